From an optimization exercise on the open Yosys and OpenROAD flow, aimed at small area, a short achievable clock period and few clock cycles per item; shortcuts taken in it are not production practice. Where RTL was checked, it was by simulation tests only, not by an equivalence proof against the original. Runs are listed by start time; runs that overlapped did not see each other's results, and the first one shown may already differ from the original design. The series may have gaps, and a smaller design here may also do less where the tests do not look. Only the layout flow was run in runs 2 to 10, 15 to 23, 26 to 29, 33, 37 and 43; the RTL was not checked for function there. Power and IR drop assume default switching activity.

$ cat flow/constraint.sdc
create_clock -name core_clock -period 5.5 [get_ports {clk_i}]
set_input_delay 1.1000 -clock core_clock [delete_from_list [all_inputs] [get_ports {clk_i}]]
set_output_delay 1.1000 -clock core_clock [all_outputs]
set_load 0.01 [all_outputs]
$ cat flow/config.mk
export PLATFORM = sky130hd
export DESIGN_NAME = nearest_palette_color_unit
export DESIGN_NICKNAME = nearest_palette_color_unit
export VERILOG_FILES = /design/flow/design.v
export SDC_FILE = /design/flow/constraint.sdc
export NUM_CORES = 4
export LEC_CHECK = 0
export CAP_MARGIN = 20
export CORE_MARGIN = 2
export CORE_UTILIZATION = 40
export SLEW_MARGIN = 20
$ cat flow/design.v
package npc_pkg;
  localparam int unsigned TableLen = 22;
  localparam int unsigned MaskW    = 22;
  localparam int unsigned IdxW     = 5;
  localparam int unsigned ChanW    = 8;
  localparam int unsigned DistW    = 10;   
  localparam logic [TableLen*ChanW-1:0] PalR = {
    8'd255, 8'd165, 8'd144, 8'd143, 8'd135, 8'd186, 8'd128, 8'd128,
    8'd64, 8'd34, 8'd146, 8'd0, 8'd191, 8'd0, 8'd0, 8'd102,
    8'd187, 8'd0, 8'd0, 8'd255, 8'd255, 8'd0
  };
  localparam logic [TableLen*ChanW-1:0] PalG = {
    8'd255, 8'd42, 8'd238, 8'd21, 8'd206, 8'd184, 8'd0, 8'd0,
    8'd224, 8'd139, 8'd211, 8'd255, 8'd255, 8'd128, 8'd0, 8'd102,
    8'd0, 8'd0, 8'd255, 8'd0, 8'd255, 8'd0
  };
  localparam logic [TableLen*ChanW-1:0] PalB = {
    8'd0, 8'd42, 8'd144, 8'd0, 8'd235, 8'd108, 8'd128, 8'd0,
    8'd208, 8'd34, 8'd202, 8'd255, 8'd0, 8'd128, 8'd128, 8'd102,
    8'd0, 8'd255, 8'd0, 8'd0, 8'd255, 8'd0
  };
  localparam int unsigned CandW = 1 + DistW + IdxW;
  localparam logic [CandW-1:0] NoCand = '0;
endpackage
import npc_pkg::*;
module nearest_palette_color_unit #(
  parameter int unsigned PALETTE_SIZE = 22
) (
  input  logic                      clk_i,
  input  logic                      rst_ni,
  input  logic                      cfg_we_i,
  input  logic [npc_pkg::MaskW-1:0] cfg_wdata_i,
  input  logic                      pixel_valid_i,
  output logic                      pixel_ready_o,
  input  logic [31:0]               pixel_word_i,
  output logic                      result_valid_o,
  input  logic                      result_ready_i,
  output logic [npc_pkg::IdxW-1:0]  color_index_o,
  output logic                      none_enabled_o
);
  localparam int unsigned NumLanes = (PALETTE_SIZE < TableLen) ? PALETTE_SIZE : TableLen;
  localparam int unsigned N1 = (NumLanes + 3) / 4;
  localparam int unsigned N2 = (N1 + 3) / 4;
  logic [MaskW-1:0] enable_mask_q;
  always_ff @(posedge clk_i or negedge rst_ni) begin
    if (!rst_ni) begin
      enable_mask_q <= '1;
    end else if (cfg_we_i) begin
      enable_mask_q <= cfg_wdata_i;
    end
  end
  logic v1_q, v2_q, v3_q, vo_q;
  logic adv1, adv2, adv3, advo;
  assign advo = !vo_q || result_ready_i;
  assign adv3 = !v3_q || advo;
  assign adv2 = !v2_q || adv3;
  assign adv1 = !v1_q || adv2;
  assign pixel_ready_o = adv1;
  always_ff @(posedge clk_i or negedge rst_ni) begin
    if (!rst_ni) begin
      v1_q <= 1'b0;
      v2_q <= 1'b0;
      v3_q <= 1'b0;
      vo_q <= 1'b0;
    end else begin
      if (adv1) v1_q <= pixel_valid_i;
      if (adv2) v2_q <= v1_q;
      if (adv3) v3_q <= v2_q;
      if (advo) vo_q <= v3_q;
    end
  end
  function automatic logic [ChanW-1:0] abs_diff(input logic [ChanW-1:0] a,
                                                input logic [ChanW-1:0] b);
    abs_diff = (a > b) ? (a - b) : (b - a);
  endfunction
  function automatic logic [CandW-1:0] pick(input logic [CandW-1:0] a,
                                            input logic [CandW-1:0] b);
    if (a[CandW-1] && (!b[CandW-1] || (a[IdxW +: DistW] <= b[IdxW +: DistW]))) begin
      pick = a;
    end else begin
      pick = b;
    end
  endfunction
  function automatic logic [CandW-1:0] pick4(input logic [CandW-1:0] a,
                                             input logic [CandW-1:0] b,
                                             input logic [CandW-1:0] c,
                                             input logic [CandW-1:0] d);
    pick4 = pick(pick(a, b), pick(c, d));
  endfunction
  logic [NumLanes*CandW-1:0] s1_d;
  logic [NumLanes*CandW-1:0] s1_q;
  always_comb begin : p_dist
    logic [ChanW-1:0] red, green, blue;
    logic [CandW-1:0] c;
    red   = pixel_word_i[7:0];
    green = pixel_word_i[15:8];
    blue  = pixel_word_i[23:16];
    s1_d  = '0;
    for (int i = 0; i < NumLanes; i++) begin
      c[CandW-1]        = enable_mask_q[i];
      c[IdxW-1:0]       = IdxW'(i);
      c[IdxW +: DistW]  = DistW'(abs_diff(red, PalR[i*ChanW +: ChanW]))
                        + DistW'(abs_diff(green, PalG[i*ChanW +: ChanW]))
                        + DistW'(abs_diff(blue, PalB[i*ChanW +: ChanW]));
      s1_d[i*CandW +: CandW] = c;
    end
  end
  always_ff @(posedge clk_i) begin
    if (adv1) s1_q <= s1_d;
  end
  logic [N1*CandW-1:0] s2_d;
  logic [N1*CandW-1:0] s2_q;
  always_comb begin : p_red1
    logic [CandW-1:0] q0, q1, q2, q3;
    s2_d = '0;
    for (int g = 0; g < N1; g++) begin
      q0 = (g * 4 + 0 < NumLanes) ? s1_q[(g * 4 + 0)*CandW +: CandW] : NoCand;
      q1 = (g * 4 + 1 < NumLanes) ? s1_q[(g * 4 + 1)*CandW +: CandW] : NoCand;
      q2 = (g * 4 + 2 < NumLanes) ? s1_q[(g * 4 + 2)*CandW +: CandW] : NoCand;
      q3 = (g * 4 + 3 < NumLanes) ? s1_q[(g * 4 + 3)*CandW +: CandW] : NoCand;
      s2_d[g*CandW +: CandW] = pick4(q0, q1, q2, q3);
    end
  end
  always_ff @(posedge clk_i) begin
    if (adv2) s2_q <= s2_d;
  end
  logic [N2*CandW-1:0] s3_d;
  logic [N2*CandW-1:0] s3_q;
  always_comb begin : p_red2
    logic [CandW-1:0] q0, q1, q2, q3;
    s3_d = '0;
    for (int g = 0; g < N2; g++) begin
      q0 = (g * 4 + 0 < N1) ? s2_q[(g * 4 + 0)*CandW +: CandW] : NoCand;
      q1 = (g * 4 + 1 < N1) ? s2_q[(g * 4 + 1)*CandW +: CandW] : NoCand;
      q2 = (g * 4 + 2 < N1) ? s2_q[(g * 4 + 2)*CandW +: CandW] : NoCand;
      q3 = (g * 4 + 3 < N1) ? s2_q[(g * 4 + 3)*CandW +: CandW] : NoCand;
      s3_d[g*CandW +: CandW] = pick4(q0, q1, q2, q3);
    end
  end
  always_ff @(posedge clk_i) begin
    if (adv3) s3_q <= s3_d;
  end
  logic [CandW-1:0] fin;
  logic [IdxW-1:0] color_index_q;
  logic            none_enabled_q;
  always_comb begin : p_red3
    logic [CandW-1:0] q0, q1, q2, q3;
    q0 = (0 < N2) ? s3_q[0*CandW +: CandW] : NoCand;
    q1 = (1 < N2) ? s3_q[1*CandW +: CandW] : NoCand;
    q2 = (2 < N2) ? s3_q[2*CandW +: CandW] : NoCand;
    q3 = (3 < N2) ? s3_q[3*CandW +: CandW] : NoCand;
    fin = pick4(q0, q1, q2, q3);
  end
  always_ff @(posedge clk_i) begin
    if (advo) begin
      color_index_q  <= fin[CandW-1] ? fin[IdxW-1:0] : '0;
      none_enabled_q <= !fin[CandW-1];
    end
  end
  assign result_valid_o = vo_q;
  assign color_index_o  = color_index_q;
  assign none_enabled_o = none_enabled_q;
endmodule
$ cat flow/run.sh
#!/bin/bash
# synth_recipe.tcl (not shown) runs the flow's synth.tcl, then flattens the netlist and writes it again
# the make line also repeats each setting of config.mk as NAME=value (left out here)
make -C /OpenROAD-flow-scripts/flow DESIGN_CONFIG=/design/flow/config.mk WORK_HOME=/design/flow/orfs CLKGATE_MAP_FILE= SYNTH_SCRIPT=/design/flow/synth_recipe.tcl finish
==> key figures, run 1 <==
Floorplan
  – Floorplan die area: 91540 um2
  – Y dimension of the die: 302.6 um
  – Area of the core region: 88370 um2
  – Core Rows: 109
  – Starting Density: 40.35%
  – Overall die width: 302.6 um
  – Boundary pin count: 67

Synthesis
  – Combinational family with the most area after synthesis: adder cells
  – Number of register bits inferred by synthesis: 367
  – Proportion of synthesized area in mux cells: 8.341%
  – Number of synthesized flops with an enable pin: 341
  – Post-synth top flop: sky130_fd_sc_hd__edfxtp_1
  – Share of the synthesized area in compound gates (AO/OA/AOI/OAI): 13.72%
  – Commonest cells in the netlist: sky130_fd_sc_hd__inv_1, sky130_fd_sc_hd__ha_1, sky130_fd_sc_hd__edfxtp_1
  – Fraction of registers with async set/reset: 7.084%
  – Summed instance area of the synthesized netlist: 35660 um2
  – Count leader, synth: sky130_fd_sc_hd__inv_1
  – Cells after Synth: 3681
  – Sequential element share of the synthesized area: 30.62%
  – Area share of and/or/nand/nor cells after synthesis: 10.43%
  – Fraction of post-synthesis cell area in the top cell type by area: 28.72%
  – Adder-cell share of the synthesized area: 23.03%
  – Mean instance size in the synthesized netlist: 9.686 um2
  – Synthesis Warnings: 1
  – Number of distinct standard cells referenced by the synthesized netlist: 92
  – Area contributors post-synth: sky130_fd_sc_hd__edfxtp_1, sky130_fd_sc_hd__ha_1, sky130_fd_sc_hd__mux2i_1, sky130_fd_sc_hd__fa_1, sky130_fd_sc_hd__xnor2_1
  – Post-synthesis xor/xnor area fraction: 7.173%
  – Largest area contributor in the synthesized netlist: sky130_fd_sc_hd__edfxtp_1

STA
  – Post-route clock period utilization: 93.27%
  – Worst slew margin relative to its limit: 31.75%
  – Final number of hold-violating endpoints: 0
  – Final clock skew: 0.02087 ns
  – Maximum clock frequency: 0.1949 GHz
  – Actual transition at the worst max-transition pin: 1.024 ns
  – Pins over their slew limit: 0
  – Setup violations, final: 0
  – Setup total negative slack: 0 ns
  – Fin crit period: 5.130 ns
  – Worst path setup slack after routing: 0.3699 ns
  – Setup repair after global routing missed its margin: no
  – Worst Hold Slack: 0.4739 ns

Clock network
  – Number of buffers between clock root and the deepest sink: 3
  – # clock sinks: 367
  – Number of gates given a new drive strength after cts: 0
  – Hold Buf Count CTS: 0
  – CTS tree: done
  – Clock tree root driver cell: sky130_fd_sc_hd__clkbuf_16
  – Clock transition at the register clock pins on the worst setup and hold paths after CTS: 0.06 ns
  – Num CTS Buffers: 44
  – Source-to-sink clock delay at the later pin of the worst-skew pair: 0.58 ns
  – Maximum level of the CTS H-tree: 2
  – Post-CTS setup buffer count: 0

Global routing
  – Residual overflow from global routing: 0
  – Global-route wire length before repair: 173400 um
  – Number of antenna violations at the first check in global routing: 1
  – Pin count of the biggest net entering global routing: 80
  – Number of global-route vias before repair: 27557
  – Aggregate global-route resource usage: 25.70%

Route
  – Detail Route Antenna Nets: 0
  – Length of routed met2 wiring: 53310 um
  – Post-detailed-route wirelength per cell: 22.23 um
  – Vias per Instance: 5.379
  – Total Routed Length: 118200 um
  – Met3 WL post-DR: 6732 um
  – Met1 WL: 51530 um
  – Residual DRC count: 0
  – Top Layer Used: met4
  – Length of the first detailed-routing pass in iterations: 7
  – Total number of vias: 28604
  – Drt initial violations: 2039

Layout
  – Area of the multi-input gates: 22400 um2
  – Layout cell share with drive strength beyond 1: 15.56%
  – Area Overhead vs Synth: 17.89%
  – Number of filler cells placed in the layout: 8428
  – Antenna cell count: 0
  – Layout Cell Area excl Fill: 42040 um2
  – Number of nets in the finished design: 4758
  – Seq. cell area: 10920 um2

Placed design
  – Worst setup slack before clock tree synthesis: -0.1436 ns
  – Number of port buffers: 58
  – Cell area reported after detailed placement: 40620 um2
  – Final weighted congestion in routability-driven placement: 1.034
  – Total half-perimeter wirelength after legalization and detailed placement: 97710 um

Pwr
  – Worst vdd rail ir drop: 0.0002765 V
  – Total power of the final layout: 21.25 mW
  – Leakage power total: 19.39 nW
  – Power density of the placed cells: 505.5 nW/um2

Outcome
  – Result of the run: complete, no violations

Worst setup path
  – Crit. End Element: flip-flop
  – Data required time at the worst endpoint: 5.90 ns
  – Crit Path Category: in -> reg
  – Crit-path max FO: 4
  – CP Launch Type: primary input
  – Data arrival time of the worst path: 5.53 ns

Flow run
  – Reported max-cap violation count: 0

Hold path
  – Class of the tightest hold or removal check: reg -> reg
==> registers in the layout (all words and copies together) (netlist names) <==
signal	count
none_enabled_q	1
s2_q	78
s1_q	227
vo_q	1
enable_mask_q	22
s3_q	30
color_index_q	5
v3_q	1
v1_q	1
v2_q	1
==> final timing paths <==
check                                  from       end  slack (ns)  depth (start not counted)
setup / recovery           pixel_word_i[16]  s1_q[94]        0.37                         18
hold / removal                         v1_q      v2_q        0.47                          1
setup reg to reg                  s1_q[309]  s2_q[75]        0.61                         15
hold reg to reg                        v1_q      v2_q        0.47                          1
max in group asynchronous            rst_ni      vo_q        4.42                          1
min in group asynchronous            rst_ni      v3_q        0.61                          1
==> critical path, stage by stage <==
cell	delay [ns]
sky130_fd_sc_hd__clkdlybuf4s50_1	0.53
sky130_fd_sc_hd__inv_1	0.37
sky130_fd_sc_hd__ha_1	0.25
sky130_fd_sc_hd__nand3_1	0.11
sky130_fd_sc_hd__or3_1	0.36
sky130_fd_sc_hd__mux2_2	0.32
sky130_fd_sc_hd__inv_1	0.39
sky130_fd_sc_hd__fa_1	0.48
sky130_fd_sc_hd__inv_1	0.06
sky130_fd_sc_hd__ha_1	0.17
sky130_fd_sc_hd__inv_1	0.06
sky130_fd_sc_hd__fa_1	0.38
sky130_fd_sc_hd__nor2b_1	0.11
sky130_fd_sc_hd__o21ai_0	0.10
sky130_fd_sc_hd__a21boi_0	0.27
sky130_fd_sc_hd__o21a_1	0.17
sky130_fd_sc_hd__o21ai_0	0.07
sky130_fd_sc_hd__a21oi_1	0.22
==> area by class of cell <==
cell class	count	share of cell area (%)
Multi-Input combinational cell	2706	53.29
Clock buffer	62	2.929
Sequential cell	367	25.97
Tap cell	1165	3.468
Clock inverter	20	0.4405
Inverter	485	4.331
Timing Repair Buffer	513	9.573
==> kinds of logic after synthesis <==
| group | Yosys count |
|---|---|
| compound gates | 749 |
| xor+xnor | 292 |
| fa+ha+maj | 582 |
| buf+inv | 608 |
| flops | 367 |
| mux | 292 |
| simple gates | 791 |
==> layer usage <==
| metal | track usage (%) | vias up |
|---|---|---|
| li1 | - | 13751 |
| met1 | 34.38 | 13738 |
| met2 | 41.36 | 869 |
| met3 | 2.886 | 246 |
| met4 | 12.73 | 0 |
| met5 | 0 | - |
==> where the power goes <==
group	internal, mW	switching, mW	total [mW]
sequential	4.90	0.746	5.64
combinational	5.62	7.14	12.8
clock	1.67	1.18	2.85
total	12.2	9.06	21.2
==> cell usage in the layout (no fill, tap or decap), types with 41 or more instances in the layout <==
cell type	instances
sky130_fd_sc_hd__a21boi_0	51
sky130_fd_sc_hd__a21o_1	73
sky130_fd_sc_hd__a21oi_1	220
sky130_fd_sc_hd__buf_4	452
sky130_fd_sc_hd__clkbuf_16	46
sky130_fd_sc_hd__clkdlybuf4s50_1	56
sky130_fd_sc_hd__edfxtp_1	341
sky130_fd_sc_hd__fa_1	124
sky130_fd_sc_hd__ha_1	458
sky130_fd_sc_hd__inv_1	473
sky130_fd_sc_hd__mux2_2	41
sky130_fd_sc_hd__mux2i_1	251
sky130_fd_sc_hd__nand2_1	220
sky130_fd_sc_hd__nand2b_1	45
sky130_fd_sc_hd__nor2_1	242
sky130_fd_sc_hd__nor2b_1	64
sky130_fd_sc_hd__nor3_1	57
sky130_fd_sc_hd__o21ai_0	153
sky130_fd_sc_hd__xnor2_1	266
==> metrics by stage <==
| stage | util [%] | cells |
|---|---|---|
| 2_1_floorplan | - | 3681 |
| 3_3_place_gp | 45.95 | 5236 |
| 3_5_place_dp | 45.96 | 5236 |
| 4_1_cts | 47.56 | 5318 |
| 5_1_grt | 47.56 | 5318 |
| 6_report | 47.56 | 5318 |
Testbench counts, summed over its fixed seeds: cycles 16,032, items 16,000.
==> run 2, diff against run 1 <==
==> flow/design.v (replaced) <==
package npc_pkg;
  localparam int unsigned NumColors = 22;
endpackage
module nearest_palette_color_unit #(
  parameter int unsigned PALETTE_SIZE = 22
) (
  input  logic        clk_i,
  input  logic        rst_ni,
  input  logic        cfg_we_i,
  input  logic [21:0] cfg_wdata_i,
  input  logic        pixel_valid_i,
  output logic        pixel_ready_o,
  input  logic [31:0] pixel_word_i,
  output logic        result_valid_o,
  input  logic        result_ready_i,
  output logic [4:0]  color_index_o,
  output logic        none_enabled_o
);
  logic [21:0] enable_mask_q;
  always_ff @(posedge clk_i or negedge rst_ni) begin
    if (!rst_ni) enable_mask_q <= 22'h3fffff;
    else if (cfg_we_i) enable_mask_q <= cfg_wdata_i;
  end
  logic ready_q;
  logic take_px;
  assign pixel_ready_o = ready_q;
  assign take_px = pixel_valid_i & ready_q;
  logic [23:0] px_q;
  logic [21:0] en_q;
  logic        v0_q;
  always_ff @(posedge clk_i) begin
    px_q <= pixel_word_i[23:0];
    en_q <= enable_mask_q;
  end
  always_ff @(posedge clk_i or negedge rst_ni) begin
    if (!rst_ni) v0_q <= 1'b0;
    else v0_q <= take_px;
  end
  logic [7:0] px_r, px_g, px_b;
  assign px_r = px_q[7:0];
  assign px_g = px_q[15:8];
  assign px_b = px_q[23:16];
  logic [7:0] mn_r_187;
  assign mn_r_187 = (px_r < 8'd187) ? px_r : 8'd187;
  logic [7:0] mn_r_102;
  assign mn_r_102 = (px_r < 8'd102) ? px_r : 8'd102;
  logic [7:0] mn_g_102;
  assign mn_g_102 = (px_g < 8'd102) ? px_g : 8'd102;
  logic [7:0] mn_b_102;
  assign mn_b_102 = (px_b < 8'd102) ? px_b : 8'd102;
  logic [7:0] mn_b_128;
  assign mn_b_128 = (px_b < 8'd128) ? px_b : 8'd128;
  logic [7:0] mn_g_128;
  assign mn_g_128 = (px_g < 8'd128) ? px_g : 8'd128;
  logic [7:0] mn_r_191;
  assign mn_r_191 = (px_r < 8'd191) ? px_r : 8'd191;
  logic [7:0] mn_r_146;
  assign mn_r_146 = (px_r < 8'd146) ? px_r : 8'd146;
  logic [7:0] mn_g_211;
  assign mn_g_211 = (px_g < 8'd211) ? px_g : 8'd211;
  logic [7:0] mn_b_202;
  assign mn_b_202 = (px_b < 8'd202) ? px_b : 8'd202;
  logic [7:0] mn_r_34;
  assign mn_r_34 = (px_r < 8'd34) ? px_r : 8'd34;
  logic [7:0] mn_g_139;
  assign mn_g_139 = (px_g < 8'd139) ? px_g : 8'd139;
  logic [7:0] mn_b_34;
  assign mn_b_34 = (px_b < 8'd34) ? px_b : 8'd34;
  logic [7:0] mn_r_64;
  assign mn_r_64 = (px_r < 8'd64) ? px_r : 8'd64;
  logic [7:0] mn_g_224;
  assign mn_g_224 = (px_g < 8'd224) ? px_g : 8'd224;
  logic [7:0] mn_b_208;
  assign mn_b_208 = (px_b < 8'd208) ? px_b : 8'd208;
  logic [7:0] mn_r_128;
  assign mn_r_128 = (px_r < 8'd128) ? px_r : 8'd128;
  logic [7:0] mn_r_186;
  assign mn_r_186 = (px_r < 8'd186) ? px_r : 8'd186;
  logic [7:0] mn_g_184;
  assign mn_g_184 = (px_g < 8'd184) ? px_g : 8'd184;
  logic [7:0] mn_b_108;
  assign mn_b_108 = (px_b < 8'd108) ? px_b : 8'd108;
  logic [7:0] mn_r_135;
  assign mn_r_135 = (px_r < 8'd135) ? px_r : 8'd135;
  logic [7:0] mn_g_206;
  assign mn_g_206 = (px_g < 8'd206) ? px_g : 8'd206;
  logic [7:0] mn_b_235;
  assign mn_b_235 = (px_b < 8'd235) ? px_b : 8'd235;
  logic [7:0] mn_r_143;
  assign mn_r_143 = (px_r < 8'd143) ? px_r : 8'd143;
  logic [7:0] mn_g_21;
  assign mn_g_21 = (px_g < 8'd21) ? px_g : 8'd21;
  logic [7:0] mn_r_144;
  assign mn_r_144 = (px_r < 8'd144) ? px_r : 8'd144;
  logic [7:0] mn_g_238;
  assign mn_g_238 = (px_g < 8'd238) ? px_g : 8'd238;
  logic [7:0] mn_b_144;
  assign mn_b_144 = (px_b < 8'd144) ? px_b : 8'd144;
  logic [7:0] mn_r_165;
  assign mn_r_165 = (px_r < 8'd165) ? px_r : 8'd165;
  logic [7:0] mn_g_42;
  assign mn_g_42 = (px_g < 8'd42) ? px_g : 8'd42;
  logic [7:0] mn_b_42;
  assign mn_b_42 = (px_b < 8'd42) ? px_b : 8'd42;
  logic [9:0] g0;
  assign g0 = 10'd382;   
  logic [9:0] g1;
  assign g1 = 10'(px_r) + 10'(px_g) + 10'(px_b) + 10'd0;   
  logic [9:0] g2;
  assign g2 = 10'(px_r) + 10'd255;   
  logic [9:0] g3;
  assign g3 = 10'(px_g) + 10'd255;   
  logic [9:0] g4;
  assign g4 = 10'(px_b) + 10'd255;   
  logic [9:0] g5;
  assign g5 = 10'(mn_r_187) + 10'd289;   
  logic [9:0] g6;
  assign g6 = 10'(mn_r_102) + 10'(mn_g_102) + 10'(mn_b_102) + 10'd229;   
  logic [9:0] g7;
  assign g7 = 10'(mn_b_128) + 10'd318;   
  logic [9:0] g8;
  assign g8 = 10'(mn_g_128) + 10'(mn_b_128) + 10'd254;   
  logic [9:0] g9;
  assign g9 = 10'(mn_r_191) + 10'(px_g) + 10'd159;   
  logic [9:0] g10;
  assign g10 = 10'(px_g) + 10'(px_b) + 10'd127;   
  logic [9:0] g11;
  assign g11 = 10'(mn_r_146) + 10'(mn_g_211) + 10'(mn_b_202) + 10'd103;   
  logic [9:0] g12;
  assign g12 = 10'(mn_r_34) + 10'(mn_g_139) + 10'(mn_b_34) + 10'd279;   
  logic [9:0] g13;
  assign g13 = 10'(mn_r_64) + 10'(mn_g_224) + 10'(mn_b_208) + 10'd134;   
  logic [9:0] g14;
  assign g14 = 10'(mn_r_128) + 10'd318;   
  logic [9:0] g15;
  assign g15 = 10'(mn_r_128) + 10'(mn_b_128) + 10'd254;   
  logic [9:0] g16;
  assign g16 = 10'(mn_r_186) + 10'(mn_g_184) + 10'(mn_b_108) + 10'd143;   
  logic [9:0] g17;
  assign g17 = 10'(mn_r_135) + 10'(mn_g_206) + 10'(mn_b_235) + 10'd94;   
  logic [9:0] g18;
  assign g18 = 10'(mn_r_143) + 10'(mn_g_21) + 10'd300;   
  logic [9:0] g19;
  assign g19 = 10'(mn_r_144) + 10'(mn_g_238) + 10'(mn_b_144) + 10'd119;   
  logic [9:0] g20;
  assign g20 = 10'(mn_r_165) + 10'(mn_g_42) + 10'(mn_b_42) + 10'd258;   
  logic [9:0] g21;
  assign g21 = 10'(px_r) + 10'(px_g) + 10'd127;   
  logic [10:0] r0_0_val;
  logic r0_0_v;
  logic [10:0] r0_1_val;
  logic r0_1_v;
  logic [10:0] r0_2_val;
  logic r0_2_v;
  logic [10:0] r0_3_val;
  logic r0_3_v;
  logic [10:0] r0_4_val;
  logic r0_4_v;
  logic [10:0] r0_5_val;
  logic r0_5_v;
  logic [10:0] r0_6_val;
  logic r0_6_v;
  logic [10:0] r0_7_val;
  logic r0_7_v;
  logic [10:0] r0_8_val;
  logic r0_8_v;
  logic [10:0] r0_9_val;
  logic r0_9_v;
  logic [10:0] r0_10_val;
  logic r0_10_v;
  logic [10:0] r0_11_val;
  logic r0_11_v;
  logic [10:0] r0_12_val;
  logic r0_12_v;
  logic [10:0] r0_13_val;
  logic r0_13_v;
  logic [10:0] r0_14_val;
  logic r0_14_v;
  logic [10:0] r0_15_val;
  logic r0_15_v;
  logic [10:0] r0_16_val;
  logic r0_16_v;
  logic [10:0] r0_17_val;
  logic r0_17_v;
  logic [10:0] r0_18_val;
  logic r0_18_v;
  logic [10:0] r0_19_val;
  logic r0_19_v;
  logic [10:0] r0_20_val;
  logic r0_20_v;
  logic [10:0] r0_21_val;
  logic r0_21_v;
  logic vs0_q;
  always_ff @(posedge clk_i) begin
    r0_0_val <= {g0, 1'b1};
    r0_0_v <= en_q[0];
    r0_1_val <= {g1, 1'b0};
    r0_1_v <= en_q[1];
    r0_2_val <= {g2, 1'b0};
    r0_2_v <= en_q[2];
    r0_3_val <= {g3, 1'b0};
    r0_3_v <= en_q[3];
    r0_4_val <= {g4, 1'b0};
    r0_4_v <= en_q[4];
    r0_5_val <= {g5, 1'b0};
    r0_5_v <= en_q[5];
    r0_6_val <= {g6, 1'b1};
    r0_6_v <= en_q[6];
    r0_7_val <= {g7, 1'b1};
    r0_7_v <= en_q[7];
    r0_8_val <= {g8, 1'b1};
    r0_8_v <= en_q[8];
    r0_9_val <= {g9, 1'b1};
    r0_9_v <= en_q[9];
    r0_10_val <= {g10, 1'b1};
    r0_10_v <= en_q[10];
    r0_11_val <= {g11, 1'b0};
    r0_11_v <= en_q[11];
    r0_12_val <= {g12, 1'b0};
    r0_12_v <= en_q[12];
    r0_13_val <= {g13, 1'b1};
    r0_13_v <= en_q[13];
    r0_14_val <= {g14, 1'b1};
    r0_14_v <= en_q[14];
    r0_15_val <= {g15, 1'b1};
    r0_15_v <= en_q[15];
    r0_16_val <= {g16, 1'b1};
    r0_16_v <= en_q[16];
    r0_17_val <= {g17, 1'b1};
    r0_17_v <= en_q[17];
    r0_18_val <= {g18, 1'b1};
    r0_18_v <= en_q[18];
    r0_19_val <= {g19, 1'b1};
    r0_19_v <= en_q[19];
    r0_20_val <= {g20, 1'b0};
    r0_20_v <= en_q[20];
    r0_21_val <= {g21, 1'b1};
    r0_21_v <= en_q[21];
  end
  always_ff @(posedge clk_i or negedge rst_ni) begin
    if (!rst_ni) vs0_q <= 1'b0;
    else vs0_q <= v0_q;
  end
  logic t1_0_sa;
  logic [10:0] t1_0_val;
  logic t1_0_v;
  logic [0:0] t1_0_idx;
  assign t1_0_sa = !r0_1_v | (r0_0_v & (r0_0_val >= r0_1_val));
  assign t1_0_val = t1_0_sa ? r0_0_val : r0_1_val;
  assign t1_0_v = r0_0_v | r0_1_v;
  assign t1_0_idx = !t1_0_sa;
  logic t1_1_sa;
  logic [10:0] t1_1_val;
  logic t1_1_v;
  logic [0:0] t1_1_idx;
  assign t1_1_sa = !r0_3_v | (r0_2_v & (r0_2_val >= r0_3_val));
  assign t1_1_val = t1_1_sa ? r0_2_val : r0_3_val;
  assign t1_1_v = r0_2_v | r0_3_v;
  assign t1_1_idx = !t1_1_sa;
  logic t1_2_sa;
  logic [10:0] t1_2_val;
  logic t1_2_v;
  logic [0:0] t1_2_idx;
  assign t1_2_sa = !r0_5_v | (r0_4_v & (r0_4_val >= r0_5_val));
  assign t1_2_val = t1_2_sa ? r0_4_val : r0_5_val;
  assign t1_2_v = r0_4_v | r0_5_v;
  assign t1_2_idx = !t1_2_sa;
  logic t1_3_sa;
  logic [10:0] t1_3_val;
  logic t1_3_v;
  logic [0:0] t1_3_idx;
  assign t1_3_sa = !r0_7_v | (r0_6_v & (r0_6_val >= r0_7_val));
  assign t1_3_val = t1_3_sa ? r0_6_val : r0_7_val;
  assign t1_3_v = r0_6_v | r0_7_v;
  assign t1_3_idx = !t1_3_sa;
  logic t1_4_sa;
  logic [10:0] t1_4_val;
  logic t1_4_v;
  logic [0:0] t1_4_idx;
  assign t1_4_sa = !r0_9_v | (r0_8_v & (r0_8_val >= r0_9_val));
  assign t1_4_val = t1_4_sa ? r0_8_val : r0_9_val;
  assign t1_4_v = r0_8_v | r0_9_v;
  assign t1_4_idx = !t1_4_sa;
  logic t1_5_sa;
  logic [10:0] t1_5_val;
  logic t1_5_v;
  logic [0:0] t1_5_idx;
  assign t1_5_sa = !r0_11_v | (r0_10_v & (r0_10_val >= r0_11_val));
  assign t1_5_val = t1_5_sa ? r0_10_val : r0_11_val;
  assign t1_5_v = r0_10_v | r0_11_v;
  assign t1_5_idx = !t1_5_sa;
  logic t1_6_sa;
  logic [10:0] t1_6_val;
  logic t1_6_v;
  logic [0:0] t1_6_idx;
  assign t1_6_sa = !r0_13_v | (r0_12_v & (r0_12_val >= r0_13_val));
  assign t1_6_val = t1_6_sa ? r0_12_val : r0_13_val;
  assign t1_6_v = r0_12_v | r0_13_v;
  assign t1_6_idx = !t1_6_sa;
  logic t1_7_sa;
  logic [10:0] t1_7_val;
  logic t1_7_v;
  logic [0:0] t1_7_idx;
  assign t1_7_sa = !r0_15_v | (r0_14_v & (r0_14_val >= r0_15_val));
  assign t1_7_val = t1_7_sa ? r0_14_val : r0_15_val;
  assign t1_7_v = r0_14_v | r0_15_v;
  assign t1_7_idx = !t1_7_sa;
  logic t1_8_sa;
  logic [10:0] t1_8_val;
  logic t1_8_v;
  logic [0:0] t1_8_idx;
  assign t1_8_sa = !r0_17_v | (r0_16_v & (r0_16_val >= r0_17_val));
  assign t1_8_val = t1_8_sa ? r0_16_val : r0_17_val;
  assign t1_8_v = r0_16_v | r0_17_v;
  assign t1_8_idx = !t1_8_sa;
  logic t1_9_sa;
  logic [10:0] t1_9_val;
  logic t1_9_v;
  logic [0:0] t1_9_idx;
  assign t1_9_sa = !r0_19_v | (r0_18_v & (r0_18_val >= r0_19_val));
  assign t1_9_val = t1_9_sa ? r0_18_val : r0_19_val;
  assign t1_9_v = r0_18_v | r0_19_v;
  assign t1_9_idx = !t1_9_sa;
  logic t1_10_sa;
  logic [10:0] t1_10_val;
  logic t1_10_v;
  logic [0:0] t1_10_idx;
  assign t1_10_sa = !r0_21_v | (r0_20_v & (r0_20_val >= r0_21_val));
  assign t1_10_val = t1_10_sa ? r0_20_val : r0_21_val;
  assign t1_10_v = r0_20_v | r0_21_v;
  assign t1_10_idx = !t1_10_sa;
  logic t2_0_sa;
  logic [10:0] t2_0_val;
  logic t2_0_v;
  logic [1:0] t2_0_idx;
  assign t2_0_sa = !t1_1_v | (t1_0_v & (t1_0_val >= t1_1_val));
  assign t2_0_val = t2_0_sa ? t1_0_val : t1_1_val;
  assign t2_0_v = t1_0_v | t1_1_v;
  assign t2_0_idx = t2_0_sa ? {1'b0, t1_0_idx} : {1'b1, t1_1_idx};
  logic t2_1_sa;
  logic [10:0] t2_1_val;
  logic t2_1_v;
  logic [1:0] t2_1_idx;
  assign t2_1_sa = !t1_3_v | (t1_2_v & (t1_2_val >= t1_3_val));
  assign t2_1_val = t2_1_sa ? t1_2_val : t1_3_val;
  assign t2_1_v = t1_2_v | t1_3_v;
  assign t2_1_idx = t2_1_sa ? {1'b0, t1_2_idx} : {1'b1, t1_3_idx};
  logic t2_2_sa;
  logic [10:0] t2_2_val;
  logic t2_2_v;
  logic [1:0] t2_2_idx;
  assign t2_2_sa = !t1_5_v | (t1_4_v & (t1_4_val >= t1_5_val));
  assign t2_2_val = t2_2_sa ? t1_4_val : t1_5_val;
  assign t2_2_v = t1_4_v | t1_5_v;
  assign t2_2_idx = t2_2_sa ? {1'b0, t1_4_idx} : {1'b1, t1_5_idx};
  logic t2_3_sa;
  logic [10:0] t2_3_val;
  logic t2_3_v;
  logic [1:0] t2_3_idx;
  assign t2_3_sa = !t1_7_v | (t1_6_v & (t1_6_val >= t1_7_val));
  assign t2_3_val = t2_3_sa ? t1_6_val : t1_7_val;
  assign t2_3_v = t1_6_v | t1_7_v;
  assign t2_3_idx = t2_3_sa ? {1'b0, t1_6_idx} : {1'b1, t1_7_idx};
  logic t2_4_sa;
  logic [10:0] t2_4_val;
  logic t2_4_v;
  logic [1:0] t2_4_idx;
  assign t2_4_sa = !t1_9_v | (t1_8_v & (t1_8_val >= t1_9_val));
  assign t2_4_val = t2_4_sa ? t1_8_val : t1_9_val;
  assign t2_4_v = t1_8_v | t1_9_v;
  assign t2_4_idx = t2_4_sa ? {1'b0, t1_8_idx} : {1'b1, t1_9_idx};
  logic [10:0] r2_0_val;
  logic r2_0_v;
  logic [1:0] r2_0_idx;
  logic [10:0] r2_1_val;
  logic r2_1_v;
  logic [1:0] r2_1_idx;
  logic [10:0] r2_2_val;
  logic r2_2_v;
  logic [1:0] r2_2_idx;
  logic [10:0] r2_3_val;
  logic r2_3_v;
  logic [1:0] r2_3_idx;
  logic [10:0] r2_4_val;
  logic r2_4_v;
  logic [1:0] r2_4_idx;
  logic [10:0] r2_5_val;
  logic r2_5_v;
  logic [1:0] r2_5_idx;
  logic vs2_q;
  always_ff @(posedge clk_i) begin
    r2_0_val <= t2_0_val;
    r2_0_v <= t2_0_v;
    r2_0_idx <= t2_0_idx;
    r2_1_val <= t2_1_val;
    r2_1_v <= t2_1_v;
    r2_1_idx <= t2_1_idx;
    r2_2_val <= t2_2_val;
    r2_2_v <= t2_2_v;
    r2_2_idx <= t2_2_idx;
    r2_3_val <= t2_3_val;
    r2_3_v <= t2_3_v;
    r2_3_idx <= t2_3_idx;
    r2_4_val <= t2_4_val;
    r2_4_v <= t2_4_v;
    r2_4_idx <= t2_4_idx;
    r2_5_val <= t1_10_val;
    r2_5_v <= t1_10_v;
    r2_5_idx <= {1'b0, t1_10_idx};
  end
  always_ff @(posedge clk_i or negedge rst_ni) begin
    if (!rst_ni) vs2_q <= 1'b0;
    else vs2_q <= vs0_q;
  end
  logic t3_0_sa;
  logic [10:0] t3_0_val;
  logic t3_0_v;
  logic [2:0] t3_0_idx;
  assign t3_0_sa = !r2_1_v | (r2_0_v & (r2_0_val >= r2_1_val));
  assign t3_0_val = t3_0_sa ? r2_0_val : r2_1_val;
  assign t3_0_v = r2_0_v | r2_1_v;
  assign t3_0_idx = t3_0_sa ? {1'b0, r2_0_idx} : {1'b1, r2_1_idx};
  logic t3_1_sa;
  logic [10:0] t3_1_val;
  logic t3_1_v;
  logic [2:0] t3_1_idx;
  assign t3_1_sa = !r2_3_v | (r2_2_v & (r2_2_val >= r2_3_val));
  assign t3_1_val = t3_1_sa ? r2_2_val : r2_3_val;
  assign t3_1_v = r2_2_v | r2_3_v;
  assign t3_1_idx = t3_1_sa ? {1'b0, r2_2_idx} : {1'b1, r2_3_idx};
  logic t3_2_sa;
  logic [10:0] t3_2_val;
  logic t3_2_v;
  logic [2:0] t3_2_idx;
  assign t3_2_sa = !r2_5_v | (r2_4_v & (r2_4_val >= r2_5_val));
  assign t3_2_val = t3_2_sa ? r2_4_val : r2_5_val;
  assign t3_2_v = r2_4_v | r2_5_v;
  assign t3_2_idx = t3_2_sa ? {1'b0, r2_4_idx} : {1'b1, r2_5_idx};
  logic t4_0_sa;
  logic [10:0] t4_0_val;
  logic t4_0_v;
  logic [3:0] t4_0_idx;
  assign t4_0_sa = !t3_1_v | (t3_0_v & (t3_0_val >= t3_1_val));
  assign t4_0_val = t4_0_sa ? t3_0_val : t3_1_val;
  assign t4_0_v = t3_0_v | t3_1_v;
  assign t4_0_idx = t4_0_sa ? {1'b0, t3_0_idx} : {1'b1, t3_1_idx};
  logic [10:0] r4_0_val;
  logic r4_0_v;
  logic [3:0] r4_0_idx;
  logic [10:0] r4_1_val;
  logic r4_1_v;
  logic [3:0] r4_1_idx;
  logic vs4_q;
  always_ff @(posedge clk_i) begin
    r4_0_val <= t4_0_val;
    r4_0_v <= t4_0_v;
    r4_0_idx <= t4_0_idx;
    r4_1_val <= t3_2_val;
    r4_1_v <= t3_2_v;
    r4_1_idx <= {1'b0, t3_2_idx};
  end
  always_ff @(posedge clk_i or negedge rst_ni) begin
    if (!rst_ni) vs4_q <= 1'b0;
    else vs4_q <= vs2_q;
  end
  logic t5_0_sa;
  logic [10:0] t5_0_val;
  logic t5_0_v;
  logic [4:0] t5_0_idx;
  assign t5_0_sa = !r4_1_v | (r4_0_v & (r4_0_val >= r4_1_val));
  assign t5_0_val = t5_0_sa ? r4_0_val : r4_1_val;
  assign t5_0_v = r4_0_v | r4_1_v;
  assign t5_0_idx = t5_0_sa ? {1'b0, r4_0_idx} : {1'b1, r4_1_idx};
  logic [5:0] res;
  logic      res_v;
  assign res = {!t5_0_v, t5_0_idx};
  assign res_v = vs4_q;
  logic [5:0] q_v;
  logic [5:0] q0_q;
  logic [5:0] q1_q;
  logic [5:0] q2_q;
  logic [5:0] q3_q;
  logic [5:0] q4_q;
  logic [5:0] q5_q;
  logic take_res;
  assign take_res = q_v[0] & result_ready_i;
  assign result_valid_o = q_v[0];
  assign color_index_o = q0_q[4:0];
  assign none_enabled_o = q0_q[5];
  logic [5:0] sh_v;
  logic [5:0] nx_v;
  assign sh_v = take_res ? (q_v >> 1) : q_v;
  assign nx_v = sh_v | (res_v ? ((sh_v + 1'b1) & ~sh_v) : '0);
  always_ff @(posedge clk_i) begin
    q0_q <= sh_v[0] ? (take_res ? q1_q : q0_q) : res;
    q1_q <= sh_v[1] ? (take_res ? q2_q : q1_q) : res;
    q2_q <= sh_v[2] ? (take_res ? q3_q : q2_q) : res;
    q3_q <= sh_v[3] ? (take_res ? q4_q : q3_q) : res;
    q4_q <= sh_v[4] ? (take_res ? q5_q : q4_q) : res;
    q5_q <= sh_v[5] ? q5_q : res;
  end
  always_ff @(posedge clk_i or negedge rst_ni) begin
    if (!rst_ni) q_v <= '0;
    else q_v <= nx_v;
  end
  logic [3:0] occ_nx;
  always_comb begin
    occ_nx = 4'(take_px) + 4'($countones(nx_v));
    occ_nx = occ_nx + 4'(v0_q);
    occ_nx = occ_nx + 4'(vs0_q);
    occ_nx = occ_nx + 4'(vs2_q);
  end
  always_ff @(posedge clk_i or negedge rst_ni) begin
    if (!rst_ni) ready_q <= 1'b0;
    else ready_q <= occ_nx < 4'd6;
  end
endmodule
==> run 2 against run 1 <==
Effect of this change: worst hold slack worse by 0.16 ns; still clean on timing, DRC and antenna; critical path depth down 3; highest routed layer unchanged; global-route usage down 4.3 points.
==> key figures, run 2 <==
Hold path
  – Class of the tightest hold or removal check: reg -> reg

Synthesis
  – Cells after Synth: 2875 (-22%)
  – Largest area contributor in the synthesized netlist: sky130_fd_sc_hd__dfxtp_1
  – Number of register bits inferred by synthesis: 455 (+24%)
  – Summed instance area of the synthesized netlist: 27500 um2 (-23%)
  – Mean instance size in the synthesized netlist: 9.564 um2 (-1.3%)
  – Fraction of registers with async set/reset: 7.253% (+0.17 points)
  – Number of synthesized flops with an enable pin: 36 (-89%)
  – Synthesis Warnings: 1 (unchanged)
  – Area contributors post-synth: sky130_fd_sc_hd__dfxtp_1, sky130_fd_sc_hd__ha_1, sky130_fd_sc_hd__inv_1, sky130_fd_sc_hd__mux2i_1, sky130_fd_sc_hd__fa_1
  – Count leader, synth: sky130_fd_sc_hd__inv_1
  – Post-synth top flop: sky130_fd_sc_hd__dfxtp_1
  – Commonest cells in the netlist: sky130_fd_sc_hd__inv_1, sky130_fd_sc_hd__ha_1, sky130_fd_sc_hd__dfxtp_1
  – Number of distinct standard cells referenced by the synthesized netlist: 67 (-27%)
  – Sequential element share of the synthesized area: 35.14% (+4.5 points)
  – Fraction of post-synthesis cell area in the top cell type by area: 28.10% (-0.62 points)

Worst setup path
  – Crit Path Category: in -> reg
  – Data arrival time of the worst path: 5.38 ns (-0.15 ns)
  – Data required time at the worst endpoint: 6.01 ns (+0.11 ns)
  – Longest individual stage delay on the worst path: 0.51 ns (-0.02 ns)
  – Crit-path max FO: 3 (-1)
  – Cell Chain, Critical Path: clkdlybuf4s50_1 -> nand2b_1 -> nand3_1 -> or2_2 -> or2_2 -> o21ai_0 -> fa_1 -> inv_1 -> fa_1 -> fa_1 -> nor3_1 -> fa_1 -> a221oi_1 -> nor2_1 -> a31oi_1
  – Slowest cell on crit path: sky130_fd_sc_hd__fa_1
  – CP Launch Type: primary input
  – Crit. End Element: flip-flop
  – Most numerous cell on the critical path: sky130_fd_sc_hd__fa_1

STA
  – Worst path setup slack after routing: 0.6342 ns (+0.2643 ns)
  – Setup total negative slack: 0 ns (unchanged)
  – Final clock skew: 0.03265 ns (+0.01178 ns)
  – Final number of hold-violating endpoints: 0 (unchanged)
  – Actual transition at the worst max-transition pin: 1.020 ns (-0.003813 ns)
  – Setup violations, final: 0 (unchanged)
  – Maximum clock frequency: 0.2055 GHz (+5.4%)
  – Post-route clock period utilization: 88.47% (-4.8 points)
  – Worst slew margin relative to its limit: 31.69% (-0.063 points)
  – Pins over their slew limit: 0 (unchanged)
  – Setup repair after global routing missed its margin: no
  – Fin crit period: 4.866 ns (-0.2643 ns)

Floorplan
  – Starting Density: 40.23% (-0.11 points)
  – Area of the core region: 68350 um2 (-23%)
  – Y dimension of the die: 266.2 um (-12%)
  – Core Rows: 96 (-12%)
  – Floorplan die area: 70850 um2 (-23%)
  – Overall die width: 266.2 um (-12%)
  – Boundary pin count: 67 (unchanged)

Layout
  – Register with the most flip-flops: px_q
  – Number of filler cells placed in the layout: 6428 (-24%)
  – Layout cell share with drive strength beyond 1: 8.232% (-7.3 points)
  – Commonest non-fill, non-tap cell in the layout: sky130_fd_sc_hd__inv_1
  – Antenna cell count: 0 (unchanged)
  – Area Overhead vs Synth: 13.40%
  – Layout Cell Area excl Fill: 31180 um2 (-26%)
  – Largest registers: px_q (24), en_q (22), enable_mask_q (22)
  – Area of the multi-input gates: 15590 um2 (-30%)
  – Number of nets in the finished design: 3556 (-25%)
  – Commonest cells after routing, fill and taps aside: sky130_fd_sc_hd__inv_1, sky130_fd_sc_hd__ha_1, sky130_fd_sc_hd__dfxtp_1, sky130_fd_sc_hd__mux2i_1, sky130_fd_sc_hd__nand2_1
  – Seq. cell area: 9662 um2 (-12%)
  – Max reg flops: 24 (-89%)

Clock network
  – Post-CTS setup buffer count: 0 (unchanged)
  – Source-to-sink clock delay at the later pin of the worst-skew pair: 0.61 ns (+0.03 ns)
  – CTS tree: done
  – Number of buffers between clock root and the deepest sink: 3 (unchanged)
  – Number of gates given a new drive strength after cts: 0 (unchanged)
  – # clock sinks: 455 (+24%)
  – Clock transition at the register clock pins on the worst setup and hold paths after CTS: 0.06 ns (about the same)
  – Maximum level of the CTS H-tree: 2 (unchanged)
  – Clock tree root driver cell: sky130_fd_sc_hd__clkbuf_16
  – Num CTS Buffers: 50 (+14%)
  – Hold Buf Count CTS: 0 (unchanged)

Flow run
  – Reported max-cap violation count: 0 (unchanged)

Global routing
  – Global routing's busiest layer: met2
  – Met2 Use GR: 36.42% (-4.9 points)
  – Global-route wire length before repair: 116200 um (-33%)
  – Number of antenna violations at the first check in global routing: 3 (+2)
  – Aggregate global-route resource usage: 21.40% (-4.3 points)
  – Number of global-route vias before repair: 20947 (-24%)
  – GRT met1 Usage: 26.96% (-7.4 points)
  – Pin count of the biggest net entering global routing: 34 (-57%)
  – Grt met3 use: 2.930% (+0.044 points)
  – Residual overflow from global routing: 0 (unchanged)

Pwr
  – Switching fraction of total power: 38.01% (-4.6 points)
  – P_int: 9.997 mW (-18%)
  – Worst vdd rail ir drop: 0.0003001 V (+8.5%)
  – Proportion of power drawn by flip-flops and latches: 32.4% (+5.8 points)
  – Power spent charging and discharging nets: 6.131 mW (-32%)
  – Part of the total power dissipated in the clock network: 21.7% (+8.3 points)
  – Leakage power total: 15.66 nW (-19%)
  – Power density of the placed cells: 517.2 nW/um2 (+2.3%)
  – Relative contribution of combinational cells to total power: 45.9% (-14 points)

Placed design
  – Number of port buffers: 58 (unchanged)
  – Worst setup slack before clock tree synthesis: 0.02293 ns (+0.1665 ns)
  – Total half-perimeter wirelength after legalization and detailed placement: 59960 um (-39%)
  – Final weighted congestion in routability-driven placement: 0.9200 (-11%)
  – Cell area reported after detailed placement: 29450 um2 (-27%)

Route
  – Total number of vias: 19939 (-30%)
  – Detail Route Antenna Nets: 0 (unchanged)
  – Vias per Instance: 5.088 (-5.4%)
  – Residual DRC count: 0 (unchanged)
  – Length of the first detailed-routing pass in iterations: 5 (-2)
  – Post-detailed-route wirelength per cell: 18.99 um (-15%)
  – Drt initial violations: 1193 (-41%)
  – Total Routed Length: 74410 um (-37%)

Outcome
  – Result of the run: complete, no violations
## run 2: logic make-up (layout without fill, tap and decap cells)
kind of cell | Yosys count | in the layout | share of synthesized area (%)
and+or+nand+nor | 485 | 485 | 8.259
AOI/OAI and AO/OA | 481 | 481 | 11.03
DFF | 455 | 455 | 35.14
muxes | 222 | 222 | 8.345
buffers and inverters | 611 | 752 | 8.491
xor gates and xnor gates | 120 | 120 | 3.822
adders and majority gates | 499 | 499 | 24.89
other | 2 | 23 | 0.02731
## run 2: worst max-delay path: cells and delay by family
kind,cells,cell delay (ns)
fa+ha+maj,4,1.85
simple gates,6,1.13
compound gates,3,0.76
buf+inv,2,0.52
## run 2: power groups by stage
stage,Combinational (mW),Sequential [mW],Clock (mW)
after floorplan,5.49,4.94,0
after global placement,7.09,5.25,0
after detailed placement,7.40,5.28,0
after CTS,7.47,5.22,3.60
after global routing,8.37,5.31,3.74
final,7.41,5.22,3.50
## run 2: worst paths after layout
check                                from          end  slack, ns  cells past startpoint
max                        result_ready_i      ready_q       0.63                     15
min                               en_q[2]       r0_2_v       0.32                      0
max reg2reg                   r0_9_val[6]  r2_2_val[8]       0.92                     17
min reg2reg                       en_q[2]       r0_2_v       0.32                      0
max in group asynchronous          rst_ni        vs0_q       4.22                      1
min in group asynchronous          rst_ni       q_v[1]       0.66                      1
## run 2: area by class of cell
| cell class | instances | area share [%] |
|---|---|---|
| sequential | 455 | 30.99 |
| clock inverter | 21 | 0.9992 |
| timing repair buffer | 126 | 3.483 |
| clock buffer | 70 | 4.542 |
| tap | 882 | 3.539 |
| multi-input combinational | 1830 | 50.01 |
| inverter | 535 | 6.440 |
## run 2: layer usage
metal,wire (um),vias up
met1,32420,9505
met4,3517,0
met5,0,-
li1,-,9756
met2,34860,517
met3,3619,161
## run 2: metrics by stage
stage / power (mW) / instances / hold slack, ns / utilization, %
after global placement: 12.35 / 3828 / 0.3107 / 43.09
after detailed placement: 12.68 / 3828 / 0.3128 / 43.09
final: 16.13 / 3919 / 0.3177 / 45.62
after global routing: 17.42 / 3919 / 0.3329 / 45.62
after floorplan: 10.43 / 2896 / 0.3096 / -
after CTS: 16.28 / 3919 / 0.3238 / 45.62
--- run 3: outline of the changes from run 2 ---
flow/design.v: 517 -> 455 lines; modules unchanged: 0
  nearest_palette_color_unit: edited, 514 -> 452 lines, shown in part
==> module nearest_palette_color_unit as of run 3, first 32 of 452 lines <==
module nearest_palette_color_unit #(
  parameter int unsigned PALETTE_SIZE = 22
) (
  input  logic        clk_i,
  input  logic        rst_ni,
  input  logic        cfg_we_i,
  input  logic [21:0] cfg_wdata_i,
  input  logic        pixel_valid_i,
  output logic        pixel_ready_o,
  input  logic [31:0] pixel_word_i,
  output logic        result_valid_o,
  input  logic        result_ready_i,
  output logic [4:0]  color_index_o,
  output logic        none_enabled_o
);
  logic [21:0] enable_mask_q;
  always_ff @(posedge clk_i or negedge rst_ni) begin
    if (!rst_ni) enable_mask_q <= 22'h3fffff;
    else if (cfg_we_i) enable_mask_q <= cfg_wdata_i;
  end
  logic ready_q;
  logic take_px;
  assign pixel_ready_o = ready_q;
  assign take_px = pixel_valid_i & ready_q;
  logic [23:0] px_q;
  logic [21:0] en_q;
  logic        v0_q;
  always_ff @(posedge clk_i) begin
    px_q <= pixel_word_i[23:0];
    en_q <= enable_mask_q;
  end
  always_ff @(posedge clk_i or negedge rst_ni) begin
==> run 3 against run 2 <==
Effect of this change: clock power down 31%; wire length down 8.2%; highest routed layer unchanged; first-iteration DRC count down 9.6%; worst hold slack better by 0.065 ns; critical endpoint is now r1_3_val[1]; still clean on timing, DRC and antenna.
==> key figures, run 3 <==
Global routing
  – Residual overflow from global routing: 0 (unchanged)
  – Number of antenna violations at the first check in global routing: 0 (-3)
  – Aggregate global-route resource usage: 22.80% (+1.4 points)
  – Global-route wire length before repair: 106700 um (-8.1%)
  – Pin count of the biggest net entering global routing: 32 (-5.9%)
  – Number of global-route vias before repair: 19354 (-7.6%)

Route
  – Drt initial violations: 1079 (-9.6%)
  – Total number of vias: 18765 (-5.9%)
  – Detail Route Antenna Nets: 0 (unchanged)
  – Vias per Instance: 5.228 (+2.8%)
  – Post-detailed-route wirelength per cell: 19.04 um (+0.26%)
  – Total Routed Length: 68320 um (-8.2%)
  – Length of the first detailed-routing pass in iterations: 6 (+1)
  – Residual DRC count: 0 (unchanged)

Worst setup path
  – Cell Chain, Critical Path: buf_4 -> nor2_2 -> nand2_1 -> a31oi_1 -> nand2_1 -> fa_1 -> fa_1 -> ha_1 -> a21o_1 -> a21oi_1 -> nor2b_1 -> o21a_1 -> o41ai_1 -> xnor2_1 -> ha_1 -> nand3_1 -> nor2_1 -> a21oi_1 -> nand3_1 -> nor2_4 -> mux2_2
  – Crit. End Element: flip-flop
  – Data arrival time of the worst path: 5.71 ns (+0.33 ns)
  – Longest individual stage delay on the worst path: 0.54 ns (+0.03 ns)
  – Data required time at the worst endpoint: 5.94 ns (-0.07 ns)
  – Crit-path max FO: 20 (+17)
  – Combined buffer and inverter count along the critical path: 1 (-1)
  – Slowest cell on crit path: sky130_fd_sc_hd__fa_1
  – Worst reg2reg path depth: 21 (+4)
  – CP Launch Type: flip-flop
  – R2R Setup Slk: 0.23 ns (-0.69 ns)
  – Crit Path Category: reg -> reg
  – Reg-to-reg critical path startpoint: px_q[4]
  – Destination of the worst register-to-register timing path: r1_3_val[1]
  – Dominant delay contributor by cell family on the critical path: adder cells

Flow run
  – Reported max-cap violation count: 0 (unchanged)

Layout
  – Number of filler cells placed in the layout: 5669 (-12%)
  – Layout cell share with drive strength beyond 1: 11.65% (+3.4 points)
  – Commonest non-fill, non-tap cell in the layout: sky130_fd_sc_hd__inv_1
  – Register with the most flip-flops: px_q
  – Largest registers: px_q (24), en_q (22), enable_mask_q (22)
  – Commonest cells after routing, fill and taps aside: sky130_fd_sc_hd__inv_1, sky130_fd_sc_hd__ha_1, sky130_fd_sc_hd__dfxtp_1, sky130_fd_sc_hd__nand2_1, sky130_fd_sc_hd__nor2_1
  – Max reg flops: 24 (unchanged)
  – Number of nets in the finished design: 3346 (-5.9%)
  – Layout Cell Area excl Fill: 27180 um2 (-13%)
  – Area Overhead vs Synth: 14.46%
  – Antenna cell count: 0 (unchanged)
  – Final standard cell count with taps included and fillers excluded: 3589 (-8.4%)

Synthesis
  – Share of the synthesized area in compound gates (AO/OA/AOI/OAI): 12.90% (+1.9 points)
  – Count leader, synth: sky130_fd_sc_hd__inv_1
  – Area contributors post-synth: sky130_fd_sc_hd__ha_1, sky130_fd_sc_hd__dfxtp_1, sky130_fd_sc_hd__inv_1, sky130_fd_sc_hd__fa_1, sky130_fd_sc_hd__mux2i_1
  – Mean instance size in the synthesized netlist: 8.966 um2 (-6.2%)
  – Largest area contributor in the synthesized netlist: sky130_fd_sc_hd__ha_1
  – Proportion of synthesized area in mux cells: 8.453% (+0.11 points)
  – Combinational family with the most area after synthesis: adder cells
  – Post-synth top flop: sky130_fd_sc_hd__dfxtp_1
  – Fraction of post-synthesis cell area in the top cell type by area: 22.24% (-5.9 points)
  – Commonest cells in the netlist: sky130_fd_sc_hd__inv_1, sky130_fd_sc_hd__ha_1, sky130_fd_sc_hd__dfxtp_1
  – Fraction of registers with async set/reset: 10.88% (+3.6 points)
  – Synthesis Warnings: 1 (unchanged)
  – Sequential element share of the synthesized area: 26.06% (-9.1 points)
  – Number of synthesized flops with an enable pin: 30 (-17%)
  – Post-synthesis xor/xnor area fraction: 4.569% (+0.75 points)
  – Cells after Synth: 2648 (-7.9%)
  – Number of register bits inferred by synthesis: 285 (-37%)
  – Adder-cell share of the synthesized area: 28.82% (+3.9 points)
  – Summed instance area of the synthesized netlist: 23740 um2 (-14%)
  – Number of distinct standard cells referenced by the synthesized netlist: 78 (+16%)
  – Area share of and/or/nand/nor cells after synthesis: 10.78% (+2.5 points)

Outcome
  – Result of the run: complete, no violations

STA
  – Fin crit period: 5.267 ns (+0.4012 ns)
  – Setup total negative slack: 0 ns (unchanged)
  – Setup violations, final: 0 (unchanged)
  – Setup repair after global routing missed its margin: no
  – Final number of hold-violating endpoints: 0 (unchanged)
  – Worst slew margin relative to its limit: 30.36% (-1.3 points)
  – Post-route clock period utilization: 95.76% (+7.3 points)
  – Pins over their slew limit: 0 (unchanged)
  – Actual transition at the worst max-transition pin: 1.043 ns (+0.02297 ns)
  – Maximum clock frequency: 0.1899 GHz (-7.6%)
  – Final clock skew: 0.02877 ns (-0.003876 ns)

Hold path
  – Hold Path Sink: vs3_q
  – Min-Delay Startpoint: vs1_q
  – Class of the tightest hold or removal check: reg -> reg
  – Worst hold stages: 0 (unchanged)

Floorplan
  – Core Rows: 89 (-7.3%)
  – Floorplan die area: 61320 um2 (-13%)
  – Overall die width: 247.6 um (-7.0%)
  – Area of the core region: 58800 um2 (-14%)
  – Y dimension of the die: 247.6 um (-7.0%)
  – Boundary pin count: 67 (unchanged)
  – Starting Density: 40.38% (+0.15 points)

Placed design
  – Number of port buffers: 58 (unchanged)
  – Cell area reported after detailed placement: 25780 um2 (-12%)
  – Final weighted congestion in routability-driven placement: 0.9263 (+0.68%)
  – Total half-perimeter wirelength after legalization and detailed placement: 56070 um (-6.5%)
  – Placed cell count: 3515 (-8.2%)

Clock network
  – Source-to-sink clock delay at the later pin of the worst-skew pair: 0.57 ns (-0.04 ns)
  – Clock transition at the register clock pins on the worst setup and hold paths after CTS: 0.06 ns (about the same)
  – Maximum level of the CTS H-tree: 2 (unchanged)
  – CTS tree: done
  – Num CTS Buffers: 37 (-26%)
  – # clock sinks: 285 (-37%)
  – Number of buffers between clock root and the deepest sink: 3 (unchanged)
  – Hold Buf Count CTS: 0 (unchanged)
  – Clock tree root driver cell: sky130_fd_sc_hd__clkbuf_16

Pwr
  – Worst vdd rail ir drop: 0.0002746 V (-8.5%)
  – Power density of the placed cells: 491.3 nW/um2 (-5.0%)
  – Leakage power total: 13.57 nW (-13%)
[run 3: cell count changes after synthesis, sizes merged, moves of 19 or more]
cell / change
a21oi: -31
dfxtp: -162
inv: -92
mux2i: -46
nand2: +38
o21bai: -19
o31ai: +21
[run 3: worst max path at each step]
stage / from / to / slack [ns] / cells after the start
final: px_q[4] / r1_3_val[1] / 0.23 / 21
after global routing: px_q[6] / r1_9_val[7] / 0.003 / 20
after CTS: px_q[5] / r1_8_val[5] / 0.007 / 23
after detailed placement: px_q[4] / r1_6_val[8] / 0.007 / 19
after global placement: px_q[5] / r1_8_val[5] / 0.09 / 23
after floorplan: px_q[4] / r1_6_val[2] / 0.23 / 21
[run 3: routing by layer]
layer | GRT usage, % | vias up | part of all wire [%]
met2 | 38.79 | 442 | 46
met3 | 2.833 | 137 | 4.5
met4 | 10.20 | 0 | 4.8
met5 | 0 | - | 0
met1 | 28.86 | 8999 | 44
li1 | - | 9187 | -
[run 3: area by class of cell]
| cell class | count | area [um2] | area share, % |
|---|---|---|---|
| clock buffers | 52 | 1052 | 3.872 |
| repair buffers | 164 | 1381 | 5.083 |
| multi-input cells | 1859 | 15750 | 57.94 |
| flip-flops and latches | 285 | 6196 | 22.80 |
| inverters | 440 | 1659 | 6.105 |
| well taps | 773 | 967.2 | 3.559 |
| clock inverters | 16 | 175.2 | 0.6446 |
[run 3: worst reg2reg max path, stage by stage (launching register included)]
cell and delay (ns):
sky130_fd_sc_hd__dfxtp_1 0.32, sky130_fd_sc_hd__buf_4 0.23, sky130_fd_sc_hd__nor2_2 0.25, sky130_fd_sc_hd__nand2_1 0.09, sky130_fd_sc_hd__a31oi_1 0.25, sky130_fd_sc_hd__nand2_1 0.12
sky130_fd_sc_hd__fa_1 0.45, sky130_fd_sc_hd__fa_1 0.54, sky130_fd_sc_hd__ha_1 0.32, sky130_fd_sc_hd__a21o_1 0.16, sky130_fd_sc_hd__a21oi_1 0.23, sky130_fd_sc_hd__nor2b_1 0.08
sky130_fd_sc_hd__o21a_1 0.19, sky130_fd_sc_hd__o41ai_1 0.38, sky130_fd_sc_hd__xnor2_1 0.19, sky130_fd_sc_hd__ha_1 0.30, sky130_fd_sc_hd__nand3_1 0.09, sky130_fd_sc_hd__nor2_1 0.06
sky130_fd_sc_hd__a21oi_1 0.12, sky130_fd_sc_hd__nand3_1 0.16, sky130_fd_sc_hd__nor2_4 0.25, sky130_fd_sc_hd__mux2_2 0.37
[run 3: power breakdown]
part           leakage [nW]  total (mW)  internal, mW  switching (mW)
sequential             2.54        3.37          2.96           0.413
combinational          10.4        7.57          3.29            4.28
clock                 0.595        2.41          1.41           0.999
total                  13.6        13.4          7.66            5.70
[run 3: cells by family after synthesis]
logic type / count (synthesis)
AND/OR/NAND/NOR: 552
AO/OA/AOI/OAI: 470
adder cells (fa/ha/maj): 500
other: 2
buffers and inverters: 525
flip-flops: 285
XOR/XNOR: 123
multiplexers: 191
[run 3: what timing repair did]
action | 4_1_cts | 5_1_grt
pin swaps | 0 | 3
setup buffers | 0 | 6
resized for setup | 1 | 33
endpoints found under the setup margin | 5 | 68
gates cloned | 0 | 0
[run 3: through the flow]
stage	hold WS, ns	setup slack, ns	power (mW)	util, %
after floorplan	0.3537	0.2275	8.710	-
after global placement	0.3586	0.09398	10.60	43.85
after detailed placement	0.3689	0.007402	10.89	43.85
after CTS	0.3841	0.007473	13.40	45.95
after global routing	0.3980	0.003002	14.54	46.22
final	0.3828	0.2330	13.35	46.22
==> run 4, diff against run 3 <==
--- a/flow/config.mk
+++ b/flow/config.mk
@@ -5,7 +5,9 @@
 export SDC_FILE = /design/flow/constraint.sdc
 export NUM_CORES = 4
 export LEC_CHECK = 0
+export ABC_CLOCK_PERIOD_IN_PS = 3000
 export CAP_MARGIN = 20
 export CORE_MARGIN = 2
 export CORE_UTILIZATION = 40
+export SETUP_SLACK_MARGIN = 2.5
 export SLEW_MARGIN = 20
==> run 4 against run 3 <==
Effect of this change: sequential power rose by 5%; count of clock-buffer cells in the layout down 6; worst hold slack worse by 0.0094 ns; critical path type unchanged; largest power group unchanged.
==> key figures, run 4 <==
Outcome
  – Result of the run: complete, no violations

STA
  – Worst path setup slack after routing: 0.6105 ns (+0.3775 ns)
  – Actual transition at the worst max-transition pin: 0.6046 ns (-0.4383 ns)
  – Setup repair after global routing missed its margin: yes
  – Maximum clock frequency: 0.2045 GHz (+7.7%)
  – Worst Hold Slack: 0.3733 ns (-0.009406 ns)
  – Setup total negative slack: 0 ns (unchanged)
  – Final number of hold-violating endpoints: 0 (unchanged)
  – Pins over their slew limit: 0 (unchanged)
  – Final clock skew: 0.02814 ns (-0.0006341 ns)
  – Worst slew margin relative to its limit: 59.69% (+29 points)
  – Post-route clock period utilization: 88.90% (-6.9 points)
  – Setup violations, final: 0 (unchanged)
  – Fin crit period: 4.890 ns (-0.3775 ns)

Floorplan
  – Starting Density: 40.38% (unchanged)
  – Core Rows: 89 (unchanged)
  – Overall die width: 247.6 um (unchanged)
  – Floorplan die area: 61320 um2 (unchanged)
  – Y dimension of the die: 247.6 um (unchanged)
  – Boundary pin count: 67 (unchanged)
  – Area of the core region: 58800 um2 (unchanged)

Synthesis
  – Largest area contributor in the synthesized netlist: sky130_fd_sc_hd__ha_1
  – Cells after Synth: 2648 (unchanged)
  – Number of register bits inferred by synthesis: 285 (unchanged)
  – Count leader, synth: sky130_fd_sc_hd__inv_1
  – Area contributors post-synth: sky130_fd_sc_hd__ha_1, sky130_fd_sc_hd__dfxtp_1, sky130_fd_sc_hd__inv_1, sky130_fd_sc_hd__fa_1, sky130_fd_sc_hd__mux2i_1
  – Fraction of post-synthesis cell area in the top cell type by area: 22.24% (unchanged)
  – Summed instance area of the synthesized netlist: 23740 um2 (unchanged)
  – Number of distinct standard cells referenced by the synthesized netlist: 78 (unchanged)
  – Number of synthesized flops with an enable pin: 30 (unchanged)
  – Post-synth top flop: sky130_fd_sc_hd__dfxtp_1
  – Commonest cells in the netlist: sky130_fd_sc_hd__inv_1, sky130_fd_sc_hd__ha_1, sky130_fd_sc_hd__dfxtp_1
  – Sequential element share of the synthesized area: 26.06% (unchanged)
  – Fraction of registers with async set/reset: 10.88% (unchanged)
  – Synthesis Warnings: 1 (unchanged)
  – Mean instance size in the synthesized netlist: 8.966 um2 (unchanged)

Clock network
  – Source-to-sink clock delay at the later pin of the worst-skew pair: 0.56 ns (about the same)
  – Hold Buf Count CTS: 0 (unchanged)
  – # clock sinks: 285 (unchanged)
  – Num CTS Buffers: 35 (-5.4%)
  – Maximum level of the CTS H-tree: 2 (unchanged)
  – Clock tree root driver cell: sky130_fd_sc_hd__clkbuf_16
  – Number of buffers between clock root and the deepest sink: 3 (unchanged)
  – CTS tree: done
  – Clock transition at the register clock pins on the worst setup and hold paths after CTS: 0.06 ns (about the same)

Layout
  – Max reg flops: 24 (unchanged)
  – Layout Cell Area excl Fill: 33030 um2 (+22%)
  – Commonest non-fill, non-tap cell in the layout: sky130_fd_sc_hd__inv_1
  – Commonest cells after routing, fill and taps aside: sky130_fd_sc_hd__inv_1, sky130_fd_sc_hd__ha_1, sky130_fd_sc_hd__buf_4, sky130_fd_sc_hd__nand2_1, sky130_fd_sc_hd__dfxtp_1
  – Area Overhead vs Synth: 39.12%
  – Largest registers: px_q (24), en_q (22), enable_mask_q (22)
  – Layout cell share with drive strength beyond 1: 34.51% (+23 points)
  – Number of filler cells placed in the layout: 5049 (-11%)
  – Register with the most flip-flops: px_q
  – Final design utilization: 56.18% (+10 points)
  – Final standard cell count with taps included and fillers excluded: 3857 (+7.5%)
  – Number of nets in the finished design: 3615 (+8.0%)

Placed design
  – Worst setup slack before clock tree synthesis: 0.2650 ns (+0.2576 ns)
  – Final weighted congestion in routability-driven placement: 0.9362 (+1.1%)
  – Placed cell count: 3482 (-0.94%)
  – Total half-perimeter wirelength after legalization and detailed placement: 56940 um (+1.5%)
  – Number of port buffers: 58 (unchanged)
  – Cell area reported after detailed placement: 26190 um2 (+1.6%)

Hold path
  – Class of the tightest hold or removal check: reg -> reg
  – Min-Delay Startpoint: v0_q
  – Hold Path Sink: vs1_q
  – Worst hold stages: 0 (unchanged)

Pwr
  – Switching fraction of total power: 40.88% (-1.8 points)
  – Total power of the final layout: 18.33 mW (+37%)
  – Power spent charging and discharging nets: 7.492 mW (+32%)
  – Proportion of power drawn by flip-flops and latches: 19.3% (-5.9 points)
  – Power density of the placed cells: 554.9 nW/um2 (+13%)
  – Leakage power total: 15.62 nW (+15%)
  – Part of the total power dissipated in the clock network: 14.2% (-3.8 points)
  – Relative contribution of combinational cells to total power: 66.6% (+9.9 points)
  – P_int: 10.83 mW (+42%)
  – Worst vdd rail ir drop: 0.0004359 V (+59%)

Worst setup path
  – Most numerous cell on the critical path: sky130_fd_sc_hd__buf_4
  – Dominant delay contributor by cell family on the critical path: buffers and inverters
  – Crit-path max FO: 4 (-80%)
  – Data arrival time of the worst path: 5.37 ns (-0.34 ns)
  – Data required time at the worst endpoint: 5.98 ns (+0.04 ns)
  – Crit. End Element: flip-flop
  – Destination of the worst register-to-register timing path: r1_6_val[10]
  – Reg-to-reg critical path startpoint: px_q[4]
  – R2R Setup Slk: 0.61 ns (+0.38 ns)
  – Slowest cell on crit path: sky130_fd_sc_hd__or4_4
  – Worst reg2reg path depth: 27 (+29%)
  – CP Launch Type: flip-flop
  – Combined buffer and inverter count along the critical path: 14 (+13)
  – Longest individual stage delay on the worst path: 0.58 ns (+0.04 ns)
  – Crit Path Category: reg -> reg

Global routing
  – Residual overflow from global routing: 0 (unchanged)
  – Global-route wire length before repair: 118900 um (+11%)
  – Aggregate global-route resource usage: 25.45% (+2.6 points)
  – Pin count of the biggest net entering global routing: 32 (unchanged)
  – Number of global-route vias before repair: 21639 (+12%)
  – Number of antenna violations at the first check in global routing: 1 (+1)

Route
  – Residual DRC count: 0 (unchanged)
  – Total number of vias: 20274 (+8.0%)
  – Drt initial violations: 1194 (+11%)
  – Vias per Instance: 5.256 (+0.53%)
  – Post-detailed-route wirelength per cell: 19.99 um (+5.0%)
  – Detail Route Antenna Nets: 0 (unchanged)
  – Length of the first detailed-routing pass in iterations: 7 (+1)
  – Total Routed Length: 77110 um (+13%)

Flow run
  – Reported max-cap violation count: 0 (unchanged)
-- run 4: layout make-up --
class                      instances  area (um2)  area share, %
antenna                            1       2.502       0.007576
clock buffer                      46        1008          3.053
clock inverter                    18       297.8         0.9016
inverter                         440        1704          5.159
multi-input combinational       1861       18740          56.74
sequential                       285        6286          19.03
tap                              773       967.2          2.928
timing repair buffer             433        4024          12.18
-- run 4: cells by family after synthesis --
group                    count (synthesis)  share of synthesized area [%]
multiplexers                           191                          8.453
flip-flops                             285                          26.06
other                                    2                        0.03163
adder cells (fa/ha/maj)                500                          28.82
buffers and inverters                  525                          8.395
AND/OR/NAND/NOR                        552                          10.78
AO/OA/AOI/OAI                          470                          12.90
XOR/XNOR                               123                          4.569
-- run 4: worst reg2reg max path: cells and delay by family, from the launching register on --
family,cells,cell delay (ns)
AO/OA/AOI/OAI,5,0.63
flip-flops,1,0.36
XOR/XNOR,1,0.10
adder cells (fa/ha/maj),3,1.06
buffers and inverters,14,1.66
AND/OR/NAND/NOR,3,0.89
multiplexers,1,0.13
-- run 4: worst max-delay path by stage --
stage / cells past startpoint / endpoint / start / slack, ns
detailed placement: 19 / r1_6_val[1] / px_q[7] / 0.27
global route: 26 / r1_8_val[2] / px_q[4] / 0.40
finish: 27 / r1_6_val[10] / px_q[4] / 0.61
floorplan: 21 / r1_6_val[2] / px_q[2] / 0.83
CTS: 20 / r1_6_val[1] / px_q[2] / 0.63
global placement: 19 / r1_6_val[1] / px_q[7] / 0.30
-- run 4: what timing repair did --
action,in CTS,in global routing
setup buffers,266,40
pin swaps,173,123
resized for setup,502,179
cloned,4,0
endpoints found under the setup margin,189,189
-- run 4: power by group through the flow --
stage                     registers (mW)  clock network (mW)  logic (mW)
after floorplan                     3.24                   0        6.15
after global placement              3.44                   0        7.68
after detailed placement            3.46                   0        7.95
after CTS                           3.50                2.66        11.0
after global routing                3.60                2.74        13.3
final                               3.54                2.60        12.2
-- run 4: per-layer routing --
| metal | track usage (%) | vias to the layer above | routed length [um] | share of wire, % |
|---|---|---|---|---|
| met5 | 0 | - | 0 | 0 |
| met4 | 10.90 | 0 | 3847 | 5.0 |
| met3 | 3.882 | 203 | 4244 | 5.5 |
| met2 | 44.28 | 585 | 37120 | 48 |
| met1 | 31.16 | 9752 | 31890 | 41 |
| li1 | - | 9734 | - | - |
==> run 5, diff against run 4 <==
==> flow/design.v: back to that of run 2 <==
==> run 5 against run 4 <==
Effect of this change: sequential share of layout area grew 6.5 points; sequential power grew 52%; global-route usage shrank 1.7 points; first-iteration DRC count grew 7.4%; still clean; die area grew 16%; critical endpoint is now r2_3_idx[0].
==> key figures, run 5 <==
Outcome
  – Result of the run: complete, no violations

STA
  – Fin crit period: 4.171 ns (-0.7188 ns)
  – Maximum clock frequency: 0.2398 GHz (+17%)
  – Final number of hold-violating endpoints: 0 (unchanged)
  – Actual transition at the worst max-transition pin: 1.052 ns (+0.4471 ns)
  – Pins over their slew limit: 0 (unchanged)
  – Final clock skew: 0.04139 ns (+0.01325 ns)
  – Setup repair after global routing missed its margin: yes
  – Worst slew margin relative to its limit: 29.58% (-30 points)
  – Setup violations, final: 0 (unchanged)
  – Post-route clock period utilization: 75.83% (-13 points)
  – Setup total negative slack: 0 ns (unchanged)

Worst setup path
  – Crit-path max FO: 5 (+1)
  – CP Launch Type: flip-flop
  – Slowest cell on crit path: sky130_fd_sc_hd__or4_4
  – Data required time at the worst endpoint: 5.98 ns (about the same)
  – Worst Setup EP: r2_3_idx[0]
  – Longest individual stage delay on the worst path: 0.55 ns (-0.03 ns)
  – Cell count along the critical path: 15 (-44%)
  – Crit Path Category: reg -> reg
  – Dominant delay contributor by cell family on the critical path: compound AO/OA/AOI/OAI gates
  – Crit. End Element: flip-flop
  – Cell Chain, Critical Path: inv_2 -> ha_4 -> or4_4 -> o41ai_4 -> mux2i_1 -> ha_1 -> a21o_1 -> a21o_1 -> a21o_1 -> a21o_1 -> a211o_1 -> a221o_1 -> a31oi_4 -> buf_12 -> mux2_4
  – Data arrival time of the worst path: 4.65 ns (-0.72 ns)
  – R2R Setup Slk: 1.33 ns (+0.72 ns)
  – Worst setup startpoint: r0_15_val[7]
  – Reg-to-reg critical path startpoint: r0_15_val[7]
  – Combined buffer and inverter count along the critical path: 2 (-12)
  – Destination of the worst register-to-register timing path: r2_3_idx[0]
  – Most numerous cell on the critical path: sky130_fd_sc_hd__a21o_1
  – Worst reg2reg path depth: 15 (-44%)

Route
  – Total number of vias: 22160 (+9.3%)
  – Vias per Instance: 5.192 (-1.2%)
  – Detail Route Antenna Nets: 0 (unchanged)
  – Residual DRC count: 0 (unchanged)
  – Post-detailed-route wirelength per cell: 20.23 um (+1.2%)
  – Length of the first detailed-routing pass in iterations: 5 (-2)
  – Drt initial violations: 1282 (+7.4%)
  – Total Routed Length: 86330 um (+12%)

Synthesis
  – Fraction of post-synthesis cell area in the top cell type by area: 28.10% (+5.9 points)
  – Number of register bits inferred by synthesis: 455 (+60%)
  – Number of synthesized flops with an enable pin: 36 (+20%)
  – Summed instance area of the synthesized netlist: 27500 um2 (+16%)
  – Sequential element share of the synthesized area: 35.14% (+9.1 points)
  – Largest area contributor in the synthesized netlist: sky130_fd_sc_hd__dfxtp_1
  – Number of distinct standard cells referenced by the synthesized netlist: 67 (-14%)
  – Count leader, synth: sky130_fd_sc_hd__inv_1
  – Mean instance size in the synthesized netlist: 9.564 um2 (+6.7%)
  – Commonest cells in the netlist: sky130_fd_sc_hd__inv_1, sky130_fd_sc_hd__ha_1, sky130_fd_sc_hd__dfxtp_1
  – Post-synth top flop: sky130_fd_sc_hd__dfxtp_1
  – Synthesis Warnings: 1 (unchanged)
  – Area contributors post-synth: sky130_fd_sc_hd__dfxtp_1, sky130_fd_sc_hd__ha_1, sky130_fd_sc_hd__inv_1, sky130_fd_sc_hd__mux2i_1, sky130_fd_sc_hd__fa_1
  – Fraction of registers with async set/reset: 7.253% (-3.6 points)
  – Cells after Synth: 2875 (+8.6%)

Global routing
  – Pin count of the biggest net entering global routing: 34 (+6.3%)
  – Global-route wire length before repair: 129600 um (+9.0%)
  – Number of antenna violations at the first check in global routing: 2 (+1)
  – Number of global-route vias before repair: 22957 (+6.1%)
  – Residual overflow from global routing: 0 (unchanged)
  – Aggregate global-route resource usage: 23.79% (-1.7 points)

Floorplan
  – Y dimension of the die: 266.2 um (+7.5%)
  – Core Rows: 96 (+7.9%)
  – Area of the core region: 68350 um2 (+16%)
  – Overall die width: 266.2 um (+7.5%)
  – Boundary pin count: 67 (unchanged)
  – Floorplan die area: 70850 um2 (+16%)
  – Starting Density: 40.23% (-0.15 points)

Clock network
  – Num CTS Buffers: 51 (+46%)
  – Maximum level of the CTS H-tree: 2 (unchanged)
  – Source-to-sink clock delay at the later pin of the worst-skew pair: 0.63 ns (+0.07 ns)
  – Clock tree root driver cell: sky130_fd_sc_hd__clkbuf_16
  – Number of buffers between clock root and the deepest sink: 3 (unchanged)
  – Hold Buf Count CTS: 0 (unchanged)
  – Clock transition at the register clock pins on the worst setup and hold paths after CTS: 0.06 ns (about the same)
  – # clock sinks: 455 (+60%)
  – CTS tree: done

Pwr
  – Power density of the placed cells: 545.7 nW/um2 (-1.7%)
  – Worst vdd rail ir drop: 0.0004476 V (+2.7%)
  – Switching fraction of total power: 37.91% (-3.0 points)
  – Part of the total power dissipated in the clock network: 17.4% (+3.2 points)
  – Leakage power total: 17.96 nW (+15%)
  – P_int: 13.02 mW (+20%)
  – Power spent charging and discharging nets: 7.953 mW (+6.1%)
  – Proportion of power drawn by flip-flops and latches: 25.6% (+6.3 points)
  – Relative contribution of combinational cells to total power: 57.0% (-9.6 points)

Layout
  – Area Overhead vs Synth: 39.81%
  – Commonest cells after routing, fill and taps aside: sky130_fd_sc_hd__inv_1, sky130_fd_sc_hd__ha_1, sky130_fd_sc_hd__dfxtp_1, sky130_fd_sc_hd__buf_4, sky130_fd_sc_hd__nand2_1
  – Max reg flops: 24 (unchanged)
  – Number of nets in the finished design: 3902 (+7.9%)
  – Final standard cell count with taps included and fillers excluded: 4268 (+11%)
  – Layout cell share with drive strength beyond 1: 36.53% (+2.0 points)
  – Largest registers: px_q (24), en_q (22), enable_mask_q (22)
  – Antenna cell count: 0 (-1)
  – Layout Cell Area excl Fill: 38440 um2 (+16%)
  – Commonest non-fill, non-tap cell in the layout: sky130_fd_sc_hd__inv_1
  – Register with the most flip-flops: px_q

Flow run
  – Reported max-cap violation count: 0 (unchanged)

Placed design
  – Placed cell count: 3802 (+9.2%)
  – Final weighted congestion in routability-driven placement: 0.9313 (-0.52%)
  – Total half-perimeter wirelength after legalization and detailed placement: 59860 um (+5.1%)
  – Number of port buffers: 58 (unchanged)
  – Cell area reported after detailed placement: 29800 um2 (+14%)

Hold path
  – Class of the tightest hold or removal check: reg -> reg
-- run 5: cell types whose count changed in the layout (fill, tap and decap cells not counted), sizes merged, moves of 13 or more --
cell    delta
buf       +34
o31ai     -21
mux2i     +46
clkbuf    +26
mux2      -15
a21oi     +33
inv       +88
nand2     -38
a31oi     +16
o21bai    +19
dfxtp    +162
nand3     -13
-- run 5: through the flow --
stage | hold WS (ns) | worst slack (ns) | power [mW] | utilization, %
6_report | 0.3259 | 1.329 | 20.98 | 56.25
5_1_grt | 0.3308 | 1.192 | 22.28 | 56.25
4_1_cts | 0.3285 | 1.340 | 19.79 | 53.53
3_5_place_dp | 0.3143 | 0.3364 | 12.86 | 43.60
3_3_place_gp | 0.3110 | 0.2805 | 12.58 | 43.59
2_1_floorplan | 0.3096 | 1.101 | 10.78 | -
-- run 5: power by group through the flow --
stage               Clock [mW]  Combinational (mW)  Sequential, mW
finish                    3.66                12.0            5.37
global route              3.86                13.0            5.46
CTS                       3.73                10.7            5.33
detailed placement           0                7.54            5.32
global placement             0                7.29            5.29
floorplan                    0                5.83            4.95
-- run 5: timing repair --
action,CTS,global route
setup buffers,268,96
pin swaps,244,260
cloned,7,0
endpoints found under the setup margin,169,154
resized for setup,607,253
-- run 5: per-layer routing --
metal,global-route usage [%],wire (um)
met1,29.69,35800
met2,40.27,40570
met3,4.057,5643
met4,10.51,4312
met5,0,0
-- run 5: cell type report --
class / instances / area (um2)
clock inverter: 23 / 297.8
sequential: 455 / 9803
clock buffer: 72 / 1539
fill: 5568 / 29900
multi-input combinational: 1833 / 19170
tap: 882 / 1104
timing repair inverter: 1 / 6.256
inverter: 535 / 2107
timing repair buffer: 467 / 4420
-- run 5: how the worst min path moves through the flow --
stage                   from       to  slack (ns)  cells past startpoint
detailed placement  en_q[12]  r0_12_v        0.31                      0
finish              en_q[21]  r0_21_v        0.33                      0
CTS                 en_q[10]  r0_10_v        0.33                      0
global placement     en_q[6]   r0_6_v        0.31                      0
floorplan            en_q[0]   r0_0_v        0.31                      0
global route         en_q[6]   r0_6_v        0.33                      0
-- run 5: kinds of logic after synthesis --
logic type	count (synthesis)	share of synthesized area (%)
buffers and inverters	611	8.491
adders and majority gates	499	24.89
and+or+nand+nor	485	8.259
AOI/OAI and AO/OA	481	11.03
DFF	455	35.14
muxes	222	8.345
xor gates and xnor gates	120	3.822
other	2	0.02731
==> run 6: too many edits to list; what changed since run 5 <==
flow/design.v: 517 -> 473 lines; modules unchanged: 0
  nearest_palette_color_unit: edited, 514 -> 470 lines, shown in part
==> module nearest_palette_color_unit, changes in run 6, first 14 of 574 lines <==
@@ -13,6 +13,24 @@
   output logic [4:0]  color_index_o,
   output logic        none_enabled_o
 );
+  function automatic logic [1:0] cmp_join(input logic [1:0] hi, input logic [1:0] lo);
+    cmp_join = {hi[1] | (hi[0] & lo[1]), hi[1] | (hi[0] & lo[0])};
+  endfunction
+  function automatic logic ge11(input logic [10:0] x, input logic [10:0] y);
+    logic [21:0] p0;
+    logic [11:0] p1;
+    logic [5:0] p2;
+    logic [3:0] p3;
+    logic [1:0] r;
+    for (int k = 0; k < 11; k++) p0[2*k +: 2] = {x[k] & ~y[k], x[k] | ~y[k]};
--- a/flow/config.mk
+++ b/flow/config.mk
@@ -5,9 +5,10 @@
 export SDC_FILE = /design/flow/constraint.sdc
 export NUM_CORES = 4
 export LEC_CHECK = 0
-export ABC_CLOCK_PERIOD_IN_PS = 3000
+export ABC_AREA = 1
+export ABC_CLOCK_PERIOD_IN_PS = 3500
 export CAP_MARGIN = 20
 export CORE_MARGIN = 2
 export CORE_UTILIZATION = 40
-export SETUP_SLACK_MARGIN = 2.5
+export SETUP_SLACK_MARGIN = 1.5
 export SLEW_MARGIN = 20
==> run 6 against run 5 <==
Effect of this change: still clean; via count decreased by 3.3%; global-route usage down 0.67 points; total power is 34% lower; utilization decreased by 4.8 points; combinational power fell by 35%; critical path type unchanged; critical endpoint is now r1_8_val[5]; largest cell class unchanged.
==> key figures, run 6 <==
Pwr
  – Leakage power total: 14.82 nW (-17%)
  – Total power of the final layout: 13.74 mW (-34%)
  – Power density of the placed cells: 474.1 nW/um2 (-13%)
  – Worst vdd rail ir drop: 0.0002684 V (-40%)

Worst setup path
  – Cell count along the critical path: 26 (+11)
  – Worst Setup EP: r1_8_val[5]
  – Worst setup startpoint: px_q[1]
  – Data arrival time of the worst path: 4.75 ns (+0.10 ns)
  – Longest individual stage delay on the worst path: 0.47 ns (-0.08 ns)
  – CP Launch Type: flip-flop
  – Combined buffer and inverter count along the critical path: 7 (+5)
  – Slowest cell on crit path: sky130_fd_sc_hd__fa_1
  – Data required time at the worst endpoint: 5.93 ns (-0.05 ns)
  – Crit Path Category: reg -> reg
  – R2R Setup Slk: 1.18 ns (-0.15 ns)
  – Crit-path max FO: 7 (+2)
  – Worst reg2reg path depth: 26 (+11)
  – Reg-to-reg critical path startpoint: px_q[1]
  – Crit. End Element: flip-flop
  – Dominant delay contributor by cell family on the critical path: adder cells
  – Destination of the worst register-to-register timing path: r1_8_val[5]

Synthesis
  – Fraction of post-synthesis cell area in the top cell type by area: 19.67% (-8.4 points)
  – Number of synthesized flops with an enable pin: 30 (-17%)
  – Sequential element share of the synthesized area: 27.15% (-8.0 points)
  – Fraction of registers with async set/reset: 10.88% (+3.6 points)
  – Area contributors post-synth: sky130_fd_sc_hd__dfxtp_1, sky130_fd_sc_hd__nand2_1, sky130_fd_sc_hd__ha_1, sky130_fd_sc_hd__inv_1, sky130_fd_sc_hd__fa_1
  – Cells after Synth: 3238 (+13%)
  – Number of register bits inferred by synthesis: 285 (-37%)
  – Post-synth top flop: sky130_fd_sc_hd__dfxtp_1
  – Synthesis Warnings: 1 (unchanged)
  – Count leader, synth: sky130_fd_sc_hd__nand2_1
  – Commonest cells in the netlist: sky130_fd_sc_hd__nand2_1, sky130_fd_sc_hd__inv_1, sky130_fd_sc_hd__nor2_1
  – Mean instance size in the synthesized netlist: 7.040 um2 (-26%)
  – Summed instance area of the synthesized netlist: 22800 um2 (-17%)
  – Largest area contributor in the synthesized netlist: sky130_fd_sc_hd__dfxtp_1
  – Number of distinct standard cells referenced by the synthesized netlist: 65 (-3.0%)

STA
  – Setup repair after global routing missed its margin: yes
  – Worst slew margin relative to its limit: 45.69% (+16 points)
  – Setup violations, final: 0 (unchanged)
  – Maximum clock frequency: 0.2314 GHz (-3.5%)
  – Fin crit period: 4.321 ns (+0.1503 ns)
  – Setup total negative slack: 0 ns (unchanged)
  – Final clock skew: 0.01925 ns (-0.02214 ns)
  – Final number of hold-violating endpoints: 0 (unchanged)
  – Actual transition at the worst max-transition pin: 0.8146 ns (-0.2371 ns)
  – Post-route clock period utilization: 78.56% (+2.7 points)
  – Pins over their slew limit: 0 (unchanged)
  – Worst path setup slack after routing: 1.179 ns (-0.1503 ns)

Global routing
  – Aggregate global-route resource usage: 23.12% (-0.67 points)
  – Global-route wire length before repair: 107100 um (-17%)
  – Pin count of the biggest net entering global routing: 32 (-5.9%)
  – Number of antenna violations at the first check in global routing: 0 (-2)
  – Residual overflow from global routing: 0 (unchanged)
  – Number of global-route vias before repair: 19889 (-13%)

Layout
  – Max reg flops: 24 (unchanged)
  – Largest registers: px_q (24), en_q (22), enable_mask_q (22)
  – Register with the most flip-flops: px_q
  – Commonest cells after routing, fill and taps aside: sky130_fd_sc_hd__nand2_1, sky130_fd_sc_hd__inv_1, sky130_fd_sc_hd__dfxtp_1, sky130_fd_sc_hd__ha_1, sky130_fd_sc_hd__nor2_1
  – Commonest non-fill, non-tap cell in the layout: sky130_fd_sc_hd__nand2_1
  – Area Overhead vs Synth: 27.14%
  – Layout cell share with drive strength beyond 1: 20.85% (-16 points)
  – Antenna cell count: 0 (unchanged)
  – Number of nets in the finished design: 3876 (-0.67%)

Route
  – Total number of vias: 21434 (-3.3%)
  – Total Routed Length: 71650 um (-17%)
  – Vias per Instance: 4.989 (-3.9%)
  – Residual DRC count: 0 (unchanged)
  – Post-detailed-route wirelength per cell: 16.68 um (-18%)
  – Drt initial violations: 1679 (+31%)
  – Length of the first detailed-routing pass in iterations: 7 (+2)
  – Detail Route Antenna Nets: 0 (unchanged)

Clock network
  – Source-to-sink clock delay at the later pin of the worst-skew pair: 0.56 ns (-0.07 ns)
  – Maximum level of the CTS H-tree: 2 (unchanged)
  – Number of buffers between clock root and the deepest sink: 3 (unchanged)
  – CTS tree: done
  – Clock transition at the register clock pins on the worst setup and hold paths after CTS: 0.06 ns (about the same)
  – # clock sinks: 285 (-37%)
  – Num CTS Buffers: 36 (-29%)
  – Clock tree root driver cell: sky130_fd_sc_hd__clkbuf_16
  – Hold Buf Count CTS: 0 (unchanged)

Placed design
  – Worst setup slack before clock tree synthesis: 0.4685 ns (+0.1321 ns)
  – Number of port buffers: 58 (unchanged)
  – Final weighted congestion in routability-driven placement: 0.9992 (+7.3%)
  – Total half-perimeter wirelength after legalization and detailed placement: 52340 um (-13%)

Floorplan
  – Overall die width: 242.7 um (-8.8%)
  – Floorplan die area: 58920 um2 (-17%)
  – Core Rows: 87 (-9.4%)
  – Y dimension of the die: 242.7 um (-8.8%)
  – Starting Density: 40.43% (+0.20 points)
  – Area of the core region: 56390 um2 (-17%)
  – Boundary pin count: 67 (unchanged)

Hold path
  – Class of the tightest hold or removal check: reg -> reg

Flow run
  – Reported max-cap violation count: 0 (unchanged)

Outcome
  – Result of the run: complete, no violations
[run 6: metrics by stage]
step,cell area (um2),util (%),cells,hold WS (ns)
floorplan,23080,-,3254,0.3537
global placement,24410,43.29,4031,0.3590
detailed placement,24410,43.29,4031,0.3603
CTS,27720,49.15,4245,0.3733
global route,28980,51.40,4296,0.3929
finish,28980,51.40,4296,0.3726
[run 6: power by group]
group	total [mW]	leakage, nW	internal, mW	switching (mW)
Combinational	7.80	11.7	3.04	4.76
Clock	2.45	0.592	1.48	0.976
Sequential	3.49	2.55	2.94	0.548
Total	13.7	14.8	7.46	6.28
[run 6: how the worst min path moves through the flow]
stage                from     to  slack [ns]  cells past startpoint
floorplan            v0_q  vs1_q        0.35                      0
global placement     v0_q  vs1_q        0.36                      0
detailed placement   v0_q  vs1_q        0.36                      0
CTS                  v0_q  vs1_q        0.37                      0
global route        vs1_q  vs3_q        0.39                      0
finish               v0_q  vs1_q        0.37                      0
[run 6: cells by family after synthesis]
kind of cell / count (synthesis) / synth area share, %
AOI/OAI and AO/OA: 424 / 10.51
xor gates and xnor gates: 108 / 4.182
adders and majority gates: 308 / 19.44
buffers and inverters: 676 / 11.67
DFF: 285 / 27.15
muxes: 26 / 1.268
other: 2 / 0.03294
and+or+nand+nor: 1409 / 25.75
[run 6: layer usage]
metal	wire, um	GRT usage [%]	vias to the layer above
met2	31720	37.50	766
met3	5148	3.560	269
met1	30950	30.58	9717
met4	3831	9.816	0
li1	-	-	10682
met5	0	0	-
[run 6: area by class of cell]
cell class,count,area (um2)
Clock inverter,16,232.7
Sequential cell,285,6270
Timing Repair inverter,3,25.02
Timing Repair Buffer,289,2592
Clock buffer,50,994.7
Inverter,597,2325
Multi-Input combinational cell,2300,15600
Fill cell,5422,27400
Tap cell,756,945.9
[run 6: repair_timing]
action                                  4_1_cts  5_1_grt
pin swaps                                   101      145
resized for setup                           304      221
endpoints found under the setup margin       85      101
setup buffers                               140       48
cloned                                        8        3
==> run 7, diff against run 6 <==
--- a/flow/config.mk
+++ b/flow/config.mk
@@ -6,9 +6,8 @@
 export NUM_CORES = 4
 export LEC_CHECK = 0
 export ABC_AREA = 1
-export ABC_CLOCK_PERIOD_IN_PS = 3500
+export ABC_CLOCK_PERIOD_IN_PS = 4000
 export CAP_MARGIN = 20
 export CORE_MARGIN = 2
 export CORE_UTILIZATION = 40
-export SETUP_SLACK_MARGIN = 1.5
 export SLEW_MARGIN = 20
==> run 7 against run 6 <==
Effect of this change: still clean; register-to-register slack worse by 0.62 ns; via count shrank 7.7%; setup slack got worse by 0.62 ns; sequential share of layout area up 2.6 points; area after synthesis did not move; wire length is 10% lower; final cell count shrank 4.4%; sequential power about the same; design area is 12% lower; count of clock-buffer cells in the layout unchanged; critical endpoint is now r1_3_val[9].
==> key figures, run 7 <==
Placed design
  – Total half-perimeter wirelength after legalization and detailed placement: 52720 um (+0.72%)
  – Worst setup slack before clock tree synthesis: 0.4575 ns (-0.01098 ns)
  – Number of port buffers: 58 (unchanged)
  – Final weighted congestion in routability-driven placement: 1.010 (+1.1%)

Route
  – Post-detailed-route wirelength per cell: 15.65 um (-6.2%)
  – Detail Route Antenna Nets: 0 (unchanged)
  – Drt initial violations: 1428 (-15%)
  – Total Routed Length: 64300 um (-10%)
  – Total number of vias: 19786 (-7.7%)
  – Vias per Instance: 4.816 (-3.5%)
  – Residual DRC count: 0 (unchanged)
  – Length of the first detailed-routing pass in iterations: 6 (-1)

STA
  – Fin crit period: 4.941 ns (+0.6204 ns)
  – Worst path setup slack after routing: 0.5586 ns (-0.6204 ns)
  – Worst slew margin relative to its limit: 44.60% (-1.1 points)
  – Pins over their slew limit: 0 (unchanged)
  – Post-route clock period utilization: 89.84% (+11 points)
  – Final clock skew: 0.03352 ns (+0.01427 ns)
  – Maximum clock frequency: 0.2024 GHz (-13%)
  – Actual transition at the worst max-transition pin: 0.8309 ns (+0.01629 ns)
  – Setup total negative slack: 0 ns (unchanged)
  – Setup repair after global routing missed its margin: no
  – Final number of hold-violating endpoints: 0 (unchanged)
  – Setup violations, final: 0 (unchanged)

Synthesis
  – Number of register bits inferred by synthesis: 285 (unchanged)
  – Area contributors post-synth: sky130_fd_sc_hd__dfxtp_1, sky130_fd_sc_hd__nand2_1, sky130_fd_sc_hd__ha_1, sky130_fd_sc_hd__inv_1, sky130_fd_sc_hd__fa_1
  – Cells after Synth: 3238 (unchanged)
  – Sequential element share of the synthesized area: 27.15% (unchanged)
  – Summed instance area of the synthesized netlist: 22800 um2 (unchanged)
  – Number of synthesized flops with an enable pin: 30 (unchanged)
  – Fraction of post-synthesis cell area in the top cell type by area: 19.67% (unchanged)
  – Fraction of registers with async set/reset: 10.88% (unchanged)
  – Number of distinct standard cells referenced by the synthesized netlist: 65 (unchanged)
  – Count leader, synth: sky130_fd_sc_hd__nand2_1
  – Post-synth top flop: sky130_fd_sc_hd__dfxtp_1
  – Synthesis Warnings: 1 (unchanged)
  – Mean instance size in the synthesized netlist: 7.040 um2 (unchanged)
  – Largest area contributor in the synthesized netlist: sky130_fd_sc_hd__dfxtp_1
  – Commonest cells in the netlist: sky130_fd_sc_hd__nand2_1, sky130_fd_sc_hd__inv_1, sky130_fd_sc_hd__nor2_1

Floorplan
  – Overall die width: 242.7 um (unchanged)
  – Floorplan die area: 58920 um2 (unchanged)
  – Starting Density: 40.43% (unchanged)
  – Boundary pin count: 67 (unchanged)
  – Area of the core region: 56390 um2 (unchanged)
  – Y dimension of the die: 242.7 um (unchanged)
  – Core Rows: 87 (unchanged)

Pwr
  – P_int: 6.826 mW (-8.4%)
  – Power spent charging and discharging nets: 5.750 mW (-8.5%)
  – Proportion of power drawn by flip-flops and latches: 27.7% (+2.3 points)
  – Power density of the placed cells: 491.6 nW/um2 (+3.7%)
  – Worst vdd rail ir drop: 0.0003792 V (+41%)
  – Leakage power total: 13.65 nW (-7.9%)
  – Total power of the final layout: 12.58 mW (-8.5%)
  – Relative contribution of combinational cells to total power: 53.1% (-3.6 points)
  – Part of the total power dissipated in the clock network: 19.2% (+1.3 points)
  – Switching fraction of total power: 45.72% (about the same)

Global routing
  – Number of antenna violations at the first check in global routing: 0 (unchanged)
  – Residual overflow from global routing: 0 (unchanged)
  – GRT met1 Usage: 30.26% (-0.32 points)
  – Met2 Use GR: 34.96% (-2.5 points)
  – Aggregate global-route resource usage: 21.96% (-1.2 points)
  – Number of global-route vias before repair: 18490 (-7.0%)
  – Global routing's busiest layer: met2
  – Pin count of the biggest net entering global routing: 32 (unchanged)
  – Global-route wire length before repair: 101000 um (-5.7%)
  – Grt met3 use: 3.041% (-0.52 points)

Clock network
  – CTS tree: done
  – Hold Buf Count CTS: 0 (unchanged)
  – Maximum level of the CTS H-tree: 2 (unchanged)
  – Number of buffers between clock root and the deepest sink: 3 (unchanged)
  – # clock sinks: 285 (unchanged)
  – Clock tree root driver cell: sky130_fd_sc_hd__clkbuf_16
  – Clock transition at the register clock pins on the worst setup and hold paths after CTS: 0.06 ns (about the same)
  – Number of gates given a new drive strength after cts: 0 (-100%)
  – Post-CTS setup buffer count: 0 (-100%)
  – Source-to-sink clock delay at the later pin of the worst-skew pair: 0.57 ns (about the same)
  – Num CTS Buffers: 36 (unchanged)

Layout
  – Area Overhead vs Synth: 12.21%
  – Antenna cell count: 0 (unchanged)
  – Register with the most flip-flops: px_q
  – Largest registers: px_q (24), en_q (22), enable_mask_q (22)
  – Commonest non-fill, non-tap cell in the layout: sky130_fd_sc_hd__nand2_1
  – Commonest cells after routing, fill and taps aside: sky130_fd_sc_hd__nand2_1, sky130_fd_sc_hd__inv_1, sky130_fd_sc_hd__nor2_1, sky130_fd_sc_hd__ha_1, sky130_fd_sc_hd__dfxtp_1
  – Number of filler cells placed in the layout: 5881 (+8.5%)
  – Max reg flops: 24 (unchanged)
  – Number of nets in the finished design: 3689 (-4.8%)
  – Layout cell share with drive strength beyond 1: 7.130% (-14 points)

Hold path
  – Class of the tightest hold or removal check: reg -> reg

Worst setup path
  – Crit Path Category: reg -> reg
  – Data arrival time of the worst path: 5.37 ns (+0.62 ns)
  – Crit-path max FO: 9 (+2)
  – Data required time at the worst endpoint: 5.93 ns (about the same)
  – Crit. End Element: flip-flop
  – CP Launch Type: flip-flop

Flow run
  – Reported max-cap violation count: 0 (unchanged)

Outcome
  – Result of the run: complete, no violations
[run 7: cell types whose count changed in the layout (fill, tap and decap cells not counted), moves of 26 or more]
| cell | change |
|---|---|
| sky130_fd_sc_hd__inv_1 | +44 |
| sky130_fd_sc_hd__o21ai_0 | +60 |
| sky130_fd_sc_hd__nor2_4 | -26 |
| sky130_fd_sc_hd__buf_4 | -126 |
| sky130_fd_sc_hd__ha_4 | -28 |
| sky130_fd_sc_hd__nand2_2 | -52 |
| sky130_fd_sc_hd__buf_6 | -38 |
| sky130_fd_sc_hd__inv_2 | -32 |
| sky130_fd_sc_hd__nor2_1 | +42 |
| sky130_fd_sc_hd__o21ai_1 | -39 |
| sky130_fd_sc_hd__nand2_1 | +69 |
| sky130_fd_sc_hd__ha_1 | +34 |
[run 7: final timing paths]
check / startpoint / endpoint / depth (start not counted) / slack [ns]
setup / recovery: px_q[12] / r1_3_val[9] / 23 / 0.56
hold / removal: vs1_q / vs3_q / 0 / 0.38
setup reg to reg: px_q[12] / r1_3_val[9] / 23 / 0.56
hold reg to reg: vs1_q / vs3_q / 0 / 0.38
max in group asynchronous: rst_ni / q_v[1] / 2 / 4.45
min in group asynchronous: rst_ni / ready_q / 2 / 0.66
[run 7: final cells by class]
| type | instances | area (um2) | share of cell area (%) |
|---|---|---|---|
| Clock buffer | 50 | 1033 | 4.040 |
| Inverter | 597 | 2241 | 8.761 |
| Clock inverter | 15 | 187.7 | 0.7337 |
| Multi-Input combinational cell | 2293 | 14010 | 54.76 |
| Sequential cell | 285 | 6188 | 24.19 |
| Timing Repair Buffer | 112 | 975.9 | 3.815 |
| Tap cell | 756 | 945.9 | 3.698 |
[run 7: cells by family after synthesis]
group	count (synthesis)	share of synthesized area (%)
buffers and inverters	676	11.67
other	2	0.03294
AND/OR/NAND/NOR	1409	25.75
adder cells (fa/ha/maj)	308	19.44
AO/OA/AOI/OAI	424	10.51
multiplexers	26	1.268
flip-flops	285	27.15
XOR/XNOR	108	4.182
[run 7: power groups by stage]
stage | clock network [mW] | logic (mW) | registers (mW)
2_1_floorplan | 0 | 5.33 | 3.23
3_3_place_gp | 0 | 6.58 | 3.52
3_5_place_dp | 0 | 6.66 | 3.52
4_1_cts | 2.49 | 6.69 | 3.48
5_1_grt | 2.57 | 7.76 | 3.55
6_report | 2.42 | 6.68 | 3.48
[run 7: worst max-delay path: stages (launching register included)]
cell and delay (ns):
sky130_fd_sc_hd__dfxtp_1 0.69, sky130_fd_sc_hd__buf_4 0.27, sky130_fd_sc_hd__nor2_1 0.07, sky130_fd_sc_hd__a211oi_1 0.40
sky130_fd_sc_hd__nor2_1 0.13, sky130_fd_sc_hd__inv_1 0.13, sky130_fd_sc_hd__nor2_1 0.05, sky130_fd_sc_hd__ha_1 0.30
sky130_fd_sc_hd__inv_1 0.05, sky130_fd_sc_hd__fa_1 0.47, sky130_fd_sc_hd__ha_1 0.36, sky130_fd_sc_hd__a21oi_1 0.16
sky130_fd_sc_hd__nand2_1 0.09, sky130_fd_sc_hd__a21oi_1 0.15, sky130_fd_sc_hd__o21bai_1 0.11, sky130_fd_sc_hd__a21oi_1 0.26
sky130_fd_sc_hd__o21ai_0 0.14, sky130_fd_sc_hd__xor2_1 0.21, sky130_fd_sc_hd__o2111ai_1 0.14, sky130_fd_sc_hd__nand3_1 0.10
sky130_fd_sc_hd__nand2_1 0.05, sky130_fd_sc_hd__nand2_1 0.07, sky130_fd_sc_hd__inv_1 0.11, sky130_fd_sc_hd__or2_2 0.28
[run 7: routing by layer]
metal,vias to the layer above,share of wire (%)
met5,-,0
met4,0,3.9
met3,141,5.6
met2,521,44
met1,8828,47
li1,10296,-
[run 7: metrics by stage]
stage | instance area [um2] | std cells | utilization, % | hold WS, ns
2_1_floorplan | 22860 | 3254 | - | 0.3537
3_3_place_gp | 24360 | 4043 | 43.20 | 0.3591
3_5_place_dp | 24360 | 4043 | 43.20 | 0.3659
4_1_cts | 25580 | 4108 | 45.36 | 0.3786
5_1_grt | 25580 | 4108 | 45.36 | 0.3983
6_report | 25580 | 4108 | 45.36 | 0.3751
==> run 8: too many edits to list; what changed since run 7 <==
flow/design.v: 473 -> 397 lines; modules unchanged: 0
  nearest_palette_color_unit: edited, 470 -> 394 lines, shown in part
==> module nearest_palette_color_unit, changes in run 8, first 22 of 760 lines <==
@@ -16,20 +16,24 @@
   function automatic logic [1:0] cmp_join(input logic [1:0] hi, input logic [1:0] lo);
     cmp_join = {hi[1] | (hi[0] & lo[1]), hi[1] | (hi[0] & lo[0])};
   endfunction
-  function automatic logic ge11(input logic [10:0] x, input logic [10:0] y);
-    logic [21:0] p0;
-    logic [11:0] p1;
-    logic [5:0] p2;
-    logic [3:0] p3;
-    logic [1:0] r;
-    for (int k = 0; k < 11; k++) p0[2*k +: 2] = {x[k] & ~y[k], x[k] | ~y[k]};
-    for (int k = 0; k < 5; k++) p1[2*k +: 2] = cmp_join(p0[4*k+2 +: 2], p0[4*k +: 2]);
-    p1[11:10] = p0[21:20];
-    for (int k = 0; k < 3; k++) p2[2*k +: 2] = cmp_join(p1[4*k+2 +: 2], p1[4*k +: 2]);
-    p3[1:0] = cmp_join(p2[3:2], p2[1:0]);
-    p3[3:2] = p2[5:4];
-    r = cmp_join(p3[3:2], p3[1:0]);
-    ge11 = r[0];
+  function automatic logic ge_key(input logic [11:0] x, input logic [11:0] y);
+    logic [23:0] p;
+    logic [23:0] q;
+    q = '0;
==> run 8 against run 7 <==
Effect of this change: fmax shrank 6.4%; critical path type is now in -> reg; combinational power is 53% higher; setup slack got worse by 0.34 ns; register-to-register slack better by 1.5 ns; die area shrank 4.3%; wire length grew 25%; total power is 4.5% higher; critical path depth grew 7; via count is 26% higher.
==> key figures, run 8 <==
Clock network
  – Clock tree root driver cell: sky130_fd_sc_hd__clkbuf_16
  – Num CTS Buffers: 17 (-53%)
  – Maximum level of the CTS H-tree: 4 (+2)
  – # clock sinks: 126 (-56%)
  – Clock transition at the register clock pins on the worst setup and hold paths after CTS: 0.07 ns (about the same)
  – CTS tree: done
  – Number of buffers between clock root and the deepest sink: 2 (-1)
  – Source-to-sink clock delay at the later pin of the worst-skew pair: 0.47 ns (-0.10 ns)

Outcome
  – Result of the run: complete, no violations

Floorplan
  – Boundary pin count: 67 (unchanged)
  – Overall die width: 237.4 um (-2.2%)
  – Floorplan die area: 56370 um2 (-4.3%)
  – Core Rows: 85 (-2.3%)
  – Area of the core region: 53810 um2 (-4.6%)
  – Y dimension of the die: 237.4 um (-2.2%)
  – Starting Density: 40.50% (+0.075 points)

Placed design
  – Total half-perimeter wirelength after legalization and detailed placement: 66970 um (+27%)
  – Worst setup slack before clock tree synthesis: -0.9067 ns (-1.364 ns)
  – Final weighted congestion in routability-driven placement: 1.026 (+1.6%)
  – Number of port buffers: 58 (unchanged)

Route
  – Vias per Instance: 5.104 (+6.0%)
  – Residual DRC count: 0 (unchanged)
  – Drt initial violations: 1910 (+34%)
  – Post-detailed-route wirelength per cell: 16.39 um (+4.7%)
  – Length of the first detailed-routing pass in iterations: 5 (-1)
  – Detail Route Antenna Nets: 0 (unchanged)
  – Total number of vias: 24929 (+26%)
  – Total Routed Length: 80070 um (+25%)

Synthesis
  – Area contributors post-synth: sky130_fd_sc_hd__nand2_1, sky130_fd_sc_hd__ha_1, sky130_fd_sc_hd__inv_1, sky130_fd_sc_hd__dfxtp_1, sky130_fd_sc_hd__nor2_1
  – Cells after Synth: 3650 (+13%)
  – Number of distinct standard cells referenced by the synthesized netlist: 71 (+9.2%)
  – Mean instance size in the synthesized netlist: 5.971 um2 (-15%)
  – Summed instance area of the synthesized netlist: 21800 um2 (-4.4%)
  – Commonest cells in the netlist: sky130_fd_sc_hd__nand2_1, sky130_fd_sc_hd__inv_1, sky130_fd_sc_hd__nor2_1
  – Sequential element share of the synthesized area: 13.15% (-14 points)
  – Fraction of post-synthesis cell area in the top cell type by area: 16.22% (-3.4 points)
  – Number of synthesized flops with an enable pin: 18 (-40%)
  – Fraction of registers with async set/reset: 21.43% (+11 points)
  – Number of register bits inferred by synthesis: 126 (-56%)
  – Post-synth top flop: sky130_fd_sc_hd__dfxtp_1
  – Count leader, synth: sky130_fd_sc_hd__nand2_1
  – Synthesis Warnings: 1 (unchanged)
  – Largest area contributor in the synthesized netlist: sky130_fd_sc_hd__nand2_1

STA
  – Maximum clock frequency: 0.1894 GHz (-6.4%)
  – Worst Hold Slack: 0.4817 ns (+0.1066 ns)
  – Post-route clock period utilization: 95.97% (+6.1 points)
  – Pins over their slew limit: 0 (unchanged)
  – Setup violations, final: 0 (unchanged)
  – Final clock skew: 0.01681 ns (-0.01670 ns)
  – Worst slew margin relative to its limit: 38.92% (-5.7 points)
  – Worst path setup slack after routing: 0.2214 ns (-0.3372 ns)
  – Actual transition at the worst max-transition pin: 0.9163 ns (+0.08533 ns)
  – Final number of hold-violating endpoints: 0 (unchanged)
  – Fin crit period: 5.279 ns (+0.3372 ns)

Global routing
  – Aggregate global-route resource usage: 28.00% (+6.0 points)
  – Pin count of the biggest net entering global routing: 43 (+34%)
  – Number of global-route vias before repair: 22675 (+23%)
  – Global-route wire length before repair: 123500 um (+22%)
  – Number of antenna violations at the first check in global routing: 0 (unchanged)
  – Residual overflow from global routing: 0 (unchanged)

Pwr
  – Power density of the placed cells: 467.6 nW/um2 (-4.9%)
  – Part of the total power dissipated in the clock network: 8.7% (-11 points)
  – Switching fraction of total power: 53.73% (+8.0 points)
  – Proportion of power drawn by flip-flops and latches: 14.1% (-14 points)
  – Worst vdd rail ir drop: 0.0003915 V (+3.2%)
  – P_int: 6.083 mW (-11%)
  – Power spent charging and discharging nets: 7.064 mW (+23%)
  – Leakage power total: 15.31 nW (+12%)
  – Relative contribution of combinational cells to total power: 77.2% (+24 points)

Layout
  – Commonest cells after routing, fill and taps aside: sky130_fd_sc_hd__nand2_1, sky130_fd_sc_hd__inv_1, sky130_fd_sc_hd__buf_4, sky130_fd_sc_hd__nor2_1, sky130_fd_sc_hd__nand3_1
  – Commonest non-fill, non-tap cell in the layout: sky130_fd_sc_hd__nand2_1
  – Final design utilization: 52.24% (+6.9 points)
  – Area Overhead vs Synth: 28.99%
  – Antenna cell count: 0 (unchanged)
  – Max reg flops: 22 (-8.3%)
  – Register with the most flip-flops: enable_mask_q
  – Layout cell share with drive strength beyond 1: 19.01% (+12 points)
  – Number of nets in the finished design: 4521 (+23%)

Worst setup path
  – Crit. End Element: flip-flop
  – R2R Setup Slk: 2.02 ns (+1.46 ns)
  – Data arrival time of the worst path: 5.64 ns (+0.27 ns)
  – Slowest cell on crit path: sky130_fd_sc_hd__clkdlybuf4s50_1
  – Data required time at the worst endpoint: 5.86 ns (-0.07 ns)
  – Crit-path max FO: 6 (-3)
  – Longest individual stage delay on the worst path: 0.48 ns (-0.21 ns)
  – Crit Path Category: in -> reg
  – CP Launch Type: primary input

Hold path
  – Class of the tightest hold or removal check: reg -> reg

Flow run
  – Reported max-cap violation count: 0 (unchanged)
==> run 8: cell families (layout without fill, tap and decap cells) <==
family,after synthesis,after routing,share of synthesized area [%]
AOI/OAI and AO/OA,608,608,16.17
xor gates and xnor gates,90,90,3.720
adders and majority gates,291,291,18.97
buffers and inverters,788,1326,13.98
DFF,126,126,13.15
muxes,2,2,0.1033
other,1,1,0.01721
and+or+nand+nor,1744,1744,33.89
==> run 8: critical path, delay by kind of cell <==
kind	cells	cell delay, ns
buffers and inverters	9	1.31
and+or+nand+nor	11	1.24
AOI/OAI and AO/OA	7	1.00
adders and majority gates	3	0.96
==> run 8: layer usage <==
layer  GRT usage [%]  up-vias  share of wire (%)
met4           9.987        0                3.9
met3           3.902      148                5.7
met2           45.61      708                 44
met1           37.80    11296                 46
li1                -    12777                  -
met5               0        -                  0
==> run 8: cell type report <==
cell class	count	area [um2]
fillers	5584	25700
multi-input cells	2736	16320
repair buffers	592	4815
flip-flops and latches	126	2865
inverters	701	2644
well taps	696	870.8
clock buffers	17	425.4
clock inverters	15	170.2
repair inverters	1	7.507
==> run 8: timing repair <==
item	4_1_cts	5_1_grt
endpoints found under the setup margin	50	78
setup buffers	3	31
hold buffers	0	0
gates resized for setup	30	173
endpoints found under the hold margin	0	0
cloned	0	3
pin swaps	4	52
==> run 8: power by group through the flow <==
stage	registers [mW]	logic, mW	clock network [mW]
after detailed placement	1.85	9.59	0
final	1.85	10.2	1.14
after global placement	1.85	9.55	0
after global routing	1.87	11.3	1.20
after CTS	1.83	9.73	1.17
after floorplan	1.61	6.31	0
==> run 8: final timing paths <==
check | startpoint | cells after the start | endpoint
min in group asynchronous | rst_ni | 1 | q_v[0]
hold / removal | vs1_q | 2 | q_v[0]
max in group asynchronous | rst_ni | 1 | q_v[2]
setup reg to reg | r1_4_key[6] | 23 | q1_q[0]
hold reg to reg | vs1_q | 2 | q_v[0]
setup / recovery | pixel_word_i[22] | 30 | r1_4_key[10]
==> run 8: metrics by stage <==
stage	std cells	TNS [ns]	cell area, um2	power [mW]
final	4884	0	28110	13.15
after global routing	4884	-0.4506	28110	14.42
after detailed placement	4816	-40.25	26630	11.45
after floorplan	3650	0	21800	7.911
after global placement	4816	-37.61	26630	11.40
after CTS	4851	0	27340	12.73
--- run 9: outline of the changes from run 8 ---
flow/design.v: 397 -> 488 lines; modules unchanged: 0
  nearest_palette_color_unit: edited, 394 -> 485 lines, not shown
--- a/flow/config.mk
+++ b/flow/config.mk
@@ -6,7 +6,6 @@
 export NUM_CORES = 4
 export LEC_CHECK = 0
 export ABC_AREA = 1
-export ABC_CLOCK_PERIOD_IN_PS = 4000
 export CAP_MARGIN = 20
 export CORE_MARGIN = 2
 export CORE_UTILIZATION = 40
==> run 9 against run 8 <==
Effect of this change: combinational power down 13%; critical path depth down 3; synthesized cell count down 14%; area after synthesis down 2.6%; sequential cell count up 107; non-clock buffer count down 242; fmax up 2.6%; setup slack better by 0.13 ns; clock skew about the same; count of clock-buffer cells in the layout up 28; critical endpoint is now r1_10_key[9]; largest cell class unchanged; largest power group unchanged; highest routed layer unchanged.
==> key figures, run 9 <==
Outcome
  – Result of the run: complete, no violations

Route
  – Drt initial violations: 1423 (-25%)
  – Length of the first detailed-routing pass in iterations: 6 (+1)
  – Vias per Instance: 4.795 (-6.1%)
  – Total Routed Length: 62670 um (-22%)
  – Post-detailed-route wirelength per cell: 15.10 um (-7.9%)
  – Residual DRC count: 0 (unchanged)
  – Detail Route Antenna Nets: 0 (unchanged)
  – Total number of vias: 19900 (-20%)

STA
  – Worst slew margin relative to its limit: 37.93% (-0.98 points)
  – Fin crit period: 5.147 ns (-0.1314 ns)
  – Actual transition at the worst max-transition pin: 0.9310 ns (+0.01471 ns)
  – Setup violations, final: 0 (unchanged)
  – Post-route clock period utilization: 93.59% (-2.4 points)
  – Setup repair after global routing missed its margin: no
  – Final clock skew: 0.01636 ns (-0.0004520 ns)
  – Final number of hold-violating endpoints: 0 (unchanged)
  – Pins over their slew limit: 0 (unchanged)
  – Maximum clock frequency: 0.1943 GHz (+2.6%)

Clock network
  – Post-CTS setup buffer count: 0 (-3)
  – Maximum level of the CTS H-tree: 1 (-3)
  – # clock sinks: 233 (+85%)
  – Num CTS Buffers: 29 (+12)
  – Clock transition at the register clock pins on the worst setup and hold paths after CTS: 0.06 ns (about the same)
  – Clock tree root driver cell: sky130_fd_sc_hd__clkbuf_16
  – CTS tree: done
  – Source-to-sink clock delay at the later pin of the worst-skew pair: 0.59 ns (+0.12 ns)
  – Number of buffers between clock root and the deepest sink: 3 (+1)

Layout
  – Final standard cell count with taps included and fillers excluded: 4150 (-15%)
  – Area Overhead vs Synth: 20.00%
  – Layout cell share with drive strength beyond 1: 13.37% (-5.6 points)
  – Number of nets in the finished design: 3795 (-16%)
  – Antenna cell count: 0 (unchanged)
  – Commonest cells after routing, fill and taps aside: sky130_fd_sc_hd__nand2_1, sky130_fd_sc_hd__inv_1, sky130_fd_sc_hd__buf_4, sky130_fd_sc_hd__nor2_1, sky130_fd_sc_hd__ha_1
  – Register with the most flip-flops: enable_mask_q
  – Layout Cell Area excl Fill: 25470 um2 (-9.4%)
  – Max reg flops: 22 (unchanged)
  – Commonest non-fill, non-tap cell in the layout: sky130_fd_sc_hd__nand2_1
  – Final design utilization: 48.47% (-3.8 points)
  – Number of filler cells placed in the layout: 5401 (-3.3%)

Worst setup path
  – Data required time at the worst endpoint: 5.96 ns (+0.10 ns)
  – Data arrival time of the worst path: 5.61 ns (-0.03 ns)
  – Crit-path max FO: 14 (+8)
  – Crit Path Category: in -> reg
  – Destination of the worst register-to-register timing path: r3_2_key[4]
  – R2R Setup Slk: 1.67 ns (-0.35 ns)
  – Reg-to-reg critical path startpoint: r1_8_key[7]
  – Crit. End Element: flip-flop
  – Worst reg2reg path depth: 16 (-30%)
  – CP Launch Type: primary input

Synthesis
  – Fraction of registers with async set/reset: 13.73% (-7.7 points)
  – Summed instance area of the synthesized netlist: 21230 um2 (-2.6%)
  – Post-synth top flop: sky130_fd_sc_hd__dfxtp_1
  – Commonest cells in the netlist: sky130_fd_sc_hd__nand2_1, sky130_fd_sc_hd__inv_1, sky130_fd_sc_hd__nor2_1
  – Fraction of post-synthesis cell area in the top cell type by area: 16.69% (+0.47 points)
  – Area contributors post-synth: sky130_fd_sc_hd__dfxtp_1, sky130_fd_sc_hd__nand2_1, sky130_fd_sc_hd__ha_1, sky130_fd_sc_hd__inv_1, sky130_fd_sc_hd__fa_1
  – Cells after Synth: 3131 (-14%)
  – Synthesis Warnings: 1 (unchanged)
  – Mean instance size in the synthesized netlist: 6.780 um2 (+14%)
  – Largest area contributor in the synthesized netlist: sky130_fd_sc_hd__dfxtp_1
  – Sequential element share of the synthesized area: 23.99% (+11 points)
  – Count leader, synth: sky130_fd_sc_hd__nand2_1
  – Number of register bits inferred by synthesis: 233 (+85%)
  – Number of synthesized flops with an enable pin: 24 (+6)
  – Number of distinct standard cells referenced by the synthesized netlist: 61 (-14%)

Hold path
  – Worst hold stages: 0 (-2)
  – Hold Path Sink: vs3_q
  – Min-Delay Startpoint: vs1_q
  – Class of the tightest hold or removal check: reg -> reg

Floorplan
  – Area of the core region: 52550 um2 (-2.3%)
  – Overall die width: 234.4 um (-1.3%)
  – Boundary pin count: 67 (unchanged)
  – Floorplan die area: 54930 um2 (-2.6%)
  – Y dimension of the die: 234.4 um (-1.3%)
  – Core Rows: 84 (-1.2%)
  – Starting Density: 40.40% (-0.11 points)

Global routing
  – Number of antenna violations at the first check in global routing: 0 (unchanged)
  – Residual overflow from global routing: 0 (unchanged)
  – Global-route wire length before repair: 98800 um (-20%)
  – Aggregate global-route resource usage: 23.31% (-4.7 points)
  – Number of global-route vias before repair: 18648 (-18%)
  – Pin count of the biggest net entering global routing: 43 (unchanged)

Pwr
  – Worst vdd rail ir drop: 0.0002686 V (-31%)
  – Leakage power total: 13.93 nW (-9.0%)
  – Power density of the placed cells: 547.1 nW/um2 (+17%)

Flow run
  – Reported max-cap violation count: 0 (unchanged)

Placed design
  – Total half-perimeter wirelength after legalization and detailed placement: 52440 um (-22%)
  – Number of port buffers: 58 (unchanged)
  – Cell area reported after detailed placement: 24480 um2 (-8.1%)
  – Final weighted congestion in routability-driven placement: 0.9846 (-4.0%)
  – Placed cell count: 4097 (-15%)
[run 9: cell types whose count changed after synthesis, sizes merged, moves of 33 or more]
cell,delta
a21oi,-64
dfxtp,+96
inv,-123
nand2,-46
nand3,-77
nand4,-76
nor2,-166
o21ai,+33
o22ai,-35
[run 9: cells by family after synthesis]
kind of cell | count (synthesis) | share of synthesized area, %
AO/OA/AOI/OAI | 484 | 13.27
adder cells (fa/ha/maj) | 300 | 20.11
other | 2 | 0.03538
XOR/XNOR | 87 | 3.625
buffers and inverters | 656 | 12.21
flip-flops | 233 | 23.99
AND/OR/NAND/NOR | 1362 | 26.39
multiplexers | 7 | 0.3714
[run 9: worst max path at each step]
stage                          to              from  cells after the start
CTS                   r1_8_key[2]  pixel_word_i[11]                     26
detailed placement    r1_8_key[2]  pixel_word_i[11]                     26
global route        r1_10_key[10]  pixel_word_i[11]                     27
global placement      r1_8_key[7]   pixel_word_i[7]                     25
floorplan             r1_8_key[9]  pixel_word_i[11]                     25
finish               r1_10_key[9]  pixel_word_i[11]                     27
[run 9: what timing repair did]
item                       CTS  global route
gates resized for setup      0            14
setup endpoints to repair    0            43
hold buffers                 0             0
[run 9: stage by stage]
step                hold WS [ns]  setup WS [ns]  power [mW]  TNS [ns]
detailed placement        0.3504        -0.2832       12.00    -11.93
global route              0.3700       0.004471       15.50         0
CTS                       0.3593         0.3055       14.00         0
floorplan                 0.3312         0.3116       9.747         0
finish                    0.3539         0.3528       13.94         0
global placement          0.3358        -0.2811       11.89    -11.29
[run 9: metal layers]
layer / vias to the layer above / GRT usage (%) / wire (um)
met2: 450 / 38.40 / 28080
li1: 10444 / - / -
met1: 8909 / 31.88 / 29360
met3: 97 / 2.554 / 3207
met4: 0 / 7.488 / 2019
met5: - / 0 / 0
[run 9: worst max-delay path, stage by stage]
cell                              delay [ns]
sky130_fd_sc_hd__clkdlybuf4s50_1        0.57
sky130_fd_sc_hd__buf_4                  0.30
sky130_fd_sc_hd__nand2_1                0.09
sky130_fd_sc_hd__inv_1                  0.08
sky130_fd_sc_hd__o21ai_0                0.12
sky130_fd_sc_hd__and3_1                 0.20
sky130_fd_sc_hd__inv_1                  0.11
sky130_fd_sc_hd__nor2_1                 0.06
sky130_fd_sc_hd__ha_1                   0.30
sky130_fd_sc_hd__fa_1                   0.48
sky130_fd_sc_hd__inv_1                  0.07
sky130_fd_sc_hd__ha_1                   0.15
sky130_fd_sc_hd__inv_1                  0.05
sky130_fd_sc_hd__fa_1                   0.38
sky130_fd_sc_hd__o21ai_1                0.21
sky130_fd_sc_hd__a21oi_1                0.11
sky130_fd_sc_hd__o21bai_1               0.25
sky130_fd_sc_hd__xor2_1                 0.25
sky130_fd_sc_hd__o21ai_0                0.12
sky130_fd_sc_hd__nand2_1                0.07
sky130_fd_sc_hd__nand2_1                0.05
sky130_fd_sc_hd__nand2_1                0.06
sky130_fd_sc_hd__nand2_1                0.05
sky130_fd_sc_hd__nand2_1                0.13
sky130_fd_sc_hd__inv_1                  0.11
sky130_fd_sc_hd__nand2_1                0.06
sky130_fd_sc_hd__o21ai_0                0.07
[run 9: power by group]
part / switching (mW) / internal, mW / total, mW
logic: 5.62 / 3.26 / 8.88
registers: 0.504 / 2.60 / 3.10
clock network: 0.797 / 1.15 / 1.95
total: 6.93 / 7.01 / 13.9
[run 9: layout make-up]
class	instances	area, um2	area share [%]
Multi-Input combinational cell	2242	13570	53.25
Sequential cell	233	5092	19.99
Timing Repair Buffer	350	2790	10.95
Inverter	584	2192	8.606
Clock buffer	45	882.1	3.463
Tap cell	688	860.8	3.379
Clock inverter	8	90.09	0.3537
==> run 10, diff against run 9 <==
--- a/flow/design.v
+++ b/flow/design.v
@@ -157,221 +157,221 @@
   assign k20 = {enable_mask_q[20], 10'(mn_r_165) + 10'(mn_g_42) + 10'(mn_b_42) + 10'd259, 1'b0};
   logic [11:0] k21;
   assign k21 = {enable_mask_q[21], 10'(px_r) + 10'(px_g) + 10'd128, 1'b1};
+  logic [11:0] r0_0_key;
+  logic [11:0] r0_1_key;
+  logic [11:0] r0_2_key;
+  logic [11:0] r0_3_key;
+  logic [11:0] r0_4_key;
+  logic [11:0] r0_5_key;
+  logic [11:0] r0_6_key;
+  logic [11:0] r0_7_key;
+  logic [11:0] r0_8_key;
+  logic [11:0] r0_9_key;
+  logic [11:0] r0_10_key;
+  logic [11:0] r0_11_key;
+  logic [11:0] r0_12_key;
+  logic [11:0] r0_13_key;
+  logic [11:0] r0_14_key;
+  logic [11:0] r0_15_key;
+  logic [11:0] r0_16_key;
+  logic [11:0] r0_17_key;
+  logic [11:0] r0_18_key;
+  logic [11:0] r0_19_key;
+  logic [11:0] r0_20_key;
+  logic [11:0] r0_21_key;
+  logic vs0_q;
+  always_ff @(posedge clk_i) begin
+    r0_0_key <= k0;
+    r0_1_key <= k1;
+    r0_2_key <= k2;
+    r0_3_key <= k3;
+    r0_4_key <= k4;
+    r0_5_key <= k5;
+    r0_6_key <= k6;
+    r0_7_key <= k7;
+    r0_8_key <= k8;
+    r0_9_key <= k9;
+    r0_10_key <= k10;
+    r0_11_key <= k11;
+    r0_12_key <= k12;
+    r0_13_key <= k13;
+    r0_14_key <= k14;
+    r0_15_key <= k15;
+    r0_16_key <= k16;
+    r0_17_key <= k17;
+    r0_18_key <= k18;
+    r0_19_key <= k19;
+    r0_20_key <= k20;
+    r0_21_key <= k21;
+  end
+  always_ff @(posedge clk_i or negedge rst_ni) begin
+    if (!rst_ni) vs0_q <= 1'b0;
+    else vs0_q <= take_px;
+  end
   logic [11:0] t1_0_key;
   logic [0:0] t1_0_idx;
   logic t1_0_ge01;
-  assign t1_0_ge01 = ge_key(k0, k1);
+  assign t1_0_ge01 = ge_key(r0_0_key, r0_1_key);
   logic t1_0_w0;
   assign t1_0_w0 = t1_0_ge01;
   logic t1_0_w1;
   assign t1_0_w1 = !t1_0_ge01;
-  assign t1_0_key = t1_0_w0 ? k0 : k1;
+  assign t1_0_key = t1_0_w0 ? r0_0_key : r0_1_key;
   assign t1_0_idx = 1'(t1_0_w0 ? 1'd0 : 1'd1);
   logic [11:0] t1_1_key;
   logic [0:0] t1_1_idx;
   logic t1_1_ge01;
-  assign t1_1_ge01 = ge_key(k2, k3);
+  assign t1_1_ge01 = ge_key(r0_2_key, r0_3_key);
   logic t1_1_w0;
   assign t1_1_w0 = t1_1_ge01;
   logic t1_1_w1;
   assign t1_1_w1 = !t1_1_ge01;
-  assign t1_1_key = t1_1_w0 ? k2 : k3;
+  assign t1_1_key = t1_1_w0 ? r0_2_key : r0_3_key;
   assign t1_1_idx = 1'(t1_1_w0 ? 1'd0 : 1'd1);
   logic [11:0] t1_2_key;
   logic [0:0] t1_2_idx;
   logic t1_2_ge01;
-  assign t1_2_ge01 = ge_key(k4, k5);
+  assign t1_2_ge01 = ge_key(r0_4_key, r0_5_key);
   logic t1_2_w0;
   assign t1_2_w0 = t1_2_ge01;
   logic t1_2_w1;
   assign t1_2_w1 = !t1_2_ge01;
-  assign t1_2_key = t1_2_w0 ? k4 : k5;
+  assign t1_2_key = t1_2_w0 ? r0_4_key : r0_5_key;
   assign t1_2_idx = 1'(t1_2_w0 ? 1'd0 : 1'd1);
   logic [11:0] t1_3_key;
   logic [0:0] t1_3_idx;
   logic t1_3_ge01;
-  assign t1_3_ge01 = ge_key(k6, k7);
+  assign t1_3_ge01 = ge_key(r0_6_key, r0_7_key);
   logic t1_3_w0;
   assign t1_3_w0 = t1_3_ge01;
   logic t1_3_w1;
   assign t1_3_w1 = !t1_3_ge01;
-  assign t1_3_key = t1_3_w0 ? k6 : k7;
+  assign t1_3_key = t1_3_w0 ? r0_6_key : r0_7_key;
   assign t1_3_idx = 1'(t1_3_w0 ? 1'd0 : 1'd1);
   logic [11:0] t1_4_key;
   logic [0:0] t1_4_idx;
   logic t1_4_ge01;
-  assign t1_4_ge01 = ge_key(k8, k9);
+  assign t1_4_ge01 = ge_key(r0_8_key, r0_9_key);
   logic t1_4_w0;
   assign t1_4_w0 = t1_4_ge01;
   logic t1_4_w1;
   assign t1_4_w1 = !t1_4_ge01;
-  assign t1_4_key = t1_4_w0 ? k8 : k9;
+  assign t1_4_key = t1_4_w0 ? r0_8_key : r0_9_key;
   assign t1_4_idx = 1'(t1_4_w0 ? 1'd0 : 1'd1);
   logic [11:0] t1_5_key;
   logic [0:0] t1_5_idx;
   logic t1_5_ge01;
-  assign t1_5_ge01 = ge_key(k10, k11);
+  assign t1_5_ge01 = ge_key(r0_10_key, r0_11_key);
   logic t1_5_w0;
   assign t1_5_w0 = t1_5_ge01;
   logic t1_5_w1;
   assign t1_5_w1 = !t1_5_ge01;
-  assign t1_5_key = t1_5_w0 ? k10 : k11;
+  assign t1_5_key = t1_5_w0 ? r0_10_key : r0_11_key;
   assign t1_5_idx = 1'(t1_5_w0 ? 1'd0 : 1'd1);
   logic [11:0] t1_6_key;
   logic [0:0] t1_6_idx;
   logic t1_6_ge01;
-  assign t1_6_ge01 = ge_key(k12, k13);
+  assign t1_6_ge01 = ge_key(r0_12_key, r0_13_key);
   logic t1_6_w0;
   assign t1_6_w0 = t1_6_ge01;
   logic t1_6_w1;
   assign t1_6_w1 = !t1_6_ge01;
-  assign t1_6_key = t1_6_w0 ? k12 : k13;
+  assign t1_6_key = t1_6_w0 ? r0_12_key : r0_13_key;
   assign t1_6_idx = 1'(t1_6_w0 ? 1'd0 : 1'd1);
   logic [11:0] t1_7_key;
   logic [0:0] t1_7_idx;
   logic t1_7_ge01;
-  assign t1_7_ge01 = ge_key(k14, k15);
+  assign t1_7_ge01 = ge_key(r0_14_key, r0_15_key);
   logic t1_7_w0;
   assign t1_7_w0 = t1_7_ge01;
   logic t1_7_w1;
   assign t1_7_w1 = !t1_7_ge01;
-  assign t1_7_key = t1_7_w0 ? k14 : k15;
+  assign t1_7_key = t1_7_w0 ? r0_14_key : r0_15_key;
   assign t1_7_idx = 1'(t1_7_w0 ? 1'd0 : 1'd1);
   logic [11:0] t1_8_key;
   logic [0:0] t1_8_idx;
   logic t1_8_ge01;
-  assign t1_8_ge01 = ge_key(k16, k17);
+  assign t1_8_ge01 = ge_key(r0_16_key, r0_17_key);
   logic t1_8_w0;
   assign t1_8_w0 = t1_8_ge01;
   logic t1_8_w1;
   assign t1_8_w1 = !t1_8_ge01;
-  assign t1_8_key = t1_8_w0 ? k16 : k17;
+  assign t1_8_key = t1_8_w0 ? r0_16_key : r0_17_key;
   assign t1_8_idx = 1'(t1_8_w0 ? 1'd0 : 1'd1);
   logic [11:0] t1_9_key;
   logic [0:0] t1_9_idx;
   logic t1_9_ge01;
-  assign t1_9_ge01 = ge_key(k18, k19);
+  assign t1_9_ge01 = ge_key(r0_18_key, r0_19_key);
   logic t1_9_w0;
   assign t1_9_w0 = t1_9_ge01;
   logic t1_9_w1;
   assign t1_9_w1 = !t1_9_ge01;
-  assign t1_9_key = t1_9_w0 ? k18 : k19;
+  assign t1_9_key = t1_9_w0 ? r0_18_key : r0_19_key;
   assign t1_9_idx = 1'(t1_9_w0 ? 1'd0 : 1'd1);
   logic [11:0] t1_10_key;
   logic [0:0] t1_10_idx;
   logic t1_10_ge01;
-  assign t1_10_ge01 = ge_key(k20, k21);
+  assign t1_10_ge01 = ge_key(r0_20_key, r0_21_key);
   logic t1_10_w0;
   assign t1_10_w0 = t1_10_ge01;
   logic t1_10_w1;
   assign t1_10_w1 = !t1_10_ge01;
-  assign t1_10_key = t1_10_w0 ? k20 : k21;
+  assign t1_10_key = t1_10_w0 ? r0_20_key : r0_21_key;
   assign t1_10_idx = 1'(t1_10_w0 ? 1'd0 : 1'd1);
-  logic [11:0] r1_0_key;
-  logic [0:0] r1_0_idx;
-  logic [11:0] r1_1_key;
-  logic [0:0] r1_1_idx;
-  logic [11:0] r1_2_key;
-  logic [0:0] r1_2_idx;
-  logic [11:0] r1_3_key;
-  logic [0:0] r1_3_idx;
-  logic [11:0] r1_4_key;
-  logic [0:0] r1_4_idx;
-  logic [11:0] r1_5_key;
-  logic [0:0] r1_5_idx;
-  logic [11:0] r1_6_key;
-  logic [0:0] r1_6_idx;
-  logic [11:0] r1_7_key;
-  logic [0:0] r1_7_idx;
-  logic [11:0] r1_8_key;
-  logic [0:0] r1_8_idx;
-  logic [11:0] r1_9_key;
-  logic [0:0] r1_9_idx;
-  logic [11:0] r1_10_key;
-  logic [0:0] r1_10_idx;
-  logic vs1_q;
-  always_ff @(posedge clk_i) begin
-    r1_0_key <= t1_0_key;
-    r1_0_idx <= t1_0_idx;
-    r1_1_key <= t1_1_key;
-    r1_1_idx <= t1_1_idx;
-    r1_2_key <= t1_2_key;
-    r1_2_idx <= t1_2_idx;
-    r1_3_key <= t1_3_key;
-    r1_3_idx <= t1_3_idx;
-    r1_4_key <= t1_4_key;
-    r1_4_idx <= t1_4_idx;
-    r1_5_key <= t1_5_key;
-    r1_5_idx <= t1_5_idx;
-    r1_6_key <= t1_6_key;
-    r1_6_idx <= t1_6_idx;
-    r1_7_key <= t1_7_key;
-    r1_7_idx <= t1_7_idx;
-    r1_8_key <= t1_8_key;
-    r1_8_idx <= t1_8_idx;
-    r1_9_key <= t1_9_key;
-    r1_9_idx <= t1_9_idx;
-    r1_10_key <= t1_10_key;
-    r1_10_idx <= t1_10_idx;
-  end
-  always_ff @(posedge clk_i or negedge rst_ni) begin
-    if (!rst_ni) vs1_q <= 1'b0;
-    else vs1_q <= take_px;
-  end
   logic [11:0] t2_0_key;
   logic [1:0] t2_0_idx;
   logic t2_0_ge01;
-  assign t2_0_ge01 = ge_key(r1_0_key, r1_1_key);
+  assign t2_0_ge01 = ge_key(t1_0_key, t1_1_key);
   logic t2_0_w0;
   assign t2_0_w0 = t2_0_ge01;
   logic t2_0_w1;
   assign t2_0_w1 = !t2_0_ge01;
-  assign t2_0_key = t2_0_w0 ? r1_0_key : r1_1_key;
-  assign t2_0_idx = 2'(t2_0_w0 ? {1'd0, r1_0_idx} : {1'd1, r1_1_idx});
+  assign t2_0_key = t2_0_w0 ? t1_0_key : t1_1_key;
+  assign t2_0_idx = 2'(t2_0_w0 ? {1'd0, t1_0_idx} : {1'd1, t1_1_idx});
   logic [11:0] t2_1_key;
   logic [1:0] t2_1_idx;
   logic t2_1_ge01;
-  assign t2_1_ge01 = ge_key(r1_2_key, r1_3_key);
+  assign t2_1_ge01 = ge_key(t1_2_key, t1_3_key);
   logic t2_1_w0;
   assign t2_1_w0 = t2_1_ge01;
   logic t2_1_w1;
   assign t2_1_w1 = !t2_1_ge01;
-  assign t2_1_key = t2_1_w0 ? r1_2_key : r1_3_key;
-  assign t2_1_idx = 2'(t2_1_w0 ? {1'd0, r1_2_idx} : {1'd1, r1_3_idx});
+  assign t2_1_key = t2_1_w0 ? t1_2_key : t1_3_key;
+  assign t2_1_idx = 2'(t2_1_w0 ? {1'd0, t1_2_idx} : {1'd1, t1_3_idx});
   logic [11:0] t2_2_key;
   logic [1:0] t2_2_idx;
   logic t2_2_ge01;
-  assign t2_2_ge01 = ge_key(r1_4_key, r1_5_key);
+  assign t2_2_ge01 = ge_key(t1_4_key, t1_5_key);
   logic t2_2_w0;
   assign t2_2_w0 = t2_2_ge01;
   logic t2_2_w1;
   assign t2_2_w1 = !t2_2_ge01;
-  assign t2_2_key = t2_2_w0 ? r1_4_key : r1_5_key;
-  assign t2_2_idx = 2'(t2_2_w0 ? {1'd0, r1_4_idx} : {1'd1, r1_5_idx});
+  assign t2_2_key = t2_2_w0 ? t1_4_key : t1_5_key;
+  assign t2_2_idx = 2'(t2_2_w0 ? {1'd0, t1_4_idx} : {1'd1, t1_5_idx});
   logic [11:0] t2_3_key;
   logic [1:0] t2_3_idx;
   logic t2_3_ge01;
-  assign t2_3_ge01 = ge_key(r1_6_key, r1_7_key);
+  assign t2_3_ge01 = ge_key(t1_6_key, t1_7_key);
   logic t2_3_w0;
   assign t2_3_w0 = t2_3_ge01;
   logic t2_3_w1;
   assign t2_3_w1 = !t2_3_ge01;
-  assign t2_3_key = t2_3_w0 ? r1_6_key : r1_7_key;
-  assign t2_3_idx = 2'(t2_3_w0 ? {1'd0, r1_6_idx} : {1'd1, r1_7_idx});
+  assign t2_3_key = t2_3_w0 ? t1_6_key : t1_7_key;
+  assign t2_3_idx = 2'(t2_3_w0 ? {1'd0, t1_6_idx} : {1'd1, t1_7_idx});
   logic [11:0] t2_4_key;
   logic [1:0] t2_4_idx;
   logic t2_4_ge01;
-  assign t2_4_ge01 = ge_key(r1_8_key, r1_9_key);
+  assign t2_4_ge01 = ge_key(t1_8_key, t1_9_key);
   logic t2_4_w0;
   assign t2_4_w0 = t2_4_ge01;
   logic t2_4_w1;
   assign t2_4_w1 = !t2_4_ge01;
-  assign t2_4_key = t2_4_w0 ? r1_8_key : r1_9_key;
-  assign t2_4_idx = 2'(t2_4_w0 ? {1'd0, r1_8_idx} : {1'd1, r1_9_idx});
+  assign t2_4_key = t2_4_w0 ? t1_8_key : t1_9_key;
+  assign t2_4_idx = 2'(t2_4_w0 ? {1'd0, t1_8_idx} : {1'd1, t1_9_idx});
   logic [11:0] t2_5_key;
   logic [1:0] t2_5_idx;
-  assign t2_5_key = r1_10_key;
-  assign t2_5_idx = 2'(r1_10_idx);
+  assign t2_5_key = t1_10_key;
+  assign t2_5_idx = 2'(t1_10_idx);
   logic [11:0] t3_0_key;
   logic [2:0] t3_0_idx;
   logic t3_0_ge01;
@@ -419,7 +419,7 @@
   end
   always_ff @(posedge clk_i or negedge rst_ni) begin
     if (!rst_ni) vs3_q <= 1'b0;
-    else vs3_q <= vs1_q;
+    else vs3_q <= vs0_q;
   end
   logic [11:0] t4_0_key;
   logic [3:0] t4_0_idx;
==> run 10 against run 9 <==
Effect of this change: design area increased by 5.6%; count of clock-buffer cells in the layout increased by 10; synthesized cell count increased by 10%; utilization decreased by 2.9 points; setup slack improved by 0.59 ns; global-route usage decreased by 0.81 points; clock skew decreased by 0.0013 ns; area after synthesis increased by 12%; largest cell class unchanged; still clean on timing, DRC and antenna; fmax increased by 13%.
==> key figures, run 10 <==
Route
  – Length of the first detailed-routing pass in iterations: 5 (-1)
  – Post-detailed-route wirelength per cell: 15.59 um (+3.2%)
  – Met3 WL post-DR: 4754 um (+48%)
  – Met1 WL: 31180 um (+6.2%)
  – Vias per Instance: 4.808 (+0.26%)
  – Detail Route Antenna Nets: 0 (unchanged)
  – Total Routed Length: 68130 um (+8.7%)
  – Drt initial violations: 1464 (+2.9%)
  – Total number of vias: 21014 (+5.6%)
  – Top Layer Used: met4
  – Length of routed met2 wiring: 29410 um (+4.7%)
  – Residual DRC count: 0 (unchanged)

Synthesis
  – Synthesis Warnings: 1 (unchanged)
  – Cells after Synth: 3458 (+10%)
  – Post-synthesis xor/xnor area fraction: 3.489% (-0.14 points)
  – Count leader, synth: sky130_fd_sc_hd__nand2_1
  – Number of synthesized flops with an enable pin: 24 (unchanged)
  – Fraction of post-synthesis cell area in the top cell type by area: 22.75% (+6.1 points)
  – Number of distinct standard cells referenced by the synthesized netlist: 49 (-20%)
  – Area share of and/or/nand/nor cells after synthesis: 28.15% (+1.8 points)
  – Number of register bits inferred by synthesis: 327 (+40%)
  – Post-synth top flop: sky130_fd_sc_hd__dfxtp_1
  – Sequential element share of the synthesized area: 29.24% (+5.3 points)
  – Adder-cell share of the synthesized area: 16.93% (-3.2 points)
  – Largest area contributor in the synthesized netlist: sky130_fd_sc_hd__dfxtp_1
  – Fraction of registers with async set/reset: 9.786% (-3.9 points)
  – Commonest cells in the netlist: sky130_fd_sc_hd__nand2_1, sky130_fd_sc_hd__inv_1, sky130_fd_sc_hd__dfxtp_1
  – Combinational family with the most area after synthesis: simple AND/OR/NAND/NOR gates
  – Mean instance size in the synthesized netlist: 6.897 um2 (+1.7%)
  – Proportion of synthesized area in mux cells: 1.180% (+0.81 points)
  – Area contributors post-synth: sky130_fd_sc_hd__dfxtp_1, sky130_fd_sc_hd__nand2_1, sky130_fd_sc_hd__ha_1, sky130_fd_sc_hd__inv_1, sky130_fd_sc_hd__fa_1
  – Share of the synthesized area in compound gates (AO/OA/AOI/OAI): 9.506% (-3.8 points)
  – Summed instance area of the synthesized netlist: 23850 um2 (+12%)

STA
  – Setup total negative slack: 0 ns (unchanged)
  – Final number of hold-violating endpoints: 0 (unchanged)
  – Final clock skew: 0.01502 ns (-0.001343 ns)
  – Post-route clock period utilization: 82.81% (-11 points)
  – Pins over their slew limit: 0 (unchanged)
  – Fin crit period: 4.555 ns (-0.5927 ns)
  – Worst slew margin relative to its limit: 38.23% (+0.29 points)
  – Actual transition at the worst max-transition pin: 0.9169 ns (-0.01411 ns)
  – Maximum clock frequency: 0.2196 GHz (+13%)
  – Setup violations, final: 0 (unchanged)
  – Setup repair after global routing missed its margin: no

Clock network
  – Number of buffers between clock root and the deepest sink: 3 (unchanged)
  – Post-CTS setup buffer count: 0 (unchanged)
  – Num CTS Buffers: 41 (+41%)
  – CTS tree: done
  – Source-to-sink clock delay at the later pin of the worst-skew pair: 0.58 ns (about the same)
  – Number of gates given a new drive strength after cts: 0 (unchanged)
  – # clock sinks: 327 (+40%)
  – Maximum level of the CTS H-tree: 2 (+1)
  – Clock tree root driver cell: sky130_fd_sc_hd__clkbuf_16
  – Hold Buf Count CTS: 0 (unchanged)
  – Clock transition at the register clock pins on the worst setup and hold paths after CTS: 0.06 ns (about the same)

Worst setup path
  – Data arrival time of the worst path: 5.06 ns (-0.55 ns)
  – Data required time at the worst endpoint: 6.01 ns (+0.05 ns)
  – Reg-to-reg critical path startpoint: r0_13_key[10]
  – CP Launch Type: primary input
  – Crit Path Category: in -> reg
  – Crit. End Element: flip-flop
  – Crit-path max FO: 9 (-5)
  – Worst setup startpoint: pixel_word_i[10]

Layout
  – Register with the most flip-flops: enable_mask_q
  – Commonest non-fill, non-tap cell in the layout: sky130_fd_sc_hd__nand2_1
  – Area Overhead vs Synth: 12.78%
  – Commonest cells after routing, fill and taps aside: sky130_fd_sc_hd__nand2_1, sky130_fd_sc_hd__inv_1, sky130_fd_sc_hd__dfxtp_1, sky130_fd_sc_hd__nor2_1, sky130_fd_sc_hd__nand3_1
  – Max reg flops: 22 (unchanged)
  – Number of nets in the finished design: 3902 (+2.8%)
  – Layout cell share with drive strength beyond 1: 7.258% (-6.1 points)

Global routing
  – Pin count of the biggest net entering global routing: 33 (-23%)
  – Global-route wire length before repair: 106100 um (+7.4%)
  – Aggregate global-route resource usage: 22.50% (-0.81 points)
  – Number of global-route vias before repair: 19400 (+4.0%)
  – Number of antenna violations at the first check in global routing: 4 (+4)
  – Residual overflow from global routing: 0 (unchanged)

Floorplan
  – Core Rows: 89 (+6.0%)
  – Floorplan die area: 61600 um2 (+12%)
  – Boundary pin count: 67 (unchanged)
  – Starting Density: 40.41% (about the same)
  – Overall die width: 248.2 um (+5.9%)
  – Area of the core region: 59020 um2 (+12%)
  – Y dimension of the die: 248.2 um (+5.9%)

Outcome
  – Result of the run: complete, no violations

Placed design
  – Final weighted congestion in routability-driven placement: 0.9708 (-1.4%)
  – Number of port buffers: 58 (unchanged)
  – Total half-perimeter wirelength after legalization and detailed placement: 55150 um (+5.2%)

Hold path
  – Class of the tightest hold or removal check: reg -> reg
  – Min-Delay Startpoint: vs0_q

Flow run
  – Reported max-cap violation count: 0 (unchanged)
[run 10: area by class of cell]
| type | count | area [um2] |
|---|---|---|
| fill | 6054 | 32120 |
| multi-input combinational | 2440 | 14150 |
| sequential | 327 | 6974 |
| inverter | 630 | 2365 |
| clock buffer | 55 | 1159 |
| timing repair buffer | 123 | 1071 |
| tap | 773 | 967.2 |
| clock inverter | 21 | 203.9 |
| antenna | 2 | 5.005 |
[run 10: per-stage QoR]
step	area [um2]	util, %	setup WS (ns)	hold slack, ns	cells
floorplan	23870	-	1.237	0.3312	3462
global placement	25530	43.26	0.3803	0.3332	4293
detailed placement	25530	43.26	0.4142	0.3413	4293
CTS	26890	45.57	1.024	0.3549	4369
global route	26900	45.57	0.6221	0.3624	4370
finish	26900	45.58	0.9455	0.3527	4371
[run 10: path summary, 6_finish.rpt]
| check | endpoint | slack, ns | cells past startpoint |
|---|---|---|---|
| worst max-delay path | r0_17_key[10] | 0.95 | 17 |
| worst min-delay path | vs3_q | 0.35 | 0 |
| worst max register to register | r3_1_key[1] | 1.07 | 21 |
| worst min register to register | vs3_q | 0.35 | 0 |
| max in group asynchronous | enable_mask_q[18] | 4.50 | 2 |
| min in group asynchronous | q_v[0] | 0.61 | 2 |
[run 10: kinds of logic (layout without fill, tap and decap cells)]
group	after synthesis	in the layout
fa+ha+maj	281	281
compound gates	399	399
simple gates	1634	1634
flops	327	327
other cells	2	8
xor+xnor	95	95
buf+inv	695	829
mux	25	25
[run 10: routing by layer]
layer	global-route usage, %	vias up
met5	0	-
li1	-	10960
met1	30.47	9406
met3	4.633	118
met4	8.736	0
met2	35.12	530
[run 10: critical path, cell delays in order]
cell,delay [ns]
sky130_fd_sc_hd__clkdlybuf4s50_1,0.81
sky130_fd_sc_hd__nand3_1,0.21
sky130_fd_sc_hd__a21oi_1,0.44
sky130_fd_sc_hd__nor2_1,0.08
sky130_fd_sc_hd__ha_1,0.29
sky130_fd_sc_hd__inv_1,0.05
sky130_fd_sc_hd__fa_1,0.54
sky130_fd_sc_hd__ha_1,0.18
sky130_fd_sc_hd__inv_1,0.06
sky130_fd_sc_hd__fa_1,0.39
sky130_fd_sc_hd__o21ai_0,0.28
sky130_fd_sc_hd__a21oi_1,0.14
sky130_fd_sc_hd__nor2_1,0.14
sky130_fd_sc_hd__nor2_1,0.05
sky130_fd_sc_hd__nor2_1,0.12
sky130_fd_sc_hd__nor2_1,0.06
sky130_fd_sc_hd__o21bai_1,0.12
Power of run 10 is not shown: the default activity estimate is doubtful for this run.
==> run 11, diff against run 10 <==
--- a/flow/design.v
+++ b/flow/design.v
@@ -47,116 +47,161 @@
   logic take_px;
   assign pixel_ready_o = ready_q;
   assign take_px = pixel_valid_i & ready_q;
+  logic [23:0] px_q;
+  logic [21:0] en_q;
+  logic        vin_q;
+  logic [30:0] lt_q;
+  always_ff @(posedge clk_i) begin
+    lt_q[0] <= pixel_word_i[7:0] < 8'd187;
+    lt_q[1] <= pixel_word_i[7:0] < 8'd102;
+    lt_q[2] <= pixel_word_i[15:8] < 8'd102;
+    lt_q[3] <= pixel_word_i[23:16] < 8'd102;
+    lt_q[4] <= pixel_word_i[23:16] < 8'd128;
+    lt_q[5] <= pixel_word_i[15:8] < 8'd128;
+    lt_q[6] <= pixel_word_i[7:0] < 8'd191;
+    lt_q[7] <= pixel_word_i[7:0] < 8'd146;
+    lt_q[8] <= pixel_word_i[15:8] < 8'd211;
+    lt_q[9] <= pixel_word_i[23:16] < 8'd202;
+    lt_q[10] <= pixel_word_i[7:0] < 8'd34;
+    lt_q[11] <= pixel_word_i[15:8] < 8'd139;
+    lt_q[12] <= pixel_word_i[23:16] < 8'd34;
+    lt_q[13] <= pixel_word_i[7:0] < 8'd64;
+    lt_q[14] <= pixel_word_i[15:8] < 8'd224;
+    lt_q[15] <= pixel_word_i[23:16] < 8'd208;
+    lt_q[16] <= pixel_word_i[7:0] < 8'd128;
+    lt_q[17] <= pixel_word_i[7:0] < 8'd186;
+    lt_q[18] <= pixel_word_i[15:8] < 8'd184;
+    lt_q[19] <= pixel_word_i[23:16] < 8'd108;
+    lt_q[20] <= pixel_word_i[7:0] < 8'd135;
+    lt_q[21] <= pixel_word_i[15:8] < 8'd206;
+    lt_q[22] <= pixel_word_i[23:16] < 8'd235;
+    lt_q[23] <= pixel_word_i[7:0] < 8'd143;
+    lt_q[24] <= pixel_word_i[15:8] < 8'd21;
+    lt_q[25] <= pixel_word_i[7:0] < 8'd144;
+    lt_q[26] <= pixel_word_i[15:8] < 8'd238;
+    lt_q[27] <= pixel_word_i[23:16] < 8'd144;
+    lt_q[28] <= pixel_word_i[7:0] < 8'd165;
+    lt_q[29] <= pixel_word_i[15:8] < 8'd42;
+    lt_q[30] <= pixel_word_i[23:16] < 8'd42;
+  end
+  always_ff @(posedge clk_i) begin
+    px_q <= pixel_word_i[23:0];
+    en_q <= enable_mask_q;
+  end
+  always_ff @(posedge clk_i or negedge rst_ni) begin
+    if (!rst_ni) vin_q <= 1'b0;
+    else vin_q <= take_px;
+  end
   logic [7:0] px_r, px_g, px_b;
-  assign px_r = pixel_word_i[7:0];
-  assign px_g = pixel_word_i[15:8];
-  assign px_b = pixel_word_i[23:16];
+  assign px_r = px_q[7:0];
+  assign px_g = px_q[15:8];
+  assign px_b = px_q[23:16];
   logic [7:0] mn_r_187;
-  assign mn_r_187 = (px_r < 8'd187) ? px_r[7:0] : 8'd187;
+  assign mn_r_187 = lt_q[0] ? px_r[7:0] : 8'd187;
   logic [6:0] mn_r_102;
-  assign mn_r_102 = (px_r < 8'd102) ? px_r[6:0] : 7'd102;
+  assign mn_r_102 = lt_q[1] ? px_r[6:0] : 7'd102;
   logic [6:0] mn_g_102;
-  assign mn_g_102 = (px_g < 8'd102) ? px_g[6:0] : 7'd102;
+  assign mn_g_102 = lt_q[2] ? px_g[6:0] : 7'd102;
   logic [6:0] mn_b_102;
-  assign mn_b_102 = (px_b < 8'd102) ? px_b[6:0] : 7'd102;
+  assign mn_b_102 = lt_q[3] ? px_b[6:0] : 7'd102;
   logic [7:0] mn_b_128;
-  assign mn_b_128 = (px_b < 8'd128) ? px_b[7:0] : 8'd128;
+  assign mn_b_128 = lt_q[4] ? px_b[7:0] : 8'd128;
   logic [7:0] mn_g_128;
-  assign mn_g_128 = (px_g < 8'd128) ? px_g[7:0] : 8'd128;
+  assign mn_g_128 = lt_q[5] ? px_g[7:0] : 8'd128;
   logic [7:0] mn_r_191;
-  assign mn_r_191 = (px_r < 8'd191) ? px_r[7:0] : 8'd191;
+  assign mn_r_191 = lt_q[6] ? px_r[7:0] : 8'd191;
   logic [7:0] mn_r_146;
-  assign mn_r_146 = (px_r < 8'd146) ? px_r[7:0] : 8'd146;
+  assign mn_r_146 = lt_q[7] ? px_r[7:0] : 8'd146;
   logic [7:0] mn_g_211;
-  assign mn_g_211 = (px_g < 8'd211) ? px_g[7:0] : 8'd211;
+  assign mn_g_211 = lt_q[8] ? px_g[7:0] : 8'd211;
   logic [7:0] mn_b_202;
-  assign mn_b_202 = (px_b < 8'd202) ? px_b[7:0] : 8'd202;
+  assign mn_b_202 = lt_q[9] ? px_b[7:0] : 8'd202;
   logic [5:0] mn_r_34;
-  assign mn_r_34 = (px_r < 8'd34) ? px_r[5:0] : 6'd34;
+  assign mn_r_34 = lt_q[10] ? px_r[5:0] : 6'd34;
   logic [7:0] mn_g_139;
-  assign mn_g_139 = (px_g < 8'd139) ? px_g[7:0] : 8'd139;
+  assign mn_g_139 = lt_q[11] ? px_g[7:0] : 8'd139;
   logic [5:0] mn_b_34;
-  assign mn_b_34 = (px_b < 8'd34) ? px_b[5:0] : 6'd34;
+  assign mn_b_34 = lt_q[12] ? px_b[5:0] : 6'd34;
   logic [6:0] mn_r_64;
-  assign mn_r_64 = (px_r < 8'd64) ? px_r[6:0] : 7'd64;
+  assign mn_r_64 = lt_q[13] ? px_r[6:0] : 7'd64;
   logic [7:0] mn_g_224;
-  assign mn_g_224 = (px_g < 8'd224) ? px_g[7:0] : 8'd224;
+  assign mn_g_224 = lt_q[14] ? px_g[7:0] : 8'd224;
   logic [7:0] mn_b_208;
-  assign mn_b_208 = (px_b < 8'd208) ? px_b[7:0] : 8'd208;
+  assign mn_b_208 = lt_q[15] ? px_b[7:0] : 8'd208;
   logic [7:0] mn_r_128;
-  assign mn_r_128 = (px_r < 8'd128) ? px_r[7:0] : 8'd128;
+  assign mn_r_128 = lt_q[16] ? px_r[7:0] : 8'd128;
   logic [7:0] mn_r_186;
-  assign mn_r_186 = (px_r < 8'd186) ? px_r[7:0] : 8'd186;
+  assign mn_r_186 = lt_q[17] ? px_r[7:0] : 8'd186;
   logic [7:0] mn_g_184;
-  assign mn_g_184 = (px_g < 8'd184) ? px_g[7:0] : 8'd184;
+  assign mn_g_184 = lt_q[18] ? px_g[7:0] : 8'd184;
   logic [6:0] mn_b_108;
-  assign mn_b_108 = (px_b < 8'd108) ? px_b[6:0] : 7'd108;
+  assign mn_b_108 = lt_q[19] ? px_b[6:0] : 7'd108;
   logic [7:0] mn_r_135;
-  assign mn_r_135 = (px_r < 8'd135) ? px_r[7:0] : 8'd135;
+  assign mn_r_135 = lt_q[20] ? px_r[7:0] : 8'd135;
   logic [7:0] mn_g_206;
-  assign mn_g_206 = (px_g < 8'd206) ? px_g[7:0] : 8'd206;
+  assign mn_g_206 = lt_q[21] ? px_g[7:0] : 8'd206;
   logic [7:0] mn_b_235;
-  assign mn_b_235 = (px_b < 8'd235) ? px_b[7:0] : 8'd235;
+  assign mn_b_235 = lt_q[22] ? px_b[7:0] : 8'd235;
   logic [7:0] mn_r_143;
-  assign mn_r_143 = (px_r < 8'd143) ? px_r[7:0] : 8'd143;
+  assign mn_r_143 = lt_q[23] ? px_r[7:0] : 8'd143;
   logic [4:0] mn_g_21;
-  assign mn_g_21 = (px_g < 8'd21) ? px_g[4:0] : 5'd21;
+  assign mn_g_21 = lt_q[24] ? px_g[4:0] : 5'd21;
   logic [7:0] mn_r_144;
-  assign mn_r_144 = (px_r < 8'd144) ? px_r[7:0] : 8'd144;
+  assign mn_r_144 = lt_q[25] ? px_r[7:0] : 8'd144;
   logic [7:0] mn_g_238;
-  assign mn_g_238 = (px_g < 8'd238) ? px_g[7:0] : 8'd238;
+  assign mn_g_238 = lt_q[26] ? px_g[7:0] : 8'd238;
   logic [7:0] mn_b_144;
-  assign mn_b_144 = (px_b < 8'd144) ? px_b[7:0] : 8'd144;
+  assign mn_b_144 = lt_q[27] ? px_b[7:0] : 8'd144;
   logic [7:0] mn_r_165;
-  assign mn_r_165 = (px_r < 8'd165) ? px_r[7:0] : 8'd165;
+  assign mn_r_165 = lt_q[28] ? px_r[7:0] : 8'd165;
   logic [5:0] mn_g_42;
-  assign mn_g_42 = (px_g < 8'd42) ? px_g[5:0] : 6'd42;
+  assign mn_g_42 = lt_q[29] ? px_g[5:0] : 6'd42;
   logic [5:0] mn_b_42;
-  assign mn_b_42 = (px_b < 8'd42) ? px_b[5:0] : 6'd42;
+  assign mn_b_42 = lt_q[30] ? px_b[5:0] : 6'd42;
   logic [11:0] k0;
-  assign k0 = {enable_mask_q[0], 10'd383, 1'b1};
+  assign k0 = {en_q[0], 10'd383, 1'b1};
   logic [11:0] k1;
-  assign k1 = {enable_mask_q[1], 10'(px_r) + 10'(px_g) + 10'(px_b) + 10'd1, 1'b0};
+  assign k1 = {en_q[1], 10'(px_r) + 10'(px_g) + 10'(px_b) + 10'd1, 1'b0};
   logic [11:0] k2;
-  assign k2 = {enable_mask_q[2], 10'(px_r) + 10'd256, 1'b0};
+  assign k2 = {en_q[2], 10'(px_r) + 10'd256, 1'b0};
   logic [11:0] k3;
-  assign k3 = {enable_mask_q[3], 10'(px_g) + 10'd256, 1'b0};
+  assign k3 = {en_q[3], 10'(px_g) + 10'd256, 1'b0};
   logic [11:0] k4;
-  assign k4 = {enable_mask_q[4], 10'(px_b) + 10'd256, 1'b0};
+  assign k4 = {en_q[4], 10'(px_b) + 10'd256, 1'b0};
   logic [11:0] k5;
-  assign k5 = {enable_mask_q[5], 10'(mn_r_187) + 10'd290, 1'b0};
+  assign k5 = {en_q[5], 10'(mn_r_187) + 10'd290, 1'b0};
   logic [11:0] k6;
-  assign k6 = {enable_mask_q[6], 10'(mn_r_102) + 10'(mn_g_102) + 10'(mn_b_102) + 10'd230, 1'b1};
+  assign k6 = {en_q[6], 10'(mn_r_102) + 10'(mn_g_102) + 10'(mn_b_102) + 10'd230, 1'b1};
   logic [11:0] k7;
-  assign k7 = {enable_mask_q[7], 10'(mn_b_128) + 10'd319, 1'b1};
+  assign k7 = {en_q[7], 10'(mn_b_128) + 10'd319, 1'b1};
   logic [11:0] k8;
-  assign k8 = {enable_mask_q[8], 10'(mn_g_128) + 10'(mn_b_128) + 10'd255, 1'b1};
+  assign k8 = {en_q[8], 10'(mn_g_128) + 10'(mn_b_128) + 10'd255, 1'b1};
   logic [11:0] k9;
-  assign k9 = {enable_mask_q[9], 10'(mn_r_191) + 10'(px_g) + 10'd160, 1'b1};
+  assign k9 = {en_q[9], 10'(mn_r_191) + 10'(px_g) + 10'd160, 1'b1};
   logic [11:0] k10;
-  assign k10 = {enable_mask_q[10], 10'(px_g) + 10'(px_b) + 10'd128, 1'b1};
+  assign k10 = {en_q[10], 10'(px_g) + 10'(px_b) + 10'd128, 1'b1};
   logic [11:0] k11;
-  assign k11 = {enable_mask_q[11], 10'(mn_r_146) + 10'(mn_g_211) + 10'(mn_b_202) + 10'd104, 1'b0};
+  assign k11 = {en_q[11], 10'(mn_r_146) + 10'(mn_g_211) + 10'(mn_b_202) + 10'd104, 1'b0};
   logic [11:0] k12;
-  assign k12 = {enable_mask_q[12], 10'(mn_r_34) + 10'(mn_g_139) + 10'(mn_b_34) + 10'd280, 1'b0};
+  assign k12 = {en_q[12], 10'(mn_r_34) + 10'(mn_g_139) + 10'(mn_b_34) + 10'd280, 1'b0};
   logic [11:0] k13;
-  assign k13 = {enable_mask_q[13], 10'(mn_r_64) + 10'(mn_g_224) + 10'(mn_b_208) + 10'd135, 1'b1};
+  assign k13 = {en_q[13], 10'(mn_r_64) + 10'(mn_g_224) + 10'(mn_b_208) + 10'd135, 1'b1};
   logic [11:0] k14;
-  assign k14 = {enable_mask_q[14], 10'(mn_r_128) + 10'd319, 1'b1};
+  assign k14 = {en_q[14], 10'(mn_r_128) + 10'd319, 1'b1};
   logic [11:0] k15;
-  assign k15 = {enable_mask_q[15], 10'(mn_r_128) + 10'(mn_b_128) + 10'd255, 1'b1};
+  assign k15 = {en_q[15], 10'(mn_r_128) + 10'(mn_b_128) + 10'd255, 1'b1};
   logic [11:0] k16;
-  assign k16 = {enable_mask_q[16], 10'(mn_r_186) + 10'(mn_g_184) + 10'(mn_b_108) + 10'd144, 1'b1};
+  assign k16 = {en_q[16], 10'(mn_r_186) + 10'(mn_g_184) + 10'(mn_b_108) + 10'd144, 1'b1};
   logic [11:0] k17;
-  assign k17 = {enable_mask_q[17], 10'(mn_r_135) + 10'(mn_g_206) + 10'(mn_b_235) + 10'd95, 1'b1};
+  assign k17 = {en_q[17], 10'(mn_r_135) + 10'(mn_g_206) + 10'(mn_b_235) + 10'd95, 1'b1};
   logic [11:0] k18;
-  assign k18 = {enable_mask_q[18], 10'(mn_r_143) + 10'(mn_g_21) + 10'd301, 1'b1};
+  assign k18 = {en_q[18], 10'(mn_r_143) + 10'(mn_g_21) + 10'd301, 1'b1};
   logic [11:0] k19;
-  assign k19 = {enable_mask_q[19], 10'(mn_r_144) + 10'(mn_g_238) + 10'(mn_b_144) + 10'd120, 1'b1};
+  assign k19 = {en_q[19], 10'(mn_r_144) + 10'(mn_g_238) + 10'(mn_b_144) + 10'd120, 1'b1};
   logic [11:0] k20;
-  assign k20 = {enable_mask_q[20], 10'(mn_r_165) + 10'(mn_g_42) + 10'(mn_b_42) + 10'd259, 1'b0};
+  assign k20 = {en_q[20], 10'(mn_r_165) + 10'(mn_g_42) + 10'(mn_b_42) + 10'd259, 1'b0};
   logic [11:0] k21;
-  assign k21 = {enable_mask_q[21], 10'(px_r) + 10'(px_g) + 10'd128, 1'b1};
+  assign k21 = {en_q[21], 10'(px_r) + 10'(px_g) + 10'd128, 1'b1};
   logic [11:0] r0_0_key;
   logic [11:0] r0_1_key;
   logic [11:0] r0_2_key;
@@ -206,7 +251,7 @@
   end
   always_ff @(posedge clk_i or negedge rst_ni) begin
     if (!rst_ni) vs0_q <= 1'b0;
-    else vs0_q <= take_px;
+    else vs0_q <= vin_q;
   end
   logic [11:0] t1_0_key;
   logic [0:0] t1_0_idx;
@@ -449,25 +494,27 @@
   logic      res_v;
   assign res = {!t5_0_key[11], t5_0_key[11] ? 5'(t5_0_idx) : 5'd0};
   assign res_v = vs3_q;
-  logic [3:0] q_v;
+  logic [4:0] q_v;
   logic [5:0] q0_q;
   logic [5:0] q1_q;
   logic [5:0] q2_q;
   logic [5:0] q3_q;
+  logic [5:0] q4_q;
   logic take_res;
   assign take_res = q_v[0] & result_ready_i;
   assign result_valid_o = q_v[0];
   assign color_index_o = q0_q[4:0];
   assign none_enabled_o = q0_q[5];
-  logic [3:0] sh_v;
-  logic [3:0] nx_v;
+  logic [4:0] sh_v;
+  logic [4:0] nx_v;
   assign sh_v = take_res ? (q_v >> 1) : q_v;
   assign nx_v = sh_v | (res_v ? ((sh_v + 1'b1) & ~sh_v) : '0);
   always_ff @(posedge clk_i) begin
     q0_q <= sh_v[0] ? (take_res ? q1_q : q0_q) : res;
     q1_q <= sh_v[1] ? (take_res ? q2_q : q1_q) : res;
     q2_q <= sh_v[2] ? (take_res ? q3_q : q2_q) : res;
-    q3_q <= sh_v[3] ? q3_q : res;
+    q3_q <= sh_v[3] ? (take_res ? q4_q : q3_q) : res;
+    q4_q <= sh_v[4] ? q4_q : res;
   end
   always_ff @(posedge clk_i or negedge rst_ni) begin
     if (!rst_ni) q_v <= '0;
@@ -482,7 +529,7 @@
       ready_q <= 1'b0;
     end else begin
       occ_q   <= occ_nx;
-      ready_q <= occ_nx < 3'd4;
+      ready_q <= occ_nx < 3'd5;
     end
   end
 endmodule
==> run 11 against run 10 <==
Effect of this change: clock skew up 0.011 ns; count of clock-buffer cells in the layout up 10; sequential cell count up 85; design area up 8.2%; sequential share of layout area up 4.1 points; register-to-register slack better by 0.21 ns; area after synthesis up 9.6%; setup slack better by 0.34 ns; critical endpoint is now r3_0_key[8].
==> key figures, run 11 <==
Hold path
  – Class of the tightest hold or removal check: reg -> reg
  – Min-Delay Startpoint: en_q[17]

Floorplan
  – Starting Density: 40.47% (+0.058 points)
  – Y dimension of the die: 259.6 um (+4.6%)
  – Boundary pin count: 67 (unchanged)
  – Core Rows: 93 (+4.5%)
  – Area of the core region: 64580 um2 (+9.4%)
  – Floorplan die area: 67400 um2 (+9.4%)
  – Overall die width: 259.6 um (+4.6%)

Route
  – Total number of vias: 21830 (+3.9%)
  – Total Routed Length: 69660 um (+2.3%)
  – Post-detailed-route wirelength per cell: 15.18 um (-2.6%)
  – Drt initial violations: 1224 (-16%)
  – Detail Route Antenna Nets: 0 (unchanged)
  – Length of the first detailed-routing pass in iterations: 5 (unchanged)
  – Vias per Instance: 4.756 (-1.1%)
  – Residual DRC count: 0 (unchanged)
  – Top Layer Used: met4
  – Length of routed met2 wiring: 31170 um (+6.0%)
  – Met3 WL post-DR: 3221 um (-32%)
  – Met1 WL: 32860 um (+5.4%)

Synthesis
  – Commonest cells in the netlist: sky130_fd_sc_hd__nand2_1, sky130_fd_sc_hd__inv_1, sky130_fd_sc_hd__dfxtp_1
  – Count leader, synth: sky130_fd_sc_hd__nand2_1
  – Number of synthesized flops with an enable pin: 30 (+25%)
  – Area contributors post-synth: sky130_fd_sc_hd__dfxtp_1, sky130_fd_sc_hd__nand2_1, sky130_fd_sc_hd__ha_1, sky130_fd_sc_hd__inv_1, sky130_fd_sc_hd__fa_1
  – Fraction of registers with async set/reset: 8.252% (-1.5 points)
  – Summed instance area of the synthesized netlist: 26140 um2 (+9.6%)
  – Number of register bits inferred by synthesis: 412 (+26%)
  – Largest area contributor in the synthesized netlist: sky130_fd_sc_hd__dfxtp_1
  – Fraction of post-synthesis cell area in the top cell type by area: 26.66% (+3.9 points)
  – Number of distinct standard cells referenced by the synthesized netlist: 54 (+10%)
  – Post-synth top flop: sky130_fd_sc_hd__dfxtp_1
  – Synthesis Warnings: 1 (unchanged)
  – Mean instance size in the synthesized netlist: 7.182 um2 (+4.1%)
  – Sequential element share of the synthesized area: 33.46% (+4.2 points)
  – Cells after Synth: 3639 (+5.2%)

Layout
  – Number of nets in the finished design: 4040 (+3.5%)
  – Commonest non-fill, non-tap cell in the layout: sky130_fd_sc_hd__nand2_1
  – Antenna cell count: 0 (-2)
  – Register with the most flip-flops: lt_q
  – Layout cell share with drive strength beyond 1: 6.238% (-1.0 points)
  – Largest registers: lt_q (31), px_q (24)
  – Max reg flops: 31 (+41%)
  – Area Overhead vs Synth: 11.37%
  – Commonest cells after routing, fill and taps aside: sky130_fd_sc_hd__nand2_1, sky130_fd_sc_hd__inv_1, sky130_fd_sc_hd__dfxtp_1, sky130_fd_sc_hd__nand3_1, sky130_fd_sc_hd__nor2_1

Outcome
  – Result of the run: complete, no violations

Clock network
  – # clock sinks: 412 (+26%)
  – CTS tree: done
  – Source-to-sink clock delay at the later pin of the worst-skew pair: 0.60 ns (+0.02 ns)
  – Clock transition at the register clock pins on the worst setup and hold paths after CTS: 0.06 ns (about the same)
  – Clock tree root driver cell: sky130_fd_sc_hd__clkbuf_16
  – Num CTS Buffers: 47 (+15%)
  – Hold Buf Count CTS: 0 (unchanged)
  – Post-CTS setup buffer count: 0 (unchanged)
  – Number of buffers between clock root and the deepest sink: 3 (unchanged)
  – Maximum level of the CTS H-tree: 2 (unchanged)
  – Number of gates given a new drive strength after cts: 0 (unchanged)

STA
  – Setup repair after global routing missed its margin: no
  – Pins over their slew limit: 0 (unchanged)
  – Final clock skew: 0.02587 ns (+0.01085 ns)
  – Setup violations, final: 0 (unchanged)
  – Maximum clock frequency: 0.2371 GHz (+8.0%)
  – Final number of hold-violating endpoints: 0 (unchanged)
  – Setup total negative slack: 0 ns (unchanged)
  – Post-route clock period utilization: 76.69% (-6.1 points)
  – Actual transition at the worst max-transition pin: 0.9984 ns (+0.08157 ns)
  – Worst slew margin relative to its limit: 33.35% (-4.9 points)
  – Fin crit period: 4.218 ns (-0.3368 ns)

Worst setup path
  – Reg-to-reg critical path startpoint: r0_6_key[5]
  – Data required time at the worst endpoint: 5.98 ns (-0.03 ns)
  – Crit. End Element: flip-flop
  – Data arrival time of the worst path: 4.70 ns (-0.36 ns)
  – Crit-path max FO: 20 (+11)
  – Crit Path Category: reg -> reg
  – Worst setup startpoint: r0_6_key[5]
  – CP Launch Type: flip-flop

Placed design
  – Number of port buffers: 58 (unchanged)
  – Total half-perimeter wirelength after legalization and detailed placement: 54300 um (-1.6%)
  – Final weighted congestion in routability-driven placement: 0.9050 (-6.8%)

Global routing
  – Global-route wire length before repair: 110800 um (+4.4%)
  – Number of antenna violations at the first check in global routing: 0 (-4)
  – Aggregate global-route resource usage: 21.03% (-1.5 points)
  – Residual overflow from global routing: 0 (unchanged)
  – Pin count of the biggest net entering global routing: 35 (+6.1%)
  – Number of global-route vias before repair: 20668 (+6.5%)

Flow run
  – Reported max-cap violation count: 0 (unchanged)
run 11: cell families after synthesis:
kind of cell               after synthesis  synth area share (%)
AOI/OAI and AO/OA                      401                 8.847
adders and majority gates              282                 15.50
xor gates and xnor gates                96                 3.217
and+or+nand+nor                       1700                 26.91
muxes                                   25                 1.077
buffers and inverters                  723                 10.98
DFF                                    412                 33.46
run 11: area by class of cell:
type                       instances  area, um2
inverter                         655       2459
multi-input combinational       2504      14520
fill                            6598      35470
timing repair buffer              80      735.7
tap                              855       1070
clock inverter                    19      229.0
sequential                       412       8746
clock buffer                      65       1349
run 11: worst paths after layout:
check | end | slack (ns) | cells past startpoint
hold / removal | r0_17_key[11] | 0.32 | 0
setup / recovery | r3_0_key[8] | 1.28 | 22
min in group asynchronous | q_v[0] | 0.62 | 2
max in group asynchronous | occ_q[1] | 4.48 | 2
setup reg to reg | r3_0_key[8] | 1.28 | 22
hold reg to reg | r0_17_key[11] | 0.32 | 0
run 11: through the flow:
| stage | utilization (%) | area, um2 | setup WS [ns] | std cells | hold WS (ns) |
|---|---|---|---|---|---|
| floorplan | - | 26140 | 2.461 | 3639 | 0.3096 |
| detailed placement | 42.63 | 27530 | 1.311 | 4506 | 0.3132 |
| finish | 45.07 | 29110 | 1.282 | 4590 | 0.3215 |
| global route | 45.07 | 29110 | 0.6231 | 4590 | 0.3316 |
| global placement | 42.63 | 27530 | 1.364 | 4506 | 0.3099 |
| CTS | 45.07 | 29110 | 1.309 | 4590 | 0.3257 |
run 11: critical path: stages, from the launching register on:
cell and delay, ns:
sky130_fd_sc_hd__dfxtp_1 0.32, sky130_fd_sc_hd__inv_1 0.07, sky130_fd_sc_hd__nand2_1 0.07, sky130_fd_sc_hd__nand3_1 0.07
sky130_fd_sc_hd__nand2_1 0.05, sky130_fd_sc_hd__a21oi_1 0.13, sky130_fd_sc_hd__nand2_1 0.07, sky130_fd_sc_hd__nand2_1 0.31
sky130_fd_sc_hd__nand2_1 0.46, sky130_fd_sc_hd__nand2_1 0.20, sky130_fd_sc_hd__o21ai_0 0.14, sky130_fd_sc_hd__nand2_1 0.11
sky130_fd_sc_hd__nand2_1 0.09, sky130_fd_sc_hd__a31oi_4 0.32, sky130_fd_sc_hd__nand2_4 0.18, sky130_fd_sc_hd__o21ai_0 0.42
sky130_fd_sc_hd__nand2_1 0.13, sky130_fd_sc_hd__nand2_1 0.10, sky130_fd_sc_hd__nand2_2 0.08, sky130_fd_sc_hd__a21oi_4 0.41
sky130_fd_sc_hd__nand2_4 0.21, sky130_fd_sc_hd__nand2_1 0.11, sky130_fd_sc_hd__nand2_1 0.05
run 11: layer usage:
layer  vias to the layer above  global-route usage, %
li1                      11443                      -
met1                      9837                  28.42
met2                       443                  34.56
met3                       107                  2.251
met4                         0                  7.966
met5                         -                      0
Testbench counts for the RTL of run 11, summed over its fixed seeds: cycles 16,032, items 16,000.
Power of run 11 is not shown: the default activity estimate is doubtful for this run.
==> run 12, diff against run 11 <==
--- a/flow/config.mk
+++ b/flow/config.mk
@@ -9,4 +9,5 @@
 export CAP_MARGIN = 20
 export CORE_MARGIN = 2
 export CORE_UTILIZATION = 40
+export SETUP_SLACK_MARGIN = 1.5
 export SLEW_MARGIN = 20
==> run 12 against run 11 <==
Effect of this change: sequential share of layout area decreased by 0.25 points; fmax increased by 16%; area after synthesis unchanged; design area increased by 0.83%; setup slack improved by 0.57 ns; register-to-register slack improved by 0.57 ns; first-iteration DRC count increased by 1.6%; worst hold slack improved by 0.00078 ns; sequential cell count unchanged; critical path depth increased by 3.
==> key figures, run 12 <==
Layout
  – Commonest cells after routing, fill and taps aside: sky130_fd_sc_hd__nand2_1, sky130_fd_sc_hd__inv_1, sky130_fd_sc_hd__dfxtp_1, sky130_fd_sc_hd__nand3_1, sky130_fd_sc_hd__nor2_1
  – Register with the most flip-flops: lt_q
  – Largest registers: lt_q (31), px_q (24)
  – Layout cell share with drive strength beyond 1: 6.909% (+0.67 points)
  – Area Overhead vs Synth: 12.29%
  – Commonest non-fill, non-tap cell in the layout: sky130_fd_sc_hd__nand2_1
  – Max reg flops: 31 (unchanged)
  – Number of nets in the finished design: 4054 (+0.35%)
  – Antenna cell count: 0 (unchanged)

Route
  – Drt initial violations: 1243 (+1.6%)
  – Detail Route Antenna Nets: 0 (unchanged)
  – Post-detailed-route wirelength per cell: 15.19 um (about the same)
  – Total number of vias: 21986 (+0.71%)
  – Length of the first detailed-routing pass in iterations: 5 (unchanged)
  – Vias per Instance: 4.775 (+0.41%)
  – Residual DRC count: 0 (unchanged)
  – Total Routed Length: 69940 um (+0.40%)

STA
  – Final clock skew: 0.02512 ns (-0.0007470 ns)
  – Fin crit period: 3.643 ns (-0.5745 ns)
  – Worst path setup slack after routing: 1.857 ns (+0.5745 ns)
  – Maximum clock frequency: 0.2745 GHz (+16%)
  – Final number of hold-violating endpoints: 0 (unchanged)
  – Setup repair after global routing missed its margin: no
  – Actual transition at the worst max-transition pin: 1.030 ns (+0.03195 ns)
  – Setup violations, final: 0 (unchanged)
  – Setup total negative slack: 0 ns (unchanged)
  – Worst slew margin relative to its limit: 31.21% (-2.1 points)
  – Post-route clock period utilization: 66.24% (-10 points)
  – Pins over their slew limit: 0 (unchanged)

Synthesis
  – Post-synth top flop: sky130_fd_sc_hd__dfxtp_1
  – Number of synthesized flops with an enable pin: 30 (unchanged)
  – Number of register bits inferred by synthesis: 412 (unchanged)
  – Fraction of post-synthesis cell area in the top cell type by area: 26.66% (unchanged)
  – Synthesis Warnings: 1 (unchanged)
  – Area contributors post-synth: sky130_fd_sc_hd__dfxtp_1, sky130_fd_sc_hd__nand2_1, sky130_fd_sc_hd__ha_1, sky130_fd_sc_hd__inv_1, sky130_fd_sc_hd__fa_1
  – Cells after Synth: 3639 (unchanged)
  – Mean instance size in the synthesized netlist: 7.182 um2 (unchanged)
  – Summed instance area of the synthesized netlist: 26140 um2 (unchanged)
  – Number of distinct standard cells referenced by the synthesized netlist: 54 (unchanged)
  – Largest area contributor in the synthesized netlist: sky130_fd_sc_hd__dfxtp_1
  – Sequential element share of the synthesized area: 33.46% (unchanged)
  – Count leader, synth: sky130_fd_sc_hd__nand2_1
  – Fraction of registers with async set/reset: 8.252% (unchanged)
  – Commonest cells in the netlist: sky130_fd_sc_hd__nand2_1, sky130_fd_sc_hd__inv_1, sky130_fd_sc_hd__dfxtp_1

Worst setup path
  – CP Launch Type: flip-flop
  – Dominant delay contributor by cell family on the critical path: simple AND/OR/NAND/NOR gates
  – Crit Path Category: reg -> reg
  – Longest individual stage delay on the worst path: 0.40 ns (-0.06 ns)
  – Most numerous cell on the critical path: sky130_fd_sc_hd__nand2_1
  – Crit. End Element: flip-flop
  – Slowest cell on crit path: sky130_fd_sc_hd__o21ai_1
  – Combined buffer and inverter count along the critical path: 1 (unchanged)
  – Data arrival time of the worst path: 4.11 ns (-0.59 ns)
  – Crit-path max FO: 17 (-15%)
  – Data required time at the worst endpoint: 5.96 ns (-0.02 ns)

Clock network
  – Clock tree root driver cell: sky130_fd_sc_hd__clkbuf_16
  – Num CTS Buffers: 47 (unchanged)
  – Number of buffers between clock root and the deepest sink: 3 (unchanged)
  – Maximum level of the CTS H-tree: 2 (unchanged)
  – Source-to-sink clock delay at the later pin of the worst-skew pair: 0.60 ns (about the same)
  – Clock transition at the register clock pins on the worst setup and hold paths after CTS: 0.06 ns (about the same)
  – CTS tree: done
  – # clock sinks: 412 (unchanged)

Global routing
  – Number of antenna violations at the first check in global routing: 0 (unchanged)
  – Residual overflow from global routing: 0 (unchanged)
  – Global-route wire length before repair: 110900 um (+0.10%)
  – Number of global-route vias before repair: 20690 (+0.11%)
  – Aggregate global-route resource usage: 21.04% (about the same)
  – Pin count of the biggest net entering global routing: 35 (unchanged)

Floorplan
  – Starting Density: 40.47% (unchanged)
  – Boundary pin count: 67 (unchanged)
  – Overall die width: 259.6 um (unchanged)
  – Area of the core region: 64580 um2 (unchanged)
  – Floorplan die area: 67400 um2 (unchanged)
  – Y dimension of the die: 259.6 um (unchanged)
  – Core Rows: 93 (unchanged)

Flow run
  – Reported max-cap violation count: 0 (unchanged)

Placed design
  – Number of port buffers: 58 (unchanged)
  – Total half-perimeter wirelength after legalization and detailed placement: 54300 um (unchanged)
  – Final weighted congestion in routability-driven placement: 0.9050 (unchanged)
  – Worst setup slack before clock tree synthesis: 1.311 ns (unchanged)

Hold path
  – Class of the tightest hold or removal check: reg -> reg

Outcome
  – Result of the run: complete, no violations
-- run 12: cell counts after synthesis --
No cell type changed its count.
-- run 12: metrics by stage --
stage	cell area [um2]	utilization [%]	hold WS, ns	cells
6_report	29350	45.44	0.3223	4604
5_1_grt	29350	45.44	0.3316	4604
4_1_cts	29120	45.10	0.3257	4590
3_5_place_dp	27530	42.63	0.3132	4506
3_3_place_gp	27530	42.63	0.3099	4506
2_1_floorplan	26140	-	0.3096	3639
-- run 12: layout make-up --
type	instances	area, um2
Clock buffer	65	1349
Clock inverter	19	229.0
Sequential cell	412	8746
Multi-Input combinational cell	2505	14660
Tap cell	855	1070
Inverter	655	2461
Timing Repair Buffer	93	833.3
Fill cell	6589	35230
-- run 12: worst register-to-register path: stages (launching register included) --
cell and delay [ns]:
sky130_fd_sc_hd__dfxtp_1 0.38, sky130_fd_sc_hd__nand2_1 0.09, sky130_fd_sc_hd__nand2_1 0.06, sky130_fd_sc_hd__nand2_1 0.07, sky130_fd_sc_hd__a21oi_1 0.16, sky130_fd_sc_hd__nand2_1 0.10
sky130_fd_sc_hd__nand2_4 0.11, sky130_fd_sc_hd__nand2_4 0.16, sky130_fd_sc_hd__o21ai_1 0.41, sky130_fd_sc_hd__nor2_1 0.12, sky130_fd_sc_hd__o21ai_2 0.21, sky130_fd_sc_hd__nand2_1 0.08
sky130_fd_sc_hd__clkinv_1 0.08, sky130_fd_sc_hd__nand2_4 0.08, sky130_fd_sc_hd__nand2_4 0.20, sky130_fd_sc_hd__nand2_1 0.09, sky130_fd_sc_hd__nand2_1 0.18, sky130_fd_sc_hd__nand2_1 0.08
sky130_fd_sc_hd__nand2_1 0.07, sky130_fd_sc_hd__nand2_1 0.06, sky130_fd_sc_hd__a21oi_1 0.15, sky130_fd_sc_hd__nand2_1 0.10, sky130_fd_sc_hd__nand2_4 0.16, sky130_fd_sc_hd__nand2_4 0.15
sky130_fd_sc_hd__nand2_1 0.09, sky130_fd_sc_hd__nand2_1 0.07
-- run 12: logic make-up (layout without fill, tap and decap cells) --
family,after synthesis,count (layout),share of synthesized area (%)
buffers and inverters,723,832,10.98
adders and majority gates,282,282,15.50
and+or+nand+nor,1700,1701,26.91
xor gates and xnor gates,96,96,3.217
DFF,412,412,33.46
muxes,25,25,1.077
AOI/OAI and AO/OA,401,401,8.847
-- run 12: final timing paths --
| kind | from | to | slack (ns) | cells after the start |
|---|---|---|---|---|
| max in group asynchronous | rst_ni | occ_q[1] | 4.47 | 2 |
| hold / removal | en_q[17] | r0_17_key[11] | 0.32 | 0 |
| min in group asynchronous | rst_ni | q_v[0] | 0.63 | 2 |
| setup / recovery | r0_11_key[7] | r3_1_key[2] | 1.86 | 25 |
| hold reg to reg | en_q[17] | r0_17_key[11] | 0.32 | 0 |
| setup reg to reg | r0_11_key[7] | r3_1_key[2] | 1.86 | 25 |
-- run 12: per-layer routing --
metal / track usage (%) / share of wire, % / up-vias
met5: 0 / 0 / -
met4: 7.886 / 3.5 / 0
met3: 2.368 / 4.5 / 112
met2: 34.67 / 45 / 447
met1: 28.34 / 47 / 9947
li1: - / - / 11480
-- run 12: repair_timing --
action                                  in CTS  in global routing
cloned                                       0                  1
resized for setup                            7                 34
endpoints found under the setup margin      40                 70
pin swaps                                    0                  5
setup buffers                                0                 13
hold buffers                                 0                  0
Power of run 12 is not shown: the default activity estimate is doubtful for this run.
==> run 13, diff against run 12 <==
--- a/flow/config.mk
+++ b/flow/config.mk
@@ -9,5 +9,5 @@
 export CAP_MARGIN = 20
 export CORE_MARGIN = 2
 export CORE_UTILIZATION = 40
-export SETUP_SLACK_MARGIN = 1.5
+export SETUP_SLACK_MARGIN = 2.5
 export SLEW_MARGIN = 20
==> run 13 against run 12 <==
Effect of this change: area after synthesis did not move; synthesized cell count did not move; wire length increased by 15%; worst hold slack worse by 0.0019 ns; global-route usage increased by 2.0 points; count of clock-buffer cells in the layout is 3 lower; via count up 9.1%; critical path depth is 3 higher; critical path type unchanged.
==> key figures, run 13 <==
Outcome
  – Result of the run: complete, no violations

Route
  – Met1 WL: 34810 um (+5.4%)
  – Length of routed met2 wiring: 37700 um (+20%)
  – Detail Route Antenna Nets: 0 (unchanged)
  – Total number of vias: 23986 (+9.1%)
  – Top Layer Used: met4
  – Residual DRC count: 0 (unchanged)
  – Drt initial violations: 1463 (+18%)
  – Post-detailed-route wirelength per cell: 16.42 um (+8.1%)
  – Total Routed Length: 80200 um (+15%)
  – Met3 WL post-DR: 4420 um (+41%)
  – Vias per Instance: 4.912 (+2.9%)
  – Length of the first detailed-routing pass in iterations: 6 (+1)

Worst setup path
  – Worst setup startpoint: r0_11_key[7]
  – R2R Setup Slk: 2.22 ns (+0.36 ns)
  – Crit-path max FO: 8 (-9)
  – Dominant delay contributor by cell family on the critical path: simple AND/OR/NAND/NOR gates
  – Destination of the worst register-to-register timing path: r3_1_key[5]
  – Worst Setup EP: r3_1_key[5]
  – CP Launch Type: flip-flop
  – Slowest cell on crit path: sky130_fd_sc_hd__dfxtp_2
  – Worst reg2reg path depth: 28 (+12%)
  – Cell count along the critical path: 28 (+12%)
  – Combined buffer and inverter count along the critical path: 12 (+11)
  – Data required time at the worst endpoint: 6.03 ns (+0.07 ns)
  – Crit Path Category: reg -> reg
  – Reg-to-reg critical path startpoint: r0_11_key[7]
  – Longest individual stage delay on the worst path: 0.35 ns (-0.05 ns)
  – Crit. End Element: flip-flop
  – Most numerous cell on the critical path: sky130_fd_sc_hd__nand2_1
  – Data arrival time of the worst path: 3.81 ns (-0.30 ns)

Synthesis
  – Synthesis Warnings: 1 (unchanged)
  – Cells after Synth: 3639 (unchanged)
  – Sequential element share of the synthesized area: 33.46% (unchanged)
  – Area contributors post-synth: sky130_fd_sc_hd__dfxtp_1, sky130_fd_sc_hd__nand2_1, sky130_fd_sc_hd__ha_1, sky130_fd_sc_hd__inv_1, sky130_fd_sc_hd__fa_1
  – Count leader, synth: sky130_fd_sc_hd__nand2_1
  – Fraction of registers with async set/reset: 8.252% (unchanged)
  – Fraction of post-synthesis cell area in the top cell type by area: 26.66% (unchanged)
  – Number of synthesized flops with an enable pin: 30 (unchanged)
  – Mean instance size in the synthesized netlist: 7.182 um2 (unchanged)
  – Summed instance area of the synthesized netlist: 26140 um2 (unchanged)
  – Largest area contributor in the synthesized netlist: sky130_fd_sc_hd__dfxtp_1
  – Commonest cells in the netlist: sky130_fd_sc_hd__nand2_1, sky130_fd_sc_hd__inv_1, sky130_fd_sc_hd__dfxtp_1
  – Post-synth top flop: sky130_fd_sc_hd__dfxtp_1
  – Number of register bits inferred by synthesis: 412 (unchanged)
  – Number of distinct standard cells referenced by the synthesized netlist: 54 (unchanged)

Clock network
  – Source-to-sink clock delay at the later pin of the worst-skew pair: 0.61 ns (about the same)
  – # clock sinks: 412 (unchanged)
  – Hold Buf Count CTS: 0 (unchanged)
  – Number of buffers between clock root and the deepest sink: 3 (unchanged)
  – Num CTS Buffers: 48 (+2.1%)
  – Maximum level of the CTS H-tree: 2 (unchanged)
  – Clock transition at the register clock pins on the worst setup and hold paths after CTS: 0.06 ns (about the same)
  – Clock tree root driver cell: sky130_fd_sc_hd__clkbuf_16
  – CTS tree: done

Flow run
  – Reported max-cap violation count: 0 (unchanged)

Layout
  – Area Overhead vs Synth: 35.06%
  – Commonest non-fill, non-tap cell in the layout: sky130_fd_sc_hd__nand2_1
  – Commonest cells after routing, fill and taps aside: sky130_fd_sc_hd__nand2_1, sky130_fd_sc_hd__inv_1, sky130_fd_sc_hd__nand2_2, sky130_fd_sc_hd__dfxtp_1, sky130_fd_sc_hd__ha_1
  – Register with the most flip-flops: lt_q
  – Largest registers: lt_q (31), px_q (24)
  – Number of nets in the finished design: 4328 (+6.8%)
  – Number of filler cells placed in the layout: 5861 (-11%)
  – Layout cell share with drive strength beyond 1: 30.54% (+24 points)
  – Max reg flops: 31 (unchanged)
  – Antenna cell count: 0 (unchanged)

STA
  – Setup total negative slack: 0 ns (unchanged)
  – Fin crit period: 3.279 ns (-0.3646 ns)
  – Maximum clock frequency: 0.3050 GHz (+11%)
  – Actual transition at the worst max-transition pin: 0.8969 ns (-0.1335 ns)
  – Setup violations, final: 0 (unchanged)
  – Pins over their slew limit: 0 (unchanged)
  – Final number of hold-violating endpoints: 0 (unchanged)
  – Post-route clock period utilization: 59.61% (-6.6 points)
  – Setup repair after global routing missed its margin: yes
  – Worst slew margin relative to its limit: 40.13% (+8.9 points)
  – Final clock skew: 0.02397 ns (-0.001156 ns)

Placed design
  – Final weighted congestion in routability-driven placement: 0.9172 (+1.3%)
  – Total half-perimeter wirelength after legalization and detailed placement: 54210 um (-0.16%)
  – Number of port buffers: 58 (unchanged)

Floorplan
  – Overall die width: 259.6 um (unchanged)
  – Starting Density: 40.47% (unchanged)
  – Y dimension of the die: 259.6 um (unchanged)
  – Core Rows: 93 (unchanged)
  – Floorplan die area: 67400 um2 (unchanged)
  – Area of the core region: 64580 um2 (unchanged)
  – Boundary pin count: 67 (unchanged)

Global routing
  – Number of antenna violations at the first check in global routing: 2 (+2)
  – Pin count of the biggest net entering global routing: 35 (unchanged)
  – Residual overflow from global routing: 0 (unchanged)
  – Number of global-route vias before repair: 23019 (+11%)
  – Global-route wire length before repair: 121800 um (+9.9%)
  – Aggregate global-route resource usage: 23.00% (+2.0 points)

Hold path
  – Class of the tightest hold or removal check: reg -> reg
-- run 13: cell counts after synthesis --
No cell type changed its count.
-- run 13: worst min-delay path by stage --
stage          slack, ns            end      from  cells after the start
3_3_place_gp        0.31  r0_16_key[11]  en_q[16]                      0
6_report            0.32  r0_18_key[11]  en_q[18]                      0
2_1_floorplan       0.31   r0_0_key[11]   en_q[0]                      0
4_1_cts             0.32  r0_18_key[11]  en_q[18]                      0
5_1_grt             0.33   r0_5_key[11]   en_q[5]                      0
3_5_place_dp        0.31  r0_18_key[11]  en_q[18]                      0
-- run 13: worst reg2reg max path: cells and delay by family (launching register included) --
| family | cells | cell delay, ns |
|---|---|---|
| compound gates | 1 | 0.16 |
| buf+inv | 12 | 1.18 |
| simple gates | 15 | 1.51 |
| flops | 1 | 0.35 |
-- run 13: final cells by class --
type	instances	area, um2	area share, %
well taps	855	1070	3.031
clock inverters	28	402.9	1.141
repair buffers	339	3228	9.145
multi-input cells	2532	17720	50.19
flip-flops and latches	412	8962	25.39
inverters	655	2524	7.149
clock buffers	62	1395	3.952
-- run 13: per-layer routing --
| layer | GRT usage (%) | vias up |
|---|---|---|
| met3 | 3.090 | 177 |
| li1 | - | 12093 |
| met1 | 29.85 | 11142 |
| met2 | 38.97 | 574 |
| met4 | 8.429 | 0 |
| met5 | 0 | - |
-- run 13: stage by stage --
step                hold slack (ns)  cell area (um2)  instances  worst slack (ns)  util, %
floorplan                    0.3096            26140       3639             2.543        -
global placement             0.3101            27530       4506             1.304    42.63
detailed placement           0.3121            27530       4506             1.314    42.63
CTS                          0.3196            32720       4792             2.361    50.66
global route                 0.3280            35300       4883             1.995    54.66
finish                       0.3204            35300       4883             2.221    54.66
-- run 13: what timing repair did --
| item | in CTS | in global routing |
|---|---|---|
| setup buffers | 170 | 85 |
| resized for setup | 520 | 566 |
| cloned | 26 | 6 |
| pin swaps | 142 | 269 |
| setup endpoints to repair | 130 | 101 |
-- run 13: kinds of logic (layout without fill, tap and decap cells) --
logic type	Yosys count	in the layout	synth area share (%)
simple gates	1700	1728	26.91
buf+inv	723	1084	10.98
compound gates	401	401	8.847
mux	25	25	1.077
flops	412	412	33.46
xor+xnor	96	96	3.217
fa+ha+maj	282	282	15.50
Power of run 13 is left out: the tool's default activity adds up to more than one toggle a clock period on the data nets, which glitch-free logic cannot reach.
==> run 14, diff against run 13 <==
--- a/flow/config.mk
+++ b/flow/config.mk
@@ -9,5 +9,5 @@
 export CAP_MARGIN = 20
 export CORE_MARGIN = 2
 export CORE_UTILIZATION = 40
-export SETUP_SLACK_MARGIN = 2.5
+export SETUP_SLACK_MARGIN = 2.0
 export SLEW_MARGIN = 20
==> run 14 against run 13 <==
Effect of this change: still clean; wire length shrank 10%; sequential cell count unchanged; die area unchanged; utilization is 7.1 points lower; area after synthesis unchanged; via count shrank 6.5%; largest cell class unchanged.
==> key figures, run 14 <==
Clock network
  – CTS tree: done
  – Source-to-sink clock delay at the later pin of the worst-skew pair: 0.60 ns (about the same)
  – Number of buffers between clock root and the deepest sink: 3 (unchanged)
  – Clock tree root driver cell: sky130_fd_sc_hd__clkbuf_16
  – Hold Buf Count CTS: 0 (unchanged)
  – Num CTS Buffers: 47 (-2.1%)
  – # clock sinks: 412 (unchanged)
  – Maximum level of the CTS H-tree: 2 (unchanged)
  – Clock transition at the register clock pins on the worst setup and hold paths after CTS: 0.06 ns (about the same)

Layout
  – Commonest cells after routing, fill and taps aside: sky130_fd_sc_hd__nand2_1, sky130_fd_sc_hd__inv_1, sky130_fd_sc_hd__dfxtp_1, sky130_fd_sc_hd__nand3_1, sky130_fd_sc_hd__nor2_1
  – Max reg flops: 31 (unchanged)
  – Commonest non-fill, non-tap cell in the layout: sky130_fd_sc_hd__nand2_1
  – Antenna cell count: 0 (unchanged)
  – Number of filler cells placed in the layout: 6434 (+9.8%)
  – Area Overhead vs Synth: 17.57%
  – Seq. cell area: 8782 um2 (-2.0%)
  – Register with the most flip-flops: lt_q
  – Largest registers: lt_q (31), px_q (24)
  – Layout cell share with drive strength beyond 1: 11.50% (-19 points)
  – Area of the multi-input gates: 15450 um2 (-13%)
  – Number of nets in the finished design: 4122 (-4.8%)

Floorplan
  – Overall die width: 259.6 um (unchanged)
  – Area of the core region: 64580 um2 (unchanged)
  – Y dimension of the die: 259.6 um (unchanged)
  – Starting Density: 40.47% (unchanged)
  – Floorplan die area: 67400 um2 (unchanged)
  – Core Rows: 93 (unchanged)
  – Boundary pin count: 67 (unchanged)

Synthesis
  – Area contributors post-synth: sky130_fd_sc_hd__dfxtp_1, sky130_fd_sc_hd__nand2_1, sky130_fd_sc_hd__ha_1, sky130_fd_sc_hd__inv_1, sky130_fd_sc_hd__fa_1
  – Fraction of post-synthesis cell area in the top cell type by area: 26.66% (unchanged)
  – Count leader, synth: sky130_fd_sc_hd__nand2_1
  – Mean instance size in the synthesized netlist: 7.182 um2 (unchanged)
  – Commonest cells in the netlist: sky130_fd_sc_hd__nand2_1, sky130_fd_sc_hd__inv_1, sky130_fd_sc_hd__dfxtp_1
  – Sequential element share of the synthesized area: 33.46% (unchanged)
  – Number of register bits inferred by synthesis: 412 (unchanged)
  – Cells after Synth: 3639 (unchanged)
  – Number of distinct standard cells referenced by the synthesized netlist: 54 (unchanged)
  – Summed instance area of the synthesized netlist: 26140 um2 (unchanged)
  – Synthesis Warnings: 1 (unchanged)
  – Number of synthesized flops with an enable pin: 30 (unchanged)
  – Fraction of registers with async set/reset: 8.252% (unchanged)
  – Largest area contributor in the synthesized netlist: sky130_fd_sc_hd__dfxtp_1
  – Post-synth top flop: sky130_fd_sc_hd__dfxtp_1

Route
  – Post-detailed-route wirelength per cell: 15.42 um (-6.1%)
  – Length of the first detailed-routing pass in iterations: 5 (-1)
  – Residual DRC count: 0 (unchanged)
  – Detail Route Antenna Nets: 0 (unchanged)
  – Vias per Instance: 4.800 (-2.3%)
  – Total number of vias: 22426 (-6.5%)
  – Drt initial violations: 1403 (-4.1%)
  – Total Routed Length: 72030 um (-10%)

Global routing
  – Aggregate global-route resource usage: 21.16% (-1.8 points)
  – Number of antenna violations at the first check in global routing: 0 (-2)
  – Residual overflow from global routing: 0 (unchanged)
  – Pin count of the biggest net entering global routing: 35 (unchanged)
  – Global-route wire length before repair: 111500 um (-8.5%)
  – Number of global-route vias before repair: 20817 (-9.6%)

STA
  – Maximum clock frequency: 0.2991 GHz (-1.9%)
  – Setup total negative slack: 0 ns (unchanged)
  – Final number of hold-violating endpoints: 0 (unchanged)
  – Actual transition at the worst max-transition pin: 0.8190 ns (-0.07785 ns)
  – Fin crit period: 3.343 ns (+0.06461 ns)
  – Post-route clock period utilization: 60.79% (+1.2 points)
  – Setup repair after global routing missed its margin: yes
  – Setup violations, final: 0 (unchanged)
  – Final clock skew: 0.02396 ns (-0.00001160 ns)
  – Pins over their slew limit: 0 (unchanged)
  – Worst slew margin relative to its limit: 45.32% (+5.2 points)

Worst setup path
  – Crit Path Category: reg -> reg
  – Worst reg2reg path depth: 27 (-3.6%)
  – Cell count along the critical path: 27 (-3.6%)
  – Data arrival time of the worst path: 3.80 ns (about the same)
  – Worst setup startpoint: r0_10_key[7]
  – Reg-to-reg critical path startpoint: r0_10_key[7]
  – Destination of the worst register-to-register timing path: r3_1_key[2]
  – Dominant delay contributor by cell family on the critical path: simple AND/OR/NAND/NOR gates
  – Crit-path max FO: 8 (unchanged)
  – Most numerous cell on the critical path: sky130_fd_sc_hd__nand2_1
  – Data required time at the worst endpoint: 5.96 ns (-0.07 ns)
  – R2R Setup Slk: 2.16 ns (-0.06 ns)
  – Crit. End Element: flip-flop
  – Slowest cell on crit path: sky130_fd_sc_hd__dfxtp_2
  – CP Launch Type: flip-flop
  – Combined buffer and inverter count along the critical path: 6 (-6)
  – Worst Setup EP: r3_1_key[2]
  – Longest individual stage delay on the worst path: 0.34 ns (about the same)

Flow run
  – Reported max-cap violation count: 0 (unchanged)

Placed design
  – Final weighted congestion in routability-driven placement: 0.9050 (-1.3%)
  – Number of port buffers: 58 (unchanged)
  – Total half-perimeter wirelength after legalization and detailed placement: 54300 um (+0.16%)

Hold path
  – Class of the tightest hold or removal check: reg -> reg

Outcome
  – Result of the run: complete, no violations
[run 14: cell counts after synthesis]
No cell type changed its count.
[run 14: logic make-up (layout without fill, tap and decap cells)]
group	Yosys count	in the layout	synth area share, %
DFF	412	412	33.46
adders and majority gates	282	282	15.50
AOI/OAI and AO/OA	401	401	8.847
muxes	25	25	1.077
xor gates and xnor gates	96	96	3.217
and+or+nand+nor	1700	1720	26.91
buffers and inverters	723	881	10.98
[run 14: through the flow]
| stage | hold WS, ns | setup WS (ns) | area, um2 | utilization [%] | cells |
|---|---|---|---|---|---|
| after floorplan | 0.3096 | 2.461 | 26140 | - | 3639 |
| after detailed placement | 0.3132 | 1.311 | 27530 | 42.63 | 4506 |
| final | 0.3223 | 2.157 | 30730 | 47.58 | 4672 |
| after CTS | 0.3257 | 2.008 | 29400 | 45.53 | 4604 |
| after global routing | 0.3316 | 1.917 | 30730 | 47.58 | 4672 |
| after global placement | 0.3099 | 1.364 | 27530 | 42.63 | 4506 |
[run 14: layout make-up]
type / instances / share of cell area [%]
clock inverter: 19 / 0.7451
multi-input combinational: 2524 / 50.28
clock buffer: 65 / 4.389
inverter: 655 / 8.038
timing repair buffer: 142 / 4.487
tap: 855 / 3.481
sequential: 412 / 28.58
[run 14: how the worst min path moves through the flow]
stage | cells past startpoint | slack, ns | start | endpoint
floorplan | 0 | 0.31 | en_q[0] | r0_0_key[11]
global placement | 0 | 0.31 | en_q[20] | r0_20_key[11]
detailed placement | 0 | 0.31 | en_q[8] | r0_8_key[11]
CTS | 0 | 0.33 | en_q[17] | r0_17_key[11]
global route | 0 | 0.33 | en_q[17] | r0_17_key[11]
finish | 0 | 0.32 | en_q[17] | r0_17_key[11]
[run 14: routing by layer]
metal  track usage, %  wire (um)
met4            7.535       2265
met5                0          0
met1            28.53      33900
met2            35.01      32810
met3            2.378       3056
[run 14: repair_timing]
action                     in CTS  in global routing
cloned                          3                 18
setup buffers                  11                 50
pin swaps                       9                 43
gates resized for setup        58                165
setup endpoints to repair      79                 86
Power of run 14 is not shown: the default activity estimate is doubtful for this run.
==> run 15, diff against run 14 <==
--- a/flow/design.v
+++ b/flow/design.v
@@ -417,96 +417,124 @@
   logic [1:0] t2_5_idx;
   assign t2_5_key = t1_10_key;
   assign t2_5_idx = 2'(t1_10_idx);
+  logic [11:0] r2_0_key;
+  logic [1:0] r2_0_idx;
+  logic [11:0] r2_1_key;
+  logic [1:0] r2_1_idx;
+  logic [11:0] r2_2_key;
+  logic [1:0] r2_2_idx;
+  logic [11:0] r2_3_key;
+  logic [1:0] r2_3_idx;
+  logic [11:0] r2_4_key;
+  logic [1:0] r2_4_idx;
+  logic [11:0] r2_5_key;
+  logic [1:0] r2_5_idx;
+  logic vs2_q;
+  always_ff @(posedge clk_i) begin
+    r2_0_key <= t2_0_key;
+    r2_0_idx <= t2_0_idx;
+    r2_1_key <= t2_1_key;
+    r2_1_idx <= t2_1_idx;
+    r2_2_key <= t2_2_key;
+    r2_2_idx <= t2_2_idx;
+    r2_3_key <= t2_3_key;
+    r2_3_idx <= t2_3_idx;
+    r2_4_key <= t2_4_key;
+    r2_4_idx <= t2_4_idx;
+    r2_5_key <= t2_5_key;
+    r2_5_idx <= t2_5_idx;
+  end
+  always_ff @(posedge clk_i or negedge rst_ni) begin
+    if (!rst_ni) vs2_q <= 1'b0;
+    else vs2_q <= vs0_q;
+  end
   logic [11:0] t3_0_key;
   logic [2:0] t3_0_idx;
   logic t3_0_ge01;
-  assign t3_0_ge01 = ge_key(t2_0_key, t2_1_key);
+  assign t3_0_ge01 = ge_key(r2_0_key, r2_1_key);
   logic t3_0_w0;
   assign t3_0_w0 = t3_0_ge01;
   logic t3_0_w1;
   assign t3_0_w1 = !t3_0_ge01;
-  assign t3_0_key = t3_0_w0 ? t2_0_key : t2_1_key;
-  assign t3_0_idx = 3'(t3_0_w0 ? {1'd0, t2_0_idx} : {1'd1, t2_1_idx});
+  assign t3_0_key = t3_0_w0 ? r2_0_key : r2_1_key;
+  assign t3_0_idx = 3'(t3_0_w0 ? {1'd0, r2_0_idx} : {1'd1, r2_1_idx});
   logic [11:0] t3_1_key;
   logic [2:0] t3_1_idx;
   logic t3_1_ge01;
-  assign t3_1_ge01 = ge_key(t2_2_key, t2_3_key);
+  assign t3_1_ge01 = ge_key(r2_2_key, r2_3_key);
   logic t3_1_w0;
   assign t3_1_w0 = t3_1_ge01;
   logic t3_1_w1;
   assign t3_1_w1 = !t3_1_ge01;
-  assign t3_1_key = t3_1_w0 ? t2_2_key : t2_3_key;
-  assign t3_1_idx = 3'(t3_1_w0 ? {1'd0, t2_2_idx} : {1'd1, t2_3_idx});
+  assign t3_1_key = t3_1_w0 ? r2_2_key : r2_3_key;
+  assign t3_1_idx = 3'(t3_1_w0 ? {1'd0, r2_2_idx} : {1'd1, r2_3_idx});
   logic [11:0] t3_2_key;
   logic [2:0] t3_2_idx;
   logic t3_2_ge01;
-  assign t3_2_ge01 = ge_key(t2_4_key, t2_5_key);
+  assign t3_2_ge01 = ge_key(r2_4_key, r2_5_key);
   logic t3_2_w0;
   assign t3_2_w0 = t3_2_ge01;
   logic t3_2_w1;
   assign t3_2_w1 = !t3_2_ge01;
-  assign t3_2_key = t3_2_w0 ? t2_4_key : t2_5_key;
-  assign t3_2_idx = 3'(t3_2_w0 ? {1'd0, t2_4_idx} : {1'd1, t2_5_idx});
-  logic [11:0] r3_0_key;
-  logic [2:0] r3_0_idx;
-  logic [11:0] r3_1_key;
-  logic [2:0] r3_1_idx;
-  logic [11:0] r3_2_key;
-  logic [2:0] r3_2_idx;
-  logic vs3_q;
-  always_ff @(posedge clk_i) begin
-    r3_0_key <= t3_0_key;
-    r3_0_idx <= t3_0_idx;
-    r3_1_key <= t3_1_key;
-    r3_1_idx <= t3_1_idx;
-    r3_2_key <= t3_2_key;
-    r3_2_idx <= t3_2_idx;
-  end
-  always_ff @(posedge clk_i or negedge rst_ni) begin
-    if (!rst_ni) vs3_q <= 1'b0;
-    else vs3_q <= vs0_q;
-  end
+  assign t3_2_key = t3_2_w0 ? r2_4_key : r2_5_key;
+  assign t3_2_idx = 3'(t3_2_w0 ? {1'd0, r2_4_idx} : {1'd1, r2_5_idx});
   logic [11:0] t4_0_key;
   logic [3:0] t4_0_idx;
   logic t4_0_ge01;
-  assign t4_0_ge01 = ge_key(r3_0_key, r3_1_key);
+  assign t4_0_ge01 = ge_key(t3_0_key, t3_1_key);
   logic t4_0_w0;
   assign t4_0_w0 = t4_0_ge01;
   logic t4_0_w1;
   assign t4_0_w1 = !t4_0_ge01;
-  assign t4_0_key = t4_0_w0 ? r3_0_key : r3_1_key;
-  assign t4_0_idx = 4'(t4_0_w0 ? {1'd0, r3_0_idx} : {1'd1, r3_1_idx});
+  assign t4_0_key = t4_0_w0 ? t3_0_key : t3_1_key;
+  assign t4_0_idx = 4'(t4_0_w0 ? {1'd0, t3_0_idx} : {1'd1, t3_1_idx});
   logic [11:0] t4_1_key;
   logic [3:0] t4_1_idx;
-  assign t4_1_key = r3_2_key;
-  assign t4_1_idx = 4'(r3_2_idx);
+  assign t4_1_key = t3_2_key;
+  assign t4_1_idx = 4'(t3_2_idx);
+  logic [11:0] r4_0_key;
+  logic [3:0] r4_0_idx;
+  logic [11:0] r4_1_key;
+  logic [3:0] r4_1_idx;
+  logic vs4_q;
+  always_ff @(posedge clk_i) begin
+    r4_0_key <= t4_0_key;
+    r4_0_idx <= t4_0_idx;
+    r4_1_key <= t4_1_key;
+    r4_1_idx <= t4_1_idx;
+  end
+  always_ff @(posedge clk_i or negedge rst_ni) begin
+    if (!rst_ni) vs4_q <= 1'b0;
+    else vs4_q <= vs2_q;
+  end
   logic [11:0] t5_0_key;
   logic [4:0] t5_0_idx;
   logic t5_0_ge01;
-  assign t5_0_ge01 = ge_key(t4_0_key, t4_1_key);
+  assign t5_0_ge01 = ge_key(r4_0_key, r4_1_key);
   logic t5_0_w0;
   assign t5_0_w0 = t5_0_ge01;
   logic t5_0_w1;
   assign t5_0_w1 = !t5_0_ge01;
-  assign t5_0_key = t5_0_w0 ? t4_0_key : t4_1_key;
-  assign t5_0_idx = 5'(t5_0_w0 ? {1'd0, t4_0_idx} : {1'd1, t4_1_idx});
+  assign t5_0_key = t5_0_w0 ? r4_0_key : r4_1_key;
+  assign t5_0_idx = 5'(t5_0_w0 ? {1'd0, r4_0_idx} : {1'd1, r4_1_idx});
   logic [5:0] res;
   logic      res_v;
   assign res = {!t5_0_key[11], t5_0_key[11] ? 5'(t5_0_idx) : 5'd0};
-  assign res_v = vs3_q;
-  logic [4:0] q_v;
+  assign res_v = vs4_q;
+  logic [5:0] q_v;
   logic [5:0] q0_q;
   logic [5:0] q1_q;
   logic [5:0] q2_q;
   logic [5:0] q3_q;
   logic [5:0] q4_q;
+  logic [5:0] q5_q;
   logic take_res;
   assign take_res = q_v[0] & result_ready_i;
   assign result_valid_o = q_v[0];
   assign color_index_o = q0_q[4:0];
   assign none_enabled_o = q0_q[5];
-  logic [4:0] sh_v;
-  logic [4:0] nx_v;
+  logic [5:0] sh_v;
+  logic [5:0] nx_v;
   assign sh_v = take_res ? (q_v >> 1) : q_v;
   assign nx_v = sh_v | (res_v ? ((sh_v + 1'b1) & ~sh_v) : '0);
   always_ff @(posedge clk_i) begin
@@ -514,7 +542,8 @@
     q1_q <= sh_v[1] ? (take_res ? q2_q : q1_q) : res;
     q2_q <= sh_v[2] ? (take_res ? q3_q : q2_q) : res;
     q3_q <= sh_v[3] ? (take_res ? q4_q : q3_q) : res;
-    q4_q <= sh_v[4] ? q4_q : res;
+    q4_q <= sh_v[4] ? (take_res ? q5_q : q4_q) : res;
+    q5_q <= sh_v[5] ? q5_q : res;
   end
   always_ff @(posedge clk_i or negedge rst_ni) begin
     if (!rst_ni) q_v <= '0;
@@ -529,7 +558,7 @@
       ready_q <= 1'b0;
     end else begin
       occ_q   <= occ_nx;
-      ready_q <= occ_nx < 3'd5;
+      ready_q <= occ_nx < 3'd6;
     end
   end
 endmodule
--- a/flow/config.mk
+++ b/flow/config.mk
@@ -9,5 +9,5 @@
 export CAP_MARGIN = 20
 export CORE_MARGIN = 2
 export CORE_UTILIZATION = 40
-export SETUP_SLACK_MARGIN = 2.0
+export SETUP_SLACK_MARGIN = 2.2
 export SLEW_MARGIN = 20
==> run 15 against run 14 <==
Effect of this change: final cell count increased by 1.9%; global-route usage decreased by 1.4 points; utilization decreased by 2.1 points; critical path type unchanged; still clean; largest cell class unchanged; critical endpoint is now r0_11_key[9]; register-to-register slack improved by 0.17 ns; fmax increased by 5.5%.
==> key figures, run 15 <==
Clock network
  – Maximum level of the CTS H-tree: 2 (unchanged)
  – CTS tree: done
  – Number of buffers between clock root and the deepest sink: 3 (unchanged)
  – Clock transition at the register clock pins on the worst setup and hold paths after CTS: 0.06 ns (about the same)
  – # clock sinks: 486 (+18%)
  – Num CTS Buffers: 52 (+11%)
  – Clock tree root driver cell: sky130_fd_sc_hd__clkbuf_16
  – Source-to-sink clock delay at the later pin of the worst-skew pair: 0.62 ns (+0.02 ns)
  – Hold Buf Count CTS: 0 (unchanged)

Worst setup path
  – Destination of the worst register-to-register timing path: r0_11_key[9]
  – CP Launch Type: flip-flop
  – Cell Chain, Critical Path: inv_1 -> nand2_1 -> fa_1 -> ha_1 -> ha_1 -> fa_1 -> a31oi_1 -> nor2_1 -> o21ai_0 -> nand2_1 -> xor2_1
  – Crit Path Category: reg -> reg
  – Crit. End Element: flip-flop
  – R2R Setup Slk: 2.33 ns (+0.17 ns)
  – Data required time at the worst endpoint: 6.00 ns (+0.04 ns)
  – Data arrival time of the worst path: 3.67 ns (-0.13 ns)
  – Reg-to-reg critical path startpoint: px_q[17]
  – Slowest cell on crit path: sky130_fd_sc_hd__dfxtp_2
  – Worst reg2reg path depth: 11 (-59%)
  – Crit-path max FO: 9 (+1)
  – Longest individual stage delay on the worst path: 0.59 ns (+0.25 ns)

STA
  – Setup violations, final: 0 (unchanged)
  – Final clock skew: 0.02838 ns (+0.004426 ns)
  – Pins over their slew limit: 0 (unchanged)
  – Actual transition at the worst max-transition pin: 1.050 ns (+0.2308 ns)
  – Post-route clock period utilization: 57.62% (-3.2 points)
  – Maximum clock frequency: 0.3155 GHz (+5.5%)
  – Worst slew margin relative to its limit: 29.92% (-15 points)
  – Setup repair after global routing missed its margin: no
  – Final number of hold-violating endpoints: 0 (unchanged)
  – Setup total negative slack: 0 ns (unchanged)
  – Fin crit period: 3.169 ns (-0.1741 ns)

Layout
  – Area Overhead vs Synth: 12.49%
  – Layout cell share with drive strength beyond 1: 6.897% (-4.6 points)
  – Commonest non-fill, non-tap cell in the layout: sky130_fd_sc_hd__nand2_1
  – Largest registers: lt_q (31), px_q (24)
  – Max reg flops: 31 (unchanged)
  – Register with the most flip-flops: lt_q
  – Number of filler cells placed in the layout: 6863 (+6.7%)
  – Number of nets in the finished design: 4125 (+0.073%)
  – Layout Cell Area excl Fill: 31180 um2 (+1.5%)
  – Commonest cells after routing, fill and taps aside: sky130_fd_sc_hd__nand2_1, sky130_fd_sc_hd__inv_1, sky130_fd_sc_hd__dfxtp_1, sky130_fd_sc_hd__nor2_1, sky130_fd_sc_hd__ha_1

Placed design
  – Total half-perimeter wirelength after legalization and detailed placement: 53100 um (-2.2%)
  – Number of port buffers: 58 (unchanged)
  – Final weighted congestion in routability-driven placement: 0.8724 (-3.6%)
  – Cell area reported after detailed placement: 29150 um2 (+5.9%)

Hold path
  – Class of the tightest hold or removal check: reg -> reg
  – Hold Path Sink: r0_9_key[11]
  – Worst hold stages: 0 (unchanged)
  – Min-Delay Startpoint: en_q[9]

Route
  – Detail Route Antenna Nets: 0 (unchanged)
  – Met3 WL post-DR: 3241 um (+6.1%)
  – Top Layer Used: met4
  – Post-detailed-route wirelength per cell: 14.55 um (-5.6%)
  – Met1 WL: 32950 um (-2.8%)
  – Length of the first detailed-routing pass in iterations: 5 (unchanged)
  – Vias per Instance: 4.654 (-3.1%)
  – Length of routed met2 wiring: 30680 um (-6.5%)
  – Residual DRC count: 0 (unchanged)
  – Total number of vias: 22151 (-1.2%)
  – Total Routed Length: 69260 um (-3.8%)
  – Drt initial violations: 1413 (+0.71%)

Synthesis
  – Largest area contributor in the synthesized netlist: sky130_fd_sc_hd__dfxtp_1
  – Sequential element share of the synthesized area: 37.15% (+3.7 points)
  – Number of distinct standard cells referenced by the synthesized netlist: 62 (+15%)
  – Fraction of registers with async set/reset: 7.407% (-0.85 points)
  – Cells after Synth: 3721 (+2.3%)
  – Post-synth top flop: sky130_fd_sc_hd__dfxtp_1
  – Synthesis Warnings: 1 (unchanged)
  – Fraction of post-synthesis cell area in the top cell type by area: 29.90% (+3.2 points)
  – Area contributors post-synth: sky130_fd_sc_hd__dfxtp_1, sky130_fd_sc_hd__nand2_1, sky130_fd_sc_hd__ha_1, sky130_fd_sc_hd__inv_1, sky130_fd_sc_hd__fa_1
  – Commonest cells in the netlist: sky130_fd_sc_hd__nand2_1, sky130_fd_sc_hd__inv_1, sky130_fd_sc_hd__dfxtp_1
  – Mean instance size in the synthesized netlist: 7.448 um2 (+3.7%)
  – Number of register bits inferred by synthesis: 486 (+18%)
  – Summed instance area of the synthesized netlist: 27720 um2 (+6.0%)
  – Number of synthesized flops with an enable pin: 36 (+20%)
  – Count leader, synth: sky130_fd_sc_hd__nand2_1

Pwr
  – Power density of the placed cells: 606.5 nW/um2
  – Leakage power total: 16.63 nW
  – Worst vdd rail ir drop: 0.0003255 V

Global routing
  – Global-route wire length before repair: 110400 um (-1.0%)
  – Pin count of the biggest net entering global routing: 37 (+5.7%)
  – Aggregate global-route resource usage: 19.73% (-1.4 points)
  – Number of antenna violations at the first check in global routing: 3 (+3)
  – Residual overflow from global routing: 0 (unchanged)
  – Number of global-route vias before repair: 20752 (-0.31%)

Floorplan
  – Overall die width: 267.2 um (+2.9%)
  – Boundary pin count: 67 (unchanged)
  – Starting Density: 40.41% (-0.059 points)
  – Floorplan die area: 71410 um2 (+6.0%)
  – Y dimension of the die: 267.2 um (+2.9%)
  – Core Rows: 96 (+3.2%)
  – Area of the core region: 68590 um2 (+6.2%)

Outcome
  – Result of the run: complete, no violations

Flow run
  – Reported max-cap violation count: 0 (unchanged)
-- run 15: power by group --
| part | leakage [nW] | internal [mW] | switching (mW) |
|---|---|---|---|
| Clock | 0.932 | 2.37 | 1.51 |
| Sequential | 4.29 | 4.84 | 0.670 |
| Combinational | 11.4 | 3.00 | 6.52 |
-- run 15: metal layers --
metal,vias to the layer above,GRT usage [%]
met5,-,0
met4,0,7.394
met3,122,2.437
met2,422,31.71
met1,9935,27.09
li1,11672,-
-- run 15: logic make-up (layout without fill, tap and decap cells) --
group	count (synthesis)	count (layout)	share of synthesized area (%)
and+or+nand+nor	1670	1670	24.92
buffers and inverters	748	855	10.68
DFF	486	486	37.15
AOI/OAI and AO/OA	418	418	8.736
adders and majority gates	281	281	14.58
xor gates and xnor gates	96	96	3.034
muxes	22	22	0.8939
other	0	1	0
-- run 15: how the worst max path moves through the flow --
stage / depth (start not counted) / slack, ns / endpoint / startpoint
global route: 13 / 2.20 / r0_16_key[9] / px_q[13]
CTS: 15 / 2.23 / r2_3_idx[0] / r0_15_key[11]
global placement: 10 / 1.93 / r0_20_key[8] / px_q[10]
detailed placement: 10 / 1.92 / r0_20_key[8] / px_q[10]
floorplan: 12 / 2.52 / r0_20_key[8] / px_q[9]
finish: 11 / 2.33 / r0_11_key[9] / px_q[17]
-- run 15: through the flow --
| step | utilization, % | hold WS (ns) | setup slack [ns] | std cells | power (mW) |
|---|---|---|---|---|---|
| 2_1_floorplan | - | 0.3096 | 2.524 | 3721 | 12.82 |
| 3_3_place_gp | 42.50 | 0.3105 | 1.935 | 4658 | 14.89 |
| 3_5_place_dp | 42.50 | 0.3121 | 1.919 | 4658 | 14.98 |
| 4_1_cts | 45.33 | 0.3255 | 2.226 | 4755 | 18.94 |
| 5_1_grt | 45.45 | 0.3266 | 2.201 | 4759 | 20.63 |
| 6_report | 45.46 | 0.3227 | 2.331 | 4760 | 18.91 |
-- run 15: area by class of cell --
| cell class | instances | area [um2] | area share, % |
|---|---|---|---|
| flip-flops and latches | 486 | 10320 | 33.12 |
| well taps | 931 | 1165 | 3.736 |
| inverters | 684 | 2575 | 8.259 |
| repair buffers | 74 | 694.4 | 2.227 |
| clock buffers | 65 | 1421 | 4.559 |
| diodes | 1 | 2.502 | 0.008026 |
| clock inverters | 32 | 499.2 | 1.601 |
| multi-input cells | 2487 | 14500 | 46.49 |
-- run 15: timing repair --
item	4_1_cts	5_1_grt
endpoints found under the setup margin	24	43
pin swaps	0	1
gates cloned	0	0
resized for setup	13	19
setup buffers	0	4
-- run 15: critical path: cells and delay by family, from the launching register on --
| kind | cells | cell delay, ns |
|---|---|---|
| fa+ha+maj | 4 | 1.25 |
| xor+xnor | 1 | 0.15 |
| buf+inv | 1 | 0.36 |
| compound gates | 2 | 0.38 |
| flops | 1 | 0.59 |
| simple gates | 3 | 0.31 |
==> run 16: too many edits to list; what changed since run 15 <==
flow/design.v: 564 -> 501 lines; modules unchanged: 0
  nearest_palette_color_unit: edited, 561 -> 498 lines, not shown
--- a/flow/config.mk
+++ b/flow/config.mk
@@ -9,5 +9,5 @@
 export CAP_MARGIN = 20
 export CORE_MARGIN = 2
 export CORE_UTILIZATION = 40
-export SETUP_SLACK_MARGIN = 2.2
+export SETUP_SLACK_MARGIN = 2.4
 export SLEW_MARGIN = 20
==> run 16 against run 15 <==
Effect of this change: still clean on timing, DRC and antenna; combinational power is 2.3% higher; wire length is 17% higher; utilization is 0.97 points higher; clock power is 12% lower; worst hold slack worse by 0.0066 ns; final cell count is 6.6% higher; clock skew is 0.011 ns lower; total power is 4.8% lower; critical path type unchanged; critical endpoint unchanged.
==> key figures, run 16 <==
Floorplan
  – Starting Density: 40.44% (about the same)
  – Y dimension of the die: 267.5 um (+0.12%)
  – Boundary pin count: 67 (unchanged)
  – Overall die width: 267.5 um (+0.12%)
  – Area of the core region: 68710 um2 (+0.18%)
  – Floorplan die area: 71580 um2 (+0.24%)
  – Core Rows: 96 (unchanged)

Clock network
  – # clock sinks: 412 (-15%)
  – Number of buffers between clock root and the deepest sink: 3 (unchanged)
  – CTS tree: done
  – Hold Buf Count CTS: 0 (unchanged)
  – Maximum level of the CTS H-tree: 2 (unchanged)
  – Source-to-sink clock delay at the later pin of the worst-skew pair: 0.60 ns (-0.02 ns)
  – Num CTS Buffers: 49 (-5.8%)
  – Clock tree root driver cell: sky130_fd_sc_hd__clkbuf_16
  – Clock transition at the register clock pins on the worst setup and hold paths after CTS: 0.06 ns (about the same)

Layout
  – Antenna cell count: 0 (-1)
  – Commonest cells after routing, fill and taps aside: sky130_fd_sc_hd__nand2_1, sky130_fd_sc_hd__inv_1, sky130_fd_sc_hd__nor2_1, sky130_fd_sc_hd__dfxtp_1, sky130_fd_sc_hd__nand3_1
  – Register with the most flip-flops: lt_q
  – Commonest non-fill, non-tap cell in the layout: sky130_fd_sc_hd__nand2_1
  – Max reg flops: 31 (unchanged)
  – Area Overhead vs Synth: 14.83%
  – Final design utilization: 46.43% (+0.97 points)
  – Number of nets in the finished design: 4440 (+7.6%)
  – Final standard cell count with taps included and fillers excluded: 5072 (+6.6%)
  – Layout cell share with drive strength beyond 1: 11.23% (+4.3 points)
  – Largest registers: lt_q (31), px_q (24)

STA
  – Final number of hold-violating endpoints: 0 (unchanged)
  – Setup repair after global routing missed its margin: yes
  – Setup total negative slack: 0 ns (unchanged)
  – Pins over their slew limit: 0 (unchanged)
  – Maximum clock frequency: 0.3363 GHz (+6.6%)
  – Setup violations, final: 0 (unchanged)
  – Final clock skew: 0.01730 ns (-0.01108 ns)
  – Worst slew margin relative to its limit: 34.86% (+4.9 points)
  – Fin crit period: 2.974 ns (-0.1953 ns)
  – Worst Hold Slack: 0.3161 ns (-0.006566 ns)
  – Post-route clock period utilization: 54.07% (-3.6 points)
  – Actual transition at the worst max-transition pin: 0.9770 ns (-0.07275 ns)

Flow run
  – Reported max-cap violation count: 0 (unchanged)

Route
  – Length of the first detailed-routing pass in iterations: 6 (+1)
  – Detail Route Antenna Nets: 0 (unchanged)
  – Post-detailed-route wirelength per cell: 15.99 um (+9.9%)
  – Total Routed Length: 81080 um (+17%)
  – Total number of vias: 25318 (+14%)
  – Drt initial violations: 1835 (+30%)
  – Vias per Instance: 4.992 (+7.3%)
  – Residual DRC count: 0 (unchanged)

Global routing
  – Global-route wire length before repair: 126300 um (+14%)
  – Number of global-route vias before repair: 23122 (+11%)
  – Aggregate global-route resource usage: 22.60% (+2.9 points)
  – Number of antenna violations at the first check in global routing: 1 (-2)
  – Residual overflow from global routing: 0 (unchanged)
  – Pin count of the biggest net entering global routing: 35 (-5.4%)

Synthesis
  – Count leader, synth: sky130_fd_sc_hd__nand2_1
  – Summed instance area of the synthesized netlist: 27780 um2 (+0.24%)
  – Area contributors post-synth: sky130_fd_sc_hd__dfxtp_1, sky130_fd_sc_hd__nand2_1, sky130_fd_sc_hd__ha_1, sky130_fd_sc_hd__inv_1, sky130_fd_sc_hd__fa_1
  – Number of distinct standard cells referenced by the synthesized netlist: 63 (+1.6%)
  – Sequential element share of the synthesized area: 31.48% (-5.7 points)
  – Commonest cells in the netlist: sky130_fd_sc_hd__nand2_1, sky130_fd_sc_hd__inv_1, sky130_fd_sc_hd__dfxtp_1
  – Number of register bits inferred by synthesis: 412 (-15%)
  – Number of synthesized flops with an enable pin: 30 (-17%)
  – Fraction of post-synthesis cell area in the top cell type by area: 25.08% (-4.8 points)
  – Cells after Synth: 3985 (+7.1%)
  – Mean instance size in the synthesized netlist: 6.972 um2 (-6.4%)
  – Largest area contributor in the synthesized netlist: sky130_fd_sc_hd__dfxtp_1
  – Post-synth top flop: sky130_fd_sc_hd__dfxtp_1
  – Fraction of registers with async set/reset: 8.252% (+0.85 points)
  – Synthesis Warnings: 1 (unchanged)

Placed design
  – Final weighted congestion in routability-driven placement: 0.9147 (+4.8%)
  – Total half-perimeter wirelength after legalization and detailed placement: 61890 um (+17%)
  – Number of port buffers: 58 (unchanged)
  – Placed cell count: 4938 (+6.0%)

Worst setup path
  – Crit. End Element: flip-flop
  – Data arrival time of the worst path: 3.46 ns (-0.21 ns)
  – CP Launch Type: flip-flop
  – Crit Path Category: reg -> reg
  – Data required time at the worst endpoint: 5.99 ns (about the same)
  – Crit-path max FO: 12 (+3)

Pwr
  – Power density of the placed cells: 564.5 nW/um2 (-6.9%)
  – Leakage power total: 16.84 nW (+1.3%)
  – Total power of the final layout: 18.01 mW (-4.8%)
  – Worst vdd rail ir drop: 0.0003502 V (+7.6%)

Hold path
  – Class of the tightest hold or removal check: reg -> reg

Outcome
  – Result of the run: complete, no violations
==> run 16: cell types whose count changed after synthesis, moves of 9 or more <==
cell,previous run,this run
sky130_fd_sc_hd__inv_1,666,622
sky130_fd_sc_hd__o21ai_0,169,145
sky130_fd_sc_hd__nand2_2,26,51
sky130_fd_sc_hd__inv_2,14,54
sky130_fd_sc_hd__a21oi_1,133,206
sky130_fd_sc_hd__nand3_1,205,254
sky130_fd_sc_hd__dfxtp_1,414,348
sky130_fd_sc_hd__nand2_1,1106,1167
sky130_fd_sc_hd__a31oi_1,15,28
sky130_fd_sc_hd__nand4_1,14,68
sky130_fd_sc_hd__nand3b_1,16,7
sky130_fd_sc_hd__nor2_1,247,341
==> run 16: repair_timing <==
item                       in CTS  in global routing
setup endpoints to repair      91                 87
pin swaps                       2                 19
setup buffers                   3                 37
gates cloned                    0                  2
resized for setup              46                120
==> run 16: cell families after synthesis <==
group                    after synthesis  synth area share [%]
AND/OR/NAND/NOR                     1960                 30.00
buffers and inverters                725                 10.11
AO/OA/AOI/OAI                        484                 9.760
flip-flops                           412                 31.48
adder cells (fa/ha/maj)              282                 14.58
XOR/XNOR                              97                 3.058
multiplexers                          25                 1.013
==> run 16: metrics by stage <==
| stage | cell area, um2 | setup slack [ns] |
|---|---|---|
| detailed placement | 29330 | 1.872 |
| finish | 31900 | 2.526 |
| CTS | 31160 | 2.404 |
| global route | 31900 | 2.374 |
| global placement | 29330 | 1.909 |
| floorplan | 27780 | 2.507 |
==> run 16: report_power, final <==
part | internal, mW | leakage, nW | switching (mW)
clock network | 2.02 | 0.820 | 1.37
registers | 3.96 | 3.65 | 0.918
logic | 3.34 | 12.4 | 6.39
total | 9.32 | 16.8 | 8.69
==> run 16: metal layers <==
metal | routed length, um | GRT usage (%) | part of all wire, %
met1 | 37130 | 30.77 | 46
met2 | 36160 | 36.45 | 45
met3 | 5134 | 3.522 | 6.3
met4 | 2657 | 7.640 | 3.3
met5 | 0 | 0 | 0
==> run 16: worst max-delay path: stages (launching register included) <==
cell and delay, ns:
sky130_fd_sc_hd__dfxtp_4 0.42, sky130_fd_sc_hd__buf_4 0.17, sky130_fd_sc_hd__nand2_1 0.05, sky130_fd_sc_hd__inv_1 0.06
sky130_fd_sc_hd__fa_1 0.44, sky130_fd_sc_hd__fa_1 0.53, sky130_fd_sc_hd__fa_1 0.49, sky130_fd_sc_hd__a31oi_2 0.23
sky130_fd_sc_hd__nor2_1 0.07, sky130_fd_sc_hd__o21ai_0 0.18, sky130_fd_sc_hd__nand2_1 0.09, sky130_fd_sc_hd__xor2_1 0.14
==> run 16: cell type report <==
type	instances	area, um2
clock inverter	23	296.5
fill	7008	36800
multi-input combinational	2850	16600
timing repair buffer	107	1033
inverter	680	2571
clock buffer	69	1393
tap	931	1165
sequential	412	8840
==> run 16: path summary, 6_finish.rpt <==
path | endpoint | slack [ns] | start | cells after the start
worst max register to register | r0_11_key[9] | 2.53 | px_q[2] | 11
worst max-delay path | r0_11_key[9] | 2.53 | px_q[2] | 11
min in group asynchronous | q_v[2] | 0.68 | rst_ni | 1
worst min register to register | r0_13_key[11] | 0.32 | en_q[13] | 0
max in group asynchronous | occ_q[2] | 4.22 | rst_ni | 1
worst min-delay path | r0_13_key[11] | 0.32 | en_q[13] | 0
==> run 17, diff against run 16 <==
==> flow/design.v: back to that of run 15 <==
--- a/flow/config.mk
+++ b/flow/config.mk
@@ -9,5 +9,5 @@
 export CAP_MARGIN = 20
 export CORE_MARGIN = 2
 export CORE_UTILIZATION = 40
-export SETUP_SLACK_MARGIN = 2.4
+export SETUP_SLACK_MARGIN = 2.6
 export SLEW_MARGIN = 20
==> run 17 against run 16 <==
Effect of this change: sequential power grew 13%; synthesized cell count shrank 6.6%; die area shrank 0.24%; clock skew grew 0.012 ns; still clean; register-to-register slack gained 0.12 ns.
==> key figures, run 17 <==
Pwr
  – Worst vdd rail ir drop: 0.0003852 V (+10%)
  – Total power of the final layout: 19.15 mW (+6.3%)
  – Leakage power total: 16.91 nW (+0.42%)
  – Power density of the placed cells: 597.5 nW/um2 (+5.9%)

Worst setup path
  – Worst setup startpoint: px_q[0]
  – Crit. End Element: flip-flop
  – Cell Chain, Critical Path: buf_6 -> ha_2 -> fa_2 -> inv_1 -> fa_1 -> o21ai_1 -> a21oi_1 -> o21bai_1 -> nand2_1 -> nand2_1 -> a21oi_1 -> xor2_1
  – Crit-path max FO: 13 (+1)
  – Combined buffer and inverter count along the critical path: 2 (unchanged)
  – CP Launch Type: flip-flop
  – Slowest cell on crit path: sky130_fd_sc_hd__fa_2
  – Longest individual stage delay on the worst path: 0.56 ns (+0.03 ns)
  – Cell count along the critical path: 12 (+1)
  – Reg-to-reg critical path startpoint: px_q[0]
  – Data required time at the worst endpoint: 5.99 ns (about the same)
  – Data arrival time of the worst path: 3.34 ns (-0.12 ns)
  – Crit Path Category: reg -> reg
  – Worst reg2reg path depth: 12 (+1)
  – Dominant delay contributor by cell family on the critical path: adder cells

STA
  – Actual transition at the worst max-transition pin: 1.014 ns (+0.03689 ns)
  – Pins over their slew limit: 0 (unchanged)
  – Post-route clock period utilization: 51.88% (-2.2 points)
  – Final clock skew: 0.02910 ns (+0.01180 ns)
  – Setup repair after global routing missed its margin: yes
  – Worst slew margin relative to its limit: 31.69% (-3.2 points)
  – Fin crit period: 2.853 ns (-0.1205 ns)
  – Setup total negative slack: 0 ns (unchanged)
  – Final number of hold-violating endpoints: 0 (unchanged)
  – Setup violations, final: 0 (unchanged)
  – Maximum clock frequency: 0.3505 GHz (+4.2%)

Synthesis
  – Number of synthesized flops with an enable pin: 36 (+20%)
  – Count leader, synth: sky130_fd_sc_hd__nand2_1
  – Synthesis Warnings: 1 (unchanged)
  – Fraction of registers with async set/reset: 7.407% (-0.85 points)
  – Mean instance size in the synthesized netlist: 7.448 um2 (+6.8%)
  – Commonest cells in the netlist: sky130_fd_sc_hd__nand2_1, sky130_fd_sc_hd__inv_1, sky130_fd_sc_hd__dfxtp_1
  – Sequential element share of the synthesized area: 37.15% (+5.7 points)
  – Summed instance area of the synthesized netlist: 27720 um2 (-0.24%)
  – Number of distinct standard cells referenced by the synthesized netlist: 62 (-1.6%)
  – Area contributors post-synth: sky130_fd_sc_hd__dfxtp_1, sky130_fd_sc_hd__nand2_1, sky130_fd_sc_hd__ha_1, sky130_fd_sc_hd__inv_1, sky130_fd_sc_hd__fa_1
  – Number of register bits inferred by synthesis: 486 (+18%)
  – Fraction of post-synthesis cell area in the top cell type by area: 29.90% (+4.8 points)
  – Cells after Synth: 3721 (-6.6%)
  – Post-synth top flop: sky130_fd_sc_hd__dfxtp_1
  – Largest area contributor in the synthesized netlist: sky130_fd_sc_hd__dfxtp_1

Clock network
  – CTS tree: done
  – Num CTS Buffers: 55 (+12%)
  – Source-to-sink clock delay at the later pin of the worst-skew pair: 0.62 ns (+0.02 ns)
  – # clock sinks: 486 (+18%)
  – Clock tree root driver cell: sky130_fd_sc_hd__clkbuf_16
  – Number of buffers between clock root and the deepest sink: 3 (unchanged)
  – Clock transition at the register clock pins on the worst setup and hold paths after CTS: 0.06 ns (about the same)
  – Maximum level of the CTS H-tree: 2 (unchanged)

Global routing
  – Residual overflow from global routing: 0 (unchanged)
  – Number of global-route vias before repair: 21105 (-8.7%)
  – Aggregate global-route resource usage: 19.94% (-2.7 points)
  – Global-route wire length before repair: 111400 um (-12%)
  – Pin count of the biggest net entering global routing: 37 (+5.7%)
  – Number of antenna violations at the first check in global routing: 3 (+2)

Floorplan
  – Floorplan die area: 71410 um2 (-0.24%)
  – Y dimension of the die: 267.2 um (-0.12%)
  – Boundary pin count: 67 (unchanged)
  – Area of the core region: 68590 um2 (-0.17%)
  – Starting Density: 40.41% (about the same)
  – Overall die width: 267.2 um (-0.12%)
  – Core Rows: 96 (unchanged)

Layout
  – Final design utilization: 46.73% (+0.29 points)
  – Commonest cells after routing, fill and taps aside: sky130_fd_sc_hd__nand2_1, sky130_fd_sc_hd__inv_1, sky130_fd_sc_hd__dfxtp_1, sky130_fd_sc_hd__nor2_1, sky130_fd_sc_hd__nand3_1
  – Largest registers: lt_q (31), px_q (24)
  – Max reg flops: 31 (unchanged)
  – Seq. cell area: 10360 um2 (+17%)
  – Layout Cell Area excl Fill: 32050 um2 (+0.46%)
  – Number of filler cells placed in the layout: 6777 (-3.3%)
  – Final standard cell count with taps included and fillers excluded: 4822 (-4.9%)
  – Area Overhead vs Synth: 15.63%
  – Area of the multi-input gates: 14900 um2 (-10%)
  – Number of nets in the finished design: 4184 (-5.8%)
  – Commonest non-fill, non-tap cell in the layout: sky130_fd_sc_hd__nand2_1
  – Layout cell share with drive strength beyond 1: 10.31% (-0.92 points)
  – Register with the most flip-flops: lt_q

Flow run
  – Reported max-cap violation count: 0 (unchanged)

Outcome
  – Result of the run: complete, no violations

Placed design
  – Final weighted congestion in routability-driven placement: 0.8737 (-4.5%)
  – Total half-perimeter wirelength after legalization and detailed placement: 53150 um (-14%)
  – Number of port buffers: 58 (unchanged)
  – Placed cell count: 4658 (-5.7%)
  – Cell area reported after detailed placement: 29150 um2 (-0.62%)

Hold path
  – Class of the tightest hold or removal check: reg -> reg
  – Worst hold stages: 0 (unchanged)
  – Min-Delay Startpoint: en_q[12]

Route
  – Length of the first detailed-routing pass in iterations: 5 (-1)
  – Total number of vias: 22540 (-11%)
  – Residual DRC count: 0 (unchanged)
  – Vias per Instance: 4.674 (-6.4%)
  – Drt initial violations: 1312 (-29%)
  – Detail Route Antenna Nets: 0 (unchanged)
  – Post-detailed-route wirelength per cell: 14.69 um (-8.1%)
  – Total Routed Length: 70830 um (-13%)
==> run 17: cell types whose count changed in the layout (fill, tap and decap cells not counted), moves of 31 or more <==
cell	previous run	this run
sky130_fd_sc_hd__dfxtp_1	293	390
sky130_fd_sc_hd__nor2_1	326	243
sky130_fd_sc_hd__a21oi_1	201	124
sky130_fd_sc_hd__nand2_1	1161	1100
sky130_fd_sc_hd__nand4_1	68	14
sky130_fd_sc_hd__nand3_1	252	205
sky130_fd_sc_hd__inv_1	615	658
sky130_fd_sc_hd__inv_2	56	18
sky130_fd_sc_hd__dfxtp_2	45	11
sky130_fd_sc_hd__nand2_2	54	23
==> run 17: through the flow <==
| step | setup WS, ns | hold slack (ns) |
|---|---|---|
| floorplan | 2.606 | 0.3096 |
| global placement | 1.942 | 0.3102 |
| detailed placement | 1.867 | 0.3121 |
| CTS | 2.572 | 0.3242 |
| global route | 2.523 | 0.3318 |
| finish | 2.647 | 0.3225 |
==> run 17: worst paths after layout <==
kind | end | slack, ns
min | r0_12_key[11] | 0.32
min in group asynchronous | q_v[4] | 0.59
min reg2reg | r0_12_key[11] | 0.32
max | r0_1_key[9] | 2.65
max reg2reg | r0_1_key[9] | 2.65
max in group asynchronous | ready_q | 4.51
==> run 17: cells by family (layout without fill, tap and decap cells) <==
| family | after synthesis | count (layout) | synth area share (%) |
|---|---|---|---|
| adders and majority gates | 281 | 281 | 14.58 |
| AOI/OAI and AO/OA | 418 | 418 | 8.736 |
| muxes | 22 | 22 | 0.8939 |
| buffers and inverters | 748 | 916 | 10.68 |
| DFF | 486 | 486 | 37.15 |
| and+or+nand+nor | 1670 | 1671 | 24.92 |
| xor gates and xnor gates | 96 | 96 | 3.034 |
| other | 0 | 1 | 0 |
==> run 17: area by class of cell <==
class                      instances  share of cell area, %
sequential                       486                  32.33
clock inverter                    32                  1.035
antenna                            1               0.007808
timing repair buffer             129                  3.736
clock buffer                      71                  4.704
tap                              931                  3.635
multi-input combinational       2488                  46.50
inverter                         684                  8.058
==> run 17: layer usage <==
| layer | track usage (%) | wire [um] | vias to the layer above | share of wire (%) |
|---|---|---|---|---|
| li1 | - | - | 11802 | - |
| met1 | 26.68 | 32380 | 10107 | 46 |
| met2 | 32.68 | 32130 | 493 | 45 |
| met3 | 2.740 | 3705 | 136 | 5.2 |
| met4 | 7.440 | 2597 | 2 | 3.7 |
| met5 | 0 | 16 | - | 0.023 |
==> run 17: worst reg2reg max path: cells and delay by family (launching register included) <==
kind	cells	cell delay, ns
adders and majority gates	3	1.23
AOI/OAI and AO/OA	4	0.59
buffers and inverters	2	0.26
DFF	1	0.31
xor gates and xnor gates	1	0.17
and+or+nand+nor	2	0.15
==> run 17: what timing repair did <==
item,4_1_cts,5_1_grt
hold buffers,0,0
gates resized for setup,73,87
setup buffers,27,32
endpoints found under the setup margin,120,111
gates cloned,0,1
pin swaps,5,20
==> run 17: report_power, final <==
| group | internal [mW] | leakage [nW] | switching, mW |
|---|---|---|---|
| logic | 3.30 | 11.7 | 6.70 |
| clock network | 2.11 | 0.887 | 1.55 |
| registers | 4.84 | 4.29 | 0.651 |
| total | 10.2 | 16.9 | 8.90 |
==> run 18, diff against run 17 <==
--- a/flow/config.mk
+++ b/flow/config.mk
@@ -8,6 +8,6 @@
 export ABC_AREA = 1
 export CAP_MARGIN = 20
 export CORE_MARGIN = 2
-export CORE_UTILIZATION = 40
+export CORE_UTILIZATION = 60
 export SETUP_SLACK_MARGIN = 2.6
 export SLEW_MARGIN = 20
==> run 18 against run 17 <==
Effect of this change: critical endpoint is now r0_8_key[10]; register-to-register slack got worse by 0.03 ns; largest cell class unchanged; highest routed layer is now met4; sequential cell count did not move; global-route usage rose by 11 points; total power barely moved; combinational power barely moved.
==> key figures, run 18 <==
Floorplan
  – Floorplan die area: 47930 um2 (-33%)
  – Core Rows: 78 (-19%)
  – Area of the core region: 45480 um2 (-34%)
  – Boundary pin count: 67 (unchanged)
  – Overall die width: 218.9 um (-18%)
  – Starting Density: 60.94% (+21 points)
  – Y dimension of the die: 218.9 um (-18%)

Synthesis
  – Largest area contributor in the synthesized netlist: sky130_fd_sc_hd__dfxtp_1
  – Number of synthesized flops with an enable pin: 36 (unchanged)
  – Proportion of synthesized area in mux cells: 0.8939% (unchanged)
  – Share of the synthesized area in compound gates (AO/OA/AOI/OAI): 8.735% (unchanged)
  – Count leader, synth: sky130_fd_sc_hd__nand2_1
  – Post-synth top flop: sky130_fd_sc_hd__dfxtp_1
  – Number of register bits inferred by synthesis: 486 (unchanged)
  – Commonest cells in the netlist: sky130_fd_sc_hd__nand2_1, sky130_fd_sc_hd__inv_1, sky130_fd_sc_hd__dfxtp_1
  – Number of distinct standard cells referenced by the synthesized netlist: 62 (unchanged)
  – Adder-cell share of the synthesized area: 14.58% (unchanged)
  – Area contributors post-synth: sky130_fd_sc_hd__dfxtp_1, sky130_fd_sc_hd__nand2_1, sky130_fd_sc_hd__ha_1, sky130_fd_sc_hd__inv_1, sky130_fd_sc_hd__fa_1
  – Combinational family with the most area after synthesis: simple AND/OR/NAND/NOR gates
  – Fraction of post-synthesis cell area in the top cell type by area: 29.90% (unchanged)
  – Summed instance area of the synthesized netlist: 27720 um2 (unchanged)
  – Post-synthesis xor/xnor area fraction: 3.034% (unchanged)
  – Mean instance size in the synthesized netlist: 7.448 um2 (unchanged)
  – Cells after Synth: 3721 (unchanged)
  – Area share of and/or/nand/nor cells after synthesis: 24.92% (unchanged)
  – Sequential element share of the synthesized area: 37.15% (unchanged)
  – Fraction of registers with async set/reset: 7.407% (unchanged)
  – Synthesis Warnings: 1 (unchanged)

Layout
  – Antenna cell count: 0 (-1)
  – Number of nets in the finished design: 4171 (-0.31%)
  – Area Overhead vs Synth: 13.70%
  – Register with the most flip-flops: lt_q
  – Number of filler cells placed in the layout: 3870 (-43%)
  – Commonest cells after routing, fill and taps aside: sky130_fd_sc_hd__nand2_1, sky130_fd_sc_hd__inv_1, sky130_fd_sc_hd__dfxtp_1, sky130_fd_sc_hd__nor2_1, sky130_fd_sc_hd__nand3_1
  – Layout Cell Area excl Fill: 31510 um2 (-1.7%)
  – Max reg flops: 31 (unchanged)
  – Commonest non-fill, non-tap cell in the layout: sky130_fd_sc_hd__nand2_1
  – Layout cell share with drive strength beyond 1: 10.07% (-0.23 points)
  – Largest registers: lt_q (31), px_q (24)

Global routing
  – Aggregate global-route resource usage: 30.45% (+11 points)
  – Global-route wire length before repair: 113200 um (+1.6%)
  – Number of global-route vias before repair: 22120 (+4.8%)
  – Number of antenna violations at the first check in global routing: 5 (+2)
  – Pin count of the biggest net entering global routing: 31 (-16%)
  – Residual overflow from global routing: 0 (unchanged)

Flow run
  – Reported max-cap violation count: 0 (unchanged)

STA
  – Final number of hold-violating endpoints: 0 (unchanged)
  – Setup violations, final: 0 (unchanged)
  – Worst slew margin relative to its limit: 47.23% (+16 points)
  – Setup repair after global routing missed its margin: yes
  – Final clock skew: 0.03702 ns (+0.007916 ns)
  – Actual transition at the worst max-transition pin: 0.7905 ns (-0.2234 ns)
  – Pins over their slew limit: 0 (unchanged)
  – Post-route clock period utilization: 52.51% (+0.63 points)
  – Fin crit period: 2.888 ns (+0.03480 ns)
  – Setup total negative slack: 0 ns (unchanged)
  – Maximum clock frequency: 0.3462 GHz (-1.2%)

Pwr
  – Leakage power total: 16.82 nW (-0.53%)
  – Power density of the placed cells: 607.6 nW/um2 (+1.7%)
  – Worst vdd rail ir drop: 0.001002 V (+160%)

Worst setup path
  – CP Launch Type: flip-flop
  – Slowest cell on crit path: sky130_fd_sc_hd__dfxtp_2
  – Crit. End Element: flip-flop
  – Crit Path Category: reg -> reg
  – Longest individual stage delay on the worst path: 0.58 ns (+0.02 ns)
  – Cell Chain, Critical Path: nand2_1 -> ha_1 -> inv_1 -> ha_1 -> inv_1 -> fa_1 -> o21ai_0 -> a21oi_1 -> o21bai_1 -> nand2_1 -> a21oi_1
  – Crit-path max FO: 11 (-2)
  – Data required time at the worst endpoint: 5.99 ns (about the same)
  – Data arrival time of the worst path: 3.38 ns (+0.04 ns)

Clock network
  – Hold Buf Count CTS: 0 (unchanged)
  – Clock tree root driver cell: sky130_fd_sc_hd__clkbuf_16
  – Maximum level of the CTS H-tree: 2 (unchanged)
  – CTS tree: done
  – Num CTS Buffers: 50 (-9.1%)
  – # clock sinks: 486 (unchanged)
  – Source-to-sink clock delay at the later pin of the worst-skew pair: 0.63 ns (about the same)
  – Clock transition at the register clock pins on the worst setup and hold paths after CTS: 0.06 ns (about the same)
  – Number of buffers between clock root and the deepest sink: 3 (unchanged)

Placed design
  – Number of port buffers: 58 (unchanged)
  – Total half-perimeter wirelength after legalization and detailed placement: 55050 um (+3.6%)
  – Final weighted congestion in routability-driven placement: 0.9322 (+6.7%)
  – Cell area reported after detailed placement: 28750 um2 (-1.4%)

Route
  – Residual DRC count: 0 (unchanged)
  – Total number of vias: 23438 (+4.0%)
  – Post-detailed-route wirelength per cell: 16.34 um (+11%)
  – Vias per Instance: 5.242 (+12%)
  – Length of the first detailed-routing pass in iterations: 5 (unchanged)
  – Drt initial violations: 1818 (+39%)
  – Total Routed Length: 73070 um (+3.2%)
  – Detail Route Antenna Nets: 0 (unchanged)

Hold path
  – Class of the tightest hold or removal check: reg -> reg

Outcome
  – Result of the run: complete, no violations
## run 18: cell types whose count changed in the layout (fill, tap and decap cells not counted), moves of 4 or more
cell | before | now
sky130_fd_sc_hd__clkinv_4 | 6 | 0
sky130_fd_sc_hd__dfxtp_2 | 11 | 15
sky130_fd_sc_hd__buf_4 | 61 | 52
sky130_fd_sc_hd__clkbuf_16 | 56 | 50
sky130_fd_sc_hd__inv_6 | 6 | 0
sky130_fd_sc_hd__a21oi_1 | 124 | 120
sky130_fd_sc_hd__clkbuf_1 | 10 | 15
sky130_fd_sc_hd__dfxtp_1 | 390 | 383
## run 18: cell type report
class,instances,area [um2],share of cell area [%]
Multi-Input combinational cell,2487,14940,47.42
Tap cell,600,750.7,2.382
Clock buffer,73,1409,4.471
Timing Repair Buffer,122,1177,3.736
Sequential cell,486,10380,32.93
Clock inverter,19,271.5,0.8616
Inverter,684,2585,8.203
## run 18: where the power goes
group | internal, mW | total (mW) | switching, mW | leakage [nW]
Sequential | 4.84 | 5.53 | 0.690 | 4.29
Combinational | 3.36 | 10.2 | 6.80 | 11.7
Clock | 2.03 | 3.46 | 1.43 | 0.813
## run 18: kinds of logic (layout without fill, tap and decap cells)
logic type / after synthesis / count (layout)
AO/OA/AOI/OAI: 418 / 418
buffers and inverters: 748 / 898
multiplexers: 22 / 22
AND/OR/NAND/NOR: 1670 / 1670
XOR/XNOR: 96 / 96
flip-flops: 486 / 486
adder cells (fa/ha/maj): 281 / 281
## run 18: timing repair
action / CTS / global route
resized for setup: 78 / 107
setup buffers: 23 / 28
endpoints found under the setup margin: 101 / 105
pin swaps: 6 / 35
## run 18: final timing paths
path                          start                 to  slack (ns)  depth (start not counted)
setup reg to reg           px_q[16]       r0_8_key[10]        2.61                         11
min in group asynchronous    rst_ni  enable_mask_q[13]        0.66                          1
hold reg to reg            en_q[13]      r0_13_key[11]        0.33                          0
hold / removal             en_q[13]      r0_13_key[11]        0.33                          0
max in group asynchronous    rst_ni   enable_mask_q[4]        4.25                          2
setup / recovery           px_q[16]       r0_8_key[10]        2.61                         11
## run 18: through the flow
stage / total power, mW / hold WS, ns / worst slack, ns / instances / util, %
floorplan: 12.82 / 0.3096 / 2.606 / 3721 / -
global placement: 14.69 / 0.3103 / 2.024 / 4328 / 63.21
detailed placement: 14.96 / 0.3121 / 1.944 / 4328 / 63.21
CTS: 18.59 / 0.3254 / 2.557 / 4443 / 67.82
global route: 20.70 / 0.3316 / 2.405 / 4471 / 69.29
finish: 19.15 / 0.3259 / 2.612 / 4471 / 69.29
## run 18: worst max-delay path, delay by kind of cell (launching register included)
family	cells	cell delay, ns
compound gates	4	0.89
fa+ha+maj	3	0.83
buf+inv	2	0.10
flops	1	0.58
simple gates	2	0.34
## run 18: metal layers
metal / GRT usage, % / vias to the layer above / wire [um]
met5: 0 / - / 0
met4: 10.77 / 0 / 2790
met3: 4.324 / 166 / 5281
met2: 49.62 / 715 / 32820
met1: 41.40 / 10791 / 32180
li1: - / 11766 / -
==> run 19, diff against run 18 <==
--- a/flow/config.mk
+++ b/flow/config.mk
@@ -8,6 +8,6 @@
 export ABC_AREA = 1
 export CAP_MARGIN = 20
 export CORE_MARGIN = 2
-export CORE_UTILIZATION = 60
-export SETUP_SLACK_MARGIN = 2.6
+export CORE_UTILIZATION = 40
+export SETUP_SLACK_MARGIN = 2.8
 export SLEW_MARGIN = 20
==> run 19 against run 18 <==
Effect of this change: combinational power increased by 9%; utilization decreased by 19 points; via count decreased by 1.1%; non-clock buffer count increased by 113; sequential cell count unchanged; largest cell class unchanged; die area increased by 49%; first-iteration DRC count decreased by 27%; area after synthesis unchanged; setup slack improved by 0.11 ns; critical path type unchanged; critical endpoint is now r0_1_key[9]; register-to-register slack improved by 0.11 ns.
==> key figures, run 19 <==
Clock network
  – Maximum level of the CTS H-tree: 2 (unchanged)
  – Clock transition at the register clock pins on the worst setup and hold paths after CTS: 0.06 ns (about the same)
  – Number of buffers between clock root and the deepest sink: 3 (unchanged)
  – Num CTS Buffers: 53 (+6.0%)
  – Source-to-sink clock delay at the later pin of the worst-skew pair: 0.61 ns (-0.02 ns)
  – Clock tree root driver cell: sky130_fd_sc_hd__clkbuf_16
  – CTS tree: done
  – Hold Buf Count CTS: 0 (unchanged)
  – # clock sinks: 486 (unchanged)

STA
  – Post-route clock period utilization: 50.50% (-2.0 points)
  – Worst path setup slack after routing: 2.722 ns (+0.1105 ns)
  – Final number of hold-violating endpoints: 0 (unchanged)
  – Fin crit period: 2.778 ns (-0.1105 ns)
  – Pins over their slew limit: 0 (unchanged)
  – Worst Hold Slack: 0.3239 ns (-0.001920 ns)
  – Worst slew margin relative to its limit: 43.04% (-4.2 points)
  – Setup repair after global routing missed its margin: yes
  – Final clock skew: 0.01881 ns (-0.01820 ns)
  – Maximum clock frequency: 0.3600 GHz (+4.0%)
  – Setup violations, final: 0 (unchanged)
  – Actual transition at the worst max-transition pin: 0.8545 ns (+0.06397 ns)
  – Setup total negative slack: 0 ns (unchanged)

Pwr
  – Leakage power total: 17.61 nW (+4.7%)
  – Total power of the final layout: 20.37 mW (+6.4%)
  – Worst vdd rail ir drop: 0.0003372 V (-66%)
  – Power density of the placed cells: 594.4 nW/um2 (-2.2%)

Layout
  – Area Overhead vs Synth: 23.63%
  – Layout cell share with drive strength beyond 1: 17.75% (+7.7 points)
  – Number of nets in the finished design: 4292 (+2.9%)
  – Commonest cells after routing, fill and taps aside: sky130_fd_sc_hd__nand2_1, sky130_fd_sc_hd__inv_1, sky130_fd_sc_hd__dfxtp_1, sky130_fd_sc_hd__nor2_1, sky130_fd_sc_hd__nand3_1
  – Max reg flops: 31 (unchanged)
  – Largest registers: lt_q (31), px_q (24)
  – Register with the most flip-flops: lt_q
  – Commonest non-fill, non-tap cell in the layout: sky130_fd_sc_hd__nand2_1

Worst setup path
  – Data arrival time of the worst path: 3.25 ns (-0.13 ns)
  – Crit. End Element: flip-flop
  – Worst reg2reg path depth: 17 (+6)
  – Data required time at the worst endpoint: 5.97 ns (-0.02 ns)
  – Destination of the worst register-to-register timing path: r0_1_key[9]
  – CP Launch Type: flip-flop
  – Reg-to-reg critical path startpoint: px_q[2]
  – Combined buffer and inverter count along the critical path: 4 (+2)
  – Crit Path Category: reg -> reg
  – Longest individual stage delay on the worst path: 0.39 ns (-0.19 ns)
  – Cell Chain, Critical Path: buf_8 -> buf_12 -> buf_6 -> ha_4 -> a21oi_2 -> nand2_2 -> xnor2_1 -> inv_1 -> ha_4 -> nand2_1 -> o21ai_2 -> a21oi_2 -> o21bai_2 -> nand2_2 -> nand2_2 -> a21oi_2 -> xor2_1
  – Dominant delay contributor by cell family on the critical path: compound AO/OA/AOI/OAI gates
  – Crit-path max FO: 6 (-5)
  – R2R Setup Slk: 2.72 ns (+0.11 ns)
  – Slowest cell on crit path: sky130_fd_sc_hd__dfxtp_4

Global routing
  – Number of global-route vias before repair: 21432 (-3.1%)
  – Pin count of the biggest net entering global routing: 37 (+19%)
  – Aggregate global-route resource usage: 20.23% (-10 points)
  – Residual overflow from global routing: 0 (unchanged)
  – Global-route wire length before repair: 112900 um (-0.29%)
  – Number of antenna violations at the first check in global routing: 1 (-4)

Synthesis
  – Fraction of post-synthesis cell area in the top cell type by area: 29.90% (unchanged)
  – Area contributors post-synth: sky130_fd_sc_hd__dfxtp_1, sky130_fd_sc_hd__nand2_1, sky130_fd_sc_hd__ha_1, sky130_fd_sc_hd__inv_1, sky130_fd_sc_hd__fa_1
  – Post-synth top flop: sky130_fd_sc_hd__dfxtp_1
  – Number of distinct standard cells referenced by the synthesized netlist: 62 (unchanged)
  – Synthesis Warnings: 1 (unchanged)
  – Largest area contributor in the synthesized netlist: sky130_fd_sc_hd__dfxtp_1
  – Summed instance area of the synthesized netlist: 27720 um2 (unchanged)
  – Mean instance size in the synthesized netlist: 7.448 um2 (unchanged)
  – Sequential element share of the synthesized area: 37.15% (unchanged)
  – Commonest cells in the netlist: sky130_fd_sc_hd__nand2_1, sky130_fd_sc_hd__inv_1, sky130_fd_sc_hd__dfxtp_1
  – Count leader, synth: sky130_fd_sc_hd__nand2_1
  – Number of register bits inferred by synthesis: 486 (unchanged)
  – Fraction of registers with async set/reset: 7.407% (unchanged)
  – Cells after Synth: 3721 (unchanged)
  – Number of synthesized flops with an enable pin: 36 (unchanged)

Placed design
  – Worst setup slack before clock tree synthesis: 1.891 ns (-0.05252 ns)
  – Final weighted congestion in routability-driven placement: 0.8733 (-6.3%)
  – Total half-perimeter wirelength after legalization and detailed placement: 53540 um (-2.7%)
  – Number of port buffers: 58 (unchanged)

Floorplan
  – Boundary pin count: 67 (unchanged)
  – Overall die width: 267.2 um (+22%)
  – Floorplan die area: 71410 um2 (+49%)
  – Core Rows: 96 (+23%)
  – Starting Density: 40.41% (-21 points)
  – Y dimension of the die: 267.2 um (+22%)
  – Area of the core region: 68590 um2 (+51%)

Route
  – Residual DRC count: 0 (unchanged)
  – Drt initial violations: 1320 (-27%)
  – Vias per Instance: 4.705 (-10%)
  – Detail Route Antenna Nets: 0 (unchanged)
  – Length of the first detailed-routing pass in iterations: 5 (unchanged)
  – Total number of vias: 23180 (-1.1%)
  – Post-detailed-route wirelength per cell: 15.11 um (-7.5%)
  – Total Routed Length: 74460 um (+1.9%)

Hold path
  – Min-Delay Startpoint: en_q[16]
  – Class of the tightest hold or removal check: reg -> reg
  – Worst hold stages: 0 (unchanged)
  – Hold Path Sink: r0_16_key[11]

Flow run
  – Reported max-cap violation count: 0 (unchanged)

Outcome
  – Result of the run: complete, no violations
[run 19: cell count changes in the layout (fill, tap and decap cells not counted), moves of 24 or more]
cell	change
sky130_fd_sc_hd__a21oi_1	-25
sky130_fd_sc_hd__inv_1	-30
sky130_fd_sc_hd__nand2_2	+32
sky130_fd_sc_hd__ha_4	+36
sky130_fd_sc_hd__nand2_1	-39
sky130_fd_sc_hd__ha_1	-40
sky130_fd_sc_hd__buf_4	+81
sky130_fd_sc_hd__inv_2	+24
[run 19: layer usage]
layer | share of wire [%] | vias to the layer above | global-route usage [%]
met1 | 45 | 10519 | 26.93
li1 | - | 12036 | -
met5 | 0 | - | 0
met4 | 3.9 | 0 | 7.759
met3 | 5.2 | 133 | 2.409
met2 | 46 | 492 | 33.54
[run 19: power breakdown]
| group | total [mW] | switching (mW) | internal [mW] |
|---|---|---|---|
| clock | 3.74 | 1.49 | 2.26 |
| sequential | 5.49 | 0.650 | 4.84 |
| combinational | 11.1 | 7.17 | 3.96 |
[run 19: worst max-delay path by stage]
stage                     cells past startpoint            end           start  slack, ns
after detailed placement                      7         q_v[5]  result_ready_i       1.89
after global placement                        7         q_v[5]  result_ready_i       1.94
after CTS                                    11   r0_16_key[9]        px_q[10]       2.76
final                                        17    r0_1_key[9]         px_q[2]       2.72
after global routing                         17    r0_1_key[9]         px_q[2]       2.57
after floorplan                              12  r0_16_key[10]        px_q[11]       2.80
[run 19: logic make-up after synthesis]
group	Yosys count	share of synthesized area (%)
AND/OR/NAND/NOR	1670	24.92
buffers and inverters	748	10.68
flip-flops	486	37.15
AO/OA/AOI/OAI	418	8.736
adder cells (fa/ha/maj)	281	14.58
XOR/XNOR	96	3.034
multiplexers	22	0.8939
[run 19: repair_timing]
action	4_1_cts	5_1_grt
setup buffers	81	82
endpoints found under the hold margin	0	0
gates cloned	0	6
endpoints found under the setup margin	153	129
gates resized for setup	168	278
pin swaps	65	121
[run 19: worst reg2reg max path, delay by kind of cell, from the launching register on]
family / cells / cell delay [ns]
AO/OA/AOI/OAI: 5 / 0.61
flip-flops: 1 / 0.39
buffers and inverters: 4 / 0.48
XOR/XNOR: 2 / 0.29
adder cells (fa/ha/maj): 2 / 0.55
AND/OR/NAND/NOR: 4 / 0.32
[run 19: final cells by class]
type                       count  area [um2]
antenna                        1       2.502
clock buffer                  73        1544
clock inverter                25       335.3
fill                        6447       34320
inverter                     684        2601
multi-input combinational   2492       16000
sequential                   486       10390
tap                          931        1165
timing repair buffer         235        2227
[run 19: stage by stage]
stage	cell area, um2	util [%]	cells
after global routing	34260	49.95	4926
final	34260	49.96	4927
after CTS	32420	47.27	4838
after floorplan	27850	-	3721
after global placement	29230	42.61	4659
after detailed placement	29230	42.61	4659
==> run 20, diff against run 19 <==
--- a/flow/design.v
+++ b/flow/design.v
@@ -202,52 +202,92 @@
   assign k20 = {en_q[20], 10'(mn_r_165) + 10'(mn_g_42) + 10'(mn_b_42) + 10'd259, 1'b0};
   logic [11:0] k21;
   assign k21 = {en_q[21], 10'(px_r) + 10'(px_g) + 10'd128, 1'b1};
+  logic [11:0] t1_1_key;
+  logic [0:0] t1_1_idx;
+  logic t1_1_ge01;
+  assign t1_1_ge01 = ge_key(k2, k3);
+  logic t1_1_w0;
+  assign t1_1_w0 = t1_1_ge01;
+  logic t1_1_w1;
+  assign t1_1_w1 = !t1_1_ge01;
+  assign t1_1_key = t1_1_w0 ? k2 : k3;
+  assign t1_1_idx = 1'(t1_1_w0 ? 1'd0 : 1'd1);
+  logic [11:0] t1_2_key;
+  logic [0:0] t1_2_idx;
+  logic t1_2_ge01;
+  assign t1_2_ge01 = ge_key(k4, k5);
+  logic t1_2_w0;
+  assign t1_2_w0 = t1_2_ge01;
+  logic t1_2_w1;
+  assign t1_2_w1 = !t1_2_ge01;
+  assign t1_2_key = t1_2_w0 ? k4 : k5;
+  assign t1_2_idx = 1'(t1_2_w0 ? 1'd0 : 1'd1);
+  logic [11:0] t1_4_key;
+  logic [0:0] t1_4_idx;
+  logic t1_4_ge01;
+  assign t1_4_ge01 = ge_key(k8, k9);
+  logic t1_4_w0;
+  assign t1_4_w0 = t1_4_ge01;
+  logic t1_4_w1;
+  assign t1_4_w1 = !t1_4_ge01;
+  assign t1_4_key = t1_4_w0 ? k8 : k9;
+  assign t1_4_idx = 1'(t1_4_w0 ? 1'd0 : 1'd1);
+  logic [11:0] t1_7_key;
+  logic [0:0] t1_7_idx;
+  logic t1_7_ge01;
+  assign t1_7_ge01 = ge_key(k14, k15);
+  logic t1_7_w0;
+  assign t1_7_w0 = t1_7_ge01;
+  logic t1_7_w1;
+  assign t1_7_w1 = !t1_7_ge01;
+  assign t1_7_key = t1_7_w0 ? k14 : k15;
+  assign t1_7_idx = 1'(t1_7_w0 ? 1'd0 : 1'd1);
   logic [11:0] r0_0_key;
   logic [11:0] r0_1_key;
   logic [11:0] r0_2_key;
+  logic [0:0] r0_2_idx;
   logic [11:0] r0_3_key;
+  logic [0:0] r0_3_idx;
   logic [11:0] r0_4_key;
   logic [11:0] r0_5_key;
   logic [11:0] r0_6_key;
+  logic [0:0] r0_6_idx;
   logic [11:0] r0_7_key;
   logic [11:0] r0_8_key;
   logic [11:0] r0_9_key;
   logic [11:0] r0_10_key;
   logic [11:0] r0_11_key;
+  logic [0:0] r0_11_idx;
   logic [11:0] r0_12_key;
   logic [11:0] r0_13_key;
   logic [11:0] r0_14_key;
   logic [11:0] r0_15_key;
   logic [11:0] r0_16_key;
   logic [11:0] r0_17_key;
-  logic [11:0] r0_18_key;
-  logic [11:0] r0_19_key;
-  logic [11:0] r0_20_key;
-  logic [11:0] r0_21_key;
   logic vs0_q;
   always_ff @(posedge clk_i) begin
     r0_0_key <= k0;
     r0_1_key <= k1;
-    r0_2_key <= k2;
-    r0_3_key <= k3;
-    r0_4_key <= k4;
-    r0_5_key <= k5;
-    r0_6_key <= k6;
-    r0_7_key <= k7;
-    r0_8_key <= k8;
-    r0_9_key <= k9;
-    r0_10_key <= k10;
-    r0_11_key <= k11;
-    r0_12_key <= k12;
-    r0_13_key <= k13;
-    r0_14_key <= k14;
-    r0_15_key <= k15;
-    r0_16_key <= k16;
-    r0_17_key <= k17;
-    r0_18_key <= k18;
-    r0_19_key <= k19;
-    r0_20_key <= k20;
-    r0_21_key <= k21;
+    r0_2_key <= t1_1_key;
+    r0_2_idx <= t1_1_idx;
+    r0_3_key <= t1_2_key;
+    r0_3_idx <= t1_2_idx;
+    r0_4_key <= k6;
+    r0_5_key <= k7;
+    r0_6_key <= t1_4_key;
+    r0_6_idx <= t1_4_idx;
+    r0_7_key <= k10;
+    r0_8_key <= k11;
+    r0_9_key <= k12;
+    r0_10_key <= k13;
+    r0_11_key <= t1_7_key;
+    r0_11_idx <= t1_7_idx;
+    r0_12_key <= k16;
+    r0_13_key <= k17;
+    r0_14_key <= k18;
+    r0_15_key <= k19;
+    r0_16_key <= k20;
+    r0_17_key <= k21;
   end
   always_ff @(posedge clk_i or negedge rst_ni) begin
     if (!rst_ni) vs0_q <= 1'b0;
@@ -263,146 +303,106 @@
   assign t1_0_w1 = !t1_0_ge01;
   assign t1_0_key = t1_0_w0 ? r0_0_key : r0_1_key;
   assign t1_0_idx = 1'(t1_0_w0 ? 1'd0 : 1'd1);
-  logic [11:0] t1_1_key;
-  logic [0:0] t1_1_idx;
-  logic t1_1_ge01;
-  assign t1_1_ge01 = ge_key(r0_2_key, r0_3_key);
-  logic t1_1_w0;
-  assign t1_1_w0 = t1_1_ge01;
-  logic t1_1_w1;
-  assign t1_1_w1 = !t1_1_ge01;
-  assign t1_1_key = t1_1_w0 ? r0_2_key : r0_3_key;
-  assign t1_1_idx = 1'(t1_1_w0 ? 1'd0 : 1'd1);
-  logic [11:0] t1_2_key;
-  logic [0:0] t1_2_idx;
-  logic t1_2_ge01;
-  assign t1_2_ge01 = ge_key(r0_4_key, r0_5_key);
-  logic t1_2_w0;
-  assign t1_2_w0 = t1_2_ge01;
-  logic t1_2_w1;
-  assign t1_2_w1 = !t1_2_ge01;
-  assign t1_2_key = t1_2_w0 ? r0_4_key : r0_5_key;
-  assign t1_2_idx = 1'(t1_2_w0 ? 1'd0 : 1'd1);
   logic [11:0] t1_3_key;
   logic [0:0] t1_3_idx;
   logic t1_3_ge01;
-  assign t1_3_ge01 = ge_key(r0_6_key, r0_7_key);
+  assign t1_3_ge01 = ge_key(r0_4_key, r0_5_key);
   logic t1_3_w0;
   assign t1_3_w0 = t1_3_ge01;
   logic t1_3_w1;
   assign t1_3_w1 = !t1_3_ge01;
-  assign t1_3_key = t1_3_w0 ? r0_6_key : r0_7_key;
+  assign t1_3_key = t1_3_w0 ? r0_4_key : r0_5_key;
   assign t1_3_idx = 1'(t1_3_w0 ? 1'd0 : 1'd1);
-  logic [11:0] t1_4_key;
-  logic [0:0] t1_4_idx;
-  logic t1_4_ge01;
-  assign t1_4_ge01 = ge_key(r0_8_key, r0_9_key);
-  logic t1_4_w0;
-  assign t1_4_w0 = t1_4_ge01;
-  logic t1_4_w1;
-  assign t1_4_w1 = !t1_4_ge01;
-  assign t1_4_key = t1_4_w0 ? r0_8_key : r0_9_key;
-  assign t1_4_idx = 1'(t1_4_w0 ? 1'd0 : 1'd1);
   logic [11:0] t1_5_key;
   logic [0:0] t1_5_idx;
   logic t1_5_ge01;
-  assign t1_5_ge01 = ge_key(r0_10_key, r0_11_key);
+  assign t1_5_ge01 = ge_key(r0_7_key, r0_8_key);
   logic t1_5_w0;
   assign t1_5_w0 = t1_5_ge01;
   logic t1_5_w1;
   assign t1_5_w1 = !t1_5_ge01;
-  assign t1_5_key = t1_5_w0 ? r0_10_key : r0_11_key;
+  assign t1_5_key = t1_5_w0 ? r0_7_key : r0_8_key;
   assign t1_5_idx = 1'(t1_5_w0 ? 1'd0 : 1'd1);
   logic [11:0] t1_6_key;
   logic [0:0] t1_6_idx;
   logic t1_6_ge01;
-  assign t1_6_ge01 = ge_key(r0_12_key, r0_13_key);
+  assign t1_6_ge01 = ge_key(r0_9_key, r0_10_key);
   logic t1_6_w0;
   assign t1_6_w0 = t1_6_ge01;
   logic t1_6_w1;
   assign t1_6_w1 = !t1_6_ge01;
-  assign t1_6_key = t1_6_w0 ? r0_12_key : r0_13_key;
+  assign t1_6_key = t1_6_w0 ? r0_9_key : r0_10_key;
   assign t1_6_idx = 1'(t1_6_w0 ? 1'd0 : 1'd1);
-  logic [11:0] t1_7_key;
-  logic [0:0] t1_7_idx;
-  logic t1_7_ge01;
-  assign t1_7_ge01 = ge_key(r0_14_key, r0_15_key);
-  logic t1_7_w0;
-  assign t1_7_w0 = t1_7_ge01;
-  logic t1_7_w1;
-  assign t1_7_w1 = !t1_7_ge01;
-  assign t1_7_key = t1_7_w0 ? r0_14_key : r0_15_key;
-  assign t1_7_idx = 1'(t1_7_w0 ? 1'd0 : 1'd1);
   logic [11:0] t1_8_key;
   logic [0:0] t1_8_idx;
   logic t1_8_ge01;
-  assign t1_8_ge01 = ge_key(r0_16_key, r0_17_key);
+  assign t1_8_ge01 = ge_key(r0_12_key, r0_13_key);
   logic t1_8_w0;
   assign t1_8_w0 = t1_8_ge01;
   logic t1_8_w1;
   assign t1_8_w1 = !t1_8_ge01;
-  assign t1_8_key = t1_8_w0 ? r0_16_key : r0_17_key;
+  assign t1_8_key = t1_8_w0 ? r0_12_key : r0_13_key;
   assign t1_8_idx = 1'(t1_8_w0 ? 1'd0 : 1'd1);
   logic [11:0] t1_9_key;
   logic [0:0] t1_9_idx;
   logic t1_9_ge01;
-  assign t1_9_ge01 = ge_key(r0_18_key, r0_19_key);
+  assign t1_9_ge01 = ge_key(r0_14_key, r0_15_key);
   logic t1_9_w0;
   assign t1_9_w0 = t1_9_ge01;
   logic t1_9_w1;
   assign t1_9_w1 = !t1_9_ge01;
-  assign t1_9_key = t1_9_w0 ? r0_18_key : r0_19_key;
+  assign t1_9_key = t1_9_w0 ? r0_14_key : r0_15_key;
   assign t1_9_idx = 1'(t1_9_w0 ? 1'd0 : 1'd1);
   logic [11:0] t1_10_key;
   logic [0:0] t1_10_idx;
   logic t1_10_ge01;
-  assign t1_10_ge01 = ge_key(r0_20_key, r0_21_key);
+  assign t1_10_ge01 = ge_key(r0_16_key, r0_17_key);
   logic t1_10_w0;
   assign t1_10_w0 = t1_10_ge01;
   logic t1_10_w1;
   assign t1_10_w1 = !t1_10_ge01;
-  assign t1_10_key = t1_10_w0 ? r0_20_key : r0_21_key;
+  assign t1_10_key = t1_10_w0 ? r0_16_key : r0_17_key;
   assign t1_10_idx = 1'(t1_10_w0 ? 1'd0 : 1'd1);
   logic [11:0] t2_0_key;
   logic [1:0] t2_0_idx;
   logic t2_0_ge01;
-  assign t2_0_ge01 = ge_key(t1_0_key, t1_1_key);
+  assign t2_0_ge01 = ge_key(t1_0_key, r0_2_key);
   logic t2_0_w0;
   assign t2_0_w0 = t2_0_ge01;
   logic t2_0_w1;
   assign t2_0_w1 = !t2_0_ge01;
-  assign t2_0_key = t2_0_w0 ? t1_0_key : t1_1_key;
-  assign t2_0_idx = 2'(t2_0_w0 ? {1'd0, t1_0_idx} : {1'd1, t1_1_idx});
+  assign t2_0_key = t2_0_w0 ? t1_0_key : r0_2_key;
+  assign t2_0_idx = 2'(t2_0_w0 ? {1'd0, t1_0_idx} : {1'd1, r0_2_idx});
   logic [11:0] t2_1_key;
   logic [1:0] t2_1_idx;
   logic t2_1_ge01;
-  assign t2_1_ge01 = ge_key(t1_2_key, t1_3_key);
+  assign t2_1_ge01 = ge_key(r0_3_key, t1_3_key);
   logic t2_1_w0;
   assign t2_1_w0 = t2_1_ge01;
   logic t2_1_w1;
   assign t2_1_w1 = !t2_1_ge01;
-  assign t2_1_key = t2_1_w0 ? t1_2_key : t1_3_key;
-  assign t2_1_idx = 2'(t2_1_w0 ? {1'd0, t1_2_idx} : {1'd1, t1_3_idx});
+  assign t2_1_key = t2_1_w0 ? r0_3_key : t1_3_key;
+  assign t2_1_idx = 2'(t2_1_w0 ? {1'd0, r0_3_idx} : {1'd1, t1_3_idx});
   logic [11:0] t2_2_key;
   logic [1:0] t2_2_idx;
   logic t2_2_ge01;
-  assign t2_2_ge01 = ge_key(t1_4_key, t1_5_key);
+  assign t2_2_ge01 = ge_key(r0_6_key, t1_5_key);
   logic t2_2_w0;
   assign t2_2_w0 = t2_2_ge01;
   logic t2_2_w1;
   assign t2_2_w1 = !t2_2_ge01;
-  assign t2_2_key = t2_2_w0 ? t1_4_key : t1_5_key;
-  assign t2_2_idx = 2'(t2_2_w0 ? {1'd0, t1_4_idx} : {1'd1, t1_5_idx});
+  assign t2_2_key = t2_2_w0 ? r0_6_key : t1_5_key;
+  assign t2_2_idx = 2'(t2_2_w0 ? {1'd0, r0_6_idx} : {1'd1, t1_5_idx});
   logic [11:0] t2_3_key;
   logic [1:0] t2_3_idx;
   logic t2_3_ge01;
-  assign t2_3_ge01 = ge_key(t1_6_key, t1_7_key);
+  assign t2_3_ge01 = ge_key(t1_6_key, r0_11_key);
   logic t2_3_w0;
   assign t2_3_w0 = t2_3_ge01;
   logic t2_3_w1;
   assign t2_3_w1 = !t2_3_ge01;
-  assign t2_3_key = t2_3_w0 ? t1_6_key : t1_7_key;
-  assign t2_3_idx = 2'(t2_3_w0 ? {1'd0, t1_6_idx} : {1'd1, t1_7_idx});
+  assign t2_3_key = t2_3_w0 ? t1_6_key : r0_11_key;
+  assign t2_3_idx = 2'(t2_3_w0 ? {1'd0, t1_6_idx} : {1'd1, r0_11_idx});
   logic [11:0] t2_4_key;
   logic [1:0] t2_4_idx;
   logic t2_4_ge01;
--- a/flow/config.mk
+++ b/flow/config.mk
@@ -9,5 +9,5 @@
 export CAP_MARGIN = 20
 export CORE_MARGIN = 2
 export CORE_UTILIZATION = 40
-export SETUP_SLACK_MARGIN = 2.8
+export SETUP_SLACK_MARGIN = 2.6
 export SLEW_MARGIN = 20
==> run 20 against run 19 <==
Effect of this change: clock power fell by 11%; final cell count fell by 4.6%; wire length rose by 0.98%; largest cell class unchanged; still clean on timing, DRC and antenna; worst hold slack got worse by 0.0012 ns; count of clock-buffer cells in the layout fell by 10; sequential power fell by 4.0%.
==> key figures, run 20 <==
STA
  – Setup violations, final: 0 (unchanged)
  – Maximum clock frequency: 0.3280 GHz (-8.9%)
  – Worst slew margin relative to its limit: 31.11% (-12 points)
  – Actual transition at the worst max-transition pin: 1.023 ns (+0.1681 ns)
  – Pins over their slew limit: 0 (unchanged)
  – Worst path setup slack after routing: 2.452 ns (-0.2707 ns)
  – Fin crit period: 3.048 ns (+0.2707 ns)
  – Setup repair after global routing missed its margin: yes
  – Final clock skew: 0.03786 ns (+0.01904 ns)
  – Final number of hold-violating endpoints: 0 (unchanged)
  – Setup total negative slack: 0 ns (unchanged)
  – Worst Hold Slack: 0.3228 ns (-0.001167 ns)
  – Post-route clock period utilization: 55.43% (+4.9 points)

Worst setup path
  – Data arrival time of the worst path: 3.55 ns (+0.30 ns)
  – Destination of the worst register-to-register timing path: r0_6_key[2]
  – Worst setup startpoint: px_q[17]
  – CP Launch Type: flip-flop
  – Worst Setup EP: r0_6_key[2]
  – Data required time at the worst endpoint: 6.00 ns (+0.03 ns)
  – R2R Setup Slk: 2.45 ns (-0.27 ns)
  – Crit-path max FO: 6 (unchanged)
  – Reg-to-reg critical path startpoint: px_q[17]
  – Crit Path Category: reg -> reg
  – Worst reg2reg path depth: 18 (+1)
  – Crit. End Element: flip-flop

Route
  – Vias per Instance: 4.830 (+2.7%)
  – Length of the first detailed-routing pass in iterations: 5 (unchanged)
  – Total Routed Length: 75190 um (+0.98%)
  – Drt initial violations: 1289 (-2.3%)
  – Residual DRC count: 0 (unchanged)
  – Met3 WL post-DR: 4489 um (+16%)
  – Total number of vias: 22710 (-2.0%)
  – Top Layer Used: met5
  – Detail Route Antenna Nets: 0 (unchanged)
  – Post-detailed-route wirelength per cell: 15.99 um (+5.8%)
  – Met1 WL: 32930 um (-1.6%)
  – Length of routed met2 wiring: 33920 um (-0.91%)

Pwr
  – Worst vdd rail ir drop: 0.0004152 V (+23%)
  – Part of the total power dissipated in the clock network: 17.8% (-0.6 points)
  – Switching fraction of total power: 46.80% (+1.1 points)
  – Leakage power total: 16.79 nW (-4.6%)
  – Proportion of power drawn by flip-flops and latches: 28.3% (+1.3 points)
  – Power density of the placed cells: 576.3 nW/um2 (-3.0%)
  – Total power of the final layout: 18.64 mW (-8.5%)
  – Relative contribution of combinational cells to total power: 54.0% (-0.7 points)
  – P_int: 9.917 mW (-10%)
  – Power spent charging and discharging nets: 8.722 mW (-6.3%)

Global routing
  – Aggregate global-route resource usage: 21.18% (+0.94 points)
  – Number of antenna violations at the first check in global routing: 3 (+2)
  – Global-route wire length before repair: 114800 um (+1.6%)
  – Residual overflow from global routing: 0 (unchanged)
  – Number of global-route vias before repair: 21144 (-1.3%)
  – Pin count of the biggest net entering global routing: 37 (unchanged)

Layout
  – Layout cell share with drive strength beyond 1: 15.69% (-2.1 points)
  – Number of filler cells placed in the layout: 6317 (-2.0%)
  – Max reg flops: 31 (unchanged)
  – Antenna cell count: 0 (-1)
  – Commonest non-fill, non-tap cell in the layout: sky130_fd_sc_hd__nand2_1
  – Commonest cells after routing, fill and taps aside: sky130_fd_sc_hd__nand2_1, sky130_fd_sc_hd__inv_1, sky130_fd_sc_hd__dfxtp_1, sky130_fd_sc_hd__nor2_1, sky130_fd_sc_hd__nand3_1
  – Largest registers: lt_q (31), px_q (24)
  – Number of nets in the finished design: 4152 (-3.3%)
  – Register with the most flip-flops: lt_q
  – Final design utilization: 49.02% (-0.94 points)
  – Final standard cell count with taps included and fillers excluded: 4702 (-4.6%)
  – Area Overhead vs Synth: 20.81%
  – Layout Cell Area excl Fill: 32340 um2 (-5.6%)

Placed design
  – Final weighted congestion in routability-driven placement: 0.9198 (+5.3%)
  – Number of port buffers: 58 (unchanged)
  – Worst setup slack before clock tree synthesis: 1.669 ns (-0.2225 ns)
  – Placed cell count: 4475 (-3.9%)
  – Total half-perimeter wirelength after legalization and detailed placement: 54960 um (+2.7%)
  – Cell area reported after detailed placement: 28210 um2 (-3.5%)

Synthesis
  – Fraction of registers with async set/reset: 7.982% (+0.57 points)
  – Area contributors post-synth: sky130_fd_sc_hd__dfxtp_1, sky130_fd_sc_hd__nand2_1, sky130_fd_sc_hd__ha_1, sky130_fd_sc_hd__inv_1, sky130_fd_sc_hd__fa_1
  – Count leader, synth: sky130_fd_sc_hd__nand2_1
  – Fraction of post-synthesis cell area in the top cell type by area: 28.34% (-1.6 points)
  – Commonest cells in the netlist: sky130_fd_sc_hd__nand2_1, sky130_fd_sc_hd__inv_1, sky130_fd_sc_hd__dfxtp_1
  – Largest area contributor in the synthesized netlist: sky130_fd_sc_hd__dfxtp_1
  – Cells after Synth: 3604 (-3.1%)
  – Number of synthesized flops with an enable pin: 36 (unchanged)
  – Post-synth top flop: sky130_fd_sc_hd__dfxtp_1
  – Number of register bits inferred by synthesis: 451 (-7.2%)
  – Mean instance size in the synthesized netlist: 7.429 um2 (-0.26%)
  – Synthesis Warnings: 1 (unchanged)
  – Sequential element share of the synthesized area: 35.84% (-1.3 points)
  – Number of distinct standard cells referenced by the synthesized netlist: 63 (+1.6%)
  – Summed instance area of the synthesized netlist: 26770 um2 (-3.4%)

Clock network
  – Hold Buf Count CTS: 0 (unchanged)
  – CTS tree: done
  – Source-to-sink clock delay at the later pin of the worst-skew pair: 0.62 ns (about the same)
  – Number of buffers between clock root and the deepest sink: 3 (unchanged)
  – Num CTS Buffers: 49 (-7.5%)
  – Clock tree root driver cell: sky130_fd_sc_hd__clkbuf_16
  – Maximum level of the CTS H-tree: 2 (unchanged)
  – Clock transition at the register clock pins on the worst setup and hold paths after CTS: 0.06 ns (about the same)
  – # clock sinks: 451 (-7.2%)

Outcome
  – Result of the run: complete, no violations

Floorplan
  – Area of the core region: 65980 um2 (-3.8%)
  – Overall die width: 262.7 um (-1.7%)
  – Floorplan die area: 69020 um2 (-3.3%)
  – Starting Density: 40.58% (+0.17 points)
  – Boundary pin count: 67 (unchanged)
  – Core Rows: 94 (-2.1%)
  – Y dimension of the die: 262.7 um (-1.7%)

Hold path
  – Class of the tightest hold or removal check: reg -> reg

Flow run
  – Reported max-cap violation count: 0 (unchanged)
## run 20: cell types whose count changed in the layout (fill, tap and decap cells not counted), sizes merged, moves of 8 or more
cell | before | now
nor2 | 249 | 228
clkinv | 14 | 22
o21ai | 206 | 233
inv | 678 | 645
or2 | 27 | 19
buf | 177 | 154
nand4 | 14 | 6
dfxtp | 414 | 379
a21oi | 143 | 152
nand2 | 1151 | 1075
clkbuf | 75 | 64
ha | 211 | 225
## run 20: power by group through the flow
| stage | sequential (mW) | clock (mW) | combinational, mW |
|---|---|---|---|
| global placement | 5.34 | 0 | 8.98 |
| floorplan | 5.06 | 0 | 7.19 |
| CTS | 5.27 | 3.38 | 9.44 |
| detailed placement | 5.34 | 0 | 9.09 |
| global route | 5.39 | 3.53 | 11.4 |
| finish | 5.27 | 3.31 | 10.1 |
## run 20: layout make-up
cell class,count,area [um2],area share [%]
multi-input cells,2433,15490,47.89
well taps,864,1081,3.342
flip-flops and latches,451,9686,29.95
clock buffers,63,1329,4.108
repair buffers,211,1979,6.120
clock inverters,28,302.8,0.9362
inverters,652,2476,7.656
## run 20: worst max-delay path, cell delays in order (launching register included)
cell                       delay (ns)
sky130_fd_sc_hd__dfxtp_4         0.43
sky130_fd_sc_hd__nand2_4         0.09
sky130_fd_sc_hd__ha_1            0.28
sky130_fd_sc_hd__inv_1           0.04
sky130_fd_sc_hd__ha_2            0.19
sky130_fd_sc_hd__fa_2            0.57
sky130_fd_sc_hd__inv_1           0.06
sky130_fd_sc_hd__nor2_1          0.11
sky130_fd_sc_hd__o21ai_1         0.09
sky130_fd_sc_hd__maj3_2          0.30
sky130_fd_sc_hd__nand2_1         0.06
sky130_fd_sc_hd__nand2_1         0.05
sky130_fd_sc_hd__o211ai_1        0.10
sky130_fd_sc_hd__nand2_2         0.10
sky130_fd_sc_hd__nand3_4         0.12
sky130_fd_sc_hd__nand2_8         0.10
sky130_fd_sc_hd__buf_4           0.15
sky130_fd_sc_hd__nand3_1         0.06
sky130_fd_sc_hd__nand2_1         0.06
## run 20: repair_timing
item                       4_1_cts  5_1_grt
pin swaps                       33      107
cloned                           2        1
setup endpoints to repair      132      127
resized for setup              163      202
setup buffers                   67       66
## run 20: routing by layer
metal	vias up	track usage, %
met5	-	0
met4	2	9.988
met3	199	2.820
met2	628	34.86
met1	10241	27.52
li1	11640	-
## run 20: cells by family (layout without fill, tap and decap cells)
logic type | count (synthesis) | count (layout) | share of synthesized area, %
xor gates and xnor gates | 91 | 91 | 2.977
DFF | 451 | 451 | 35.84
muxes | 22 | 22 | 0.9253
buffers and inverters | 722 | 954 | 10.59
adders and majority gates | 297 | 297 | 15.82
and+or+nand+nor | 1565 | 1567 | 24.11
AOI/OAI and AO/OA | 456 | 456 | 9.725
## run 20: worst min path at each step
stage,from,endpoint,depth (start not counted)
floorplan,en_q[0],r0_0_key[11],0
global placement,en_q[12],r0_9_key[11],0
detailed placement,en_q[16],r0_12_key[11],0
CTS,en_q[16],r0_12_key[11],0
global route,en_q[0],r0_0_key[11],0
finish,en_q[18],r0_14_key[11],0
==> run 21, diff against run 20 <==
--- a/flow/design.v
+++ b/flow/design.v
@@ -222,26 +222,6 @@
   assign t1_2_w1 = !t1_2_ge01;
   assign t1_2_key = t1_2_w0 ? k4 : k5;
   assign t1_2_idx = 1'(t1_2_w0 ? 1'd0 : 1'd1);
-  logic [11:0] t1_4_key;
-  logic [0:0] t1_4_idx;
-  logic t1_4_ge01;
-  assign t1_4_ge01 = ge_key(k8, k9);
-  logic t1_4_w0;
-  assign t1_4_w0 = t1_4_ge01;
-  logic t1_4_w1;
-  assign t1_4_w1 = !t1_4_ge01;
-  assign t1_4_key = t1_4_w0 ? k8 : k9;
-  assign t1_4_idx = 1'(t1_4_w0 ? 1'd0 : 1'd1);
-  logic [11:0] t1_7_key;
-  logic [0:0] t1_7_idx;
-  logic t1_7_ge01;
-  assign t1_7_ge01 = ge_key(k14, k15);
-  logic t1_7_w0;
-  assign t1_7_w0 = t1_7_ge01;
-  logic t1_7_w1;
-  assign t1_7_w1 = !t1_7_ge01;
-  assign t1_7_key = t1_7_w0 ? k14 : k15;
-  assign t1_7_idx = 1'(t1_7_w0 ? 1'd0 : 1'd1);
   logic [11:0] r0_0_key;
   logic [11:0] r0_1_key;
   logic [11:0] r0_2_key;
@@ -251,19 +231,19 @@
   logic [11:0] r0_4_key;
   logic [11:0] r0_5_key;
   logic [11:0] r0_6_key;
-  logic [0:0] r0_6_idx;
   logic [11:0] r0_7_key;
   logic [11:0] r0_8_key;
   logic [11:0] r0_9_key;
   logic [11:0] r0_10_key;
   logic [11:0] r0_11_key;
-  logic [0:0] r0_11_idx;
   logic [11:0] r0_12_key;
   logic [11:0] r0_13_key;
   logic [11:0] r0_14_key;
   logic [11:0] r0_15_key;
   logic [11:0] r0_16_key;
   logic [11:0] r0_17_key;
+  logic [11:0] r0_18_key;
+  logic [11:0] r0_19_key;
   logic vs0_q;
   always_ff @(posedge clk_i) begin
     r0_0_key <= k0;
@@ -274,20 +254,20 @@
     r0_3_idx <= t1_2_idx;
     r0_4_key <= k6;
     r0_5_key <= k7;
-    r0_6_key <= t1_4_key;
-    r0_6_idx <= t1_4_idx;
-    r0_7_key <= k10;
-    r0_8_key <= k11;
-    r0_9_key <= k12;
-    r0_10_key <= k13;
-    r0_11_key <= t1_7_key;
-    r0_11_idx <= t1_7_idx;
-    r0_12_key <= k16;
-    r0_13_key <= k17;
-    r0_14_key <= k18;
-    r0_15_key <= k19;
-    r0_16_key <= k20;
-    r0_17_key <= k21;
+    r0_6_key <= k8;
+    r0_7_key <= k9;
+    r0_8_key <= k10;
+    r0_9_key <= k11;
+    r0_10_key <= k12;
+    r0_11_key <= k13;
+    r0_12_key <= k14;
+    r0_13_key <= k15;
+    r0_14_key <= k16;
+    r0_15_key <= k17;
+    r0_16_key <= k18;
+    r0_17_key <= k19;
+    r0_18_key <= k20;
+    r0_19_key <= k21;
   end
   always_ff @(posedge clk_i or negedge rst_ni) begin
     if (!rst_ni) vs0_q <= 1'b0;
@@ -313,55 +293,75 @@
   assign t1_3_w1 = !t1_3_ge01;
   assign t1_3_key = t1_3_w0 ? r0_4_key : r0_5_key;
   assign t1_3_idx = 1'(t1_3_w0 ? 1'd0 : 1'd1);
+  logic [11:0] t1_4_key;
+  logic [0:0] t1_4_idx;
+  logic t1_4_ge01;
+  assign t1_4_ge01 = ge_key(r0_6_key, r0_7_key);
+  logic t1_4_w0;
+  assign t1_4_w0 = t1_4_ge01;
+  logic t1_4_w1;
+  assign t1_4_w1 = !t1_4_ge01;
+  assign t1_4_key = t1_4_w0 ? r0_6_key : r0_7_key;
+  assign t1_4_idx = 1'(t1_4_w0 ? 1'd0 : 1'd1);
   logic [11:0] t1_5_key;
   logic [0:0] t1_5_idx;
   logic t1_5_ge01;
-  assign t1_5_ge01 = ge_key(r0_7_key, r0_8_key);
+  assign t1_5_ge01 = ge_key(r0_8_key, r0_9_key);
   logic t1_5_w0;
   assign t1_5_w0 = t1_5_ge01;
   logic t1_5_w1;
   assign t1_5_w1 = !t1_5_ge01;
-  assign t1_5_key = t1_5_w0 ? r0_7_key : r0_8_key;
+  assign t1_5_key = t1_5_w0 ? r0_8_key : r0_9_key;
   assign t1_5_idx = 1'(t1_5_w0 ? 1'd0 : 1'd1);
   logic [11:0] t1_6_key;
   logic [0:0] t1_6_idx;
   logic t1_6_ge01;
-  assign t1_6_ge01 = ge_key(r0_9_key, r0_10_key);
+  assign t1_6_ge01 = ge_key(r0_10_key, r0_11_key);
   logic t1_6_w0;
   assign t1_6_w0 = t1_6_ge01;
   logic t1_6_w1;
   assign t1_6_w1 = !t1_6_ge01;
-  assign t1_6_key = t1_6_w0 ? r0_9_key : r0_10_key;
+  assign t1_6_key = t1_6_w0 ? r0_10_key : r0_11_key;
   assign t1_6_idx = 1'(t1_6_w0 ? 1'd0 : 1'd1);
+  logic [11:0] t1_7_key;
+  logic [0:0] t1_7_idx;
+  logic t1_7_ge01;
+  assign t1_7_ge01 = ge_key(r0_12_key, r0_13_key);
+  logic t1_7_w0;
+  assign t1_7_w0 = t1_7_ge01;
+  logic t1_7_w1;
+  assign t1_7_w1 = !t1_7_ge01;
+  assign t1_7_key = t1_7_w0 ? r0_12_key : r0_13_key;
+  assign t1_7_idx = 1'(t1_7_w0 ? 1'd0 : 1'd1);
   logic [11:0] t1_8_key;
   logic [0:0] t1_8_idx;
   logic t1_8_ge01;
-  assign t1_8_ge01 = ge_key(r0_12_key, r0_13_key);
+  assign t1_8_ge01 = ge_key(r0_14_key, r0_15_key);
   logic t1_8_w0;
   assign t1_8_w0 = t1_8_ge01;
   logic t1_8_w1;
   assign t1_8_w1 = !t1_8_ge01;
-  assign t1_8_key = t1_8_w0 ? r0_12_key : r0_13_key;
+  assign t1_8_key = t1_8_w0 ? r0_14_key : r0_15_key;
   assign t1_8_idx = 1'(t1_8_w0 ? 1'd0 : 1'd1);
   logic [11:0] t1_9_key;
   logic [0:0] t1_9_idx;
   logic t1_9_ge01;
-  assign t1_9_ge01 = ge_key(r0_14_key, r0_15_key);
+  assign t1_9_ge01 = ge_key(r0_16_key, r0_17_key);
   logic t1_9_w0;
   assign t1_9_w0 = t1_9_ge01;
   logic t1_9_w1;
   assign t1_9_w1 = !t1_9_ge01;
-  assign t1_9_key = t1_9_w0 ? r0_14_key : r0_15_key;
+  assign t1_9_key = t1_9_w0 ? r0_16_key : r0_17_key;
   assign t1_9_idx = 1'(t1_9_w0 ? 1'd0 : 1'd1);
   logic [11:0] t1_10_key;
   logic [0:0] t1_10_idx;
   logic t1_10_ge01;
-  assign t1_10_ge01 = ge_key(r0_16_key, r0_17_key);
+  assign t1_10_ge01 = ge_key(r0_18_key, r0_19_key);
   logic t1_10_w0;
   assign t1_10_w0 = t1_10_ge01;
   logic t1_10_w1;
   assign t1_10_w1 = !t1_10_ge01;
-  assign t1_10_key = t1_10_w0 ? r0_16_key : r0_17_key;
+  assign t1_10_key = t1_10_w0 ? r0_18_key : r0_19_key;
   assign t1_10_idx = 1'(t1_10_w0 ? 1'd0 : 1'd1);
   logic [11:0] t2_0_key;
   logic [1:0] t2_0_idx;
@@ -386,23 +386,23 @@
   logic [11:0] t2_2_key;
   logic [1:0] t2_2_idx;
   logic t2_2_ge01;
-  assign t2_2_ge01 = ge_key(r0_6_key, t1_5_key);
+  assign t2_2_ge01 = ge_key(t1_4_key, t1_5_key);
   logic t2_2_w0;
   assign t2_2_w0 = t2_2_ge01;
   logic t2_2_w1;
   assign t2_2_w1 = !t2_2_ge01;
-  assign t2_2_key = t2_2_w0 ? r0_6_key : t1_5_key;
-  assign t2_2_idx = 2'(t2_2_w0 ? {1'd0, r0_6_idx} : {1'd1, t1_5_idx});
+  assign t2_2_key = t2_2_w0 ? t1_4_key : t1_5_key;
+  assign t2_2_idx = 2'(t2_2_w0 ? {1'd0, t1_4_idx} : {1'd1, t1_5_idx});
   logic [11:0] t2_3_key;
   logic [1:0] t2_3_idx;
   logic t2_3_ge01;
-  assign t2_3_ge01 = ge_key(t1_6_key, r0_11_key);
+  assign t2_3_ge01 = ge_key(t1_6_key, t1_7_key);
   logic t2_3_w0;
   assign t2_3_w0 = t2_3_ge01;
   logic t2_3_w1;
   assign t2_3_w1 = !t2_3_ge01;
-  assign t2_3_key = t2_3_w0 ? t1_6_key : r0_11_key;
-  assign t2_3_idx = 2'(t2_3_w0 ? {1'd0, t1_6_idx} : {1'd1, r0_11_idx});
+  assign t2_3_key = t2_3_w0 ? t1_6_key : t1_7_key;
+  assign t2_3_idx = 2'(t2_3_w0 ? {1'd0, t1_6_idx} : {1'd1, t1_7_idx});
   logic [11:0] t2_4_key;
   logic [1:0] t2_4_idx;
   logic t2_4_ge01;
==> run 21 against run 20 <==
Effect of this change: still clean on timing, DRC and antenna; count of clock-buffer cells in the layout grew 6; clock skew down 0.0081 ns; die area increased by 1.6%; synthesized cell count is 1.0% higher; register-to-register slack better by 0.08 ns; sequential share of layout area up 1.5 points; first-iteration DRC count up 8.5%; sequential cell count is 20 higher; area after synthesis grew 1.6%; fmax rose by 2.6%; critical endpoint is now r0_1_key[9].
==> key figures, run 21 <==
Placed design
  – Cell area reported after detailed placement: 28630 um2 (+1.5%)
  – Total half-perimeter wirelength after legalization and detailed placement: 54780 um (-0.33%)
  – Number of port buffers: 58 (unchanged)
  – Worst setup slack before clock tree synthesis: 1.872 ns (+0.2031 ns)
  – Final weighted congestion in routability-driven placement: 0.9235 (+0.40%)

Clock network
  – Num CTS Buffers: 53 (+8.2%)
  – CTS tree: done
  – Maximum level of the CTS H-tree: 2 (unchanged)
  – Hold Buf Count CTS: 0 (unchanged)
  – Clock tree root driver cell: sky130_fd_sc_hd__clkbuf_16
  – Source-to-sink clock delay at the later pin of the worst-skew pair: 0.62 ns (about the same)
  – Clock transition at the register clock pins on the worst setup and hold paths after CTS: 0.06 ns (about the same)
  – # clock sinks: 471 (+4.4%)
  – Number of buffers between clock root and the deepest sink: 3 (unchanged)

Synthesis
  – Number of synthesized flops with an enable pin: 36 (unchanged)
  – Summed instance area of the synthesized netlist: 27200 um2 (+1.6%)
  – Mean instance size in the synthesized netlist: 7.472 um2 (+0.58%)
  – Sequential element share of the synthesized area: 36.76% (+0.91 points)
  – Area contributors post-synth: sky130_fd_sc_hd__dfxtp_1, sky130_fd_sc_hd__nand2_1, sky130_fd_sc_hd__ha_1, sky130_fd_sc_hd__inv_1, sky130_fd_sc_hd__fa_1
  – Number of register bits inferred by synthesis: 471 (+4.4%)
  – Fraction of registers with async set/reset: 7.643% (-0.34 points)
  – Number of distinct standard cells referenced by the synthesized netlist: 57 (-9.5%)
  – Largest area contributor in the synthesized netlist: sky130_fd_sc_hd__dfxtp_1
  – Commonest cells in the netlist: sky130_fd_sc_hd__nand2_1, sky130_fd_sc_hd__inv_1, sky130_fd_sc_hd__dfxtp_1
  – Synthesis Warnings: 1 (unchanged)
  – Post-synth top flop: sky130_fd_sc_hd__dfxtp_1
  – Cells after Synth: 3640 (+1.0%)
  – Count leader, synth: sky130_fd_sc_hd__nand2_1
  – Fraction of post-synthesis cell area in the top cell type by area: 29.37% (+1.0 points)

Layout
  – Number of nets in the finished design: 4138 (-0.34%)
  – Max reg flops: 31 (unchanged)
  – Commonest non-fill, non-tap cell in the layout: sky130_fd_sc_hd__nand2_1
  – Register with the most flip-flops: lt_q
  – Commonest cells after routing, fill and taps aside: sky130_fd_sc_hd__nand2_1, sky130_fd_sc_hd__inv_1, sky130_fd_sc_hd__dfxtp_1, sky130_fd_sc_hd__nor2_1, sky130_fd_sc_hd__ha_1
  – Number of filler cells placed in the layout: 6526 (+3.3%)
  – Area Overhead vs Synth: 17.85%
  – Layout Cell Area excl Fill: 32050 um2 (-0.90%)
  – Layout cell share with drive strength beyond 1: 11.65% (-4.0 points)
  – Final design utilization: 47.64% (-1.4 points)
  – Largest registers: lt_q (31), px_q (24)
  – Antenna cell count: 0 (unchanged)

Route
  – Vias per Instance: 4.769 (-1.3%)
  – Detail Route Antenna Nets: 0 (unchanged)
  – Total Routed Length: 72910 um (-3.0%)
  – Post-detailed-route wirelength per cell: 15.51 um (-3.0%)
  – Drt initial violations: 1399 (+8.5%)
  – Residual DRC count: 0 (unchanged)
  – Total number of vias: 22421 (-1.3%)
  – Length of the first detailed-routing pass in iterations: 6 (+1)

Hold path
  – Hold Path Sink: r0_9_key[11]
  – Class of the tightest hold or removal check: reg -> reg
  – Min-Delay Startpoint: en_q[11]
  – Worst hold stages: 0 (unchanged)

Floorplan
  – Floorplan die area: 70100 um2 (+1.6%)
  – Core Rows: 95 (+1.1%)
  – Starting Density: 40.43% (-0.15 points)
  – Area of the core region: 67280 um2 (+2.0%)
  – Y dimension of the die: 264.8 um (+0.78%)
  – Overall die width: 264.8 um (+0.78%)
  – Boundary pin count: 67 (unchanged)

Pwr
  – Worst vdd rail ir drop: 0.0003027 V (-27%)
  – Leakage power total: 16.83 nW (+0.25%)
  – Total power of the final layout: 19.15 mW (+2.7%)
  – Power density of the placed cells: 597.4 nW/um2 (+3.7%)
  – Switching fraction of total power: 46.07% (-0.72 points)
  – P_int: 10.33 mW (+4.1%)
  – Part of the total power dissipated in the clock network: 19.3% (+1.5 points)
  – Proportion of power drawn by flip-flops and latches: 28.0% (-0.3 points)
  – Relative contribution of combinational cells to total power: 52.6% (-1.4 points)
  – Power spent charging and discharging nets: 8.823 mW (+1.2%)

STA
  – Worst path setup slack after routing: 2.529 ns (+0.07699 ns)
  – Setup violations, final: 0 (unchanged)
  – Setup repair after global routing missed its margin: yes
  – Post-route clock period utilization: 54.03% (-1.4 points)
  – Worst slew margin relative to its limit: 36.48% (+5.4 points)
  – Setup total negative slack: 0 ns (unchanged)
  – Final clock skew: 0.02975 ns (-0.008107 ns)
  – Pins over their slew limit: 0 (unchanged)
  – Maximum clock frequency: 0.3365 GHz (+2.6%)
  – Actual transition at the worst max-transition pin: 0.9527 ns (-0.06986 ns)
  – Final number of hold-violating endpoints: 0 (unchanged)
  – Fin crit period: 2.971 ns (-0.07699 ns)

Worst setup path
  – CP Launch Type: flip-flop
  – Data arrival time of the worst path: 3.45 ns (-0.10 ns)
  – Reg-to-reg critical path startpoint: px_q[2]
  – Data required time at the worst endpoint: 5.98 ns (-0.02 ns)
  – Destination of the worst register-to-register timing path: r0_1_key[9]
  – R2R Setup Slk: 2.53 ns (+0.08 ns)
  – Crit Path Category: reg -> reg
  – Crit. End Element: flip-flop
  – Worst reg2reg path depth: 16 (-2)
  – Crit-path max FO: 9 (+3)

Global routing
  – Number of global-route vias before repair: 20862 (-1.3%)
  – Aggregate global-route resource usage: 20.49% (-0.69 points)
  – Number of antenna violations at the first check in global routing: 1 (-2)
  – Global-route wire length before repair: 112200 um (-2.2%)
  – Residual overflow from global routing: 0 (unchanged)
  – Pin count of the biggest net entering global routing: 37 (unchanged)

Flow run
  – Reported max-cap violation count: 0 (unchanged)

Outcome
  – Result of the run: complete, no violations
==> run 21: cell types whose count changed after synthesis, moves of 4 or more <==
cell and change:
sky130_fd_sc_hd__dfxtp_1 +20, sky130_fd_sc_hd__buf_2 -4, sky130_fd_sc_hd__nand3_1 -13, sky130_fd_sc_hd__nand4_1 +10, sky130_fd_sc_hd__nor2_1 -22, sky130_fd_sc_hd__o21ai_1 +15, sky130_fd_sc_hd__inv_1 +17, sky130_fd_sc_hd__o21ai_0 -33
sky130_fd_sc_hd__nand3b_1 +6, sky130_fd_sc_hd__nand2_1 +41, sky130_fd_sc_hd__o211ai_1 -4, sky130_fd_sc_hd__or2_1 +9
==> run 21: cell families after synthesis <==
group	Yosys count	synth area share (%)
xor gates and xnor gates	94	3.027
DFF	471	36.76
and+or+nand+nor	1587	24.10
muxes	22	0.9109
buffers and inverters	736	10.60
adders and majority gates	296	15.55
AOI/OAI and AO/OA	434	9.054
==> run 21: power by group through the flow <==
stage	sequential, mW	combinational, mW	clock, mW
2_1_floorplan	5.20	7.22	0
3_3_place_gp	5.43	9.22	0
3_5_place_dp	5.44	9.29	0
4_1_cts	5.37	9.55	3.80
5_1_grt	5.49	11.5	3.94
6_report	5.36	10.1	3.70
==> run 21: final cells by class <==
type                            count  area, um2  share of cell area (%)
Timing Repair Buffer              155       1510                   4.712
Sequential cell                   471      10070                   31.42
Multi-Input combinational cell   2433      14950                   46.64
Inverter                          669       2544                   7.936
Tap cell                          873       1092                   3.408
Clock inverter                     31      344.1                   1.074
Clock buffer                       69       1540                   4.805
==> run 21: critical path, stage by stage, from the launching register on <==
cell and delay (ns):
sky130_fd_sc_hd__dfxtp_2 0.35, sky130_fd_sc_hd__buf_12 0.15, sky130_fd_sc_hd__inv_2 0.07, sky130_fd_sc_hd__ha_4 0.30
sky130_fd_sc_hd__inv_1 0.07, sky130_fd_sc_hd__a221o_1 0.40, sky130_fd_sc_hd__xor2_1 0.16, sky130_fd_sc_hd__inv_1 0.11
sky130_fd_sc_hd__ha_4 0.30, sky130_fd_sc_hd__nand2_1 0.06, sky130_fd_sc_hd__o21ai_2 0.18, sky130_fd_sc_hd__a21oi_1 0.10
sky130_fd_sc_hd__o21bai_1 0.20, sky130_fd_sc_hd__nand2_1 0.10, sky130_fd_sc_hd__nand2_2 0.06, sky130_fd_sc_hd__a21oi_2 0.05
sky130_fd_sc_hd__xor2_1 0.15
==> run 21: worst max path at each step <==
stage,startpoint,end,slack [ns],cells past startpoint
after floorplan,px_q[9],r0_11_key[10],2.58,15
after global placement,px_q[17],r0_9_key[9],1.97,11
after detailed placement,px_q[17],r0_9_key[9],1.87,11
after CTS,px_q[1],r0_11_key[10],2.50,15
after global routing,px_q[10],r0_1_key[9],2.44,15
final,px_q[2],r0_1_key[9],2.53,16
==> run 21: per-layer routing <==
metal / routed length, um / GRT usage, %
met5: 0 / 0
met4: 3001 / 8.093
met3: 4244 / 3.363
met2: 33450 / 34.08
met1: 32200 / 26.57
==> run 21: repair_timing <==
item                       CTS  global route
setup endpoints to repair  109           111
pin swaps                    8            73
setup buffers               30            46
gates cloned                 0             2
gates resized for setup     83           135
==> run 21: through the flow <==
stage,hold slack (ns),cells
floorplan,0.3096,3640
global placement,0.3119,4523
detailed placement,0.3121,4523
CTS,0.3215,4653
global route,0.3276,4701
finish,0.3214,4701
==> run 22, diff against run 21 <==
==> flow/design.v: back to that of run 15 <==
--- a/flow/config.mk
+++ b/flow/config.mk
@@ -5,7 +5,6 @@
 export SDC_FILE = /design/flow/constraint.sdc
 export NUM_CORES = 4
 export LEC_CHECK = 0
-export ABC_AREA = 1
 export CAP_MARGIN = 20
 export CORE_MARGIN = 2
 export CORE_UTILIZATION = 40
==> run 22 against run 21 <==
Effect of this change: clock power up 3%; design area up 9.6%; synthesized cell count down 24%; area after synthesis down 1.6%; fmax down 18%; critical endpoint is now r2_5_key[6]; largest power group unchanged.
==> key figures, run 22 <==
Worst setup path
  – Worst reg2reg path depth: 12 (-4)
  – CP Launch Type: flip-flop
  – Crit. End Element: flip-flop
  – Cell count along the critical path: 12 (-4)
  – Data required time at the worst endpoint: 6.00 ns (+0.02 ns)
  – Crit Path Category: reg -> reg
  – Dominant delay contributor by cell family on the critical path: adder cells
  – Most numerous cell on the critical path: sky130_fd_sc_hd__maj3_2
  – Crit-path max FO: 5 (-4)
  – Combined buffer and inverter count along the critical path: 0 (-4)
  – Data arrival time of the worst path: 4.11 ns (+0.66 ns)
  – Longest individual stage delay on the worst path: 0.34 ns (-0.06 ns)
  – Cell Chain, Critical Path: nor2b_4 -> maj3_2 -> maj3_2 -> maj3_2 -> maj3_2 -> maj3_2 -> maj3_2 -> maj3_2 -> maj3_2 -> o211ai_2 -> and2_4 -> mux2_4
  – Slowest cell on crit path: sky130_fd_sc_hd__maj3_2

Synthesis
  – Synthesis Warnings: 1 (unchanged)
  – Sequential element share of the synthesized area: 38.46% (+1.7 points)
  – Number of synthesized flops with an enable pin: 36 (unchanged)
  – Fraction of registers with async set/reset: 7.407% (-0.24 points)
  – Commonest cells in the netlist: sky130_fd_sc_hd__dfxtp_1, sky130_fd_sc_hd__inv_1, sky130_fd_sc_hd__ha_1
  – Post-synth top flop: sky130_fd_sc_hd__dfxtp_1
  – Number of register bits inferred by synthesis: 486 (+3.2%)
  – Largest area contributor in the synthesized netlist: sky130_fd_sc_hd__dfxtp_1
  – Mean instance size in the synthesized netlist: 9.739 um2 (+30%)
  – Cells after Synth: 2749 (-24%)
  – Summed instance area of the synthesized netlist: 26770 um2 (-1.6%)
  – Number of distinct standard cells referenced by the synthesized netlist: 85 (+49%)
  – Count leader, synth: sky130_fd_sc_hd__dfxtp_1
  – Area contributors post-synth: sky130_fd_sc_hd__dfxtp_1, sky130_fd_sc_hd__ha_1, sky130_fd_sc_hd__inv_1, sky130_fd_sc_hd__fa_1, sky130_fd_sc_hd__mux2i_1
  – Fraction of post-synthesis cell area in the top cell type by area: 30.96% (+1.6 points)

Clock network
  – Hold Buf Count CTS: 0 (unchanged)
  – Maximum level of the CTS H-tree: 2 (unchanged)
  – # clock sinks: 486 (+3.2%)
  – Num CTS Buffers: 54 (+1.9%)
  – Clock transition at the register clock pins on the worst setup and hold paths after CTS: 0.06 ns (about the same)
  – Source-to-sink clock delay at the later pin of the worst-skew pair: 0.62 ns (about the same)
  – CTS tree: done
  – Clock tree root driver cell: sky130_fd_sc_hd__clkbuf_16
  – Number of buffers between clock root and the deepest sink: 3 (unchanged)

Pwr
  – Part of the total power dissipated in the clock network: 18.3% (-1.0 points)
  – Power spent charging and discharging nets: 7.703 mW (-13%)
  – Relative contribution of combinational cells to total power: 54.5% (+1.9 points)
  – Proportion of power drawn by flip-flops and latches: 27.2% (-0.8 points)
  – Switching fraction of total power: 36.90% (-9.2 points)
  – Power density of the placed cells: 594.4 nW/um2 (-0.51%)
  – Leakage power total: 15.69 nW (-6.8%)
  – P_int: 13.17 mW (+28%)
  – Worst vdd rail ir drop: 0.0003651 V (+21%)

Layout
  – Number of filler cells placed in the layout: 5642 (-14%)
  – Number of nets in the finished design: 3391 (-18%)
  – Largest registers: lt_q (31), px_q (24)
  – Layout cell share with drive strength beyond 1: 31.67% (+20 points)
  – Max reg flops: 31 (unchanged)
  – Register with the most flip-flops: lt_q
  – Commonest non-fill, non-tap cell in the layout: sky130_fd_sc_hd__inv_1
  – Commonest cells after routing, fill and taps aside: sky130_fd_sc_hd__inv_1, sky130_fd_sc_hd__dfxtp_1, sky130_fd_sc_hd__ha_1, sky130_fd_sc_hd__nand2_1, sky130_fd_sc_hd__buf_4
  – Area Overhead vs Synth: 31.16%

Global routing
  – Number of antenna violations at the first check in global routing: 1 (unchanged)
  – Global-route wire length before repair: 112400 um (+0.18%)
  – Number of global-route vias before repair: 20970 (+0.52%)
  – Aggregate global-route resource usage: 20.53% (+0.050 points)
  – Pin count of the biggest net entering global routing: 37 (unchanged)
  – Residual overflow from global routing: 0 (unchanged)

STA
  – Final clock skew: 0.03949 ns (+0.009741 ns)
  – Actual transition at the worst max-transition pin: 0.8655 ns (-0.08719 ns)
  – Maximum clock frequency: 0.2767 GHz (-18%)
  – Setup total negative slack: 0 ns (unchanged)
  – Fin crit period: 3.614 ns (+0.6425 ns)
  – Setup violations, final: 0 (unchanged)
  – Worst path setup slack after routing: 1.886 ns (-0.6425 ns)
  – Post-route clock period utilization: 65.71% (+12 points)
  – Worst slew margin relative to its limit: 42.16% (+5.7 points)
  – Setup repair after global routing missed its margin: yes
  – Pins over their slew limit: 0 (unchanged)
  – Final number of hold-violating endpoints: 0 (unchanged)

Route
  – Drt initial violations: 874 (-38%)
  – Post-detailed-route wirelength per cell: 18.64 um (+20%)
  – Residual DRC count: 0 (unchanged)
  – Total Routed Length: 73790 um (+1.2%)
  – Vias per Instance: 5.193 (+8.9%)
  – Length of the first detailed-routing pass in iterations: 5 (-1)
  – Detail Route Antenna Nets: 0 (unchanged)
  – Total number of vias: 20558 (-8.3%)

Floorplan
  – Starting Density: 40.58% (+0.15 points)
  – Area of the core region: 65980 um2 (-1.9%)
  – Overall die width: 262.7 um (-0.77%)
  – Core Rows: 94 (-1.1%)
  – Floorplan die area: 69010 um2 (-1.5%)
  – Boundary pin count: 67 (unchanged)
  – Y dimension of the die: 262.7 um (-0.77%)

Placed design
  – Number of port buffers: 58 (unchanged)
  – Total half-perimeter wirelength after legalization and detailed placement: 51470 um (-6.0%)
  – Final weighted congestion in routability-driven placement: 0.8662 (-6.2%)
  – Worst setup slack before clock tree synthesis: 1.049 ns (-0.8222 ns)

Hold path
  – Class of the tightest hold or removal check: reg -> reg
  – Worst hold stages: 0 (unchanged)

Outcome
  – Result of the run: complete, no violations

Flow run
  – Reported max-cap violation count: 0 (unchanged)
## run 22: worst register-to-register path, cell delays in order (launching register included)
cell                       delay (ns)
sky130_fd_sc_hd__dfxtp_2         0.32
sky130_fd_sc_hd__nor2b_4         0.12
sky130_fd_sc_hd__maj3_2          0.29
sky130_fd_sc_hd__maj3_2          0.29
sky130_fd_sc_hd__maj3_2          0.29
sky130_fd_sc_hd__maj3_2          0.30
sky130_fd_sc_hd__maj3_2          0.30
sky130_fd_sc_hd__maj3_2          0.31
sky130_fd_sc_hd__maj3_2          0.34
sky130_fd_sc_hd__maj3_2          0.32
sky130_fd_sc_hd__o211ai_2        0.08
sky130_fd_sc_hd__and2_4          0.24
sky130_fd_sc_hd__mux2_4          0.31
## run 22: timing repair
item	4_1_cts	5_1_grt
cloned	9	2
gates resized for setup	394	298
endpoints found under the setup margin	188	167
pin swaps	124	191
setup buffers	150	65
## run 22: worst paths after layout
path	from	end	slack (ns)
setup / recovery	r0_20_key[1]	r2_5_key[6]	1.89
max in group asynchronous	rst_ni	enable_mask_q[16]	4.48
hold / removal	en_q[12]	r0_12_key[11]	0.32
min in group asynchronous	rst_ni	q_v[4]	0.61
hold reg to reg	en_q[12]	r0_12_key[11]	0.32
setup reg to reg	r0_20_key[1]	r2_5_key[6]	1.89
## run 22: power by group through the flow
stage                     sequential, mW  clock (mW)  combinational, mW
after detailed placement            5.62           0               7.37
after floorplan                     5.28           0               6.00
after global routing                5.79        4.04               12.2
after global placement              5.58           0               7.18
after CTS                           5.61        3.89               10.1
final                               5.68        3.82               11.4
## run 22: through the flow
stage	power [mW]	hold slack [ns]	cell area, um2	std cells	utilization (%)
after global routing	22.03	0.3279	35110	3958	53.22
after detailed placement	12.99	0.3120	28640	3633	43.41
after floorplan	11.28	0.3095	27180	2749	-
after global placement	12.77	0.3105	28640	3633	43.40
after CTS	19.62	0.3240	33340	3891	50.53
final	20.87	0.3212	35110	3959	53.22
## run 22: cells by family (layout without fill, tap and decap cells)
kind of cell | after synthesis | count (layout) | synth area share (%)
AND/OR/NAND/NOR | 611 | 614 | 11.68
adder cells (fa/ha/maj) | 377 | 377 | 18.78
other | 0 | 1 | 0
AO/OA/AOI/OAI | 524 | 528 | 12.95
XOR/XNOR | 101 | 101 | 3.304
buffers and inverters | 441 | 779 | 6.449
flip-flops | 486 | 486 | 38.46
multiplexers | 209 | 209 | 8.375
## run 22: area by class of cell
class                      instances  area [um2]  area share [%]
sequential                       486       10500           29.90
inverter                         380        1430           4.073
multi-input combinational       1829       17280           49.20
clock buffer                      78        1580           4.500
tap                              864        1081           3.079
antenna                            1       2.502        0.007126
timing repair buffer             300        2918           8.309
clock inverter                    21       330.3          0.9407
## run 22: layer usage
metal / vias up / global-route usage, % / wire [um]
met4: 0 / 6.679 / 2244
met2: 464 / 35.72 / 35970
met3: 134 / 2.905 / 3086
met5: - / 0 / 0
li1: 9958 / - / -
met1: 10002 / 26.17 / 32480
==> run 23, diff against run 22 <==
--- a/flow/config.mk
+++ b/flow/config.mk
@@ -5,8 +5,9 @@
 export SDC_FILE = /design/flow/constraint.sdc
 export NUM_CORES = 4
 export LEC_CHECK = 0
+export ABC_AREA = 1
 export CAP_MARGIN = 20
 export CORE_MARGIN = 2
 export CORE_UTILIZATION = 40
-export SETUP_SLACK_MARGIN = 2.6
+export SETUP_SLACK_MARGIN = 2.5
 export SLEW_MARGIN = 20
==> run 23 against run 22 <==
Effect of this change: register-to-register slack improved by 0.69 ns; utilization down 7.2 points; via count rose by 8.3%; critical path type unchanged; critical endpoint is now r0_11_key[9].
==> key figures, run 23 <==
Worst setup path
  – Crit-path max FO: 10 (+5)
  – CP Launch Type: flip-flop
  – Crit Path Category: reg -> reg
  – Crit. End Element: flip-flop
  – Data arrival time of the worst path: 3.42 ns (-0.69 ns)
  – Data required time at the worst endpoint: 6.00 ns (about the same)

Hold path
  – Class of the tightest hold or removal check: reg -> reg

STA
  – Worst slew margin relative to its limit: 32.46% (-9.7 points)
  – Final clock skew: 0.02709 ns (-0.01240 ns)
  – Maximum clock frequency: 0.3426 GHz (+24%)
  – Pins over their slew limit: 0 (unchanged)
  – Worst Hold Slack: 0.3242 ns (+0.002967 ns)
  – Setup total negative slack: 0 ns (unchanged)
  – Post-route clock period utilization: 53.07% (-13 points)
  – Setup repair after global routing missed its margin: yes
  – Final number of hold-violating endpoints: 0 (unchanged)
  – Worst path setup slack after routing: 2.581 ns (+0.6948 ns)
  – Actual transition at the worst max-transition pin: 1.003 ns (+0.1370 ns)
  – Fin crit period: 2.919 ns (-0.6948 ns)
  – Setup violations, final: 0 (unchanged)

Floorplan
  – Starting Density: 40.41% (-0.17 points)
  – Core Rows: 96 (+2.1%)
  – Area of the core region: 68590 um2 (+3.9%)
  – Floorplan die area: 71410 um2 (+3.5%)
  – Y dimension of the die: 267.2 um (+1.7%)
  – Overall die width: 267.2 um (+1.7%)
  – Boundary pin count: 67 (unchanged)

Clock network
  – Source-to-sink clock delay at the later pin of the worst-skew pair: 0.62 ns (about the same)
  – Number of buffers between clock root and the deepest sink: 3 (unchanged)
  – # clock sinks: 486 (unchanged)
  – Maximum level of the CTS H-tree: 2 (unchanged)
  – Hold Buf Count CTS: 0 (unchanged)
  – CTS tree: done
  – Num CTS Buffers: 52 (-3.7%)
  – Clock transition at the register clock pins on the worst setup and hold paths after CTS: 0.06 ns (about the same)
  – Clock tree root driver cell: sky130_fd_sc_hd__clkbuf_16

Global routing
  – Aggregate global-route resource usage: 19.84% (-0.70 points)
  – Residual overflow from global routing: 0 (unchanged)
  – Number of global-route vias before repair: 20842 (-0.61%)
  – Number of antenna violations at the first check in global routing: 3 (+2)
  – Pin count of the biggest net entering global routing: 37 (unchanged)
  – Global-route wire length before repair: 110900 um (-1.3%)

Placed design
  – Cell area reported after detailed placement: 29150 um2 (+1.8%)
  – Worst setup slack before clock tree synthesis: 1.919 ns (+0.8693 ns)
  – Total half-perimeter wirelength after legalization and detailed placement: 53100 um (+3.2%)
  – Final weighted congestion in routability-driven placement: 0.8724 (+0.72%)
  – Number of port buffers: 58 (unchanged)
  – Placed cell count: 4658 (+28%)

Synthesis
  – Fraction of registers with async set/reset: 7.407% (unchanged)
  – Number of distinct standard cells referenced by the synthesized netlist: 62 (-27%)
  – Sequential element share of the synthesized area: 37.15% (-1.3 points)
  – Summed instance area of the synthesized netlist: 27720 um2 (+3.5%)
  – Area contributors post-synth: sky130_fd_sc_hd__dfxtp_1, sky130_fd_sc_hd__nand2_1, sky130_fd_sc_hd__ha_1, sky130_fd_sc_hd__inv_1, sky130_fd_sc_hd__fa_1
  – Fraction of post-synthesis cell area in the top cell type by area: 29.90% (-1.1 points)
  – Synthesis Warnings: 1 (unchanged)
  – Commonest cells in the netlist: sky130_fd_sc_hd__nand2_1, sky130_fd_sc_hd__inv_1, sky130_fd_sc_hd__dfxtp_1
  – Post-synth top flop: sky130_fd_sc_hd__dfxtp_1
  – Largest area contributor in the synthesized netlist: sky130_fd_sc_hd__dfxtp_1
  – Number of register bits inferred by synthesis: 486 (unchanged)
  – Mean instance size in the synthesized netlist: 7.448 um2 (-24%)
  – Cells after Synth: 3721 (+35%)
  – Number of synthesized flops with an enable pin: 36 (unchanged)
  – Count leader, synth: sky130_fd_sc_hd__nand2_1

Route
  – Length of the first detailed-routing pass in iterations: 5 (unchanged)
  – Total Routed Length: 69770 um (-5.4%)
  – Vias per Instance: 4.650 (-10%)
  – Total number of vias: 22259 (+8.3%)
  – Residual DRC count: 0 (unchanged)
  – Drt initial violations: 1395 (+60%)
  – Detail Route Antenna Nets: 0 (unchanged)
  – Post-detailed-route wirelength per cell: 14.57 um (-22%)

Layout
  – Layout Cell Area excl Fill: 31590 um2 (-10%)
  – Commonest non-fill, non-tap cell in the layout: sky130_fd_sc_hd__nand2_1
  – Area Overhead vs Synth: 13.97%
  – Max reg flops: 31 (unchanged)
  – Commonest cells after routing, fill and taps aside: sky130_fd_sc_hd__nand2_1, sky130_fd_sc_hd__inv_1, sky130_fd_sc_hd__dfxtp_1, sky130_fd_sc_hd__nor2_1, sky130_fd_sc_hd__ha_1
  – Number of nets in the finished design: 4153 (+22%)
  – Largest registers: lt_q (31), px_q (24)
  – Final design utilization: 46.05% (-7.2 points)
  – Antenna cell count: 0 (-1)
  – Layout cell share with drive strength beyond 1: 8.402% (-23 points)
  – Final standard cell count with taps included and fillers excluded: 4787 (+21%)
  – Register with the most flip-flops: lt_q

Pwr
  – Power density of the placed cells: 607.5 nW/um2 (+2.2%)
  – Worst vdd rail ir drop: 0.0003558 V (-2.5%)
  – Leakage power total: 16.79 nW (+7.0%)
  – Total power of the final layout: 19.19 mW (-8.1%)

Outcome
  – Result of the run: complete, no violations

Flow run
  – Reported max-cap violation count: 0 (unchanged)
[run 23: final timing paths]
kind,from,endpoint,slack [ns],depth (start not counted)
hold reg to reg,en_q[9],r0_9_key[11],0.32,0
setup / recovery,px_q[9],r0_11_key[9],2.58,11
setup reg to reg,px_q[9],r0_11_key[9],2.58,11
max in group asynchronous,rst_ni,ready_q,4.48,2
hold / removal,en_q[9],r0_9_key[11],0.32,0
min in group asynchronous,rst_ni,q_v[2],0.61,2
[run 23: critical path, stage by stage (launching register included)]
cell                      delay (ns)
sky130_fd_sc_hd__dfxtp_4        0.37
sky130_fd_sc_hd__buf_12         0.15
sky130_fd_sc_hd__or2_2          0.31
sky130_fd_sc_hd__fa_1           0.39
sky130_fd_sc_hd__ha_1           0.29
sky130_fd_sc_hd__ha_1           0.23
sky130_fd_sc_hd__fa_1           0.42
sky130_fd_sc_hd__a31oi_2        0.19
sky130_fd_sc_hd__nor2_1         0.05
sky130_fd_sc_hd__o21ai_0        0.15
sky130_fd_sc_hd__nand2_1        0.08
sky130_fd_sc_hd__xor2_1         0.15
[run 23: logic make-up (layout without fill, tap and decap cells)]
| family | after synthesis | after routing | synth area share [%] |
|---|---|---|---|
| multiplexers | 22 | 22 | 0.8939 |
| flip-flops | 486 | 486 | 37.15 |
| XOR/XNOR | 96 | 96 | 3.034 |
| AO/OA/AOI/OAI | 418 | 418 | 8.736 |
| adder cells (fa/ha/maj) | 281 | 281 | 14.58 |
| buffers and inverters | 748 | 883 | 10.68 |
| AND/OR/NAND/NOR | 1670 | 1670 | 24.92 |
[run 23: power by group]
part | leakage [nW] | internal, mW | total (mW) | switching, mW
logic | 11.6 | 3.18 | 9.80 | 6.63
registers | 4.29 | 4.84 | 5.50 | 0.661
clock network | 0.932 | 2.37 | 3.89 | 1.52
[run 23: metal layers]
layer | wire length, um | up-vias | track usage [%] | share of wire [%]
met2 | 30980 | 438 | 32.10 | 44
li1 | - | 11728 | - | -
met4 | 2546 | 0 | 7.425 | 3.6
met1 | 32740 | 9969 | 27.10 | 47
met5 | 0 | - | 0 | 0
met3 | 3500 | 124 | 2.372 | 5.0
[run 23: cell type report]
cell class	instances	area, um2
Multi-Input combinational cell	2487	14610
Tap cell	931	1165
Inverter	684	2586
Timing Repair Buffer	102	942.2
Sequential cell	486	10360
Clock inverter	32	499.2
Fill cell	6817	37000
Clock buffer	65	1421
[run 23: timing repair]
item                       in CTS  in global routing
pin swaps                       2                  5
setup endpoints to repair      93                102
setup buffers                   7                 25
gates resized for setup        49                 51
==> run 24, diff against run 23 <==
--- a/flow/design.v
+++ b/flow/design.v
@@ -523,11 +523,15 @@
   assign res_v = vs4_q;
   logic [5:0] q_v;
   logic [5:0] q0_q;
-  logic [5:0] q1_q;
-  logic [5:0] q2_q;
-  logic [5:0] q3_q;
-  logic [5:0] q4_q;
-  logic [5:0] q5_q;
+  logic [4:0] q1_q;
+  logic [4:0] q2_q;
+  logic [4:0] q3_q;
+  logic [4:0] q4_q;
+  logic [4:0] q5_q;
+  logic [4:0] res_code;
+  logic [5:0] q1_full;
+  assign res_code = res[4:0] | {5{res[5]}};
+  assign q1_full = {&q1_q, q1_q & {5{~&q1_q}}};
   logic take_res;
   assign take_res = q_v[0] & result_ready_i;
   assign result_valid_o = q_v[0];
@@ -538,12 +542,12 @@
   assign sh_v = take_res ? (q_v >> 1) : q_v;
   assign nx_v = sh_v | (res_v ? ((sh_v + 1'b1) & ~sh_v) : '0);
   always_ff @(posedge clk_i) begin
-    q0_q <= sh_v[0] ? (take_res ? q1_q : q0_q) : res;
-    q1_q <= sh_v[1] ? (take_res ? q2_q : q1_q) : res;
-    q2_q <= sh_v[2] ? (take_res ? q3_q : q2_q) : res;
-    q3_q <= sh_v[3] ? (take_res ? q4_q : q3_q) : res;
-    q4_q <= sh_v[4] ? (take_res ? q5_q : q4_q) : res;
-    q5_q <= sh_v[5] ? q5_q : res;
+    q0_q <= sh_v[0] ? (take_res ? q1_full : q0_q) : res;
+    q1_q <= sh_v[1] ? (take_res ? q2_q : q1_q) : res_code;
+    q2_q <= sh_v[2] ? (take_res ? q3_q : q2_q) : res_code;
+    q3_q <= sh_v[3] ? (take_res ? q4_q : q3_q) : res_code;
+    q4_q <= sh_v[4] ? (take_res ? q5_q : q4_q) : res_code;
+    q5_q <= sh_v[5] ? q5_q : res_code;
   end
   always_ff @(posedge clk_i or negedge rst_ni) begin
     if (!rst_ni) q_v <= '0;
--- a/flow/config.mk
+++ b/flow/config.mk
@@ -9,5 +9,5 @@
 export CAP_MARGIN = 20
 export CORE_MARGIN = 2
 export CORE_UTILIZATION = 40
-export SETUP_SLACK_MARGIN = 2.5
+export SETUP_SLACK_MARGIN = 2.6
 export SLEW_MARGIN = 20
==> run 24 against run 23 <==
Effect of this change: register-to-register slack better by 0.09 ns; largest power group unchanged; worst hold slack improved by 0.0011 ns; sequential share of layout area down 0.49 points; via count fell by 0.13%; first-iteration DRC count decreased by 12%; critical path type unchanged; global-route usage about the same; final cell count is 1.7% lower; combinational power fell by 3.2%; utilization is 0.88 points higher; critical endpoint is now r0_17_key[9]; setup slack improved by 0.085 ns.
==> key figures, run 24 <==
Layout
  – Max reg flops: 31 (unchanged)
  – Register with the most flip-flops: lt_q
  – Commonest cells after routing, fill and taps aside: sky130_fd_sc_hd__nand2_1, sky130_fd_sc_hd__inv_1, sky130_fd_sc_hd__dfxtp_1, sky130_fd_sc_hd__nor2_1, sky130_fd_sc_hd__nand3_1
  – Antenna cell count: 0 (unchanged)
  – Area Overhead vs Synth: 15.79%
  – Number of filler cells placed in the layout: 6615 (-3.0%)
  – Number of nets in the finished design: 4129 (-0.58%)
  – Commonest non-fill, non-tap cell in the layout: sky130_fd_sc_hd__nand2_1
  – Layout cell share with drive strength beyond 1: 10.41% (+2.0 points)
  – Final standard cell count with taps included and fillers excluded: 4706 (-1.7%)
  – Largest registers: lt_q (31), px_q (24)
  – Layout Cell Area excl Fill: 31630 um2 (+0.15%)

Floorplan
  – Area of the core region: 67400 um2 (-1.7%)
  – Starting Density: 40.53% (+0.12 points)
  – Floorplan die area: 70400 um2 (-1.4%)
  – Core Rows: 95 (-1.0%)
  – Overall die width: 265.3 um (-0.71%)
  – Boundary pin count: 67 (unchanged)
  – Y dimension of the die: 265.3 um (-0.71%)

Synthesis
  – Fraction of post-synthesis cell area in the top cell type by area: 30.34% (+0.43 points)
  – Mean instance size in the synthesized netlist: 7.434 um2 (-0.20%)
  – Adder-cell share of the synthesized area: 14.79% (+0.21 points)
  – Number of synthesized flops with an enable pin: 31 (-14%)
  – Proportion of synthesized area in mux cells: 0.9068% (+0.013 points)
  – Number of register bits inferred by synthesis: 481 (-1.0%)
  – Synthesis Warnings: 1 (unchanged)
  – Fraction of registers with async set/reset: 7.484% (+0.077 points)
  – Combinational family with the most area after synthesis: simple AND/OR/NAND/NOR gates
  – Area contributors post-synth: sky130_fd_sc_hd__dfxtp_1, sky130_fd_sc_hd__nand2_1, sky130_fd_sc_hd__ha_1, sky130_fd_sc_hd__inv_1, sky130_fd_sc_hd__fa_1
  – Share of the synthesized area in compound gates (AO/OA/AOI/OAI): 8.780% (+0.044 points)
  – Cells after Synth: 3675 (-1.2%)
  – Number of distinct standard cells referenced by the synthesized netlist: 62 (unchanged)
  – Largest area contributor in the synthesized netlist: sky130_fd_sc_hd__dfxtp_1
  – Summed instance area of the synthesized netlist: 27320 um2 (-1.4%)
  – Commonest cells in the netlist: sky130_fd_sc_hd__nand2_1, sky130_fd_sc_hd__inv_1, sky130_fd_sc_hd__dfxtp_1
  – Count leader, synth: sky130_fd_sc_hd__nand2_1
  – Post-synth top flop: sky130_fd_sc_hd__dfxtp_1
  – Post-synthesis xor/xnor area fraction: 3.142% (+0.11 points)
  – Sequential element share of the synthesized area: 37.14% (about the same)
  – Area share of and/or/nand/nor cells after synthesis: 24.67% (-0.25 points)

Worst setup path
  – Data arrival time of the worst path: 3.34 ns (-0.08 ns)
  – Longest individual stage delay on the worst path: 0.56 ns (+0.14 ns)
  – Dominant delay contributor by cell family on the critical path: adder cells
  – Crit. End Element: flip-flop
  – Worst reg2reg path depth: 15 (+4)
  – Slowest cell on crit path: sky130_fd_sc_hd__fa_1
  – CP Launch Type: flip-flop
  – Reg-to-reg critical path startpoint: px_q[3]
  – Data required time at the worst endpoint: 6.00 ns (about the same)
  – Destination of the worst register-to-register timing path: r0_17_key[9]
  – Cell Chain, Critical Path: buf_4 -> nand2_1 -> ha_1 -> inv_1 -> fa_1 -> ha_4 -> a21oi_1 -> nand2_1 -> a21oi_2 -> inv_1 -> a21oi_2 -> nor2_1 -> o21ai_0 -> nand2_1 -> xor2_1
  – Crit Path Category: reg -> reg
  – R2R Setup Slk: 2.67 ns (+0.09 ns)
  – Crit-path max FO: 5 (-5)
  – Combined buffer and inverter count along the critical path: 3 (+2)
  – Most numerous cell on the critical path: sky130_fd_sc_hd__nand2_1

Global routing
  – Number of antenna violations at the first check in global routing: 1 (-2)
  – Residual overflow from global routing: 0 (unchanged)
  – Global-route wire length before repair: 109200 um (-1.6%)
  – Aggregate global-route resource usage: 19.82% (-0.020 points)
  – Number of global-route vias before repair: 20503 (-1.6%)
  – Pin count of the biggest net entering global routing: 37 (unchanged)

Clock network
  – Clock tree root driver cell: sky130_fd_sc_hd__clkbuf_16
  – # clock sinks: 481 (-1.0%)
  – Maximum level of the CTS H-tree: 2 (unchanged)
  – Hold Buf Count CTS: 0 (unchanged)
  – Source-to-sink clock delay at the later pin of the worst-skew pair: 0.62 ns (about the same)
  – Num CTS Buffers: 54 (+3.8%)
  – Number of buffers between clock root and the deepest sink: 3 (unchanged)
  – CTS tree: done
  – Clock transition at the register clock pins on the worst setup and hold paths after CTS: 0.06 ns (about the same)

STA
  – Fin crit period: 2.834 ns (-0.08524 ns)
  – Setup total negative slack: 0 ns (unchanged)
  – Maximum clock frequency: 0.3529 GHz (+3.0%)
  – Final number of hold-violating endpoints: 0 (unchanged)
  – Setup violations, final: 0 (unchanged)
  – Post-route clock period utilization: 51.52% (-1.5 points)
  – Worst Hold Slack: 0.3253 ns (+0.001082 ns)
  – Actual transition at the worst max-transition pin: 0.7169 ns (-0.2856 ns)
  – Final clock skew: 0.02142 ns (-0.005674 ns)
  – Pins over their slew limit: 0 (unchanged)
  – Worst slew margin relative to its limit: 52.20% (+20 points)
  – Setup repair after global routing missed its margin: yes

Route
  – Residual DRC count: 0 (unchanged)
  – Length of the first detailed-routing pass in iterations: 7 (+2)
  – Total Routed Length: 70180 um (+0.58%)
  – Total number of vias: 22231 (-0.13%)
  – Detail Route Antenna Nets: 0 (unchanged)
  – Drt initial violations: 1228 (-12%)
  – Vias per Instance: 4.724 (+1.6%)
  – Post-detailed-route wirelength per cell: 14.91 um (+2.3%)

Pwr
  – Worst vdd rail ir drop: 0.0003479 V (-2.2%)
  – Power density of the placed cells: 589.4 nW/um2 (-3.0%)
  – Leakage power total: 16.73 nW (-0.32%)

Hold path
  – Worst hold stages: 0 (unchanged)
  – Hold Path Sink: r0_16_key[11]
  – Min-Delay Startpoint: en_q[16]
  – Class of the tightest hold or removal check: reg -> reg

Flow run
  – Reported max-cap violation count: 0 (unchanged)

Placed design
  – Final weighted congestion in routability-driven placement: 0.8881 (+1.8%)
  – Placed cell count: 4556 (-2.2%)
  – Number of port buffers: 58 (unchanged)
  – Total half-perimeter wirelength after legalization and detailed placement: 53630 um (+0.99%)
  – Cell area reported after detailed placement: 28710 um2 (-1.5%)

Outcome
  – Result of the run: complete, no violations
==> run 24: area by class of cell <==
type | instances | area, um2 | share of cell area, %
multi-input cells | 2464 | 14780 | 46.72
flip-flops and latches | 481 | 10220 | 32.30
inverters | 667 | 2522 | 7.974
clock buffers | 66 | 1498 | 4.735
repair buffers | 121 | 1156 | 3.655
well taps | 873 | 1092 | 3.453
clock inverters | 34 | 367.9 | 1.163
==> run 24: worst reg2reg max path: cells and delay by family (launching register included) <==
kind,cells,cell delay (ns)
XOR/XNOR,1,0.16
flip-flops,1,0.36
buffers and inverters,3,0.27
AO/OA/AOI/OAI,4,0.56
adder cells (fa/ha/maj),3,1.06
AND/OR/NAND/NOR,4,0.30
==> run 24: worst max path at each step <==
stage          startpoint            to  slack, ns  cells after the start
6_report          px_q[3]  r0_17_key[9]       2.67                     15
5_1_grt           px_q[2]  r0_13_key[9]       2.49                     16
4_1_cts           px_q[3]  r0_13_key[9]       2.47                     16
3_5_place_dp     px_q[11]  r0_13_key[9]       1.89                     15
3_3_place_gp     px_q[11]  r0_13_key[9]       1.98                     15
2_1_floorplan     px_q[9]  r0_20_key[8]       2.63                     12
==> run 24: metrics by stage <==
stage	setup WS, ns	power [mW]	util, %
3_5_place_dp	1.891	14.38	42.60
6_report	2.666	18.65	46.94
2_1_floorplan	2.625	12.33	-
4_1_cts	2.469	18.28	46.00
3_3_place_gp	1.978	14.29	42.60
5_1_grt	2.490	20.34	46.94
==> run 24: timing repair <==
item	in CTS	in global routing
setup endpoints to repair	116	96
gates cloned	0	2
pin swaps	7	29
setup buffers	23	25
gates resized for setup	72	115
==> run 24: cells by family after synthesis <==
kind of cell             after synthesis
AO/OA/AOI/OAI                        419
XOR/XNOR                              98
adder cells (fa/ha/maj)              281
buffers and inverters                732
flip-flops                           481
multiplexers                          22
AND/OR/NAND/NOR                     1642
==> run 24: per-layer routing <==
layer | vias to the layer above | global-route usage (%) | share of wire, %
met3 | 117 | 2.546 | 4.5
li1 | 11657 | - | -
met1 | 10000 | 27.96 | 48
met2 | 457 | 31.34 | 44
met4 | 0 | 6.520 | 3.1
met5 | - | 0 | 0
==> run 24: report_power, final <==
part / internal [mW] / switching (mW)
sequential: 4.78 / 0.681
combinational: 3.19 / 6.30
clock: 2.15 / 1.54
Testbench counts for the RTL of run 24, summed over its fixed seeds: cycles 16,040, items 16,000.
==> run 25, diff against run 24 <==
--- a/flow/config.mk
+++ b/flow/config.mk
@@ -9,5 +9,5 @@
 export CAP_MARGIN = 20
 export CORE_MARGIN = 2
 export CORE_UTILIZATION = 40
-export SETUP_SLACK_MARGIN = 2.6
+export SETUP_SLACK_MARGIN = 2.5
 export SLEW_MARGIN = 20
==> run 25 against run 24 <==
Effect of this change: final cell count shrank 0.13%; design area shrank 0.79%; non-clock buffer count shrank 1; setup slack lost 0.066 ns; fmax shrank 2.3%; highest routed layer unchanged; first-iteration DRC count grew 1.3%.
==> key figures, run 25 <==
Worst setup path
  – CP Launch Type: flip-flop
  – Data required time at the worst endpoint: 6.00 ns (about the same)
  – Crit Path Category: reg -> reg
  – Reg-to-reg critical path startpoint: px_q[18]
  – Combined buffer and inverter count along the critical path: 2 (-1)
  – Destination of the worst register-to-register timing path: r0_16_key[9]
  – Dominant delay contributor by cell family on the critical path: adder cells
  – Data arrival time of the worst path: 3.40 ns (+0.06 ns)
  – Cell Chain, Critical Path: buf_6 -> nor2_1 -> fa_1 -> inv_1 -> ha_1 -> ha_1 -> fa_1 -> a31oi_2 -> nor2_1 -> o21ai_0 -> nand2_1 -> xor2_1
  – Worst reg2reg path depth: 12 (-3)
  – Crit. End Element: flip-flop
  – Longest individual stage delay on the worst path: 0.48 ns (-0.08 ns)
  – Crit-path max FO: 7 (+2)
  – R2R Setup Slk: 2.60 ns (-0.07 ns)
  – Slowest cell on crit path: sky130_fd_sc_hd__fa_1

STA
  – Final clock skew: 0.02346 ns (+0.002039 ns)
  – Pins over their slew limit: 0 (unchanged)
  – Maximum clock frequency: 0.3449 GHz (-2.3%)
  – Setup violations, final: 0 (unchanged)
  – Post-route clock period utilization: 52.72% (+1.2 points)
  – Final number of hold-violating endpoints: 0 (unchanged)
  – Worst Hold Slack: 0.3228 ns (-0.002464 ns)
  – Fin crit period: 2.900 ns (+0.06582 ns)
  – Worst slew margin relative to its limit: 47.23% (-5.0 points)
  – Setup repair after global routing missed its margin: no
  – Setup total negative slack: 0 ns (unchanged)
  – Actual transition at the worst max-transition pin: 0.7915 ns (+0.07460 ns)

Clock network
  – Maximum level of the CTS H-tree: 2 (unchanged)
  – # clock sinks: 481 (unchanged)
  – CTS tree: done
  – Number of buffers between clock root and the deepest sink: 3 (unchanged)
  – Clock transition at the register clock pins on the worst setup and hold paths after CTS: 0.06 ns (about the same)
  – Num CTS Buffers: 52 (-3.7%)
  – Hold Buf Count CTS: 0 (unchanged)
  – Clock tree root driver cell: sky130_fd_sc_hd__clkbuf_16
  – Source-to-sink clock delay at the later pin of the worst-skew pair: 0.62 ns (about the same)

Layout
  – Register with the most flip-flops: lt_q
  – Max reg flops: 31 (unchanged)
  – Layout cell share with drive strength beyond 1: 9.255% (-1.2 points)
  – Number of nets in the finished design: 4124 (-0.12%)
  – Commonest non-fill, non-tap cell in the layout: sky130_fd_sc_hd__nand2_1
  – Number of filler cells placed in the layout: 6622 (+0.11%)
  – Largest registers: lt_q (31), px_q (24)
  – Area of the multi-input gates: 14620 um2 (-1.1%)
  – Commonest cells after routing, fill and taps aside: sky130_fd_sc_hd__nand2_1, sky130_fd_sc_hd__inv_1, sky130_fd_sc_hd__dfxtp_1, sky130_fd_sc_hd__nor2_1, sky130_fd_sc_hd__nand3_1
  – Final design utilization: 46.56% (-0.37 points)
  – Area Overhead vs Synth: 14.88%
  – Seq. cell area: 10210 um2 (about the same)

Synthesis
  – Area contributors post-synth: sky130_fd_sc_hd__dfxtp_1, sky130_fd_sc_hd__nand2_1, sky130_fd_sc_hd__ha_1, sky130_fd_sc_hd__inv_1, sky130_fd_sc_hd__fa_1
  – Number of synthesized flops with an enable pin: 31 (unchanged)
  – Summed instance area of the synthesized netlist: 27320 um2 (unchanged)
  – Count leader, synth: sky130_fd_sc_hd__nand2_1
  – Fraction of post-synthesis cell area in the top cell type by area: 30.34% (unchanged)
  – Cells after Synth: 3675 (unchanged)
  – Number of register bits inferred by synthesis: 481 (unchanged)
  – Mean instance size in the synthesized netlist: 7.434 um2 (unchanged)
  – Largest area contributor in the synthesized netlist: sky130_fd_sc_hd__dfxtp_1
  – Synthesis Warnings: 1 (unchanged)
  – Number of distinct standard cells referenced by the synthesized netlist: 62 (unchanged)
  – Post-synth top flop: sky130_fd_sc_hd__dfxtp_1
  – Commonest cells in the netlist: sky130_fd_sc_hd__nand2_1, sky130_fd_sc_hd__inv_1, sky130_fd_sc_hd__dfxtp_1
  – Sequential element share of the synthesized area: 37.14% (unchanged)
  – Fraction of registers with async set/reset: 7.484% (unchanged)

Hold path
  – Class of the tightest hold or removal check: reg -> reg
  – Hold Path Sink: r0_1_key[11]
  – Worst hold stages: 0 (unchanged)
  – Min-Delay Startpoint: en_q[1]

Route
  – Vias per Instance: 4.739 (+0.31%)
  – Length of the first detailed-routing pass in iterations: 6 (-1)
  – Total number of vias: 22272 (+0.18%)
  – Detail Route Antenna Nets: 0 (unchanged)
  – Drt initial violations: 1244 (+1.3%)
  – Residual DRC count: 0 (unchanged)
  – Post-detailed-route wirelength per cell: 15.08 um (+1.1%)
  – Total Routed Length: 70870 um (+0.99%)

Floorplan
  – Core Rows: 95 (unchanged)
  – Floorplan die area: 70400 um2 (unchanged)
  – Y dimension of the die: 265.3 um (unchanged)
  – Starting Density: 40.53% (unchanged)
  – Area of the core region: 67400 um2 (unchanged)
  – Overall die width: 265.3 um (unchanged)
  – Boundary pin count: 67 (unchanged)

Pwr
  – Leakage power total: 16.69 nW (-0.24%)
  – Power spent charging and discharging nets: 8.482 mW (-0.46%)
  – Switching fraction of total power: 45.71% (about the same)
  – Total power of the final layout: 18.56 mW (-0.47%)
  – Part of the total power dissipated in the clock network: 19.7% (about the same)
  – P_int: 10.08 mW (-0.48%)
  – Worst vdd rail ir drop: 0.0003166 V (-9.0%)
  – Power density of the placed cells: 591.3 nW/um2 (+0.32%)
  – Relative contribution of combinational cells to total power: 51.0% (about the same)
  – Proportion of power drawn by flip-flops and latches: 29.3% (about the same)

Global routing
  – Aggregate global-route resource usage: 20.03% (+0.22 points)
  – Global-route wire length before repair: 110500 um (+1.2%)
  – Number of global-route vias before repair: 20909 (+2.0%)
  – Number of antenna violations at the first check in global routing: 3 (+2)
  – Pin count of the biggest net entering global routing: 37 (unchanged)
  – Residual overflow from global routing: 0 (unchanged)

Outcome
  – Result of the run: complete, no violations

Placed design
  – Total half-perimeter wirelength after legalization and detailed placement: 53790 um (+0.31%)
  – Final weighted congestion in routability-driven placement: 0.8945 (+0.72%)
  – Number of port buffers: 58 (unchanged)

Flow run
  – Reported max-cap violation count: 0 (unchanged)
==> run 25: cell count changes in the layout (fill, tap and decap cells not counted), moves of 5 or more <==
| cell | before | now |
|---|---|---|
| sky130_fd_sc_hd__clkbuf_8 | 8 | 15 |
| sky130_fd_sc_hd__dfxtp_1 | 385 | 391 |
| sky130_fd_sc_hd__dfxtp_2 | 15 | 9 |
| sky130_fd_sc_hd__fa_1 | 60 | 65 |
| sky130_fd_sc_hd__fa_2 | 10 | 5 |
| sky130_fd_sc_hd__ha_1 | 195 | 201 |
| sky130_fd_sc_hd__ha_2 | 6 | 1 |
| sky130_fd_sc_hd__o21ai_0 | 117 | 125 |
| sky130_fd_sc_hd__o21ai_2 | 20 | 14 |
==> run 25: kinds of logic after synthesis <==
group | synth area share [%]
AND/OR/NAND/NOR | 24.67
buffers and inverters | 10.56
flip-flops | 37.14
AO/OA/AOI/OAI | 8.780
adder cells (fa/ha/maj) | 14.79
XOR/XNOR | 3.142
multiplexers | 0.9069
==> run 25: final cells by class <==
type | instances | share of cell area (%)
antenna | 2 | 0.01595
clock buffer | 74 | 4.956
clock inverter | 21 | 0.8612
inverter | 667 | 8.014
multi-input combinational | 2462 | 46.58
sequential | 481 | 32.54
tap | 873 | 3.481
timing repair buffer | 120 | 3.556
==> run 25: timing repair <==
| item | in CTS | in global routing |
|---|---|---|
| gates resized for setup | 47 | 80 |
| cloned | 0 | 0 |
| setup buffers | 16 | 29 |
| pin swaps | 2 | 18 |
| setup endpoints to repair | 98 | 92 |
==> run 25: per-layer routing <==
metal  share of wire (%)  wire [um]  vias to the layer above  GRT usage, %
li1                    -          -                    11646             -
met5                   0          0                        -             0
met1                  47      33630                    10016         27.28
met2                  44      31030                      483         32.06
met3                 5.2       3682                      127         3.111
met4                 3.6       2527                        0         7.452
==> run 25: how the worst max path moves through the flow <==
| stage | start | endpoint | slack [ns] | cells past startpoint |
|---|---|---|---|---|
| global route | px_q[11] | r0_6_key[9] | 2.48 | 11 |
| CTS | lt_q[14] | r0_13_key[9] | 2.44 | 15 |
| global placement | px_q[11] | r0_13_key[9] | 1.84 | 16 |
| floorplan | px_q[9] | r0_20_key[8] | 2.54 | 12 |
| detailed placement | px_q[11] | r0_13_key[9] | 1.89 | 16 |
| finish | px_q[18] | r0_16_key[9] | 2.60 | 12 |
==> run 25: power groups by stage <==
stage               combinational (mW)  clock, mW  sequential [mW]
CTS                               9.10       3.76             5.43
floorplan                         7.09          0             5.24
finish                            9.46       3.66             5.43
global route                      10.8       3.89             5.54
global placement                  8.89          0             5.50
detailed placement                8.96          0             5.51
==> run 25: per-stage QoR <==
step,std cells,cell area [um2],setup slack (ns)
after floorplan,3675,27320,2.542
after global placement,4558,28730,1.845
after detailed placement,4558,28730,1.893
after CTS,4669,30830,2.440
after global routing,4698,31380,2.482
final,4700,31380,2.600
--- run 26: outline of the changes from run 25 ---
flow/design.v: 568 -> 634 lines; modules unchanged: 0
  nearest_palette_color_unit: edited, 565 -> 631 lines, not shown
--- a/flow/config.mk
+++ b/flow/config.mk
@@ -9,5 +9,5 @@
 export CAP_MARGIN = 20
 export CORE_MARGIN = 2
 export CORE_UTILIZATION = 40
-export SETUP_SLACK_MARGIN = 2.5
+export SETUP_SLACK_MARGIN = 2.7
 export SLEW_MARGIN = 20
==> run 26 against run 25 <==
Effect of this change: synthesized cell count shrank 0.38%; non-clock buffer count increased by 31; fmax rose by 6.6%; wire length rose by 2.4%; utilization is 1.6 points higher; still clean on timing, DRC and antenna.
==> key figures, run 26 <==
Outcome
  – Result of the run: complete, no violations

Route
  – Vias per Instance: 4.705 (-0.71%)
  – Post-detailed-route wirelength per cell: 15.11 um (+0.22%)
  – Drt initial violations: 1432 (+15%)
  – Total Routed Length: 72570 um (+2.4%)
  – Length of the first detailed-routing pass in iterations: 6 (unchanged)
  – Residual DRC count: 0 (unchanged)
  – Total number of vias: 22593 (+1.4%)
  – Detail Route Antenna Nets: 0 (unchanged)

Synthesis
  – Synthesis Warnings: 1 (unchanged)
  – Number of distinct standard cells referenced by the synthesized netlist: 64 (+3.2%)
  – Sequential element share of the synthesized area: 39.90% (+2.8 points)
  – Cells after Synth: 3661 (-0.38%)
  – Area contributors post-synth: sky130_fd_sc_hd__dfxtp_1, sky130_fd_sc_hd__nand2_1, sky130_fd_sc_hd__inv_1, sky130_fd_sc_hd__fa_1, sky130_fd_sc_hd__ha_1
  – Summed instance area of the synthesized netlist: 27740 um2 (+1.5%)
  – Fraction of registers with async set/reset: 6.831% (-0.65 points)
  – Count leader, synth: sky130_fd_sc_hd__nand2_1
  – Post-synth top flop: sky130_fd_sc_hd__dfxtp_1
  – Largest area contributor in the synthesized netlist: sky130_fd_sc_hd__dfxtp_1
  – Commonest cells in the netlist: sky130_fd_sc_hd__nand2_1, sky130_fd_sc_hd__inv_1, sky130_fd_sc_hd__dfxtp_1
  – Mean instance size in the synthesized netlist: 7.576 um2 (+1.9%)
  – Fraction of post-synthesis cell area in the top cell type by area: 33.20% (+2.9 points)
  – Number of synthesized flops with an enable pin: 31 (unchanged)
  – Number of register bits inferred by synthesis: 527 (+9.6%)

Global routing
  – Number of antenna violations at the first check in global routing: 1 (-2)
  – Number of global-route vias before repair: 20954 (+0.22%)
  – Aggregate global-route resource usage: 20.18% (+0.15 points)
  – GRT met1 Usage: 27.63% (+0.35 points)
  – Met2 Use GR: 32.86% (+0.80 points)
  – Global routing's busiest layer: met2
  – Pin count of the biggest net entering global routing: 25 (-32%)
  – Grt met3 use: 2.896% (-0.21 points)
  – Residual overflow from global routing: 0 (unchanged)
  – Global-route wire length before repair: 111700 um (+1.1%)

Placed design
  – Number of port buffers: 58 (unchanged)
  – Placed cell count: 4597 (+0.86%)
  – Cell area reported after detailed placement: 29220 um2 (+1.7%)
  – Final weighted congestion in routability-driven placement: 0.8628 (-3.5%)
  – Total half-perimeter wirelength after legalization and detailed placement: 53130 um (-1.2%)

Layout
  – Commonest cells after routing, fill and taps aside: sky130_fd_sc_hd__nand2_1, sky130_fd_sc_hd__inv_1, sky130_fd_sc_hd__dfxtp_1, sky130_fd_sc_hd__nor2_1, sky130_fd_sc_hd__o21ai_0
  – Layout Cell Area excl Fill: 33070 um2 (+5.4%)
  – Register with the most flip-flops: lt_q
  – Max reg flops: 31 (unchanged)
  – Number of filler cells placed in the layout: 6663 (+0.62%)
  – Largest registers: lt_q (31), px_q (24)
  – Area of the multi-input gates: 14840 um2 (+1.5%)
  – Area Overhead vs Synth: 19.22%
  – Final standard cell count with taps included and fillers excluded: 4802 (+2.2%)
  – Commonest non-fill, non-tap cell in the layout: sky130_fd_sc_hd__nand2_1
  – Antenna cell count: 0 (-2)
  – Layout cell share with drive strength beyond 1: 13.23% (+4.0 points)
  – Number of nets in the finished design: 4089 (-0.85%)
  – Seq. cell area: 11150 um2 (+9.2%)

Clock network
  – Maximum level of the CTS H-tree: 2 (unchanged)
  – # clock sinks: 527 (+9.6%)
  – Number of buffers between clock root and the deepest sink: 3 (unchanged)
  – Source-to-sink clock delay at the later pin of the worst-skew pair: 0.62 ns (about the same)
  – Clock tree root driver cell: sky130_fd_sc_hd__clkbuf_16
  – Hold Buf Count CTS: 0 (unchanged)
  – CTS tree: done
  – Clock transition at the register clock pins on the worst setup and hold paths after CTS: 0.06 ns (about the same)
  – Num CTS Buffers: 58 (+12%)

Worst setup path
  – R2R Setup Slk: 2.78 ns (+0.18 ns)
  – Data arrival time of the worst path: 3.08 ns (-0.32 ns)
  – Crit-path max FO: 7 (unchanged)
  – Destination of the worst register-to-register timing path: q4_q[0]
  – Data required time at the worst endpoint: 5.86 ns (-0.14 ns)
  – CP Launch Type: flip-flop
  – Reg-to-reg critical path startpoint: r3_0_key[7]
  – Worst setup startpoint: r3_0_key[7]
  – Crit. End Element: flip-flop
  – Crit Path Category: reg -> reg
  – Worst Setup EP: q4_q[0]
  – Worst reg2reg path depth: 23 (+11)

STA
  – Setup violations, final: 0 (unchanged)
  – Actual transition at the worst max-transition pin: 0.8976 ns (+0.1060 ns)
  – Fin crit period: 2.719 ns (-0.1802 ns)
  – Setup total negative slack: 0 ns (unchanged)
  – Final number of hold-violating endpoints: 0 (unchanged)
  – Maximum clock frequency: 0.3677 GHz (+6.6%)
  – Setup repair after global routing missed its margin: yes
  – Post-route clock period utilization: 49.45% (-3.3 points)
  – Worst slew margin relative to its limit: 40.08% (-7.2 points)
  – Final clock skew: 0.01601 ns (-0.007450 ns)
  – Pins over their slew limit: 0 (unchanged)

Flow run
  – Reported max-cap violation count: 0 (unchanged)

Floorplan
  – Y dimension of the die: 267.3 um (+0.75%)
  – Overall die width: 267.3 um (+0.75%)
  – Boundary pin count: 67 (unchanged)
  – Starting Density: 40.44% (-0.094 points)
  – Floorplan die area: 71460 um2 (+1.5%)
  – Area of the core region: 68590 um2 (+1.8%)
  – Core Rows: 96 (+1.1%)

Hold path
  – Class of the tightest hold or removal check: reg -> reg
==> run 26: cell count changes after synthesis, sizes merged, moves of 22 or more <==
cell / delta
nand3: -55
ha: -84
xor2: +22
o21ai: +96
dfxtp: +46
nand2: -101
==> run 26: per-layer routing <==
metal,up-vias,wire (um)
met4,0,2205
met5,-,0
met1,10222,34340
met3,111,3529
met2,465,32490
li1,11795,-
==> run 26: worst max-delay path, cell delays in order, from the launching register on <==
cell and delay (ns):
sky130_fd_sc_hd__dfxtp_2 0.34, sky130_fd_sc_hd__inv_2 0.04, sky130_fd_sc_hd__or2_4 0.26, sky130_fd_sc_hd__nand2_4 0.08, sky130_fd_sc_hd__nand2_1 0.05, sky130_fd_sc_hd__inv_1 0.05
sky130_fd_sc_hd__nand2_1 0.05, sky130_fd_sc_hd__nand2_2 0.11, sky130_fd_sc_hd__nand2_8 0.11, sky130_fd_sc_hd__nand2_8 0.11, sky130_fd_sc_hd__buf_6 0.11, sky130_fd_sc_hd__nand2_4 0.04
sky130_fd_sc_hd__o21ai_4 0.08, sky130_fd_sc_hd__nor2_4 0.07, sky130_fd_sc_hd__a21oi_4 0.18, sky130_fd_sc_hd__nand2_1 0.08, sky130_fd_sc_hd__inv_2 0.07, sky130_fd_sc_hd__nand2_4 0.10
sky130_fd_sc_hd__nand2_8 0.12, sky130_fd_sc_hd__nand2_8 0.07, sky130_fd_sc_hd__nand2_8 0.14, sky130_fd_sc_hd__nand2_8 0.08, sky130_fd_sc_hd__nand2_1 0.06, sky130_fd_sc_hd__nand2_1 0.06
==> run 26: repair_timing <==
item,4_1_cts,5_1_grt
pin swaps,6,65
endpoints found under the setup margin,142,158
gates cloned,3,11
gates resized for setup,94,235
setup buffers,23,59
==> run 26: layout make-up <==
type / count / share of cell area, %
Multi-Input combinational cell: 2433 / 44.86
Sequential cell: 527 / 33.73
Inverter: 651 / 7.511
Clock buffer: 76 / 5.100
Timing Repair Buffer: 151 / 4.200
Tap cell: 931 / 3.523
Clock inverter: 33 / 1.071
==> run 26: worst min path at each step <==
| stage | cells past startpoint | slack, ns | end | start |
|---|---|---|---|---|
| 3_3_place_gp | 0 | 0.31 | r0_2_key[8] | en_q[2] |
| 2_1_floorplan | 0 | 0.31 | r0_0_key | en_q[0] |
| 5_1_grt | 0 | 0.33 | r0_5_key[8] | en_q[5] |
| 4_1_cts | 0 | 0.33 | r0_9_key[9] | en_q[9] |
| 3_5_place_dp | 0 | 0.31 | r0_9_key[9] | en_q[9] |
| 6_report | 0 | 0.32 | r0_21_key[9] | en_q[21] |
==> run 26: metrics by stage <==
step	setup WS, ns	hold slack, ns	utilization [%]
2_1_floorplan	2.809	0.3096	-
3_3_place_gp	2.016	0.3096	42.61
3_5_place_dp	1.985	0.3121	42.61
4_1_cts	2.686	0.3269	46.25
5_1_grt	2.616	0.3325	48.21
6_report	2.781	0.3250	48.21
==> run 26: cell families after synthesis <==
logic type                 count (synthesis)  synth area share (%)
AOI/OAI and AO/OA                        554                 11.27
DFF                                      527                 39.90
and+or+nand+nor                         1495                 21.93
xor gates and xnor gates                 139                 4.389
buffers and inverters                    715                 10.00
muxes                                     22                0.8932
adders and majority gates                209                 11.61
Power of run 26 is not shown: the default activity estimate is doubtful for this run.
==> run 27, diff against run 26 <==
--- a/flow/design.v
+++ b/flow/design.v
@@ -405,188 +405,164 @@
   assign t1_10_w1 = !t1_10_ge01;
   assign t1_10_key = t1_10_w0 ? k20 : k21;
   assign t1_10_idx = 1'(t1_10_w0 ? 1'd0 : 1'd1);
-  logic [11:0] r1_0_key;
-  logic [0:0] r1_0_idx;
-  logic [11:0] r1_1_key;
-  logic [0:0] r1_1_idx;
-  logic [11:0] r1_2_key;
-  logic [0:0] r1_2_idx;
-  logic [11:0] r1_3_key;
-  logic [0:0] r1_3_idx;
-  logic [11:0] r1_4_key;
-  logic [0:0] r1_4_idx;
-  logic [11:0] r1_5_key;
-  logic [0:0] r1_5_idx;
-  logic [11:0] r1_6_key;
-  logic [0:0] r1_6_idx;
-  logic [11:0] r1_7_key;
-  logic [0:0] r1_7_idx;
-  logic [11:0] r1_8_key;
-  logic [0:0] r1_8_idx;
-  logic [11:0] r1_9_key;
-  logic [0:0] r1_9_idx;
-  logic [11:0] r1_10_key;
-  logic [0:0] r1_10_idx;
-  logic vs1_q;
-  always_ff @(posedge clk_i) begin
-    r1_0_key <= t1_0_key;
-    r1_0_idx <= t1_0_idx;
-    r1_1_key <= t1_1_key;
-    r1_1_idx <= t1_1_idx;
-    r1_2_key <= t1_2_key;
-    r1_2_idx <= t1_2_idx;
-    r1_3_key <= t1_3_key;
-    r1_3_idx <= t1_3_idx;
-    r1_4_key <= t1_4_key;
-    r1_4_idx <= t1_4_idx;
-    r1_5_key <= t1_5_key;
-    r1_5_idx <= t1_5_idx;
-    r1_6_key <= t1_6_key;
-    r1_6_idx <= t1_6_idx;
-    r1_7_key <= t1_7_key;
-    r1_7_idx <= t1_7_idx;
-    r1_8_key <= t1_8_key;
-    r1_8_idx <= t1_8_idx;
-    r1_9_key <= t1_9_key;
-    r1_9_idx <= t1_9_idx;
-    r1_10_key <= t1_10_key;
-    r1_10_idx <= t1_10_idx;
-  end
-  always_ff @(posedge clk_i or negedge rst_ni) begin
-    if (!rst_ni) vs1_q <= 1'b0;
-    else vs1_q <= vs0_q;
-  end
   logic [11:0] t2_0_key;
   logic [1:0] t2_0_idx;
   logic t2_0_ge01;
-  assign t2_0_ge01 = ge_key(r1_0_key, r1_1_key);
+  assign t2_0_ge01 = ge_key(t1_0_key, t1_1_key);
   logic t2_0_w0;
   assign t2_0_w0 = t2_0_ge01;
   logic t2_0_w1;
   assign t2_0_w1 = !t2_0_ge01;
-  assign t2_0_key = t2_0_w0 ? r1_0_key : r1_1_key;
-  assign t2_0_idx = 2'(t2_0_w0 ? {1'd0, r1_0_idx} : {1'd1, r1_1_idx});
+  assign t2_0_key = t2_0_w0 ? t1_0_key : t1_1_key;
+  assign t2_0_idx = 2'(t2_0_w0 ? {1'd0, t1_0_idx} : {1'd1, t1_1_idx});
   logic [11:0] t2_1_key;
   logic [1:0] t2_1_idx;
   logic t2_1_ge01;
-  assign t2_1_ge01 = ge_key(r1_2_key, r1_3_key);
+  assign t2_1_ge01 = ge_key(t1_2_key, t1_3_key);
   logic t2_1_w0;
   assign t2_1_w0 = t2_1_ge01;
   logic t2_1_w1;
   assign t2_1_w1 = !t2_1_ge01;
-  assign t2_1_key = t2_1_w0 ? r1_2_key : r1_3_key;
-  assign t2_1_idx = 2'(t2_1_w0 ? {1'd0, r1_2_idx} : {1'd1, r1_3_idx});
+  assign t2_1_key = t2_1_w0 ? t1_2_key : t1_3_key;
+  assign t2_1_idx = 2'(t2_1_w0 ? {1'd0, t1_2_idx} : {1'd1, t1_3_idx});
   logic [11:0] t2_2_key;
   logic [1:0] t2_2_idx;
   logic t2_2_ge01;
-  assign t2_2_ge01 = ge_key(r1_4_key, r1_5_key);
+  assign t2_2_ge01 = ge_key(t1_4_key, t1_5_key);
   logic t2_2_w0;
   assign t2_2_w0 = t2_2_ge01;
   logic t2_2_w1;
   assign t2_2_w1 = !t2_2_ge01;
-  assign t2_2_key = t2_2_w0 ? r1_4_key : r1_5_key;
-  assign t2_2_idx = 2'(t2_2_w0 ? {1'd0, r1_4_idx} : {1'd1, r1_5_idx});
+  assign t2_2_key = t2_2_w0 ? t1_4_key : t1_5_key;
+  assign t2_2_idx = 2'(t2_2_w0 ? {1'd0, t1_4_idx} : {1'd1, t1_5_idx});
   logic [11:0] t2_3_key;
   logic [1:0] t2_3_idx;
   logic t2_3_ge01;
-  assign t2_3_ge01 = ge_key(r1_6_key, r1_7_key);
+  assign t2_3_ge01 = ge_key(t1_6_key, t1_7_key);
   logic t2_3_w0;
   assign t2_3_w0 = t2_3_ge01;
   logic t2_3_w1;
   assign t2_3_w1 = !t2_3_ge01;
-  assign t2_3_key = t2_3_w0 ? r1_6_key : r1_7_key;
-  assign t2_3_idx = 2'(t2_3_w0 ? {1'd0, r1_6_idx} : {1'd1, r1_7_idx});
+  assign t2_3_key = t2_3_w0 ? t1_6_key : t1_7_key;
+  assign t2_3_idx = 2'(t2_3_w0 ? {1'd0, t1_6_idx} : {1'd1, t1_7_idx});
   logic [11:0] t2_4_key;
   logic [1:0] t2_4_idx;
   logic t2_4_ge01;
-  assign t2_4_ge01 = ge_key(r1_8_key, r1_9_key);
+  assign t2_4_ge01 = ge_key(t1_8_key, t1_9_key);
   logic t2_4_w0;
   assign t2_4_w0 = t2_4_ge01;
   logic t2_4_w1;
   assign t2_4_w1 = !t2_4_ge01;
-  assign t2_4_key = t2_4_w0 ? r1_8_key : r1_9_key;
-  assign t2_4_idx = 2'(t2_4_w0 ? {1'd0, r1_8_idx} : {1'd1, r1_9_idx});
+  assign t2_4_key = t2_4_w0 ? t1_8_key : t1_9_key;
+  assign t2_4_idx = 2'(t2_4_w0 ? {1'd0, t1_8_idx} : {1'd1, t1_9_idx});
   logic [11:0] t2_5_key;
   logic [1:0] t2_5_idx;
-  assign t2_5_key = r1_10_key;
-  assign t2_5_idx = 2'(r1_10_idx);
+  assign t2_5_key = t1_10_key;
+  assign t2_5_idx = 2'(t1_10_idx);
+  logic [11:0] r2_0_key;
+  logic [1:0] r2_0_idx;
+  logic [11:0] r2_1_key;
+  logic [1:0] r2_1_idx;
+  logic [11:0] r2_2_key;
+  logic [1:0] r2_2_idx;
+  logic [11:0] r2_3_key;
+  logic [1:0] r2_3_idx;
+  logic [11:0] r2_4_key;
+  logic [1:0] r2_4_idx;
+  logic [11:0] r2_5_key;
+  logic [1:0] r2_5_idx;
+  logic vs2_q;
+  always_ff @(posedge clk_i) begin
+    r2_0_key <= t2_0_key;
+    r2_0_idx <= t2_0_idx;
+    r2_1_key <= t2_1_key;
+    r2_1_idx <= t2_1_idx;
+    r2_2_key <= t2_2_key;
+    r2_2_idx <= t2_2_idx;
+    r2_3_key <= t2_3_key;
+    r2_3_idx <= t2_3_idx;
+    r2_4_key <= t2_4_key;
+    r2_4_idx <= t2_4_idx;
+    r2_5_key <= t2_5_key;
+    r2_5_idx <= t2_5_idx;
+  end
+  always_ff @(posedge clk_i or negedge rst_ni) begin
+    if (!rst_ni) vs2_q <= 1'b0;
+    else vs2_q <= vs0_q;
+  end
   logic [11:0] t3_0_key;
   logic [2:0] t3_0_idx;
   logic t3_0_ge01;
-  assign t3_0_ge01 = ge_key(t2_0_key, t2_1_key);
+  assign t3_0_ge01 = ge_key(r2_0_key, r2_1_key);
   logic t3_0_w0;
   assign t3_0_w0 = t3_0_ge01;
   logic t3_0_w1;
   assign t3_0_w1 = !t3_0_ge01;
-  assign t3_0_key = t3_0_w0 ? t2_0_key : t2_1_key;
-  assign t3_0_idx = 3'(t3_0_w0 ? {1'd0, t2_0_idx} : {1'd1, t2_1_idx});
+  assign t3_0_key = t3_0_w0 ? r2_0_key : r2_1_key;
+  assign t3_0_idx = 3'(t3_0_w0 ? {1'd0, r2_0_idx} : {1'd1, r2_1_idx});
   logic [11:0] t3_1_key;
   logic [2:0] t3_1_idx;
   logic t3_1_ge01;
-  assign t3_1_ge01 = ge_key(t2_2_key, t2_3_key);
+  assign t3_1_ge01 = ge_key(r2_2_key, r2_3_key);
   logic t3_1_w0;
   assign t3_1_w0 = t3_1_ge01;
   logic t3_1_w1;
   assign t3_1_w1 = !t3_1_ge01;
-  assign t3_1_key = t3_1_w0 ? t2_2_key : t2_3_key;
-  assign t3_1_idx = 3'(t3_1_w0 ? {1'd0, t2_2_idx} : {1'd1, t2_3_idx});
+  assign t3_1_key = t3_1_w0 ? r2_2_key : r2_3_key;
+  assign t3_1_idx = 3'(t3_1_w0 ? {1'd0, r2_2_idx} : {1'd1, r2_3_idx});
   logic [11:0] t3_2_key;
   logic [2:0] t3_2_idx;
   logic t3_2_ge01;
-  assign t3_2_ge01 = ge_key(t2_4_key, t2_5_key);
+  assign t3_2_ge01 = ge_key(r2_4_key, r2_5_key);
   logic t3_2_w0;
   assign t3_2_w0 = t3_2_ge01;
   logic t3_2_w1;
   assign t3_2_w1 = !t3_2_ge01;
-  assign t3_2_key = t3_2_w0 ? t2_4_key : t2_5_key;
-  assign t3_2_idx = 3'(t3_2_w0 ? {1'd0, t2_4_idx} : {1'd1, t2_5_idx});
-  logic [11:0] r3_0_key;
-  logic [2:0] r3_0_idx;
-  logic [11:0] r3_1_key;
-  logic [2:0] r3_1_idx;
-  logic [11:0] r3_2_key;
-  logic [2:0] r3_2_idx;
-  logic vs3_q;
-  always_ff @(posedge clk_i) begin
-    r3_0_key <= t3_0_key;
-    r3_0_idx <= t3_0_idx;
-    r3_1_key <= t3_1_key;
-    r3_1_idx <= t3_1_idx;
-    r3_2_key <= t3_2_key;
-    r3_2_idx <= t3_2_idx;
-  end
-  always_ff @(posedge clk_i or negedge rst_ni) begin
-    if (!rst_ni) vs3_q <= 1'b0;
-    else vs3_q <= vs1_q;
-  end
+  assign t3_2_key = t3_2_w0 ? r2_4_key : r2_5_key;
+  assign t3_2_idx = 3'(t3_2_w0 ? {1'd0, r2_4_idx} : {1'd1, r2_5_idx});
   logic [11:0] t4_0_key;
   logic [3:0] t4_0_idx;
   logic t4_0_ge01;
-  assign t4_0_ge01 = ge_key(r3_0_key, r3_1_key);
+  assign t4_0_ge01 = ge_key(t3_0_key, t3_1_key);
   logic t4_0_w0;
   assign t4_0_w0 = t4_0_ge01;
   logic t4_0_w1;
   assign t4_0_w1 = !t4_0_ge01;
-  assign t4_0_key = t4_0_w0 ? r3_0_key : r3_1_key;
-  assign t4_0_idx = 4'(t4_0_w0 ? {1'd0, r3_0_idx} : {1'd1, r3_1_idx});
+  assign t4_0_key = t4_0_w0 ? t3_0_key : t3_1_key;
+  assign t4_0_idx = 4'(t4_0_w0 ? {1'd0, t3_0_idx} : {1'd1, t3_1_idx});
   logic [11:0] t4_1_key;
   logic [3:0] t4_1_idx;
-  assign t4_1_key = r3_2_key;
-  assign t4_1_idx = 4'(r3_2_idx);
+  assign t4_1_key = t3_2_key;
+  assign t4_1_idx = 4'(t3_2_idx);
+  logic [11:0] r4_0_key;
+  logic [3:0] r4_0_idx;
+  logic [11:0] r4_1_key;
+  logic [3:0] r4_1_idx;
+  logic vs4_q;
+  always_ff @(posedge clk_i) begin
+    r4_0_key <= t4_0_key;
+    r4_0_idx <= t4_0_idx;
+    r4_1_key <= t4_1_key;
+    r4_1_idx <= t4_1_idx;
+  end
+  always_ff @(posedge clk_i or negedge rst_ni) begin
+    if (!rst_ni) vs4_q <= 1'b0;
+    else vs4_q <= vs2_q;
+  end
   logic [11:0] t5_0_key;
   logic [4:0] t5_0_idx;
   logic t5_0_ge01;
-  assign t5_0_ge01 = ge_key(t4_0_key, t4_1_key);
+  assign t5_0_ge01 = ge_key(r4_0_key, r4_1_key);
   logic t5_0_w0;
   assign t5_0_w0 = t5_0_ge01;
   logic t5_0_w1;
   assign t5_0_w1 = !t5_0_ge01;
-  assign t5_0_key = t5_0_w0 ? t4_0_key : t4_1_key;
-  assign t5_0_idx = 5'(t5_0_w0 ? {1'd0, t4_0_idx} : {1'd1, t4_1_idx});
+  assign t5_0_key = t5_0_w0 ? r4_0_key : r4_1_key;
+  assign t5_0_idx = 5'(t5_0_w0 ? {1'd0, r4_0_idx} : {1'd1, r4_1_idx});
   logic [5:0] res;
   logic      res_v;
   assign res = {!t5_0_key[11], t5_0_key[11] ? 5'(t5_0_idx) : 5'd0};
-  assign res_v = vs3_q;
+  assign res_v = vs4_q;
   logic [5:0] q_v;
   logic [5:0] q0_q;
   logic [4:0] q1_q;
==> run 27 against run 26 <==
Effect of this change: critical path type unchanged; count of clock-buffer cells in the layout shrank 13; final cell count grew 7.1%; via count grew 8.9%; sequential share of layout area shrank 6.2 points; worst hold slack lost 0.0043 ns; clock skew grew 0.037 ns; sequential cell count shrank 66; wire length grew 9.3%; largest cell class unchanged; synthesized cell count grew 6.8%.
==> key figures, run 27 <==
Outcome
  – Result of the run: complete, no violations

Floorplan
  – Area of the core region: 68590 um2 (unchanged)
  – Floorplan die area: 71370 um2 (-0.13%)
  – Y dimension of the die: 267.2 um (about the same)
  – Boundary pin count: 67 (unchanged)
  – Starting Density: 40.39% (-0.053 points)
  – Overall die width: 267.2 um (about the same)
  – Core Rows: 96 (unchanged)

Route
  – Detail Route Antenna Nets: 0 (unchanged)
  – Total Routed Length: 79290 um (+9.3%)
  – Total number of vias: 24609 (+8.9%)
  – Residual DRC count: 0 (unchanged)
  – Vias per Instance: 4.787 (+1.7%)
  – Post-detailed-route wirelength per cell: 15.42 um (+2.1%)
  – Length of the first detailed-routing pass in iterations: 5 (-1)
  – Drt initial violations: 1539 (+7.5%)

Synthesis
  – Sequential element share of the synthesized area: 35.19% (-4.7 points)
  – Mean instance size in the synthesized netlist: 7.086 um2 (-6.5%)
  – Summed instance area of the synthesized netlist: 27700 um2 (-0.13%)
  – Largest area contributor in the synthesized netlist: sky130_fd_sc_hd__dfxtp_1
  – Share of the synthesized area in compound gates (AO/OA/AOI/OAI): 8.808% (-2.5 points)
  – Number of distinct standard cells referenced by the synthesized netlist: 60 (-6.3%)
  – Fraction of registers with async set/reset: 7.809% (+0.98 points)
  – Cells after Synth: 3909 (+6.8%)
  – Fraction of post-synthesis cell area in the top cell type by area: 28.47% (-4.7 points)
  – Number of synthesized flops with an enable pin: 31 (unchanged)
  – Count leader, synth: sky130_fd_sc_hd__nand2_1
  – Commonest cells in the netlist: sky130_fd_sc_hd__nand2_1, sky130_fd_sc_hd__inv_1, sky130_fd_sc_hd__dfxtp_1
  – Proportion of synthesized area in mux cells: 1.003% (+0.11 points)
  – Area share of and/or/nand/nor cells after synthesis: 28.53% (+6.6 points)
  – Post-synth top flop: sky130_fd_sc_hd__dfxtp_1
  – Number of register bits inferred by synthesis: 461 (-13%)
  – Post-synthesis xor/xnor area fraction: 3.758% (-0.63 points)
  – Synthesis Warnings: 1 (unchanged)
  – Adder-cell share of the synthesized area: 11.63% (+0.015 points)
  – Area contributors post-synth: sky130_fd_sc_hd__dfxtp_1, sky130_fd_sc_hd__nand2_1, sky130_fd_sc_hd__inv_1, sky130_fd_sc_hd__fa_1, sky130_fd_sc_hd__ha_1
  – Combinational family with the most area after synthesis: simple AND/OR/NAND/NOR gates

Global routing
  – Aggregate global-route resource usage: 21.42% (+1.2 points)
  – Number of global-route vias before repair: 22873 (+9.2%)
  – Residual overflow from global routing: 0 (unchanged)
  – Pin count of the biggest net entering global routing: 37 (+48%)
  – Number of antenna violations at the first check in global routing: 0 (-1)
  – Global-route wire length before repair: 120100 um (+7.6%)

STA
  – Setup repair after global routing missed its margin: yes
  – Setup total negative slack: 0 ns (unchanged)
  – Final number of hold-violating endpoints: 0 (unchanged)
  – Setup violations, final: 0 (unchanged)
  – Actual transition at the worst max-transition pin: 1.019 ns (+0.1211 ns)
  – Post-route clock period utilization: 54.06% (+4.6 points)
  – Pins over their slew limit: 0 (unchanged)
  – Final clock skew: 0.05299 ns (+0.03699 ns)
  – Fin crit period: 2.973 ns (+0.2538 ns)
  – Maximum clock frequency: 0.3363 GHz (-8.5%)
  – Worst slew margin relative to its limit: 31.99% (-8.1 points)

Worst setup path
  – CP Launch Type: flip-flop
  – Crit. End Element: flip-flop
  – Data required time at the worst endpoint: 5.96 ns (+0.10 ns)
  – Data arrival time of the worst path: 3.43 ns (+0.35 ns)
  – Crit-path max FO: 8 (+1)
  – Crit Path Category: reg -> reg

Placed design
  – Total half-perimeter wirelength after legalization and detailed placement: 55920 um (+5.2%)
  – Final weighted congestion in routability-driven placement: 0.8926 (+3.5%)
  – Number of port buffers: 58 (unchanged)

Layout
  – Register with the most flip-flops: lt_q
  – Number of filler cells placed in the layout: 6425 (-3.6%)
  – Number of nets in the finished design: 4432 (+8.4%)
  – Max reg flops: 31 (unchanged)
  – Area Overhead vs Synth: 29.26%
  – Layout cell share with drive strength beyond 1: 24.40% (+11 points)
  – Largest registers: lt_q (31), px_q (24)
  – Commonest non-fill, non-tap cell in the layout: sky130_fd_sc_hd__nand2_1
  – Commonest cells after routing, fill and taps aside: sky130_fd_sc_hd__nand2_1, sky130_fd_sc_hd__inv_1, sky130_fd_sc_hd__dfxtp_1, sky130_fd_sc_hd__nor2_1, sky130_fd_sc_hd__nand2_2

Clock network
  – CTS tree: done
  – Clock tree root driver cell: sky130_fd_sc_hd__clkbuf_16
  – Source-to-sink clock delay at the later pin of the worst-skew pair: 0.63 ns (about the same)
  – Maximum level of the CTS H-tree: 2 (unchanged)
  – # clock sinks: 461 (-13%)
  – Clock transition at the register clock pins on the worst setup and hold paths after CTS: 0.06 ns (about the same)
  – Num CTS Buffers: 52 (-10%)
  – Number of buffers between clock root and the deepest sink: 3 (unchanged)
  – Hold Buf Count CTS: 0 (unchanged)

Hold path
  – Class of the tightest hold or removal check: reg -> reg

Flow run
  – Reported max-cap violation count: 0 (unchanged)
[run 27: cell types whose count changed in the layout (fill, tap and decap cells not counted), moves of 33 or more]
cell,delta
sky130_fd_sc_hd__a21oi_1,-37
sky130_fd_sc_hd__o21ai_0,-101
sky130_fd_sc_hd__nand3_2,+49
sky130_fd_sc_hd__nand2_2,+156
sky130_fd_sc_hd__nand2_4,+33
sky130_fd_sc_hd__buf_4,+63
sky130_fd_sc_hd__nand3_1,+53
sky130_fd_sc_hd__dfxtp_1,-84
[run 27: area by class of cell]
| cell class | count | area, um2 | area share [%] |
|---|---|---|---|
| diodes | 1 | 2.502 | 0.006989 |
| repair buffers | 257 | 2496 | 6.971 |
| inverters | 711 | 2745 | 7.667 |
| clock inverters | 35 | 451.7 | 1.261 |
| clock buffers | 63 | 1444 | 4.032 |
| flip-flops and latches | 461 | 9863 | 27.55 |
| multi-input cells | 2682 | 17640 | 49.26 |
| well taps | 931 | 1165 | 3.253 |
[run 27: final timing paths]
path | start | endpoint | slack, ns | depth (start not counted)
setup / recovery | r0_8_key[0] | r2_2_key[8] | 2.53 | 22
hold / removal | en_q[18] | r0_18_key[8] | 0.32 | 0
setup reg to reg | r0_8_key[0] | r2_2_key[8] | 2.53 | 22
hold reg to reg | en_q[18] | r0_18_key[8] | 0.32 | 0
max in group asynchronous | rst_ni | ready_q | 4.49 | 2
min in group asynchronous | rst_ni | q_v[4] | 0.61 | 2
[run 27: worst max-delay path, cell delays in order (launching register included)]
cell and delay [ns]:
sky130_fd_sc_hd__dfxtp_2 0.33, sky130_fd_sc_hd__inv_2 0.08, sky130_fd_sc_hd__ha_4 0.13, sky130_fd_sc_hd__inv_2 0.04, sky130_fd_sc_hd__nor2_4 0.13, sky130_fd_sc_hd__nand3_4 0.11, sky130_fd_sc_hd__o21ai_4 0.16, sky130_fd_sc_hd__nand2_2 0.10
sky130_fd_sc_hd__nand2_2 0.09, sky130_fd_sc_hd__nand3_4 0.10, sky130_fd_sc_hd__nor2_4 0.11, sky130_fd_sc_hd__nor2_4 0.05, sky130_fd_sc_hd__buf_12 0.15, sky130_fd_sc_hd__nand2_8 0.13, sky130_fd_sc_hd__clkinv_8 0.08, sky130_fd_sc_hd__o21ai_4 0.17
sky130_fd_sc_hd__or2_1 0.16, sky130_fd_sc_hd__nand2_2 0.07, sky130_fd_sc_hd__a21oi_4 0.20, sky130_fd_sc_hd__buf_12 0.15, sky130_fd_sc_hd__nand2_8 0.10, sky130_fd_sc_hd__nand2_4 0.09, sky130_fd_sc_hd__nand2_4 0.07
[run 27: metal layers]
metal  GRT usage [%]  share of wire (%)
met1           28.57                 45
met2           35.65                 47
met3           2.933                5.2
met4           7.076                3.3
met5               0                  0
[run 27: stage by stage]
step                      area [um2]  hold WS [ns]  utilization, %  std cells  setup slack, ns
after global routing           35800        0.3238           52.20       5140            2.439
final                          35810        0.3207           52.21       5141            2.527
after global placement         29150        0.3103           42.51       4843            1.779
after floorplan                27700        0.3096               -       3909            2.833
after CTS                      32920        0.3257           48.00       5044            2.615
after detailed placement       29150        0.3136           42.51       4843            1.749
[run 27: repair_timing]
action | in CTS | in global routing
gates resized for setup | 292 | 581
gates cloned | 14 | 5
setup buffers | 89 | 91
pin swaps | 83 | 237
endpoints found under the setup margin | 148 | 132
[run 27: kinds of logic after synthesis]
kind of cell / count (synthesis)
buf+inv: 782
xor+xnor: 118
simple gates: 1891
mux: 25
fa+ha+maj: 209
flops: 461
compound gates: 423
Power of run 27 is not shown: the default activity estimate is doubtful for this run.
==> run 28, diff against run 27 <==
==> flow/design.v: back to that of run 26 <==
--- a/flow/config.mk
+++ b/flow/config.mk
@@ -9,5 +9,5 @@
 export CAP_MARGIN = 20
 export CORE_MARGIN = 2
 export CORE_UTILIZATION = 40
-export SETUP_SLACK_MARGIN = 2.7
+export SETUP_SLACK_MARGIN = 2.5
 export SLEW_MARGIN = 20
==> run 28 against run 27 <==
Effect of this change: still clean; wire length is 11% lower; area after synthesis grew 0.13%; clock skew down 0.034 ns; final cell count down 7.7%; critical path type unchanged.
==> key figures, run 28 <==
Outcome
  – Result of the run: complete, no violations

Synthesis
  – Number of distinct standard cells referenced by the synthesized netlist: 64 (+6.7%)
  – Area contributors post-synth: sky130_fd_sc_hd__dfxtp_1, sky130_fd_sc_hd__nand2_1, sky130_fd_sc_hd__inv_1, sky130_fd_sc_hd__fa_1, sky130_fd_sc_hd__ha_1
  – Count leader, synth: sky130_fd_sc_hd__nand2_1
  – Summed instance area of the synthesized netlist: 27740 um2 (+0.13%)
  – Number of synthesized flops with an enable pin: 31 (unchanged)
  – Commonest cells in the netlist: sky130_fd_sc_hd__nand2_1, sky130_fd_sc_hd__inv_1, sky130_fd_sc_hd__dfxtp_1
  – Mean instance size in the synthesized netlist: 7.576 um2 (+6.9%)
  – Sequential element share of the synthesized area: 39.90% (+4.7 points)
  – Fraction of registers with async set/reset: 6.831% (-0.98 points)
  – Largest area contributor in the synthesized netlist: sky130_fd_sc_hd__dfxtp_1
  – Cells after Synth: 3661 (-6.3%)
  – Post-synth top flop: sky130_fd_sc_hd__dfxtp_1
  – Number of register bits inferred by synthesis: 527 (+14%)
  – Fraction of post-synthesis cell area in the top cell type by area: 33.20% (+4.7 points)
  – Synthesis Warnings: 1 (unchanged)

Layout
  – Layout cell share with drive strength beyond 1: 8.812% (-16 points)
  – Area Overhead vs Synth: 15.09%
  – Number of nets in the finished design: 4031 (-9.0%)
  – Max reg flops: 31 (unchanged)
  – Largest registers: lt_q (31), px_q (24)
  – Number of filler cells placed in the layout: 6763 (+5.3%)
  – Commonest cells after routing, fill and taps aside: sky130_fd_sc_hd__nand2_1, sky130_fd_sc_hd__inv_1, sky130_fd_sc_hd__dfxtp_1, sky130_fd_sc_hd__nor2_1, sky130_fd_sc_hd__o21ai_0
  – Antenna cell count: 0 (-1)
  – Commonest non-fill, non-tap cell in the layout: sky130_fd_sc_hd__nand2_1
  – Register with the most flip-flops: lt_q
  – Final standard cell count with taps included and fillers excluded: 4744 (-7.7%)
  – Final design utilization: 46.54% (-5.7 points)

Floorplan
  – Floorplan die area: 71460 um2 (+0.13%)
  – Boundary pin count: 67 (unchanged)
  – Y dimension of the die: 267.3 um (about the same)
  – Starting Density: 40.44% (+0.053 points)
  – Overall die width: 267.3 um (about the same)
  – Area of the core region: 68590 um2 (unchanged)
  – Core Rows: 96 (unchanged)

Placed design
  – Placed cell count: 4597 (-5.1%)
  – Number of port buffers: 58 (unchanged)
  – Total half-perimeter wirelength after legalization and detailed placement: 53130 um (-5.0%)
  – Worst setup slack before clock tree synthesis: 1.985 ns (+0.2365 ns)
  – Final weighted congestion in routability-driven placement: 0.8628 (-3.3%)

STA
  – Setup repair after global routing missed its margin: yes
  – Final number of hold-violating endpoints: 0 (unchanged)
  – Setup violations, final: 0 (unchanged)
  – Maximum clock frequency: 0.3505 GHz (+4.2%)
  – Worst path setup slack after routing: 2.647 ns (+0.1204 ns)
  – Fin crit period: 2.853 ns (-0.1204 ns)
  – Pins over their slew limit: 0 (unchanged)
  – Actual transition at the worst max-transition pin: 0.9056 ns (-0.1131 ns)
  – Setup total negative slack: 0 ns (unchanged)
  – Worst slew margin relative to its limit: 39.54% (+7.5 points)
  – Post-route clock period utilization: 51.87% (-2.2 points)
  – Final clock skew: 0.01921 ns (-0.03378 ns)

Route
  – Total Routed Length: 70350 um (-11%)
  – Total number of vias: 22131 (-10%)
  – Post-detailed-route wirelength per cell: 14.83 um (-3.9%)
  – Vias per Instance: 4.665 (-2.5%)
  – Residual DRC count: 0 (unchanged)
  – Length of the first detailed-routing pass in iterations: 5 (unchanged)
  – Drt initial violations: 1369 (-11%)
  – Detail Route Antenna Nets: 0 (unchanged)

Worst setup path
  – Reg-to-reg critical path startpoint: px_q[2]
  – Data required time at the worst endpoint: 5.99 ns (+0.03 ns)
  – R2R Setup Slk: 2.65 ns (+0.12 ns)
  – Data arrival time of the worst path: 3.35 ns (-0.08 ns)
  – CP Launch Type: flip-flop
  – Destination of the worst register-to-register timing path: r0_16_key[8]
  – Crit-path max FO: 8 (unchanged)
  – Crit. End Element: flip-flop
  – Worst setup startpoint: px_q[2]
  – Worst reg2reg path depth: 13 (-41%)
  – Crit Path Category: reg -> reg

Hold path
  – Class of the tightest hold or removal check: reg -> reg
  – Hold Path Sink: r0_21_key[9]
  – Min-Delay Startpoint: en_q[21]
  – Worst hold stages: 0 (unchanged)

Clock network
  – Number of buffers between clock root and the deepest sink: 3 (unchanged)
  – CTS tree: done
  – Maximum level of the CTS H-tree: 2 (unchanged)
  – Clock tree root driver cell: sky130_fd_sc_hd__clkbuf_16
  – # clock sinks: 527 (+14%)
  – Num CTS Buffers: 58 (+12%)
  – Source-to-sink clock delay at the later pin of the worst-skew pair: 0.62 ns (about the same)
  – Clock transition at the register clock pins on the worst setup and hold paths after CTS: 0.06 ns (about the same)

Flow run
  – Reported max-cap violation count: 0 (unchanged)

Global routing
  – Aggregate global-route resource usage: 20.05% (-1.4 points)
  – Global-route wire length before repair: 110900 um (-7.7%)
  – Pin count of the biggest net entering global routing: 26 (-30%)
  – Number of global-route vias before repair: 20764 (-9.2%)
  – Residual overflow from global routing: 0 (unchanged)
  – Number of antenna violations at the first check in global routing: 0 (unchanged)
==> run 28: repair_timing <==
item | 4_1_cts | 5_1_grt
endpoints found under the setup margin | 109 | 112
hold buffers | 0 | 0
gates resized for setup | 39 | 85
gates cloned | 0 | 5
pin swaps | 3 | 13
setup buffers | 6 | 27
==> run 28: layer usage <==
layer / global-route usage [%] / vias to the layer above / routed length, um
met3: 2.915 / 118 / 3430
li1: - / 11663 / -
met4: 5.876 / 0 / 1939
met5: 0 / - / 0
met2: 32.66 / 424 / 31400
met1: 27.54 / 9926 / 33580
==> run 28: cell type report <==
| type | count | area (um2) | share of cell area (%) |
|---|---|---|---|
| clock buffers | 76 | 1687 | 5.283 |
| clock inverters | 33 | 354.1 | 1.109 |
| inverters | 651 | 2474 | 7.749 |
| multi-input cells | 2423 | 14180 | 44.43 |
| flip-flops and latches | 527 | 11120 | 34.82 |
| well taps | 931 | 1165 | 3.649 |
| repair buffers | 102 | 935.9 | 2.932 |
| repair inverters | 1 | 7.507 | 0.02352 |
==> run 28: worst max path at each step <==
stage | slack (ns) | end
final | 2.65 | r0_16_key[8]
after global routing | 2.48 | r0_16_key[8]
after CTS | 2.40 | r0_17_key[9]
after detailed placement | 1.99 | r0_17_key[9]
after global placement | 2.02 | r0_17_key[9]
after floorplan | 2.81 | r0_17_key[9]
==> run 28: cells by family (layout without fill, tap and decap cells) <==
kind of cell	count (synthesis)	in the layout	synth area share, %
xor gates and xnor gates	139	139	4.389
AOI/OAI and AO/OA	554	554	11.27
DFF	527	527	39.90
adders and majority gates	209	209	11.61
buffers and inverters	715	863	10.00
and+or+nand+nor	1495	1499	21.93
muxes	22	22	0.8932
==> run 28: per-stage QoR <==
step / hold slack (ns) / cell area, um2
6_report: 0.3248 / 31920
3_5_place_dp: 0.3121 / 29220
2_1_floorplan: 0.3096 / 27740
5_1_grt: 0.3325 / 31920
3_3_place_gp: 0.3096 / 29220
4_1_cts: 0.3269 / 31410
==> run 28: critical path, cell delays in order, from the launching register on <==
cell	delay [ns]
sky130_fd_sc_hd__dfxtp_4	0.46
sky130_fd_sc_hd__buf_6	0.20
sky130_fd_sc_hd__nand2_1	0.09
sky130_fd_sc_hd__fa_1	0.62
sky130_fd_sc_hd__inv_1	0.06
sky130_fd_sc_hd__ha_1	0.28
sky130_fd_sc_hd__nand3_1	0.08
sky130_fd_sc_hd__nand2_1	0.08
sky130_fd_sc_hd__a21oi_1	0.15
sky130_fd_sc_hd__inv_1	0.07
sky130_fd_sc_hd__a21oi_2	0.16
sky130_fd_sc_hd__o21ai_0	0.11
sky130_fd_sc_hd__a21oi_1	0.16
sky130_fd_sc_hd__xnor2_1	0.21
Power of run 28 is not shown: the default activity estimate is doubtful for this run.
==> run 29, diff against run 28 <==
--- a/flow/config.mk
+++ b/flow/config.mk
@@ -9,5 +9,5 @@
 export CAP_MARGIN = 20
 export CORE_MARGIN = 2
 export CORE_UTILIZATION = 40
-export SETUP_SLACK_MARGIN = 2.5
+export SETUP_SLACK_MARGIN = 2.6
 export SLEW_MARGIN = 20
==> run 29 against run 28 <==
Effect of this change: die area is the same; highest routed layer unchanged; worst hold slack is essentially flat; count of clock-buffer cells in the layout is the same; synthesized cell count is the same.
==> key figures, run 29 <==
Layout
  – Final standard cell count with taps included and fillers excluded: 4766 (+0.46%)
  – Area Overhead vs Synth: 16.21%
  – Largest registers: lt_q (31), px_q (24)
  – Register with the most flip-flops: lt_q
  – Layout cell share with drive strength beyond 1: 9.807% (+1.0 points)
  – Final design utilization: 47.00% (+0.45 points)
  – Number of nets in the finished design: 4052 (+0.52%)
  – Commonest non-fill, non-tap cell in the layout: sky130_fd_sc_hd__nand2_1
  – Max reg flops: 31 (unchanged)
  – Commonest cells after routing, fill and taps aside: sky130_fd_sc_hd__nand2_1, sky130_fd_sc_hd__inv_1, sky130_fd_sc_hd__dfxtp_1, sky130_fd_sc_hd__nor2_1, sky130_fd_sc_hd__o21ai_0

Route
  – Vias per Instance: 4.662 (about the same)
  – Total number of vias: 22220 (+0.40%)
  – Length of the first detailed-routing pass in iterations: 6 (+1)
  – Drt initial violations: 1282 (-6.4%)
  – Total Routed Length: 70910 um (+0.80%)
  – Residual DRC count: 0 (unchanged)
  – Detail Route Antenna Nets: 0 (unchanged)
  – Post-detailed-route wirelength per cell: 14.88 um (+0.34%)

Worst setup path
  – Longest individual stage delay on the worst path: 0.34 ns (-0.28 ns)
  – Data arrival time of the worst path: 3.28 ns (-0.07 ns)
  – Data required time at the worst endpoint: 6.01 ns (+0.02 ns)
  – Combined buffer and inverter count along the critical path: 4 (+1)
  – Dominant delay contributor by cell family on the critical path: compound AO/OA/AOI/OAI gates
  – Slowest cell on crit path: sky130_fd_sc_hd__dfxtp_1
  – CP Launch Type: flip-flop
  – Crit Path Category: reg -> reg
  – Cell Chain, Critical Path: inv_1 -> ha_1 -> inv_1 -> nor3_1 -> inv_1 -> or2_2 -> nand2_1 -> a21oi_1 -> xor2_1 -> nor2_1 -> o21ai_1 -> a21oi_1 -> a21o_1 -> nand2_4 -> clkinvlp_4 -> o21ai_1
  – Crit-path max FO: 12 (+4)
  – Most numerous cell on the critical path: sky130_fd_sc_hd__inv_1
  – Crit. End Element: flip-flop

STA
  – Worst slew margin relative to its limit: 39.63% (+0.093 points)
  – Post-route clock period utilization: 50.42% (-1.5 points)
  – Setup violations, final: 0 (unchanged)
  – Worst Hold Slack: 0.3248 ns (-0.00001100 ns)
  – Pins over their slew limit: 0 (unchanged)
  – Setup repair after global routing missed its margin: yes
  – Final clock skew: 0.01322 ns (-0.005997 ns)
  – Final number of hold-violating endpoints: 0 (unchanged)
  – Maximum clock frequency: 0.3606 GHz (+2.9%)
  – Setup total negative slack: 0 ns (unchanged)
  – Fin crit period: 2.773 ns (-0.07983 ns)
  – Actual transition at the worst max-transition pin: 0.9043 ns (-0.001390 ns)

Synthesis
  – Area contributors post-synth: sky130_fd_sc_hd__dfxtp_1, sky130_fd_sc_hd__nand2_1, sky130_fd_sc_hd__inv_1, sky130_fd_sc_hd__fa_1, sky130_fd_sc_hd__ha_1
  – Number of synthesized flops with an enable pin: 31 (unchanged)
  – Post-synth top flop: sky130_fd_sc_hd__dfxtp_1
  – Commonest cells in the netlist: sky130_fd_sc_hd__nand2_1, sky130_fd_sc_hd__inv_1, sky130_fd_sc_hd__dfxtp_1
  – Fraction of registers with async set/reset: 6.831% (unchanged)
  – Sequential element share of the synthesized area: 39.90% (unchanged)
  – Cells after Synth: 3661 (unchanged)
  – Synthesis Warnings: 1 (unchanged)
  – Number of register bits inferred by synthesis: 527 (unchanged)
  – Count leader, synth: sky130_fd_sc_hd__nand2_1
  – Summed instance area of the synthesized netlist: 27740 um2 (unchanged)
  – Fraction of post-synthesis cell area in the top cell type by area: 33.20% (unchanged)
  – Number of distinct standard cells referenced by the synthesized netlist: 64 (unchanged)
  – Largest area contributor in the synthesized netlist: sky130_fd_sc_hd__dfxtp_1
  – Mean instance size in the synthesized netlist: 7.576 um2 (unchanged)

Clock network
  – Source-to-sink clock delay at the later pin of the worst-skew pair: 0.61 ns (about the same)
  – Hold Buf Count CTS: 0 (unchanged)
  – Maximum level of the CTS H-tree: 2 (unchanged)
  – Num CTS Buffers: 58 (unchanged)
  – Number of buffers between clock root and the deepest sink: 3 (unchanged)
  – Clock tree root driver cell: sky130_fd_sc_hd__clkbuf_16
  – Clock transition at the register clock pins on the worst setup and hold paths after CTS: 0.06 ns (about the same)
  – CTS tree: done
  – # clock sinks: 527 (unchanged)

Global routing
  – Aggregate global-route resource usage: 20.10% (+0.053 points)
  – Pin count of the biggest net entering global routing: 25 (-3.8%)
  – Global-route wire length before repair: 111200 um (+0.27%)
  – Number of global-route vias before repair: 20852 (+0.42%)
  – Residual overflow from global routing: 0 (unchanged)
  – Number of antenna violations at the first check in global routing: 0 (unchanged)

Flow run
  – Reported max-cap violation count: 0 (unchanged)

Floorplan
  – Starting Density: 40.44% (unchanged)
  – Area of the core region: 68590 um2 (unchanged)
  – Floorplan die area: 71460 um2 (unchanged)
  – Core Rows: 96 (unchanged)
  – Y dimension of the die: 267.3 um (unchanged)
  – Boundary pin count: 67 (unchanged)
  – Overall die width: 267.3 um (unchanged)

Hold path
  – Class of the tightest hold or removal check: reg -> reg

Placed design
  – Placed cell count: 4597 (unchanged)
  – Total half-perimeter wirelength after legalization and detailed placement: 53130 um (unchanged)
  – Final weighted congestion in routability-driven placement: 0.8628 (unchanged)
  – Number of port buffers: 58 (unchanged)

Outcome
  – Result of the run: complete, no violations
## run 29: area by class of cell
cell class              instances  area (um2)
multi-input cells            2426       14300
repair buffers                121        1121
diodes                          1       2.502
fillers                      6746       36350
clock inverters                33       354.1
clock buffers                  76        1687
flip-flops and latches        527       11120
inverters                     651        2475
well taps                     931        1165
## run 29: path summary, 6_finish.rpt
check / cells after the start / to / slack, ns / startpoint
min in group asynchronous: 1 / enable_mask_q[7] / 0.75 / rst_ni
setup reg to reg: 16 / r1_8_key[5] / 2.73 / r0_17_key[0]
max in group asynchronous: 2 / enable_mask_q[13] / 4.24 / rst_ni
hold / removal: 0 / r0_21_key[9] / 0.32 / en_q[21]
hold reg to reg: 0 / r0_21_key[9] / 0.32 / en_q[21]
setup / recovery: 16 / r1_8_key[5] / 2.73 / r0_17_key[0]
## run 29: timing repair
| item | CTS | global route |
|---|---|---|
| gates cloned | 1 | 6 |
| gates resized for setup | 59 | 103 |
| setup endpoints to repair | 121 | 122 |
| pin swaps | 4 | 24 |
| setup buffers | 13 | 39 |
## run 29: logic make-up after synthesis
| logic type | count (synthesis) | share of synthesized area, % |
|---|---|---|
| AOI/OAI and AO/OA | 554 | 11.27 |
| xor gates and xnor gates | 139 | 4.389 |
| adders and majority gates | 209 | 11.61 |
| buffers and inverters | 715 | 10.00 |
| DFF | 527 | 39.90 |
| muxes | 22 | 0.8932 |
| and+or+nand+nor | 1495 | 21.93 |
## run 29: metal layers
metal	track usage [%]	vias up	wire (um)
met2	32.76	431	31400
li1	-	11705	-
met3	2.951	113	3480
met1	27.52	9971	33860
met4	6.058	0	2161
met5	0	-	0
## run 29: metrics by stage
| step | instance area (um2) | setup slack [ns] |
|---|---|---|
| after floorplan | 27740 | 2.809 |
| after global placement | 29220 | 2.016 |
| after detailed placement | 29220 | 1.985 |
| after CTS | 31530 | 2.554 |
| after global routing | 32230 | 2.567 |
| final | 32230 | 2.727 |
Power of run 29 is not shown: the default activity estimate is doubtful for this run.
==> run 30, diff against run 29 <==
==> flow/design.v: back to that of run 24 <==
--- a/flow/config.mk
+++ b/flow/config.mk
@@ -9,5 +9,7 @@
 export CAP_MARGIN = 20
 export CORE_MARGIN = 2
 export CORE_UTILIZATION = 40
+export CTS_BUF_LIST = sky130_fd_sc_hd__clkbuf_8
+export CTS_CLUSTER_SIZE = 20
 export SETUP_SLACK_MARGIN = 2.6
 export SLEW_MARGIN = 20
==> run 30 against run 29 <==
Effect of this change: register-to-register slack worse by 0.06 ns; global-route usage is 0.10 points lower; first-iteration DRC count is 13% lower; still clean on timing, DRC and antenna; design area is 1.6% lower; area after synthesis is 1.5% lower; clock skew is 0.028 ns higher; final cell count hardly changed; sequential share of layout area is 2.3 points lower; die area is 1.5% lower; critical path type unchanged; synthesized cell count is 0.38% higher; via count is 0.97% higher; count of clock-buffer cells in the layout is 27 higher.
==> key figures, run 30 <==
Worst setup path
  – R2R Setup Slk: 2.67 ns (-0.06 ns)
  – Crit Path Category: reg -> reg
  – Worst reg2reg path depth: 11 (-5)
  – Data arrival time of the worst path: 3.41 ns (+0.13 ns)
  – Destination of the worst register-to-register timing path: r0_12_key[9]
  – CP Launch Type: flip-flop
  – Crit. End Element: flip-flop
  – Crit-path max FO: 5 (-7)
  – Reg-to-reg critical path startpoint: px_q[10]
  – Data required time at the worst endpoint: 6.08 ns (+0.07 ns)
  – Slowest cell on crit path: sky130_fd_sc_hd__fa_1
  – Longest individual stage delay on the worst path: 0.54 ns (+0.20 ns)
  – Cell Chain, Critical Path: buf_12 -> buf_4 -> nand2_1 -> fa_1 -> inv_1 -> ha_1 -> ha_1 -> fa_1 -> a31oi_2 -> o21ai_0 -> a21oi_1

Route
  – Total Routed Length: 70780 um (-0.18%)
  – Total number of vias: 22435 (+0.97%)
  – Vias per Instance: 4.708 (+0.99%)
  – Post-detailed-route wirelength per cell: 14.85 um (-0.16%)
  – Detail Route Antenna Nets: 0 (unchanged)
  – Residual DRC count: 0 (unchanged)
  – Length of the first detailed-routing pass in iterations: 5 (-1)
  – Drt initial violations: 1115 (-13%)

Hold path
  – Worst hold stages: 0 (unchanged)
  – Class of the tightest hold or removal check: reg -> reg
  – Min-Delay Startpoint: en_q[5]
  – Hold Path Sink: r0_5_key[11]

Placed design
  – Total half-perimeter wirelength after legalization and detailed placement: 53630 um (+0.94%)
  – Placed cell count: 4556 (-0.89%)
  – Cell area reported after detailed placement: 28710 um2 (-1.8%)
  – Final weighted congestion in routability-driven placement: 0.8881 (+2.9%)
  – Number of port buffers: 58 (unchanged)

Layout
  – Final design utilization: 47.08% (+0.085 points)
  – Commonest non-fill, non-tap cell in the layout: sky130_fd_sc_hd__nand2_1
  – Number of nets in the finished design: 4163 (+2.7%)
  – Register with the most flip-flops: lt_q
  – Area Overhead vs Synth: 16.15% (about the same)
  – Max reg flops: 31 (unchanged)
  – Largest registers: lt_q (31), px_q (24)
  – Layout cell share with drive strength beyond 1: 11.31% (+1.5 points)
  – Final standard cell count with taps included and fillers excluded: 4765 (-0.021%)
  – Layout Cell Area excl Fill: 31730 um2 (-1.6%)
  – Commonest cells after routing, fill and taps aside: sky130_fd_sc_hd__nand2_1, sky130_fd_sc_hd__inv_1, sky130_fd_sc_hd__dfxtp_1, sky130_fd_sc_hd__nor2_1, sky130_fd_sc_hd__nand3_1

Global routing
  – Aggregate global-route resource usage: 20.00% (-0.10 points)
  – Global-route wire length before repair: 109600 um (-1.4%)
  – Pin count of the biggest net entering global routing: 37 (+48%)
  – Residual overflow from global routing: 0 (unchanged)
  – Number of global-route vias before repair: 20745 (-0.51%)
  – Number of antenna violations at the first check in global routing: 4 (+4)

Synthesis
  – Mean instance size in the synthesized netlist: 7.434 um2 (-1.9%)
  – Largest area contributor in the synthesized netlist: sky130_fd_sc_hd__dfxtp_1
  – Fraction of post-synthesis cell area in the top cell type by area: 30.34% (-2.9 points)
  – Cells after Synth: 3675 (+0.38%)
  – Area contributors post-synth: sky130_fd_sc_hd__dfxtp_1, sky130_fd_sc_hd__nand2_1, sky130_fd_sc_hd__ha_1, sky130_fd_sc_hd__inv_1, sky130_fd_sc_hd__fa_1
  – Number of register bits inferred by synthesis: 481 (-8.7%)
  – Synthesis Warnings: 1 (unchanged)
  – Fraction of registers with async set/reset: 7.484% (+0.65 points)
  – Count leader, synth: sky130_fd_sc_hd__nand2_1
  – Number of synthesized flops with an enable pin: 31 (unchanged)
  – Number of distinct standard cells referenced by the synthesized netlist: 62 (-3.1%)
  – Sequential element share of the synthesized area: 37.14% (-2.8 points)
  – Post-synth top flop: sky130_fd_sc_hd__dfxtp_1
  – Summed instance area of the synthesized netlist: 27320 um2 (-1.5%)
  – Commonest cells in the netlist: sky130_fd_sc_hd__nand2_1, sky130_fd_sc_hd__inv_1, sky130_fd_sc_hd__dfxtp_1

Clock network
  – # clock sinks: 481 (-8.7%)
  – Clock tree root driver cell: sky130_fd_sc_hd__clkbuf_8
  – Source-to-sink clock delay at the later pin of the worst-skew pair: 0.68 ns (+0.07 ns)
  – Maximum level of the CTS H-tree: 3 (+1)
  – Clock transition at the register clock pins on the worst setup and hold paths after CTS: 0.06 ns (about the same)
  – Number of buffers between clock root and the deepest sink: 3 (unchanged)
  – CTS tree: done
  – Hold Buf Count CTS: 0 (unchanged)
  – Num CTS Buffers: 83 (+43%)

Pwr
  – Power density of the placed cells: 583.6 nW/um2
  – Part of the total power dissipated in the clock network: 19.3%
  – Leakage power total: 16.89 nW
  – Switching fraction of total power: 45.89%
  – Proportion of power drawn by flip-flops and latches: 29.5%
  – Relative contribution of combinational cells to total power: 51.2%
  – P_int: 10.02 mW
  – Power spent charging and discharging nets: 8.499 mW
  – Worst vdd rail ir drop: 0.0003442 V

Floorplan
  – Boundary pin count: 67 (unchanged)
  – Floorplan die area: 70400 um2 (-1.5%)
  – Y dimension of the die: 265.3 um (-0.74%)
  – Overall die width: 265.3 um (-0.74%)
  – Area of the core region: 67400 um2 (-1.7%)
  – Core Rows: 95 (-1.0%)
  – Starting Density: 40.53% (+0.094 points)

STA
  – Fin crit period: 2.833 ns (+0.05956 ns)
  – Worst Hold Slack: 0.3193 ns (-0.005486 ns)
  – Worst slew margin relative to its limit: 52.02% (+12 points)
  – Setup violations, final: 0 (unchanged)
  – Final clock skew: 0.04168 ns (+0.02846 ns)
  – Pins over their slew limit: 0 (unchanged)
  – Maximum clock frequency: 0.3530 GHz (-2.1%)
  – Actual transition at the worst max-transition pin: 0.7197 ns (-0.1845 ns)
  – Setup repair after global routing missed its margin: yes
  – Post-route clock period utilization: 51.50% (+1.1 points)
  – Final number of hold-violating endpoints: 0 (unchanged)
  – Setup total negative slack: 0 ns (unchanged)

Flow run
  – Reported max-cap violation count: 0 (unchanged)

Outcome
  – Result of the run: complete, no violations
run 30: cell families after synthesis:
| family | synth area share, % |
|---|---|
| and+or+nand+nor | 24.67 |
| buffers and inverters | 10.56 |
| DFF | 37.14 |
| AOI/OAI and AO/OA | 8.780 |
| adders and majority gates | 14.79 |
| xor gates and xnor gates | 3.142 |
| muxes | 0.9069 |
run 30: cell type report:
type,count,area [um2]
fillers,6631,35670
multi-input cells,2464,14780
flip-flops and latches,481,10220
inverters,667,2522
clock buffers,103,1418
repair buffers,126,1232
well taps,873,1092
clock inverters,50,460.4
diodes,1,2.502
run 30: worst max-delay path: cells and delay by family, from the launching register on:
family          cells  cell delay (ns)
compound gates      3             0.46
simple gates        1             0.08
buf+inv             3             0.32
fa+ha+maj           4             1.50
flops               1             0.36
run 30: power by group through the flow:
stage / sequential (mW) / clock (mW) / combinational [mW]
after floorplan: 5.24 / 0 / 7.09
after global placement: 5.53 / 0 / 8.75
after detailed placement: 5.54 / 0 / 8.84
after CTS: 5.47 / 3.68 / 9.01
after global routing: 5.57 / 3.85 / 10.8
final: 5.46 / 3.58 / 9.47
run 30: per-stage QoR:
stage          setup slack (ns)  power [mW]
2_1_floorplan             2.625       12.33
3_3_place_gp              1.978       14.29
3_5_place_dp              1.891       14.38
4_1_cts                   2.484       18.16
5_1_grt                   2.532       20.23
6_report                  2.667       18.52
run 30: layer usage:
layer	up-vias	GRT usage (%)	share of wire (%)
met3	113	2.944	4.9
met1	10099	27.81	48
met2	485	31.17	44
met5	-	0	0
li1	11738	-	-
met4	0	8.016	3.0
run 30: how the worst max path moves through the flow:
stage	end	cells past startpoint	start	slack (ns)
4_1_cts	r0_13_key[9]	16	px_q[3]	2.48
5_1_grt	r0_13_key[9]	16	px_q[3]	2.53
6_report	r0_12_key[9]	11	px_q[10]	2.67
2_1_floorplan	r0_20_key[8]	12	px_q[9]	2.63
3_5_place_dp	r0_13_key[9]	15	px_q[11]	1.89
3_3_place_gp	r0_13_key[9]	15	px_q[11]	1.98
run 30: timing repair:
| item | 4_1_cts | 5_1_grt |
|---|---|---|
| endpoints found under the setup margin | 116 | 94 |
| gates resized for setup | 67 | 128 |
| setup buffers | 21 | 32 |
| pin swaps | 5 | 30 |
| gates cloned | 0 | 2 |
Testbench counts for the RTL of run 30, summed over its fixed seeds: cycles 16,040, items 16,000.
==> run 31, diff against run 30 <==
--- a/flow/config.mk
+++ b/flow/config.mk
@@ -9,7 +9,6 @@
 export CAP_MARGIN = 20
 export CORE_MARGIN = 2
 export CORE_UTILIZATION = 40
-export CTS_BUF_LIST = sky130_fd_sc_hd__clkbuf_8
-export CTS_CLUSTER_SIZE = 20
 export SETUP_SLACK_MARGIN = 2.6
 export SLEW_MARGIN = 20
+export TNS_END_PERCENT = 0
==> run 31 against run 30 <==
Effect of this change: count of clock-buffer cells in the layout fell by 40; first-iteration DRC count rose by 14%; final cell count fell by 1.7%; global-route usage barely moved; clock skew fell by 0.017 ns; combinational power fell by 2%; total power rose by 0.44%; critical path depth rose by 2; area after synthesis did not move; critical endpoint is now r0_11_key[10]; largest power group unchanged.
==> key figures, run 31 <==
Outcome
  – Result of the run: complete, no violations

Hold path
  – Min-Delay Startpoint: en_q[4]
  – Worst hold stages: 0 (unchanged)
  – Class of the tightest hold or removal check: reg -> reg
  – Hold Path Sink: r0_4_key[11]

Pwr
  – Power density of the placed cells: 593.5 nW/um2 (+1.7%)
  – Power spent charging and discharging nets: 8.514 mW (+0.18%)
  – Proportion of power drawn by flip-flops and latches: 29.2% (-0.3 points)
  – P_int: 10.09 mW (+0.67%)
  – Part of the total power dissipated in the clock network: 20.8% (+1.5 points)
  – Worst vdd rail ir drop: 0.0002894 V (-16%)
  – Leakage power total: 16.65 nW (-1.4%)
  – Switching fraction of total power: 45.77% (-0.12 points)
  – Relative contribution of combinational cells to total power: 50.0% (-1.2 points)

Synthesis
  – Share of the synthesized area in compound gates (AO/OA/AOI/OAI): 8.780% (unchanged)
  – Commonest cells in the netlist: sky130_fd_sc_hd__nand2_1, sky130_fd_sc_hd__inv_1, sky130_fd_sc_hd__dfxtp_1
  – Number of register bits inferred by synthesis: 481 (unchanged)
  – Post-synth top flop: sky130_fd_sc_hd__dfxtp_1
  – Post-synthesis xor/xnor area fraction: 3.142% (unchanged)
  – Count leader, synth: sky130_fd_sc_hd__nand2_1
  – Summed instance area of the synthesized netlist: 27320 um2 (unchanged)
  – Synthesis Warnings: 1 (unchanged)
  – Combinational family with the most area after synthesis: simple AND/OR/NAND/NOR gates
  – Largest area contributor in the synthesized netlist: sky130_fd_sc_hd__dfxtp_1
  – Area contributors post-synth: sky130_fd_sc_hd__dfxtp_1, sky130_fd_sc_hd__nand2_1, sky130_fd_sc_hd__ha_1, sky130_fd_sc_hd__inv_1, sky130_fd_sc_hd__fa_1
  – Number of synthesized flops with an enable pin: 31 (unchanged)
  – Mean instance size in the synthesized netlist: 7.434 um2 (unchanged)
  – Fraction of post-synthesis cell area in the top cell type by area: 30.34% (unchanged)
  – Cells after Synth: 3675 (unchanged)
  – Adder-cell share of the synthesized area: 14.79% (unchanged)
  – Number of distinct standard cells referenced by the synthesized netlist: 62 (unchanged)
  – Area share of and/or/nand/nor cells after synthesis: 24.67% (unchanged)
  – Sequential element share of the synthesized area: 37.14% (unchanged)
  – Fraction of registers with async set/reset: 7.484% (unchanged)
  – Proportion of synthesized area in mux cells: 0.9068% (unchanged)

Global routing
  – Aggregate global-route resource usage: 19.97% (-0.027 points)
  – Global-route wire length before repair: 109800 um (+0.20%)
  – Pin count of the biggest net entering global routing: 37 (unchanged)
  – Residual overflow from global routing: 0 (unchanged)
  – Number of antenna violations at the first check in global routing: 1 (-3)
  – Number of global-route vias before repair: 20362 (-1.8%)

Clock network
  – Source-to-sink clock delay at the later pin of the worst-skew pair: 0.63 ns (-0.05 ns)
  – Num CTS Buffers: 53 (-36%)
  – # clock sinks: 481 (unchanged)
  – Maximum level of the CTS H-tree: 2 (-1)
  – Clock transition at the register clock pins on the worst setup and hold paths after CTS: 0.06 ns (about the same)
  – Clock tree root driver cell: sky130_fd_sc_hd__clkbuf_16
  – Number of buffers between clock root and the deepest sink: 3 (unchanged)
  – CTS tree: done

Floorplan
  – Area of the core region: 67400 um2 (unchanged)
  – Starting Density: 40.53% (unchanged)
  – Y dimension of the die: 265.3 um (unchanged)
  – Overall die width: 265.3 um (unchanged)
  – Floorplan die area: 70400 um2 (unchanged)
  – Core Rows: 95 (unchanged)
  – Boundary pin count: 67 (unchanged)

STA
  – Worst path setup slack after routing: 2.574 ns (-0.09337 ns)
  – Setup violations, final: 0 (unchanged)
  – Setup repair after global routing missed its margin: yes
  – Setup total negative slack: 0 ns (unchanged)
  – Actual transition at the worst max-transition pin: 0.7511 ns (+0.03138 ns)
  – Final number of hold-violating endpoints: 0 (unchanged)
  – Worst slew margin relative to its limit: 49.92% (-2.1 points)
  – Maximum clock frequency: 0.3418 GHz (-3.2%)
  – Final clock skew: 0.02503 ns (-0.01665 ns)
  – Post-route clock period utilization: 53.20% (+1.7 points)
  – Fin crit period: 2.926 ns (+0.09337 ns)
  – Pins over their slew limit: 0 (unchanged)

Flow run
  – Reported max-cap violation count: 0 (unchanged)

Worst setup path
  – R2R Setup Slk: 2.57 ns (-0.09 ns)
  – Dominant delay contributor by cell family on the critical path: adder cells
  – Data arrival time of the worst path: 3.43 ns (+0.02 ns)
  – Longest individual stage delay on the worst path: 0.59 ns (+0.05 ns)
  – Cell Chain, Critical Path: buf_8 -> inv_1 -> nand2_1 -> fa_2 -> ha_1 -> ha_2 -> a21oi_1 -> nand2_1 -> a21oi_1 -> nor2_1 -> nor2_1 -> o21ai_0 -> a21o_1
  – Data required time at the worst endpoint: 6.00 ns (-0.08 ns)
  – Crit-path max FO: 11 (+6)
  – Crit. End Element: flip-flop
  – Crit Path Category: reg -> reg
  – CP Launch Type: flip-flop
  – Combined buffer and inverter count along the critical path: 2 (-1)
  – Reg-to-reg critical path startpoint: px_q[4]
  – Destination of the worst register-to-register timing path: r0_11_key[10]
  – Slowest cell on crit path: sky130_fd_sc_hd__fa_2
  – Worst reg2reg path depth: 13 (+2)

Layout
  – Commonest cells after routing, fill and taps aside: sky130_fd_sc_hd__nand2_1, sky130_fd_sc_hd__inv_1, sky130_fd_sc_hd__dfxtp_1, sky130_fd_sc_hd__nor2_1, sky130_fd_sc_hd__nand3_1
  – Final design utilization: 46.50% (-0.58 points)
  – Largest registers: lt_q (31), px_q (24)
  – Number of nets in the finished design: 4104 (-1.4%)
  – Number of filler cells placed in the layout: 6621 (-0.15%)
  – Register with the most flip-flops: lt_q
  – Commonest non-fill, non-tap cell in the layout: sky130_fd_sc_hd__nand2_1
  – Layout cell share with drive strength beyond 1: 8.929% (-2.4 points)
  – Area Overhead vs Synth: 14.72%
  – Max reg flops: 31 (unchanged)

Route
  – Vias per Instance: 4.711 (about the same)
  – Detail Route Antenna Nets: 0 (unchanged)
  – Post-detailed-route wirelength per cell: 15.08 um (+1.5%)
  – Total number of vias: 22058 (-1.7%)
  – Residual DRC count: 0 (unchanged)
  – Drt initial violations: 1276 (+14%)
  – Length of the first detailed-routing pass in iterations: 5 (unchanged)
  – Total Routed Length: 70600 um (-0.25%)

Placed design
  – Number of port buffers: 58 (unchanged)
  – Worst setup slack before clock tree synthesis: 1.948 ns (+0.05764 ns)
  – Total half-perimeter wirelength after legalization and detailed placement: 53920 um (+0.55%)
  – Final weighted congestion in routability-driven placement: 0.8883 (about the same)
-- run 31: changes by cell type in the layout (fill, tap and decap cells not counted), sizes merged, moves of 2 or more --
| cell | change |
|---|---|
| buf | -27 |
| clkbuf | -40 |
| clkinv | +4 |
| clkinvlp | -7 |
| inv | -12 |
| nand2 | -2 |
-- run 31: worst max path at each step --
stage,startpoint,endpoint,depth (start not counted),slack [ns]
2_1_floorplan,px_q[2],r0_11_key[9],12,2.57
3_3_place_gp,px_q[11],r0_13_key[9],15,1.91
3_5_place_dp,px_q[11],r0_13_key[9],15,1.95
4_1_cts,px_q[14],r0_11_key[10],10,2.46
5_1_grt,px_q[10],r0_1_key[9],13,2.45
6_report,px_q[4],r0_11_key[10],13,2.57
-- run 31: worst register-to-register path, delay by kind of cell, from the launching register on --
kind | cells | cell delay (ns)
adder cells (fa/ha/maj) | 3 | 1.18
AO/OA/AOI/OAI | 4 | 0.56
AND/OR/NAND/NOR | 4 | 0.39
flip-flops | 1 | 0.37
buffers and inverters | 2 | 0.31
-- run 31: metal layers --
| layer | vias to the layer above | GRT usage [%] | share of wire (%) |
|---|---|---|---|
| met5 | - | 0 | 0 |
| met4 | 0 | 7.238 | 3.4 |
| met3 | 133 | 3.009 | 5.2 |
| met2 | 479 | 31.85 | 44 |
| met1 | 9825 | 27.44 | 47 |
| li1 | 11621 | - | - |
-- run 31: cells by family (layout without fill, tap and decap cells) --
group / count (synthesis) / count (layout)
simple gates: 1642 / 1642
buf+inv: 732 / 865
flops: 481 / 481
compound gates: 419 / 419
fa+ha+maj: 281 / 281
xor+xnor: 98 / 98
mux: 22 / 22
other cells: 0 / 1
-- run 31: metrics by stage --
step,hold WS (ns),power [mW],std cells,cell area [um2]
finish,0.3172,18.60,4682,31340
global route,0.3233,20.27,4681,31340
CTS,0.3140,18.46,4665,30840
detailed placement,0.3132,14.49,4558,28730
global placement,0.3112,14.38,4558,28730
floorplan,0.3096,12.33,3675,27320
-- run 31: power by group through the flow --
stage / logic [mW] / clock network (mW) / registers, mW
2_1_floorplan: 7.09 / 0 / 5.24
3_3_place_gp: 8.88 / 0 / 5.49
3_5_place_dp: 8.98 / 0 / 5.51
4_1_cts: 9.07 / 3.96 / 5.44
5_1_grt: 10.6 / 4.09 / 5.55
6_report: 9.30 / 3.87 / 5.43
-- run 31: cell type report --
cell class / instances / area [um2] / share of cell area [%]
multi-input cells: 2462 / 14620 / 46.66
flip-flops and latches: 481 / 10210 / 32.58
inverters: 667 / 2515 / 8.024
clock buffers: 63 / 1435 / 4.579
well taps: 873 / 1092 / 3.485
repair buffers: 99 / 954.7 / 3.046
clock inverters: 36 / 506.7 / 1.617
diodes: 1 / 2.502 / 0.007984
-- run 31: timing repair --
item	in CTS	in global routing
setup buffers	8	16
setup endpoints to repair	115	102
hold buffers	0	0
gates resized for setup	40	99
pin swaps	0	12
==> run 32, diff against run 31 <==
--- a/flow/config.mk
+++ b/flow/config.mk
@@ -9,6 +9,8 @@
 export CAP_MARGIN = 20
 export CORE_MARGIN = 2
 export CORE_UTILIZATION = 40
+export CTS_BUF_LIST = sky130_fd_sc_hd__clkbuf_16
+export CTS_CLUSTER_DIAMETER = 80
+export CTS_CLUSTER_SIZE = 30
 export SETUP_SLACK_MARGIN = 2.6
 export SLEW_MARGIN = 20
-export TNS_END_PERCENT = 0
==> run 32 against run 31 <==
Effect of this change: critical path depth increased by 1; sequential share of layout area increased by 0.54 points; count of clock-buffer cells in the layout decreased by 35; non-clock buffer count increased by 28; sequential power about the same; clock power decreased by 36%.
==> key figures, run 32 <==
Clock network
  – Clock transition at the register clock pins on the worst setup and hold paths after CTS: 0.11 ns (+0.05 ns)
  – Hold Buf Count CTS: 0 (unchanged)
  – Number of buffers between clock root and the deepest sink: 3 (unchanged)
  – Clock tree root driver cell: sky130_fd_sc_hd__clkbuf_16
  – Num CTS Buffers: 28 (-47%)
  – # clock sinks: 481 (unchanged)
  – Source-to-sink clock delay at the later pin of the worst-skew pair: 0.62 ns (about the same)
  – Maximum level of the CTS H-tree: 1 (-1)
  – CTS tree: done

Pwr
  – Total power of the final layout: 17.43 mW (-6.3%)
  – Worst vdd rail ir drop: 0.0003432 V (+19%)
  – Power density of the placed cells: 565.0 nW/um2 (-4.8%)
  – Leakage power total: 16.37 nW (-1.7%)

STA
  – Worst slew margin relative to its limit: 52.30% (+2.4 points)
  – Post-route clock period utilization: 51.64% (-1.6 points)
  – Actual transition at the worst max-transition pin: 0.7155 ns (-0.03560 ns)
  – Fin crit period: 2.840 ns (-0.08601 ns)
  – Pins over their slew limit: 0 (unchanged)
  – Setup violations, final: 0 (unchanged)
  – Worst Hold Slack: 0.3257 ns (+0.008478 ns)
  – Setup repair after global routing missed its margin: yes
  – Setup total negative slack: 0 ns (unchanged)
  – Maximum clock frequency: 0.3521 GHz (+3.0%)
  – Final number of hold-violating endpoints: 0 (unchanged)
  – Final clock skew: 0.03837 ns (+0.01334 ns)

Worst setup path
  – Combined buffer and inverter count along the critical path: 3 (+1)
  – Crit-path max FO: 4 (-7)
  – Longest individual stage delay on the worst path: 0.54 ns (-0.05 ns)
  – Cell count along the critical path: 14 (+1)
  – Data required time at the worst endpoint: 6.00 ns (about the same)
  – Crit. End Element: flip-flop
  – Slowest cell on crit path: sky130_fd_sc_hd__fa_1
  – Cell Chain, Critical Path: buf_12 -> nand2_1 -> fa_1 -> inv_1 -> ha_1 -> ha_1 -> a21oi_1 -> o21ai_2 -> a21oi_1 -> inv_1 -> a21oi_2 -> nor2_1 -> nor2_1 -> o21bai_1
  – CP Launch Type: flip-flop
  – Data arrival time of the worst path: 3.34 ns (-0.09 ns)
  – Dominant delay contributor by cell family on the critical path: adder cells
  – R2R Setup Slk: 2.66 ns (+0.09 ns)
  – Reg-to-reg critical path startpoint: px_q[4]
  – Crit Path Category: reg -> reg
  – Worst reg2reg path depth: 14 (+1)
  – Worst setup startpoint: px_q[4]

Synthesis
  – Post-synth top flop: sky130_fd_sc_hd__dfxtp_1
  – Summed instance area of the synthesized netlist: 27320 um2 (unchanged)
  – Number of synthesized flops with an enable pin: 31 (unchanged)
  – Largest area contributor in the synthesized netlist: sky130_fd_sc_hd__dfxtp_1
  – Number of distinct standard cells referenced by the synthesized netlist: 62 (unchanged)
  – Fraction of post-synthesis cell area in the top cell type by area: 30.34% (unchanged)
  – Number of register bits inferred by synthesis: 481 (unchanged)
  – Sequential element share of the synthesized area: 37.14% (unchanged)
  – Commonest cells in the netlist: sky130_fd_sc_hd__nand2_1, sky130_fd_sc_hd__inv_1, sky130_fd_sc_hd__dfxtp_1
  – Area contributors post-synth: sky130_fd_sc_hd__dfxtp_1, sky130_fd_sc_hd__nand2_1, sky130_fd_sc_hd__ha_1, sky130_fd_sc_hd__inv_1, sky130_fd_sc_hd__fa_1
  – Cells after Synth: 3675 (unchanged)
  – Fraction of registers with async set/reset: 7.484% (unchanged)
  – Mean instance size in the synthesized netlist: 7.434 um2 (unchanged)
  – Count leader, synth: sky130_fd_sc_hd__nand2_1
  – Synthesis Warnings: 1 (unchanged)

Floorplan
  – Starting Density: 40.53% (unchanged)
  – Y dimension of the die: 265.3 um (unchanged)
  – Overall die width: 265.3 um (unchanged)
  – Core Rows: 95 (unchanged)
  – Area of the core region: 67400 um2 (unchanged)
  – Boundary pin count: 67 (unchanged)
  – Floorplan die area: 70400 um2 (unchanged)

Route
  – Detail Route Antenna Nets: 0 (unchanged)
  – Drt initial violations: 1238 (-3.0%)
  – Total number of vias: 22083 (+0.11%)
  – Post-detailed-route wirelength per cell: 14.94 um (-0.92%)
  – Residual DRC count: 0 (unchanged)
  – Length of the first detailed-routing pass in iterations: 7 (+2)
  – Vias per Instance: 4.735 (+0.50%)
  – Total Routed Length: 69690 um (-1.3%)

Global routing
  – Number of antenna violations at the first check in global routing: 1 (unchanged)
  – Pin count of the biggest net entering global routing: 37 (unchanged)
  – Global-route wire length before repair: 108000 um (-1.7%)
  – Aggregate global-route resource usage: 19.52% (-0.46 points)
  – Residual overflow from global routing: 0 (unchanged)
  – Number of global-route vias before repair: 20299 (-0.31%)

Hold path
  – Class of the tightest hold or removal check: reg -> reg
  – Worst hold stages: 0 (unchanged)
  – Min-Delay Startpoint: en_q[1]

Placed design
  – Cell area reported after detailed placement: 28710 um2 (about the same)
  – Final weighted congestion in routability-driven placement: 0.8881 (about the same)
  – Number of port buffers: 58 (unchanged)
  – Total half-perimeter wirelength after legalization and detailed placement: 53630 um (-0.55%)

Layout
  – Largest registers: lt_q (31), px_q (24)
  – Number of nets in the finished design: 4109 (+0.12%)
  – Final design utilization: 45.78% (-0.72 points)
  – Register with the most flip-flops: lt_q
  – Area Overhead vs Synth: 12.95%
  – Commonest non-fill, non-tap cell in the layout: sky130_fd_sc_hd__nand2_1
  – Layout Cell Area excl Fill: 30860 um2 (-1.5%)
  – Commonest cells after routing, fill and taps aside: sky130_fd_sc_hd__nand2_1, sky130_fd_sc_hd__inv_1, sky130_fd_sc_hd__dfxtp_1, sky130_fd_sc_hd__nor2_1, sky130_fd_sc_hd__nand3_1
  – Max reg flops: 31 (unchanged)
  – Antenna cell count: 0 (-1)
  – Layout cell share with drive strength beyond 1: 9.443% (+0.51 points)
  – Number of filler cells placed in the layout: 6679 (+0.88%)

Flow run
  – Reported max-cap violation count: 0 (unchanged)

Outcome
  – Result of the run: complete, no violations
[run 32: cell counts after synthesis]
No cell type changed its count.
[run 32: per-layer routing]
| layer | vias up | track usage, % | part of all wire, % |
|---|---|---|---|
| met5 | - | 0 | 0 |
| met4 | 0 | 6.596 | 3.2 |
| met3 | 96 | 2.222 | 5.2 |
| li1 | 11597 | - | - |
| met1 | 9922 | 27.57 | 48 |
| met2 | 468 | 30.97 | 44 |
[run 32: metrics by stage]
step	cells	worst slack, ns
CTS	4631	2.451
floorplan	3675	2.625
finish	4664	2.660
global placement	4556	1.978
detailed placement	4556	1.891
global route	4664	2.500
[run 32: power breakdown]
group / internal (mW) / total, mW / leakage (nW) / switching, mW
Combinational: 3.19 / 9.52 / 11.6 / 6.33
Clock: 1.07 / 2.46 / 0.511 / 1.39
Sequential: 4.77 / 5.45 / 4.23 / 0.677
Total: 9.04 / 17.4 / 16.4 / 8.39
[run 32: worst paths after layout]
| kind | end |
|---|---|
| min in group asynchronous | occ_q[0] |
| max | r0_13_key[10] |
| min reg2reg | r0_1_key[11] |
| max reg2reg | r0_13_key[10] |
| min | r0_1_key[11] |
| max in group asynchronous | enable_mask_q[18] |
[run 32: final cells by class]
class	instances	area (um2)	share of cell area, %
Clock inverter	24	339.1	1.099
Tap cell	873	1092	3.540
Multi-Input combinational cell	2464	14780	47.89
Clock buffer	28	700.7	2.271
Sequential cell	481	10220	33.12
Inverter	667	2522	8.175
Timing Repair Buffer	127	1206	3.909
[run 32: repair_timing]
item / 4_1_cts / 5_1_grt
setup buffers: 23 / 31
pin swaps: 5 / 28
endpoints found under the hold margin: 0 / 0
gates resized for setup: 67 / 127
gates cloned: 0 / 2
endpoints found under the setup margin: 114 / 97
[run 32: cells by family after synthesis]
kind of cell | synth area share, %
buffers and inverters | 10.56
AO/OA/AOI/OAI | 8.780
AND/OR/NAND/NOR | 24.67
XOR/XNOR | 3.142
multiplexers | 0.9069
flip-flops | 37.14
adder cells (fa/ha/maj) | 14.79
==> run 33, diff against run 32 <==
==> flow/design.v: back to that of run 26 <==
==> run 33 against run 32 <==
Effect of this change: fmax is essentially flat; via count about the same; die area grew 1.5%; synthesized cell count down 0.38%; area after synthesis up 1.5%; design area increased by 1.1%; final cell count grew 0.92%; global-route usage rose by 0.19 points; wire length grew 0.26%; sequential share of layout area rose by 2.6 points.
==> key figures, run 33 <==
Clock network
  – # clock sinks: 527 (+9.6%)
  – CTS tree: done
  – Source-to-sink clock delay at the later pin of the worst-skew pair: 0.62 ns (about the same)
  – Clock tree root driver cell: sky130_fd_sc_hd__clkbuf_16
  – Maximum level of the CTS H-tree: 1 (unchanged)
  – Clock transition at the register clock pins on the worst setup and hold paths after CTS: 0.10 ns (about the same)
  – Num CTS Buffers: 30 (+7.1%)
  – Number of buffers between clock root and the deepest sink: 3 (unchanged)

Worst setup path
  – Longest individual stage delay on the worst path: 0.93 ns (+0.39 ns)
  – Slowest cell on crit path: sky130_fd_sc_hd__dfxtp_1
  – CP Launch Type: flip-flop
  – Crit. End Element: flip-flop
  – Cell Chain, Critical Path: inv_1 -> nand2_1 -> fa_1 -> ha_1 -> a21oi_2 -> o21ai_0 -> a21oi_1 -> xnor2_1
  – Dominant delay contributor by cell family on the critical path: flip-flops
  – Data arrival time of the worst path: 3.35 ns (about the same)
  – Crit-path max FO: 11 (+7)
  – Combined buffer and inverter count along the critical path: 1 (-2)
  – Crit Path Category: reg -> reg
  – Data required time at the worst endpoint: 6.00 ns (about the same)

STA
  – Maximum clock frequency: 0.3518 GHz (about the same)
  – Setup repair after global routing missed its margin: yes
  – Pins over their slew limit: 0 (unchanged)
  – Fin crit period: 2.843 ns (+0.002730 ns)
  – Setup total negative slack: 0 ns (unchanged)
  – Worst slew margin relative to its limit: 38.92% (-13 points)
  – Final clock skew: 0.01929 ns (-0.01908 ns)
  – Setup violations, final: 0 (unchanged)
  – Post-route clock period utilization: 51.69% (about the same)
  – Actual transition at the worst max-transition pin: 0.9150 ns (+0.1995 ns)
  – Final number of hold-violating endpoints: 0 (unchanged)

Route
  – Detail Route Antenna Nets: 0 (unchanged)
  – Drt initial violations: 1358 (+9.7%)
  – Total Routed Length: 69870 um (+0.26%)
  – Post-detailed-route wirelength per cell: 14.84 um (-0.66%)
  – Residual DRC count: 0 (unchanged)
  – Length of the first detailed-routing pass in iterations: 5 (-2)
  – Vias per Instance: 4.688 (-0.99%)
  – Total number of vias: 22066 (-0.077%)

Floorplan
  – Core Rows: 96 (+1.1%)
  – Starting Density: 40.44% (-0.094 points)
  – Floorplan die area: 71460 um2 (+1.5%)
  – Area of the core region: 68590 um2 (+1.8%)
  – Y dimension of the die: 267.3 um (+0.75%)
  – Overall die width: 267.3 um (+0.75%)
  – Boundary pin count: 67 (unchanged)

Synthesis
  – Share of the synthesized area in compound gates (AO/OA/AOI/OAI): 11.27% (+2.5 points)
  – Number of register bits inferred by synthesis: 527 (+9.6%)
  – Fraction of post-synthesis cell area in the top cell type by area: 33.20% (+2.9 points)
  – Number of synthesized flops with an enable pin: 31 (unchanged)
  – Proportion of synthesized area in mux cells: 0.8932% (-0.014 points)
  – Synthesis Warnings: 1 (unchanged)
  – Summed instance area of the synthesized netlist: 27740 um2 (+1.5%)
  – Combinational family with the most area after synthesis: simple AND/OR/NAND/NOR gates
  – Adder-cell share of the synthesized area: 11.61% (-3.2 points)
  – Area contributors post-synth: sky130_fd_sc_hd__dfxtp_1, sky130_fd_sc_hd__nand2_1, sky130_fd_sc_hd__inv_1, sky130_fd_sc_hd__fa_1, sky130_fd_sc_hd__ha_1
  – Commonest cells in the netlist: sky130_fd_sc_hd__nand2_1, sky130_fd_sc_hd__inv_1, sky130_fd_sc_hd__dfxtp_1
  – Fraction of registers with async set/reset: 6.831% (-0.65 points)
  – Mean instance size in the synthesized netlist: 7.576 um2 (+1.9%)
  – Largest area contributor in the synthesized netlist: sky130_fd_sc_hd__dfxtp_1
  – Post-synth top flop: sky130_fd_sc_hd__dfxtp_1
  – Post-synthesis xor/xnor area fraction: 4.389% (+1.2 points)
  – Sequential element share of the synthesized area: 39.90% (+2.8 points)
  – Number of distinct standard cells referenced by the synthesized netlist: 64 (+3.2%)
  – Cells after Synth: 3661 (-0.38%)
  – Area share of and/or/nand/nor cells after synthesis: 21.93% (-2.7 points)
  – Count leader, synth: sky130_fd_sc_hd__nand2_1

Global routing
  – Pin count of the biggest net entering global routing: 31 (-16%)
  – Number of antenna violations at the first check in global routing: 1 (unchanged)
  – Number of global-route vias before repair: 20487 (+0.93%)
  – Global-route wire length before repair: 109700 um (+1.6%)
  – Aggregate global-route resource usage: 19.70% (+0.19 points)
  – Residual overflow from global routing: 0 (unchanged)

Flow run
  – Reported max-cap violation count: 0 (unchanged)

Layout
  – Number of filler cells placed in the layout: 6845 (+2.5%)
  – Antenna cell count: 0 (unchanged)
  – Register with the most flip-flops: lt_q
  – Seq. cell area: 11130 um2 (+8.9%)
  – Layout cell share with drive strength beyond 1: 8.501% (-0.94 points)
  – Largest registers: lt_q (31), px_q (24)
  – Commonest cells after routing, fill and taps aside: sky130_fd_sc_hd__nand2_1, sky130_fd_sc_hd__inv_1, sky130_fd_sc_hd__dfxtp_1, sky130_fd_sc_hd__nor2_1, sky130_fd_sc_hd__o21ai_0
  – Area Overhead vs Synth: 12.45%
  – Max reg flops: 31 (unchanged)
  – Commonest non-fill, non-tap cell in the layout: sky130_fd_sc_hd__nand2_1
  – Area of the multi-input gates: 14260 um2 (-3.5%)
  – Number of nets in the finished design: 4019 (-2.2%)
  – Final design utilization: 45.47% (-0.31 points)

Placed design
  – Total half-perimeter wirelength after legalization and detailed placement: 53130 um (-0.93%)
  – Number of port buffers: 58 (unchanged)
  – Final weighted congestion in routability-driven placement: 0.8628 (-2.8%)

Hold path
  – Class of the tightest hold or removal check: reg -> reg

Outcome
  – Result of the run: complete, no violations
-- run 33: cell type report --
cell class                 count  share of cell area [%]
clock buffer                  31                   2.487
inverter                     651                   7.935
clock inverter                25                  0.8946
sequential                   527                   35.68
multi-input combinational   2423                   45.72
tap                          931                   3.735
timing repair buffer         119                   3.550
-- run 33: kinds of logic (layout without fill, tap and decap cells) --
kind of cell             after synthesis  after routing
XOR/XNOR                             139            139
multiplexers                          22             22
flip-flops                           527            527
buffers and inverters                715            826
AO/OA/AOI/OAI                        554            554
AND/OR/NAND/NOR                     1495           1499
adder cells (fa/ha/maj)              209            209
-- run 33: worst paths after layout --
path | cells past startpoint | start | slack, ns | to
max in group asynchronous | 2 | rst_ni | 4.27 | enable_mask_q[13]
worst max-delay path | 8 | px_q[21] | 2.66 | r0_16_key[8]
worst max register to register | 8 | px_q[21] | 2.66 | r0_16_key[8]
min in group asynchronous | 1 | rst_ni | 0.73 | enable_mask_q[3]
worst min register to register | 0 | en_q[20] | 0.33 | r0_20_key[8]
worst min-delay path | 0 | en_q[20] | 0.33 | r0_20_key[8]
-- run 33: what timing repair did --
item                                    CTS  global route
gates cloned                              0             4
gates resized for setup                  63            96
pin swaps                                 3            19
setup buffers                            13            37
endpoints found under the setup margin  121           119
hold buffers                              0             0
-- run 33: per-layer routing --
layer | part of all wire [%] | GRT usage, % | vias up
met3 | 4.8 | 1.894 | 93
met4 | 2.7 | 5.071 | 0
li1 | - | - | 11622
met2 | 45 | 32.57 | 407
met1 | 48 | 27.55 | 9944
met5 | 0 | 0 | -
-- run 33: through the flow --
stage	setup slack, ns	instances	instance area (um2)	hold WS, ns
after floorplan	2.809	3661	27740	0.3096
after global placement	2.016	4597	29220	0.3096
after detailed placement	1.985	4597	29220	0.3121
after CTS	2.557	4666	30540	0.3338
after global routing	2.562	4707	31190	0.3319
final	2.657	4707	31190	0.3312
Power of run 33 is not shown: the default activity estimate is doubtful for this run.
==> run 34, diff against run 33 <==
==> flow/design.v: back to that of run 24 <==
--- a/flow/config.mk
+++ b/flow/config.mk
@@ -12,5 +12,5 @@
 export CTS_BUF_LIST = sky130_fd_sc_hd__clkbuf_16
 export CTS_CLUSTER_DIAMETER = 80
 export CTS_CLUSTER_SIZE = 30
-export SETUP_SLACK_MARGIN = 2.6
+export SETUP_SLACK_MARGIN = 2.5
 export SLEW_MARGIN = 20
==> run 34 against run 33 <==
Effect of this change: final cell count shrank 0.91%; sequential cell count shrank 46; die area is 1.5% lower; count of clock-buffer cells in the layout decreased by 1; critical path depth is 5 higher; area after synthesis decreased by 1.5%; utilization grew 0.14 points; first-iteration DRC count fell by 2.3%; fmax down 1.4%; wire length rose by 0.20%; register-to-register slack got worse by 0.04 ns; critical path type unchanged.
==> key figures, run 34 <==
Outcome
  – Result of the run: complete, no violations

Synthesis
  – Summed instance area of the synthesized netlist: 27320 um2 (-1.5%)
  – Proportion of synthesized area in mux cells: 0.9068% (+0.014 points)
  – Area contributors post-synth: sky130_fd_sc_hd__dfxtp_1, sky130_fd_sc_hd__nand2_1, sky130_fd_sc_hd__ha_1, sky130_fd_sc_hd__inv_1, sky130_fd_sc_hd__fa_1
  – Post-synth top flop: sky130_fd_sc_hd__dfxtp_1
  – Post-synthesis xor/xnor area fraction: 3.142% (-1.2 points)
  – Sequential element share of the synthesized area: 37.14% (-2.8 points)
  – Share of the synthesized area in compound gates (AO/OA/AOI/OAI): 8.780% (-2.5 points)
  – Largest area contributor in the synthesized netlist: sky130_fd_sc_hd__dfxtp_1
  – Count leader, synth: sky130_fd_sc_hd__nand2_1
  – Mean instance size in the synthesized netlist: 7.434 um2 (-1.9%)
  – Fraction of post-synthesis cell area in the top cell type by area: 30.34% (-2.9 points)
  – Number of register bits inferred by synthesis: 481 (-8.7%)
  – Combinational family with the most area after synthesis: simple AND/OR/NAND/NOR gates
  – Number of distinct standard cells referenced by the synthesized netlist: 62 (-3.1%)
  – Area share of and/or/nand/nor cells after synthesis: 24.67% (+2.7 points)
  – Synthesis Warnings: 1 (unchanged)
  – Number of synthesized flops with an enable pin: 31 (unchanged)
  – Cells after Synth: 3675 (+0.38%)
  – Commonest cells in the netlist: sky130_fd_sc_hd__nand2_1, sky130_fd_sc_hd__inv_1, sky130_fd_sc_hd__dfxtp_1
  – Fraction of registers with async set/reset: 7.484% (+0.65 points)
  – Adder-cell share of the synthesized area: 14.79% (+3.2 points)

STA
  – Setup total negative slack: 0 ns (unchanged)
  – Setup repair after global routing missed its margin: yes
  – Worst Hold Slack: 0.3281 ns (-0.003080 ns)
  – Worst path setup slack after routing: 2.618 ns (-0.03904 ns)
  – Fin crit period: 2.882 ns (+0.03904 ns)
  – Actual transition at the worst max-transition pin: 0.7698 ns (-0.1452 ns)
  – Setup violations, final: 0 (unchanged)
  – Maximum clock frequency: 0.3470 GHz (-1.4%)
  – Post-route clock period utilization: 52.40% (+0.71 points)
  – Worst slew margin relative to its limit: 48.68% (+9.8 points)
  – Final clock skew: 0.03420 ns (+0.01491 ns)
  – Final number of hold-violating endpoints: 0 (unchanged)
  – Pins over their slew limit: 0 (unchanged)

Worst setup path
  – R2R Setup Slk: 2.62 ns (-0.04 ns)
  – Crit-path max FO: 9 (-2)
  – Crit. End Element: flip-flop
  – Data required time at the worst endpoint: 6.06 ns (+0.06 ns)
  – Worst setup startpoint: px_q[2]
  – Reg-to-reg critical path startpoint: px_q[2]
  – Data arrival time of the worst path: 3.44 ns (+0.09 ns)
  – Crit Path Category: reg -> reg
  – CP Launch Type: flip-flop

Flow run
  – Reported max-cap violation count: 0 (unchanged)

Global routing
  – Aggregate global-route resource usage: 19.73% (+0.030 points)
  – Global-route wire length before repair: 109200 um (-0.46%)
  – Pin count of the biggest net entering global routing: 37 (+19%)
  – Number of antenna violations at the first check in global routing: 1 (unchanged)
  – Residual overflow from global routing: 0 (unchanged)
  – Number of global-route vias before repair: 20544 (+0.28%)

Layout
  – Area of the multi-input gates: 14620 um2 (+2.5%)
  – Commonest non-fill, non-tap cell in the layout: sky130_fd_sc_hd__nand2_1
  – Commonest cells after routing, fill and taps aside: sky130_fd_sc_hd__nand2_1, sky130_fd_sc_hd__inv_1, sky130_fd_sc_hd__dfxtp_1, sky130_fd_sc_hd__nor2_1, sky130_fd_sc_hd__nand3_1
  – Seq. cell area: 10210 um2 (-8.2%)
  – Register with the most flip-flops: lt_q
  – Number of nets in the finished design: 4105 (+2.1%)
  – Area Overhead vs Synth: 12.54% (about the same)
  – Number of filler cells placed in the layout: 6677 (-2.5%)
  – Layout Cell Area excl Fill: 30740 um2 (-1.4%)
  – Largest registers: lt_q (31), px_q (24)
  – Layout cell share with drive strength beyond 1: 8.789% (+0.29 points)
  – Max reg flops: 31 (unchanged)

Clock network
  – Clock transition at the register clock pins on the worst setup and hold paths after CTS: 0.10 ns (about the same)
  – Maximum level of the CTS H-tree: 1 (unchanged)
  – Hold Buf Count CTS: 0 (unchanged)
  – Clock tree root driver cell: sky130_fd_sc_hd__clkbuf_16
  – Source-to-sink clock delay at the later pin of the worst-skew pair: 0.64 ns (+0.02 ns)
  – Num CTS Buffers: 30 (unchanged)
  – # clock sinks: 481 (-8.7%)
  – CTS tree: done
  – Number of buffers between clock root and the deepest sink: 3 (unchanged)

Placed design
  – Total half-perimeter wirelength after legalization and detailed placement: 53790 um (+1.3%)
  – Worst setup slack before clock tree synthesis: 1.893 ns (-0.09192 ns)
  – Final weighted congestion in routability-driven placement: 0.8945 (+3.7%)
  – Cell area reported after detailed placement: 28730 um2 (-1.7%)
  – Number of port buffers: 58 (unchanged)

Pwr
  – Worst vdd rail ir drop: 0.0003142 V
  – Power density of the placed cells: 569.9 nW/um2
  – Leakage power total: 16.36 nW
  – Total power of the final layout: 17.52 mW

Route
  – Vias per Instance: 4.721 (+0.70%)
  – Detail Route Antenna Nets: 0 (unchanged)
  – Post-detailed-route wirelength per cell: 15.01 um (+1.1%)
  – Total Routed Length: 70010 um (+0.20%)
  – Length of the first detailed-routing pass in iterations: 5 (unchanged)
  – Total number of vias: 22017 (-0.22%)
  – Residual DRC count: 0 (unchanged)
  – Drt initial violations: 1327 (-2.3%)

Floorplan
  – Core Rows: 95 (-1.0%)
  – Y dimension of the die: 265.3 um (-0.74%)
  – Starting Density: 40.53% (+0.094 points)
  – Overall die width: 265.3 um (-0.74%)
  – Area of the core region: 67400 um2 (-1.7%)
  – Floorplan die area: 70400 um2 (-1.5%)
  – Boundary pin count: 67 (unchanged)

Hold path
  – Class of the tightest hold or removal check: reg -> reg
  – Min-Delay Startpoint: en_q[3]
[run 34: cell types whose count changed after synthesis, sizes merged, moves of 19 or more]
cell	delta
nand2	+101
xor2	-22
xnor2	-19
nand3	+55
dfxtp	-46
ha	+84
o21ai	-96
[run 34: critical path: stages (launching register included)]
cell	delay (ns)
sky130_fd_sc_hd__dfxtp_4	0.43
sky130_fd_sc_hd__buf_4	0.19
sky130_fd_sc_hd__ha_1	0.37
sky130_fd_sc_hd__nand3_1	0.10
sky130_fd_sc_hd__nand2_1	0.11
sky130_fd_sc_hd__a21oi_1	0.08
sky130_fd_sc_hd__o21ai_1	0.22
sky130_fd_sc_hd__a21oi_1	0.11
sky130_fd_sc_hd__o21bai_1	0.17
sky130_fd_sc_hd__xor2_1	0.24
sky130_fd_sc_hd__inv_1	0.12
sky130_fd_sc_hd__ha_1	0.33
sky130_fd_sc_hd__a21oi_1	0.19
sky130_fd_sc_hd__xor2_1	0.17
[run 34: cell type report]
class / count / share of cell area (%)
Clock buffer: 30 / 2.442
Antenna cell: 2 / 0.01628
Inverter: 667 / 8.193
Multi-Input combinational cell: 2462 / 47.56
Tap cell: 873 / 3.553
Timing Repair Buffer: 123 / 3.663
Sequential cell: 481 / 33.22
Clock inverter: 26 / 1.355
[run 34: report_power, final]
group / switching (mW) / total (mW) / internal (mW)
clock: 1.51 / 2.66 / 1.15
sequential: 0.644 / 5.41 / 4.77
combinational: 6.31 / 9.44 / 3.13
total: 8.47 / 17.5 / 9.05
[run 34: layer usage]
layer	wire, um	vias to the layer above	GRT usage (%)
met5	0	-	0
met1	33420	9913	27.26
li1	-	11574	-
met2	30870	420	31.90
met3	3575	110	2.685
met4	2139	0	6.276
[run 34: worst paths after layout]
kind                                end  cells after the start
max                         r0_1_key[9]                     13
min                        r0_3_key[11]                      0
max reg2reg                 r0_1_key[9]                     13
min reg2reg                r0_3_key[11]                      0
max in group asynchronous      occ_q[0]                      2
min in group asynchronous        q_v[4]                      2
[run 34: stage by stage]
step                cells  utilization [%]
floorplan            3675                -
global placement     4558            42.63
detailed placement   4558            42.63
CTS                  4631            44.75
global route         4662            45.61
finish               4664            45.62
[run 34: timing repair]
| item | 4_1_cts | 5_1_grt |
|---|---|---|
| setup buffers | 17 | 31 |
| resized for setup | 48 | 84 |
| pin swaps | 3 | 15 |
| endpoints found under the setup margin | 101 | 94 |
[run 34: cell families after synthesis]
logic type | count (synthesis)
xor gates and xnor gates | 98
AOI/OAI and AO/OA | 419
adders and majority gates | 281
DFF | 481
and+or+nand+nor | 1642
buffers and inverters | 732
muxes | 22
Testbench counts for the RTL of run 34, summed over its fixed seeds: cycles 16,040, items 16,000.
==> run 35, diff against run 34 <==
--- a/flow/config.mk
+++ b/flow/config.mk
@@ -12,5 +12,5 @@
 export CTS_BUF_LIST = sky130_fd_sc_hd__clkbuf_16
 export CTS_CLUSTER_DIAMETER = 80
 export CTS_CLUSTER_SIZE = 30
-export SETUP_SLACK_MARGIN = 2.5
+export SETUP_SLACK_MARGIN = 2.7
 export SLEW_MARGIN = 20
==> run 35 against run 34 <==
Effect of this change: non-clock buffer count rose by 89; combinational power grew 9%; highest routed layer unchanged; still clean on timing, DRC and antenna; setup slack gained 0.031 ns; final cell count up 1.9%; synthesized cell count is the same; design area is 4.8% higher.
==> key figures, run 35 <==
Outcome
  – Result of the run: complete, no violations

Hold path
  – Class of the tightest hold or removal check: reg -> reg
  – Worst hold stages: 0 (unchanged)
  – Hold Path Sink: r0_11_key[11]
  – Min-Delay Startpoint: en_q[11]

Floorplan
  – Floorplan die area: 70400 um2 (unchanged)
  – Core Rows: 95 (unchanged)
  – Boundary pin count: 67 (unchanged)
  – Starting Density: 40.53% (unchanged)
  – Area of the core region: 67400 um2 (unchanged)
  – Y dimension of the die: 265.3 um (unchanged)
  – Overall die width: 265.3 um (unchanged)

Global routing
  – Pin count of the biggest net entering global routing: 37 (unchanged)
  – Aggregate global-route resource usage: 19.91% (+0.18 points)
  – Residual overflow from global routing: 0 (unchanged)
  – Number of antenna violations at the first check in global routing: 0 (-1)
  – Number of global-route vias before repair: 20689 (+0.71%)
  – Global-route wire length before repair: 110800 um (+1.4%)

Synthesis
  – Count leader, synth: sky130_fd_sc_hd__nand2_1
  – Sequential element share of the synthesized area: 37.14% (unchanged)
  – Fraction of registers with async set/reset: 7.484% (unchanged)
  – Number of synthesized flops with an enable pin: 31 (unchanged)
  – Summed instance area of the synthesized netlist: 27320 um2 (unchanged)
  – Number of distinct standard cells referenced by the synthesized netlist: 62 (unchanged)
  – Synthesis Warnings: 1 (unchanged)
  – Mean instance size in the synthesized netlist: 7.434 um2 (unchanged)
  – Commonest cells in the netlist: sky130_fd_sc_hd__nand2_1, sky130_fd_sc_hd__inv_1, sky130_fd_sc_hd__dfxtp_1
  – Post-synth top flop: sky130_fd_sc_hd__dfxtp_1
  – Fraction of post-synthesis cell area in the top cell type by area: 30.34% (unchanged)
  – Number of register bits inferred by synthesis: 481 (unchanged)
  – Largest area contributor in the synthesized netlist: sky130_fd_sc_hd__dfxtp_1
  – Cells after Synth: 3675 (unchanged)
  – Area contributors post-synth: sky130_fd_sc_hd__dfxtp_1, sky130_fd_sc_hd__nand2_1, sky130_fd_sc_hd__ha_1, sky130_fd_sc_hd__inv_1, sky130_fd_sc_hd__fa_1

Worst setup path
  – Reg-to-reg critical path startpoint: px_q[1]
  – Crit-path max FO: 8 (-1)
  – Most numerous cell on the critical path: sky130_fd_sc_hd__nand2_1
  – Worst setup startpoint: px_q[1]
  – Crit. End Element: flip-flop
  – Data arrival time of the worst path: 3.38 ns (-0.06 ns)
  – Longest individual stage delay on the worst path: 0.49 ns (+0.06 ns)
  – Destination of the worst register-to-register timing path: r0_11_key[9]
  – Cell Chain, Critical Path: buf_12 -> buf_4 -> clkinvlp_4 -> nand2_1 -> fa_1 -> ha_1 -> ha_4 -> fa_2 -> a31oi_4 -> nor2_1 -> o21ai_0 -> nand2_1 -> xor2_1
  – Slowest cell on crit path: sky130_fd_sc_hd__fa_1
  – Data required time at the worst endpoint: 6.03 ns (-0.03 ns)
  – Worst reg2reg path depth: 13 (unchanged)
  – CP Launch Type: flip-flop
  – Crit Path Category: reg -> reg
  – R2R Setup Slk: 2.65 ns (+0.03 ns)

Layout
  – Commonest non-fill, non-tap cell in the layout: sky130_fd_sc_hd__nand2_1
  – Final standard cell count with taps included and fillers excluded: 4753 (+1.9%)
  – Largest registers: lt_q (31), px_q (24)
  – Antenna cell count: 0 (-2)
  – Commonest cells after routing, fill and taps aside: sky130_fd_sc_hd__nand2_1, sky130_fd_sc_hd__inv_1, sky130_fd_sc_hd__dfxtp_1, sky130_fd_sc_hd__nor2_1, sky130_fd_sc_hd__nand3_1
  – Number of nets in the finished design: 4196 (+2.2%)
  – Layout cell share with drive strength beyond 1: 13.79% (+5.0 points)
  – Final design utilization: 47.83% (+2.2 points)
  – Area Overhead vs Synth: 17.99%
  – Register with the most flip-flops: lt_q
  – Max reg flops: 31 (unchanged)

Pwr
  – Leakage power total: 16.89 nW (+3.2%)
  – Worst vdd rail ir drop: 0.0003604 V (+15%)
  – Power density of the placed cells: 567.1 nW/um2 (-0.50%)

STA
  – Setup total negative slack: 0 ns (unchanged)
  – Maximum clock frequency: 0.3508 GHz (+1.1%)
  – Setup violations, final: 0 (unchanged)
  – Pins over their slew limit: 0 (unchanged)
  – Fin crit period: 2.851 ns (-0.03077 ns)
  – Post-route clock period utilization: 51.84% (-0.56 points)
  – Setup repair after global routing missed its margin: yes
  – Worst slew margin relative to its limit: 49.30% (+0.62 points)
  – Final number of hold-violating endpoints: 0 (unchanged)
  – Final clock skew: 0.02576 ns (-0.008446 ns)
  – Actual transition at the worst max-transition pin: 0.7604 ns (-0.009342 ns)

Placed design
  – Final weighted congestion in routability-driven placement: 0.8817 (-1.4%)
  – Number of port buffers: 58 (unchanged)
  – Total half-perimeter wirelength after legalization and detailed placement: 53570 um (-0.41%)
  – Placed cell count: 4557 (-0.022%)

Clock network
  – Num CTS Buffers: 30 (unchanged)
  – Maximum level of the CTS H-tree: 1 (unchanged)
  – Hold Buf Count CTS: 0 (unchanged)
  – Clock transition at the register clock pins on the worst setup and hold paths after CTS: 0.09 ns (about the same)
  – Number of buffers between clock root and the deepest sink: 3 (unchanged)
  – Clock tree root driver cell: sky130_fd_sc_hd__clkbuf_16
  – Source-to-sink clock delay at the later pin of the worst-skew pair: 0.64 ns (about the same)
  – CTS tree: done
  – # clock sinks: 481 (unchanged)

Route
  – Vias per Instance: 4.755 (+0.73%)
  – Residual DRC count: 0 (unchanged)
  – Total Routed Length: 72010 um (+2.9%)
  – Length of the first detailed-routing pass in iterations: 7 (+2)
  – Total number of vias: 22602 (+2.7%)
  – Drt initial violations: 1394 (+5.0%)
  – Detail Route Antenna Nets: 0 (unchanged)
  – Post-detailed-route wirelength per cell: 15.15 um (+0.93%)

Flow run
  – Reported max-cap violation count: 0 (unchanged)
-- run 35: changes by cell type in the layout (fill, tap and decap cells not counted), moves of 13 or more --
cell	delta
sky130_fd_sc_hd__a21oi_2	+13
sky130_fd_sc_hd__buf_12	+14
sky130_fd_sc_hd__buf_4	+72
sky130_fd_sc_hd__dfxtp_1	-13
sky130_fd_sc_hd__ha_1	-27
sky130_fd_sc_hd__ha_4	+21
sky130_fd_sc_hd__inv_1	-13
sky130_fd_sc_hd__nand2_1	-14
-- run 35: worst max path at each step --
| stage | to | depth (start not counted) |
|---|---|---|
| floorplan | r0_20_key[8] | 12 |
| global placement | r0_16_key[9] | 10 |
| detailed placement | r0_16_key[9] | 10 |
| CTS | r0_16_key[9] | 11 |
| global route | r0_11_key[9] | 13 |
| finish | r0_11_key[9] | 13 |
-- run 35: power breakdown --
| group | total [mW] | internal (mW) | switching [mW] |
|---|---|---|---|
| clock | 2.60 | 1.13 | 1.46 |
| combinational | 10.3 | 3.64 | 6.63 |
| sequential | 5.41 | 4.77 | 0.642 |
-- run 35: cells by family after synthesis --
group | count (synthesis) | synth area share, %
buffers and inverters | 732 | 10.56
muxes | 22 | 0.9069
adders and majority gates | 281 | 14.79
xor gates and xnor gates | 98 | 3.142
and+or+nand+nor | 1642 | 24.67
AOI/OAI and AO/OA | 419 | 8.780
DFF | 481 | 37.14
-- run 35: layout make-up --
| type | instances | area (um2) |
|---|---|---|
| well taps | 873 | 1092 |
| clock buffers | 30 | 750.7 |
| repair buffers | 212 | 1984 |
| fillers | 6521 | 35160 |
| clock inverters | 26 | 377.9 |
| multi-input cells | 2464 | 15250 |
| flip-flops and latches | 481 | 10240 |
| inverters | 667 | 2531 |
-- run 35: per-stage QoR --
step | hold slack [ns] | instance area (um2) | setup WS, ns | power [mW]
4_1_cts | 0.3339 | 30640 | 2.596 | 17.42
3_3_place_gp | 0.3110 | 28740 | 1.959 | 14.39
2_1_floorplan | 0.3096 | 27350 | 2.696 | 12.34
6_report | 0.3312 | 32230 | 2.649 | 18.28
3_5_place_dp | 0.3121 | 28740 | 1.944 | 14.48
5_1_grt | 0.3358 | 32230 | 2.553 | 19.98
-- run 35: routing by layer --
metal	wire length [um]	vias up	global-route usage (%)
met5	0	-	0
met4	2525	0	6.551
met1	33920	10144	27.70
met3	3560	137	2.268
met2	32000	529	32.19
li1	-	11792	-
-- run 35: worst max-delay path: cells and delay by family, from the launching register on --
family | cells | cell delay [ns]
adders and majority gates | 4 | 1.33
buffers and inverters | 3 | 0.40
DFF | 1 | 0.34
AOI/OAI and AO/OA | 2 | 0.31
and+or+nand+nor | 3 | 0.22
xor gates and xnor gates | 1 | 0.14
-- run 35: timing repair --
| item | 4_1_cts | 5_1_grt |
|---|---|---|
| setup buffers | 46 | 92 |
| endpoints found under the setup margin | 145 | 117 |
| gates cloned | 0 | 2 |
| resized for setup | 117 | 193 |
| pin swaps | 23 | 92 |
| endpoints found under the hold margin | 0 | 0 |
==> run 36, diff against run 35 <==
--- a/flow/config.mk
+++ b/flow/config.mk
@@ -6,11 +6,11 @@
 export NUM_CORES = 4
 export LEC_CHECK = 0
 export ABC_AREA = 1
-export CAP_MARGIN = 20
+export CAP_MARGIN = 10
 export CORE_MARGIN = 2
 export CORE_UTILIZATION = 40
 export CTS_BUF_LIST = sky130_fd_sc_hd__clkbuf_16
 export CTS_CLUSTER_DIAMETER = 80
 export CTS_CLUSTER_SIZE = 30
-export SETUP_SLACK_MARGIN = 2.7
-export SLEW_MARGIN = 20
+export SETUP_SLACK_MARGIN = 2.6
+export SLEW_MARGIN = 10
==> run 36 against run 35 <==
Effect of this change: design area is 4.3% lower; via count fell by 2.3%; clock skew grew 0.013 ns; sequential share of layout area rose by 1.3 points; fmax rose by 0.39%; still clean; critical endpoint is now r0_13_key[10]; highest routed layer unchanged; wire length shrank 3.2%; sequential cell count stayed put; global-route usage fell by 0.39 points; critical path type unchanged.
==> key figures, run 36 <==
Global routing
  – Number of global-route vias before repair: 20299 (-1.9%)
  – Residual overflow from global routing: 0 (unchanged)
  – Global-route wire length before repair: 108000 um (-2.5%)
  – Pin count of the biggest net entering global routing: 37 (unchanged)
  – Aggregate global-route resource usage: 19.52% (-0.39 points)
  – Number of antenna violations at the first check in global routing: 1 (+1)

Worst setup path
  – R2R Setup Slk: 2.66 ns (about the same)
  – Crit. End Element: flip-flop
  – Data required time at the worst endpoint: 6.00 ns (-0.03 ns)
  – Data arrival time of the worst path: 3.34 ns (-0.04 ns)
  – Destination of the worst register-to-register timing path: r0_13_key[10]
  – Reg-to-reg critical path startpoint: px_q[4]
  – Crit-path max FO: 4 (-4)
  – Worst reg2reg path depth: 14 (+1)
  – CP Launch Type: flip-flop
  – Crit Path Category: reg -> reg

Layout
  – Final design utilization: 45.78% (-2.0 points)
  – Number of nets in the finished design: 4109 (-2.1%)
  – Max reg flops: 31 (unchanged)
  – Commonest non-fill, non-tap cell in the layout: sky130_fd_sc_hd__nand2_1
  – Final standard cell count with taps included and fillers excluded: 4664 (-1.9%)
  – Register with the most flip-flops: lt_q
  – Commonest cells after routing, fill and taps aside: sky130_fd_sc_hd__nand2_1, sky130_fd_sc_hd__inv_1, sky130_fd_sc_hd__dfxtp_1, sky130_fd_sc_hd__nor2_1, sky130_fd_sc_hd__nand3_1
  – Layout Cell Area excl Fill: 30860 um2 (-4.3%)
  – Layout cell share with drive strength beyond 1: 9.443% (-4.3 points)
  – Largest registers: lt_q (31), px_q (24)
  – Area Overhead vs Synth: 12.95%
  – Antenna cell count: 0 (unchanged)

Clock network
  – Number of buffers between clock root and the deepest sink: 3 (unchanged)
  – # clock sinks: 481 (unchanged)
  – Clock tree root driver cell: sky130_fd_sc_hd__clkbuf_16
  – Clock transition at the register clock pins on the worst setup and hold paths after CTS: 0.11 ns (+0.02 ns)
  – Num CTS Buffers: 28 (-6.7%)
  – Source-to-sink clock delay at the later pin of the worst-skew pair: 0.62 ns (-0.02 ns)
  – Maximum level of the CTS H-tree: 1 (unchanged)
  – CTS tree: done

Hold path
  – Class of the tightest hold or removal check: reg -> reg
  – Hold Path Sink: r0_1_key[11]
  – Worst hold stages: 0 (unchanged)
  – Min-Delay Startpoint: en_q[1]

Synthesis
  – Area contributors post-synth: sky130_fd_sc_hd__dfxtp_1, sky130_fd_sc_hd__nand2_1, sky130_fd_sc_hd__ha_1, sky130_fd_sc_hd__inv_1, sky130_fd_sc_hd__fa_1
  – Commonest cells in the netlist: sky130_fd_sc_hd__nand2_1, sky130_fd_sc_hd__inv_1, sky130_fd_sc_hd__dfxtp_1
  – Number of register bits inferred by synthesis: 481 (unchanged)
  – Count leader, synth: sky130_fd_sc_hd__nand2_1
  – Fraction of registers with async set/reset: 7.484% (unchanged)
  – Summed instance area of the synthesized netlist: 27320 um2 (unchanged)
  – Sequential element share of the synthesized area: 37.14% (unchanged)
  – Number of synthesized flops with an enable pin: 31 (unchanged)
  – Synthesis Warnings: 1 (unchanged)
  – Cells after Synth: 3675 (unchanged)
  – Largest area contributor in the synthesized netlist: sky130_fd_sc_hd__dfxtp_1
  – Number of distinct standard cells referenced by the synthesized netlist: 62 (unchanged)
  – Mean instance size in the synthesized netlist: 7.434 um2 (unchanged)
  – Fraction of post-synthesis cell area in the top cell type by area: 30.34% (unchanged)
  – Post-synth top flop: sky130_fd_sc_hd__dfxtp_1

STA
  – Post-route clock period utilization: 51.64% (-0.20 points)
  – Worst path setup slack after routing: 2.660 ns (+0.01100 ns)
  – Pins over their slew limit: 0 (unchanged)
  – Worst Hold Slack: 0.3257 ns (-0.005563 ns)
  – Worst slew margin relative to its limit: 52.30% (+3.0 points)
  – Actual transition at the worst max-transition pin: 0.7155 ns (-0.04491 ns)
  – Setup violations, final: 0 (unchanged)
  – Fin crit period: 2.840 ns (-0.01100 ns)
  – Setup repair after global routing missed its margin: yes
  – Final clock skew: 0.03837 ns (+0.01261 ns)
  – Final number of hold-violating endpoints: 0 (unchanged)
  – Setup total negative slack: 0 ns (unchanged)
  – Maximum clock frequency: 0.3521 GHz (+0.39%)

Outcome
  – Result of the run: complete, no violations

Pwr
  – P_int: 9.038 mW (-5.3%)
  – Switching fraction of total power: 48.15% (+0.36 points)
  – Part of the total power dissipated in the clock network: 14.1% (about the same)
  – Proportion of power drawn by flip-flops and latches: 31.3% (+1.7 points)
  – Relative contribution of combinational cells to total power: 54.6% (-1.6 points)
  – Power density of the placed cells: 565.0 nW/um2 (-0.38%)
  – Power spent charging and discharging nets: 8.394 mW (-3.9%)
  – Total power of the final layout: 17.43 mW (-4.6%)
  – Leakage power total: 16.37 nW (-3.0%)
  – Worst vdd rail ir drop: 0.0003432 V (-4.8%)

Floorplan
  – Starting Density: 40.53% (unchanged)
  – Floorplan die area: 70400 um2 (unchanged)
  – Core Rows: 95 (unchanged)
  – Boundary pin count: 67 (unchanged)
  – Overall die width: 265.3 um (unchanged)
  – Y dimension of the die: 265.3 um (unchanged)
  – Area of the core region: 67400 um2 (unchanged)

Route
  – Total Routed Length: 69690 um (-3.2%)
  – Residual DRC count: 0 (unchanged)
  – Length of the first detailed-routing pass in iterations: 7 (unchanged)
  – Post-detailed-route wirelength per cell: 14.94 um (-1.4%)
  – Total number of vias: 22083 (-2.3%)
  – Drt initial violations: 1238 (-11%)
  – Detail Route Antenna Nets: 0 (unchanged)
  – Vias per Instance: 4.735 (-0.43%)

Placed design
  – Cell area reported after detailed placement: 28710 um2 (about the same)
  – Number of port buffers: 58 (unchanged)
  – Final weighted congestion in routability-driven placement: 0.8881 (+0.73%)
  – Total half-perimeter wirelength after legalization and detailed placement: 53630 um (about the same)
  – Worst setup slack before clock tree synthesis: 1.891 ns (-0.05364 ns)
  – Placed cell count: 4556 (-0.022%)

Flow run
  – Reported max-cap violation count: 0 (unchanged)
==> run 36: cell counts after synthesis <==
No cell type changed its count.
==> run 36: how the worst max path moves through the flow <==
| stage | startpoint | to | slack, ns | cells past startpoint |
|---|---|---|---|---|
| 2_1_floorplan | px_q[9] | r0_20_key[8] | 2.63 | 12 |
| 3_3_place_gp | px_q[11] | r0_13_key[9] | 1.98 | 15 |
| 3_5_place_dp | px_q[11] | r0_13_key[9] | 1.89 | 15 |
| 4_1_cts | px_q[3] | r0_13_key[9] | 2.45 | 16 |
| 5_1_grt | px_q[19] | r0_13_key[9] | 2.50 | 16 |
| 6_report | px_q[4] | r0_13_key[10] | 2.66 | 14 |
==> run 36: power by group through the flow <==
| stage | sequential [mW] | combinational (mW) | clock [mW] |
|---|---|---|---|
| floorplan | 5.24 | 7.09 | 0 |
| global placement | 5.53 | 8.75 | 0 |
| detailed placement | 5.54 | 8.84 | 0 |
| CTS | 5.46 | 9.03 | 2.55 |
| global route | 5.56 | 10.9 | 2.67 |
| finish | 5.45 | 9.52 | 2.46 |
==> run 36: cell type report <==
cell class                 instances  area [um2]
clock inverter                    24       339.1
clock buffer                      28       700.7
tap                              873        1092
sequential                       481       10220
inverter                         667        2522
multi-input combinational       2464       14780
fill                            6679       36540
timing repair buffer             127        1206
==> run 36: critical path, cell delays in order (launching register included) <==
cell,delay [ns]
sky130_fd_sc_hd__dfxtp_4,0.41
sky130_fd_sc_hd__buf_12,0.12
sky130_fd_sc_hd__nand2_1,0.06
sky130_fd_sc_hd__fa_1,0.54
sky130_fd_sc_hd__inv_1,0.04
sky130_fd_sc_hd__ha_1,0.29
sky130_fd_sc_hd__ha_1,0.35
sky130_fd_sc_hd__a21oi_1,0.24
sky130_fd_sc_hd__o21ai_2,0.10
sky130_fd_sc_hd__a21oi_1,0.15
sky130_fd_sc_hd__inv_1,0.07
sky130_fd_sc_hd__a21oi_2,0.15
sky130_fd_sc_hd__nor2_1,0.05
sky130_fd_sc_hd__nor2_1,0.08
sky130_fd_sc_hd__o21bai_1,0.07
==> run 36: repair_timing <==
| action | CTS | global route |
|---|---|---|
| resized for setup | 67 | 127 |
| hold endpoints to repair | 0 | 0 |
| pin swaps | 5 | 28 |
| hold buffers | 0 | 0 |
| setup buffers | 23 | 31 |
| gates cloned | 0 | 2 |
| setup endpoints to repair | 114 | 97 |
==> run 36: logic make-up after synthesis <==
logic type               synth area share, %
AO/OA/AOI/OAI                          8.780
AND/OR/NAND/NOR                        24.67
buffers and inverters                  10.56
flip-flops                             37.14
XOR/XNOR                               3.142
adder cells (fa/ha/maj)                14.79
multiplexers                          0.9069
==> run 36: metal layers <==
metal  track usage (%)  wire (um)  vias to the layer above  share of wire [%]
met2             30.97      30710                      468                 44
li1                  -          -                    11597                  -
met4             6.596       2198                        0                3.2
met1             27.57      33120                     9922                 48
met5                 0          0                        -                  0
met3             2.222       3657                       96                5.2
==> run 37, diff against run 36 <==
==> flow/design.v: back to that of run 26 <==
--- a/flow/config.mk
+++ b/flow/config.mk
@@ -6,11 +6,11 @@
 export NUM_CORES = 4
 export LEC_CHECK = 0
 export ABC_AREA = 1
-export CAP_MARGIN = 10
+export CAP_MARGIN = 20
 export CORE_MARGIN = 2
 export CORE_UTILIZATION = 40
 export CTS_BUF_LIST = sky130_fd_sc_hd__clkbuf_16
 export CTS_CLUSTER_DIAMETER = 80
-export CTS_CLUSTER_SIZE = 30
+export CTS_CLUSTER_SIZE = 34
 export SETUP_SLACK_MARGIN = 2.6
-export SLEW_MARGIN = 10
+export SLEW_MARGIN = 20
==> run 37 against run 36 <==
Effect of this change: clock skew is 0.017 ns lower; final cell count increased by 0.92%; die area rose by 1.5%; sequential share of layout area rose by 2.5 points; global-route usage rose by 0.16 points; critical path type unchanged; design area is 1.1% higher; area after synthesis is 1.5% higher; setup slack worse by 0.0010 ns; via count fell by 0.35%; sequential cell count increased by 46; first-iteration DRC count rose by 6.1%; register-to-register slack about the same.
==> key figures, run 37 <==
Clock network
  – Clock tree root driver cell: sky130_fd_sc_hd__clkbuf_16
  – Maximum level of the CTS H-tree: 1 (unchanged)
  – Clock transition at the register clock pins on the worst setup and hold paths after CTS: 0.10 ns (about the same)
  – CTS tree: done
  – Hold Buf Count CTS: 0 (unchanged)
  – Num CTS Buffers: 30 (+7.1%)
  – Source-to-sink clock delay at the later pin of the worst-skew pair: 0.63 ns (about the same)
  – Number of buffers between clock root and the deepest sink: 3 (unchanged)
  – # clock sinks: 527 (+9.6%)

Floorplan
  – Floorplan die area: 71460 um2 (+1.5%)
  – Overall die width: 267.3 um (+0.75%)
  – Core Rows: 96 (+1.1%)
  – Starting Density: 40.44% (-0.094 points)
  – Y dimension of the die: 267.3 um (+0.75%)
  – Area of the core region: 68590 um2 (+1.8%)
  – Boundary pin count: 67 (unchanged)

Worst setup path
  – Crit Path Category: reg -> reg
  – Longest individual stage delay on the worst path: 0.93 ns (+0.39 ns)
  – Cell Chain, Critical Path: inv_1 -> nand2_1 -> fa_1 -> ha_1 -> a21oi_2 -> o21ai_0 -> a21oi_1 -> xnor2_1
  – Dominant delay contributor by cell family on the critical path: flip-flops
  – Reg-to-reg critical path startpoint: px_q[21]
  – CP Launch Type: flip-flop
  – Crit-path max FO: 11 (+7)
  – Data arrival time of the worst path: 3.34 ns (about the same)
  – Combined buffer and inverter count along the critical path: 1 (-2)
  – Worst setup startpoint: px_q[21]
  – Data required time at the worst endpoint: 6.00 ns (about the same)
  – Slowest cell on crit path: sky130_fd_sc_hd__dfxtp_1
  – Crit. End Element: flip-flop

STA
  – Worst path setup slack after routing: 2.659 ns (-0.001050 ns)
  – Final clock skew: 0.02095 ns (-0.01742 ns)
  – Actual transition at the worst max-transition pin: 0.9251 ns (+0.2096 ns)
  – Pins over their slew limit: 0 (unchanged)
  – Worst Hold Slack: 0.3311 ns (+0.005467 ns)
  – Setup total negative slack: 0 ns (unchanged)
  – Setup violations, final: 0 (unchanged)
  – Maximum clock frequency: 0.3520 GHz (about the same)
  – Post-route clock period utilization: 51.66% (about the same)
  – Worst slew margin relative to its limit: 38.24% (-14 points)
  – Fin crit period: 2.841 ns (+0.001050 ns)
  – Setup repair after global routing missed its margin: yes
  – Final number of hold-violating endpoints: 0 (unchanged)

Outcome
  – Result of the run: complete, no violations

Layout
  – Final standard cell count with taps included and fillers excluded: 4707 (+0.92%)
  – Layout cell share with drive strength beyond 1: 8.501% (-0.94 points)
  – Commonest cells after routing, fill and taps aside: sky130_fd_sc_hd__nand2_1, sky130_fd_sc_hd__inv_1, sky130_fd_sc_hd__dfxtp_1, sky130_fd_sc_hd__nor2_1, sky130_fd_sc_hd__o21ai_0
  – Antenna cell count: 0 (unchanged)
  – Register with the most flip-flops: lt_q
  – Largest registers: lt_q (31), px_q (24)
  – Area Overhead vs Synth: 12.48%
  – Commonest non-fill, non-tap cell in the layout: sky130_fd_sc_hd__nand2_1
  – Number of nets in the finished design: 4019 (-2.2%)
  – Max reg flops: 31 (unchanged)

Synthesis
  – Number of distinct standard cells referenced by the synthesized netlist: 64 (+3.2%)
  – Synthesis Warnings: 1 (unchanged)
  – Post-synth top flop: sky130_fd_sc_hd__dfxtp_1
  – Largest area contributor in the synthesized netlist: sky130_fd_sc_hd__dfxtp_1
  – Count leader, synth: sky130_fd_sc_hd__nand2_1
  – Sequential element share of the synthesized area: 39.90% (+2.8 points)
  – Summed instance area of the synthesized netlist: 27740 um2 (+1.5%)
  – Commonest cells in the netlist: sky130_fd_sc_hd__nand2_1, sky130_fd_sc_hd__inv_1, sky130_fd_sc_hd__dfxtp_1
  – Mean instance size in the synthesized netlist: 7.576 um2 (+1.9%)
  – Area contributors post-synth: sky130_fd_sc_hd__dfxtp_1, sky130_fd_sc_hd__nand2_1, sky130_fd_sc_hd__inv_1, sky130_fd_sc_hd__fa_1, sky130_fd_sc_hd__ha_1
  – Fraction of post-synthesis cell area in the top cell type by area: 33.20% (+2.9 points)
  – Number of synthesized flops with an enable pin: 31 (unchanged)
  – Cells after Synth: 3661 (-0.38%)
  – Number of register bits inferred by synthesis: 527 (+9.6%)
  – Fraction of registers with async set/reset: 6.831% (-0.65 points)

Route
  – Vias per Instance: 4.675 (-1.3%)
  – Total number of vias: 22006 (-0.35%)
  – Drt initial violations: 1314 (+6.1%)
  – Post-detailed-route wirelength per cell: 14.82 um (-0.80%)
  – Length of the first detailed-routing pass in iterations: 5 (-2)
  – Detail Route Antenna Nets: 0 (unchanged)
  – Residual DRC count: 0 (unchanged)
  – Total Routed Length: 69770 um (+0.11%)

Global routing
  – Met2 Use GR: 32.59% (+1.6 points)
  – Residual overflow from global routing: 0 (unchanged)
  – Number of global-route vias before repair: 20500 (+0.99%)
  – Global routing's busiest layer: met2
  – Grt met3 use: 1.848% (-0.37 points)
  – Number of antenna violations at the first check in global routing: 0 (-1)
  – Global-route wire length before repair: 109700 um (+1.6%)
  – Aggregate global-route resource usage: 19.68% (+0.16 points)
  – GRT met1 Usage: 27.52% (-0.050 points)
  – Pin count of the biggest net entering global routing: 32 (-14%)

Hold path
  – Class of the tightest hold or removal check: reg -> reg
  – Min-Delay Startpoint: en_q[20]

Placed design
  – Number of port buffers: 58 (unchanged)
  – Total half-perimeter wirelength after legalization and detailed placement: 53130 um (-0.93%)
  – Final weighted congestion in routability-driven placement: 0.8628 (-2.8%)
  – Placed cell count: 4597 (+0.90%)
  – Worst setup slack before clock tree synthesis: 1.985 ns (+0.09471 ns)

Flow run
  – Reported max-cap violation count: 0 (unchanged)
[run 37: changes by cell type after synthesis, sizes merged, moves of 12 or more]
cell | previous run | this run
o22ai | 8 | 22
nand3b | 14 | 2
nand2 | 1127 | 1026
xor2 | 76 | 98
nand3 | 205 | 150
o221ai | 1 | 14
nor3 | 7 | 19
ha | 211 | 127
o21ai | 185 | 281
inv | 663 | 648
dfxtp | 414 | 460
xnor2 | 22 | 41
[run 37: logic make-up (layout without fill, tap and decap cells)]
logic type                 count (synthesis)  in the layout  synth area share (%)
DFF                                      527            527                 39.90
xor gates and xnor gates                 139            139                 4.389
adders and majority gates                209            209                 11.61
buffers and inverters                    715            826                 10.00
AOI/OAI and AO/OA                        554            554                 11.27
and+or+nand+nor                         1495           1499                 21.93
muxes                                     22             22                0.8932
[run 37: timing repair]
action / 4_1_cts / 5_1_grt
pin swaps: 3 / 20
hold endpoints to repair: 0 / 0
gates resized for setup: 63 / 95
setup buffers: 13 / 37
setup endpoints to repair: 121 / 119
cloned: 0 / 4
[run 37: path summary, 6_finish.rpt]
check | endpoint | slack, ns | cells past startpoint
max | r0_16_key[8] | 2.66 | 8
min in group asynchronous | enable_mask_q[3] | 0.74 | 1
max reg2reg | r0_16_key[8] | 2.66 | 8
max in group asynchronous | enable_mask_q[13] | 4.26 | 2
min reg2reg | r0_20_key[8] | 0.33 | 0
min | r0_20_key[8] | 0.33 | 0
[run 37: layout make-up]
| type | count | area, um2 |
|---|---|---|
| inverters | 651 | 2475 |
| repair buffers | 119 | 1107 |
| fillers | 6845 | 37390 |
| flip-flops and latches | 527 | 11130 |
| well taps | 931 | 1165 |
| multi-input cells | 2423 | 14260 |
| clock inverters | 25 | 291.5 |
| clock buffers | 31 | 775.7 |
[run 37: stage by stage]
stage / utilization [%] / area, um2
finish: 45.49 / 31200
global route: 45.49 / 31200
CTS: 44.55 / 30560
detailed placement: 42.61 / 29220
global placement: 42.61 / 29220
floorplan: - / 27740
[run 37: layer usage]
metal | wire length [um] | part of all wire, % | vias up
li1 | - | - | 11616
met1 | 33910 | 49 | 9924
met2 | 31100 | 45 | 371
met3 | 2838 | 4.1 | 95
met4 | 1914 | 2.7 | 0
met5 | 0 | 0 | -
Power of run 37 is not shown: the default activity estimate is doubtful for this run.
==> run 38, diff against run 37 <==
==> flow/design.v: back to that of run 24 <==
--- a/flow/config.mk
+++ b/flow/config.mk
@@ -11,6 +11,6 @@
 export CORE_UTILIZATION = 40
 export CTS_BUF_LIST = sky130_fd_sc_hd__clkbuf_16
 export CTS_CLUSTER_DIAMETER = 80
-export CTS_CLUSTER_SIZE = 34
+export CTS_CLUSTER_SIZE = 38
 export SETUP_SLACK_MARGIN = 2.6
 export SLEW_MARGIN = 20
==> run 38 against run 37 <==
Effect of this change: worst hold slack lost 0.0047 ns; setup slack gained 0.0098 ns; final cell count shrank 0.62%; first-iteration DRC count down 5.2%; still clean on timing, DRC and antenna; utilization up 0.68 points; design area decreased by 0.27%; non-clock buffer count is 23 higher; sequential cell count shrank 46; register-to-register slack about the same; critical endpoint is now r0_13_key[10]; fmax rose by 0.35%.
==> key figures, run 38 <==
Outcome
  – Result of the run: complete, no violations

Synthesis
  – Post-synth top flop: sky130_fd_sc_hd__dfxtp_1
  – Commonest cells in the netlist: sky130_fd_sc_hd__nand2_1, sky130_fd_sc_hd__inv_1, sky130_fd_sc_hd__dfxtp_1
  – Synthesis Warnings: 1 (unchanged)
  – Fraction of post-synthesis cell area in the top cell type by area: 30.34% (-2.9 points)
  – Largest area contributor in the synthesized netlist: sky130_fd_sc_hd__dfxtp_1
  – Fraction of registers with async set/reset: 7.484% (+0.65 points)
  – Area contributors post-synth: sky130_fd_sc_hd__dfxtp_1, sky130_fd_sc_hd__nand2_1, sky130_fd_sc_hd__ha_1, sky130_fd_sc_hd__inv_1, sky130_fd_sc_hd__fa_1
  – Summed instance area of the synthesized netlist: 27320 um2 (-1.5%)
  – Cells after Synth: 3675 (+0.38%)
  – Sequential element share of the synthesized area: 37.14% (-2.8 points)
  – Number of distinct standard cells referenced by the synthesized netlist: 62 (-3.1%)
  – Number of synthesized flops with an enable pin: 31 (unchanged)
  – Mean instance size in the synthesized netlist: 7.434 um2 (-1.9%)
  – Number of register bits inferred by synthesis: 481 (-8.7%)
  – Count leader, synth: sky130_fd_sc_hd__nand2_1

Global routing
  – Aggregate global-route resource usage: 19.55% (-0.13 points)
  – Residual overflow from global routing: 0 (unchanged)
  – Pin count of the biggest net entering global routing: 39 (+22%)
  – Number of global-route vias before repair: 20388 (-0.55%)
  – Global-route wire length before repair: 108300 um (-1.3%)
  – Number of antenna violations at the first check in global routing: 1 (+1)

Worst setup path
  – Longest individual stage delay on the worst path: 0.56 ns (-0.37 ns)
  – Worst reg2reg path depth: 14 (+6)
  – Combined buffer and inverter count along the critical path: 3 (+2)
  – Cell Chain, Critical Path: nand2_1 -> ha_1 -> inv_2 -> fa_2 -> ha_1 -> inv_1 -> fa_1 -> o21ai_2 -> a21oi_1 -> inv_1 -> a21oi_1 -> nor2_1 -> nor2_1 -> o21bai_1
  – Cell count along the critical path: 14 (+6)
  – Data arrival time of the worst path: 3.38 ns (+0.04 ns)
  – Crit. End Element: flip-flop
  – Crit Path Category: reg -> reg
  – Slowest cell on crit path: sky130_fd_sc_hd__fa_2
  – Data required time at the worst endpoint: 6.05 ns (+0.05 ns)
  – CP Launch Type: flip-flop
  – Crit-path max FO: 7 (-4)
  – R2R Setup Slk: 2.67 ns (about the same)
  – Dominant delay contributor by cell family on the critical path: adder cells

STA
  – Setup repair after global routing missed its margin: yes
  – Setup total negative slack: 0 ns (unchanged)
  – Fin crit period: 2.831 ns (-0.009810 ns)
  – Maximum clock frequency: 0.3532 GHz (+0.35%)
  – Post-route clock period utilization: 51.48% (-0.18 points)
  – Final clock skew: 0.03313 ns (+0.01218 ns)
  – Worst path setup slack after routing: 2.669 ns (+0.009810 ns)
  – Setup violations, final: 0 (unchanged)
  – Pins over their slew limit: 0 (unchanged)
  – Worst Hold Slack: 0.3264 ns (-0.004701 ns)
  – Final number of hold-violating endpoints: 0 (unchanged)
  – Worst slew margin relative to its limit: 52.21% (+14 points)
  – Actual transition at the worst max-transition pin: 0.7169 ns (-0.2082 ns)

Layout
  – Layout cell share with drive strength beyond 1: 9.777% (+1.3 points)
  – Number of filler cells placed in the layout: 6651 (-2.8%)
  – Register with the most flip-flops: lt_q
  – Commonest cells after routing, fill and taps aside: sky130_fd_sc_hd__nand2_1, sky130_fd_sc_hd__inv_1, sky130_fd_sc_hd__dfxtp_1, sky130_fd_sc_hd__nor2_1, sky130_fd_sc_hd__nand3_1
  – Largest registers: lt_q (31), px_q (24)
  – Antenna cell count: 0 (unchanged)
  – Number of nets in the finished design: 4123 (+2.6%)
  – Commonest non-fill, non-tap cell in the layout: sky130_fd_sc_hd__nand2_1
  – Final design utilization: 46.17% (+0.68 points)
  – Area Overhead vs Synth: 13.89%
  – Final standard cell count with taps included and fillers excluded: 4678 (-0.62%)
  – Max reg flops: 31 (unchanged)

Clock network
  – Number of buffers between clock root and the deepest sink: 3 (unchanged)
  – # clock sinks: 481 (-8.7%)
  – Clock tree root driver cell: sky130_fd_sc_hd__clkbuf_16
  – Clock transition at the register clock pins on the worst setup and hold paths after CTS: 0.11 ns (about the same)
  – Num CTS Buffers: 28 (-6.7%)
  – Source-to-sink clock delay at the later pin of the worst-skew pair: 0.62 ns (about the same)
  – Maximum level of the CTS H-tree: 1 (unchanged)
  – Hold Buf Count CTS: 0 (unchanged)
  – CTS tree: done

Pwr
  – Power density of the placed cells: 566.4 nW/um2
  – Worst vdd rail ir drop: 0.0003432 V
  – Leakage power total: 16.50 nW

Floorplan
  – Y dimension of the die: 265.3 um (-0.74%)
  – Floorplan die area: 70400 um2 (-1.5%)
  – Starting Density: 40.53% (+0.094 points)
  – Core Rows: 95 (-1.0%)
  – Boundary pin count: 67 (unchanged)
  – Overall die width: 265.3 um (-0.74%)
  – Area of the core region: 67400 um2 (-1.7%)

Placed design
  – Worst setup slack before clock tree synthesis: 1.891 ns (-0.09471 ns)
  – Final weighted congestion in routability-driven placement: 0.8881 (+2.9%)
  – Total half-perimeter wirelength after legalization and detailed placement: 53630 um (+0.94%)
  – Number of port buffers: 58 (unchanged)
  – Placed cell count: 4556 (-0.89%)

Route
  – Residual DRC count: 0 (unchanged)
  – Total Routed Length: 69980 um (+0.30%)
  – Detail Route Antenna Nets: 0 (unchanged)
  – Drt initial violations: 1246 (-5.2%)
  – Length of the first detailed-routing pass in iterations: 5 (unchanged)
  – Post-detailed-route wirelength per cell: 14.96 um (+0.92%)
  – Total number of vias: 22147 (+0.64%)
  – Vias per Instance: 4.734 (+1.3%)

Hold path
  – Class of the tightest hold or removal check: reg -> reg
  – Worst hold stages: 0 (unchanged)

Flow run
  – Reported max-cap violation count: 0 (unchanged)
## run 38: changes by cell type after synthesis, sizes merged, moves of 11 or more
| cell | previous run | this run |
|---|---|---|
| ha | 127 | 211 |
| xnor2 | 41 | 22 |
| o221ai | 14 | 1 |
| nor3 | 19 | 7 |
| nand3 | 150 | 205 |
| nand3b | 2 | 14 |
| inv | 648 | 663 |
| fa | 81 | 70 |
| dfxtp | 460 | 414 |
| o22ai | 22 | 8 |
| a31oi | 17 | 28 |
| nand2 | 1026 | 1127 |
| o21ai | 281 | 185 |
| xor2 | 98 | 76 |
## run 38: area by class of cell
type                    instances  area [um2]  share of cell area (%)
multi-input cells            2463       14770                   47.47
well taps                     873        1092                   3.511
flip-flops and latches        481       10220                   32.85
repair buffers                142        1365                   4.387
clock buffers                  28       700.7                   2.252
clock inverters                24       440.4                   1.416
inverters                     667        2522                   8.107
## run 38: per-stage QoR
step | area [um2] | total power [mW]
final | 31110 | 17.62
after global routing | 31110 | 19.28
after CTS | 30280 | 17.16
after detailed placement | 28710 | 14.38
after global placement | 28710 | 14.29
after floorplan | 27330 | 12.33
## run 38: layer usage
layer,share of wire [%],track usage (%),wire (um)
met3,4.8,2.074,3334
met2,44,31.34,31030
met5,0,0,0
met1,48,27.63,33470
met4,3.1,6.154,2144
## run 38: kinds of logic after synthesis
logic type,count (synthesis),synth area share (%)
xor gates and xnor gates,98,3.142
AOI/OAI and AO/OA,419,8.780
muxes,22,0.9069
and+or+nand+nor,1642,24.67
DFF,481,37.14
adders and majority gates,281,14.79
buffers and inverters,732,10.56
## run 38: power breakdown
part,internal (mW),switching (mW)
Combinational,3.26,6.34
Sequential,4.77,0.679
Clock,1.11,1.47
Total,9.14,8.48
## run 38: path summary, 6_finish.rpt
check	startpoint	to
min reg2reg	en_q[1]	r0_1_key[11]
max in group asynchronous	rst_ni	enable_mask_q[19]
max reg2reg	px_q[9]	r0_13_key[10]
max	px_q[9]	r0_13_key[10]
min in group asynchronous	rst_ni	q_v[5]
min	en_q[1]	r0_1_key[11]
## run 38: what timing repair did
action | in CTS | in global routing
gates cloned | 0 | 1
gates resized for setup | 79 | 120
setup buffers | 25 | 44
pin swaps | 6 | 38
endpoints found under the setup margin | 122 | 96
endpoints found under the hold margin | 0 | 0
Testbench counts for the RTL of run 38, summed over its fixed seeds: cycles 16,040, items 16,000.
==> run 39, diff against run 38 <==
--- a/flow/config.mk
+++ b/flow/config.mk
@@ -11,6 +11,6 @@
 export CORE_UTILIZATION = 40
 export CTS_BUF_LIST = sky130_fd_sc_hd__clkbuf_16
 export CTS_CLUSTER_DIAMETER = 80
-export CTS_CLUSTER_SIZE = 38
+export CTS_CLUSTER_SIZE = 34
 export SETUP_SLACK_MARGIN = 2.6
 export SLEW_MARGIN = 20
==> run 39 against run 38 <==
Effect of this change: sequential power about the same; utilization decreased by 0.16 points; die area unchanged; largest cell class unchanged.
==> key figures, run 39 <==
Outcome
  – Result of the run: complete, no violations

Synthesis
  – Area contributors post-synth: sky130_fd_sc_hd__dfxtp_1, sky130_fd_sc_hd__nand2_1, sky130_fd_sc_hd__ha_1, sky130_fd_sc_hd__inv_1, sky130_fd_sc_hd__fa_1
  – Commonest cells in the netlist: sky130_fd_sc_hd__nand2_1, sky130_fd_sc_hd__inv_1, sky130_fd_sc_hd__dfxtp_1
  – Fraction of registers with async set/reset: 7.484% (unchanged)
  – Post-synth top flop: sky130_fd_sc_hd__dfxtp_1
  – Number of synthesized flops with an enable pin: 31 (unchanged)
  – Number of register bits inferred by synthesis: 481 (unchanged)
  – Mean instance size in the synthesized netlist: 7.434 um2 (unchanged)
  – Cells after Synth: 3675 (unchanged)
  – Number of distinct standard cells referenced by the synthesized netlist: 62 (unchanged)
  – Synthesis Warnings: 1 (unchanged)
  – Count leader, synth: sky130_fd_sc_hd__nand2_1
  – Largest area contributor in the synthesized netlist: sky130_fd_sc_hd__dfxtp_1
  – Summed instance area of the synthesized netlist: 27320 um2 (unchanged)
  – Fraction of post-synthesis cell area in the top cell type by area: 30.34% (unchanged)
  – Sequential element share of the synthesized area: 37.14% (unchanged)

Route
  – Top Layer Used: met4
  – Met1 WL: 33330 um (-0.40%)
  – Length of routed met2 wiring: 30840 um (-0.62%)
  – Vias per Instance: 4.745 (+0.23%)
  – Detail Route Antenna Nets: 0 (unchanged)
  – Length of the first detailed-routing pass in iterations: 6 (+1)
  – Total Routed Length: 69960 um (about the same)
  – Residual DRC count: 0 (unchanged)
  – Total number of vias: 22146 (-0.0045%)
  – Drt initial violations: 1249 (+0.24%)
  – Post-detailed-route wirelength per cell: 14.99 um (+0.21%)
  – Met3 WL post-DR: 3469 um (+4.0%)

Worst setup path
  – Worst reg2reg path depth: 8 (-6)
  – Crit-path max FO: 5 (-2)
  – R2R Setup Slk: 2.69 ns (+0.02 ns)
  – Data arrival time of the worst path: 3.33 ns (-0.05 ns)
  – Longest individual stage delay on the worst path: 0.71 ns (+0.15 ns)
  – Worst setup startpoint: px_q[23]
  – Crit Path Category: reg -> reg
  – Worst Setup EP: r0_17_key[9]
  – Cell Chain, Critical Path: inv_1 -> nand2_1 -> fa_1 -> ha_1 -> ha_1 -> o21ai_0 -> nand2_1 -> xor2_1
  – Destination of the worst register-to-register timing path: r0_17_key[9]
  – Slowest cell on crit path: sky130_fd_sc_hd__dfxtp_1
  – Crit. End Element: flip-flop
  – Data required time at the worst endpoint: 6.02 ns (-0.03 ns)
  – Reg-to-reg critical path startpoint: px_q[23]
  – CP Launch Type: flip-flop

Global routing
  – Global-route wire length before repair: 108300 um (about the same)
  – Aggregate global-route resource usage: 19.56% (about the same)
  – Pin count of the biggest net entering global routing: 37 (-5.1%)
  – Number of global-route vias before repair: 20407 (+0.093%)
  – Residual overflow from global routing: 0 (unchanged)
  – Number of antenna violations at the first check in global routing: 1 (unchanged)

Hold path
  – Worst hold stages: 0 (unchanged)
  – Class of the tightest hold or removal check: reg -> reg

Layout
  – Largest registers: lt_q (31), px_q (24)
  – Layout Cell Area excl Fill: 31010 um2 (-0.35%)
  – Max reg flops: 31 (unchanged)
  – Commonest cells after routing, fill and taps aside: sky130_fd_sc_hd__nand2_1, sky130_fd_sc_hd__inv_1, sky130_fd_sc_hd__dfxtp_1, sky130_fd_sc_hd__nor2_1, sky130_fd_sc_hd__nand3_1
  – Layout cell share with drive strength beyond 1: 9.623% (-0.15 points)
  – Area Overhead vs Synth: 13.50%
  – Final standard cell count with taps included and fillers excluded: 4667 (-0.24%)
  – Number of nets in the finished design: 4111 (-0.29%)
  – Final design utilization: 46.01% (-0.16 points)
  – Commonest non-fill, non-tap cell in the layout: sky130_fd_sc_hd__nand2_1
  – Register with the most flip-flops: lt_q

Flow run
  – Reported max-cap violation count: 0 (unchanged)

Placed design
  – Cell area reported after detailed placement: 28710 um2 (unchanged)
  – Number of port buffers: 58 (unchanged)
  – Final weighted congestion in routability-driven placement: 0.8881 (unchanged)
  – Placed cell count: 4556 (unchanged)
  – Total half-perimeter wirelength after legalization and detailed placement: 53630 um (unchanged)

Floorplan
  – Core Rows: 95 (unchanged)
  – Y dimension of the die: 265.3 um (unchanged)
  – Overall die width: 265.3 um (unchanged)
  – Boundary pin count: 67 (unchanged)
  – Starting Density: 40.53% (unchanged)
  – Area of the core region: 67400 um2 (unchanged)
  – Floorplan die area: 70400 um2 (unchanged)

Clock network
  – CTS tree: done
  – Num CTS Buffers: 28 (unchanged)
  – Maximum level of the CTS H-tree: 1 (unchanged)
  – Number of buffers between clock root and the deepest sink: 3 (unchanged)
  – # clock sinks: 481 (unchanged)
  – Source-to-sink clock delay at the later pin of the worst-skew pair: 0.62 ns (about the same)
  – Clock tree root driver cell: sky130_fd_sc_hd__clkbuf_16
  – Hold Buf Count CTS: 0 (unchanged)
  – Clock transition at the register clock pins on the worst setup and hold paths after CTS: 0.11 ns (about the same)

STA
  – Worst slew margin relative to its limit: 52.80% (+0.59 points)
  – Maximum clock frequency: 0.3554 GHz (+0.63%)
  – Setup violations, final: 0 (unchanged)
  – Fin crit period: 2.814 ns (-0.01768 ns)
  – Setup repair after global routing missed its margin: yes
  – Actual transition at the worst max-transition pin: 0.7080 ns (-0.008875 ns)
  – Setup total negative slack: 0 ns (unchanged)
  – Final clock skew: 0.03171 ns (-0.001420 ns)
  – Pins over their slew limit: 0 (unchanged)
  – Final number of hold-violating endpoints: 0 (unchanged)
  – Post-route clock period utilization: 51.16% (-0.32 points)

Pwr
  – Worst vdd rail ir drop: 0.0003433 V (about the same)
  – Power density of the placed cells: 565.8 nW/um2 (about the same)
  – Leakage power total: 16.41 nW (-0.50%)
[run 39: cell counts after synthesis]
Identical to the previous run, type by type.
[run 39: stage by stage]
stage	hold WS [ns]	total power, mW	setup WS (ns)
6_report	0.3295	17.54	2.686
5_1_grt	0.3345	19.20	2.467
4_1_cts	0.3286	17.09	2.474
3_5_place_dp	0.3121	14.38	1.891
3_3_place_gp	0.3108	14.29	1.978
2_1_floorplan	0.3096	12.33	2.625
[run 39: cells by family after synthesis]
family | after synthesis | share of synthesized area [%]
buffers and inverters | 732 | 10.56
and+or+nand+nor | 1642 | 24.67
adders and majority gates | 281 | 14.79
xor gates and xnor gates | 98 | 3.142
DFF | 481 | 37.14
AOI/OAI and AO/OA | 419 | 8.780
muxes | 22 | 0.9069
[run 39: layer usage]
layer,GRT usage (%),up-vias
met5,0,-
met4,6.505,0
met3,2.166,106
met2,31.19,442
met1,27.58,9988
li1,-,11610
[run 39: critical path: cells and delay by family (launching register included)]
family / cells / cell delay, ns
and+or+nand+nor: 2 / 0.26
buffers and inverters: 1 / 0.43
DFF: 1 / 0.71
adders and majority gates: 3 / 1.08
AOI/OAI and AO/OA: 1 / 0.08
xor gates and xnor gates: 1 / 0.15
[run 39: report_power, final]
| group | switching (mW) | internal (mW) | total (mW) |
|---|---|---|---|
| combinational | 6.33 | 3.24 | 9.57 |
| sequential | 0.680 | 4.77 | 5.45 |
| clock | 1.43 | 1.09 | 2.53 |
| total | 8.44 | 9.10 | 17.5 |
[run 39: timing repair]
item / 4_1_cts / 5_1_grt
gates cloned: 0 / 1
setup buffers: 26 / 31
endpoints found under the hold margin: 0 / 0
pin swaps: 3 / 39
gates resized for setup: 71 / 132
endpoints found under the setup margin: 117 / 96
[run 39: how the worst min path moves through the flow]
stage / startpoint / end / slack, ns
5_1_grt: en_q[1] / r0_1_key[11] / 0.33
4_1_cts: en_q[1] / r0_1_key[11] / 0.33
6_report: en_q[1] / r0_1_key[11] / 0.33
2_1_floorplan: en_q[0] / r0_0_key[11] / 0.31
3_3_place_gp: en_q[18] / r0_18_key[11] / 0.31
3_5_place_dp: en_q[15] / r0_15_key[11] / 0.31
[run 39: layout make-up]
cell class / count / area (um2)
inverter: 667 / 2522
fill: 6644 / 36390
sequential: 481 / 10220
tap: 873 / 1092
clock buffer: 28 / 700.7
multi-input combinational: 2463 / 14830
clock inverter: 24 / 390.4
antenna: 1 / 2.502
timing repair buffer: 130 / 1250
==> run 40, diff against run 39 <==
--- a/flow/config.mk
+++ b/flow/config.mk
@@ -8,7 +8,7 @@
 export ABC_AREA = 1
 export CAP_MARGIN = 20
 export CORE_MARGIN = 2
-export CORE_UTILIZATION = 40
+export CORE_UTILIZATION = 45
 export CTS_BUF_LIST = sky130_fd_sc_hd__clkbuf_16
 export CTS_CLUSTER_DIAMETER = 80
 export CTS_CLUSTER_SIZE = 34
==> run 40 against run 39 <==
Effect of this change: via count up 0.67%; wire length increased by 0.74%; register-to-register slack worse by 0.04 ns; largest cell class unchanged.
==> key figures, run 40 <==
Global routing
  – Number of antenna violations at the first check in global routing: 2 (+1)
  – Residual overflow from global routing: 0 (unchanged)
  – Global-route wire length before repair: 110400 um (+1.9%)
  – Number of global-route vias before repair: 20571 (+0.80%)
  – Aggregate global-route resource usage: 22.29% (+2.7 points)
  – Pin count of the biggest net entering global routing: 37 (unchanged)

STA
  – Maximum clock frequency: 0.3499 GHz (-1.6%)
  – Final number of hold-violating endpoints: 0 (unchanged)
  – Actual transition at the worst max-transition pin: 0.8693 ns (+0.1613 ns)
  – Setup violations, final: 0 (unchanged)
  – Fin crit period: 2.858 ns (+0.04444 ns)
  – Setup repair after global routing missed its margin: yes
  – Setup total negative slack: 0 ns (unchanged)
  – Worst path setup slack after routing: 2.642 ns (-0.04444 ns)
  – Worst slew margin relative to its limit: 42.04% (-11 points)
  – Post-route clock period utilization: 51.96% (+0.81 points)
  – Worst Hold Slack: 0.3282 ns (-0.001353 ns)
  – Final clock skew: 0.03128 ns (-0.0004285 ns)
  – Pins over their slew limit: 0 (unchanged)

Synthesis
  – Fraction of registers with async set/reset: 7.484% (unchanged)
  – Count leader, synth: sky130_fd_sc_hd__nand2_1
  – Mean instance size in the synthesized netlist: 7.434 um2 (unchanged)
  – Commonest cells in the netlist: sky130_fd_sc_hd__nand2_1, sky130_fd_sc_hd__inv_1, sky130_fd_sc_hd__dfxtp_1
  – Area share of and/or/nand/nor cells after synthesis: 24.67% (unchanged)
  – Synthesis Warnings: 1 (unchanged)
  – Fraction of post-synthesis cell area in the top cell type by area: 30.34% (unchanged)
  – Number of synthesized flops with an enable pin: 31 (unchanged)
  – Area contributors post-synth: sky130_fd_sc_hd__dfxtp_1, sky130_fd_sc_hd__nand2_1, sky130_fd_sc_hd__ha_1, sky130_fd_sc_hd__inv_1, sky130_fd_sc_hd__fa_1
  – Largest area contributor in the synthesized netlist: sky130_fd_sc_hd__dfxtp_1
  – Number of distinct standard cells referenced by the synthesized netlist: 62 (unchanged)
  – Summed instance area of the synthesized netlist: 27320 um2 (unchanged)
  – Post-synth top flop: sky130_fd_sc_hd__dfxtp_1
  – Adder-cell share of the synthesized area: 14.79% (unchanged)
  – Share of the synthesized area in compound gates (AO/OA/AOI/OAI): 8.780% (unchanged)
  – Cells after Synth: 3675 (unchanged)
  – Combinational family with the most area after synthesis: simple AND/OR/NAND/NOR gates
  – Sequential element share of the synthesized area: 37.14% (unchanged)
  – Number of register bits inferred by synthesis: 481 (unchanged)
  – Post-synthesis xor/xnor area fraction: 3.142% (unchanged)
  – Proportion of synthesized area in mux cells: 0.9068% (unchanged)

Outcome
  – Result of the run: complete, no violations

Layout
  – Register with the most flip-flops: lt_q
  – Final standard cell count with taps included and fillers excluded: 4598 (-1.5%)
  – Area Overhead vs Synth: 14.22%
  – Commonest non-fill, non-tap cell in the layout: sky130_fd_sc_hd__nand2_1
  – Max reg flops: 31 (unchanged)
  – Largest registers: lt_q (31), px_q (24)
  – Layout Cell Area excl Fill: 31200 um2 (+0.64%)
  – Layout cell share with drive strength beyond 1: 10.64% (+1.0 points)
  – Antenna cell count: 0 (-1)
  – Number of filler cells placed in the layout: 5867 (-12%)
  – Number of nets in the finished design: 4132 (+0.51%)
  – Commonest cells after routing, fill and taps aside: sky130_fd_sc_hd__nand2_1, sky130_fd_sc_hd__inv_1, sky130_fd_sc_hd__dfxtp_1, sky130_fd_sc_hd__nor2_1, sky130_fd_sc_hd__nand3_1

Worst setup path
  – Cell Chain, Critical Path: buf_4 -> inv_1 -> nand2_1 -> fa_1 -> ha_1 -> ha_1 -> inv_1 -> o21ai_0 -> a21o_1
  – Worst setup startpoint: px_q[7]
  – Data arrival time of the worst path: 3.39 ns (+0.06 ns)
  – Reg-to-reg critical path startpoint: px_q[7]
  – Crit. End Element: flip-flop
  – Data required time at the worst endpoint: 6.03 ns (about the same)
  – Slowest cell on crit path: sky130_fd_sc_hd__fa_1
  – Worst reg2reg path depth: 9 (+1)
  – R2R Setup Slk: 2.64 ns (-0.04 ns)
  – CP Launch Type: flip-flop
  – Crit Path Category: reg -> reg
  – Worst Setup EP: r0_17_key[10]
  – Crit-path max FO: 12 (+7)
  – Destination of the worst register-to-register timing path: r0_17_key[10]
  – Longest individual stage delay on the worst path: 0.66 ns (-0.05 ns)

Placed design
  – Total half-perimeter wirelength after legalization and detailed placement: 53340 um (-0.53%)
  – Placed cell count: 4464 (-2.0%)
  – Worst setup slack before clock tree synthesis: 1.990 ns (+0.09894 ns)
  – Cell area reported after detailed placement: 28590 um2 (-0.42%)
  – Final weighted congestion in routability-driven placement: 0.8974 (+1.0%)
  – Number of port buffers: 58 (unchanged)

Floorplan
  – Boundary pin count: 67 (unchanged)
  – Area of the core region: 60130 um2 (-11%)
  – Floorplan die area: 62700 um2 (-11%)
  – Overall die width: 250.4 um (-5.6%)
  – Starting Density: 45.43% (+4.9 points)
  – Y dimension of the die: 250.4 um (-5.6%)
  – Core Rows: 90 (-5.3%)

Clock network
  – Clock tree root driver cell: sky130_fd_sc_hd__clkbuf_16
  – Number of buffers between clock root and the deepest sink: 3 (unchanged)
  – Clock transition at the register clock pins on the worst setup and hold paths after CTS: 0.11 ns (about the same)
  – Hold Buf Count CTS: 0 (unchanged)
  – CTS tree: done
  – Source-to-sink clock delay at the later pin of the worst-skew pair: 0.64 ns (+0.02 ns)
  – Maximum level of the CTS H-tree: 1 (unchanged)
  – # clock sinks: 481 (unchanged)
  – Num CTS Buffers: 30 (+7.1%)

Route
  – Length of the first detailed-routing pass in iterations: 8 (+2)
  – Vias per Instance: 4.849 (+2.2%)
  – Drt initial violations: 1306 (+4.6%)
  – Length of routed met2 wiring: 31150 um (+1.0%)
  – Post-detailed-route wirelength per cell: 15.33 um (+2.3%)
  – Met1 WL: 33610 um (+0.81%)
  – Met3 WL post-DR: 3297 um (-5.0%)
  – Total Routed Length: 70480 um (+0.74%)
  – Detail Route Antenna Nets: 0 (unchanged)
  – Residual DRC count: 0 (unchanged)
  – Top Layer Used: met4
  – Total number of vias: 22294 (+0.67%)

Pwr
  – Worst vdd rail ir drop: 0.0003742 V (+9.0%)
  – Power density of the placed cells: 574.5 nW/um2 (+1.5%)
  – Leakage power total: 16.59 nW (+1.1%)

Flow run
  – Reported max-cap violation count: 0 (unchanged)

Hold path
  – Class of the tightest hold or removal check: reg -> reg
run 40: cell types whose count changed in the layout (fill, tap and decap cells not counted), sizes merged:
cell      previous run  this run
diode                1         0
clkinv              14        13
inv                671       676
buf                 74        91
clkinvlp             5         3
nand2             1128      1129
clkbuf              28        31
run 40: stage by stage:
| stage | total power, mW | util [%] |
|---|---|---|
| 2_1_floorplan | 12.33 | - |
| 3_3_place_gp | 14.44 | 47.55 |
| 3_5_place_dp | 14.51 | 47.55 |
| 4_1_cts | 17.49 | 50.28 |
| 5_1_grt | 19.60 | 51.89 |
| 6_report | 17.93 | 51.89 |
run 40: final cells by class:
| type | count | area (um2) | area share (%) |
|---|---|---|---|
| well taps | 782 | 978.4 | 3.136 |
| multi-input cells | 2464 | 14850 | 47.59 |
| inverters | 667 | 2515 | 8.060 |
| clock buffers | 30 | 750.7 | 2.406 |
| flip-flops and latches | 481 | 10230 | 32.80 |
| repair buffers | 148 | 1400 | 4.487 |
| clock inverters | 26 | 476.7 | 1.528 |
run 40: worst min-delay path by stage:
| stage | startpoint | to | slack [ns] | depth (start not counted) |
|---|---|---|---|---|
| after floorplan | en_q[0] | r0_0_key[11] | 0.31 | 0 |
| after global placement | en_q[18] | r0_18_key[11] | 0.31 | 0 |
| after detailed placement | en_q[3] | r0_3_key[11] | 0.31 | 0 |
| after CTS | en_q[19] | r0_19_key[11] | 0.33 | 0 |
| after global routing | en_q[19] | r0_19_key[11] | 0.34 | 0 |
| final | en_q[19] | r0_19_key[11] | 0.33 | 0 |
run 40: critical path: cells and delay by family, from the launching register on:
kind | cells | cell delay [ns]
AOI/OAI and AO/OA | 2 | 0.26
and+or+nand+nor | 1 | 0.18
DFF | 1 | 0.31
buffers and inverters | 3 | 0.77
adders and majority gates | 3 | 1.24
run 40: routing by layer:
layer / track usage [%] / up-vias
met3: 2.141 / 129
li1: - / 11634
met4: 7.049 / 0
met2: 36.21 / 465
met1: 31.28 / 10066
met5: 0 / -
run 40: report_power, final:
group / internal [mW] / switching (mW) / total, mW / leakage, nW
sequential: 4.77 / 0.627 / 5.40 / 4.23
clock: 1.22 / 1.54 / 2.75 / 0.587
combinational: 3.28 / 6.49 / 9.78 / 11.8
run 40: timing repair:
item                                    in CTS  in global routing
pin swaps                                    8                 52
cloned                                       0                  2
endpoints found under the setup margin     130                110
gates resized for setup                     75                137
setup buffers                               25                 51
run 40: kinds of logic after synthesis:
| logic type | after synthesis |
|---|---|
| AND/OR/NAND/NOR | 1642 |
| buffers and inverters | 732 |
| flip-flops | 481 |
| AO/OA/AOI/OAI | 419 |
| adder cells (fa/ha/maj) | 281 |
| XOR/XNOR | 98 |
| multiplexers | 22 |
==> run 41, diff against run 40 <==
--- a/flow/config.mk
+++ b/flow/config.mk
@@ -8,7 +8,7 @@
 export ABC_AREA = 1
 export CAP_MARGIN = 20
 export CORE_MARGIN = 2
-export CORE_UTILIZATION = 45
+export CORE_UTILIZATION = 35
 export CTS_BUF_LIST = sky130_fd_sc_hd__clkbuf_16
 export CTS_CLUSTER_DIAMETER = 80
 export CTS_CLUSTER_SIZE = 34
==> run 41 against run 40 <==
Effect of this change: still clean; wire length decreased by 0.22%; synthesized cell count unchanged; clock power increased by 2%; setup slack improved by 0.025 ns; sequential power about the same; final cell count increased by 5.3%; worst hold slack got worse by 0.0023 ns; register-to-register slack improved by 0.02 ns; clock skew increased by 0.010 ns; utilization decreased by 11 points; largest cell class unchanged.
==> key figures, run 41 <==
Outcome
  – Result of the run: complete, no violations

Floorplan
  – Starting Density: 35.32% (-10 points)
  – Core Rows: 102 (+13%)
  – Floorplan die area: 80300 um2 (+28%)
  – Overall die width: 283.4 um (+13%)
  – Y dimension of the die: 283.4 um (+13%)
  – Area of the core region: 77340 um2 (+29%)
  – Boundary pin count: 67 (unchanged)

Placed design
  – Final weighted congestion in routability-driven placement: 0.8926 (-0.53%)
  – Number of port buffers: 58 (unchanged)
  – Placed cell count: 4722 (+5.8%)
  – Total half-perimeter wirelength after legalization and detailed placement: 54080 um (+1.4%)

Route
  – Drt initial violations: 1388 (+6.3%)
  – Total number of vias: 22216 (-0.35%)
  – Length of the first detailed-routing pass in iterations: 7 (-1)
  – Detail Route Antenna Nets: 0 (unchanged)
  – Post-detailed-route wirelength per cell: 14.52 um (-5.2%)
  – Met3 WL post-DR: 3302 um (+0.15%)
  – Top Layer Used: met4
  – Vias per Instance: 4.588 (-5.4%)
  – Met1 WL: 32860 um (-2.2%)
  – Length of routed met2 wiring: 31110 um (-0.10%)
  – Residual DRC count: 0 (unchanged)
  – Total Routed Length: 70330 um (-0.22%)

Global routing
  – Pin count of the biggest net entering global routing: 37 (unchanged)
  – Number of antenna violations at the first check in global routing: 1 (-1)
  – Global-route wire length before repair: 109000 um (-1.2%)
  – Residual overflow from global routing: 0 (unchanged)
  – Number of global-route vias before repair: 20618 (+0.23%)
  – Aggregate global-route resource usage: 17.04% (-5.2 points)

Worst setup path
  – Longest individual stage delay on the worst path: 0.43 ns (-0.23 ns)
  – Destination of the worst register-to-register timing path: r0_11_key[9]
  – CP Launch Type: flip-flop
  – R2R Setup Slk: 2.67 ns (+0.02 ns)
  – Crit-path max FO: 5 (-7)
  – Data required time at the worst endpoint: 6.03 ns (about the same)
  – Crit. End Element: flip-flop
  – Worst reg2reg path depth: 12 (+3)
  – Data arrival time of the worst path: 3.36 ns (-0.03 ns)
  – Crit Path Category: reg -> reg
  – Slowest cell on crit path: sky130_fd_sc_hd__fa_1
  – Cell Chain, Critical Path: buf_4 -> clkinvlp_4 -> nand2_1 -> fa_1 -> ha_1 -> ha_1 -> fa_2 -> a31oi_2 -> nor2_1 -> o21ai_0 -> nand2_1 -> xor2_1
  – Reg-to-reg critical path startpoint: px_q[1]

Pwr
  – Worst vdd rail ir drop: 0.0003337 V (-11%)
  – Leakage power total: 16.48 nW (-0.66%)
  – Power density of the placed cells: 569.0 nW/um2 (-0.95%)
  – Total power of the final layout: 17.86 mW (-0.37%)

Synthesis
  – Fraction of post-synthesis cell area in the top cell type by area: 30.34% (unchanged)
  – Number of distinct standard cells referenced by the synthesized netlist: 62 (unchanged)
  – Synthesis Warnings: 1 (unchanged)
  – Cells after Synth: 3675 (unchanged)
  – Area contributors post-synth: sky130_fd_sc_hd__dfxtp_1, sky130_fd_sc_hd__nand2_1, sky130_fd_sc_hd__ha_1, sky130_fd_sc_hd__inv_1, sky130_fd_sc_hd__fa_1
  – Commonest cells in the netlist: sky130_fd_sc_hd__nand2_1, sky130_fd_sc_hd__inv_1, sky130_fd_sc_hd__dfxtp_1
  – Largest area contributor in the synthesized netlist: sky130_fd_sc_hd__dfxtp_1
  – Summed instance area of the synthesized netlist: 27320 um2 (unchanged)
  – Mean instance size in the synthesized netlist: 7.434 um2 (unchanged)
  – Sequential element share of the synthesized area: 37.14% (unchanged)
  – Fraction of registers with async set/reset: 7.484% (unchanged)
  – Count leader, synth: sky130_fd_sc_hd__nand2_1
  – Post-synth top flop: sky130_fd_sc_hd__dfxtp_1
  – Number of register bits inferred by synthesis: 481 (unchanged)
  – Number of synthesized flops with an enable pin: 31 (unchanged)

Layout
  – Number of nets in the finished design: 4117 (-0.36%)
  – Area Overhead vs Synth: 14.89%
  – Final standard cell count with taps included and fillers excluded: 4842 (+5.3%)
  – Antenna cell count: 0 (unchanged)
  – Register with the most flip-flops: lt_q
  – Commonest non-fill, non-tap cell in the layout: sky130_fd_sc_hd__nand2_1
  – Commonest cells after routing, fill and taps aside: sky130_fd_sc_hd__nand2_1, sky130_fd_sc_hd__inv_1, sky130_fd_sc_hd__dfxtp_1, sky130_fd_sc_hd__nor2_1, sky130_fd_sc_hd__nand3_1
  – Max reg flops: 31 (unchanged)
  – Layout cell share with drive strength beyond 1: 10.02% (-0.62 points)
  – Largest registers: lt_q (31), px_q (24)

STA
  – Post-route clock period utilization: 51.51% (-0.45 points)
  – Setup violations, final: 0 (unchanged)
  – Actual transition at the worst max-transition pin: 0.7736 ns (-0.09570 ns)
  – Final clock skew: 0.04135 ns (+0.01007 ns)
  – Worst slew margin relative to its limit: 48.42% (+6.4 points)
  – Maximum clock frequency: 0.3530 GHz (+0.87%)
  – Pins over their slew limit: 0 (unchanged)
  – Final number of hold-violating endpoints: 0 (unchanged)
  – Setup total negative slack: 0 ns (unchanged)
  – Fin crit period: 2.833 ns (-0.02476 ns)
  – Setup repair after global routing missed its margin: yes
  – Worst Hold Slack: 0.3259 ns (-0.002310 ns)

Hold path
  – Class of the tightest hold or removal check: reg -> reg
  – Hold Path Sink: r0_10_key[11]
  – Min-Delay Startpoint: en_q[10]
  – Worst hold stages: 0 (unchanged)

Clock network
  – # clock sinks: 481 (unchanged)
  – Clock tree root driver cell: sky130_fd_sc_hd__clkbuf_16
  – Clock transition at the register clock pins on the worst setup and hold paths after CTS: 0.10 ns (about the same)
  – Source-to-sink clock delay at the later pin of the worst-skew pair: 0.64 ns (about the same)
  – Num CTS Buffers: 31 (+3.3%)
  – Number of buffers between clock root and the deepest sink: 3 (unchanged)
  – Maximum level of the CTS H-tree: 1 (unchanged)
  – CTS tree: done
  – Hold Buf Count CTS: 0 (unchanged)

Flow run
  – Reported max-cap violation count: 0 (unchanged)
[run 41: worst max path at each step]
stage              from           end  cells past startpoint
6_report        px_q[1]  r0_11_key[9]                     12
4_1_cts        px_q[17]  r0_11_key[9]                     11
3_3_place_gp   px_q[11]  r0_13_key[9]                     16
2_1_floorplan   px_q[9]  r0_20_key[8]                     12
5_1_grt         px_q[1]  r0_11_key[9]                     12
3_5_place_dp    px_q[1]  r0_11_key[9]                     11
[run 41: cells by family after synthesis]
kind of cell    count (synthesis)  synth area share (%)
flops                         481                 37.14
simple gates                 1642                 24.67
xor+xnor                       98                 3.142
fa+ha+maj                     281                 14.79
compound gates                419                 8.780
mux                            22                0.9069
buf+inv                       732                 10.56
[run 41: final cells by class]
cell class              count  area (um2)
fillers                  7935       45950
multi-input cells        2462       14790
flip-flops and latches    481       10240
inverters                 667        2522
well taps                1040        1301
repair buffers            134        1284
clock buffers              31       775.7
clock inverters            27       478.0
[run 41: where the power goes]
part / internal, mW / switching (mW)
clock network: 1.24 / 1.55
registers: 4.77 / 0.638
logic: 3.23 / 6.43
total: 9.24 / 8.62
[run 41: stage by stage]
step	worst slack [ns]	area [um2]	utilization, %
CTS	2.362	30550	39.50
detailed placement	1.943	28910	37.39
global route	2.535	31390	40.58
global placement	1.985	28910	37.39
finish	2.667	31390	40.58
floorplan	2.625	27330	-
[run 41: timing repair]
item	4_1_cts	5_1_grt
endpoints found under the setup margin	119	104
setup buffers	17	45
pin swaps	8	42
cloned	0	0
gates resized for setup	72	119
[run 41: layer usage]
layer	track usage, %	vias to the layer above
met4	6.601	0
met1	23.34	10068
li1	-	11613
met2	27.52	422
met3	1.897	113
met5	0	-
[run 41: worst max-delay path, delay by kind of cell (launching register included)]
family,cells,cell delay (ns)
buffers and inverters,2,0.30
AOI/OAI and AO/OA,2,0.34
and+or+nand+nor,3,0.26
adders and majority gates,4,1.31
xor gates and xnor gates,1,0.14
DFF,1,0.38
==> run 42, diff against run 41 <==
--- a/flow/config.mk
+++ b/flow/config.mk
@@ -8,9 +8,9 @@
 export ABC_AREA = 1
 export CAP_MARGIN = 20
 export CORE_MARGIN = 2
-export CORE_UTILIZATION = 35
+export CORE_UTILIZATION = 40
 export CTS_BUF_LIST = sky130_fd_sc_hd__clkbuf_16
 export CTS_CLUSTER_DIAMETER = 80
-export CTS_CLUSTER_SIZE = 34
+export CTS_CLUSTER_SIZE = 32
 export SETUP_SLACK_MARGIN = 2.6
 export SLEW_MARGIN = 20
==> run 42 against run 41 <==
Effect of this change: still clean; first-iteration DRC count is 11% lower; sequential power is 0.7% higher; worst hold slack hardly changed; via count is 0.44% lower; synthesized cell count stayed put; setup slack worse by 0.0036 ns; non-clock buffer count is 4 higher; total power is 1.8% lower; critical path depth is 4 lower; final cell count is 3.4% lower; critical endpoint is now r0_11_key[10]; largest power group unchanged.
==> key figures, run 42 <==
Worst setup path
  – Crit-path max FO: 5 (unchanged)
  – CP Launch Type: flip-flop
  – Combined buffer and inverter count along the critical path: 2 (unchanged)
  – Slowest cell on crit path: sky130_fd_sc_hd__dfxtp_1
  – Crit. End Element: flip-flop
  – Dominant delay contributor by cell family on the critical path: adder cells
  – Data arrival time of the worst path: 3.36 ns (about the same)
  – Longest individual stage delay on the worst path: 0.73 ns (+0.30 ns)
  – Crit Path Category: reg -> reg
  – Cell Chain, Critical Path: inv_1 -> nand2_1 -> fa_1 -> ha_1 -> ha_1 -> inv_1 -> o21ai_0 -> a21o_1
  – Data required time at the worst endpoint: 6.02 ns (about the same)

Synthesis
  – Proportion of synthesized area in mux cells: 0.9068% (unchanged)
  – Combinational family with the most area after synthesis: simple AND/OR/NAND/NOR gates
  – Adder-cell share of the synthesized area: 14.79% (unchanged)
  – Fraction of registers with async set/reset: 7.484% (unchanged)
  – Share of the synthesized area in compound gates (AO/OA/AOI/OAI): 8.780% (unchanged)
  – Number of distinct standard cells referenced by the synthesized netlist: 62 (unchanged)
  – Area contributors post-synth: sky130_fd_sc_hd__dfxtp_1, sky130_fd_sc_hd__nand2_1, sky130_fd_sc_hd__ha_1, sky130_fd_sc_hd__inv_1, sky130_fd_sc_hd__fa_1
  – Synthesis Warnings: 1 (unchanged)
  – Number of synthesized flops with an enable pin: 31 (unchanged)
  – Summed instance area of the synthesized netlist: 27320 um2 (unchanged)
  – Fraction of post-synthesis cell area in the top cell type by area: 30.34% (unchanged)
  – Largest area contributor in the synthesized netlist: sky130_fd_sc_hd__dfxtp_1
  – Post-synth top flop: sky130_fd_sc_hd__dfxtp_1
  – Mean instance size in the synthesized netlist: 7.434 um2 (unchanged)
  – Post-synthesis xor/xnor area fraction: 3.142% (unchanged)
  – Area share of and/or/nand/nor cells after synthesis: 24.67% (unchanged)
  – Cells after Synth: 3675 (unchanged)
  – Commonest cells in the netlist: sky130_fd_sc_hd__nand2_1, sky130_fd_sc_hd__inv_1, sky130_fd_sc_hd__dfxtp_1
  – Sequential element share of the synthesized area: 37.14% (unchanged)
  – Number of register bits inferred by synthesis: 481 (unchanged)
  – Count leader, synth: sky130_fd_sc_hd__nand2_1

Floorplan
  – Starting Density: 40.53% (+5.2 points)
  – Overall die width: 265.3 um (-6.4%)
  – Core Rows: 95 (-6.9%)
  – Y dimension of the die: 265.3 um (-6.4%)
  – Area of the core region: 67400 um2 (-13%)
  – Boundary pin count: 67 (unchanged)
  – Floorplan die area: 70400 um2 (-12%)

Layout
  – Area Overhead vs Synth: 13.54%
  – Number of filler cells placed in the layout: 6652 (-16%)
  – Largest registers: lt_q (31), px_q (24)
  – Register with the most flip-flops: lt_q
  – Antenna cell count: 0 (unchanged)
  – Commonest cells after routing, fill and taps aside: sky130_fd_sc_hd__nand2_1, sky130_fd_sc_hd__inv_1, sky130_fd_sc_hd__dfxtp_1, sky130_fd_sc_hd__nor2_1, sky130_fd_sc_hd__nand3_1
  – Layout cell share with drive strength beyond 1: 9.890% (-0.13 points)
  – Commonest non-fill, non-tap cell in the layout: sky130_fd_sc_hd__nand2_1
  – Number of nets in the finished design: 4120 (+0.073%)
  – Layout Cell Area excl Fill: 31020 um2 (-1.2%)
  – Max reg flops: 31 (unchanged)

STA
  – Setup repair after global routing missed its margin: yes
  – Setup total negative slack: 0 ns (unchanged)
  – Worst slew margin relative to its limit: 52.64% (+4.2 points)
  – Pins over their slew limit: 0 (unchanged)
  – Final clock skew: 0.03803 ns (-0.003320 ns)
  – Actual transition at the worst max-transition pin: 0.7104 ns (-0.06321 ns)
  – Final number of hold-violating endpoints: 0 (unchanged)
  – Maximum clock frequency: 0.3525 GHz (-0.13%)
  – Setup violations, final: 0 (unchanged)
  – Post-route clock period utilization: 51.58% (+0.065 points)
  – Fin crit period: 2.837 ns (+0.003590 ns)

Route
  – Total Routed Length: 70140 um (-0.27%)
  – Total number of vias: 22118 (-0.44%)
  – Drt initial violations: 1234 (-11%)
  – Vias per Instance: 4.731 (+3.1%)
  – Detail Route Antenna Nets: 0 (unchanged)
  – Length of the first detailed-routing pass in iterations: 5 (-2)
  – Residual DRC count: 0 (unchanged)
  – Post-detailed-route wirelength per cell: 15.00 um (+3.3%)

Placed design
  – Final weighted congestion in routability-driven placement: 0.8881 (-0.50%)
  – Number of port buffers: 58 (unchanged)
  – Total half-perimeter wirelength after legalization and detailed placement: 53630 um (-0.83%)
  – Cell area reported after detailed placement: 28710 um2 (-0.70%)

Clock network
  – Num CTS Buffers: 28 (-9.7%)
  – Source-to-sink clock delay at the later pin of the worst-skew pair: 0.62 ns (-0.02 ns)
  – Maximum level of the CTS H-tree: 1 (unchanged)
  – # clock sinks: 481 (unchanged)
  – Clock transition at the register clock pins on the worst setup and hold paths after CTS: 0.11 ns (about the same)
  – Number of buffers between clock root and the deepest sink: 3 (unchanged)
  – Clock tree root driver cell: sky130_fd_sc_hd__clkbuf_16
  – CTS tree: done
  – Hold Buf Count CTS: 0 (unchanged)

Pwr
  – Part of the total power dissipated in the clock network: 14.5% (-1.2 points)
  – Switching fraction of total power: 48.06% (-0.22 points)
  – Leakage power total: 16.45 nW (-0.21%)
  – Power spent charging and discharging nets: 8.433 mW (-2.2%)
  – Power density of the placed cells: 565.7 nW/um2 (-0.59%)
  – Worst vdd rail ir drop: 0.0003436 V (+3.0%)
  – P_int: 9.112 mW (-1.3%)
  – Proportion of power drawn by flip-flops and latches: 31.1% (+0.8 points)
  – Relative contribution of combinational cells to total power: 54.4% (+0.3 points)

Outcome
  – Result of the run: complete, no violations

Global routing
  – Aggregate global-route resource usage: 19.56% (+2.5 points)
  – Pin count of the biggest net entering global routing: 37 (unchanged)
  – Number of global-route vias before repair: 20349 (-1.3%)
  – Number of antenna violations at the first check in global routing: 1 (unchanged)
  – Global-route wire length before repair: 108300 um (-0.68%)
  – Residual overflow from global routing: 0 (unchanged)

Hold path
  – Class of the tightest hold or removal check: reg -> reg

Flow run
  – Reported max-cap violation count: 0 (unchanged)
==> run 42: cell counts after synthesis <==
No cell type changed its count.
==> run 42: layer usage <==
layer / track usage [%] / vias up / wire, um
met3: 1.953 / 103 / 3566
met1: 27.78 / 9945 / 33440
li1: - / 11615 / -
met4: 6.383 / 0 / 2318
met5: 0 / - / 0
met2: 31.17 / 455 / 30810
==> run 42: repair_timing <==
item,in CTS,in global routing
pin swaps,6,35
setup buffers,27,38
gates resized for setup,73,129
endpoints found under the hold margin,0,0
setup endpoints to repair,117,96
cloned,0,2
==> run 42: kinds of logic (layout without fill, tap and decap cells) <==
| kind of cell | after synthesis | count (layout) |
|---|---|---|
| simple gates | 1642 | 1644 |
| buf+inv | 732 | 857 |
| flops | 481 | 481 |
| compound gates | 419 | 419 |
| fa+ha+maj | 281 | 281 |
| xor+xnor | 98 | 98 |
| mux | 22 | 22 |
==> run 42: layout make-up <==
| class | instances | area, um2 | share of cell area [%] |
|---|---|---|---|
| timing repair buffer | 138 | 1294 | 4.171 |
| inverter | 667 | 2522 | 8.132 |
| clock buffer | 28 | 700.7 | 2.259 |
| clock inverter | 24 | 380.4 | 1.226 |
| tap | 873 | 1092 | 3.522 |
| sequential | 481 | 10220 | 32.95 |
| multi-input combinational | 2464 | 14810 | 47.74 |
==> run 42: worst paths after layout <==
path                               endpoint  slack (ns)      from  cells past startpoint
max                           r0_11_key[10]        2.66  px_q[23]                      8
min                            r0_1_key[11]        0.33   en_q[1]                      0
max reg2reg                   r0_11_key[10]        2.66  px_q[23]                      8
min reg2reg                    r0_1_key[11]        0.33   en_q[1]                      0
max in group asynchronous  enable_mask_q[2]        4.54    rst_ni                      2
min in group asynchronous             vin_q        0.56    rst_ni                      2
==> run 42: power by group through the flow <==
stage	registers, mW	clock network [mW]	logic, mW
6_report	5.45	2.55	9.54
5_1_grt	5.56	2.74	10.9
4_1_cts	5.45	2.63	9.04
3_5_place_dp	5.54	0	8.84
3_3_place_gp	5.53	0	8.75
2_1_floorplan	5.24	0	7.09
==> run 42: stage by stage <==
stage | util [%] | instances | hold slack, ns | setup WS (ns) | total power [mW]
floorplan | - | 3675 | 0.3096 | 2.625 | 12.33
global placement | 42.60 | 4556 | 0.3108 | 1.978 | 14.29
detailed placement | 42.60 | 4556 | 0.3121 | 1.891 | 14.38
CTS | 44.84 | 4635 | 0.3286 | 2.466 | 17.13
global route | 46.02 | 4675 | 0.3345 | 2.530 | 19.18
finish | 46.02 | 4675 | 0.3260 | 2.663 | 17.55
==> run 43, diff against run 42 <==
--- a/flow/design.v
+++ b/flow/design.v
@@ -202,9 +202,20 @@
   assign k20 = {en_q[20], 10'(mn_r_165) + 10'(mn_g_42) + 10'(mn_b_42) + 10'd259, 1'b0};
   logic [11:0] k21;
   assign k21 = {en_q[21], 10'(px_r) + 10'(px_g) + 10'd128, 1'b1};
+  logic [11:0] t1_1_key;
+  logic [0:0] t1_1_idx;
+  logic t1_1_ge01;
+  assign t1_1_ge01 = ge_key(k2, k3);
+  logic t1_1_w0;
+  assign t1_1_w0 = t1_1_ge01;
+  logic t1_1_w1;
+  assign t1_1_w1 = !t1_1_ge01;
+  assign t1_1_key = t1_1_w0 ? k2 : k3;
+  assign t1_1_idx = 1'(t1_1_w0 ? 1'd0 : 1'd1);
   logic [11:0] r0_0_key;
   logic [11:0] r0_1_key;
   logic [11:0] r0_2_key;
+  logic [0:0] r0_2_idx;
   logic [11:0] r0_3_key;
   logic [11:0] r0_4_key;
   logic [11:0] r0_5_key;
@@ -223,31 +234,30 @@
   logic [11:0] r0_18_key;
   logic [11:0] r0_19_key;
   logic [11:0] r0_20_key;
-  logic [11:0] r0_21_key;
   logic vs0_q;
   always_ff @(posedge clk_i) begin
     r0_0_key <= k0;
     r0_1_key <= k1;
-    r0_2_key <= k2;
-    r0_3_key <= k3;
-    r0_4_key <= k4;
-    r0_5_key <= k5;
-    r0_6_key <= k6;
-    r0_7_key <= k7;
-    r0_8_key <= k8;
-    r0_9_key <= k9;
-    r0_10_key <= k10;
-    r0_11_key <= k11;
-    r0_12_key <= k12;
-    r0_13_key <= k13;
-    r0_14_key <= k14;
-    r0_15_key <= k15;
-    r0_16_key <= k16;
-    r0_17_key <= k17;
-    r0_18_key <= k18;
-    r0_19_key <= k19;
-    r0_20_key <= k20;
-    r0_21_key <= k21;
+    r0_2_key <= t1_1_key;
+    r0_2_idx <= t1_1_idx;
+    r0_3_key <= k4;
+    r0_4_key <= k5;
+    r0_5_key <= k6;
+    r0_6_key <= k7;
+    r0_7_key <= k8;
+    r0_8_key <= k9;
+    r0_9_key <= k10;
+    r0_10_key <= k11;
+    r0_11_key <= k12;
+    r0_12_key <= k13;
+    r0_13_key <= k14;
+    r0_14_key <= k15;
+    r0_15_key <= k16;
+    r0_16_key <= k17;
+    r0_17_key <= k18;
+    r0_18_key <= k19;
+    r0_19_key <= k20;
+    r0_20_key <= k21;
   end
   always_ff @(posedge clk_i or negedge rst_ni) begin
     if (!rst_ni) vs0_q <= 1'b0;
@@ -263,116 +273,106 @@
   assign t1_0_w1 = !t1_0_ge01;
   assign t1_0_key = t1_0_w0 ? r0_0_key : r0_1_key;
   assign t1_0_idx = 1'(t1_0_w0 ? 1'd0 : 1'd1);
-  logic [11:0] t1_1_key;
-  logic [0:0] t1_1_idx;
-  logic t1_1_ge01;
-  assign t1_1_ge01 = ge_key(r0_2_key, r0_3_key);
-  logic t1_1_w0;
-  assign t1_1_w0 = t1_1_ge01;
-  logic t1_1_w1;
-  assign t1_1_w1 = !t1_1_ge01;
-  assign t1_1_key = t1_1_w0 ? r0_2_key : r0_3_key;
-  assign t1_1_idx = 1'(t1_1_w0 ? 1'd0 : 1'd1);
   logic [11:0] t1_2_key;
   logic [0:0] t1_2_idx;
   logic t1_2_ge01;
-  assign t1_2_ge01 = ge_key(r0_4_key, r0_5_key);
+  assign t1_2_ge01 = ge_key(r0_3_key, r0_4_key);
   logic t1_2_w0;
   assign t1_2_w0 = t1_2_ge01;
   logic t1_2_w1;
   assign t1_2_w1 = !t1_2_ge01;
-  assign t1_2_key = t1_2_w0 ? r0_4_key : r0_5_key;
+  assign t1_2_key = t1_2_w0 ? r0_3_key : r0_4_key;
   assign t1_2_idx = 1'(t1_2_w0 ? 1'd0 : 1'd1);
   logic [11:0] t1_3_key;
   logic [0:0] t1_3_idx;
   logic t1_3_ge01;
-  assign t1_3_ge01 = ge_key(r0_6_key, r0_7_key);
+  assign t1_3_ge01 = ge_key(r0_5_key, r0_6_key);
   logic t1_3_w0;
   assign t1_3_w0 = t1_3_ge01;
   logic t1_3_w1;
   assign t1_3_w1 = !t1_3_ge01;
-  assign t1_3_key = t1_3_w0 ? r0_6_key : r0_7_key;
+  assign t1_3_key = t1_3_w0 ? r0_5_key : r0_6_key;
   assign t1_3_idx = 1'(t1_3_w0 ? 1'd0 : 1'd1);
   logic [11:0] t1_4_key;
   logic [0:0] t1_4_idx;
   logic t1_4_ge01;
-  assign t1_4_ge01 = ge_key(r0_8_key, r0_9_key);
+  assign t1_4_ge01 = ge_key(r0_7_key, r0_8_key);
   logic t1_4_w0;
   assign t1_4_w0 = t1_4_ge01;
   logic t1_4_w1;
   assign t1_4_w1 = !t1_4_ge01;
-  assign t1_4_key = t1_4_w0 ? r0_8_key : r0_9_key;
+  assign t1_4_key = t1_4_w0 ? r0_7_key : r0_8_key;
   assign t1_4_idx = 1'(t1_4_w0 ? 1'd0 : 1'd1);
   logic [11:0] t1_5_key;
   logic [0:0] t1_5_idx;
   logic t1_5_ge01;
-  assign t1_5_ge01 = ge_key(r0_10_key, r0_11_key);
+  assign t1_5_ge01 = ge_key(r0_9_key, r0_10_key);
   logic t1_5_w0;
   assign t1_5_w0 = t1_5_ge01;
   logic t1_5_w1;
   assign t1_5_w1 = !t1_5_ge01;
-  assign t1_5_key = t1_5_w0 ? r0_10_key : r0_11_key;
+  assign t1_5_key = t1_5_w0 ? r0_9_key : r0_10_key;
   assign t1_5_idx = 1'(t1_5_w0 ? 1'd0 : 1'd1);
   logic [11:0] t1_6_key;
   logic [0:0] t1_6_idx;
   logic t1_6_ge01;
-  assign t1_6_ge01 = ge_key(r0_12_key, r0_13_key);
+  assign t1_6_ge01 = ge_key(r0_11_key, r0_12_key);
   logic t1_6_w0;
   assign t1_6_w0 = t1_6_ge01;
   logic t1_6_w1;
   assign t1_6_w1 = !t1_6_ge01;
-  assign t1_6_key = t1_6_w0 ? r0_12_key : r0_13_key;
+  assign t1_6_key = t1_6_w0 ? r0_11_key : r0_12_key;
   assign t1_6_idx = 1'(t1_6_w0 ? 1'd0 : 1'd1);
   logic [11:0] t1_7_key;
   logic [0:0] t1_7_idx;
   logic t1_7_ge01;
-  assign t1_7_ge01 = ge_key(r0_14_key, r0_15_key);
+  assign t1_7_ge01 = ge_key(r0_13_key, r0_14_key);
   logic t1_7_w0;
   assign t1_7_w0 = t1_7_ge01;
   logic t1_7_w1;
   assign t1_7_w1 = !t1_7_ge01;
-  assign t1_7_key = t1_7_w0 ? r0_14_key : r0_15_key;
+  assign t1_7_key = t1_7_w0 ? r0_13_key : r0_14_key;
   assign t1_7_idx = 1'(t1_7_w0 ? 1'd0 : 1'd1);
   logic [11:0] t1_8_key;
   logic [0:0] t1_8_idx;
   logic t1_8_ge01;
-  assign t1_8_ge01 = ge_key(r0_16_key, r0_17_key);
+  assign t1_8_ge01 = ge_key(r0_15_key, r0_16_key);
   logic t1_8_w0;
   assign t1_8_w0 = t1_8_ge01;
   logic t1_8_w1;
   assign t1_8_w1 = !t1_8_ge01;
-  assign t1_8_key = t1_8_w0 ? r0_16_key : r0_17_key;
+  assign t1_8_key = t1_8_w0 ? r0_15_key : r0_16_key;
   assign t1_8_idx = 1'(t1_8_w0 ? 1'd0 : 1'd1);
   logic [11:0] t1_9_key;
   logic [0:0] t1_9_idx;
   logic t1_9_ge01;
-  assign t1_9_ge01 = ge_key(r0_18_key, r0_19_key);
+  assign t1_9_ge01 = ge_key(r0_17_key, r0_18_key);
   logic t1_9_w0;
   assign t1_9_w0 = t1_9_ge01;
   logic t1_9_w1;
   assign t1_9_w1 = !t1_9_ge01;
-  assign t1_9_key = t1_9_w0 ? r0_18_key : r0_19_key;
+  assign t1_9_key = t1_9_w0 ? r0_17_key : r0_18_key;
   assign t1_9_idx = 1'(t1_9_w0 ? 1'd0 : 1'd1);
   logic [11:0] t1_10_key;
   logic [0:0] t1_10_idx;
   logic t1_10_ge01;
-  assign t1_10_ge01 = ge_key(r0_20_key, r0_21_key);
+  assign t1_10_ge01 = ge_key(r0_19_key, r0_20_key);
   logic t1_10_w0;
   assign t1_10_w0 = t1_10_ge01;
   logic t1_10_w1;
   assign t1_10_w1 = !t1_10_ge01;
-  assign t1_10_key = t1_10_w0 ? r0_20_key : r0_21_key;
+  assign t1_10_key = t1_10_w0 ? r0_19_key : r0_20_key;
   assign t1_10_idx = 1'(t1_10_w0 ? 1'd0 : 1'd1);
   logic [11:0] t2_0_key;
   logic [1:0] t2_0_idx;
   logic t2_0_ge01;
-  assign t2_0_ge01 = ge_key(t1_0_key, t1_1_key);
+  assign t2_0_ge01 = ge_key(t1_0_key, r0_2_key);
   logic t2_0_w0;
   assign t2_0_w0 = t2_0_ge01;
   logic t2_0_w1;
   assign t2_0_w1 = !t2_0_ge01;
-  assign t2_0_key = t2_0_w0 ? t1_0_key : t1_1_key;
-  assign t2_0_idx = 2'(t2_0_w0 ? {1'd0, t1_0_idx} : {1'd1, t1_1_idx});
+  assign t2_0_key = t2_0_w0 ? t1_0_key : r0_2_key;
+  assign t2_0_idx = 2'(t2_0_w0 ? {1'd0, t1_0_idx} : {1'd1, r0_2_idx});
   logic [11:0] t2_1_key;
   logic [1:0] t2_1_idx;
   logic t2_1_ge01;
--- a/flow/config.mk
+++ b/flow/config.mk
@@ -11,6 +11,6 @@
 export CORE_UTILIZATION = 40
 export CTS_BUF_LIST = sky130_fd_sc_hd__clkbuf_16
 export CTS_CLUSTER_DIAMETER = 80
-export CTS_CLUSTER_SIZE = 32
+export CTS_CLUSTER_SIZE = 34
 export SETUP_SLACK_MARGIN = 2.6
 export SLEW_MARGIN = 20
==> run 43 against run 42 <==
Effect of this change: non-clock buffer count up 19; combinational power up 6%; highest routed layer unchanged; register-to-register slack worse by 0.06 ns; critical path type unchanged.
==> key figures, run 43 <==
STA
  – Actual transition at the worst max-transition pin: 0.8265 ns (+0.1161 ns)
  – Worst slew margin relative to its limit: 44.90% (-7.7 points)
  – Final number of hold-violating endpoints: 0 (unchanged)
  – Worst path setup slack after routing: 2.603 ns (-0.05994 ns)
  – Maximum clock frequency: 0.3452 GHz (-2.1%)
  – Post-route clock period utilization: 52.67% (+1.1 points)
  – Setup violations, final: 0 (unchanged)
  – Fin crit period: 2.897 ns (+0.05994 ns)
  – Setup total negative slack: 0 ns (unchanged)

Clock network
  – # clock sinks: 473 (-1.7%)
  – Number of buffers between clock root and the deepest sink: 3 (unchanged)
  – Hold Buf Count CTS: 0 (unchanged)
  – Clock transition at the register clock pins on the worst setup and hold paths after CTS: 0.10 ns (about the same)
  – Clock tree root driver cell: sky130_fd_sc_hd__clkbuf_16

Floorplan
  – Overall die width: 264.7 um (-0.23%)
  – Core Rows: 95 (unchanged)

Synthesis
  – Number of register bits inferred by synthesis: 473 (-1.7%)
  – Cells after Synth: 3647 (-0.76%)
  – Sequential element share of the synthesized area: 36.73% (-0.41 points)
  – Number of synthesized flops with an enable pin: 31 (unchanged)
  – Area contributors post-synth: sky130_fd_sc_hd__dfxtp_1, sky130_fd_sc_hd__nand2_1, sky130_fd_sc_hd__ha_1, sky130_fd_sc_hd__inv_1, sky130_fd_sc_hd__fa_1
  – Fraction of registers with async set/reset: 7.611% (+0.13 points)

Worst setup path
  – Reg-to-reg critical path startpoint: px_q[9]
  – Crit. End Element: flip-flop
  – CP Launch Type: flip-flop
  – Longest individual stage delay on the worst path: 0.49 ns (-0.24 ns)
  – Slowest cell on crit path: sky130_fd_sc_hd__fa_1

Pwr
  – Power density of the placed cells: 573.6 nW/um2 (+1.4%)
  – Power spent charging and discharging nets: 8.578 mW (+1.7%)
  – Worst vdd rail ir drop: 0.0004683 V (+36%)
  – Leakage power total: 16.43 nW (-0.15%)
  – Relative contribution of combinational cells to total power: 56.7% (+2.3 points)
  – Proportion of power drawn by flip-flops and latches: 30.1% (-1.0 points)

Layout
  – Max reg flops: 31 (unchanged)
  – Area Overhead vs Synth: 14.17%
  – Final design utilization: 46.14% (+0.12 points)
  – Antenna cell count: 0 (unchanged)
  – Largest registers: lt_q (31), px_q (24)
  – Layout cell share with drive strength beyond 1: 10.91% (+1.0 points)
  – Final standard cell count with taps included and fillers excluded: 4660 (-0.32%)

Route
  – Drt initial violations: 1541 (+25%)
  – Vias per Instance: 4.745 (+0.29%)
  – Residual DRC count: 0 (unchanged)
  – Length of the first detailed-routing pass in iterations: 6 (+1)
  – Total Routed Length: 70700 um (+0.80%)

Global routing
  – Residual overflow from global routing: 0 (unchanged)

Hold path
  – Min-Delay Startpoint: en_q[18]
  – Class of the tightest hold or removal check: reg -> reg

Outcome
  – Result of the run: complete, no violations
run 43: area by class of cell:
cell class                 instances  area [um2]
fill                            6722       36230
clock inverter                    22       289.0
inverter                         663        2526
clock buffer                      27       675.6
multi-input combinational       2445       14920
sequential                       473       10080
timing repair buffer             157        1468
tap                              873        1092
run 43: cells by family (layout without fill, tap and decap cells):
group / count (synthesis) / count (layout) / share of synthesized area (%)
AOI/OAI and AO/OA: 430 / 430 / 9.121
xor gates and xnor gates: 96 / 96 / 3.092
adders and majority gates: 296 / 296 / 15.55
buffers and inverters: 729 / 869 / 10.48
DFF: 473 / 473 / 36.73
muxes: 22 / 22 / 0.9111
and+or+nand+nor: 1601 / 1601 / 24.11
run 43: critical path: cells and delay by family, from the launching register on:
family	cells	cell delay (ns)
AND/OR/NAND/NOR	5	0.56
AO/OA/AOI/OAI	3	0.39
buffers and inverters	2	0.08
adder cells (fa/ha/maj)	4	1.33
flip-flops	1	0.48
run 43: repair_timing:
action | 4_1_cts | 5_1_grt
pin swaps | 3 | 51
setup buffers | 30 | 53
endpoints found under the hold margin | 0 | 0
setup endpoints to repair | 121 | 103
cloned | 0 | 1
resized for setup | 89 | 136
run 43: power groups by stage:
stage | clock network, mW | logic [mW] | registers (mW)
final | 2.35 | 10.1 | 5.37
after floorplan | 0 | 7.16 | 5.20
after detailed placement | 0 | 9.15 | 5.46
after global routing | 2.54 | 11.5 | 5.49
after CTS | 2.41 | 9.35 | 5.37
after global placement | 0 | 9.01 | 5.46
run 43: through the flow:
stage / instance area, um2 / hold slack [ns]
2_1_floorplan: 27200 / 0.3096
3_3_place_gp: 28600 / 0.3106
3_5_place_dp: 28600 / 0.3121
4_1_cts: 30140 / 0.3327
5_1_grt: 31040 / 0.3365
6_report: 31040 / 0.3295
run 43: path summary, 6_finish.rpt:
kind	end	slack, ns	cells after the start
hold reg to reg	r0_17_key[11]	0.33	0
setup reg to reg	r0_12_key[10]	2.60	14
hold / removal	r0_17_key[11]	0.33	0
setup / recovery	r0_12_key[10]	2.60	14
min in group asynchronous	enable_mask_q[10]	0.90	1
max in group asynchronous	enable_mask_q[21]	4.15	2
run 43: routing by layer:
metal	wire [um]	GRT usage [%]	up-vias
li1	-	-	11559
met1	32420	26.97	9927
met2	32190	33.71	518
met3	3922	2.192	106
met4	2168	6.077	0
met5	0	0	-

port drivers added, routing unchanged:
Ports are ideal in the flow. The routed layouts listed here were re-timed in OpenROAD.
Step 1 sets driving cells, clkbuf_16 on the clock port and buf_2 on the other inputs (assumed; they add their load-dependent delay and slew).
Step 2 also shifts input and output timing later by t, the mid clock arrival at the registers, as if the neighbouring blocks saw the same clock.
a / b / c = ideal / step 1 / step 2; a / b = the first two.
run	shift t [ns]	setup WS [ns]	worst hold slack (ns)	worst setup path after step 2	slew at the worst register clock pin (ns)
run 1	0.647	0.370 / 0.423 / -0.223	0.474 / 0.474 / 0.474	input to register	0.06 / 0.06
run 2	0.651	0.634 / 0.676 / 0.026	0.318 / 0.318 / 0.318	input to register	0.06 / 0.06
run 3	0.615	0.233 / 0.233 / 0.233	0.383 / 0.383 / 0.383	register to register	0.07 / 0.07
run 4	0.605	0.610 / 0.610 / 0.610	0.373 / 0.373 / 0.373	register to register	0.06 / 0.06
run 5	0.673	1.329 / 1.329 / 0.925	0.326 / 0.326 / 0.326	input to register	0.07 / 0.07
run 6	0.607	1.179 / 1.179 / 1.075	0.373 / 0.373 / 0.373	input to register	0.06 / 0.06
run 7	0.611	0.559 / 0.559 / 0.423	0.375 / 0.375 / 0.375	input to register	0.06 / 0.06
run 8	0.526	0.221 / 0.259 / -0.267	0.482 / 0.482 / 0.482	input to register	0.08 / 0.08
run 9	0.637	0.353 / 0.370 / -0.267	0.354 / 0.354 / 0.354	input to register	0.06 / 0.06
run 10	0.631	0.945 / 0.965 / 0.334	0.353 / 0.353 / 0.353	input to register	0.06 / 0.06
run 11	0.645	1.282 / 1.282 / 1.282	0.322 / 0.322 / 0.322	register to register	0.06 / 0.06
run 12	0.644	1.857 / 1.857 / 1.857	0.322 / 0.322 / 0.322	register to register	0.06 / 0.06
run 13	0.658	2.221 / 2.221 / 2.221	0.320 / 0.320 / 0.320	register to register	0.06 / 0.06
run 14	0.645	2.157 / 2.157 / 2.157	0.322 / 0.322 / 0.322	register to register	0.06 / 0.06
run 15	0.659	2.331 / 2.331 / 1.904	0.323 / 0.323 / 0.323	input to register	0.07 / 0.07
run 16	0.653	2.526 / 2.526 / 2.293	0.316 / 0.316 / 0.316	input to register	0.07 / 0.07
run 17	0.666	2.647 / 2.647 / 2.241	0.323 / 0.323 / 0.323	input to register	0.07 / 0.07
run 18	0.666	2.612 / 2.612 / 2.252	0.326 / 0.326 / 0.326	input to register	0.07 / 0.07
run 19	0.665	2.722 / 2.722 / 2.392	0.324 / 0.324 / 0.324	input to register	0.07 / 0.07
run 20	0.661	2.452 / 2.452 / 2.203	0.323 / 0.323 / 0.323	input to register	0.07 / 0.07
run 21	0.661	2.529 / 2.529 / 2.296	0.321 / 0.321 / 0.321	input to register	0.06 / 0.06
run 22	0.655	1.886 / 1.886 / 1.886	0.321 / 0.321 / 0.321	register to register	0.06 / 0.06
run 23	0.661	2.581 / 2.581 / 2.218	0.324 / 0.324 / 0.324	input to register	0.07 / 0.07
run 24	0.671	2.666 / 2.666 / 2.157	0.325 / 0.325 / 0.325	input to register	0.06 / 0.06
run 25	0.663	2.600 / 2.600 / 2.174	0.323 / 0.323 / 0.323	input to register	0.07 / 0.07
run 26	0.667	2.781 / 2.781 / 2.308	0.325 / 0.325 / 0.325	input to register	0.06 / 0.06
run 27	0.661	2.527 / 2.527 / 2.336	0.321 / 0.321 / 0.321	input to register	0.07 / 0.07
run 28	0.670	2.647 / 2.647 / 2.229	0.325 / 0.325 / 0.325	input to register	0.06 / 0.06
run 29	0.663	2.727 / 2.727 / 2.344	0.325 / 0.325 / 0.325	input to register	0.06 / 0.06
run 30	0.721	2.667 / 2.667 / 2.170	0.319 / 0.319 / 0.319	input to register	0.07 / 0.07
run 31	0.673	2.574 / 2.574 / 2.193	0.317 / 0.317 / 0.317	input to register	0.07 / 0.07
run 32	0.666	2.660 / 2.660 / 2.201	0.326 / 0.326 / 0.326	input to register	0.11 / 0.11
run 33	0.671	2.657 / 2.657 / 2.225	0.331 / 0.331 / 0.331	input to register	0.11 / 0.11
run 34	0.683	2.618 / 2.618 / 2.158	0.328 / 0.328 / 0.328	input to register	0.11 / 0.11
run 35	0.683	2.649 / 2.649 / 2.263	0.331 / 0.331 / 0.331	input to register	0.11 / 0.11
run 36	0.666	2.660 / 2.660 / 2.201	0.326 / 0.326 / 0.326	input to register	0.11 / 0.11
run 37	0.678	2.659 / 2.659 / 2.229	0.331 / 0.331 / 0.331	input to register	0.11 / 0.11
run 38	0.671	2.669 / 2.669 / 2.187	0.326 / 0.326 / 0.326	input to register	0.13 / 0.13
run 39	0.672	2.686 / 2.686 / 2.197	0.330 / 0.330 / 0.330	input to register	0.12 / 0.12
run 40	0.674	2.642 / 2.642 / 2.146	0.328 / 0.328 / 0.328	input to register	0.11 / 0.11
run 41	0.685	2.667 / 2.667 / 2.172	0.326 / 0.326 / 0.326	input to register	0.12 / 0.12
run 42	0.670	2.663 / 2.663 / 2.198	0.326 / 0.326 / 0.326	input to register	0.11 / 0.11
run 43	0.653	2.603 / 2.603 / 2.334	0.329 / 0.329 / 0.329	input to register	0.11 / 0.11
Met with ideal ports but missed after step 2: setup timing in run 1, run 8 and run 9. The setup slack of run 9, which loses most, moves by +0.017 ns with the drivers and by -0.620 ns with both steps.
